Source: an optimization exercise on an open RTL-to-GDS flow (aim: small area, a short achievable clock period and few clock cycles per item). Production flows keep margins and buffers that such runs may drop. RTL that was checked went through simulation tests only; none was proved equivalent to the original. The runs stand in the order in which they began. Some may have run side by side, so a run need not build on the results above it, and the first need not be the original design. Some runs may be left out. An edit can pass the tests and still lose a function that they never use. For runs 5, 7 to 12 and 15 to 20, only the layout was checked, not whether the RTL still works. Power and IR drop assume default switching activity.

==> design.v <==
package fkd_pkg;
  localparam int TIME_BITS_DEF = 32;
  localparam int NUM_KEYS      = 4;
  localparam int NOW_W         = 32;
  localparam int MS_W          = 16;
  localparam int CFG_IDX_W     = 2;
  localparam int EV_W          = 3;
  localparam logic [MS_W-1:0] DEBOUNCE_RST = 16'd30;
  localparam logic [MS_W-1:0] LONG_RST     = 16'd1200;
  localparam logic [CFG_IDX_W-1:0] CFG_DEBOUNCE = 2'd0;
  localparam logic [CFG_IDX_W-1:0] CFG_LONG     = 2'd1;
  localparam logic OP_TICK  = 1'b0;
  localparam logic OP_FETCH = 1'b1;
  typedef enum logic [EV_W-1:0] {
    EV_NONE       = 3'd0,
    EV_FUNC_SHORT = 3'd1,
    EV_FUNC_LONG  = 3'd2,
    EV_PLUS       = 3'd3,
    EV_MINUS      = 3'd4,
    EV_OK         = 3'd5
  } ev_t;
  typedef struct packed {
    logic stable_nxt;
    logic rise;
    logic fall;
  } lane_st_t;
  typedef struct packed {
    logic [EV_W-1:0]     event_code;
    logic [NUM_KEYS-1:0] stable_keys;
  } res_t;
endpackage
import fkd_pkg::*;
module fkd_lane #(
  parameter int TIME_BITS = fkd_pkg::TIME_BITS_DEF
) (
  input  logic                      clk,
  input  logic                      rst_n,
  input  logic                      tick,
  input  logic [TIME_BITS-1:0]      now,
  input  logic                      lvl,
  input  logic [fkd_pkg::MS_W-1:0]  debounce_ms,
  output fkd_pkg::lane_st_t         st
);
  logic                 last_r, last_nxt;
  logic                 stable_r, stable_nxt;
  logic [TIME_BITS-1:0] change_r, change_nxt;
  logic [TIME_BITS-1:0] held;
  logic                 accept;
  always_comb begin
    last_nxt   = last_r;
    change_nxt = change_r;
    if (tick && (lvl != last_r)) begin
      last_nxt   = lvl;
      change_nxt = now;
    end
    held       = now - change_nxt;
    accept     = tick && (lvl != stable_r) && (held >= TIME_BITS'(debounce_ms));
    stable_nxt = accept ? lvl : stable_r;
  end
  assign st.stable_nxt = stable_nxt;
  assign st.rise       = accept && lvl;
  assign st.fall       = accept && !lvl;
  always_ff @(posedge clk) begin
    if (!rst_n) begin
      last_r   <= 1'b0;
      stable_r <= 1'b0;
      change_r <= '0;
    end else begin
      last_r   <= last_nxt;
      stable_r <= stable_nxt;
      change_r <= change_nxt;
    end
  end
endmodule
import fkd_pkg::*;
module fkd_merge #(
  parameter int TIME_BITS = fkd_pkg::TIME_BITS_DEF
) (
  input  logic                                      clk,
  input  logic                                      rst_n,
  input  logic                                      tick,
  input  logic                                      fetch,
  input  logic [TIME_BITS-1:0]                      now,
  input  logic [fkd_pkg::MS_W-1:0]                  long_ms,
  input  logic [fkd_pkg::NUM_KEYS-1:0]              st_stable_nxt,
  input  logic [fkd_pkg::NUM_KEYS-1:0]              st_rise,
  input  logic [fkd_pkg::NUM_KEYS-1:0]              st_fall,
  output logic [fkd_pkg::EV_W-1:0]                  event_code
);
  fkd_pkg::ev_t         slot_r, slot_nxt;
  logic [TIME_BITS-1:0] press_r, press_nxt;
  logic                 sent_r, sent_nxt;
  logic                 sent_mid;
  logic                 long_hit;
  always_comb begin
    slot_nxt  = slot_r;
    press_nxt = press_r;
    sent_nxt  = sent_r;
    sent_mid  = st_rise[0] ? 1'b0 : sent_r;
    press_nxt = (tick && st_rise[0]) ? now : press_r;
    long_hit  = st_stable_nxt[0] && !sent_mid &&
                ((now - press_nxt) >= TIME_BITS'(long_ms));
    event_code = EV_NONE;
    if (fetch) begin
      event_code = slot_r;
      slot_nxt   = EV_NONE;
    end else if (tick) begin
      sent_nxt = sent_mid;
      if (slot_r == EV_NONE) begin
        priority if (st_fall[0] && !sent_r) begin
          slot_nxt = EV_FUNC_SHORT;
        end else if (long_hit) begin
          slot_nxt = EV_FUNC_LONG;
          sent_nxt = 1'b1;
        end else if (st_fall[1]) begin
          slot_nxt = EV_PLUS;
        end else if (st_fall[2]) begin
          slot_nxt = EV_MINUS;
        end else if (st_fall[3]) begin
          slot_nxt = EV_OK;
        end else begin
          slot_nxt = EV_NONE;
        end
      end
    end
  end
  always_ff @(posedge clk) begin
    if (!rst_n) begin
      slot_r  <= EV_NONE;
      press_r <= '0;
      sent_r  <= 1'b0;
    end else begin
      slot_r  <= slot_nxt;
      press_r <= press_nxt;
      sent_r  <= sent_nxt;
    end
  end
endmodule
import fkd_pkg::*;
module four_key_debounce_long_press_events #(
  parameter int TIME_BITS = fkd_pkg::TIME_BITS_DEF
) (
  input  logic                         clk,
  input  logic                         rst_n,
  input  logic                         in_valid,
  output logic                         in_ready,
  input  logic                         in_operation,
  input  logic [fkd_pkg::NOW_W-1:0]    in_now_time,
  input  logic [fkd_pkg::NUM_KEYS-1:0] in_raw_pressed,
  output logic                         out_valid,
  input  logic                         out_ready,
  output logic [fkd_pkg::EV_W-1:0]     out_event_code,
  output logic [fkd_pkg::NUM_KEYS-1:0] out_stable_keys,
  input  logic                         cfg_valid,
  output logic                         cfg_ready,
  input  logic [fkd_pkg::CFG_IDX_W-1:0] cfg_index,
  input  logic [fkd_pkg::MS_W-1:0]     cfg_data
);
  logic [MS_W-1:0]      debounce_r, long_r;
  logic                 accept, tick, fetch;
  logic [TIME_BITS-1:0] now;
  logic [NUM_KEYS-1:0]  st_rise, st_fall;
  logic [NUM_KEYS-1:0]  stable_all;
  logic [EV_W-1:0]      code;
  fkd_pkg::res_t        res;
  fkd_pkg::res_t        main_r, skid_r;
  logic                 main_v_r, skid_v_r;
  logic                 pop;
  assign cfg_ready = 1'b1;
  always_ff @(posedge clk) begin
    if (!rst_n) begin
      debounce_r <= DEBOUNCE_RST;
      long_r     <= LONG_RST;
    end else if (cfg_valid) begin
      if (cfg_index == CFG_DEBOUNCE) debounce_r <= cfg_data;
      if (cfg_index == CFG_LONG)     long_r     <= cfg_data;
    end
  end
  assign in_ready = !skid_v_r;
  assign accept      = in_valid && in_ready;
  assign tick        = accept && (in_operation == OP_TICK);
  assign fetch       = accept && (in_operation == OP_FETCH);
  assign now         = TIME_BITS'(in_now_time);
  for (genvar k = 0; k < NUM_KEYS; k++) begin : g_lane
    fkd_pkg::lane_st_t st;
    fkd_lane #(.TIME_BITS(TIME_BITS)) u_lane (
      .clk         (clk),
      .rst_n       (rst_n),
      .tick        (tick),
      .now         (now),
      .lvl         (in_raw_pressed[k]),
      .debounce_ms (debounce_r),
      .st          (st)
    );
    assign stable_all[k] = st.stable_nxt;
    assign st_rise[k]    = st.rise;
    assign st_fall[k]    = st.fall;
  end
  fkd_merge #(.TIME_BITS(TIME_BITS)) u_merge (
    .clk        (clk),
    .rst_n      (rst_n),
    .tick       (tick),
    .fetch      (fetch),
    .now        (now),
    .long_ms    (long_r),
    .st_stable_nxt (stable_all),
    .st_rise       (st_rise),
    .st_fall       (st_fall),
    .event_code (code)
  );
  assign res.event_code  = code;
  assign res.stable_keys = stable_all;
  assign pop = main_v_r && out_ready;
  always_ff @(posedge clk) begin
    if (!rst_n) begin
      main_v_r <= 1'b0;
      skid_v_r <= 1'b0;
    end else begin
      if (!main_v_r) begin
        main_v_r <= accept;
      end else if (pop) begin
        main_v_r <= skid_v_r || accept;
        skid_v_r <= 1'b0;
      end else if (accept) begin
        skid_v_r <= 1'b1;
      end
    end
  end
  always_ff @(posedge clk) begin
    if (!main_v_r || (pop && !skid_v_r)) begin
      main_r <= res;
    end else if (pop) begin
      main_r <= skid_r;
    end
    if (main_v_r && !pop && accept) begin
      skid_r <= res;
    end
  end
  assign out_valid       = main_v_r;
  assign out_event_code  = main_r.event_code;
  assign out_stable_keys = main_r.stable_keys;
endmodule
==> run.sh <==
#!/bin/bash
# synth_recipe.tcl (not shown) runs the flow's synth.tcl, then flattens the netlist and writes it again
# the make line also repeats each setting of config.mk as NAME=value (left out here)
make -C /OpenROAD-flow-scripts/flow DESIGN_CONFIG=/design/flow/config.mk WORK_HOME=/design/flow/orfs CLKGATE_MAP_FILE= SYNTH_SCRIPT=/design/flow/synth_recipe.tcl finish
==> config.mk <==
export PLATFORM = sky130hd
export DESIGN_NAME = four_key_debounce_long_press_events
export DESIGN_NICKNAME = four_key_debounce_long_press_events
export VERILOG_FILES = /design/flow/design.v
export SDC_FILE = /design/flow/constraint.sdc
export NUM_CORES = 4
export LEC_CHECK = 0
export CAP_MARGIN = 20
export CORE_MARGIN = 2
export CORE_UTILIZATION = 40
export SLEW_MARGIN = 20
==> constraint.sdc <==
create_clock -name core_clock -period 13.0 [get_ports {clk}]
set_input_delay 2.6000 -clock core_clock [delete_from_list [all_inputs] [get_ports {clk}]]
set_output_delay 2.6000 -clock core_clock [all_outputs]
set_load 0.01 [all_outputs]
==> PnR_summary.wiki, run 1 <==
{| class="wikitable"
! Metric !! Value
|-
| Layout Cell Area excl Fill || ~22,000 sq um
|-
| Detail Route Antenna Nets || 0
|-
| Leakage component of the power || 9.035 nW
|-
| Global-route congestion overflow total || 0
|-
| Internal || 1.562 mW
|-
| Register bit total from synthesis || 220
|-
| Number of clock buffers inserted by TritonCTS || 28
|-
| Crit Path Class || primary input to flip-flop
|-
| Fraction of synthesized cell area taken by the top area cell type || 22.11%
|-
| Placed cell count || 2,984
|-
| Top Layer Used || met4
|-
| Dpl ws || -58.42 ps
|-
| Synth top cells by count || sky130_fd_sc_hd__ha_1 (222), sky130_fd_sc_hd__dfxtp_1 (206), sky130_fd_sc_hd__nand2_1 (205), sky130_fd_sc_hd__a21oi_1 (190), sky130_fd_sc_hd__nor2b_1 (179)
|-
| Final weighted congestion of routability-driven global placement || 0.9197
|-
| Worst-case clock skew || 11.27 ps
|-
| Share of the yosys chip area belonging to registers || 24.36%
|-
| First-pass GRT wire length || between 80 and 90 mm
|-
| Sum of buffers and inverters on the critical path || 2
|-
| XOR/XNOR Fraction of Synth Area || 5.869%
|-
| Type of the tightest min-delay check || flip-flop to flip-flop
|-
| GR Util All Layers || 22.87%
|-
| Syn_nets || 2,602
|-
| Top area cells in the synthesized netlist || sky130_fd_sc_hd__dfxtp_1 (22%), sky130_fd_sc_hd__ha_1 (15%), sky130_fd_sc_hd__mux2i_1 (7.0%)
|-
| CP Capture Type || flip-flop
|-
| Worst ir drop on vdd || between 0.1 and 0.15 mV
|-
| Number of levels in the clock H-tree || 1
|-
| Root Buffer Master || sky130_fd_sc_hd__clkbuf_16
|-
| Number of sinks on the clock net || 220
|-
| Count leader, synth || sky130_fd_sc_hd__ha_1
|-
| Post-synth EDFFs || 14
|-
| Post-synthesis instance total || 2,316
|-
| Number of maximum-capacitance violations || 0
|-
| Core Area || 46,260 sq um
|-
| Number of antenna violations at the first check in global routing || 0
|-
| Clock latency reported for the late side of the worst-skew pair || 570 ps
|-
| Area share of fa/ha/maj cells after synthesis || between 10% and 20%
|-
| Part of the power in the clock network || a little over a third
|-
| Hold Vio Cnt, Final || 0
|-
| Largest net degree at the start of global routing || 72
|-
| Floorplan die area || 48,380 sq um
|-
| Number of global-route vias before repair || approximately 16,000
|-
| Number of antenna cells inserted || 0
|-
| Average cell area after synthesis || 8.054 sq um
|-
| Number of DRC markers after the initial detailed-route iteration || around 940
|-
| Run status || timing/DRC/antenna clean
|-
| Met2 layer wire length in the routed design || 25.80 mm
|-
| CP arrival || 12,810 ps
|-
| Filler cell count || 4,595
|-
| Worst Tran Pin Value || slightly above 800 ps
|-
| Count of synthesis-stage warnings from yosys || 3
|-
| WHS || 465.5 ps
|-
| Die span in y || 219.9 um
|-
| Power spent charging and discharging nets || 789.8 uW
|-
| Period utilization || between 90 and 100%
|-
| Critical Path RT || 13,500 ps
|-
| Number of hold buffers added after CTS || 0
|-
| Slew Limit Headroom || 45.73%
|-
| Cell family contributing the most delay on the critical path || compound AO/OA/AOI/OAI gates
|-
| Type of element launching the critical path || primary input
|-
| Dominant register cell in the synthesized netlist || sky130_fd_sc_hd__dfxtp_1
|-
| Cell type with the highest aggregate area in the netlist || sky130_fd_sc_hd__dfxtp_1
|-
| Number of placed I/O pins || 70
|-
| Clock tree from TritonCTS || built
|-
| Net count reported at finish || 2,693
|-
| Final critical-path setup slack || 692.8 ps
|-
| Bufs on Longest Clock Path || 3
|-
| Std-Cell Rows || 79
|-
| PwrDens || approximately 110 nW/um^2
|-
| Area fraction in compound gates after synthesis || around a fifth
|-
| Maximum clock frequency || 0.08125 GHz
|-
| Count of final max-slew check failures || 0
|-
| Met3 wire len || 2.425 mm
|-
| RSZ-0062 raised after global routing || no
|-
| Post-Route Utilization || 46.53%
|-
| Buffers on Ports || 68
|-
| First drt pass iteration count || 5
|-
| Netlist Area Pre-Place || 18,650 sq um
|-
| Chip width || 219.9 um
|-
| Detail Placement HPWL || 43.28 mm
|-
| Routed metal-1 wirelength || 25.95 mm
|-
| Fin cells || 3,035
|-
| FFs w/ async S/R, synth || 0%
|-
| Setup Buffers After CTS || 0
|-
| Main combinational cell family by area after synthesis || simple AND/OR/NAND/NOR gates
|-
| DR vias || 16,770
|-
| Area growth from synthesis to layout || 15.40%
|-
| Worst path slowest cell || sky130_fd_sc_hd__or4b_4
|-
| Vias per Instance || 5.526
|-
| Area share of and/or/nand/nor cells after synthesis || 21.22%
|-
| Sequential share of power || 30.6%
|-
| Shortest period the worst path allows || 12,310 ps
|-
| Post-Place Cell Area || 20,420 sq um
|-
| Switching part of the total power || between 30 and 40%
|-
| Max incr delay on CP || between 500 and 600 ps
|-
| CTS clock-pin slew for the worst setup and hold paths || 60 ps
|-
| Post-route DRC || 0
|-
| Total design power || roughly 2.4 mW
|-
| Fin Setup TNS || 0 ps
|-
| Detailed-route wire length per cell || between 15 and 20 um
|-
| Starting Density || 40.32%
|-
| Total wire length after detailed routing || 56.19 mm
|-
| Share of final-layout standard cells stronger than drive strength 1 || ~7.8%
|-
| Mux cell area share after synthesis || 7.580%
|-
| Share of power burned in combinational logic || 33.9%
|-
| Highest fanout seen on the critical path || 8
|-
| # setup viols final || 0
|-
| Count of unique library cells instantiated by Yosys || 86
|}
-- registers in the layout (all words and copies together) (netlist names) --
register,flops
debounce_r,16
g_lane.u_lane.change_r,128
g_lane.u_lane.last_r,4
g_lane.u_lane.stable_r,4
long_r,16
main_r,7
main_v_r,1
skid_r,7
skid_v_r,1
u_merge.press_r,32
u_merge.sent_r,1
u_merge.slot_r,3
-- power by group through the flow --
stage	registers, mW	logic [mW]	clock network [mW]
2_1_floorplan	0.733	0.554	0
3_3_place_gp	0.734	0.769	0
3_5_place_dp	0.735	0.779	0
4_1_cts	0.721	0.785	0.855
5_1_grt	0.723	0.886	0.878
6_report	0.721	0.797	0.834
-- kinds of logic after synthesis --
kind of cell,Yosys count
AND/OR/NAND/NOR,779
AO/OA/AOI/OAI,615
adder cells (fa/ha/maj),235
flip-flops,220
buffers and inverters,202
multiplexers,139
XOR/XNOR,125
other,1
-- per-layer routing --
layer	track usage (%)	vias up
met1	29.70	7913
met2	38.72	340
met3	3.202	96
li1	-	8421
met5	0	-
met4	7.830	0
-- cells in the final DEF, fill, tap and decap left out, types with 9 or more instances in the layout --
| master | n |
|---|---|
| sky130_fd_sc_hd__and2_1 | 18 |
| sky130_fd_sc_hd__nand2b_1 | 42 |
| sky130_fd_sc_hd__nand2_1 | 202 |
| sky130_fd_sc_hd__a21oi_1 | 185 |
| sky130_fd_sc_hd__nor2b_1 | 179 |
| sky130_fd_sc_hd__and3_1 | 11 |
| sky130_fd_sc_hd__o21bai_1 | 19 |
| sky130_fd_sc_hd__xor2_1 | 50 |
| sky130_fd_sc_hd__nor2_1 | 174 |
| sky130_fd_sc_hd__a211oi_1 | 11 |
| sky130_fd_sc_hd__ha_1 | 220 |
| sky130_fd_sc_hd__edfxtp_1 | 14 |
| sky130_fd_sc_hd__nand4_1 | 24 |
| sky130_fd_sc_hd__a31oi_1 | 20 |
| sky130_fd_sc_hd__nor3_1 | 26 |
| sky130_fd_sc_hd__clkbuf_16 | 29 |
| sky130_fd_sc_hd__o2111ai_1 | 9 |
| sky130_fd_sc_hd__a21o_1 | 59 |
| sky130_fd_sc_hd__clkdlybuf4s50_1 | 67 |
| sky130_fd_sc_hd__inv_1 | 110 |
| sky130_fd_sc_hd__o21a_1 | 29 |
| sky130_fd_sc_hd__o22ai_1 | 11 |
| sky130_fd_sc_hd__buf_4 | 85 |
| sky130_fd_sc_hd__dfxtp_1 | 206 |
| sky130_fd_sc_hd__mux2i_1 | 129 |
| sky130_fd_sc_hd__o211ai_1 | 15 |
| sky130_fd_sc_hd__a21boi_0 | 49 |
| sky130_fd_sc_hd__nand3_1 | 35 |
| sky130_fd_sc_hd__o21ai_0 | 121 |
| sky130_fd_sc_hd__xnor2_1 | 75 |
-- final timing paths --
path                                         from                             end  slack [ps]  cells past startpoint
max reg2reg  g_lane[0].u_lane.last_r$_SDFFE_PN0P_  u_merge.slot_r[0]$_SDFFE_PP0P_        2880                     51
min reg2reg           debounce_r[11]$_SDFFE_PN0P_     debounce_r[11]$_SDFFE_PN0P_         470                      2
min                   debounce_r[11]$_SDFFE_PN0P_     debounce_r[11]$_SDFFE_PN0P_         470                      2
max                                      in_valid  u_merge.slot_r[0]$_SDFFE_PP0P_         690                     52
-- what timing repair did --
action,4_1_cts,5_1_grt
endpoints found under the hold margin,0,0
endpoints found under the setup margin,0,4
resized for setup,0,29
-- area by class of cell --
cell class	instances	area (sq um)	area share, %
clock buffers	34	754.5	3.505
well taps	607	759.5	3.528
clock inverters	17	220.2	1.023
repair buffers	153	1329	6.173
multi-input cells	1894	13510	62.74
flip-flops and latches	220	4544	21.11
inverters	110	412.9	1.918
-- tightest hold or removal path, stage by stage (launching register included) --
cell and delay, ps:
sky130_fd_sc_hd__dfxtp_1 310, sky130_fd_sc_hd__nand2_1 50, sky130_fd_sc_hd__a21boi_0 60
Testbench counts, summed over its fixed seeds: cycles 32,008, items 32,000.
==> run 2, diff against run 1 <==
==> design.v (replaced) <==
package fkd_pkg;
  localparam int TIME_BITS_DEF = 32;
  localparam int NUM_KEYS      = 4;
  localparam int NOW_W         = 32;
  localparam int MS_W          = 16;
  localparam int CFG_IDX_W     = 2;
  localparam int EV_W          = 3;
  localparam logic [MS_W-1:0] DEBOUNCE_RST = 16'd30;
  localparam logic [MS_W-1:0] LONG_RST     = 16'd1200;
  localparam logic [CFG_IDX_W-1:0] CFG_DEBOUNCE = 2'd0;
  localparam logic [CFG_IDX_W-1:0] CFG_LONG     = 2'd1;
  localparam logic OP_TICK  = 1'b0;
  localparam logic OP_FETCH = 1'b1;
  typedef enum logic [EV_W-1:0] {
    EV_NONE       = 3'd0,
    EV_FUNC_SHORT = 3'd1,
    EV_FUNC_LONG  = 3'd2,
    EV_PLUS       = 3'd3,
    EV_MINUS      = 3'd4,
    EV_OK         = 3'd5
  } ev_t;
  typedef struct packed {
    logic stable_nxt;
    logic rise;
    logic fall;
  } lane_st_t;
  typedef struct packed {
    logic [EV_W-1:0]     event_code;
    logic [NUM_KEYS-1:0] stable_keys;
  } res_t;
endpackage
import fkd_pkg::*;
module fkd_lane #(
  parameter int TIME_BITS = fkd_pkg::TIME_BITS_DEF
) (
  input  logic                      clk,
  input  logic                      rst_n,
  input  logic                      tick,
  input  logic [TIME_BITS-1:0]      now,
  input  logic                      lvl,
  input  logic [15:0]               lo_m_deb,
  input  logic                      lo_wrap,
  input  logic                      dh_zero,
  input  logic                      dh_plus1,
  input  logic                      dh_minus1,
  input  logic                      debounce_zero,
  output logic                      stable_nxt,
  output logic                      rise,
  output logic                      fall
);
  logic        last_r;
  logic        stable_r;
  logic [15:0] change_lo_r;
  logic        change_hb_r;
  logic        moved;
  logic        c_gt_now, c_gt_lo, in_lo, hi_zero;
  logic        held_ok;
  logic        accept;
  assign moved = lvl ^ last_r;
  fkd_gt16 u_gt_now (.a(change_lo_r), .b(now[15:0]), .gt(c_gt_now));
  fkd_gt16 u_gt_lo  (.a(change_lo_r), .b(lo_m_deb),  .gt(c_gt_lo));
  assign in_lo   = lo_wrap ? (c_gt_lo || !c_gt_now) : (c_gt_lo && !c_gt_now);
  assign hi_zero = (c_gt_now == change_hb_r) ? dh_zero :
                   (c_gt_now ? dh_plus1 : dh_minus1);
  assign held_ok = !(hi_zero && in_lo);
  assign accept  = tick && (lvl ^ stable_r) && (moved ? debounce_zero : held_ok);
  assign stable_nxt = stable_r ^ accept;
  assign rise       = accept && lvl;
  assign fall       = accept && !lvl;
  always_ff @(posedge clk) begin
    if (!rst_n) begin
      last_r   <= 1'b0;
      stable_r <= 1'b0;
    end else begin
      if (tick) last_r <= lvl;
      stable_r <= stable_nxt;
    end
  end
  always_ff @(posedge clk) begin
    if (tick && moved) change_lo_r <= now[15:0];
    if (tick)          change_hb_r <= !moved && c_gt_now;
  end
endmodule
module fkd_gt16 (
  input  logic [15:0] a,
  input  logic [15:0] b,
  output logic        gt
);
  logic [15:0] g0, p0;
  logic [7:0]  g1, p1;
  logic [3:0]  g2, p2;
  logic [1:0]  g3, p3;
  assign g0 = a & ~b;
  assign p0 = a | ~b;
  for (genvar i = 0; i < 8; i++) begin : g_l1
    assign g1[i] = g0[2*i+1] | (p0[2*i+1] & g0[2*i]);
    assign p1[i] = p0[2*i+1] & p0[2*i];
  end
  for (genvar i = 0; i < 4; i++) begin : g_l2
    assign g2[i] = g1[2*i+1] | (p1[2*i+1] & g1[2*i]);
    assign p2[i] = p1[2*i+1] & p1[2*i];
  end
  for (genvar i = 0; i < 2; i++) begin : g_l3
    assign g3[i] = g2[2*i+1] | (p2[2*i+1] & g2[2*i]);
    assign p3[i] = p2[2*i+1] & p2[2*i];
  end
  assign gt = g3[1] | (p3[1] & g3[0]);
endmodule
module fkd_held_ge (
  input  logic [31:0] now,
  input  logic [31:0] c,
  input  logic [15:0] lo_m_d,
  input  logic        lo_wrap,
  input  logic [15:0] hi_m1,
  output logic        ge
);
  logic c_gt_now, c_gt_lo, in_lo, hi_zero;
  fkd_gt16 u_gt_now (.a(c[15:0]), .b(now[15:0]), .gt(c_gt_now));
  fkd_gt16 u_gt_lo  (.a(c[15:0]), .b(lo_m_d),    .gt(c_gt_lo));
  assign in_lo   = lo_wrap ? (c_gt_lo || !c_gt_now) : (c_gt_lo && !c_gt_now);
  assign hi_zero = c_gt_now ? (c[31:16] == hi_m1) : (c[31:16] == now[31:16]);
  assign ge      = !(hi_zero && in_lo);
endmodule
import fkd_pkg::*;
module fkd_merge #(
  parameter int TIME_BITS = fkd_pkg::TIME_BITS_DEF
) (
  input  logic                                      clk,
  input  logic                                      rst_n,
  input  logic                                      tick,
  input  logic                                      fetch,
  input  logic [TIME_BITS-1:0]                      now,
  input  logic [15:0]                               lo_m_long,
  input  logic                                      lo_wrap,
  input  logic [15:0]                               hi_m1,
  input  logic                                      long_zero,
  input  logic [fkd_pkg::NUM_KEYS-1:0]              st_stable_nxt,
  input  logic [fkd_pkg::NUM_KEYS-1:0]              st_rise,
  input  logic [fkd_pkg::NUM_KEYS-1:0]              st_fall,
  output logic [fkd_pkg::EV_W-1:0]                  event_code
);
  logic [EV_W-1:0]      slot_r;
  logic [TIME_BITS-1:0] press_r;
  logic                 sent_r;
  logic                 press_ok;
  logic                 long_hit;
  logic                 slot_free;
  fkd_held_ge u_held (
    .now    (now),
    .c      (press_r),
    .lo_m_d (lo_m_long),
    .lo_wrap(lo_wrap),
    .hi_m1  (hi_m1),
    .ge     (press_ok)
  );
  assign long_hit  = st_rise[0] ? long_zero : (st_stable_nxt[0] && !sent_r && press_ok);
  assign slot_free = (slot_r == EV_NONE);
  assign event_code = fetch ? slot_r : EV_NONE;
  always_ff @(posedge clk) begin
    if (!rst_n) begin
      slot_r <= EV_NONE;
      sent_r <= 1'b0;
    end else if (fetch) begin
      slot_r <= EV_NONE;
    end else if (tick) begin
      if (st_rise[0]) sent_r <= 1'b0;
      if (slot_free) begin
        if (st_fall[0] && !sent_r) begin
          slot_r <= EV_FUNC_SHORT;
        end else if (long_hit) begin
          slot_r <= EV_FUNC_LONG;
          sent_r <= 1'b1;
        end else if (st_fall[1]) begin
          slot_r <= EV_PLUS;
        end else if (st_fall[2]) begin
          slot_r <= EV_MINUS;
        end else if (st_fall[3]) begin
          slot_r <= EV_OK;
        end
      end
    end
  end
  always_ff @(posedge clk) begin
    if (tick && st_rise[0]) press_r <= now;
  end
endmodule
import fkd_pkg::*;
module four_key_debounce_long_press_events #(
  parameter int TIME_BITS = fkd_pkg::TIME_BITS_DEF
) (
  input  logic                         clk,
  input  logic                         rst_n,
  input  logic                         in_valid,
  output logic                         in_ready,
  input  logic                         in_operation,
  input  logic [fkd_pkg::NOW_W-1:0]    in_now_time,
  input  logic [fkd_pkg::NUM_KEYS-1:0] in_raw_pressed,
  output logic                         out_valid,
  input  logic                         out_ready,
  output logic [fkd_pkg::EV_W-1:0]     out_event_code,
  output logic [fkd_pkg::NUM_KEYS-1:0] out_stable_keys,
  input  logic                         cfg_valid,
  output logic                         cfg_ready,
  input  logic [fkd_pkg::CFG_IDX_W-1:0] cfg_index,
  input  logic [fkd_pkg::MS_W-1:0]     cfg_data
);
  localparam int RES_W = EV_W + NUM_KEYS;
  logic                 in_ready_r;
  logic                 accept;
  logic                 tick_q, fetch_q;
  logic [TIME_BITS-1:0] now_q;
  logic [NUM_KEYS-1:0]  raw_q;
  logic                 deb_we_q, long_we_q;
  logic [MS_W-1:0]      cfg_data_q;
  assign cfg_ready = 1'b1;
  assign in_ready  = in_ready_r;
  assign accept    = in_valid && in_ready_r;
  always_ff @(posedge clk) begin
    if (!rst_n) begin
      tick_q    <= 1'b0;
      fetch_q   <= 1'b0;
      deb_we_q  <= 1'b0;
      long_we_q <= 1'b0;
    end else begin
      tick_q    <= accept && (in_operation == OP_TICK);
      fetch_q   <= accept && (in_operation == OP_FETCH);
      deb_we_q  <= cfg_valid && (cfg_index == CFG_DEBOUNCE);
      long_we_q <= cfg_valid && (cfg_index == CFG_LONG);
    end
  end
  always_ff @(posedge clk) begin
    now_q      <= TIME_BITS'(in_now_time);
    raw_q      <= in_raw_pressed;
    cfg_data_q <= cfg_data;
  end
  logic [MS_W-1:0] debounce_r, long_r;
  always_ff @(posedge clk) begin
    if (!rst_n) begin
      debounce_r <= DEBOUNCE_RST;
      long_r     <= LONG_RST;
    end else begin
      if (deb_we_q)  debounce_r <= cfg_data_q;
      if (long_we_q) long_r     <= cfg_data_q;
    end
  end
  logic [NUM_KEYS-1:0] st_rise, st_fall;
  logic [NUM_KEYS-1:0] stable_all;
  logic [EV_W-1:0]     code;
  logic                deb_zero, long_zero;
  logic [15:0] lo_m_deb, lo_m_long, hi_m1;
  logic        deb_wrap, long_wrap;
  assign {deb_wrap, lo_m_deb}   = {1'b0, now_q[15:0]} - {1'b0, debounce_r};
  assign {long_wrap, lo_m_long} = {1'b0, now_q[15:0]} - {1'b0, long_r};
  assign hi_m1                  = now_q[31:16] - 16'd1;
  logic [15:0] t_hi_r;
  logic        dh_zero, dh_plus1, dh_minus1;
  always_ff @(posedge clk) begin
    if (tick_q) t_hi_r <= now_q[31:16];
  end
  assign dh_zero   = (now_q[31:16] == t_hi_r);
  assign dh_plus1  = (hi_m1 == t_hi_r);
  assign dh_minus1 = (now_q[31:16] + 16'd1 == t_hi_r);
  assign deb_zero  = (debounce_r == '0);
  assign long_zero = (long_r == '0);
  for (genvar k = 0; k < NUM_KEYS; k++) begin : g_lane
    fkd_lane #(.TIME_BITS(TIME_BITS)) u_lane (
      .clk           (clk),
      .rst_n         (rst_n),
      .tick          (tick_q),
      .now           (now_q),
      .lvl           (raw_q[k]),
      .lo_m_deb      (lo_m_deb),
      .lo_wrap       (deb_wrap),
      .dh_zero       (dh_zero),
      .dh_plus1      (dh_plus1),
      .dh_minus1     (dh_minus1),
      .debounce_zero (deb_zero),
      .stable_nxt    (stable_all[k]),
      .rise          (st_rise[k]),
      .fall          (st_fall[k])
    );
  end
  fkd_merge #(.TIME_BITS(TIME_BITS)) u_merge (
    .clk           (clk),
    .rst_n         (rst_n),
    .tick          (tick_q),
    .fetch         (fetch_q),
    .now           (now_q),
    .lo_m_long     (lo_m_long),
    .lo_wrap       (long_wrap),
    .hi_m1         (hi_m1),
    .long_zero     (long_zero),
    .st_stable_nxt (stable_all),
    .st_rise       (st_rise),
    .st_fall       (st_fall),
    .event_code    (code)
  );
  logic [RES_W-1:0] res, q0_r, q1_r, q2_r;
  logic             v0_r, v1_r, v2_r;
  logic             wr, pop;
  logic             v0_n, v1_n, v2_n;
  assign res = {code, stable_all};
  assign wr  = tick_q || fetch_q;
  assign pop = v0_r && out_ready;
  always_comb begin
    if (pop && !wr) begin
      v0_n = v1_r; v1_n = v2_r; v2_n = 1'b0;
    end else if (!pop && wr) begin
      v0_n = 1'b1; v1_n = v0_r; v2_n = v1_r;
    end else begin
      v0_n = v0_r; v1_n = v1_r; v2_n = v2_r;
    end
  end
  always_ff @(posedge clk) begin
    if (!rst_n) begin
      v0_r       <= 1'b0;
      v1_r       <= 1'b0;
      v2_r       <= 1'b0;
      in_ready_r <= 1'b1;
    end else begin
      v0_r <= v0_n;
      v1_r <= v1_n;
      v2_r <= v2_n;
      in_ready_r <= !v1_n || (!v2_n && !accept);
    end
  end
  always_ff @(posedge clk) begin
    if (!v0_r || (pop && !v1_r)) q0_r <= res;
    else if (pop)                q0_r <= q1_r;
    if (pop ? !v2_r : !v1_r)     q1_r <= res;
    else if (pop)                q1_r <= q2_r;
    if (pop || !v2_r)            q2_r <= res;
  end
  assign out_valid       = v0_r;
  assign out_event_code  = q0_r[RES_W-1 -: EV_W];
  assign out_stable_keys = q0_r[NUM_KEYS-1:0];
endmodule
==> run 2 against run 1 <==
Global-route usage is 3.1 points lower. Combinational power down 65%. Routed wire length decreased by 36%. Via count shrank 35%. First-iteration DRC count is 13% lower. Flip-flop and latch count rose by 21. Cell area shrank 26%. Total power down 18%. Largest power group is now registers.
==> PnR_summary.wiki, run 2 <==
{| class="wikitable"
! Metric !! Value
|-
| Fin Setup TNS || 0 ps
|-
| Internal || 1.402 mW
|-
| CP arrival || between 5000 and 6000 ps
|-
| Total wire length after detailed routing || 35.75 mm
|-
| Detailed-route wire length per cell || around 19 um
|-
| Type of the tightest min-delay check || flip-flop to flip-flop
|-
| Total area of multi-input combinational cells || 7034 sq um
|-
| Worst path slowest cell || sky130_fd_sc_hd__xor2_1
|-
| Maximum clock frequency || 0.2010 GHz
|-
| Part of the power in the clock network || 40.7%
|-
| Number of flip-flops under the largest register name || 64
|-
| # setup viols final || 0
|-
| Clock tree from TritonCTS || built
|-
| Period utilization || 38.26%
|-
| Cell family contributing the most delay on the critical path || compound AO/OA/AOI/OAI gates
|-
| Number of DRC markers after the initial detailed-route iteration || slightly above 800
|-
| Sum of buffers and inverters on the critical path || 1
|-
| Syn_nets || between 1,000 and 1,500
|-
| Register bit total from synthesis || 241
|-
| Number of levels in the clock H-tree || 1
|-
| Highest fanout seen on the critical path || 10
|-
| PwrDens || around 120 nW/um^2
|-
| Switching part of the total power || 27.00%
|-
| Area growth from synthesis to layout || 15.13%
|-
| Number of resized instances in the post-cts repair step || 0
|-
| Worst Tran Pin Value || 1053 ps
|-
| Slew Limit Headroom || around 29%
|-
| Filler cell count || 3,183
|-
| Detail Placement HPWL || about 26 mm
|-
| Critical Path RT || about 13,000 ps
|-
| Run status || timing/DRC/antenna clean
|-
| DR vias || around 11,000
|-
| Number of clock buffers inserted by TritonCTS || 28
|-
| Number of antenna violations at the first check in global routing || 0
|-
| First-pass GRT wire length || approximately 57 mm
|-
| Commonest cells after routing, fill and taps aside || sky130_fd_sc_hd__edfxtp_1 (137), sky130_fd_sc_hd__dfxtp_1 (104), sky130_fd_sc_hd__nor2_1 (99), sky130_fd_sc_hd__inv_1 (90), sky130_fd_sc_hd__clkdlybuf4s50_1 (68)
|-
| Max incr delay on CP || approximately 630 ps
|-
| Detail Route Antenna Nets || 0
|-
| Most used cell along the critical path || sky130_fd_sc_hd__mux2_2
|-
| Starting Density || 40.79%
|-
| Count of unique library cells instantiated by Yosys || 96
|-
| Count of final max-slew check failures || 0
|-
| Worst ir drop on vdd || 0.09588 mV
|-
| Root Buffer Master || sky130_fd_sc_hd__clkbuf_16
|-
| Share of final-layout standard cells stronger than drive strength 1 || 7.840%
|-
| Dominant register cell in the synthesized netlist || sky130_fd_sc_hd__edfxtp_1
|-
| Final weighted congestion of routability-driven global placement || ~0.88
|-
| Shortest period the worst path allows || 4974 ps
|-
| Fraction of synthesized cell area taken by the top area cell type || 29.93%
|-
| Top area cells in the synthesized netlist || sky130_fd_sc_hd__edfxtp_1 (30%), sky130_fd_sc_hd__dfxtp_1 (15%), sky130_fd_sc_hd__ha_1 (3.3%)
|-
| Setup Buffers After CTS || 0
|-
| Buffers on Ports || 68
|-
| Final critical-path setup slack || 8026 ps
|-
| Post-route DRC || 0
|-
| Synth top cells by count || sky130_fd_sc_hd__edfxtp_1 (137), sky130_fd_sc_hd__dfxtp_1 (104), sky130_fd_sc_hd__nor2_1 (100), sky130_fd_sc_hd__inv_1 (90), sky130_fd_sc_hd__nand2_1 (65)
|-
| Count of synthesis-stage warnings from yosys || 3
|-
| Post-synth EDFFs || ~140
|-
| Bufs on Longest Clock Path || 3
|-
| Count leader, synth || sky130_fd_sc_hd__edfxtp_1
|-
| Share of the yosys chip area belonging to registers || 45.08%
|-
| Core Area || 33,700 sq um
|-
| CTS clock-pin slew for the worst setup and hold paths || roughly 60 ps
|-
| Number of maximum-capacitance violations || 0
|-
| Number of global-route vias before repair || 10,540
|-
| Sequential standard cell area || 6196 sq um
|-
| FFs w/ async S/R, synth || 0%
|-
| Vias per Instance || roughly 5.7
|-
| Largest net degree at the start of global routing || 41
|-
| Worst-case clock skew || approximately 26 ps
|-
| Clock latency reported for the late side of the worst-skew pair || 570 ps
|-
| Number of hold buffers added after CTS || 0
|-
| Most common cell after layout, fill and taps aside || sky130_fd_sc_hd__edfxtp_1
|-
| Floorplan die area || 35,860 sq um
|-
| Global-route congestion overflow total || 0
|-
| GR Util All Layers || between 10% and 20%
|-
| Chip width || 189.4 um
|-
| Average cell area after synthesis || 10.04 sq um
|-
| Leading registers by flop count || g_lane.u_lane.change_lo_r x64, now_q x32, u_merge.press_r x32
|-
| Netlist Area Pre-Place || 13,750 sq um
|-
| Post-synthesis instance total || 1,369
|-
| Crit Path Class || flip-flop to flip-flop
|-
| Dpl ws || 7431 ps
|-
| Share of power burned in combinational logic || 14.3%
|-
| Largest register by flop count || g_lane.u_lane.change_lo_r
|-
| Cell type with the highest aggregate area in the netlist || sky130_fd_sc_hd__edfxtp_1
|-
| Std-Cell Rows || 67
|-
| Power spent charging and discharging nets || approximately 520 uW
|-
| Net count reported at finish || ~1,500
|-
| Sequential share of power || 45.0%
|-
| First drt pass iteration count || 5
|-
| Type of element launching the critical path || flip-flop
|-
| Leakage component of the power || about 5.7 nW
|-
| Number of antenna cells inserted || 0
|-
| Number of placed I/O pins || 70
|-
| RSZ-0062 raised after global routing || no
|-
| Hold Vio Cnt, Final || 0
|-
| CP Capture Type || flip-flop
|-
| Series of cell instances along the critical path || inv_1 -> fa_1 -> nand2b_1 -> a21oi_1 -> o21ai_0 -> xor2_1 -> or2_2 -> a221oi_1 -> or4_1 -> a211o_1 -> nand3_1 -> mux2_2 -> mux2_2
|-
| Die span in y || 189.4 um
|-
| Number of sinks on the clock net || 241
|}
[run 2: metrics by stage]
stage                     instances  utilization [%]  instance area [sq um]  hold WS [ps]  power [mW]
after floorplan                1369                -                  13750         423.7       1.061
after global placement         1850            44.18                  14890         475.9       1.149
after detailed placement       1850            44.18                  14890         473.2       1.152
after CTS                      1902            46.96                  15830         488.5       1.943
after global routing           1902            46.96                  15830         514.8       2.003
final                          1902            46.96                  15830         483.8       1.921
[run 2: final timing paths]
check	to	slack [ps]	start	cells past startpoint
max	q1_r[3]$_DFFE_PP_	8030	now_q[1]$_DFF_P_	13
min	debounce_r[3]$_SDFFE_PN1P_	480	cfg_data_q[3]$_DFF_P_	2
max reg2reg	q1_r[3]$_DFFE_PP_	8030	now_q[1]$_DFF_P_	13
min reg2reg	debounce_r[3]$_SDFFE_PN1P_	480	cfg_data_q[3]$_DFF_P_	2
[run 2: tightest hold or removal path, stage by stage, from the launching register on]
cell and delay, ps:
sky130_fd_sc_hd__dfxtp_1 330, sky130_fd_sc_hd__nand2_1 50, sky130_fd_sc_hd__o211ai_1 60
[run 2: power by group through the flow]
stage	logic, mW	clock network (mW)	registers [mW]
after floorplan	0.195	0	0.866
after global placement	0.269	0	0.880
after detailed placement	0.272	0	0.880
after CTS	0.274	0.805	0.864
after global routing	0.304	0.831	0.868
final	0.275	0.782	0.864
[run 2: area by class of cell]
class / count / share of cell area, %
multi-input combinational: 992 / 44.45
clock buffer: 37 / 5.194
timing repair buffer: 78 / 4.775
clock inverter: 15 / 0.7274
tap: 448 / 3.542
sequential: 241 / 39.15
inverter: 91 / 2.158
[run 2: per-layer routing]
metal / GRT usage, % / routed length [um] / vias to the layer above / share of wire (%)
li1: - / - / 5314 / -
met1: 25.39 / 15640 / 5175 / 44
met2: 34.39 / 17330 / 284 / 48
met3: 2.465 / 1591 / 68 / 4.5
met4: 6.589 / 1194 / 0 / 3.3
met5: 0 / 0 / - / 0
[run 2: logic make-up (layout without fill, tap and decap cells)]
logic type,after synthesis,in the layout,share of synthesized area (%)
compound gates,356,356,18.60
xor+xnor,80,80,5.197
fa+ha+maj,80,80,6.627
buf+inv,136,221,3.805
flops,241,241,45.08
mux,57,57,4.451
other cells,1,1,0.02728
simple gates,418,418,16.22
Testbench counts for the RTL of run 2, summed over its fixed seeds: cycles 32,016, items 32,000.
==> run 3, diff against run 2 <==
==> flow/run.sh (new file) <==
#!/bin/bash
# Own layout flow: the standard flow (standard synthesis unchanged), with
# timing repair aimed below the clock period and stronger port buffers.
set -euo pipefail
export SETUP_SLACK_MARGIN=${SETUP_SLACK_MARGIN:-9}
export BUFFER_PORTS_ARGS="-buffer_cell sky130_fd_sc_hd__buf_4"
bash standard.sh > std_flow.log 2>&1
==> standard.sh (new file) <==
#!/bin/bash
# synth_recipe.tcl (not shown) runs the flow's synth.tcl, then flattens the netlist and writes it again
# the make line also repeats each setting of config.mk as NAME=value (left out here)
make -C /OpenROAD-flow-scripts/flow DESIGN_CONFIG=/design/flow/config.mk WORK_HOME=/design/flow/orfs CLKGATE_MAP_FILE= SYNTH_SCRIPT=/design/flow/synth_recipe.tcl "${@:-finish}"
removed: run.sh
==> run 3 against run 2 <==
Count of clock-buffer cells in the layout up 5. Clock power down 7.4%. Maximum frequency up 24%. First-iteration DRC count down 7.8%. Total power up 0.18%. Register-to-register slack better by 950 ps. Sequential power about the same. Final cell count up 3.9%. Flip-flop and latch count unchanged.
==> PnR_summary.wiki, run 3 <==
{| class="wikitable"
! Metric !! Value
|-
| Run status || timing/DRC/antenna clean
|-
| # setup viols final || 0
|-
| Register bit total from synthesis || 241
|-
| Number of antenna cells inserted || 0
|-
| Fin Setup TNS || 0 ps
|-
| Global-route congestion overflow total || 0
|-
| Post-synth EDFFs || 137
|-
| Post-synthesis instance total || 1,369
|-
| Number of DRC markers after the initial detailed-route iteration || 752
|-
| Area growth from synthesis to layout || 23.22%
|-
| Count of final max-slew check failures || 0
|-
| Type of element launching the critical path || flip-flop
|-
| Number of global-route vias before repair || 10,782
|-
| Series of cell instances along the critical path || ha_1 -> inv_1 -> fa_1 -> a211oi_4 -> o21ai_0 -> nand2_1 -> o21ai_0 -> a21bo_2 -> a21oi_2 -> nor3b_4 -> a221oi_1 -> a211o_1 -> a211o_1 -> a222oi_1 -> o221a_2
|-
| Chip width || ~190 um
|-
| Vias per Instance || 5.756
|-
| Maximum clock frequency || 0.2484 GHz
|-
| Die span in y || roughly 190 um
|-
| Netlist Area Pre-Place || ~14,000 sq um
|-
| Shortest period the worst path allows || 4026 ps
|-
| Std-Cell Rows || 67
|-
| Final weighted congestion of routability-driven global placement || just over 0.9
|-
| Largest register by flop count || g_lane.u_lane.change_lo_r
|-
| CP arrival || between 4000 and 5000 ps
|-
| Top Layer Used || met4
|-
| Root Buffer Master || sky130_fd_sc_hd__clkbuf_16
|-
| FFs w/ async S/R, synth || 0%
|-
| Core Area || about 34,000 sq um
|-
| WHS || between 400 and 500 ps
|-
| First drt pass iteration count || 7
|-
| Starting Density || 40.79%
|-
| CP Capture Type || flip-flop
|-
| Detail Route Antenna Nets || 0
|-
| Average cell area after synthesis || 10.04 sq um
|-
| Worst ir drop on vdd || 0.1132 mV
|-
| Crit Path Class || flip-flop to flip-flop
|-
| Slew Limit Headroom || 22.68%
|-
| Met3 wire len || ~1.8 mm
|-
| Count leader, synth || sky130_fd_sc_hd__edfxtp_1
|-
| DR vias || 11,373
|-
| RR Endpoint || u_merge.slot_r[0]$_SDFFE_PP0P_
|-
| Syn_nets || 1,467
|-
| Type of the tightest min-delay check || flip-flop to flip-flop
|-
| Worst path slowest cell || sky130_fd_sc_hd__fa_1
|-
| Floorplan die area || roughly 36,000 sq um
|-
| Met2 layer wire length in the routed design || 19.35 mm
|-
| Reg2Reg Launch Point || long_r[0]$_SDFFE_PN0P_
|-
| Hold wc startpoint || cfg_data_q[1]$_DFF_P_
|-
| Register-to-register setup slack || 8970 ps
|-
| Number of levels in the clock H-tree || 1
|-
| Fraction of synthesized cell area taken by the top area cell type || 29.93%
|-
| Share of final-layout standard cells stronger than drive strength 1 || 24.02%
|-
| GR Util All Layers || 21.32%
|-
| Clock tree from TritonCTS || built
|-
| Highest fanout seen on the critical path || 3
|-
| Most common cell after layout, fill and taps aside || sky130_fd_sc_hd__buf_4
|-
| Worst Hold Endpoint || debounce_r[1]$_SDFFE_PN1P_
|-
| Number of flip-flops under the largest register name || 64
|-
| Dominant register cell in the synthesized netlist || sky130_fd_sc_hd__edfxtp_1
|-
| Period utilization || 30.97%
|-
| Detail Placement HPWL || approximately 28 mm
|-
| RSZ-0062 raised after global routing || yes
|-
| Hold Path Depth || 2
|-
| Total wire length after detailed routing || 39.24 mm
|-
| Bufs on Longest Clock Path || 3
|-
| Clock latency reported for the late side of the worst-skew pair || 560 ps
|-
| Worst Tran Pin Value || 1150 ps
|-
| Count of unique library cells instantiated by Yosys || 96
|-
| Worst-case clock skew || 11.80 ps
|-
| Largest net degree at the start of global routing || a little over 40
|-
| Critical Path RT || around 14,000 ps
|-
| Leading registers by flop count || g_lane.u_lane.change_lo_r x64, now_q x32, u_merge.press_r x32
|-
| Buffers on Ports || about 70
|-
| Hold Vio Cnt, Final || 0
|-
| Number of placed I/O pins || 70
|-
| Top area cells in the synthesized netlist || sky130_fd_sc_hd__edfxtp_1 (30%), sky130_fd_sc_hd__dfxtp_1 (15%), sky130_fd_sc_hd__ha_1 (3.3%)
|-
| Count of synthesis-stage warnings from yosys || 3
|-
| Post-route DRC || 0
|-
| Logic depth of the worst register-to-register path || 15
|-
| Number of maximum-capacitance violations || 0
|-
| Commonest cells after routing, fill and taps aside || sky130_fd_sc_hd__buf_4 (141), sky130_fd_sc_hd__edfxtp_1 (137), sky130_fd_sc_hd__nor2_1 (96), sky130_fd_sc_hd__inv_1 (86), sky130_fd_sc_hd__dfxtp_1 (78)
|-
| Share of the yosys chip area belonging to registers || 45.08%
|-
| Post-Route Utilization || 50.26%
|-
| Leakage component of the power || ~6.2 nW
|-
| First-pass GRT wire length || approximately 60 mm
|-
| Detailed-route wire length per cell || 19.86 um
|-
| Cell type with the highest aggregate area in the netlist || sky130_fd_sc_hd__edfxtp_1
|-
| Net count reported at finish || 1,604
|-
| Routed metal-1 wirelength || 16.53 mm
|-
| Number of sinks on the clock net || 241
|-
| Synth top cells by count || sky130_fd_sc_hd__edfxtp_1 (137), sky130_fd_sc_hd__dfxtp_1 (104), sky130_fd_sc_hd__nor2_1 (100), sky130_fd_sc_hd__inv_1 (90), sky130_fd_sc_hd__nand2_1 (65)
|-
| Number of clock buffers inserted by TritonCTS || 28
|-
| Max incr delay on CP || roughly 440 ps
|-
| Number of antenna violations at the first check in global routing || 0
|-
| CTS clock-pin slew for the worst setup and hold paths || 60 ps
|-
| PwrDens || 113.6 nW/um^2
|}
==> run 3: cell count changes in the layout (fill, tap and decap cells not counted), sizes merged <==
cell           delta
clkdlybuf4s50    -68
inv               -4
clkbuf            +5
nor2              +1
clkinv            -4
buf             +141
clkinvlp          +3
==> run 3: layout make-up <==
| cell class | count | area (sq um) |
|---|---|---|
| multi-input combinational | 993 | 7709 |
| clock inverter | 10 | 66.31 |
| inverter | 91 | 346.6 |
| tap | 448 | 560.5 |
| fill | 3128 | 16760 |
| clock buffer | 42 | 763.2 |
| sequential | 241 | 6274 |
| timing repair buffer | 151 | 1219 |
==> run 3: logic make-up (layout without fill, tap and decap cells) <==
group / Yosys count / count (layout) / share of synthesized area [%]
other: 1 / 1 / 0.02728
muxes: 57 / 57 / 4.451
and+or+nand+nor: 418 / 419 / 16.22
buffers and inverters: 136 / 294 / 3.805
DFF: 241 / 241 / 45.08
adders and majority gates: 80 / 80 / 6.627
AOI/OAI and AO/OA: 356 / 356 / 18.60
xor gates and xnor gates: 80 / 80 / 5.197
==> run 3: worst max-delay path by stage <==
stage                                 from                        endpoint  slack, ps  depth (start not counted)
floorplan                 now_q[0]$_DFF_P_               q1_r[3]$_DFFE_PP_       9010                         14
global placement    long_r[0]$_SDFFE_PN0P_  u_merge.slot_r[0]$_SDFFE_PP0P_       8280                         15
detailed placement        now_q[0]$_DFF_P_  u_merge.slot_r[0]$_SDFFE_PP0P_       8170                         15
CTS                 long_r[0]$_SDFFE_PN0P_  u_merge.slot_r[0]$_SDFFE_PP0P_       8980                         14
global route        long_r[0]$_SDFFE_PN0P_  u_merge.slot_r[0]$_SDFFE_PP0P_       8810                         15
finish              long_r[0]$_SDFFE_PN0P_  u_merge.slot_r[0]$_SDFFE_PP0P_       8970                         15
==> run 3: critical path: cells and delay by family, from the launching register on <==
kind	cells	cell delay (ps)
simple gates	2	480
flops	1	400
compound gates	10	2410
buf+inv	1	60
fa+ha+maj	2	640
==> run 3: report_power, final <==
part / total [mW] / switching (mW) / internal [mW]
Combinational: 0.336 / 0.181 / 0.155
Clock: 0.724 / 0.318 / 0.406
Sequential: 0.864 / 0.0331 / 0.830
Total: 1.92 / 0.532 / 1.39
==> run 3: per-layer routing <==
layer	GRT usage, %	vias to the layer above
met3	2.614	102
met2	37.31	365
met4	7.364	0
li1	-	5432
met1	27.16	5474
met5	0	-
==> run 3: repair_timing <==
item / 4_1_cts / 5_1_grt
hold buffers: 0 / 0
resized for setup: 99 / 87
setup buffers: 30 / 45
endpoints found under the setup margin: 52 / 49
gates cloned: 1 / 0
pin swaps: 19 / 44
==> run 3: through the flow <==
stage	area [sq um]	instances	power (mW)	setup WS [ps]
3_3_place_gp	14730	1848	1.147	8282
6_report	16940	1976	1.924	8974
5_1_grt	16940	1976	2.006	8809
4_1_cts	16220	1931	1.910	8980
2_1_floorplan	13780	1369	1.063	9009
3_5_place_dp	14730	1848	1.149	8174
==> run 4, diff against run 3 <==
==> flow/run.sh (replaced) <==
#!/bin/bash
# Own layout flow: the standard flow (standard synthesis unchanged), with
# timing repair aimed below the clock period and stronger port buffers.
set -euo pipefail
export SETUP_SLACK_MARGIN=${SETUP_SLACK_MARGIN:-10.2}
export BUFFER_PORTS_ARGS="-buffer_cell sky130_fd_sc_hd__buf_4"
bash standard.sh > std_flow.log 2>&1
==> run 4 against run 3 <==
Still clean. Count of clock-buffer cells in the layout fell by 1. Total power increased by 7.8%. Combinational power rose by 6.5%. Routed wire length up 3.2%. Non-clock buffer count grew 6. Critical path type unchanged. Largest cell class unchanged. Largest power group unchanged.
==> PnR_summary.wiki, run 4 <==
{| class="wikitable"
! Metric !! Value
|-
| Period utilization || 30.65%
|-
| Clock latency reported for the late side of the worst-skew pair || 560 ps
|-
| Crit Path Class || flip-flop to flip-flop
|-
| Number of levels in the clock H-tree || 1
|-
| Largest register by flop count || g_lane.u_lane.change_lo_r
|-
| Number of placed I/O pins || 70
|-
| Total wire length after detailed routing || 40.50 mm
|-
| Floorplan die area || about 36,000 sq um
|-
| RSZ-0062 raised after global routing || yes
|-
| Die span in y || 189.4 um
|-
| Worst-case clock skew || 20.10 ps
|-
| Leakage component of the power || 6.503 nW
|-
| Cell type with the highest aggregate area in the netlist || sky130_fd_sc_hd__edfxtp_1
|-
| Slew Limit Headroom || between 20% and 30%
|-
| Maximum clock frequency || around 0.25 GHz
|-
| Run status || timing/DRC/antenna clean
|-
| Top Layer Used || met4
|-
| Dominant register cell in the synthesized netlist || sky130_fd_sc_hd__edfxtp_1
|-
| DR vias || roughly 11,000
|-
| CP arrival || around 4500 ps
|-
| Top area cells in the synthesized netlist || sky130_fd_sc_hd__edfxtp_1 (30%), sky130_fd_sc_hd__dfxtp_1 (15%), sky130_fd_sc_hd__ha_1 (3.3%)
|-
| Number of hold buffers added after CTS || 0
|-
| Worst Tran Pin Value || between 1000 and 1500 ps
|-
| Area growth from synthesis to layout || 28.84%
|-
| Post-synth EDFFs || 137
|-
| Bufs on Longest Clock Path || 3
|-
| Critical Path RT || between 10,000 and 15,000 ps
|-
| Number of antenna violations at the first check in global routing || 0
|-
| Number of global-route vias before repair || 11,062
|-
| Post-Place Cell Area || 15,120 sq um
|-
| PwrDens || 117.1 nW/um^2
|-
| Detail Placement HPWL || 28.14 mm
|-
| Number of flip-flops under the largest register name || 64
|-
| Leading registers by flop count || g_lane.u_lane.change_lo_r x64, now_q x32, u_merge.press_r x32
|-
| # setup viols final || 0
|-
| Root Buffer Master || sky130_fd_sc_hd__clkbuf_16
|-
| Worst ir drop on vdd || 0.1040 mV
|-
| Buffers on Ports || 68
|-
| Vias per Instance || 5.775
|-
| Net count reported at finish || 1,611
|-
| Number of DRC markers after the initial detailed-route iteration || 739
|-
| Global-route congestion overflow total || 0
|-
| Clock tree from TritonCTS || built
|-
| CTS clock-pin slew for the worst setup and hold paths || 60 ps
|-
| Most common cell after layout, fill and taps aside || sky130_fd_sc_hd__edfxtp_1
|-
| Number of sinks on the clock net || ~240
|-
| Core Area || approximately 34,000 sq um
|-
| FFs w/ async S/R, synth || 0%
|-
| Average cell area after synthesis || 10.04 sq um
|-
| Final weighted congestion of routability-driven global placement || 0.9261
|-
| Met2 layer wire length in the routed design || 19.91 mm
|-
| Count of final max-slew check failures || 0
|-
| Netlist Area Pre-Place || 13,750 sq um
|-
| Chip width || 189.4 um
|-
| First-pass GRT wire length || 62.53 mm
|-
| Post-route DRC || 0
|-
| Count of synthesis-stage warnings from yosys || 3
|-
| Shortest period the worst path allows || 3985 ps
|-
| Fin Setup TNS || 0 ps
|-
| Detailed-route wire length per cell || 20.42 um
|-
| Largest net degree at the start of global routing || 41
|-
| Detail Route Antenna Nets || 0
|-
| Sequential standard cell area || 6289 sq um
|-
| Type of the tightest min-delay check || flip-flop to flip-flop
|-
| Commonest cells after routing, fill and taps aside || sky130_fd_sc_hd__edfxtp_1 (137), sky130_fd_sc_hd__buf_4 (133), sky130_fd_sc_hd__nor2_1 (96), sky130_fd_sc_hd__inv_1 (81), sky130_fd_sc_hd__dfxtp_1 (74)
|-
| Count leader, synth || sky130_fd_sc_hd__edfxtp_1
|-
| Syn_nets || 1,467
|-
| Count of unique library cells instantiated by Yosys || 96
|-
| Share of final-layout standard cells stronger than drive strength 1 || 27.36%
|-
| Highest fanout seen on the critical path || 5
|-
| Number of maximum-capacitance violations || 0
|-
| Total area of multi-input combinational cells || 8093 sq um
|-
| Hold Vio Cnt, Final || 0
|-
| Std-Cell Rows || 67
|-
| Starting Density || 40.79%
|-
| CP Capture Type || flip-flop
|-
| Register bit total from synthesis || 241
|-
| GR Util All Layers || between 20% and 30%
|-
| Fraction of synthesized cell area taken by the top area cell type || 29.93%
|-
| Layout Cell Area excl Fill || approximately 18,000 sq um
|-
| Number of antenna cells inserted || 0
|-
| First drt pass iteration count || 5
|-
| Number of clock buffers inserted by TritonCTS || 29
|-
| Routed metal-1 wirelength || 16.90 mm
|-
| Met3 wire len || 1.852 mm
|-
| Filler cell count || 3,019
|-
| Synth top cells by count || sky130_fd_sc_hd__edfxtp_1 (137), sky130_fd_sc_hd__dfxtp_1 (104), sky130_fd_sc_hd__nor2_1 (100), sky130_fd_sc_hd__inv_1 (90), sky130_fd_sc_hd__nand2_1 (65)
|-
| Share of the yosys chip area belonging to registers || 45.08%
|-
| Type of element launching the critical path || flip-flop
|-
| Post-synthesis instance total || 1,369
|}
-- run 4: where the power goes --
group          switching, mW  internal, mW
clock network          0.322         0.530
registers             0.0339         0.830
logic                  0.192         0.165
total                  0.548          1.53
-- run 4: what timing repair did --
item	CTS	global route
setup buffers	69	16
setup endpoints to repair	74	72
gates cloned	1	0
gates resized for setup	131	53
pin swaps	50	34
hold endpoints to repair	0	0
-- run 4: area by class of cell --
cell class	instances	share of cell area [%]
Clock inverter	12	0.9821
Tap cell	448	3.165
Multi-Input combinational cell	993	45.70
Clock buffer	41	4.755
Timing Repair Buffer	157	7.701
Inverter	91	2.190
Sequential cell	241	35.51
-- run 4: final timing paths --
check / start / end / slack (ps) / depth (start not counted)
worst max register to register: now_q[16]$_DFF_P_ / u_merge.slot_r[2]$_SDFFE_PP0P_ / 9020 / 15
worst max-delay path: now_q[16]$_DFF_P_ / u_merge.slot_r[2]$_SDFFE_PP0P_ / 9020 / 15
worst min-delay path: cfg_data_q[3]$_DFF_P_ / debounce_r[3]$_SDFFE_PN1P_ / 480 / 2
worst min register to register: cfg_data_q[3]$_DFF_P_ / debounce_r[3]$_SDFFE_PN1P_ / 480 / 2
-- run 4: kinds of logic after synthesis --
logic type	Yosys count	synth area share (%)
and+or+nand+nor	418	16.22
AOI/OAI and AO/OA	356	18.60
DFF	241	45.08
buffers and inverters	136	3.805
adders and majority gates	80	6.627
xor gates and xnor gates	80	5.197
muxes	57	4.451
other	1	0.02728
-- run 4: per-stage QoR --
step / util (%) / instances / setup slack [ps] / power (mW) / hold WS, ps
finish: 52.55 / 1983 / 9015 / 2.074 / 480.5
global route: 52.55 / 1983 / 8873 / 2.155 / 507.0
detailed placement: 44.87 / 1844 / 8386 / 1.166 / 476.2
floorplan: - / 1369 / 9221 / 1.083 / 423.7
global placement: 44.87 / 1844 / 8439 / 1.163 / 470.9
CTS: 51.43 / 1967 / 9011 / 2.072 / 484.4
-- run 4: metal layers --
| metal | up-vias | track usage, % |
|---|---|---|
| li1 | 5450 | - |
| met1 | 5553 | 27.43 |
| met2 | 335 | 38.66 |
| met3 | 114 | 2.873 |
| met4 | 0 | 9.720 |
| met5 | - | 0 |
-- run 4: worst max-delay path: stages (launching register included) --
cell	delay [ps]
sky130_fd_sc_hd__dfxtp_4	390
sky130_fd_sc_hd__inv_4	40
sky130_fd_sc_hd__ha_4	170
sky130_fd_sc_hd__buf_4	130
sky130_fd_sc_hd__buf_4	150
sky130_fd_sc_hd__nand2b_1	160
sky130_fd_sc_hd__a311o_1	400
sky130_fd_sc_hd__a2111oi_4	450
sky130_fd_sc_hd__o2111ai_4	220
sky130_fd_sc_hd__mux2_4	290
sky130_fd_sc_hd__mux2_4	280
sky130_fd_sc_hd__a2111o_1	320
sky130_fd_sc_hd__and2_4	180
sky130_fd_sc_hd__a2111oi_4	380
sky130_fd_sc_hd__nand2_2	100
sky130_fd_sc_hd__o31ai_2	210
==> run 5, diff against run 4 <==
--- a/design.v
+++ b/design.v
@@ -44,6 +44,7 @@
   input  logic                      dh_plus1,
   input  logic                      dh_minus1,
   input  logic                      debounce_zero,
+  output logic                      stable,
   output logic                      stable_nxt,
   output logic                      rise,
   output logic                      fall
@@ -53,17 +54,24 @@
   logic [15:0] change_lo_r;
   logic        change_hb_r;
   logic        moved;
-  logic        c_gt_now, c_gt_lo, in_lo, hi_zero;
+  logic        c_gt_now, c_gt_lo;
   logic        held_ok;
   logic        accept;
   assign moved = lvl ^ last_r;
   fkd_gt16 u_gt_now (.a(change_lo_r), .b(now[15:0]), .gt(c_gt_now));
   fkd_gt16 u_gt_lo  (.a(change_lo_r), .b(lo_m_deb),  .gt(c_gt_lo));
-  assign in_lo   = lo_wrap ? (c_gt_lo || !c_gt_now) : (c_gt_lo && !c_gt_now);
-  assign hi_zero = (c_gt_now == change_hb_r) ? dh_zero :
-                   (c_gt_now ? dh_plus1 : dh_minus1);
-  assign held_ok = !(hi_zero && in_lo);
-  assign accept  = tick && (lvl ^ stable_r) && (moved ? debounce_zero : held_ok);
+  logic hz_nb, hz_b;        
+  logic ok_nb, ok_b;        
+  logic pre, acc_moved;
+  assign hz_nb   = change_hb_r ? dh_minus1 : dh_zero;
+  assign hz_b    = change_hb_r ? dh_zero   : dh_plus1;
+  assign ok_nb   = !hz_nb || (!lo_wrap && !c_gt_lo);
+  assign ok_b    = !(hz_b && lo_wrap) || !c_gt_lo;
+  assign held_ok = c_gt_now ? ok_b : ok_nb;
+  assign pre       = tick && (lvl ^ stable_r);
+  assign acc_moved = pre && debounce_zero;
+  assign accept    = moved ? acc_moved : (pre && held_ok);
+  assign stable     = stable_r;
   assign stable_nxt = stable_r ^ accept;
   assign rise       = accept && lvl;
   assign fall       = accept && !lvl;
@@ -134,6 +142,8 @@
   input  logic                                      lo_wrap,
   input  logic [15:0]                               hi_m1,
   input  logic                                      long_zero,
+  input  logic                                      lvl0,
+  input  logic                                      stable0,
   input  logic [fkd_pkg::NUM_KEYS-1:0]              st_stable_nxt,
   input  logic [fkd_pkg::NUM_KEYS-1:0]              st_rise,
   input  logic [fkd_pkg::NUM_KEYS-1:0]              st_fall,
@@ -181,7 +191,7 @@
     end
   end
   always_ff @(posedge clk) begin
-    if (tick && st_rise[0]) press_r <= now;
+    if (tick && lvl0 && !stable0) press_r <= now;
   end
 endmodule
 import fkd_pkg::*;
@@ -245,6 +255,7 @@
   end
   logic [NUM_KEYS-1:0] st_rise, st_fall;
   logic [NUM_KEYS-1:0] stable_all;
+  logic [NUM_KEYS-1:0] stable_cur;
   logic [EV_W-1:0]     code;
   logic                deb_zero, long_zero;
   logic [15:0] lo_m_deb, lo_m_long, hi_m1;
@@ -275,6 +286,7 @@
       .dh_plus1      (dh_plus1),
       .dh_minus1     (dh_minus1),
       .debounce_zero (deb_zero),
+      .stable        (stable_cur[k]),
       .stable_nxt    (stable_all[k]),
       .rise          (st_rise[k]),
       .fall          (st_fall[k])
@@ -290,6 +302,8 @@
     .lo_wrap       (long_wrap),
     .hi_m1         (hi_m1),
     .long_zero     (long_zero),
+    .lvl0          (raw_q[0]),
+    .stable0       (stable_cur[0]),
     .st_stable_nxt (stable_all),
     .st_rise       (st_rise),
     .st_fall       (st_fall),
@@ -324,12 +338,16 @@
       in_ready_r <= !v1_n || (!v2_n && !accept);
     end
   end
+  logic ld0, ld1, ld2, sh0, sh1;
+  assign ld0 = !v0_r || (pop && !v1_r);
+  assign sh0 = pop && v1_r;
+  assign ld1 = pop ? !v2_r : !v1_r;
+  assign sh1 = pop && v2_r;
+  assign ld2 = pop || !v2_r;
   always_ff @(posedge clk) begin
-    if (!v0_r || (pop && !v1_r)) q0_r <= res;
-    else if (pop)                q0_r <= q1_r;
-    if (pop ? !v2_r : !v1_r)     q1_r <= res;
-    else if (pop)                q1_r <= q2_r;
-    if (pop || !v2_r)            q2_r <= res;
+    if (ld0 || sh0) q0_r <= ld0 ? res : q1_r;
+    if (ld1 || sh1) q1_r <= ld1 ? res : q2_r;
+    if (ld2)        q2_r <= res;
   end
   assign out_valid       = v0_r;
   assign out_event_code  = q0_r[RES_W-1 -: EV_W];
==> flow/run.sh (replaced) <==
#!/bin/bash
# Own layout flow: the standard flow (standard synthesis unchanged), with
# timing repair aimed below the clock period and stronger port buffers.
set -euo pipefail
export SETUP_SLACK_MARGIN=${SETUP_SLACK_MARGIN:-9.6}
export BUFFER_PORTS_ARGS="-buffer_cell sky130_fd_sc_hd__buf_4"
bash standard.sh > std_flow.log 2>&1
==> run 5 against run 4 <==
Sequential share of layout area rose by 0.44 points. Area after synthesis rose by 2.9%. Count of clock-buffer cells in the layout fell by 4. Clock power fell by 7.5%. Non-clock buffer count fell by 29. Final cell count rose by 1.8%. Total power fell by 4.1%. Register-to-register slack barely moved. Flip-flop and latch count did not move. Cell area fell by 1.4%. Critical endpoint is now q0_r[1]$_DFFE_PP_. Largest cell class unchanged. Largest power group unchanged.
==> PnR_summary.wiki, run 5 <==
{| class="wikitable"
! Metric !! Value
|-
| Syn_nets || around 1,500
|-
| Dominant register cell in the synthesized netlist || sky130_fd_sc_hd__edfxtp_1
|-
| Placed cell count || 1,917
|-
| Crit Path Class || flip-flop to flip-flop
|-
| Fin cells || 2,018
|-
| Type of element launching the critical path || flip-flop
|-
| Die span in y || 192.0 um
|-
| Global-route congestion overflow total || 0
|-
| Net count reported at finish || 1,642
|-
| Clock tree from TritonCTS || built
|-
| Number of clock buffers inserted by TritonCTS || 26
|-
| Commonest cells after routing, fill and taps aside || sky130_fd_sc_hd__edfxtp_1 (137), sky130_fd_sc_hd__buf_4 (115), sky130_fd_sc_hd__inv_1 (96), sky130_fd_sc_hd__nand2_1 (84), sky130_fd_sc_hd__nor2_1 (74)
|-
| WHS || ~460 ps
|-
| First-pass GRT wire length || 62.33 mm
|-
| Buffers on Ports || 68
|-
| Top area cells in the synthesized netlist || sky130_fd_sc_hd__edfxtp_1 (29%), sky130_fd_sc_hd__dfxtp_1 (15%), sky130_fd_sc_hd__ha_1 (3.2%)
|-
| Global-route met1 utilization || 31.50%
|-
| Slew Limit Headroom || between 20% and 30%
|-
| Post-route DRC || 0
|-
| Type of the tightest min-delay check || flip-flop to flip-flop
|-
| Number of antenna violations at the first check in global routing || 0
|-
| Maximum clock frequency || roughly 0.25 GHz
|-
| Area growth from synthesis to layout || 23.46%
|-
| Hold wc startpoint || u_merge.slot_r[2]$_SDFFE_PP0P_
|-
| Reg2Reg Launch Point || now_q[0]$_DFF_P_
|-
| Highest fanout seen on the critical path || 5
|-
| Layer with the highest usage || met2
|-
| Count of final max-slew check failures || 0
|-
| RSZ-0062 raised after global routing || yes
|-
| Starting Density || roughly two fifths
|-
| Setup crit start || now_q[0]$_DFF_P_
|-
| Chip width || around 190 um
|-
| Total wire length after detailed routing || ~40 mm
|-
| Number of global-route vias before repair || ~11,000
|-
| Number of levels in the clock H-tree || 1
|-
| Netlist Area Pre-Place || 14,140 sq um
|-
| Worst-case clock skew || about 16 ps
|-
| Average cell area after synthesis || 9.885 sq um
|-
| Cell type with the highest aggregate area in the netlist || sky130_fd_sc_hd__edfxtp_1
|-
| Largest register by flop count || g_lane.u_lane.change_lo_r
|-
| Period utilization || 30.65%
|-
| Leakage component of the power || about 6.3 nW
|-
| Most common cell after layout, fill and taps aside || sky130_fd_sc_hd__edfxtp_1
|-
| # setup viols final || 0
|-
| Number of DRC markers after the initial detailed-route iteration || around 990
|-
| Detailed-route wire length per cell || between 15 and 20 um
|-
| Count leader, synth || sky130_fd_sc_hd__edfxtp_1
|-
| FFs w/ async S/R, synth || 0%
|-
| Clock latency reported for the late side of the worst-skew pair || 550 ps
|-
| Detail Placement HPWL || 28.88 mm
|-
| Met3 demand-to-capacity share in global routing || under 10%
|-
| Number of antenna cells inserted || 0
|-
| Leading registers by flop count || g_lane.u_lane.change_lo_r x64, now_q x32, u_merge.press_r x32
|-
| Worst Tran Pin Value || 1178 ps
|-
| CP arrival || ~4300 ps
|-
| Global routing met2 resource utilization || 33.30%
|-
| Run status || timing/DRC/antenna clean
|-
| CP Capture Type || flip-flop
|-
| Shortest period the worst path allows || between 3000 and 4000 ps
|-
| Count of synthesis-stage warnings from yosys || 3
|-
| Core Area || 34,710 sq um
|-
| Std-Cell Rows || 68
|-
| GR Util All Layers || 21.48%
|-
| Floorplan die area || 36,880 sq um
|-
| First drt pass iteration count || 5
|-
| Post-synthesis instance total || 1,431
|-
| Number of flip-flops under the largest register name || 64
|-
| DR vias || 11,719
|-
| Number of sinks on the clock net || 241
|-
| Number of maximum-capacitance violations || 0
|-
| Bufs on Longest Clock Path || 3
|-
| Fin Setup TNS || 0 ps
|-
| Detail Route Antenna Nets || 0
|-
| Vias per Instance || 5.807
|-
| CTS clock-pin slew for the worst setup and hold paths || 60 ps
|-
| Share of final-layout standard cells stronger than drive strength 1 || about a quarter
|-
| Register bit total from synthesis || 241
|-
| PwrDens || 113.9 nW/um^2
|-
| Number of placed I/O pins || 70
|-
| Hold Vio Cnt, Final || 0
|-
| Worst ir drop on vdd || 0.1125 mV
|-
| Critical Path RT || about 13,000 ps
|-
| Largest net degree at the start of global routing || 50
|-
| Synth top cells by count || sky130_fd_sc_hd__edfxtp_1 (137), sky130_fd_sc_hd__dfxtp_1 (104), sky130_fd_sc_hd__inv_1 (100), sky130_fd_sc_hd__nand2_1 (88), sky130_fd_sc_hd__nor2_1 (76)
|-
| Count of unique library cells instantiated by Yosys || 99
|-
| Root Buffer Master || sky130_fd_sc_hd__clkbuf_16
|-
| Final weighted congestion of routability-driven global placement || 0.9528
|-
| Post-synth EDFFs || between 100 and 150
|-
| Share of the yosys chip area belonging to registers || 43.80%
|-
| Fraction of synthesized cell area taken by the top area cell type || 29.08%
|}
==> run 5: cell count changes after synthesis, sizes merged, moves of 8 or more <==
cell	previous run	this run
a2111oi	4	12
a211oi	14	22
a31oi	18	8
inv	90	100
nand2	66	88
nand2b	40	32
nor2	100	76
nor2b	23	60
xor2	44	35
==> run 5: layer usage <==
| layer | part of all wire [%] | vias up |
|---|---|---|
| li1 | - | 5628 |
| met1 | 47 | 5666 |
| met2 | 44 | 366 |
| met3 | 5.9 | 59 |
| met4 | 2.7 | 0 |
| met5 | 0 | - |
==> run 5: cells by family (layout without fill, tap and decap cells) <==
family / after synthesis / after routing / synth area share [%]
XOR/XNOR: 77 / 77 / 4.768
multiplexers: 54 / 54 / 3.998
AO/OA/AOI/OAI: 360 / 360 / 18.60
buffers and inverters: 145 / 277 / 4.007
other: 1 / 1 / 0.02651
flip-flops: 241 / 241 / 43.80
AND/OR/NAND/NOR: 471 / 471 / 18.21
adder cells (fa/ha/maj): 82 / 82 / 6.581
==> run 5: path summary, 6_finish.rpt <==
kind	to	slack [ps]	depth (start not counted)
setup / recovery	q0_r[1]$_DFFE_PP_	9020	14
hold / removal	u_merge.slot_r[2]$_SDFFE_PP0P_	460	2
setup reg to reg	q0_r[1]$_DFFE_PP_	9020	14
hold reg to reg	u_merge.slot_r[2]$_SDFFE_PP0P_	460	2
==> run 5: area by class of cell <==
cell class | instances | area, sq um
Multi-Input combinational cell | 1045 | 8290
Tap cell | 455 | 569.3
Clock buffer | 37 | 785.8
Sequential cell | 241 | 6277
Clock inverter | 10 | 133.9
Fill cell | 3211 | 17250
Inverter | 102 | 396.6
Timing Repair Buffer | 128 | 1010
==> run 5: repair_timing <==
action	in CTS	in global routing
hold buffers	0	0
endpoints found under the hold margin	0	0
setup buffers	39	15
gates resized for setup	143	55
endpoints found under the setup margin	32	29
pin swaps	36	28
==> run 5: where the power goes <==
group          switching, mW  internal, mW
clock network          0.308         0.479
registers             0.0398         0.832
logic                  0.180         0.149
total                  0.529          1.46
==> run 5: critical path, stage by stage, from the launching register on <==
cell,delay [ps]
sky130_fd_sc_hd__dfxtp_4,350
sky130_fd_sc_hd__inv_4,40
sky130_fd_sc_hd__ha_4,150
sky130_fd_sc_hd__fa_2,490
sky130_fd_sc_hd__a22oi_2,180
sky130_fd_sc_hd__nor2_1,70
sky130_fd_sc_hd__maj3_2,310
sky130_fd_sc_hd__a221oi_2,250
sky130_fd_sc_hd__o2bb2ai_1,100
sky130_fd_sc_hd__maj3_2,330
sky130_fd_sc_hd__a2111oi_4,430
sky130_fd_sc_hd__o21ai_1,130
sky130_fd_sc_hd__a31o_4,270
sky130_fd_sc_hd__a211o_4,360
sky130_fd_sc_hd__mux2_4,260
==> run 5: per-stage QoR <==
stage / power [mW] / util (%) / cell area (sq um) / worst slack [ps]
finish: 1.989 / 50.31 / 17460 / 9015
global route: 2.070 / 50.31 / 17460 / 8904
CTS: 1.990 / 49.25 / 17100 / 9066
detailed placement: 1.161 / 44.11 / 15310 / 8328
global placement: 1.159 / 44.11 / 15310 / 8454
floorplan: 1.076 / - / 14400 / 9277
==> run 6, diff against run 5 <==
==> design.v: back to that of run 2 <==
==> run 6 against run 5 <==
Still clean. Hold slack gained 17 ps. Clock skew grew 12 ps. Total power shrank 0.24%. Critical path depth did not move. Cell area is 1.5% lower. Clock power shrank 0.9%. Non-clock buffer count grew 6. Sequential share of layout area rose by 0.54 points. Count of clock-buffer cells in the layout up 10. Critical path type unchanged.
==> PnR_summary.wiki, run 6 <==
{| class="wikitable"
! Metric !! Value
|-
| Total wire length after detailed routing || 38.16 mm
|-
| Part of the power in the clock network || about two fifths
|-
| Filler cell count || ~3,100
|-
| Vias per Instance || 5.715
|-
| FFs w/ async S/R, synth || 0%
|-
| Fin Setup TNS || 0 ps
|-
| Share of final-layout standard cells stronger than drive strength 1 || 24.70%
|-
| Number of flip-flops under the largest register name || 64
|-
| Run status || timing/DRC/antenna clean
|-
| Post-route DRC || 0
|-
| PwrDens || 115.4 nW/um^2
|-
| Number of placed I/O pins || 70
|-
| Fraction of synthesized cell area taken by the top area cell type || 29.93%
|-
| Dominant register cell in the synthesized netlist || sky130_fd_sc_hd__edfxtp_1
|-
| Number of antenna cells inserted || 0
|-
| Cell type with the highest aggregate area in the netlist || sky130_fd_sc_hd__edfxtp_1
|-
| Critical Path RT || around 13,000 ps
|-
| Synth top cells by count || sky130_fd_sc_hd__edfxtp_1 (137), sky130_fd_sc_hd__dfxtp_1 (104), sky130_fd_sc_hd__nor2_1 (100), sky130_fd_sc_hd__inv_1 (90), sky130_fd_sc_hd__nand2_1 (65)
|-
| RSZ-0062 raised after global routing || yes
|-
| Buffers on Ports || 68
|-
| Crit Path Class || flip-flop to flip-flop
|-
| Type of the tightest min-delay check || flip-flop to flip-flop
|-
| Count of final max-slew check failures || 0
|-
| Sequential standard cell area || 6275 sq um
|-
| # setup viols final || 0
|-
| Worst ir drop on vdd || 0.1122 mV
|-
| Hold Vio Cnt, Final || 0
|-
| Syn_nets || 1,467
|-
| Final weighted congestion of routability-driven global placement || 0.9260
|-
| Share of the yosys chip area belonging to registers || 45.08%
|-
| Number of levels in the clock H-tree || 1
|-
| Average cell area after synthesis || between 10 and 15 sq um
|-
| Number of clock buffers inserted by TritonCTS || 28
|-
| Largest register by flop count || g_lane.u_lane.change_lo_r
|-
| Leakage component of the power || approximately 6.3 nW
|-
| Number of maximum-capacitance violations || 0
|-
| Number of DRC markers after the initial detailed-route iteration || 740
|-
| Shortest period the worst path allows || 3951 ps
|-
| Count of synthesis-stage warnings from yosys || 3
|-
| Core Area || about 34,000 sq um
|-
| Largest net degree at the start of global routing || 41
|-
| Commonest cells after routing, fill and taps aside || sky130_fd_sc_hd__edfxtp_1 (137), sky130_fd_sc_hd__buf_4 (112), sky130_fd_sc_hd__nor2_1 (96), sky130_fd_sc_hd__inv_1 (82), sky130_fd_sc_hd__dfxtp_1 (75)
|-
| Number of hold buffers added after CTS || 0
|-
| Maximum clock frequency || 0.2531 GHz
|-
| Share of power burned in combinational logic || 17.0%
|-
| Number of antenna violations at the first check in global routing || 0
|-
| Period utilization || 30.39%
|-
| Internal || 1.456 mW
|-
| Power spent charging and discharging nets || 528.5 uW
|-
| Global-route congestion overflow total || 0
|-
| Highest fanout seen on the critical path || 13
|-
| Netlist Area Pre-Place || around 14,000 sq um
|-
| First-pass GRT wire length || 59.77 mm
|-
| CTS clock-pin slew for the worst setup and hold paths || 60 ps
|-
| CP Capture Type || flip-flop
|-
| First drt pass iteration count || 7
|-
| Worst Tran Pin Value || 1090 ps
|-
| Chip width || 189.4 um
|-
| Total design power || around 2 mW
|-
| CP arrival || 4250 ps
|-
| Root Buffer Master || sky130_fd_sc_hd__clkbuf_16
|-
| DR vias || 11,190
|-
| Most common cell after layout, fill and taps aside || sky130_fd_sc_hd__edfxtp_1
|-
| Top area cells in the synthesized netlist || sky130_fd_sc_hd__edfxtp_1 (30%), sky130_fd_sc_hd__dfxtp_1 (15%), sky130_fd_sc_hd__ha_1 (3.3%)
|-
| Leading registers by flop count || g_lane.u_lane.change_lo_r x64, now_q x32, u_merge.press_r x32
|-
| Detailed-route wire length per cell || 19.49 um
|-
| Number of sinks on the clock net || 241
|-
| GR Util All Layers || 20.92%
|-
| Die span in y || about 190 um
|-
| Number of global-route vias before repair || 10,904
|-
| Count leader, synth || sky130_fd_sc_hd__edfxtp_1
|-
| Post-synthesis instance total || 1,369
|-
| Net count reported at finish || 1,587
|-
| Detail Placement HPWL || about 27 mm
|-
| Detail Route Antenna Nets || 0
|-
| Floorplan die area || 35,860 sq um
|-
| Sequential share of power || a little over two fifths
|-
| Std-Cell Rows || 67
|-
| Total area of multi-input combinational cells || 7926 sq um
|-
| Bufs on Longest Clock Path || 3
|-
| Clock tree from TritonCTS || built
|-
| Slew Limit Headroom || 26.72%
|-
| Switching part of the total power || between 20% and 30%
|-
| Starting Density || 40.79%
|-
| Count of unique library cells instantiated by Yosys || 96
|-
| Register bit total from synthesis || 241
|-
| Area growth from synthesis to layout || 25.10%
|-
| Clock latency reported for the late side of the worst-skew pair || 560 ps
|-
| Type of element launching the critical path || flip-flop
|-
| Post-synth EDFFs || roughly 140
|-
| Worst-case clock skew || 28.37 ps
|}
==> run 6: cell types whose count changed in the layout (fill, tap and decap cells not counted), sizes merged, moves of 7 or more <==
cell	delta
nand3	-7
nand2b	+8
inv	-9
nand2	-22
a211oi	-8
clkbuf	+10
nor2b	-37
a31oi	+10
xnor2	-7
a21o	+7
a2111oi	-8
nor2	+25
xor2	+9
==> run 6: power groups by stage <==
stage               logic [mW]  clock network [mW]  registers [mW]
global placement         0.271                   0           0.886
floorplan                0.211                   0           0.868
detailed placement       0.274                   0           0.886
finish                   0.338               0.781           0.866
CTS                      0.320               0.801           0.866
global route             0.366               0.830           0.870
==> run 6: logic make-up after synthesis <==
group	share of synthesized area (%)
adder cells (fa/ha/maj)	6.627
flip-flops	45.08
AND/OR/NAND/NOR	16.22
buffers and inverters	3.805
other	0.02728
XOR/XNOR	5.197
multiplexers	4.451
AO/OA/AOI/OAI	18.60
==> run 6: critical path: stages (launching register included) <==
cell and delay (ps):
sky130_fd_sc_hd__dfxtp_4 460, sky130_fd_sc_hd__ha_4 260, sky130_fd_sc_hd__buf_12 130, sky130_fd_sc_hd__o211ai_1 160, sky130_fd_sc_hd__a21oi_4 100, sky130_fd_sc_hd__buf_4 160
sky130_fd_sc_hd__o2111ai_1 390, sky130_fd_sc_hd__o31ai_4 180, sky130_fd_sc_hd__o21ai_1 210, sky130_fd_sc_hd__nand3_1 110, sky130_fd_sc_hd__or4_4 500, sky130_fd_sc_hd__a211o_1 340
sky130_fd_sc_hd__nand3_2 110, sky130_fd_sc_hd__mux2_4 320, sky130_fd_sc_hd__mux2_4 260
==> run 6: worst paths after layout <==
kind / start / to / slack (ps) / cells past startpoint
worst max-delay path: now_q[4]$_DFF_P_ / q0_r[3]$_DFFE_PP_ / 9050 / 14
worst min-delay path: cfg_data_q[3]$_DFF_P_ / debounce_r[3]$_SDFFE_PN1P_ / 480 / 2
worst max register to register: now_q[4]$_DFF_P_ / q0_r[3]$_DFFE_PP_ / 9050 / 14
worst min register to register: cfg_data_q[3]$_DFF_P_ / debounce_r[3]$_SDFFE_PN1P_ / 480 / 2
==> run 6: repair_timing <==
| action | in CTS | in global routing |
|---|---|---|
| setup buffers | 50 | 13 |
| gates cloned | 1 | 0 |
| pin swaps | 42 | 36 |
| gates resized for setup | 110 | 48 |
| endpoints found under the setup margin | 61 | 62 |
| hold endpoints to repair | 0 | 0 |
==> run 6: area by class of cell <==
class,instances,area share [%]
Clock buffer,47,5.239
Clock inverter,4,0.1455
Inverter,91,2.125
Multi-Input combinational cell,993,46.09
Sequential cell,241,36.49
Tap cell,448,3.260
Timing Repair Buffer,134,6.650
==> run 6: metrics by stage <==
| step | hold slack (ps) | util [%] | setup slack (ps) | instance area, sq um | cells |
|---|---|---|---|---|---|
| 2_1_floorplan | 423.7 | - | 9221 | 14180 | 1369 |
| 3_5_place_dp | 472.4 | 44.60 | 8428 | 15030 | 1843 |
| 3_3_place_gp | 468.1 | 44.60 | 8461 | 15030 | 1843 |
| 4_1_cts | 481.5 | 50.03 | 9130 | 16860 | 1945 |
| 5_1_grt | 499.9 | 51.03 | 8927 | 17200 | 1958 |
| 6_report | 476.4 | 51.03 | 9049 | 17200 | 1958 |
==> run 6: metal layers <==
metal	wire length (um)	vias to the layer above	track usage, %
li1	-	5418	-
met1	16450	5384	26.16
met2	18760	309	36.52
met3	1652	79	3.040
met4	1307	0	7.931
met5	0	-	0
Testbench counts for the RTL of run 6, summed over its fixed seeds: cycles 32,016, items 32,000.
==> run 7, diff against run 6 <==
--- a/design.v
+++ b/design.v
@@ -38,12 +38,14 @@
   input  logic                      tick,
   input  logic [TIME_BITS-1:0]      now,
   input  logic                      lvl,
-  input  logic [15:0]               lo_m_deb,
-  input  logic                      lo_wrap,
+  input  logic [15:0]               win_q,
+  input  logic [15:0]               win_a,
+  input  logic [15:0]               win_o,
   input  logic                      dh_zero,
   input  logic                      dh_plus1,
   input  logic                      dh_minus1,
   input  logic                      debounce_zero,
+  output logic                      stable,
   output logic                      stable_nxt,
   output logic                      rise,
   output logic                      fall
@@ -53,17 +55,31 @@
   logic [15:0] change_lo_r;
   logic        change_hb_r;
   logic        moved;
-  logic        c_gt_now, c_gt_lo, in_lo, hi_zero;
+  logic        c_gt_now, win_ge1, win_ge2;
   logic        held_ok;
   logic        accept;
   assign moved = lvl ^ last_r;
   fkd_gt16 u_gt_now (.a(change_lo_r), .b(now[15:0]), .gt(c_gt_now));
-  fkd_gt16 u_gt_lo  (.a(change_lo_r), .b(lo_m_deb),  .gt(c_gt_lo));
-  assign in_lo   = lo_wrap ? (c_gt_lo || !c_gt_now) : (c_gt_lo && !c_gt_now);
-  assign hi_zero = (c_gt_now == change_hb_r) ? dh_zero :
-                   (c_gt_now ? dh_plus1 : dh_minus1);
-  assign held_ok = !(hi_zero && in_lo);
-  assign accept  = tick && (lvl ^ stable_r) && (moved ? debounce_zero : held_ok);
+  fkd_win16 u_win (
+    .c   (change_lo_r),
+    .q   (win_q),
+    .a   (win_a),
+    .o   (win_o),
+    .ge1 (win_ge1),
+    .ge2 (win_ge2)
+  );
+  logic hz_nb, hz_b;
+  logic ok_nb, ok_b;
+  logic pre, acc_moved;
+  assign hz_nb   = change_hb_r ? dh_minus1 : dh_zero;
+  assign hz_b    = change_hb_r ? dh_zero   : dh_plus1;
+  assign ok_nb   = !(hz_nb && win_ge1);
+  assign ok_b    = !(hz_b && win_ge2);
+  assign held_ok = c_gt_now ? ok_b : ok_nb;
+  assign pre       = tick && (lvl ^ stable_r);
+  assign acc_moved = pre && debounce_zero;
+  assign accept    = moved ? acc_moved : (pre && held_ok);
+  assign stable     = stable_r;
   assign stable_nxt = stable_r ^ accept;
   assign rise       = accept && lvl;
   assign fall       = accept && !lvl;
@@ -81,20 +97,17 @@
     if (tick)          change_hb_r <= !moved && c_gt_now;
   end
 endmodule
-module fkd_gt16 (
-  input  logic [15:0] a,
-  input  logic [15:0] b,
-  output logic        gt
+module fkd_cout16 (
+  input  logic [15:0] g,
+  input  logic [15:0] p,
+  output logic        c
 );
-  logic [15:0] g0, p0;
-  logic [7:0]  g1, p1;
-  logic [3:0]  g2, p2;
-  logic [1:0]  g3, p3;
-  assign g0 = a & ~b;
-  assign p0 = a | ~b;
+  logic [7:0] g1, p1;
+  logic [3:0] g2, p2;
+  logic [1:0] g3, p3;
   for (genvar i = 0; i < 8; i++) begin : g_l1
-    assign g1[i] = g0[2*i+1] | (p0[2*i+1] & g0[2*i]);
-    assign p1[i] = p0[2*i+1] & p0[2*i];
+    assign g1[i] = g[2*i+1] | (p[2*i+1] & g[2*i]);
+    assign p1[i] = p[2*i+1] & p[2*i];
   end
   for (genvar i = 0; i < 4; i++) begin : g_l2
     assign g2[i] = g1[2*i+1] | (p1[2*i+1] & g1[2*i]);
@@ -104,22 +117,69 @@
     assign g3[i] = g2[2*i+1] | (p2[2*i+1] & g2[2*i]);
     assign p3[i] = p2[2*i+1] & p2[2*i];
   end
-  assign gt = g3[1] | (p3[1] & g3[0]);
+  assign c = g3[1] | (p3[1] & g3[0]);
+endmodule
+module fkd_gt16 (
+  input  logic [15:0] a,
+  input  logic [15:0] b,
+  output logic        gt
+);
+  fkd_cout16 u_c (.g(a & ~b), .p(a | ~b), .c(gt));
+endmodule
+module fkd_win16 (
+  input  logic [15:0] c,
+  input  logic [15:0] q,
+  input  logic [15:0] a,
+  input  logic [15:0] o,
+  output logic        ge1,
+  output logic        ge2
+);
+  logic [15:0] s, m;
+  logic        co;
+  assign s = c ^ q;           
+  assign m = a | (c & o);     
+  fkd_cout16 u_c (.g({s[15:1] & m[14:0], 1'b0}), .p({s[15:1] | m[14:0], 1'b0}), .c(co));
+  assign ge1 = m[15] | co;
+  assign ge2 = m[15] & co;
+endmodule
+module fkd_plus1_16 (
+  input  logic [15:0] x,
+  input  logic [15:0] y,
+  output logic        eq
+);
+  logic [16:0] z;
+  logic [15:0] t;
+  assign z = {1'b1, x ^ y};
+  for (genvar i = 0; i < 16; i++) begin : g_t
+    if (i == 0) begin : g_0
+      assign t[i] = z[0] && (x[0] ^ z[1]);
+    end else begin : g_i
+      assign t[i] = !z[i] || (z[i-1] && (x[i] ^ z[i+1]));
+    end
+  end
+  assign eq = &t;
 endmodule
 module fkd_held_ge (
   input  logic [31:0] now,
   input  logic [31:0] c,
-  input  logic [15:0] lo_m_d,
-  input  logic        lo_wrap,
-  input  logic [15:0] hi_m1,
+  input  logic [15:0] win_q,
+  input  logic [15:0] win_a,
+  input  logic [15:0] win_o,
   output logic        ge
 );
-  logic c_gt_now, c_gt_lo, in_lo, hi_zero;
+  logic c_gt_now, win_ge1, win_ge2, hi_eq, hi_eq1;
   fkd_gt16 u_gt_now (.a(c[15:0]), .b(now[15:0]), .gt(c_gt_now));
-  fkd_gt16 u_gt_lo  (.a(c[15:0]), .b(lo_m_d),    .gt(c_gt_lo));
-  assign in_lo   = lo_wrap ? (c_gt_lo || !c_gt_now) : (c_gt_lo && !c_gt_now);
-  assign hi_zero = c_gt_now ? (c[31:16] == hi_m1) : (c[31:16] == now[31:16]);
-  assign ge      = !(hi_zero && in_lo);
+  fkd_win16 u_win (
+    .c   (c[15:0]),
+    .q   (win_q),
+    .a   (win_a),
+    .o   (win_o),
+    .ge1 (win_ge1),
+    .ge2 (win_ge2)
+  );
+  fkd_plus1_16 u_p1 (.x(now[31:16]), .y(c[31:16]), .eq(hi_eq1));
+  assign hi_eq = (now[31:16] == c[31:16]);
+  assign ge = c_gt_now ? !(hi_eq1 && win_ge2) : !(hi_eq && win_ge1);
 endmodule
 import fkd_pkg::*;
 module fkd_merge #(
@@ -130,10 +190,12 @@
   input  logic                                      tick,
   input  logic                                      fetch,
   input  logic [TIME_BITS-1:0]                      now,
-  input  logic [15:0]                               lo_m_long,
-  input  logic                                      lo_wrap,
-  input  logic [15:0]                               hi_m1,
+  input  logic [15:0]                               win_q,
+  input  logic [15:0]                               win_a,
+  input  logic [15:0]                               win_o,
   input  logic                                      long_zero,
+  input  logic                                      lvl0,
+  input  logic                                      stable0,
   input  logic [fkd_pkg::NUM_KEYS-1:0]              st_stable_nxt,
   input  logic [fkd_pkg::NUM_KEYS-1:0]              st_rise,
   input  logic [fkd_pkg::NUM_KEYS-1:0]              st_fall,
@@ -148,9 +210,9 @@
   fkd_held_ge u_held (
     .now    (now),
     .c      (press_r),
-    .lo_m_d (lo_m_long),
-    .lo_wrap(lo_wrap),
-    .hi_m1  (hi_m1),
+    .win_q  (win_q),
+    .win_a  (win_a),
+    .win_o  (win_o),
     .ge     (press_ok)
   );
   assign long_hit  = st_rise[0] ? long_zero : (st_stable_nxt[0] && !sent_r && press_ok);
@@ -181,7 +243,7 @@
     end
   end
   always_ff @(posedge clk) begin
-    if (tick && st_rise[0]) press_r <= now;
+    if (tick && lvl0 && !stable0) press_r <= now;
   end
 endmodule
 import fkd_pkg::*;
@@ -245,21 +307,24 @@
   end
   logic [NUM_KEYS-1:0] st_rise, st_fall;
   logic [NUM_KEYS-1:0] stable_all;
+  logic [NUM_KEYS-1:0] stable_cur;
   logic [EV_W-1:0]     code;
   logic                deb_zero, long_zero;
-  logic [15:0] lo_m_deb, lo_m_long, hi_m1;
-  logic        deb_wrap, long_wrap;
-  assign {deb_wrap, lo_m_deb}   = {1'b0, now_q[15:0]} - {1'b0, debounce_r};
-  assign {long_wrap, lo_m_long} = {1'b0, now_q[15:0]} - {1'b0, long_r};
-  assign hi_m1                  = now_q[31:16] - 16'd1;
+  logic [15:0] dq, da, do_, lq, la, lo;
+  assign dq  = ~(debounce_r ^ now_q[15:0]);
+  assign da  = debounce_r & ~now_q[15:0];
+  assign do_ = debounce_r | ~now_q[15:0];
+  assign lq  = ~(long_r ^ now_q[15:0]);
+  assign la  = long_r & ~now_q[15:0];
+  assign lo  = long_r | ~now_q[15:0];
   logic [15:0] t_hi_r;
   logic        dh_zero, dh_plus1, dh_minus1;
   always_ff @(posedge clk) begin
     if (tick_q) t_hi_r <= now_q[31:16];
   end
-  assign dh_zero   = (now_q[31:16] == t_hi_r);
-  assign dh_plus1  = (hi_m1 == t_hi_r);
-  assign dh_minus1 = (now_q[31:16] + 16'd1 == t_hi_r);
+  assign dh_zero = (now_q[31:16] == t_hi_r);
+  fkd_plus1_16 u_dh_p1 (.x(now_q[31:16]), .y(t_hi_r), .eq(dh_plus1));
+  fkd_plus1_16 u_dh_m1 (.x(t_hi_r), .y(now_q[31:16]), .eq(dh_minus1));
   assign deb_zero  = (debounce_r == '0);
   assign long_zero = (long_r == '0);
   for (genvar k = 0; k < NUM_KEYS; k++) begin : g_lane
@@ -269,12 +334,14 @@
       .tick          (tick_q),
       .now           (now_q),
       .lvl           (raw_q[k]),
-      .lo_m_deb      (lo_m_deb),
-      .lo_wrap       (deb_wrap),
+      .win_q         (dq),
+      .win_a         (da),
+      .win_o         (do_),
       .dh_zero       (dh_zero),
       .dh_plus1      (dh_plus1),
       .dh_minus1     (dh_minus1),
       .debounce_zero (deb_zero),
+      .stable        (stable_cur[k]),
       .stable_nxt    (stable_all[k]),
       .rise          (st_rise[k]),
       .fall          (st_fall[k])
@@ -286,10 +353,12 @@
     .tick          (tick_q),
     .fetch         (fetch_q),
     .now           (now_q),
-    .lo_m_long     (lo_m_long),
-    .lo_wrap       (long_wrap),
-    .hi_m1         (hi_m1),
+    .win_q         (lq),
+    .win_a         (la),
+    .win_o         (lo),
     .long_zero     (long_zero),
+    .lvl0          (raw_q[0]),
+    .stable0       (stable_cur[0]),
     .st_stable_nxt (stable_all),
     .st_rise       (st_rise),
     .st_fall       (st_fall),
@@ -324,12 +393,16 @@
       in_ready_r <= !v1_n || (!v2_n && !accept);
     end
   end
+  logic ld0, ld1, ld2, sh0, sh1;
+  assign ld0 = !v0_r || (pop && !v1_r);
+  assign sh0 = pop && v1_r;
+  assign ld1 = pop ? !v2_r : !v1_r;
+  assign sh1 = pop && v2_r;
+  assign ld2 = pop || !v2_r;
   always_ff @(posedge clk) begin
-    if (!v0_r || (pop && !v1_r)) q0_r <= res;
-    else if (pop)                q0_r <= q1_r;
-    if (pop ? !v2_r : !v1_r)     q1_r <= res;
-    else if (pop)                q1_r <= q2_r;
-    if (pop || !v2_r)            q2_r <= res;
+    if (ld0 || sh0) q0_r <= ld0 ? res : q1_r;
+    if (ld1 || sh1) q1_r <= ld1 ? res : q2_r;
+    if (ld2)        q2_r <= res;
   end
   assign out_valid       = v0_r;
   assign out_event_code  = q0_r[RES_W-1 -: EV_W];
==> flow/run.sh (replaced) <==
#!/bin/bash
# Own layout flow: the standard flow (standard synthesis unchanged), with
# timing repair aimed below the clock period and stronger port buffers.
set -euo pipefail
export SETUP_SLACK_MARGIN=${SETUP_SLACK_MARGIN:-9.9}
export BUFFER_PORTS_ARGS="-buffer_cell sky130_fd_sc_hd__buf_4"
bash standard.sh > std_flow.log 2>&1
==> run 7 against run 6 <==
Still clean. Hold slack gained 1.9 ps. Sequential share of layout area is 0.79 points higher. Final cell count shrank 5.7%. Flip-flop and latch count unchanged. First-iteration DRC count up 15%. Global-route usage shrank 0.24 points. Via count shrank 9.5%. Non-clock buffer count is 25 higher. Maximum frequency grew 6.9%. Synthesized cell count decreased by 11%. Critical path type is now flip-flop to output pin. Critical endpoint is now out_stable_keys[1]. Largest cell class unchanged. Largest power group unchanged.
==> PnR_summary.wiki, run 7 <==
{| class="wikitable"
! Metric !! Value
|-
| Run status || timing/DRC/antenna clean
|-
| Post-Place Cell Area || 14,680 sq um
|-
| Fin Setup TNS || 0 ps
|-
| Count of unique library cells instantiated by Yosys || 93
|-
| Number of clock buffers inserted by TritonCTS || 27
|-
| Syn_nets || 1,351
|-
| Maximum clock frequency || 0.2705 GHz
|-
| Leakage component of the power || 6.242 nW
|-
| Type of the tightest min-delay check || flip-flop to flip-flop
|-
| Net count reported at finish || 1,514
|-
| Average cell area after synthesis || 11.14 sq um
|-
| Largest register by flop count || g_lane.u_lane.change_lo_r
|-
| Slew Limit Headroom || 31.75%
|-
| Root Buffer Master || sky130_fd_sc_hd__clkbuf_16
|-
| Post-synthesis instance total || 1,214
|-
| GR Util All Layers || 20.69%
|-
| Std-Cell Rows || 67
|-
| Number of DRC markers after the initial detailed-route iteration || 850
|-
| Total wire length after detailed routing || 36.42 mm
|-
| Number of antenna cells inserted || 0
|-
| PwrDens || 113.0 nW/um^2
|-
| RSZ-0062 raised after global routing || yes
|-
| Synth top cells by count || sky130_fd_sc_hd__edfxtp_1 (137), sky130_fd_sc_hd__inv_1 (108), sky130_fd_sc_hd__dfxtp_1 (104), sky130_fd_sc_hd__nor2b_1 (83), sky130_fd_sc_hd__fa_1 (75)
|-
| Max incr delay on CP || 410 ps
|-
| Clock latency reported for the late side of the worst-skew pair || between 500 and 600 ps
|-
| FFs w/ async S/R, synth || 0%
|-
| Starting Density || about two fifths
|-
| Floorplan die area || between 30,000 and 40,000 sq um
|-
| Clock tree from TritonCTS || built
|-
| Netlist Area Pre-Place || 13,520 sq um
|-
| Shortest period the worst path allows || 3697 ps
|-
| Commonest cells after routing, fill and taps aside || sky130_fd_sc_hd__edfxtp_1 (137), sky130_fd_sc_hd__buf_4 (134), sky130_fd_sc_hd__inv_1 (86), sky130_fd_sc_hd__nor2b_1 (78), sky130_fd_sc_hd__dfxtp_1 (74)
|-
| Die span in y || 187.8 um
|-
| First drt pass iteration count || 8
|-
| CP arrival || 1100 ps
|-
| Number of maximum-capacitance violations || 0
|-
| Worst path slowest cell || sky130_fd_sc_hd__edfxtp_1
|-
| Number of global-route vias before repair || 10,200
|-
| Post-synth EDFFs || 137
|-
| Sum of buffers and inverters on the critical path || 1
|-
| Global-route congestion overflow total || 0
|-
| Area growth from synthesis to layout || 24.78%
|-
| Post-Route Utilization || roughly half
|-
| Number of sinks on the clock net || around 240
|-
| Post-route DRC || 0
|-
| Count leader, synth || sky130_fd_sc_hd__edfxtp_1
|-
| Share of the yosys chip area belonging to registers || between 40% and 50%
|-
| Worst Tran Pin Value || 1024 ps
|-
| Worst-case clock skew || 14.19 ps
|-
| Fraction of synthesized cell area taken by the top area cell type || 30.43%
|-
| Register bit total from synthesis || 241
|-
| Number of levels in the clock H-tree || 1
|-
| Type of element launching the critical path || flip-flop
|-
| Hold Vio Cnt, Final || 0
|-
| Detailed-route wire length per cell || a little under 20 um
|-
| Final weighted congestion of routability-driven global placement || slightly above 0.9
|-
| Number of placed I/O pins || 70
|-
| Number of flip-flops under the largest register name || 64
|-
| WHS || 478.3 ps
|-
| Core Area || 33,450 sq um
|-
| Layout Cell Area excl Fill || 16,870 sq um
|-
| Chip width || roughly 190 um
|-
| CTS clock-pin slew for the worst setup and hold paths || around 60 ps
|-
| Series of cell instances along the critical path || buf_6
|-
| Top area cells in the synthesized netlist || sky130_fd_sc_hd__edfxtp_1 (30%), sky130_fd_sc_hd__dfxtp_1 (15%), sky130_fd_sc_hd__fa_1 (11%)
|-
| Dominant register cell in the synthesized netlist || sky130_fd_sc_hd__edfxtp_1
|-
| Most common cell after layout, fill and taps aside || sky130_fd_sc_hd__edfxtp_1
|-
| Crit Path Class || flip-flop to output pin
|-
| Count of final max-slew check failures || 0
|-
| Critical Path RT || 10,400 ps
|-
| Cell family contributing the most delay on the critical path || flip-flops
|-
| Largest net degree at the start of global routing || 50
|-
| First-pass GRT wire length || around 57 mm
|-
| Cell type with the highest aggregate area in the netlist || sky130_fd_sc_hd__edfxtp_1
|-
| Period utilization || 28.44%
|-
| Share of final-layout standard cells stronger than drive strength 1 || 26.11%
|-
| CP Capture Type || output pin
|-
| Leading registers by flop count || g_lane.u_lane.change_lo_r x64, now_q x32, u_merge.press_r x32
|-
| Buffers on Ports || 68
|-
| Detail Route Antenna Nets || 0
|-
| DR vias || 10,124
|-
| Detail Placement HPWL || 26.06 mm
|-
| Number of antenna violations at the first check in global routing || 0
|-
| # setup viols final || 0
|-
| Number of hold buffers added after CTS || 0
|-
| Vias per Instance || about 5.5
|-
| Worst ir drop on vdd || 0.1098 mV
|-
| Bufs on Longest Clock Path || 3
|-
| Count of synthesis-stage warnings from yosys || 3
|-
| Highest fanout seen on the critical path || 1
|}
[run 7: where the power goes]
part	internal, mW	switching, mW
Sequential	0.832	0.0344
Clock	0.453	0.317
Combinational	0.130	0.140
Total	1.42	0.491
[run 7: final cells by class]
class / count / area (sq um)
inverters: 112 / 499.2
repair buffers: 159 / 1321
fillers: 3012 / 16580
flip-flops and latches: 241 / 6289
multi-input cells: 836 / 7301
clock buffers: 40 / 809.5
well taps: 448 / 560.5
clock inverters: 10 / 88.84
[run 7: routing by layer]
metal | up-vias | routed length [um] | GRT usage, %
met5 | - | 0 | 0
met2 | 333 | 16480 | 32.85
met3 | 44 | 2424 | 3.088
met1 | 4985 | 16780 | 29.85
li1 | 4762 | - | -
met4 | 0 | 738 | 4.906
[run 7: kinds of logic after synthesis]
group / Yosys count / synth area share [%]
XOR/XNOR: 50 / 3.721
adder cells (fa/ha/maj): 100 / 13.02
buffers and inverters: 137 / 3.915
AND/OR/NAND/NOR: 358 / 14.85
other: 1 / 0.02774
flip-flops: 241 / 45.83
AO/OA/AOI/OAI: 273 / 14.39
multiplexers: 54 / 4.239
[run 7: metrics by stage]
stage               setup WS, ps  total power, mW  cells
global placement            8760            1.099   1709
detailed placement          8643            1.101   1709
finish                      9303            1.906   1846
floorplan                   9550            1.028   1214
CTS                         9259            1.911   1823
global route                9246            1.987   1846
[run 7: tightest hold or removal path, stage by stage (launching register included)]
cell	delay, ps
sky130_fd_sc_hd__dfxtp_1	310
sky130_fd_sc_hd__nand2_1	60
sky130_fd_sc_hd__o211ai_1	70
[run 7: final timing paths]
path / from / to / slack, ps / cells past startpoint
max: q0_r[1]$_DFFE_PP_ / out_stable_keys[1] / 9300 / 1
min: cfg_data_q[2]$_DFF_P_ / debounce_r[2]$_SDFFE_PN1P_ / 480 / 2
max reg2reg: debounce_r[3]$_SDFFE_PN1P_ / q1_r[2]$_DFFE_PP_ / 9550 / 13
min reg2reg: cfg_data_q[2]$_DFF_P_ / debounce_r[2]$_SDFFE_PN1P_ / 480 / 2
[run 7: what timing repair did]
item                                   4_1_cts  5_1_grt
setup buffers                               64       23
setup endpoints to repair                   35       34
endpoints found under the hold margin        0        0
pin swaps                                   37       24
gates resized for setup                    140       36
==> run 8, diff against run 7 <==
==> flow/run.sh (replaced) <==
#!/bin/bash
# Own layout flow: the standard flow (standard synthesis unchanged), with
# timing repair aimed below the clock period and stronger port buffers.
set -euo pipefail
export SETUP_SLACK_MARGIN=${SETUP_SLACK_MARGIN:-9.6}
export BUFFER_PORTS_ARGS="-buffer_cell sky130_fd_sc_hd__buf_4"
bash standard.sh > std_flow.log 2>&1
==> run 8 against run 7 <==
Register-to-register slack worse by 30 ps. Routed wire length up 1.9%. Highest routed layer unchanged. Area after synthesis unchanged. Clock power up 1%. Clock skew about the same. Final cell count is 0.92% lower. Via count shrank 0.88%. Utilization fell by 0.53 points. Sequential power about the same. First-iteration DRC count is 1.1% higher. Count of clock-buffer cells in the layout fell by 4.
==> PnR_summary.wiki, run 8 <==
{| class="wikitable"
! Metric !! Value
|-
| RSZ-0062 raised after global routing || yes
|-
| Share of final-layout standard cells stronger than drive strength 1 || 24.62%
|-
| Hold Vio Cnt, Final || 0
|-
| Synth top cells by count || sky130_fd_sc_hd__edfxtp_1 (137), sky130_fd_sc_hd__inv_1 (108), sky130_fd_sc_hd__dfxtp_1 (104), sky130_fd_sc_hd__nor2b_1 (83), sky130_fd_sc_hd__fa_1 (75)
|-
| Worst Tran Pin Value || 1098 ps
|-
| Final weighted congestion of routability-driven global placement || 0.9701
|-
| Leakage component of the power || 6.129 nW
|-
| Chip width || 187.8 um
|-
| Sum of buffers and inverters on the critical path || 1
|-
| Root Buffer Master || sky130_fd_sc_hd__clkbuf_16
|-
| Highest fanout seen on the critical path || 1
|-
| Type of the tightest min-delay check || flip-flop to flip-flop
|-
| Max incr delay on CP || around 400 ps
|-
| Worst path slowest cell || sky130_fd_sc_hd__edfxtp_1
|-
| Clock tree from TritonCTS || built
|-
| Sequential share of power || 45.3%
|-
| Part of the power in the clock network || 40.8%
|-
| Worst ir drop on vdd || 0.08770 mV
|-
| Period utilization || 28.38%
|-
| Cell family contributing the most delay on the critical path || flip-flops
|-
| Net count reported at finish || roughly 1,500
|-
| Power spent charging and discharging nets || 486.8 uW
|-
| Count leader, synth || sky130_fd_sc_hd__edfxtp_1
|-
| CP arrival || 1090 ps
|-
| Floorplan die area || 35,280 sq um
|-
| Total area of multi-input combinational cells || 7312 sq um
|-
| Area growth from synthesis to layout || 23.47%
|-
| Register bit total from synthesis || 241
|-
| Most common cell after layout, fill and taps aside || sky130_fd_sc_hd__edfxtp_1
|-
| GR Util All Layers || 20.84%
|-
| Buffers on Ports || 68
|-
| Critical Path RT || about 10,000 ps
|-
| Number of antenna violations at the first check in global routing || 0
|-
| Starting Density || 40.42%
|-
| Dominant register cell in the synthesized netlist || sky130_fd_sc_hd__edfxtp_1
|-
| Number of hold buffers added after CTS || 0
|-
| Vias per Instance || 5.487
|-
| Internal || 1.421 mW
|-
| PwrDens || 114.3 nW/um^2
|-
| Largest register by flop count || g_lane.u_lane.change_lo_r
|-
| Share of the yosys chip area belonging to registers || between 40% and 50%
|-
| Share of power burned in combinational logic || roughly 14%
|-
| Slew Limit Headroom || ~27%
|-
| Post-route DRC || 0
|-
| Die span in y || 187.8 um
|-
| Switching part of the total power || 25.51%
|-
| Total wire length after detailed routing || 37.10 mm
|-
| Count of final max-slew check failures || 0
|-
| Largest net degree at the start of global routing || 50
|-
| Top area cells in the synthesized netlist || sky130_fd_sc_hd__edfxtp_1 (30%), sky130_fd_sc_hd__dfxtp_1 (15%), sky130_fd_sc_hd__fa_1 (11%)
|-
| Number of placed I/O pins || 70
|-
| Number of maximum-capacitance violations || 0
|-
| Fin Setup TNS || 0 ps
|-
| Number of flip-flops under the largest register name || 64
|-
| Commonest cells after routing, fill and taps aside || sky130_fd_sc_hd__edfxtp_1 (137), sky130_fd_sc_hd__buf_4 (123), sky130_fd_sc_hd__inv_1 (89), sky130_fd_sc_hd__nor2b_1 (78), sky130_fd_sc_hd__dfxtp_1 (75)
|-
| Netlist Area Pre-Place || 13,520 sq um
|-
| Fraction of synthesized cell area taken by the top area cell type || 30.43%
|-
| Bufs on Longest Clock Path || 3
|-
| DR vias || 10,035
|-
| Worst-case clock skew || roughly 14 ps
|-
| Clock latency reported for the late side of the worst-skew pair || around 560 ps
|-
| Detail Route Antenna Nets || 0
|-
| Count of synthesis-stage warnings from yosys || 3
|-
| Number of DRC markers after the initial detailed-route iteration || 859
|-
| Std-Cell Rows || 67
|-
| Filler cell count || around 3,000
|-
| Shortest period the worst path allows || approximately 3700 ps
|-
| First drt pass iteration count || 6
|-
| Average cell area after synthesis || 11.14 sq um
|-
| Maximum clock frequency || 0.2711 GHz
|-
| Number of antenna cells inserted || 0
|-
| Series of cell instances along the critical path || buf_6
|-
| Placed cell count || 1,713
|-
| First-pass GRT wire length || 57.26 mm
|-
| Number of clock buffers inserted by TritonCTS || 27
|-
| Leading registers by flop count || g_lane.u_lane.change_lo_r x64, now_q x32, u_merge.press_r x32
|-
| CP Capture Type || output pin
|-
| Count of unique library cells instantiated by Yosys || just over 90
|-
| Global-route congestion overflow total || 0
|-
| FFs w/ async S/R, synth || 0%
|-
| Crit Path Class || flip-flop to output pin
|-
| Fin cells || about 1,800
|-
| # setup viols final || 0
|-
| WHS || 462.9 ps
|-
| Total design power || 1.908 mW
|-
| Post-synthesis instance total || roughly 1,200
|-
| Sequential standard cell area || 6280 sq um
|-
| Post-synth EDFFs || 137
|-
| Detailed-route wire length per cell || 20.28 um
|-
| Core Area || 33,450 sq um
|-
| CTS clock-pin slew for the worst setup and hold paths || 60 ps
|-
| Number of levels in the clock H-tree || 1
|-
| Number of sinks on the clock net || 241
|-
| Number of global-route vias before repair || 9,789
|-
| Syn_nets || ~1,400
|-
| Cell type with the highest aggregate area in the netlist || sky130_fd_sc_hd__edfxtp_1
|-
| Detail Placement HPWL || 26.92 mm
|-
| Run status || timing/DRC/antenna clean
|-
| Type of element launching the critical path || flip-flop
|}
## run 8: area by class of cell
cell class / count / area share (%)
multi-input combinational: 836 / 43.80
sequential: 241 / 37.62
timing repair buffer: 142 / 6.836
clock buffer: 36 / 4.490
tap: 448 / 3.358
inverter: 112 / 2.968
clock inverter: 14 / 0.9220
## run 8: path summary, 6_finish.rpt
path | start | depth (start not counted) | end | slack, ps
worst max-delay path | q0_r[1]$_DFFE_PP_ | 1 | out_stable_keys[1] | 9310
worst min-delay path | u_merge.slot_r[1]$_SDFFE_PP0P_ | 2 | u_merge.slot_r[1]$_SDFFE_PP0P_ | 460
worst max register to register | debounce_r[3]$_SDFFE_PN1P_ | 13 | q1_r[1]$_DFFE_PP_ | 9520
worst min register to register | u_merge.slot_r[1]$_SDFFE_PP0P_ | 2 | u_merge.slot_r[1]$_SDFFE_PP0P_ | 460
## run 8: logic make-up (layout without fill, tap and decap cells)
family	Yosys count	count (layout)	synth area share (%)
AND/OR/NAND/NOR	358	358	14.85
multiplexers	54	54	4.239
buffers and inverters	137	304	3.915
AO/OA/AOI/OAI	273	273	14.39
XOR/XNOR	50	50	3.721
adder cells (fa/ha/maj)	100	100	13.02
flip-flops	241	241	45.83
other	1	1	0.02774
## run 8: layer usage
layer  part of all wire, %  global-route usage [%]  up-vias
met2                    44                   31.38      318
met5                     0                       0        -
met1                    48                   31.31     4950
li1                      -                       -     4717
met4                   2.1                   5.118        0
met3                   6.0                   3.331       50
## run 8: power by group through the flow
stage	Combinational (mW)	Clock [mW]	Sequential, mW
3_5_place_dp	0.216	0	0.886
2_1_floorplan	0.152	0	0.873
3_3_place_gp	0.216	0	0.885
5_1_grt	0.288	0.826	0.869
4_1_cts	0.246	0.793	0.866
6_report	0.266	0.778	0.865
## run 8: metrics by stage
stage	utilization, %	setup WS, ps	area, sq um
after floorplan	-	9550	13670
after global placement	43.91	8650	14690
after detailed placement	43.92	8751	14690
after CTS	48.62	9276	16260
after global routing	49.90	9267	16690
final	49.90	9311	16690
## run 8: what timing repair did
action                     in CTS  in global routing
setup endpoints to repair      29                 28
gates resized for setup        98                 69
pin swaps                      30                 36
setup buffers                  47                 19
==> run 9, diff against run 8 <==
--- a/config.mk
+++ b/config.mk
@@ -7,5 +7,7 @@
 export LEC_CHECK = 0
 export CAP_MARGIN = 20
 export CORE_MARGIN = 2
-export CORE_UTILIZATION = 40
+export CORE_UTILIZATION = 55
+export CTS_BUF_LIST = sky130_fd_sc_hd__clkbuf_8
+export CTS_CLUSTER_SIZE = 25
 export SLEW_MARGIN = 20
==> run 9 against run 8 <==
Non-clock buffer count up 7. Combinational power up 2%. Critical path depth unchanged. Via count up 2.6%. Largest cell class unchanged. Utilization up 19 points. Final cell count down 5.0%. Global-route usage up 9.0 points. Still clean.
==> PnR_summary.wiki, run 9 <==
{| class="wikitable"
! Metric !! Value
|-
| Post-Route Utilization || about two thirds
|-
| Sequential share of power || a little under half
|-
| Net count reported at finish || 1,518
|-
| Register bit total from synthesis || 241
|-
| CP Capture Type || output pin
|-
| Worst-case clock skew || 27.84 ps
|-
| Clock latency reported for the late side of the worst-skew pair || 580 ps
|-
| Share of final-layout standard cells stronger than drive strength 1 || 26.10%
|-
| Sum of buffers and inverters on the critical path || 1
|-
| Part of the power in the clock network || 40.8%
|-
| Detail Placement HPWL || 27.48 mm
|-
| First-pass GRT wire length || 58.98 mm
|-
| Number of clock buffers inserted by TritonCTS || 41
|-
| Count of final max-slew check failures || 0
|-
| Starting Density || approximately 56%
|-
| Fraction of synthesized cell area taken by the top area cell type || 30.43%
|-
| Cell family contributing the most delay on the critical path || flip-flops
|-
| WHS || slightly below 500 ps
|-
| GR Util All Layers || 29.81%
|-
| Type of the tightest min-delay check || flip-flop to flip-flop
|-
| Floorplan die area || 25,850 sq um
|-
| Post-synthesis instance total || 1,214
|-
| FFs w/ async S/R, synth || 0%
|-
| Fin cells || ~1,700
|-
| Synth top cells by count || sky130_fd_sc_hd__edfxtp_1 (137), sky130_fd_sc_hd__inv_1 (108), sky130_fd_sc_hd__dfxtp_1 (104), sky130_fd_sc_hd__nor2b_1 (83), sky130_fd_sc_hd__fa_1 (75)
|-
| Worst ir drop on vdd || between 0.1 and 0.15 mV
|-
| Count of synthesis-stage warnings from yosys || 3
|-
| Average cell area after synthesis || 11.14 sq um
|-
| Number of antenna cells inserted || 0
|-
| Bufs on Longest Clock Path || 3
|-
| RSZ-0062 raised after global routing || yes
|-
| Largest net degree at the start of global routing || 50
|-
| Filler cell count || 1,871
|-
| Share of power burned in combinational logic || 14.0%
|-
| Die span in y || 160.8 um
|-
| Std-Cell Rows || 57
|-
| Post-synth EDFFs || between 100 and 150
|-
| Vias per Instance || a little under 6
|-
| Internal || approximately 1.4 mW
|-
| Number of maximum-capacitance violations || 0
|-
| Switching part of the total power || between 20% and 30%
|-
| Total wire length after detailed routing || 38.01 mm
|-
| Power spent charging and discharging nets || 503.8 uW
|-
| Area growth from synthesis to layout || 22.85%
|-
| Number of antenna violations at the first check in global routing || 0
|-
| Run status || timing/DRC/antenna clean
|-
| Sequential standard cell area || 6281 sq um
|-
| Fin Setup TNS || 0 ps
|-
| Netlist Area Pre-Place || 13,520 sq um
|-
| Count of unique library cells instantiated by Yosys || 93
|-
| Max incr delay on CP || 400 ps
|-
| Clock tree from TritonCTS || built
|-
| Maximum clock frequency || between 0.2 and 0.3 GHz
|-
| Global-route congestion overflow total || 0
|-
| Chip width || 160.8 um
|-
| Post-Place Cell Area || 14,500 sq um
|-
| Number of DRC markers after the initial detailed-route iteration || 952
|-
| Critical Path RT || approximately 10,000 ps
|-
| Worst path slowest cell || sky130_fd_sc_hd__edfxtp_1
|-
| Core Area || 24,250 sq um
|-
| Leading registers by flop count || g_lane.u_lane.change_lo_r x64, now_q x32, u_merge.press_r x32
|-
| Leakage component of the power || 6.237 nW
|-
| Detailed-route wire length per cell || roughly 22 um
|-
| Largest register by flop count || g_lane.u_lane.change_lo_r
|-
| Count leader, synth || sky130_fd_sc_hd__edfxtp_1
|-
| Slew Limit Headroom || 26.02%
|-
| Total area of multi-input combinational cells || 7313 sq um
|-
| Series of cell instances along the critical path || buf_6
|-
| Most common cell after layout, fill and taps aside || sky130_fd_sc_hd__edfxtp_1
|-
| Detail Route Antenna Nets || 0
|-
| Shortest period the worst path allows || 3704 ps
|-
| Post-route DRC || 0
|-
| Number of flip-flops under the largest register name || between 60 and 70
|-
| Dominant register cell in the synthesized netlist || sky130_fd_sc_hd__edfxtp_1
|-
| CTS clock-pin slew for the worst setup and hold paths || approximately 60 ps
|-
| Share of the yosys chip area belonging to registers || 45.83%
|-
| Number of levels in the clock H-tree || 2
|-
| Number of placed I/O pins || 70
|-
| Top area cells in the synthesized netlist || sky130_fd_sc_hd__edfxtp_1 (30%), sky130_fd_sc_hd__dfxtp_1 (15%), sky130_fd_sc_hd__fa_1 (11%)
|-
| Cell type with the highest aggregate area in the netlist || sky130_fd_sc_hd__edfxtp_1
|-
| Highest fanout seen on the critical path || 1
|-
| # setup viols final || 0
|-
| Hold Vio Cnt, Final || 0
|-
| Period utilization || ~28%
|-
| Type of element launching the critical path || flip-flop
|-
| First drt pass iteration count || 5
|-
| Placed cell count || 1,584
|-
| Final weighted congestion of routability-driven global placement || slightly below 1
|-
| Buffers on Ports || just under 70
|-
| Layout Cell Area excl Fill || 16,610 sq um
|-
| Worst Tran Pin Value || ~1100 ps
|-
| CP arrival || 1100 ps
|-
| PwrDens || 115.8 nW/um^2
|-
| Number of global-route vias before repair || 10,403
|-
| Syn_nets || 1,351
|-
| DR vias || 10,300
|-
| Number of sinks on the clock net || around 240
|-
| Number of hold buffers added after CTS || 0
|-
| Crit Path Class || flip-flop to output pin
|-
| Root Buffer Master || sky130_fd_sc_hd__clkbuf_8
|-
| Commonest cells after routing, fill and taps aside || sky130_fd_sc_hd__edfxtp_1 (137), sky130_fd_sc_hd__buf_4 (135), sky130_fd_sc_hd__inv_1 (102), sky130_fd_sc_hd__nor2b_1 (77), sky130_fd_sc_hd__dfxtp_1 (76)
|}
[run 9: logic make-up (layout without fill, tap and decap cells)]
logic type               after synthesis  after routing  share of synthesized area [%]
XOR/XNOR                              50             50                          3.721
flip-flops                           241            241                          45.83
buffers and inverters                137            337                          3.915
multiplexers                          54             54                          4.239
other                                  1              1                        0.02774
AO/OA/AOI/OAI                        273            273                          14.39
AND/OR/NAND/NOR                      358            358                          14.85
adder cells (fa/ha/maj)              100            100                          13.02
[run 9: what timing repair did]
item / CTS / global route
setup endpoints to repair: 29 / 27
endpoints found under the hold margin: 0 / 0
setup buffers: 50 / 28
resized for setup: 119 / 37
pin swaps: 27 / 34
[run 9: power groups by stage]
stage	Combinational, mW	Sequential [mW]	Clock, mW
after floorplan	0.152	0.873	0
after global placement	0.213	0.889	0
after CTS	0.251	0.869	0.797
after global routing	0.293	0.872	0.836
final	0.270	0.868	0.785
after detailed placement	0.214	0.889	0
[run 9: final cells by class]
cell class / instances / area share, %
Multi-Input combinational cell: 836 / 44.03
Sequential cell: 241 / 37.82
Timing Repair Buffer: 149 / 7.051
Clock buffer: 51 / 4.226
Inverter: 112 / 2.855
Tap cell: 324 / 2.441
Clock inverter: 25 / 1.575
[run 9: metrics by stage]
step | setup slack, ps | power [mW]
global route | 9246 | 2.001
floorplan | 9550 | 1.025
finish | 9296 | 1.923
detailed placement | 8139 | 1.104
global placement | 8200 | 1.101
CTS | 9271 | 1.917
[run 9: final timing paths]
path | end | slack (ps) | cells after the start | start
hold / removal | g_lane[1].u_lane.change_lo_r[12]$_DFFE_PP_ | 480 | 0 | now_q[12]$_DFF_P_
hold reg to reg | g_lane[1].u_lane.change_lo_r[12]$_DFFE_PP_ | 480 | 0 | now_q[12]$_DFF_P_
setup / recovery | out_stable_keys[2] | 9300 | 1 | q0_r[2]$_DFFE_PP_
setup reg to reg | q1_r[2]$_DFFE_PP_ | 9450 | 12 | now_q[7]$_DFF_P_
[run 9: routing by layer]
| layer | wire length (um) | part of all wire, % | track usage (%) | vias up |
|---|---|---|---|---|
| met3 | 2756 | 7.3 | 5.682 | 79 |
| met1 | 15910 | 42 | 40.23 | 5060 |
| met2 | 18060 | 48 | 49.02 | 392 |
| met5 | 0 | 0 | 0 | - |
| met4 | 1280 | 3.4 | 9.659 | 0 |
| li1 | - | - | - | 4769 |
==> run 10, diff against run 9 <==
--- a/design.v
+++ b/design.v
@@ -399,8 +399,12 @@
   assign ld1 = pop ? !v2_r : !v1_r;
   assign sh1 = pop && v2_r;
   assign ld2 = pop || !v2_r;
+  logic hd0;
+  assign hd0 = !(ld0 || sh0);
+  always_ff @(posedge clk) begin
+    q0_r <= ({RES_W{ld0}} & res) | ({RES_W{sh0}} & q1_r) | ({RES_W{hd0}} & q0_r);
+  end
   always_ff @(posedge clk) begin
-    if (ld0 || sh0) q0_r <= ld0 ? res : q1_r;
     if (ld1 || sh1) q1_r <= ld1 ? res : q2_r;
     if (ld2)        q2_r <= res;
   end
--- a/config.mk
+++ b/config.mk
@@ -8,6 +8,7 @@
 export CAP_MARGIN = 20
 export CORE_MARGIN = 2
 export CORE_UTILIZATION = 55
-export CTS_BUF_LIST = sky130_fd_sc_hd__clkbuf_8
+export CTS_BUF_LIST = sky130_fd_sc_hd__clkbuf_16
+export CTS_CLUSTER_DIAMETER = 80
 export CTS_CLUSTER_SIZE = 25
 export SLEW_MARGIN = 20
==> run 10 against run 9 <==
Routed wire length down 3.6%. Clock power down 37%. Utilization down 2.8 points. Flip-flop and latch count unchanged. Non-clock buffer count down 28. Via count down 0.89%. Area after synthesis up 0.90%. Cell area down 3.8%. Synthesized cell count up 4.4%. Critical path depth up 11. Sequential share of layout area up 1.2 points. Count of clock-buffer cells in the layout down 36. Largest power group unchanged.
==> PnR_summary.wiki, run 10 <==
{| class="wikitable"
! Metric !! Value
|-
| Type of element launching the critical path || flip-flop
|-
| DR vias || between 10,000 and 15,000
|-
| Register-to-register setup slack || 9390 ps
|-
| Share of the yosys chip area belonging to registers || between 40% and 50%
|-
| Final weighted congestion of routability-driven global placement || 0.9157
|-
| Maximum clock frequency || 0.2771 GHz
|-
| Post-synthesis instance total || about 1,300
|-
| Share of final-layout standard cells stronger than drive strength 1 || between 20 and 25%
|-
| Dominant register cell in the synthesized netlist || sky130_fd_sc_hd__edfxtp_1
|-
| Count of synthesis-stage warnings from yosys || 3
|-
| Die span in y || 161.5 um
|-
| Number of flip-flops under the largest register name || 64
|-
| CP arrival || 4080 ps
|-
| Critical Path RT || 13,470 ps
|-
| PwrDens || 100.8 nW/um^2
|-
| Number of antenna violations at the first check in global routing || 0
|-
| Switching part of the total power || 27.87%
|-
| Top area cells in the synthesized netlist || sky130_fd_sc_hd__edfxtp_1 (29%), sky130_fd_sc_hd__dfxtp_1 (16%), sky130_fd_sc_hd__fa_1 (11%)
|-
| Area growth from synthesis to layout || 17.08%
|-
| Hold wc startpoint || cfg_data_q[1]$_DFF_P_
|-
| Max incr delay on CP || 570 ps
|-
| Leading registers by flop count || g_lane.u_lane.change_lo_r x64, now_q x32, u_merge.press_r x32
|-
| First drt pass iteration count || 5
|-
| First-pass GRT wire length || 56.61 mm
|-
| Buffers on Ports || 68
|-
| Starting Density || a little under three fifths
|-
| Count of final max-slew check failures || 0
|-
| Largest register by flop count || g_lane.u_lane.change_lo_r
|-
| Worst Tran Pin Value || 1109 ps
|-
| FFs w/ async S/R, synth || 0%
|-
| Cell type with the highest aggregate area in the netlist || sky130_fd_sc_hd__edfxtp_1
|-
| Series of cell instances along the critical path || inv_1 -> fa_1 -> nor2_1 -> o21ai_0 -> o21ai_1 -> o2111ai_2 -> nand3_2 -> o2111a_1 -> a311o_1 -> or4b_4 -> a2111oi_4 -> a32o_2
|-
| Number of levels in the clock H-tree || 1
|-
| Part of the power in the clock network || 30.7%
|-
| Cell family contributing the most delay on the critical path || compound AO/OA/AOI/OAI gates
|-
| Share of power burned in combinational logic || 15.6%
|-
| Chip width || 161.5 um
|-
| Run status || timing/DRC/antenna clean
|-
| Leakage component of the power || 5.954 nW
|-
| Sum of buffers and inverters on the critical path || 1
|-
| Worst ir drop on vdd || roughly 0.11 mV
|-
| CP Capture Type || flip-flop
|-
| Final critical-path setup slack || 9391 ps
|-
| Shortest period the worst path allows || 3609 ps
|-
| Hold Vio Cnt, Final || 0
|-
| Crit Path Class || flip-flop to flip-flop
|-
| Clock tree from TritonCTS || built
|-
| Hold Path Depth || 2
|-
| Post-synth EDFFs || 130
|-
| Bufs on Longest Clock Path || 3
|-
| Fin Setup TNS || 0 ps
|-
| Number of antenna cells inserted || 0
|-
| RR Endpoint || u_merge.slot_r[2]$_SDFFE_PP0P_
|-
| Post-Route Utilization || 65.67%
|-
| RSZ-0062 raised after global routing || yes
|-
| Reg2Reg Launch Point || debounce_r[2]$_SDFFE_PN1P_
|-
| Commonest cells after routing, fill and taps aside || sky130_fd_sc_hd__edfxtp_1 (130), sky130_fd_sc_hd__inv_1 (119), sky130_fd_sc_hd__buf_4 (105), sky130_fd_sc_hd__nor2b_1 (83), sky130_fd_sc_hd__fa_1 (72)
|-
| Internal || roughly 1.2 mW
|-
| Power spent charging and discharging nets || 448.5 uW
|-
| Vias per Instance || 5.945
|-
| Netlist Area Pre-Place || 13,640 sq um
|-
| Largest net degree at the start of global routing || 50
|-
| Detail Route Antenna Nets || 0
|-
| Floorplan die area || roughly 26,000 sq um
|-
| Worst path slowest cell || sky130_fd_sc_hd__fa_1
|-
| Number of clock buffers inserted by TritonCTS || 15
|-
| Number of placed I/O pins || 70
|-
| Number of global-route vias before repair || 10,052
|-
| Net count reported at finish || 1,521
|-
| Number of DRC markers after the initial detailed-route iteration || 781
|-
| Number of sinks on the clock net || approximately 240
|-
| Clock latency reported for the late side of the worst-skew pair || 530 ps
|-
| Synth top cells by count || sky130_fd_sc_hd__edfxtp_1 (130), sky130_fd_sc_hd__inv_1 (128), sky130_fd_sc_hd__dfxtp_1 (111), sky130_fd_sc_hd__nor2b_1 (84), sky130_fd_sc_hd__fa_1 (75)
|-
| Core Area || ~24,000 sq um
|-
| Highest fanout seen on the critical path || 5
|-
| Dpl ws || between 8000 and 9000 ps
|-
| Sequential share of power || 53.7%
|-
| Logic depth of the worst register-to-register path || 12
|-
| Number of maximum-capacitance violations || 0
|-
| Post-route DRC || 0
|-
| # setup viols final || 0
|-
| Worst-case clock skew || 43.01 ps
|-
| Root Buffer Master || sky130_fd_sc_hd__clkbuf_16
|-
| Filler cell count || just under 2,000
|-
| Std-Cell Rows || 57
|-
| GR Util All Layers || 28.17%
|-
| Total wire length after detailed routing || 36.65 mm
|-
| Period utilization || 27.76%
|-
| Worst Hold Endpoint || debounce_r[1]$_SDFFE_PN1P_
|-
| Slew Limit Headroom || 25.97%
|-
| CTS clock-pin slew for the worst setup and hold paths || 90 ps
|-
| Type of the tightest min-delay check || flip-flop to flip-flop
|-
| Most common cell after layout, fill and taps aside || sky130_fd_sc_hd__edfxtp_1
|-
| Global-route congestion overflow total || 0
|-
| Number of hold buffers added after CTS || 0
|-
| Detail Placement HPWL || 27.08 mm
|-
| Total design power || ~1.6 mW
|-
| Count leader, synth || sky130_fd_sc_hd__edfxtp_1
|-
| Syn_nets || 1,405
|-
| Count of unique library cells instantiated by Yosys || 92
|-
| Average cell area after synthesis || 10.76 sq um
|-
| Detailed-route wire length per cell || about 21 um
|-
| Register bit total from synthesis || 241
|-
| Fraction of synthesized cell area taken by the top area cell type || 28.62%
|}
[run 10: tightest hold or removal path, stage by stage, from the launching register on]
cell	delay [ps]
sky130_fd_sc_hd__dfxtp_1	340
sky130_fd_sc_hd__nand2_1	60
sky130_fd_sc_hd__o211ai_1	70
[run 10: per-layer routing]
metal	wire (um)	share of wire, %	up-vias	track usage [%]
met4	1017	2.8	0	7.346
met3	1910	5.2	56	3.621
li1	-	-	4830	-
met2	18190	50	311	48.47
met1	15540	42	5011	37.88
met5	0	0	-	0
[run 10: worst max-delay path by stage]
stage / start / end / slack (ps) / depth (start not counted)
floorplan: out_ready / q1_r[2]$_DFFE_PP_ / 9400 / 5
global placement: now_q[12]$_DFF_P_ / u_merge.slot_r[1]$_SDFFE_PP0P_ / 8320 / 12
detailed placement: now_q[15]$_DFF_P_ / u_merge.slot_r[1]$_SDFFE_PP0P_ / 8230 / 12
CTS: v0_r$_SDFFE_PN0P_ / out_valid / 9390 / 1
global route: g_lane[3].u_lane.change_lo_r[7]$_DFFE_PP_ / u_merge.slot_r[2]$_SDFFE_PP0P_ / 9280 / 12
finish: debounce_r[2]$_SDFFE_PN1P_ / u_merge.slot_r[2]$_SDFFE_PP0P_ / 9390 / 12
[run 10: logic make-up after synthesis]
| kind of cell | Yosys count | synth area share, % |
|---|---|---|
| adder cells (fa/ha/maj) | 108 | 13.47 |
| buffers and inverters | 155 | 4.449 |
| AND/OR/NAND/NOR | 395 | 15.75 |
| flip-flops | 241 | 44.91 |
| AO/OA/AOI/OAI | 277 | 14.80 |
| XOR/XNOR | 48 | 3.385 |
| other | 1 | 0.02749 |
| multiplexers | 43 | 3.201 |
[run 10: power by group through the flow]
| stage | Sequential [mW] | Combinational (mW) | Clock [mW] |
|---|---|---|---|
| CTS | 0.864 | 0.238 | 0.505 |
| global route | 0.869 | 0.274 | 0.530 |
| detailed placement | 0.886 | 0.211 | 0 |
| finish | 0.864 | 0.251 | 0.494 |
| floorplan | 0.869 | 0.150 | 0 |
| global placement | 0.885 | 0.209 | 0 |
[run 10: final cells by class]
class | instances | area, sq um | area share [%]
multi-input cells | 872 | 7336 | 45.93
well taps | 324 | 405.4 | 2.538
clock buffers | 15 | 375.4 | 2.350
clock inverters | 11 | 78.83 | 0.4936
inverters | 133 | 559.3 | 3.502
repair buffers | 121 | 991.0 | 6.205
flip-flops and latches | 241 | 6225 | 38.98
[run 10: repair_timing]
action / 4_1_cts / 5_1_grt
endpoints found under the setup margin: 29 / 25
gates resized for setup: 106 / 49
pin swaps: 29 / 28
setup buffers: 34 / 13
[run 10: per-stage QoR]
stage | hold WS (ps) | std cells | cell area, sq um
floorplan | 420.2 | 1268 | 13730
global placement | 472.6 | 1643 | 14570
detailed placement | 469.0 | 1644 | 14600
CTS | 495.5 | 1704 | 15670
global route | 511.4 | 1717 | 15970
finish | 488.3 | 1717 | 15970
==> run 11, diff against run 10 <==
--- a/config.mk
+++ b/config.mk
@@ -8,7 +8,6 @@
 export CAP_MARGIN = 20
 export CORE_MARGIN = 2
 export CORE_UTILIZATION = 55
-export CTS_BUF_LIST = sky130_fd_sc_hd__clkbuf_16
-export CTS_CLUSTER_DIAMETER = 80
-export CTS_CLUSTER_SIZE = 25
+export CTS_CLUSTER_DIAMETER = 100
+export CTS_CLUSTER_SIZE = 30
 export SLEW_MARGIN = 20
==> run 11 against run 10 <==
Highest routed layer unchanged. Area after synthesis stayed put. Hold slack gained 5.8 ps. Critical endpoint unchanged. Still clean. Synthesized cell count unchanged. Via count up 0.66%. Critical path type unchanged. Non-clock buffer count is 7 higher.
==> PnR_summary.wiki, run 11 <==
{| class="wikitable"
! Metric !! Value
|-
| Total wire length after detailed routing || around 37 mm
|-
| Fin Setup TNS || 0 ps
|-
| Detailed-route wire length per cell || roughly 21 um
|-
| Max incr delay on CP || 610 ps
|-
| FFs w/ async S/R, synth || 0%
|-
| Number of antenna violations at the first check in global routing || 0
|-
| CP Capture Type || flip-flop
|-
| Post-Route Utilization || 65.81%
|-
| Layer with the highest usage || met2
|-
| Shortest period the worst path allows || 3644 ps
|-
| Detail Route Antenna Nets || 0
|-
| Floorplan die area || 26,080 sq um
|-
| Final weighted congestion of routability-driven global placement || 0.9157
|-
| Maximum clock frequency || roughly 0.27 GHz
|-
| Std-Cell Rows || 57
|-
| Share of final-layout standard cells stronger than drive strength 1 || 21.15%
|-
| Number of levels in the clock H-tree || 1
|-
| Number of antenna cells inserted || 0
|-
| Worst path slowest cell || sky130_fd_sc_hd__fa_2
|-
| Most common cell after layout, fill and taps aside || sky130_fd_sc_hd__edfxtp_1
|-
| Total area of multi-input combinational cells || 7357 sq um
|-
| Number of clock buffers inserted by TritonCTS || 13
|-
| Bufs on Longest Clock Path || 3
|-
| Post-synth EDFFs || 130
|-
| Crit Path Class || flip-flop to flip-flop
|-
| Sum of buffers and inverters on the critical path || 1
|-
| # setup viols final || 0
|-
| Leakage component of the power || a little under 6 nW
|-
| Chip width || 161.5 um
|-
| Count of unique library cells instantiated by Yosys || about 90
|-
| Worst Tran Pin Value || between 1000 and 1500 ps
|-
| CP arrival || a little over 4000 ps
|-
| Filler cell count || 1,953
|-
| Count of synthesis-stage warnings from yosys || 3
|-
| Detail Placement HPWL || 27.08 mm
|-
| Series of cell instances along the critical path || inv_4 -> fa_2 -> o21ai_2 -> a2111oi_2 -> o21ai_1 -> o2111ai_2 -> nand3_2 -> o2111a_1 -> a311o_1 -> or4b_4 -> a2111oi_4 -> a32o_2
|-
| Dominant register cell in the synthesized netlist || sky130_fd_sc_hd__edfxtp_1
|-
| Global routing met2 resource utilization || a little under half
|-
| Slew Limit Headroom || between 20% and 30%
|-
| WHS || 494.0 ps
|-
| DR vias || between 10,000 and 15,000
|-
| Syn_nets || 1,405
|-
| Clock tree from TritonCTS || built
|-
| Critical Path RT || 13,440 ps
|-
| Die span in y || about 160 um
|-
| Core Area || 24,320 sq um
|-
| RSZ-0062 raised after global routing || yes
|-
| Worst-case clock skew || 32.15 ps
|-
| Period utilization || 28.03%
|-
| Post-route DRC || 0
|-
| Register bit total from synthesis || roughly 240
|-
| First-pass GRT wire length || approximately 56 mm
|-
| Cell type with the highest aggregate area in the netlist || sky130_fd_sc_hd__edfxtp_1
|-
| Highest fanout seen on the critical path || 4
|-
| Hold Vio Cnt, Final || 0
|-
| CTS clock-pin slew for the worst setup and hold paths || 110 ps
|-
| Global-route congestion overflow total || 0
|-
| Worst ir drop on vdd || about 0.13 mV
|-
| Type of the tightest min-delay check || flip-flop to flip-flop
|-
| Global-route met1 utilization || 37.77%
|-
| Type of element launching the critical path || flip-flop
|-
| Layout Cell Area excl Fill || approximately 16,000 sq um
|-
| Leading registers by flop count || g_lane.u_lane.change_lo_r x64, now_q x32, u_merge.press_r x32
|-
| Synth top cells by count || sky130_fd_sc_hd__edfxtp_1 (130), sky130_fd_sc_hd__inv_1 (128), sky130_fd_sc_hd__dfxtp_1 (111), sky130_fd_sc_hd__nor2b_1 (84), sky130_fd_sc_hd__fa_1 (75)
|-
| Share of the yosys chip area belonging to registers || 44.91%
|-
| Area growth from synthesis to layout || 17.33%
|-
| Run status || timing/DRC/antenna clean
|-
| Average cell area after synthesis || about 11 sq um
|-
| Starting Density || 56.09%
|-
| Post-synthesis instance total || 1,268
|-
| Sequential standard cell area || ~6200 sq um
|-
| Clock latency reported for the late side of the worst-skew pair || 510 ps
|-
| Largest register by flop count || g_lane.u_lane.change_lo_r
|-
| Count of final max-slew check failures || 0
|-
| Number of DRC markers after the initial detailed-route iteration || between 800 and 900
|-
| Post-Place Cell Area || around 15,000 sq um
|-
| Commonest cells after routing, fill and taps aside || sky130_fd_sc_hd__edfxtp_1 (130), sky130_fd_sc_hd__inv_1 (114), sky130_fd_sc_hd__buf_4 (114), sky130_fd_sc_hd__nor2b_1 (84), sky130_fd_sc_hd__fa_1 (72)
|-
| Net count reported at finish || 1,526
|-
| First drt pass iteration count || 6
|-
| Vias per Instance || ~6
|-
| Number of global-route vias before repair || around 10,000
|-
| Total design power || 1.597 mW
|-
| PwrDens || between 90 and 100 nW/um^2
|-
| Number of flip-flops under the largest register name || 64
|-
| Fraction of synthesized cell area taken by the top area cell type || 28.62%
|-
| Root Buffer Master || sky130_fd_sc_hd__clkbuf_16
|-
| Buffers on Ports || 68
|-
| Count leader, synth || sky130_fd_sc_hd__edfxtp_1
|-
| Top area cells in the synthesized netlist || sky130_fd_sc_hd__edfxtp_1 (29%), sky130_fd_sc_hd__dfxtp_1 (16%), sky130_fd_sc_hd__fa_1 (11%)
|-
| Number of sinks on the clock net || 241
|-
| GR Util All Layers || 27.90%
|-
| Largest net degree at the start of global routing || 50
|-
| Number of placed I/O pins || 70
|-
| Met3 demand-to-capacity share in global routing || 3.749%
|-
| Cell family contributing the most delay on the critical path || compound AO/OA/AOI/OAI gates
|-
| Number of maximum-capacitance violations || 0
|-
| Netlist Area Pre-Place || 13,640 sq um
|-
| Number of hold buffers added after CTS || 0
|}
## run 11: per-stage QoR
step / cells / worst slack, ps
3_5_place_dp: 1644 / 8229
2_1_floorplan: 1268 / 9398
4_1_cts: 1700 / 9369
6_report: 1719 / 9356
3_3_place_gp: 1643 / 8320
5_1_grt: 1719 / 9219
## run 11: layout make-up
| class | instances | share of cell area, % |
|---|---|---|
| Timing Repair Buffer | 128 | 6.395 |
| Clock inverter | 5 | 0.4534 |
| Sequential cell | 241 | 38.88 |
| Multi-Input combinational cell | 872 | 45.97 |
| Tap cell | 324 | 2.533 |
| Inverter | 133 | 3.534 |
| Clock buffer | 16 | 2.236 |
## run 11: what timing repair did
item / in CTS / in global routing
gates resized for setup: 104 / 59
gates cloned: 0 / 0
setup endpoints to repair: 29 / 24
setup buffers: 35 / 19
pin swaps: 29 / 29
## run 11: worst min-delay path: stages, from the launching register on
cell	delay (ps)
sky130_fd_sc_hd__dfxtp_1	350
sky130_fd_sc_hd__nand2_1	60
sky130_fd_sc_hd__o211ai_1	70
## run 11: report_power, final
group / internal [mW] / leakage [nW] / switching (mW)
clock network: 0.210 / 0.207 / 0.268
logic: 0.117 / 3.60 / 0.139
registers: 0.827 / 2.16 / 0.0360
## run 11: cells by family after synthesis
logic type | synth area share (%)
and+or+nand+nor | 15.75
AOI/OAI and AO/OA | 14.80
DFF | 44.91
buffers and inverters | 4.449
adders and majority gates | 13.47
xor gates and xnor gates | 3.385
muxes | 3.201
other | 0.02749
## run 11: metal layers
layer  up-vias  part of all wire, %
met5         -                    0
met4         0                  2.4
met3        53                  5.2
met2       329                   50
met1      5055                   43
li1       4838                    -
## run 11: worst paths after layout
| kind | to | depth (start not counted) | slack, ps | startpoint |
|---|---|---|---|---|
| setup / recovery | u_merge.slot_r[2]$_SDFFE_PP0P_ | 12 | 9360 | debounce_r[7]$_SDFFE_PN0P_ |
| hold / removal | debounce_r[1]$_SDFFE_PN1P_ | 2 | 490 | cfg_data_q[1]$_DFF_P_ |
| setup reg to reg | u_merge.slot_r[2]$_SDFFE_PP0P_ | 12 | 9360 | debounce_r[7]$_SDFFE_PN0P_ |
| hold reg to reg | debounce_r[1]$_SDFFE_PN1P_ | 2 | 490 | cfg_data_q[1]$_DFF_P_ |
==> run 12, diff against run 11 <==
==> flow/run.sh (replaced) <==
#!/bin/bash
# Own layout flow: the standard flow (standard synthesis unchanged), with
# timing repair aimed below the clock period, strong output port buffers and
# small input port buffers. Each tool's output goes to the logs under orfs/.
set -euo pipefail
here=$(pwd)
export SETUP_SLACK_MARGIN=${SETUP_SLACK_MARGIN:-9.6}
export BUFFER_PORTS_ARGS="-buffer_cell sky130_fd_sc_hd__buf_4"
export PRE_RESIZE_TCL=$here/flow/ports.tcl
bash standard.sh > std_flow.log 2>&1
==> flow/ports.tcl (new file) <==
# Sourced before the placement resize step: the input ports keep their own
# buffer, but the smallest one; timing repair upsizes any that need it.
foreach inst [get_cells input*] {
  if { [get_property [get_lib_cells -of_objects $inst] name] == "sky130_fd_sc_hd__buf_4" } {
    replace_cell $inst sky130_fd_sc_hd__buf_1
  }
}
--- a/config.mk
+++ b/config.mk
@@ -8,6 +8,7 @@
 export CAP_MARGIN = 20
 export CORE_MARGIN = 2
 export CORE_UTILIZATION = 55
-export CTS_CLUSTER_DIAMETER = 100
-export CTS_CLUSTER_SIZE = 30
+export CTS_BUF_LIST = sky130_fd_sc_hd__clkbuf_16
+export CTS_CLUSTER_DIAMETER = 80
+export CTS_CLUSTER_SIZE = 25
 export SLEW_MARGIN = 20
==> run 12 against run 11 <==
Still clean. Hold slack worse by 4.8 ps. Cell area shrank 0.89%. Total power is 0.58% higher. Maximum frequency up 0.36%. Non-clock buffer count is 6 higher. Critical path depth stayed put. Critical endpoint unchanged. Largest power group unchanged.
==> PnR_summary.wiki, run 12 <==
{| class="wikitable"
! Metric !! Value
|-
| Run status || timing/DRC/antenna clean
|-
| Area fraction in compound gates after synthesis || between 10% and 20%
|-
| Vias per Instance || a little under 6
|-
| Root Buffer Master || sky130_fd_sc_hd__clkbuf_16
|-
| Share of final-layout standard cells stronger than drive strength 1 || about 17%
|-
| Register bit total from synthesis || 241
|-
| Final critical-path setup slack || 9369 ps
|-
| Clock latency reported for the late side of the worst-skew pair || 510 ps
|-
| Net count reported at finish || between 1,500 and 2,000
|-
| Global-route congestion overflow total || 0
|-
| Placed cell count || about 1,600
|-
| Most common cell after layout, fill and taps aside || sky130_fd_sc_hd__edfxtp_1
|-
| Share of the yosys chip area belonging to registers || 44.91%
|-
| Number of maximum-capacitance violations || 0
|-
| Number of flip-flops under the largest register name || between 60 and 70
|-
| Mux cell area share after synthesis || about 3.2%
|-
| CP arrival || 4090 ps
|-
| Worst ir drop on vdd || 0.1254 mV
|-
| Core Area || 24,320 sq um
|-
| Synth top cells by count || sky130_fd_sc_hd__edfxtp_1 (130), sky130_fd_sc_hd__inv_1 (128), sky130_fd_sc_hd__dfxtp_1 (111), sky130_fd_sc_hd__nor2b_1 (84), sky130_fd_sc_hd__fa_1 (75)
|-
| Std-Cell Rows || 57
|-
| Detail Route Antenna Nets || 0
|-
| Post-Place Cell Area || 14,410 sq um
|-
| Total design power || between 1.5 and 2 mW
|-
| Crit Path Class || flip-flop to flip-flop
|-
| XOR/XNOR Fraction of Synth Area || 3.385%
|-
| Dominant register cell in the synthesized netlist || sky130_fd_sc_hd__edfxtp_1
|-
| Type of element launching the critical path || flip-flop
|-
| Count of unique library cells instantiated by Yosys || 92
|-
| Number of DRC markers after the initial detailed-route iteration || between 800 and 900
|-
| Fraction of synthesized cell area taken by the top area cell type || about 29%
|-
| RSZ-0062 raised after global routing || yes
|-
| Detail Placement HPWL || 27.10 mm
|-
| PwrDens || 101.3 nW/um^2
|-
| Number of clock buffers inserted by TritonCTS || 15
|-
| CP Capture Type || flip-flop
|-
| Bufs on Longest Clock Path || 3
|-
| Number of placed I/O pins || 70
|-
| GR Util All Layers || 27.94%
|-
| Number of antenna cells inserted || 0
|-
| Area share of and/or/nand/nor cells after synthesis || 15.75%
|-
| Number of global-route vias before repair || 10,119
|-
| Floorplan die area || roughly 26,000 sq um
|-
| First-pass GRT wire length || 56.28 mm
|-
| Period utilization || 27.93%
|-
| WHS || just under 500 ps
|-
| Leading registers by flop count || g_lane.u_lane.change_lo_r x64, now_q x32, u_merge.press_r x32
|-
| Number of antenna violations at the first check in global routing || 0
|-
| Netlist Area Pre-Place || between 10,000 and 15,000 sq um
|-
| Worst Tran Pin Value || 885.7 ps
|-
| Die span in y || roughly 160 um
|-
| Maximum clock frequency || 0.2754 GHz
|-
| Post-synthesis instance total || 1,268
|-
| First drt pass iteration count || 6
|-
| Average cell area after synthesis || 10.76 sq um
|-
| Commonest cells after routing, fill and taps aside || sky130_fd_sc_hd__edfxtp_1 (130), sky130_fd_sc_hd__inv_1 (116), sky130_fd_sc_hd__nor2b_1 (84), sky130_fd_sc_hd__fa_1 (73), sky130_fd_sc_hd__dfxtp_1 (69)
|-
| Number of sinks on the clock net || 241
|-
| Count of final max-slew check failures || 0
|-
| Final weighted congestion of routability-driven global placement || 0.9157
|-
| Count leader, synth || sky130_fd_sc_hd__edfxtp_1
|-
| Filler cell count || 1,973
|-
| Type of the tightest min-delay check || flip-flop to flip-flop
|-
| Shortest period the worst path allows || 3631 ps
|-
| Largest net degree at the start of global routing || 32
|-
| Post-synth EDFFs || 130
|-
| Chip width || ~160 um
|-
| Total wire length after detailed routing || 36.19 mm
|-
| Dpl ws || ~8200 ps
|-
| Detailed-route wire length per cell || 20.94 um
|-
| Area share of fa/ha/maj cells after synthesis || a little over an eighth
|-
| FFs w/ async S/R, synth || 0%
|-
| Area growth from synthesis to layout || 16.28%
|-
| Worst-case clock skew || around 21 ps
|-
| Layout Cell Area excl Fill || ~16,000 sq um
|-
| Post-Route Utilization || 65.22%
|-
| Fin cells || 1,728
|-
| Slew Limit Headroom || 40.95%
|-
| Number of levels in the clock H-tree || 1
|-
| Count of synthesis-stage warnings from yosys || 3
|-
| Clock tree from TritonCTS || built
|-
| CTS clock-pin slew for the worst setup and hold paths || 100 ps
|-
| Top area cells in the synthesized netlist || sky130_fd_sc_hd__edfxtp_1 (29%), sky130_fd_sc_hd__dfxtp_1 (16%), sky130_fd_sc_hd__fa_1 (11%)
|-
| Hold Vio Cnt, Final || 0
|-
| Post-route DRC || 0
|-
| Largest register by flop count || g_lane.u_lane.change_lo_r
|-
| Buffers on Ports || 68
|-
| Highest fanout seen on the critical path || 4
|-
| Main combinational cell family by area after synthesis || simple AND/OR/NAND/NOR gates
|-
| Fin Setup TNS || 0 ps
|-
| Leakage component of the power || 5.812 nW
|-
| DR vias || around 10,000
|-
| Starting Density || a little under three fifths
|-
| Cell type with the highest aggregate area in the netlist || sky130_fd_sc_hd__edfxtp_1
|-
| Syn_nets || 1,405
|-
| Critical Path RT || 13,450 ps
|-
| # setup viols final || 0
|}
-- run 12: changes by cell type in the layout (fill, tap and decap cells not counted), sizes merged --
cell,before,now
inv,126,128
clkinvlp,6,7
buf,127,134
clkbuf,17,15
clkinv,5,6
-- run 12: path summary, 6_finish.rpt --
check	start	end	slack, ps	depth (start not counted)
worst max register to register	g_lane[3].u_lane.change_lo_r[6]$_DFFE_PP_	u_merge.slot_r[2]$_SDFFE_PP0P_	9370	12
worst min-delay path	cfg_data_q[1]$_DFF_P_	debounce_r[1]$_SDFFE_PN1P_	490	2
worst max-delay path	g_lane[3].u_lane.change_lo_r[6]$_DFFE_PP_	u_merge.slot_r[2]$_SDFFE_PP0P_	9370	12
worst min register to register	cfg_data_q[1]$_DFF_P_	debounce_r[1]$_SDFFE_PN1P_	490	2
-- run 12: worst max-delay path, stage by stage, from the launching register on --
cell	delay, ps
sky130_fd_sc_hd__edfxtp_1	400
sky130_fd_sc_hd__inv_2	60
sky130_fd_sc_hd__fa_2	610
sky130_fd_sc_hd__o31ai_2	80
sky130_fd_sc_hd__a2111oi_2	400
sky130_fd_sc_hd__o21ai_1	150
sky130_fd_sc_hd__o2111ai_2	130
sky130_fd_sc_hd__nand3_2	180
sky130_fd_sc_hd__o2111a_1	270
sky130_fd_sc_hd__a311o_1	290
sky130_fd_sc_hd__or4b_4	520
sky130_fd_sc_hd__a2111oi_4	310
sky130_fd_sc_hd__a32o_2	200
-- run 12: area by class of cell --
cell class / instances / area [sq um] / area share [%]
Tap cell: 324 / 405.4 / 2.556
Clock buffer: 15 / 375.4 / 2.366
Multi-Input combinational cell: 872 / 7327 / 46.19
Sequential cell: 241 / 6223 / 39.24
Timing Repair Buffer: 134 / 873.3 / 5.506
Inverter: 133 / 573.1 / 3.613
Clock inverter: 9 / 83.83 / 0.5285
-- run 12: timing repair --
item	4_1_cts	5_1_grt
gates resized for setup	106	49
setup buffers	37	22
endpoints found under the setup margin	38	24
hold buffers	0	0
cloned	0	0
pin swaps	32	32
hold endpoints to repair	0	0
-- run 12: kinds of logic (layout without fill, tap and decap cells) --
kind of cell | after synthesis | after routing
AO/OA/AOI/OAI | 277 | 277
XOR/XNOR | 48 | 48
adder cells (fa/ha/maj) | 108 | 108
buffers and inverters | 155 | 291
flip-flops | 241 | 241
multiplexers | 43 | 43
other | 1 | 1
AND/OR/NAND/NOR | 395 | 395
-- run 12: per-layer routing --
layer / track usage [%] / up-vias / routed length, um
met5: 0 / - / 0
met4: 7.630 / 0 / 999
met3: 3.133 / 54 / 1793
met2: 47.67 / 291 / 17850
met1: 38.11 / 5052 / 15550
li1: - / 4839 / -
-- run 12: report_power, final --
part	switching, mW	leakage [nW]	total [mW]	internal [mW]
sequential	0.0359	2.16	0.863	0.827
combinational	0.139	3.42	0.250	0.111
clock	0.272	0.230	0.494	0.221
total	0.447	5.81	1.61	1.16
==> run 13, diff against run 12 <==
--- a/design.v
+++ b/design.v
@@ -142,22 +142,20 @@
   assign ge1 = m[15] | co;
   assign ge2 = m[15] & co;
 endmodule
-module fkd_plus1_16 (
+module fkd_pm1_16 (
   input  logic [15:0] x,
   input  logic [15:0] y,
-  output logic        eq
+  output logic        zero,
+  output logic        plus1,
+  output logic        minus1
 );
-  logic [16:0] z;
-  logic [15:0] t;
-  assign z = {1'b1, x ^ y};
-  for (genvar i = 0; i < 16; i++) begin : g_t
-    if (i == 0) begin : g_0
-      assign t[i] = z[0] && (x[0] ^ z[1]);
-    end else begin : g_i
-      assign t[i] = !z[i] || (z[i-1] && (x[i] ^ z[i+1]));
-    end
-  end
-  assign eq = &t;
+  logic [15:0] z, lo, hi;
+  assign z      = x ^ y;
+  assign lo     = ~x & y;
+  assign hi     = x & ~y;
+  assign zero   = !(|z);
+  assign plus1  = z[0] && (z[15:1] == lo[14:0]);
+  assign minus1 = z[0] && (z[15:1] == hi[14:0]);
 endmodule
 module fkd_held_ge (
   input  logic [31:0] now,
@@ -177,8 +175,8 @@
     .ge1 (win_ge1),
     .ge2 (win_ge2)
   );
-  fkd_plus1_16 u_p1 (.x(now[31:16]), .y(c[31:16]), .eq(hi_eq1));
-  assign hi_eq = (now[31:16] == c[31:16]);
+  logic hi_m1_unused;
+  fkd_pm1_16 u_hi (.x(now[31:16]), .y(c[31:16]), .zero(hi_eq), .plus1(hi_eq1), .minus1(hi_m1_unused));
   assign ge = c_gt_now ? !(hi_eq1 && win_ge2) : !(hi_eq && win_ge1);
 endmodule
 import fkd_pkg::*;
@@ -322,9 +320,13 @@
   always_ff @(posedge clk) begin
     if (tick_q) t_hi_r <= now_q[31:16];
   end
-  assign dh_zero = (now_q[31:16] == t_hi_r);
-  fkd_plus1_16 u_dh_p1 (.x(now_q[31:16]), .y(t_hi_r), .eq(dh_plus1));
-  fkd_plus1_16 u_dh_m1 (.x(t_hi_r), .y(now_q[31:16]), .eq(dh_minus1));
+  fkd_pm1_16 u_dh (
+    .x      (now_q[31:16]),
+    .y      (t_hi_r),
+    .zero   (dh_zero),
+    .plus1  (dh_plus1),
+    .minus1 (dh_minus1)
+  );
   assign deb_zero  = (debounce_r == '0);
   assign long_zero = (long_r == '0);
   for (genvar k = 0; k < NUM_KEYS; k++) begin : g_lane
==> run 13 against run 12 <==
Still clean. Count of clock-buffer cells in the layout unchanged. Setup slack better by 66 ps. Non-clock buffer count grew 7. Maximum frequency increased by 1.9%. Critical path depth decreased by 11. First-iteration DRC count down 14%. Routed wire length down 6.9%. Area after synthesis fell by 1.7%. Sequential share of layout area increased by 0.88 points. Critical path type is now flip-flop to output pin.
==> PnR_summary.wiki, run 13 <==
{| class="wikitable"
! Metric !! Value
|-
| RSZ-0062 raised after global routing || yes
|-
| Number of placed I/O pins || 70
|-
| Series of cell instances along the critical path || buf_6
|-
| Fraction of synthesized cell area taken by the top area cell type || 29.11%
|-
| First-pass GRT wire length || between 50 and 60 mm
|-
| Clock tree from TritonCTS || built
|-
| Netlist Area Pre-Place || 13,410 sq um
|-
| Top area cells in the synthesized netlist || sky130_fd_sc_hd__edfxtp_1 (29%), sky130_fd_sc_hd__dfxtp_1 (17%), sky130_fd_sc_hd__fa_1 (11%)
|-
| Leakage component of the power || 5.838 nW
|-
| Global-route congestion overflow total || 0
|-
| RR Endpoint || u_merge.slot_r[2]$_SDFFE_PP0P_
|-
| Net count reported at finish || 1,515
|-
| Logic depth of the worst register-to-register path || 11
|-
| Cell type with the highest aggregate area in the netlist || sky130_fd_sc_hd__edfxtp_1
|-
| Post-Place Cell Area || 14,110 sq um
|-
| Share of power burned in combinational logic || 15.2%
|-
| Share of the yosys chip area belonging to registers || 45.68%
|-
| Fin cells || approximately 1,700
|-
| FFs w/ async S/R, synth || 0%
|-
| Detail Route Antenna Nets || 0
|-
| Crit Path Class || flip-flop to output pin
|-
| Switching part of the total power || 26.60%
|-
| DR vias || 9,634
|-
| Shortest period the worst path allows || 3565 ps
|-
| Starting Density || 55.64%
|-
| Worst path slowest cell || sky130_fd_sc_hd__dfxtp_4
|-
| Number of clock buffers inserted by TritonCTS || 15
|-
| Number of flip-flops under the largest register name || 64
|-
| Number of DRC markers after the initial detailed-route iteration || 754
|-
| Run status || timing/DRC/antenna clean
|-
| Type of the tightest min-delay check || flip-flop to flip-flop
|-
| Number of levels in the clock H-tree || 1
|-
| Register-to-register setup slack || 9540 ps
|-
| Register bit total from synthesis || 241
|-
| Largest register by flop count || g_lane.u_lane.change_lo_r
|-
| Hold wc startpoint || cfg_data_q[3]$_DFF_P_
|-
| Period utilization || a little over a quarter
|-
| Worst Hold Endpoint || debounce_r[3]$_SDFFE_PN1P_
|-
| Average cell area after synthesis || 11.24 sq um
|-
| Count leader, synth || sky130_fd_sc_hd__inv_1
|-
| Worst-case clock skew || 21.06 ps
|-
| First drt pass iteration count || 5
|-
| Commonest cells after routing, fill and taps aside || sky130_fd_sc_hd__inv_1 (136), sky130_fd_sc_hd__edfxtp_1 (130), sky130_fd_sc_hd__dfxtp_1 (75), sky130_fd_sc_hd__fa_1 (74), sky130_fd_sc_hd__buf_4 (73)
|-
| Worst ir drop on vdd || about 0.13 mV
|-
| Share of final-layout standard cells stronger than drive strength 1 || 16.18%
|-
| Highest fanout seen on the critical path || 2
|-
| Number of hold buffers added after CTS || 0
|-
| Reg2Reg Launch Point || g_lane[0].u_lane.change_lo_r[11]$_DFFE_PP_
|-
| Number of global-route vias before repair || 9,784
|-
| Synth top cells by count || sky130_fd_sc_hd__inv_1 (149), sky130_fd_sc_hd__edfxtp_1 (130), sky130_fd_sc_hd__dfxtp_1 (111), sky130_fd_sc_hd__fa_1 (75), sky130_fd_sc_hd__nand2_1 (61)
|-
| Max incr delay on CP || 360 ps
|-
| Syn_nets || 1,375
|-
| Placed cell count || 1,571
|-
| Cell family contributing the most delay on the critical path || flip-flops
|-
| Critical Path RT || 10,400 ps
|-
| # setup viols final || 0
|-
| Largest net degree at the start of global routing || 41
|-
| Area growth from synthesis to layout || 15.58%
|-
| Number of sinks on the clock net || around 240
|-
| Clock latency reported for the late side of the worst-skew pair || 500 ps
|-
| Core Area || approximately 24,000 sq um
|-
| Detailed-route wire length per cell || 20.24 um
|-
| Layout Cell Area excl Fill || about 16,000 sq um
|-
| Post-route DRC || 0
|-
| Part of the power in the clock network || 31.4%
|-
| Leading registers by flop count || g_lane.u_lane.change_lo_r x64, now_q x32, u_merge.press_r x32
|-
| Floorplan die area || approximately 26,000 sq um
|-
| Number of antenna cells inserted || 0
|-
| Chip width || about 160 um
|-
| Count of synthesis-stage warnings from yosys || 3
|-
| Sum of buffers and inverters on the critical path || 1
|-
| Sequential share of power || 53.4%
|-
| Post-synthesis instance total || between 1,000 and 1,500
|-
| Number of antenna violations at the first check in global routing || 1
|-
| Bufs on Longest Clock Path || 3
|-
| Dominant register cell in the synthesized netlist || sky130_fd_sc_hd__edfxtp_1
|-
| Number of maximum-capacitance violations || 0
|-
| Total wire length after detailed routing || 33.71 mm
|-
| Die span in y || 160.2 um
|-
| Total design power || 1.601 mW
|-
| Type of element launching the critical path || flip-flop
|-
| Power spent charging and discharging nets || 425.9 uW
|-
| Detail Placement HPWL || about 25 mm
|-
| Internal || between 1 and 1.5 mW
|-
| Slew Limit Headroom || a little under a third
|-
| Hold Path Depth || 2
|-
| Filler cell count || 2,004
|-
| Buffers on Ports || 68
|-
| CP Capture Type || output pin
|-
| PwrDens || approximately 100 nW/um^2
|-
| Fin Setup TNS || 0 ps
|-
| Vias per Instance || 5.786
|-
| Most common cell after layout, fill and taps aside || sky130_fd_sc_hd__inv_1
|-
| CP arrival || 960 ps
|-
| Std-Cell Rows || 57
|-
| Hold Vio Cnt, Final || 0
|-
| GR Util All Layers || 26.45%
|-
| CTS clock-pin slew for the worst setup and hold paths || 100 ps
|-
| Worst Tran Pin Value || 1034 ps
|-
| Count of unique library cells instantiated by Yosys || 83
|-
| Post-synth EDFFs || 130
|-
| Final weighted congestion of routability-driven global placement || 0.9167
|-
| Root Buffer Master || sky130_fd_sc_hd__clkbuf_16
|-
| Count of final max-slew check failures || 0
|-
| Maximum clock frequency || 0.2805 GHz
|}
## run 13: cell count changes in the layout (fill, tap and decap cells not counted), sizes merged, moves of 14 or more
cell / change
nor2b: -26
a21oi: -19
xnor2: +19
nand2b: -15
nor3: -21
nor2: -23
ha: +45
inv: +14
maj3: +14
## run 13: worst max-delay path by stage
stage,start,endpoint,slack (ps),cells after the start
global route,v0_r$_SDFFE_PN0P_,out_valid,9400,1
floorplan,out_ready,q1_r[3]$_DFFE_PP_,9480,6
global placement,now_q[4]$_DFF_P_,q1_r[2]$_DFFE_PP_,9030,12
CTS,v0_r$_SDFFE_PN0P_,out_valid,9410,1
detailed placement,out_ready,q1_r[3]$_DFFE_PP_,8820,7
finish,v0_r$_SDFFE_PN0P_,out_valid,9440,1
## run 13: cells by family (layout without fill, tap and decap cells)
family	after synthesis	count (layout)	synth area share, %
simple gates	303	303	12.31
other cells	1	1	0.02796
flops	241	241	45.68
buf+inv	170	318	4.851
compound gates	221	221	11.92
xor+xnor	54	54	3.526
mux	36	36	2.724
fa+ha+maj	167	167	18.96
## run 13: layout make-up
class	instances	area, sq um	share of cell area (%)
clock inverter	10	96.34	0.6215
inverter	152	634.4	4.092
clock buffer	15	375.4	2.422
timing repair buffer	141	895.9	5.779
sequential	241	6218	40.12
multi-input combinational	782	6875	44.35
tap	324	405.4	2.615
## run 13: power groups by stage
stage               Sequential, mW  Clock, mW  Combinational (mW)
floorplan                    0.866          0               0.148
global placement             0.878          0               0.209
detailed placement           0.879          0               0.205
CTS                          0.856      0.517               0.229
global route                 0.859      0.544               0.269
finish                       0.855      0.502               0.244
## run 13: per-stage QoR
step                      hold WS (ps)  setup slack, ps  util [%]
after global routing             521.5             9398     64.31
after CTS                        492.7             9411     62.93
after global placement           459.6             9034     59.35
after detailed placement         468.9             8823     58.55
final                            485.5             9435     64.31
after floorplan                  442.5             9485         -
## run 13: what timing repair did
item,CTS,global route
resized for setup,91,34
pin swaps,13,21
setup buffers,44,25
endpoints found under the setup margin,30,28
## run 13: per-layer routing
layer	track usage (%)	vias to the layer above	routed length (um)
li1	-	4537	-
met1	35.58	4735	14200
met2	45.42	308	16630
met3	3.325	54	1929
met4	7.371	0	943
met5	0	-	0
Testbench counts for the RTL of run 13, summed over its fixed seeds: cycles 32,016, items 32,000.
==> run 14, diff against run 13 <==
--- a/config.mk
+++ b/config.mk
@@ -7,7 +7,7 @@
 export LEC_CHECK = 0
 export CAP_MARGIN = 20
 export CORE_MARGIN = 2
-export CORE_UTILIZATION = 55
+export CORE_UTILIZATION = 65
 export CTS_BUF_LIST = sky130_fd_sc_hd__clkbuf_16
 export CTS_CLUSTER_DIAMETER = 80
 export CTS_CLUSTER_SIZE = 25
==> run 14 against run 13 <==
Still clean. Area after synthesis is the same. Count of clock-buffer cells in the layout shrank 1. Maximum frequency up 0.30%. Flip-flop and latch count unchanged. Clock power down 14%. Setup slack better by 11 ps. Utilization rose by 12 points. Routed wire length decreased by 1.3%.
==> PnR_summary.wiki, run 14 <==
{| class="wikitable"
! Metric !! Value
|-
| Layer with the highest usage || met2
|-
| Largest register by flop count || g_lane.u_lane.change_lo_r
|-
| PwrDens || 99.64 nW/um^2
|-
| Reg2Reg Launch Point || g_lane[0].u_lane.change_lo_r[9]$_DFFE_PP_
|-
| Die span in y || roughly 150 um
|-
| Switching part of the total power || around a quarter
|-
| Number of global-route vias before repair || about 9,700
|-
| Global-route congestion overflow total || 0
|-
| GR Util All Layers || 30.64%
|-
| Slew Limit Headroom || 27.81%
|-
| Total design power || 1.542 mW
|-
| Count leader, synth || sky130_fd_sc_hd__inv_1
|-
| Type of the tightest min-delay check || flip-flop to flip-flop
|-
| RSZ-0062 raised after global routing || yes
|-
| Logic depth of the worst register-to-register path || 11
|-
| Sum of buffers and inverters on the critical path || 1
|-
| Area share of fa/ha/maj cells after synthesis || 18.96%
|-
| Number of antenna violations at the first check in global routing || 0
|-
| Most common cell after layout, fill and taps aside || sky130_fd_sc_hd__inv_1
|-
| Share of final-layout standard cells stronger than drive strength 1 || 16.64%
|-
| Clock latency reported for the late side of the worst-skew pair || 500 ps
|-
| Number of flip-flops under the largest register name || 64
|-
| Worst-case clock skew || 26.61 ps
|-
| Post-route DRC || 0
|-
| Hold wc startpoint || cfg_data_q[1]$_DFF_P_
|-
| Commonest cells after routing, fill and taps aside || sky130_fd_sc_hd__inv_1 (141), sky130_fd_sc_hd__edfxtp_1 (130), sky130_fd_sc_hd__fa_1 (72), sky130_fd_sc_hd__dfxtp_1 (72), sky130_fd_sc_hd__buf_4 (72)
|-
| Worst Hold Endpoint || debounce_r[1]$_SDFFE_PN1P_
|-
| Fin Setup TNS || 0 ps
|-
| CTS clock-pin slew for the worst setup and hold paths || 90 ps
|-
| Post-Place Cell Area || 14,040 sq um
|-
| Leading registers by flop count || g_lane.u_lane.change_lo_r x64, now_q x32, u_merge.press_r x32
|-
| Number of levels in the clock H-tree || 1
|-
| Number of maximum-capacitance violations || 0
|-
| Floorplan die area || between 20,000 and 25,000 sq um
|-
| Root Buffer Master || sky130_fd_sc_hd__clkbuf_16
|-
| CP arrival || 950 ps
|-
| Count of unique library cells instantiated by Yosys || 83
|-
| Highest fanout seen on the critical path || 2
|-
| First-pass GRT wire length || 51.65 mm
|-
| Detail Placement HPWL || 24.52 mm
|-
| Maximum clock frequency || 0.2814 GHz
|-
| Count of synthesis-stage warnings from yosys || 3
|-
| Hold Path Depth || 2
|-
| Vias per Instance || 6.052
|-
| Main combinational cell family by area after synthesis || adder cells
|-
| Area growth from synthesis to layout || 15.38%
|-
| Mux cell area share after synthesis || 2.724%
|-
| Part of the power in the clock network || 28.2%
|-
| Post-synth EDFFs || 130
|-
| Clock tree from TritonCTS || built
|-
| Number of sinks on the clock net || 241
|-
| Top area cells in the synthesized netlist || sky130_fd_sc_hd__edfxtp_1 (29%), sky130_fd_sc_hd__dfxtp_1 (17%), sky130_fd_sc_hd__fa_1 (11%)
|-
| Max incr delay on CP || roughly 360 ps
|-
| Largest net degree at the start of global routing || 41
|-
| Number of DRC markers after the initial detailed-route iteration || approximately 750
|-
| Series of cell instances along the critical path || buf_6
|-
| Worst path slowest cell || sky130_fd_sc_hd__dfxtp_4
|-
| Shortest period the worst path allows || between 3000 and 4000 ps
|-
| Std-Cell Rows || 52
|-
| Cell family contributing the most delay on the critical path || flip-flops
|-
| Count of final max-slew check failures || 0
|-
| Core Area || 20,230 sq um
|-
| Run status || timing/DRC/antenna clean
|-
| Area share of and/or/nand/nor cells after synthesis || between 10% and 20%
|-
| Met3 demand-to-capacity share in global routing || 5.000%
|-
| Internal || roughly 1.1 mW
|-
| Fraction of synthesized cell area taken by the top area cell type || 29.11%
|-
| Number of antenna cells inserted || 0
|-
| Register-to-register setup slack || 9540 ps
|-
| Critical Path RT || 10,400 ps
|-
| RR Endpoint || u_merge.slot_r[2]$_SDFFE_PP0P_
|-
| Hold Vio Cnt, Final || 0
|-
| CP Capture Type || output pin
|-
| Number of hold buffers added after CTS || 0
|-
| Final weighted congestion of routability-driven global placement || 0.9507
|-
| Total area of multi-input combinational cells || 6955 sq um
|-
| Power spent charging and discharging nets || 404.2 uW
|-
| Worst ir drop on vdd || about 0.14 mV
|-
| Detail Route Antenna Nets || 0
|-
| Chip width || 147.6 um
|-
| Area fraction in compound gates after synthesis || about an eighth
|-
| Share of the yosys chip area belonging to registers || 45.68%
|-
| Type of element launching the critical path || flip-flop
|-
| XOR/XNOR Fraction of Synth Area || 3.526%
|-
| Dominant register cell in the synthesized netlist || sky130_fd_sc_hd__edfxtp_1
|-
| Sequential share of power || between 50 and 60%
|-
| Crit Path Class || flip-flop to output pin
|-
| Syn_nets || about 1,400
|-
| Layout Cell Area excl Fill || 15,470 sq um
|-
| Total wire length after detailed routing || approximately 33 mm
|-
| Post-synthesis instance total || 1,193
|-
| Synth top cells by count || sky130_fd_sc_hd__inv_1 (149), sky130_fd_sc_hd__edfxtp_1 (130), sky130_fd_sc_hd__dfxtp_1 (111), sky130_fd_sc_hd__fa_1 (75), sky130_fd_sc_hd__nand2_1 (61)
|-
| Bufs on Longest Clock Path || 3
|-
| Buffers on Ports || 68
|-
| Number of clock buffers inserted by TritonCTS || 13
|-
| FFs w/ async S/R, synth || 0%
|-
| Filler cell count || 1,407
|-
| Netlist Area Pre-Place || approximately 13,000 sq um
|-
| First drt pass iteration count || 6
|-
| Net count reported at finish || 1,516
|-
| Detailed-route wire length per cell || 20.66 um
|-
| DR vias || 9,744
|-
| Register bit total from synthesis || around 240
|-
| # setup viols final || 0
|-
| Average cell area after synthesis || roughly 11 sq um
|-
| Number of placed I/O pins || 70
|-
| Cell type with the highest aggregate area in the netlist || sky130_fd_sc_hd__edfxtp_1
|-
| Sequential standard cell area || between 6000 and 7000 sq um
|-
| Period utilization || approximately 27%
|-
| Global routing met2 resource utilization || 52.93%
|-
| Worst Tran Pin Value || 1081 ps
|-
| Global-route met1 utilization || about two fifths
|-
| Leakage component of the power || 5.878 nW
|-
| Starting Density || 66.28%
|-
| Share of power burned in combinational logic || 16.4%
|}
[run 14: cell families after synthesis]
family	count (synthesis)
AOI/OAI and AO/OA	221
xor gates and xnor gates	54
adders and majority gates	167
buffers and inverters	170
DFF	241
muxes	36
other	1
and+or+nand+nor	303
[run 14: layer usage]
metal | share of wire [%] | wire, um | up-vias
met4 | 3.0 | 1005 | 0
met5 | 0 | 0 | -
met3 | 6.9 | 2289 | 69
met1 | 40 | 13290 | 4758
met2 | 50 | 16670 | 386
li1 | - | - | 4531
[run 14: what timing repair did]
item | in CTS | in global routing
setup endpoints to repair | 32 | 29
cloned | 0 | 0
gates resized for setup | 91 | 58
setup buffers | 38 | 34
pin swaps | 17 | 21
[run 14: through the flow]
| stage | setup slack [ps] | cells | hold slack [ps] | utilization [%] |
|---|---|---|---|---|
| 2_1_floorplan | 9485 | 1193 | 442.5 | - |
| 3_3_place_gp | 9058 | 1516 | 462.1 | 70.34 |
| 3_5_place_dp | 8825 | 1517 | 463.8 | 69.39 |
| 4_1_cts | 9438 | 1576 | 482.1 | 73.98 |
| 5_1_grt | 9421 | 1610 | 504.4 | 76.48 |
| 6_report | 9446 | 1610 | 482.8 | 76.48 |
[run 14: worst max-delay path by stage]
stage | startpoint | to | slack, ps | depth (start not counted)
global route | v0_r$_SDFFE_PN0P_ | out_valid | 9420 | 1
global placement | now_q[9]$_DFF_P_ | u_merge.slot_r[2]$_SDFFE_PP0P_ | 9060 | 12
detailed placement | out_ready | q1_r[3]$_DFFE_PP_ | 8820 | 7
finish | v0_r$_SDFFE_PN0P_ | out_valid | 9450 | 1
CTS | v0_r$_SDFFE_PN0P_ | out_valid | 9440 | 1
floorplan | out_ready | q1_r[3]$_DFFE_PP_ | 9480 | 6
[run 14: power by group through the flow]
stage               Sequential, mW  Combinational (mW)  Clock [mW]
global placement             0.877               0.206           0
detailed placement           0.878               0.205           0
floorplan                    0.866               0.148           0
global route                 0.859               0.275       0.466
CTS                          0.855               0.230       0.441
finish                       0.855               0.252       0.434
[run 14: cell type report]
cell class,count,area share [%]
repair buffers,144,6.202
inverters,152,4.018
flip-flops and latches,241,40.21
clock buffers,14,2.264
clock inverters,7,0.1779
multi-input cells,782,44.95
well taps,270,2.183
==> run 15, diff against run 14 <==
--- a/design.v
+++ b/design.v
@@ -395,22 +395,27 @@
       in_ready_r <= !v1_n || (!v2_n && !accept);
     end
   end
-  logic ld0, ld1, ld2, sh0, sh1;
-  assign ld0 = !v0_r || (pop && !v1_r);
-  assign sh0 = pop && v1_r;
-  assign ld1 = pop ? !v2_r : !v1_r;
-  assign sh1 = pop && v2_r;
-  assign ld2 = pop || !v2_r;
-  logic hd0;
-  assign hd0 = !(ld0 || sh0);
+  logic [2:0] ld_t, ld_f, sh_t, hd_t, hd_f;    
+  logic [2:0] ld, sh, hd;
+  assign ld_t = {v0_r || !v2_r, v0_r ? !v2_r : !v1_r, !v0_r || !v1_r};
+  assign sh_t = {1'b0, v0_r && v2_r, v0_r && v1_r};
+  assign hd_t = {!v0_r && v2_r, !v0_r && v1_r, 1'b0};
+  assign ld_f = {!v2_r, !v1_r, !v0_r};
+  assign hd_f = {v2_r, v1_r, v0_r};
+  assign ld = out_ready ? ld_t : ld_f;
+  assign sh = out_ready ? sh_t : 3'b000;
+  assign hd = out_ready ? hd_t : hd_f;
   always_ff @(posedge clk) begin
-    q0_r <= ({RES_W{ld0}} & res) | ({RES_W{sh0}} & q1_r) | ({RES_W{hd0}} & q0_r);
+    q0_r <= ({RES_W{ld[0]}} & res) | ({RES_W{sh[0]}} & q1_r) | ({RES_W{hd[0]}} & q0_r);
+    q1_r <= ({RES_W{ld[1]}} & res) | ({RES_W{sh[1]}} & q2_r) | ({RES_W{hd[1]}} & q1_r);
+    q2_r <= ({RES_W{ld[2]}} & res) | ({RES_W{hd[2]}} & q2_r);
   end
+  logic ov_r;
   always_ff @(posedge clk) begin
-    if (ld1 || sh1) q1_r <= ld1 ? res : q2_r;
-    if (ld2)        q2_r <= res;
+    if (!rst_n) ov_r <= 1'b0;
+    else        ov_r <= v0_n;
   end
-  assign out_valid       = v0_r;
+  assign out_valid       = ov_r;
   assign out_event_code  = q0_r[RES_W-1 -: EV_W];
   assign out_stable_keys = q0_r[NUM_KEYS-1:0];
 endmodule
--- a/config.mk
+++ b/config.mk
@@ -7,7 +7,7 @@
 export LEC_CHECK = 0
 export CAP_MARGIN = 20
 export CORE_MARGIN = 2
-export CORE_UTILIZATION = 65
+export CORE_UTILIZATION = 55
 export CTS_BUF_LIST = sky130_fd_sc_hd__clkbuf_16
 export CTS_CLUSTER_DIAMETER = 80
 export CTS_CLUSTER_SIZE = 25
==> run 15 against run 14 <==
Still clean. Hold slack got worse by 18 ps. Sequential share of layout area decreased by 1.0 points. Setup slack got worse by 17 ps. Register-to-register slack improved by 150 ps. Cell area about the same. Flip-flop and latch count unchanged. Routed wire length grew 5.0%. Combinational power decreased by 6%. Area after synthesis increased by 0.80%. Critical endpoint unchanged. Largest power group unchanged.
==> PnR_summary.wiki, run 15 <==
{| class="wikitable"
! Metric !! Value
|-
| Count of final max-slew check failures || 0
|-
| Leakage component of the power || 5.694 nW
|-
| Fin Setup TNS || 0 ps
|-
| WHS || 464.5 ps
|-
| Post-synthesis instance total || around 1,200
|-
| Root Buffer Master || sky130_fd_sc_hd__clkbuf_16
|-
| Largest net degree at the start of global routing || approximately 50
|-
| Sum of buffers and inverters on the critical path || 1
|-
| Net count reported at finish || roughly 1,500
|-
| PwrDens || between 100 and 150 nW/um^2
|-
| Filler cell count || 2,028
|-
| CP Capture Type || output pin
|-
| Run status || timing/DRC/antenna clean
|-
| Max incr delay on CP || 350 ps
|-
| CP arrival || 970 ps
|-
| Clock latency reported for the late side of the worst-skew pair || 520 ps
|-
| Worst path slowest cell || sky130_fd_sc_hd__dfxtp_4
|-
| Hold wc startpoint || cfg_data_q[1]$_DFF_P_
|-
| Count of unique library cells instantiated by Yosys || 84
|-
| Worst-case clock skew || 25.08 ps
|-
| Period utilization || 27.47%
|-
| RSZ-0062 raised after global routing || yes
|-
| Starting Density || 55.75%
|-
| Number of sinks on the clock net || 241
|-
| Detail Route Antenna Nets || 0
|-
| Std-Cell Rows || 57
|-
| Share of the yosys chip area belonging to registers || roughly 44%
|-
| FFs w/ async S/R, synth || 0%
|-
| DR vias || a little under 10,000
|-
| Share of final-layout standard cells stronger than drive strength 1 || 13.97%
|-
| RR Endpoint || u_merge.slot_r[0]$_SDFFE_PP0P_
|-
| Hold Vio Cnt, Final || 0
|-
| Type of element launching the critical path || flip-flop
|-
| Number of levels in the clock H-tree || 1
|-
| Global-route congestion overflow total || 0
|-
| First drt pass iteration count || 6
|-
| Number of DRC markers after the initial detailed-route iteration || 750
|-
| Buffers on Ports || 68
|-
| Highest fanout seen on the critical path || 2
|-
| CTS clock-pin slew for the worst setup and hold paths || ~100 ps
|-
| Number of antenna cells inserted || 0
|-
| Count leader, synth || sky130_fd_sc_hd__inv_1
|-
| Count of synthesis-stage warnings from yosys || 3
|-
| Total design power || 1.585 mW
|-
| Reg2Reg Launch Point || debounce_r[3]$_SDFFE_PN1P_
|-
| Number of placed I/O pins || 70
|-
| Vias per Instance || 5.846
|-
| Chip width || 160.8 um
|-
| Commonest cells after routing, fill and taps aside || sky130_fd_sc_hd__inv_1 (127), sky130_fd_sc_hd__edfxtp_1 (116), sky130_fd_sc_hd__dfxtp_1 (93), sky130_fd_sc_hd__fa_1 (75), sky130_fd_sc_hd__nor2b_1 (66)
|-
| Register bit total from synthesis || 241
|-
| Total wire length after detailed routing || 34.94 mm
|-
| Sequential standard cell area || 6061 sq um
|-
| Final critical-path setup slack || ~9400 ps
|-
| First-pass GRT wire length || 53.79 mm
|-
| Core Area || 24,250 sq um
|-
| Leading registers by flop count || g_lane.u_lane.change_lo_r x64, now_q x32, u_merge.press_r x32
|-
| Bufs on Longest Clock Path || 3
|-
| Post-Route Utilization || 63.79%
|-
| Number of global-route vias before repair || 9,730
|-
| Series of cell instances along the critical path || buf_6
|-
| Cell type with the highest aggregate area in the netlist || sky130_fd_sc_hd__edfxtp_1
|-
| Type of the tightest min-delay check || flip-flop to flip-flop
|-
| Maximum clock frequency || about 0.28 GHz
|-
| GR Util All Layers || 26.97%
|-
| Worst ir drop on vdd || 0.1500 mV
|-
| Critical Path RT || 10,400 ps
|-
| Largest register by flop count || g_lane.u_lane.change_lo_r
|-
| Logic depth of the worst register-to-register path || 11
|-
| Hold Path Depth || 2
|-
| Syn_nets || 1,423
|-
| Fraction of synthesized cell area taken by the top area cell type || 25.77%
|-
| Number of clock buffers inserted by TritonCTS || 15
|-
| Die span in y || 160.8 um
|-
| Register-to-register setup slack || roughly 9700 ps
|-
| Synth top cells by count || sky130_fd_sc_hd__inv_1 (131), sky130_fd_sc_hd__dfxtp_1 (125), sky130_fd_sc_hd__edfxtp_1 (116), sky130_fd_sc_hd__fa_1 (75), sky130_fd_sc_hd__nor2b_1 (68)
|-
| Number of flip-flops under the largest register name || 64
|-
| Crit Path Class || flip-flop to output pin
|-
| Cell family contributing the most delay on the critical path || flip-flops
|-
| Detailed-route wire length per cell || 20.66 um
|-
| Clock tree from TritonCTS || built
|-
| Detail Placement HPWL || 26.55 mm
|-
| Fin cells || 1,691
|-
| Number of maximum-capacitance violations || 0
|-
| Worst Tran Pin Value || 1073 ps
|-
| # setup viols final || 0
|-
| Number of hold buffers added after CTS || 0
|-
| Final weighted congestion of routability-driven global placement || 0.9184
|-
| Number of antenna violations at the first check in global routing || 0
|-
| Average cell area after synthesis || 10.89 sq um
|-
| Floorplan die area || 25,850 sq um
|-
| Post-Place Cell Area || roughly 14,000 sq um
|-
| Most common cell after layout, fill and taps aside || sky130_fd_sc_hd__inv_1
|-
| Shortest period the worst path allows || 3571 ps
|-
| Worst Hold Endpoint || debounce_r[1]$_SDFFE_PN1P_
|-
| Area growth from synthesis to layout || 14.42%
|-
| Dominant register cell in the synthesized netlist || sky130_fd_sc_hd__dfxtp_1
|-
| Dpl ws || a little under 9000 ps
|-
| Post-route DRC || 0
|-
| Total area of multi-input combinational cells || 7236 sq um
|-
| Post-synth EDFFs || 116
|-
| Slew Limit Headroom || 28.49%
|-
| Layout Cell Area excl Fill || 15,470 sq um
|-
| Netlist Area Pre-Place || between 10,000 and 15,000 sq um
|-
| Placed cell count || 1,618
|-
| Top area cells in the synthesized netlist || sky130_fd_sc_hd__edfxtp_1 (26%), sky130_fd_sc_hd__dfxtp_1 (19%), sky130_fd_sc_hd__fa_1 (11%)
|}
[run 15: logic make-up after synthesis]
group / count (synthesis) / synth area share, %
AOI/OAI and AO/OA: 261 / 13.58
xor gates and xnor gates: 57 / 3.693
adders and majority gates: 152 / 17.70
buffers and inverters: 156 / 4.470
DFF: 241 / 44.28
muxes: 33 / 2.443
other: 1 / 0.02774
and+or+nand+nor: 340 / 13.81
[run 15: final cells by class]
class | instances | area share (%)
repair buffers | 120 | 4.829
flip-flops and latches | 241 | 39.18
inverters | 136 | 3.527
multi-input cells | 844 | 46.78
clock buffers | 15 | 2.427
clock inverters | 11 | 0.6390
well taps | 324 | 2.621
[run 15: how the worst max path moves through the flow]
stage / depth (start not counted) / endpoint / slack (ps) / start
finish: 1 / out_valid / 9430 / v0_r$_SDFFE_PN0P_
global route: 1 / out_valid / 9390 / v0_r$_SDFFE_PN0P_
CTS: 1 / out_valid / 9400 / v0_r$_SDFFE_PN0P_
detailed placement: 11 / q1_r[3]$_DFF_P_ / 8770 / now_q[15]$_DFF_P_
global placement: 11 / q0_r[3]$_DFF_P_ / 8790 / now_q[15]$_DFF_P_
floorplan: 6 / in_ready_r$_SDFF_PN1_ / 9600 / out_ready
[run 15: per-layer routing]
metal / track usage [%] / vias up / routed length [um]
li1: - / 4690 / -
met1: 36.11 / 4822 / 15160
met2: 44.65 / 294 / 16510
met3: 3.874 / 79 / 1701
met4: 10.55 / 0 / 1561
met5: 0 / - / 0
[run 15: power breakdown]
part / leakage, nW / internal, mW / switching [mW]
Sequential: 2.10 / 0.818 / 0.0306
Combinational: 3.35 / 0.103 / 0.133
Clock: 0.245 / 0.224 / 0.277
[run 15: repair_timing]
action | in CTS | in global routing
gates resized for setup | 80 | 51
pin swaps | 3 | 16
setup buffers | 22 | 25
endpoints found under the setup margin | 29 | 29
==> run 16, diff against run 15 <==
--- a/design.v
+++ b/design.v
@@ -36,7 +36,7 @@
   input  logic                      clk,
   input  logic                      rst_n,
   input  logic                      tick,
-  input  logic [TIME_BITS-1:0]      now,
+  input  logic [15:0]               now,
   input  logic                      lvl,
   input  logic [15:0]               win_q,
   input  logic [15:0]               win_a,
@@ -158,25 +158,25 @@
   assign minus1 = z[0] && (z[15:1] == hi[14:0]);
 endmodule
 module fkd_held_ge (
-  input  logic [31:0] now,
-  input  logic [31:0] c,
+  input  logic [15:0] now_lo,
+  input  logic [15:0] c_lo,
+  input  logic        hi_eq,
+  input  logic        hi_eq1,
   input  logic [15:0] win_q,
   input  logic [15:0] win_a,
   input  logic [15:0] win_o,
   output logic        ge
 );
-  logic c_gt_now, win_ge1, win_ge2, hi_eq, hi_eq1;
-  fkd_gt16 u_gt_now (.a(c[15:0]), .b(now[15:0]), .gt(c_gt_now));
+  logic c_gt_now, win_ge1, win_ge2;
+  fkd_gt16 u_gt_now (.a(c_lo), .b(now_lo), .gt(c_gt_now));
   fkd_win16 u_win (
-    .c   (c[15:0]),
+    .c   (c_lo),
     .q   (win_q),
     .a   (win_a),
     .o   (win_o),
     .ge1 (win_ge1),
     .ge2 (win_ge2)
   );
-  logic hi_m1_unused;
-  fkd_pm1_16 u_hi (.x(now[31:16]), .y(c[31:16]), .zero(hi_eq), .plus1(hi_eq1), .minus1(hi_m1_unused));
   assign ge = c_gt_now ? !(hi_eq1 && win_ge2) : !(hi_eq && win_ge1);
 endmodule
 import fkd_pkg::*;
@@ -187,7 +187,9 @@
   input  logic                                      rst_n,
   input  logic                                      tick,
   input  logic                                      fetch,
-  input  logic [TIME_BITS-1:0]                      now,
+  input  logic [15:0]                               now,
+  input  logic [15:0]                               in_now_hi,
+  input  logic [15:0]                               t_hi,
   input  logic [15:0]                               win_q,
   input  logic [15:0]                               win_a,
   input  logic [15:0]                               win_o,
@@ -200,14 +202,33 @@
   output logic [fkd_pkg::EV_W-1:0]                  event_code
 );
   logic [EV_W-1:0]      slot_r;
-  logic [TIME_BITS-1:0] press_r;
+  logic [15:0]          press_lo_r, press_hi_r;
+  logic                 press_we;
+  logic [15:0]          press_hi_a;
+  logic                 p_eq_a, p_eq1_a, p_m1_unused;
+  logic                 p_eq_r, p_eq1_r;
   logic                 sent_r;
   logic                 press_ok;
   logic                 long_hit;
   logic                 slot_free;
+  assign press_we   = tick && lvl0 && !stable0;
+  assign press_hi_a = press_we ? t_hi : press_hi_r;
+  fkd_pm1_16 u_hi (
+    .x      (in_now_hi),
+    .y      (press_hi_a),
+    .zero   (p_eq_a),
+    .plus1  (p_eq1_a),
+    .minus1 (p_m1_unused)
+  );
+  always_ff @(posedge clk) begin
+    p_eq_r  <= p_eq_a;
+    p_eq1_r <= p_eq1_a;
+  end
   fkd_held_ge u_held (
-    .now    (now),
-    .c      (press_r),
+    .now_lo (now),
+    .c_lo   (press_lo_r),
+    .hi_eq  (p_eq_r),
+    .hi_eq1 (p_eq1_r),
     .win_q  (win_q),
     .win_a  (win_a),
     .win_o  (win_o),
@@ -241,7 +262,10 @@
     end
   end
   always_ff @(posedge clk) begin
-    if (tick && lvl0 && !stable0) press_r <= now;
+    if (press_we) begin
+      press_lo_r <= now;
+      press_hi_r <= t_hi;
+    end
   end
 endmodule
 import fkd_pkg::*;
@@ -268,7 +292,7 @@
   logic                 in_ready_r;
   logic                 accept;
   logic                 tick_q, fetch_q;
-  logic [TIME_BITS-1:0] now_q;
+  logic [15:0]          now_q;
   logic [NUM_KEYS-1:0]  raw_q;
   logic                 deb_we_q, long_we_q;
   logic [MS_W-1:0]      cfg_data_q;
@@ -289,7 +313,7 @@
     end
   end
   always_ff @(posedge clk) begin
-    now_q      <= TIME_BITS'(in_now_time);
+    now_q      <= in_now_time[15:0];
     raw_q      <= in_raw_pressed;
     cfg_data_q <= cfg_data;
   end
@@ -316,17 +340,23 @@
   assign la  = long_r & ~now_q[15:0];
   assign lo  = long_r | ~now_q[15:0];
   logic [15:0] t_hi_r;
+  logic        dh_zero_a, dh_plus1_a, dh_minus1_a;
   logic        dh_zero, dh_plus1, dh_minus1;
   always_ff @(posedge clk) begin
-    if (tick_q) t_hi_r <= now_q[31:16];
+    if (accept && (in_operation == OP_TICK)) t_hi_r <= in_now_time[31:16];
   end
   fkd_pm1_16 u_dh (
-    .x      (now_q[31:16]),
+    .x      (in_now_time[31:16]),
     .y      (t_hi_r),
-    .zero   (dh_zero),
-    .plus1  (dh_plus1),
-    .minus1 (dh_minus1)
+    .zero   (dh_zero_a),
+    .plus1  (dh_plus1_a),
+    .minus1 (dh_minus1_a)
   );
+  always_ff @(posedge clk) begin
+    dh_zero   <= dh_zero_a;
+    dh_plus1  <= dh_plus1_a;
+    dh_minus1 <= dh_minus1_a;
+  end
   assign deb_zero  = (debounce_r == '0);
   assign long_zero = (long_r == '0);
   for (genvar k = 0; k < NUM_KEYS; k++) begin : g_lane
@@ -355,6 +385,8 @@
     .tick          (tick_q),
     .fetch         (fetch_q),
     .now           (now_q),
+    .in_now_hi     (in_now_time[31:16]),
+    .t_hi          (t_hi_r),
     .win_q         (lq),
     .win_a         (la),
     .win_o         (lo),
==> run 16 against run 15 <==
Synthesized cell count stayed put. Global-route usage is 0.68 points lower. Critical endpoint unchanged. Sequential share of layout area is 3.4 points lower. Critical path depth stayed put. Non-clock buffer count is 26 higher. Still clean.
==> PnR_summary.wiki, run 16 <==
{| class="wikitable"
! Metric !! Value
|-
| Run status || timing/DRC/antenna clean
|-
| First drt pass iteration count || 7
|-
| Top area cells in the synthesized netlist || sky130_fd_sc_hd__edfxtp_1 (23%), sky130_fd_sc_hd__dfxtp_1 (20%), sky130_fd_sc_hd__fa_1 (11%)
|-
| Share of the yosys chip area belonging to registers || 42.51%
|-
| Buffers on Ports || 68
|-
| Number of DRC markers after the initial detailed-route iteration || 651
|-
| Shortest period the worst path allows || 3573 ps
|-
| Count of final max-slew check failures || 0
|-
| Starting Density || between 50% and 60%
|-
| Worst ir drop on vdd || 0.1335 mV
|-
| CTS clock-pin slew for the worst setup and hold paths || 90 ps
|-
| Average cell area after synthesis || 10.63 sq um
|-
| Worst-case clock skew || 18.42 ps
|-
| Clock tree from TritonCTS || built
|-
| Most common cell after layout, fill and taps aside || sky130_fd_sc_hd__inv_1
|-
| Hold Vio Cnt, Final || 0
|-
| RR Endpoint || q1_r[2]$_DFF_P_
|-
| Crit Path Class || flip-flop to output pin
|-
| Total wire length after detailed routing || 33.73 mm
|-
| Cell family contributing the most delay on the critical path || flip-flops
|-
| Period utilization || 27.49%
|-
| Commonest cells after routing, fill and taps aside || sky130_fd_sc_hd__inv_1 (105), sky130_fd_sc_hd__edfxtp_1 (100), sky130_fd_sc_hd__dfxtp_1 (94), sky130_fd_sc_hd__buf_4 (78), sky130_fd_sc_hd__nand2_1 (75)
|-
| DR vias || 9,892
|-
| Synth top cells by count || sky130_fd_sc_hd__dfxtp_1 (130), sky130_fd_sc_hd__inv_1 (129), sky130_fd_sc_hd__edfxtp_1 (100), sky130_fd_sc_hd__nand2_1 (76), sky130_fd_sc_hd__fa_1 (75)
|-
| Share of final-layout standard cells stronger than drive strength 1 || 22.95%
|-
| Global-route congestion overflow total || 0
|-
| Netlist Area Pre-Place || 13,190 sq um
|-
| Register-to-register setup slack || between 9000 and 10,000 ps
|-
| Reg2Reg Launch Point || debounce_r[14]$_SDFFE_PN0P_
|-
| CP Capture Type || output pin
|-
| Number of levels in the clock H-tree || 1
|-
| Detailed-route wire length per cell || 19.74 um
|-
| Final weighted congestion of routability-driven global placement || around 0.92
|-
| # setup viols final || 0
|-
| Sum of buffers and inverters on the critical path || 1
|-
| Leakage component of the power || between 6 and 7 nW
|-
| Chip width || roughly 160 um
|-
| CP arrival || 970 ps
|-
| Highest fanout seen on the critical path || 2
|-
| Count leader, synth || sky130_fd_sc_hd__dfxtp_1
|-
| Critical Path Sink || out_valid
|-
| Detail Route Antenna Nets || 0
|-
| Type of the tightest min-delay check || flip-flop to flip-flop
|-
| Syn_nets || 1,423
|-
| Post-route DRC || 0
|-
| Number of global-route vias before repair || 9,904
|-
| Number of placed I/O pins || 70
|-
| Number of maximum-capacitance violations || 0
|-
| Number of antenna cells inserted || 0
|-
| FFs w/ async S/R, synth || 0%
|-
| Root Buffer Master || sky130_fd_sc_hd__clkbuf_16
|-
| Dominant register cell in the synthesized netlist || sky130_fd_sc_hd__dfxtp_1
|-
| Register bit total from synthesis || 230
|-
| Number of sinks on the clock net || 230
|-
| Top Layer Used || met4
|-
| Number of flip-flops under the largest register name || 64
|-
| Met2 layer wire length in the routed design || 16.26 mm
|-
| Logic depth of the worst register-to-register path || 14
|-
| Number of hold buffers added after CTS || 0
|-
| Met3 wire len || 1.503 mm
|-
| Post-synth EDFFs || 100
|-
| Fraction of synthesized cell area taken by the top area cell type || a little under a quarter
|-
| Detail Placement HPWL || approximately 25 mm
|-
| Largest net degree at the start of global routing || 35
|-
| Worst path slowest cell || sky130_fd_sc_hd__dfxtp_4
|-
| Series of cell instances along the critical path || buf_6
|-
| Post-Route Utilization || 68.01%
|-
| Routed metal-1 wirelength || 14.84 mm
|-
| Net count reported at finish || 1,562
|-
| Maximum clock frequency || 0.2799 GHz
|-
| Die span in y || 158.8 um
|-
| First-pass GRT wire length || 52.46 mm
|-
| Max incr delay on CP || 360 ps
|-
| PwrDens || 103.2 nW/um^2
|-
| Critical Path RT || 10,400 ps
|-
| Type of element launching the critical path || flip-flop
|-
| Bufs on Longest Clock Path || 3
|-
| Worst Tran Pin Value || 1014 ps
|-
| GR Util All Layers || 26.28%
|-
| Std-Cell Rows || 56
|-
| Filler cell count || roughly 1,900
|-
| Count of synthesis-stage warnings from yosys || 3
|-
| Core Area || 23,470 sq um
|-
| Fin Setup TNS || 0 ps
|-
| Number of clock buffers inserted by TritonCTS || 16
|-
| Largest register by flop count || g_lane.u_lane.change_lo_r
|-
| Count of unique library cells instantiated by Yosys || 81
|-
| Post-synthesis instance total || 1,241
|-
| Floorplan die area || around 25,000 sq um
|-
| Cell count along the critical path || 1
|-
| Number of antenna violations at the first check in global routing || 0
|-
| Slew Limit Headroom || 32.30%
|-
| Area growth from synthesis to layout || 21.06%
|-
| Cell type with the highest aggregate area in the netlist || sky130_fd_sc_hd__edfxtp_1
|-
| Vias per Instance || 5.788
|-
| RSZ-0062 raised after global routing || yes
|-
| Clock latency reported for the late side of the worst-skew pair || 500 ps
|-
| Setup crit start || v0_r$_SDFFE_PN0P_
|}
[run 16: cell count changes after synthesis, sizes merged, moves of 8 or more]
| cell | before | now |
|---|---|---|
| nor2b | 68 | 51 |
| edfxtp | 116 | 100 |
| mux2 | 0 | 8 |
| nand2 | 56 | 76 |
| nand3 | 19 | 11 |
| nand2b | 37 | 48 |
[run 16: repair_timing]
item,4_1_cts,5_1_grt
pin swaps,23,44
setup endpoints to repair,36,31
setup buffers,19,55
gates resized for setup,122,116
[run 16: layout make-up]
| class | count | area, sq um | area share [%] |
|---|---|---|---|
| Tap cell | 319 | 399.1 | 2.500 |
| Inverter | 136 | 606.8 | 3.801 |
| Clock inverter | 11 | 98.84 | 0.6192 |
| Multi-Input combinational cell | 850 | 7677 | 48.09 |
| Timing Repair Buffer | 146 | 1051 | 6.584 |
| Sequential cell | 230 | 5705 | 35.74 |
| Clock buffer | 17 | 425.4 | 2.665 |
[run 16: worst min path at each step]
stage,cells after the start,slack (ps),startpoint,end
after detailed placement,2,450,q2_r[4]$_DFF_P_,q2_r[4]$_DFF_P_
after floorplan,2,420,q2_r[4]$_DFF_P_,q2_r[4]$_DFF_P_
after global placement,2,440,q2_r[2]$_DFF_P_,q2_r[2]$_DFF_P_
after global routing,2,490,u_merge.sent_r$_SDFFE_PN0P_,u_merge.sent_r$_SDFFE_PN0P_
after CTS,2,460,u_merge.sent_r$_SDFFE_PN0P_,u_merge.sent_r$_SDFFE_PN0P_
final,2,460,u_merge.sent_r$_SDFFE_PN0P_,u_merge.sent_r$_SDFFE_PN0P_
[run 16: metrics by stage]
step                      cells  worst slack [ps]  hold WS (ps)  instance area, sq um  power, mW
after floorplan            1241              9221         424.4                 13450      1.004
after global placement     1607              8829         436.3                 14230      1.086
after detailed placement   1607              8663         446.9                 14010      1.082
after CTS                  1654              9400         461.7                 15100      1.630
after global routing       1709              9391         491.7                 15960      1.720
final                      1709              9427         456.4                 15960      1.648
[run 16: logic make-up after synthesis]
kind of cell	share of synthesized area [%]
compound gates	13.27
other cells	0.02844
mux	3.596
xor+xnor	3.454
flops	42.51
fa+ha+maj	18.12
simple gates	14.38
buf+inv	4.640
[run 16: report_power, final]
group,leakage [nW],switching [mW],internal (mW)
registers,2.00,0.0296,0.782
logic,3.74,0.166,0.147
clock network,0.267,0.273,0.249
total,6.01,0.469,1.18
[run 16: routing by layer]
layer | vias to the layer above | global-route usage [%]
li1 | 4711 | -
met1 | 4822 | 35.40
met2 | 297 | 44.58
met3 | 62 | 2.717
met4 | 0 | 8.799
met5 | - | 0
==> run 17, diff against run 16 <==
==> design.v: back to that of run 15 <==
--- a/flow/run.sh
+++ b/flow/run.sh
@@ -4,7 +4,7 @@
 # small input port buffers. Each tool's output goes to the logs under orfs/.
 set -euo pipefail
 here=$(pwd)
-export SETUP_SLACK_MARGIN=${SETUP_SLACK_MARGIN:-9.6}
+export SETUP_SLACK_MARGIN=${SETUP_SLACK_MARGIN:-9.45}
 export BUFFER_PORTS_ARGS="-buffer_cell sky130_fd_sc_hd__buf_4"
 export PRE_RESIZE_TCL=$here/flow/ports.tcl
 bash standard.sh > std_flow.log 2>&1
==> run 17 against run 16 <==
Critical endpoint unchanged. Cell area decreased by 5.2%. Still clean on timing, DRC and antenna. Total power shrank 4.6%. Flip-flop and latch count up 11. Critical path type unchanged. Utilization is 5.6 points lower. Maximum frequency about the same. Clock power fell by 4.0%.
==> PnR_summary.wiki, run 17 <==
{| class="wikitable"
! Metric !! Value
|-
| Floorplan die area || 25,850 sq um
|-
| Final weighted congestion of routability-driven global placement || 0.9324
|-
| Filler cell count || 2,018
|-
| Area fraction in compound gates after synthesis || 13.58%
|-
| Leakage component of the power || 5.565 nW
|-
| Worst path slowest cell || sky130_fd_sc_hd__dfxtp_4
|-
| Largest net degree at the start of global routing || 48
|-
| Area share of fa/ha/maj cells after synthesis || 17.70%
|-
| Clock tree from TritonCTS || built
|-
| GR Util All Layers || 26.63%
|-
| Detail Placement HPWL || 26.28 mm
|-
| Bufs on Longest Clock Path || 3
|-
| RSZ-0062 raised after global routing || yes
|-
| FFs w/ async S/R, synth || 0%
|-
| Critical Path RT || 10,400 ps
|-
| Layout Cell Area excl Fill || 15,130 sq um
|-
| Count of synthesis-stage warnings from yosys || 3
|-
| Shortest period the worst path allows || 3574 ps
|-
| Net count reported at finish || 1,521
|-
| Synth top cells by count || sky130_fd_sc_hd__inv_1 (131), sky130_fd_sc_hd__dfxtp_1 (125), sky130_fd_sc_hd__edfxtp_1 (116), sky130_fd_sc_hd__fa_1 (75), sky130_fd_sc_hd__nor2b_1 (68)
|-
| First drt pass iteration count || 5
|-
| Vias per Instance || 5.822
|-
| Number of placed I/O pins || 70
|-
| Dominant register cell in the synthesized netlist || sky130_fd_sc_hd__dfxtp_1
|-
| Type of the tightest min-delay check || flip-flop to flip-flop
|-
| Syn_nets || 1,423
|-
| Global routing met2 resource utilization || 45.96%
|-
| Area growth from synthesis to layout || 11.89%
|-
| Number of sinks on the clock net || 241
|-
| Highest fanout seen on the critical path || 2
|-
| Number of flip-flops under the largest register name || 64
|-
| Fin Setup TNS || 0 ps
|-
| Slew Limit Headroom || 29.33%
|-
| First-pass GRT wire length || 53.38 mm
|-
| Number of maximum-capacitance violations || 0
|-
| Largest register by flop count || g_lane.u_lane.change_lo_r
|-
| Area share of and/or/nand/nor cells after synthesis || between 10% and 20%
|-
| CP arrival || 970 ps
|-
| XOR/XNOR Fraction of Synth Area || 3.693%
|-
| Global-route congestion overflow total || 0
|-
| Register bit total from synthesis || 241
|-
| Cell type with the highest aggregate area in the netlist || sky130_fd_sc_hd__edfxtp_1
|-
| Hold Vio Cnt, Final || 0
|-
| Main combinational cell family by area after synthesis || adder cells
|-
| Worst ir drop on vdd || approximately 0.13 mV
|-
| Mux cell area share after synthesis || 2.443%
|-
| Sequential standard cell area || approximately 6100 sq um
|-
| CTS clock-pin slew for the worst setup and hold paths || 90 ps
|-
| Run status || timing/DRC/antenna clean
|-
| Number of hold buffers added after CTS || 0
|-
| Type of element launching the critical path || flip-flop
|-
| Count leader, synth || sky130_fd_sc_hd__inv_1
|-
| Root Buffer Master || sky130_fd_sc_hd__clkbuf_16
|-
| Crit Path Class || flip-flop to output pin
|-
| Post-Place Cell Area || approximately 14,000 sq um
|-
| Total wire length after detailed routing || 34.14 mm
|-
| Total area of multi-input combinational cells || 7077 sq um
|-
| CP Capture Type || output pin
|-
| Worst-case clock skew || 44.39 ps
|-
| Post-synthesis instance total || 1,241
|-
| Share of the yosys chip area belonging to registers || 44.28%
|-
| Maximum clock frequency || 0.2798 GHz
|-
| Post-route DRC || 0
|-
| Detail Route Antenna Nets || 0
|-
| Share of final-layout standard cells stronger than drive strength 1 || a little over a tenth
|-
| Series of cell instances along the critical path || buf_6
|-
| Number of clock buffers inserted by TritonCTS || 15
|-
| Global-route met1 utilization || 35.92%
|-
| Commonest cells after routing, fill and taps aside || sky130_fd_sc_hd__inv_1 (127), sky130_fd_sc_hd__edfxtp_1 (116), sky130_fd_sc_hd__dfxtp_1 (96), sky130_fd_sc_hd__fa_1 (75), sky130_fd_sc_hd__nor2b_1 (67)
|-
| Clock latency reported for the late side of the worst-skew pair || 510 ps
|-
| Max incr delay on CP || 350 ps
|-
| Number of antenna cells inserted || 0
|-
| Number of levels in the clock H-tree || 1
|-
| Std-Cell Rows || 57
|-
| Chip width || around 160 um
|-
| # setup viols final || 0
|-
| Top area cells in the synthesized netlist || sky130_fd_sc_hd__edfxtp_1 (26%), sky130_fd_sc_hd__dfxtp_1 (19%), sky130_fd_sc_hd__fa_1 (11%)
|-
| Die span in y || ~160 um
|-
| Buffers on Ports || 68
|-
| Detailed-route wire length per cell || between 20 and 25 um
|-
| DR vias || 9,734
|-
| PwrDens || 103.9 nW/um^2
|-
| Cell family contributing the most delay on the critical path || flip-flops
|-
| Core Area || 24,250 sq um
|-
| Count of unique library cells instantiated by Yosys || 84
|-
| Leading registers by flop count || g_lane.u_lane.change_lo_r x64, now_q x32, u_merge.press_r x32
|-
| Met3 demand-to-capacity share in global routing || 2.660%
|-
| Netlist Area Pre-Place || roughly 14,000 sq um
|-
| Worst Tran Pin Value || about 1100 ps
|-
| Post-synth EDFFs || roughly 120
|-
| Average cell area after synthesis || 10.89 sq um
|-
| Number of antenna violations at the first check in global routing || 0
|-
| Number of global-route vias before repair || 9,615
|-
| Starting Density || a little under three fifths
|-
| Most common cell after layout, fill and taps aside || sky130_fd_sc_hd__inv_1
|-
| Fraction of synthesized cell area taken by the top area cell type || 25.77%
|-
| Layer with the highest usage || met2
|-
| Number of DRC markers after the initial detailed-route iteration || roughly 800
|-
| Period utilization || a little over a quarter
|-
| Count of final max-slew check failures || 0
|-
| Sum of buffers and inverters on the critical path || 1
|}
## run 17: changes by cell type in the layout (fill, tap and decap cells not counted), sizes merged, moves of 6 or more
cell	before	now
edfxtp	100	116
nand2	76	56
xnor2	25	31
o21ai	54	60
buf	146	101
nor2b	51	68
o211ai	11	17
nand3	11	19
mux2	8	0
o2111ai	5	11
nand2b	48	37
## run 17: power breakdown
| part | total [mW] | internal, mW | switching, mW |
|---|---|---|---|
| combinational | 0.222 | 0.0957 | 0.126 |
| sequential | 0.850 | 0.818 | 0.0312 |
| clock | 0.501 | 0.238 | 0.263 |
| total | 1.57 | 1.15 | 0.420 |
## run 17: final cells by class
cell class	instances	share of cell area, %
multi-input combinational	844	46.78
sequential	241	40.01
timing repair buffer	101	3.863
inverter	136	3.557
tap	324	2.680
clock buffer	15	2.481
clock inverter	11	0.6286
## run 17: cells by family after synthesis
| group | after synthesis |
|---|---|
| AND/OR/NAND/NOR | 340 |
| AO/OA/AOI/OAI | 261 |
| flip-flops | 241 |
| buffers and inverters | 156 |
| adder cells (fa/ha/maj) | 152 |
| XOR/XNOR | 57 |
| multiplexers | 33 |
| other | 1 |
## run 17: timing repair
item	CTS	global route
pin swaps	0	4
setup endpoints to repair	29	29
gates resized for setup	61	30
setup buffers	11	17
hold endpoints to repair	0	0
## run 17: worst min-delay path: cells and delay by family (launching register included)
kind | cells | cell delay [ps]
flip-flops | 1 | 340
AO/OA/AOI/OAI | 1 | 60
AND/OR/NAND/NOR | 1 | 40
## run 17: final timing paths
kind,start,to,slack (ps),cells after the start
setup reg to reg,now_q[6]$_DFF_P_,u_merge.slot_r[0]$_SDFFE_PP0P_,9520,12
hold reg to reg,q2_r[4]$_DFF_P_,q2_r[4]$_DFF_P_,470,2
setup / recovery,v0_r$_SDFFE_PN0P_,out_valid,9430,1
hold / removal,q2_r[4]$_DFF_P_,q2_r[4]$_DFF_P_,470,2
## run 17: stage by stage
step	worst slack [ps]	utilization (%)	hold slack (ps)	total power [mW]	instances
after floorplan	9483	-	425.9	1.001	1241
final	9426	62.38	465.7	1.572	1672
after CTS	9403	61.41	472.2	1.580	1655
after global routing	9382	62.38	490.5	1.639	1672
after global placement	8657	59.30	438.9	1.074	1617
after detailed placement	8669	58.47	449.6	1.071	1618
## run 17: per-layer routing
| metal | share of wire (%) | wire length (um) |
|---|---|---|
| met5 | 0 | 0 |
| met4 | 3.0 | 1017 |
| met3 | 4.9 | 1671 |
| met2 | 49 | 16720 |
| met1 | 43 | 14720 |
==> run 18, diff against run 17 <==
==> design.v: back to that of run 16 <==
==> run 18 against run 17 <==
Synthesized cell count unchanged. Global-route usage down 0.62 points. Clock skew shrank 19 ps. Area after synthesis down 2.5%. Sequential power fell by 4.2%. Still clean. Count of clock-buffer cells in the layout is the same. Utilization is 2.1 points higher. First-iteration DRC count is 18% lower. Clock power about the same. Die area shrank 2.4%.
==> PnR_summary.wiki, run 18 <==
{| class="wikitable"
! Metric !! Value
|-
| DR vias || 9,719
|-
| Root Buffer Master || sky130_fd_sc_hd__clkbuf_16
|-
| Filler cell count || 1,934
|-
| Number of hold buffers added after CTS || 0
|-
| Leakage component of the power || 5.672 nW
|-
| WHS || between 400 and 500 ps
|-
| Critical Path RT || 13,420 ps
|-
| Slew Limit Headroom || between 30% and 40%
|-
| Type of element launching the critical path || primary input
|-
| Post-Place Cell Area || 13,960 sq um
|-
| Largest net degree at the start of global routing || 35
|-
| First drt pass iteration count || 5
|-
| CP arrival || around 4000 ps
|-
| Maximum clock frequency || roughly 0.28 GHz
|-
| CTS clock-pin slew for the worst setup and hold paths || about 90 ps
|-
| Post-route DRC || 0
|-
| Fin Setup TNS || 0 ps
|-
| Commonest cells after routing, fill and taps aside || sky130_fd_sc_hd__inv_1 (112), sky130_fd_sc_hd__edfxtp_1 (100), sky130_fd_sc_hd__dfxtp_1 (97), sky130_fd_sc_hd__nand2_1 (75), sky130_fd_sc_hd__fa_1 (75)
|-
| Max incr delay on CP || between 300 and 400 ps
|-
| Fraction of synthesized cell area taken by the top area cell type || a little under a quarter
|-
| Final critical-path setup slack || 9403 ps
|-
| Vias per Instance || 5.830
|-
| Worst ir drop on vdd || 0.1336 mV
|-
| Worst Tran Pin Value || 1011 ps
|-
| Run status || timing/DRC/antenna clean
|-
| Number of sinks on the clock net || 230
|-
| Starting Density || 56.18%
|-
| Dominant register cell in the synthesized netlist || sky130_fd_sc_hd__dfxtp_1
|-
| Area growth from synthesis to layout || 14.71%
|-
| Number of flip-flops under the largest register name || 64
|-
| Post-synth EDFFs || 100
|-
| Number of DRC markers after the initial detailed-route iteration || 658
|-
| Number of levels in the clock H-tree || 1
|-
| Number of antenna violations at the first check in global routing || 1
|-
| Number of antenna cells inserted || 0
|-
| Share of final-layout standard cells stronger than drive strength 1 || around 17%
|-
| Final weighted congestion of routability-driven global placement || 0.9107
|-
| Register bit total from synthesis || 230
|-
| Largest register by flop count || g_lane.u_lane.change_lo_r
|-
| Number of placed I/O pins || 70
|-
| Most common cell after layout, fill and taps aside || sky130_fd_sc_hd__inv_1
|-
| Number of maximum-capacitance violations || 0
|-
| Cell family contributing the most delay on the critical path || simple AND/OR/NAND/NOR gates
|-
| Std-Cell Rows || 56
|-
| Chip width || 158.8 um
|-
| Total area of multi-input combinational cells || 7366 sq um
|-
| Hold Vio Cnt, Final || 0
|-
| GR Util All Layers || between 20% and 30%
|-
| Total wire length after detailed routing || about 33 mm
|-
| Die span in y || 158.8 um
|-
| Crit Path Class || primary input to flip-flop
|-
| Dpl ws || 8664 ps
|-
| Detail Placement HPWL || 25.01 mm
|-
| Share of the yosys chip area belonging to registers || 42.51%
|-
| Fin cells || 1,667
|-
| Type of the tightest min-delay check || flip-flop to flip-flop
|-
| Clock tree from TritonCTS || built
|-
| Cell type with the highest aggregate area in the netlist || sky130_fd_sc_hd__edfxtp_1
|-
| Worst path slowest cell || sky130_fd_sc_hd__nor4_2
|-
| Synth top cells by count || sky130_fd_sc_hd__dfxtp_1 (130), sky130_fd_sc_hd__inv_1 (129), sky130_fd_sc_hd__edfxtp_1 (100), sky130_fd_sc_hd__nand2_1 (76), sky130_fd_sc_hd__fa_1 (75)
|-
| Number of clock buffers inserted by TritonCTS || 15
|-
| CP Capture Type || flip-flop
|-
| Floorplan die area || 25,230 sq um
|-
| PwrDens || roughly 110 nW/um^2
|-
| Count of unique library cells instantiated by Yosys || 81
|-
| Count of synthesis-stage warnings from yosys || 3
|-
| Buffers on Ports || 68
|-
| Worst-case clock skew || around 25 ps
|-
| Average cell area after synthesis || 10.63 sq um
|-
| Number of global-route vias before repair || 9,603
|-
| Clock latency reported for the late side of the worst-skew pair || 500 ps
|-
| Post-synthesis instance total || 1,241
|-
| RSZ-0062 raised after global routing || yes
|-
| Core Area || 23,470 sq um
|-
| Total design power || 1.591 mW
|-
| Top area cells in the synthesized netlist || sky130_fd_sc_hd__edfxtp_1 (23%), sky130_fd_sc_hd__dfxtp_1 (20%), sky130_fd_sc_hd__fa_1 (11%)
|-
| Period utilization || 27.67%
|-
| Sum of buffers and inverters on the critical path || 2
|-
| Placed cell count || roughly 1,600
|-
| Sequential standard cell area || 5684 sq um
|-
| FFs w/ async S/R, synth || 0%
|-
| Count of final max-slew check failures || 0
|-
| Global-route congestion overflow total || 0
|-
| Net count reported at finish || 1,521
|-
| Count leader, synth || sky130_fd_sc_hd__dfxtp_1
|-
| Detailed-route wire length per cell || 19.83 um
|-
| Detail Route Antenna Nets || 0
|-
| Shortest period the worst path allows || 3597 ps
|-
| Bufs on Longest Clock Path || 3
|-
| Syn_nets || about 1,400
|-
| Series of cell instances along the critical path || buf_1 -> inv_1 -> ha_4 -> xnor2_1 -> nor4_2 -> nand4_1 -> nor4_2
|-
| Most used cell along the critical path || sky130_fd_sc_hd__nor4_2
|-
| Post-Route Utilization || 64.44%
|-
| Highest fanout seen on the critical path || 3
|-
| Layout Cell Area excl Fill || 15,130 sq um
|-
| Netlist Area Pre-Place || 13,190 sq um
|-
| First-pass GRT wire length || 51.96 mm
|-
| # setup viols final || 0
|}
run 18: cell count changes in the layout (fill, tap and decap cells not counted), moves of 8 or more:
cell	delta
sky130_fd_sc_hd__ha_4	+17
sky130_fd_sc_hd__nand2b_1	+10
sky130_fd_sc_hd__nand3_1	-8
sky130_fd_sc_hd__ha_1	-18
sky130_fd_sc_hd__buf_1	-9
sky130_fd_sc_hd__xnor2_1	-8
sky130_fd_sc_hd__inv_2	+8
sky130_fd_sc_hd__nand2_1	+19
sky130_fd_sc_hd__edfxtp_1	-16
sky130_fd_sc_hd__inv_1	-15
sky130_fd_sc_hd__nor2b_1	-16
run 18: logic make-up after synthesis:
kind of cell / count (synthesis) / share of synthesized area, %
simple gates: 350 / 14.38
fa+ha+maj: 151 / 18.12
compound gates: 250 / 13.27
buf+inv: 161 / 4.640
other cells: 1 / 0.02844
xor+xnor: 52 / 3.454
mux: 46 / 3.596
flops: 230 / 42.51
run 18: per-layer routing:
metal	global-route usage (%)	wire, um	part of all wire, %	vias to the layer above
met4	9.008	1235	3.7	2
met3	3.710	1477	4.5	69
met1	34.87	14670	44	4777
met5	0	13	0.039	-
met2	43.39	15660	47	244
li1	-	-	-	4627
run 18: worst paths after layout:
path	startpoint	cells past startpoint	slack, ps	to
worst max-delay path	in_now_time[19]	7	9400	dh_plus1$_DFF_P_
worst min-delay path	q2_r[6]$_DFF_P_	2	460	q2_r[6]$_DFF_P_
worst max register to register	now_q[14]$_DFF_P_	13	9530	q1_r[3]$_DFF_P_
worst min register to register	q2_r[6]$_DFF_P_	2	460	q2_r[6]$_DFF_P_
run 18: timing repair:
| item | in CTS | in global routing |
|---|---|---|
| setup buffers | 7 | 27 |
| resized for setup | 47 | 84 |
| setup endpoints to repair | 33 | 34 |
| pin swaps | 8 | 12 |
run 18: final cells by class:
type | instances | share of cell area (%)
Tap cell | 319 | 2.639
Inverter | 136 | 3.755
Timing Repair Buffer | 106 | 4.194
Sequential cell | 230 | 37.58
Clock inverter | 11 | 0.6535
Clock buffer | 15 | 2.482
Multi-Input combinational cell | 850 | 48.70
run 18: tightest hold or removal path: stages, from the launching register on:
cell                      delay [ps]
sky130_fd_sc_hd__dfxtp_1         340
sky130_fd_sc_hd__nand2_1          50
sky130_fd_sc_hd__o21ai_0          50
run 18: power breakdown:
part / switching, mW / total, mW / internal, mW
combinational: 0.152 / 0.276 / 0.123
clock: 0.262 / 0.501 / 0.239
sequential: 0.0308 / 0.814 / 0.783
total: 0.446 / 1.59 / 1.15
==> run 19, diff against run 18 <==
==> design.v: back to that of run 15 <==
--- a/flow/run.sh
+++ b/flow/run.sh
@@ -4,7 +4,7 @@
 # small input port buffers. Each tool's output goes to the logs under orfs/.
 set -euo pipefail
 here=$(pwd)
-export SETUP_SLACK_MARGIN=${SETUP_SLACK_MARGIN:-9.45}
+export SETUP_SLACK_MARGIN=${SETUP_SLACK_MARGIN:-9.35}
 export BUFFER_PORTS_ARGS="-buffer_cell sky130_fd_sc_hd__buf_4"
 export PRE_RESIZE_TCL=$here/flow/ports.tcl
 bash standard.sh > std_flow.log 2>&1
==> run 19 against run 18 <==
Still clean on timing, DRC and antenna. Total power down 1.5%. Global-route usage up 0.49 points. Final cell count down 0.18%. Sequential share of layout area up 2.8 points. First-iteration DRC count up 14%. Critical path type is now flip-flop to output pin. Critical endpoint is now out_event_code[2].
==> PnR_summary.wiki, run 19 <==
{| class="wikitable"
! Metric !! Value
|-
| FFs w/ async S/R, synth || 0%
|-
| PwrDens || ~100 nW/um^2
|-
| Final critical-path setup slack || 9396 ps
|-
| Count leader, synth || sky130_fd_sc_hd__inv_1
|-
| Maximum clock frequency || between 0.2 and 0.3 GHz
|-
| Worst ir drop on vdd || 0.1272 mV
|-
| WHS || about 470 ps
|-
| Shortest period the worst path allows || around 3600 ps
|-
| Number of flip-flops under the largest register name || 64
|-
| Share of power burned in combinational logic || 13.7%
|-
| Area fraction in compound gates after synthesis || 13.58%
|-
| Total wire length after detailed routing || between 30 and 40 mm
|-
| Bufs on Longest Clock Path || 3
|-
| Most common cell after layout, fill and taps aside || sky130_fd_sc_hd__inv_1
|-
| Post-Place Cell Area || 14,180 sq um
|-
| Main combinational cell family by area after synthesis || adder cells
|-
| Die span in y || 160.8 um
|-
| XOR/XNOR Fraction of Synth Area || 3.693%
|-
| Largest net degree at the start of global routing || 48
|-
| Post-synthesis instance total || 1,241
|-
| CTS clock-pin slew for the worst setup and hold paths || about 90 ps
|-
| Hold wc startpoint || q2_r[4]$_DFF_P_
|-
| Layout Cell Area excl Fill || about 15,000 sq um
|-
| Worst path slowest cell || sky130_fd_sc_hd__dfxtp_1
|-
| DR vias || roughly 10,000
|-
| Detail Placement HPWL || ~26 mm
|-
| Dominant register cell in the synthesized netlist || sky130_fd_sc_hd__dfxtp_1
|-
| Global-route congestion overflow total || 0
|-
| Area share of and/or/nand/nor cells after synthesis || 13.81%
|-
| Crit Path Class || flip-flop to output pin
|-
| Setup crit start || q0_r[6]$_DFF_P_
|-
| Cell type with the highest aggregate area in the netlist || sky130_fd_sc_hd__edfxtp_1
|-
| Power spent charging and discharging nets || 418.0 uW
|-
| Count of unique library cells instantiated by Yosys || 84
|-
| Post-route DRC || 0
|-
| Top area cells in the synthesized netlist || sky130_fd_sc_hd__edfxtp_1 (26%), sky130_fd_sc_hd__dfxtp_1 (19%), sky130_fd_sc_hd__fa_1 (11%)
|-
| Internal || 1.149 mW
|-
| Syn_nets || 1,423
|-
| Post-Route Utilization || 61.68%
|-
| Number of maximum-capacitance violations || 0
|-
| Number of clock buffers inserted by TritonCTS || 15
|-
| Highest fanout seen on the critical path || 2
|-
| Critical Path RT || 10,400 ps
|-
| RSZ-0062 raised after global routing || yes
|-
| Switching part of the total power || 26.67%
|-
| Average cell area after synthesis || 10.89 sq um
|-
| GR Util All Layers || 26.50%
|-
| Buffers on Ports || 68
|-
| Mux cell area share after synthesis || under 10%
|-
| Number of placed I/O pins || 70
|-
| Filler cell count || between 2,000 and 2,500
|-
| Dpl ws || 8669 ps
|-
| Cell family contributing the most delay on the critical path || flip-flops
|-
| Largest register by flop count || g_lane.u_lane.change_lo_r
|-
| Std-Cell Rows || 57
|-
| Leading registers by flop count || g_lane.u_lane.change_lo_r x64, now_q x32, u_merge.press_r x32
|-
| Slew Limit Headroom || 29.98%
|-
| Area growth from synthesis to layout || 10.62%
|-
| Series of cell instances along the critical path || buf_4
|-
| Max incr delay on CP || 360 ps
|-
| Type of element launching the critical path || flip-flop
|-
| Sum of buffers and inverters on the critical path || 1
|-
| Clock tree from TritonCTS || built
|-
| # setup viols final || 0
|-
| Post-synth EDFFs || 116
|-
| Share of the yosys chip area belonging to registers || 44.28%
|-
| Netlist Area Pre-Place || 13,520 sq um
|-
| Type of the tightest min-delay check || flip-flop to flip-flop
|-
| Net count reported at finish || 1,512
|-
| Reg2Reg Launch Point || now_q[8]$_DFF_P_
|-
| Commonest cells after routing, fill and taps aside || sky130_fd_sc_hd__inv_1 (129), sky130_fd_sc_hd__edfxtp_1 (116), sky130_fd_sc_hd__dfxtp_1 (104), sky130_fd_sc_hd__fa_1 (75), sky130_fd_sc_hd__nor2b_1 (68)
|-
| Root Buffer Master || sky130_fd_sc_hd__clkbuf_16
|-
| Hold Vio Cnt, Final || 0
|-
| Floorplan die area || 25,850 sq um
|-
| First-pass GRT wire length || 53.10 mm
|-
| Vias per Instance || 5.840
|-
| Fin Setup TNS || 0 ps
|-
| First drt pass iteration count || 6
|-
| Fraction of synthesized cell area taken by the top area cell type || between 20% and 30%
|-
| Part of the power in the clock network || 32.0%
|-
| CP Capture Type || output pin
|-
| Chip width || 160.8 um
|-
| Sequential share of power || 54.3%
|-
| Area share of fa/ha/maj cells after synthesis || between 10% and 20%
|-
| Starting Density || 55.75%
|-
| Count of final max-slew check failures || 0
|-
| Core Area || around 24,000 sq um
|-
| Count of synthesis-stage warnings from yosys || 3
|-
| Number of DRC markers after the initial detailed-route iteration || 753
|-
| Run status || timing/DRC/antenna clean
|-
| Clock latency reported for the late side of the worst-skew pair || 520 ps
|-
| Worst Tran Pin Value || approximately 1100 ps
|-
| Number of global-route vias before repair || 9,575
|-
| Period utilization || 27.73%
|-
| Leakage component of the power || 5.502 nW
|-
| Share of final-layout standard cells stronger than drive strength 1 || 8.813%
|-
| Synth top cells by count || sky130_fd_sc_hd__inv_1 (131), sky130_fd_sc_hd__dfxtp_1 (125), sky130_fd_sc_hd__edfxtp_1 (116), sky130_fd_sc_hd__fa_1 (75), sky130_fd_sc_hd__nor2b_1 (68)
|-
| Register bit total from synthesis || 241
|-
| Number of antenna violations at the first check in global routing || 0
|-
| Number of sinks on the clock net || 241
|-
| Detailed-route wire length per cell || 20.48 um
|-
| Final weighted congestion of routability-driven global placement || roughly 0.93
|-
| CP arrival || 1000 ps
|-
| Detail Route Antenna Nets || 0
|-
| Number of levels in the clock H-tree || 1
|-
| Worst-case clock skew || 45.47 ps
|}
[run 19: area by class of cell]
type | count | area (sq um) | area share [%]
Antenna cell | 1 | 2.502 | 0.01673
Tap cell | 324 | 405.4 | 2.711
Clock inverter | 11 | 95.09 | 0.6358
Timing Repair Buffer | 92 | 483.0 | 3.229
Multi-Input combinational cell | 844 | 7025 | 46.98
Clock buffer | 15 | 375.4 | 2.510
Inverter | 136 | 534.3 | 3.572
Sequential cell | 241 | 6035 | 40.35
[run 19: path summary, 6_finish.rpt]
kind / to / slack (ps) / cells after the start
hold / removal: q2_r[4]$_DFF_P_ / 470 / 2
setup reg to reg: u_merge.slot_r[0]$_SDFFE_PP0P_ / 9460 / 13
setup / recovery: out_event_code[2] / 9400 / 1
hold reg to reg: q2_r[4]$_DFF_P_ / 470 / 2
[run 19: power by group through the flow]
| stage | Sequential (mW) | Combinational [mW] | Clock, mW |
|---|---|---|---|
| floorplan | 0.857 | 0.145 | 0 |
| finish | 0.851 | 0.215 | 0.502 |
| global placement | 0.868 | 0.206 | 0 |
| global route | 0.855 | 0.239 | 0.540 |
| detailed placement | 0.868 | 0.202 | 0 |
| CTS | 0.852 | 0.208 | 0.516 |
[run 19: cells by family after synthesis]
kind of cell    Yosys count
fa+ha+maj               152
other cells               1
compound gates          261
buf+inv                 156
mux                      33
flops                   241
xor+xnor                 57
simple gates            340
[run 19: per-layer routing]
metal / track usage, % / up-vias / routed length (um)
met3: 2.867 / 59 / 1761
met1: 35.66 / 4755 / 14580
met2: 45.67 / 262 / 16680
met5: 0 / - / 0
met4: 7.670 / 0 / 1053
li1: - / 4641 / -
[run 19: metrics by stage]
stage	total power [mW]	instances
2_1_floorplan	1.001	1241
4_1_cts	1.575	1652
6_report	1.567	1664
3_5_place_dp	1.071	1618
3_3_place_gp	1.074	1617
5_1_grt	1.635	1663
[run 19: what timing repair did]
| action | CTS | global route |
|---|---|---|
| setup endpoints to repair | 21 | 22 |
| gates cloned | 0 | 0 |
| hold endpoints to repair | 0 | 0 |
| setup buffers | 8 | 11 |
| hold buffers | 0 | 0 |
| resized for setup | 29 | 29 |
| pin swaps | 0 | 2 |
==> run 20, diff against run 19 <==
--- a/flow/run.sh
+++ b/flow/run.sh
@@ -4,7 +4,7 @@
 # small input port buffers. Each tool's output goes to the logs under orfs/.
 set -euo pipefail
 here=$(pwd)
-export SETUP_SLACK_MARGIN=${SETUP_SLACK_MARGIN:-9.35}
+export SETUP_SLACK_MARGIN=${SETUP_SLACK_MARGIN:-9.45}
 export BUFFER_PORTS_ARGS="-buffer_cell sky130_fd_sc_hd__buf_4"
 export PRE_RESIZE_TCL=$here/flow/ports.tcl
 bash standard.sh > std_flow.log 2>&1
--- a/config.mk
+++ b/config.mk
@@ -9,6 +9,6 @@
 export CORE_MARGIN = 2
 export CORE_UTILIZATION = 55
 export CTS_BUF_LIST = sky130_fd_sc_hd__clkbuf_16
-export CTS_CLUSTER_DIAMETER = 80
-export CTS_CLUSTER_SIZE = 25
+export CTS_CLUSTER_DIAMETER = 100
+export CTS_CLUSTER_SIZE = 30
 export SLEW_MARGIN = 20
==> run 20 against run 19 <==
Critical path depth did not move. Hold slack better by 1.4 ps. Via count rose by 0.16%. Maximum frequency rose by 1.3%. Count of clock-buffer cells in the layout shrank 1. Routed wire length decreased by 0.13%. Flip-flop and latch count unchanged. Non-clock buffer count grew 4. Highest routed layer unchanged. Critical endpoint is now out_valid. Still clean on timing, DRC and antenna. Setup slack better by 47 ps.
==> PnR_summary.wiki, run 20 <==
{| class="wikitable"
! Metric !! Value
|-
| Main combinational cell family by area after synthesis || adder cells
|-
| Area share of fa/ha/maj cells after synthesis || 17.70%
|-
| Critical Path RT || 10,400 ps
|-
| Number of sinks on the clock net || 241
|-
| Slew Limit Headroom || 29.44%
|-
| Worst-case clock skew || about 24 ps
|-
| Bufs on Longest Clock Path || 3
|-
| Hold Path Depth || 2
|-
| # setup viols final || 0
|-
| Count of unique library cells instantiated by Yosys || between 80 and 90
|-
| Setup crit start || v0_r$_SDFFE_PN0P_
|-
| Synth top cells by count || sky130_fd_sc_hd__inv_1 (131), sky130_fd_sc_hd__dfxtp_1 (125), sky130_fd_sc_hd__edfxtp_1 (116), sky130_fd_sc_hd__fa_1 (75), sky130_fd_sc_hd__nor2b_1 (68)
|-
| WHS || 469.7 ps
|-
| CP arrival || approximately 960 ps
|-
| Detail Route Antenna Nets || 0
|-
| Shortest period the worst path allows || about 3600 ps
|-
| Syn_nets || about 1,400
|-
| First drt pass iteration count || 6
|-
| Number of placed I/O pins || 70
|-
| Top area cells in the synthesized netlist || sky130_fd_sc_hd__edfxtp_1 (26%), sky130_fd_sc_hd__dfxtp_1 (19%), sky130_fd_sc_hd__fa_1 (11%)
|-
| DR vias || between 9,000 and 10,000
|-
| Average cell area after synthesis || 10.89 sq um
|-
| Post-synth EDFFs || 116
|-
| Starting Density || a little under three fifths
|-
| Final critical-path setup slack || ~9400 ps
|-
| Count of synthesis-stage warnings from yosys || 3
|-
| Register-to-register setup slack || 9550 ps
|-
| Most common cell after layout, fill and taps aside || sky130_fd_sc_hd__inv_1
|-
| Max incr delay on CP || 360 ps
|-
| Root Buffer Master || sky130_fd_sc_hd__clkbuf_16
|-
| Period utilization || between 20% and 30%
|-
| Commonest cells after routing, fill and taps aside || sky130_fd_sc_hd__inv_1 (125), sky130_fd_sc_hd__edfxtp_1 (116), sky130_fd_sc_hd__dfxtp_1 (93), sky130_fd_sc_hd__fa_1 (75), sky130_fd_sc_hd__nor2b_1 (66)
|-
| Cell count along the critical path || 1
|-
| Largest net degree at the start of global routing || 48
|-
| Chip width || 160.8 um
|-
| Area share of and/or/nand/nor cells after synthesis || 13.81%
|-
| Series of cell instances along the critical path || buf_6
|-
| Net count reported at finish || 1,513
|-
| Leading registers by flop count || g_lane.u_lane.change_lo_r x64, now_q x32, u_merge.press_r x32
|-
| Fraction of synthesized cell area taken by the top area cell type || 25.77%
|-
| Final weighted congestion of routability-driven global placement || 0.9324
|-
| Clock tree from TritonCTS || built
|-
| Reg2Reg Launch Point || now_q[15]$_DFF_P_
|-
| PwrDens || 100.7 nW/um^2
|-
| Hold Vio Cnt, Final || 0
|-
| XOR/XNOR Fraction of Synth Area || 3.693%
|-
| First-pass GRT wire length || roughly 53 mm
|-
| Number of global-route vias before repair || around 9,600
|-
| Fin Setup TNS || 0 ps
|-
| Core Area || approximately 24,000 sq um
|-
| FFs w/ async S/R, synth || 0%
|-
| Largest register by flop count || g_lane.u_lane.change_lo_r
|-
| Leakage component of the power || 5.504 nW
|-
| Sum of buffers and inverters on the critical path || 1
|-
| Share of final-layout standard cells stronger than drive strength 1 || 10.62%
|-
| Register bit total from synthesis || between 200 and 250
|-
| Count leader, synth || sky130_fd_sc_hd__inv_1
|-
| Count of final max-slew check failures || 0
|-
| Crit Path Class || flip-flop to output pin
|-
| Critical Path Sink || out_valid
|-
| Total wire length after detailed routing || 34.03 mm
|-
| Area growth from synthesis to layout || 11.26%
|-
| RSZ-0062 raised after global routing || yes
|-
| Buffers on Ports || ~70
|-
| Filler cell count || roughly 2,000
|-
| Clock latency reported for the late side of the worst-skew pair || 490 ps
|-
| Number of hold buffers added after CTS || 0
|-
| Detailed-route wire length per cell || 20.49 um
|-
| Number of clock buffers inserted by TritonCTS || 12
|-
| Number of DRC markers after the initial detailed-route iteration || between 800 and 900
|-
| Number of maximum-capacitance violations || 0
|-
| Floorplan die area || 25,850 sq um
|-
| Run status || timing/DRC/antenna clean
|-
| Number of flip-flops under the largest register name || 64
|-
| Highest fanout seen on the critical path || 2
|-
| CTS clock-pin slew for the worst setup and hold paths || 110 ps
|-
| Vias per Instance || 5.860
|-
| Type of element launching the critical path || flip-flop
|-
| Post-route DRC || 0
|-
| Cell type with the highest aggregate area in the netlist || sky130_fd_sc_hd__edfxtp_1
|-
| Type of the tightest min-delay check || flip-flop to flip-flop
|-
| Mux cell area share after synthesis || 2.443%
|-
| Std-Cell Rows || 57
|-
| Dpl ws || 8669 ps
|-
| Number of antenna violations at the first check in global routing || 0
|-
| Global-route congestion overflow total || 0
|-
| Worst path slowest cell || sky130_fd_sc_hd__dfxtp_4
|-
| Post-synthesis instance total || around 1,200
|-
| GR Util All Layers || 26.44%
|-
| RR Endpoint || u_merge.slot_r[0]$_SDFFE_PP0P_
|-
| Detail Placement HPWL || 26.28 mm
|-
| Dominant register cell in the synthesized netlist || sky130_fd_sc_hd__dfxtp_1
|-
| Netlist Area Pre-Place || around 14,000 sq um
|-
| Share of the yosys chip area belonging to registers || between 40 and 50%
|-
| Number of antenna cells inserted || 0
|-
| Logic depth of the worst register-to-register path || 12
|-
| Maximum clock frequency || 0.2811 GHz
|-
| Worst Tran Pin Value || between 1000 and 1500 ps
|-
| Area fraction in compound gates after synthesis || 13.58%
|-
| Number of levels in the clock H-tree || 1
|-
| Worst ir drop on vdd || 0.1428 mV
|-
| Post-Place Cell Area || 14,180 sq um
|-
| Die span in y || 160.8 um
|-
| CP Capture Type || output pin
|-
| Cell family contributing the most delay on the critical path || flip-flops
|-
| Layout Cell Area excl Fill || 15,040 sq um
|}
run 20: logic make-up after synthesis:
group | after synthesis
other cells | 1
xor+xnor | 57
mux | 33
flops | 241
compound gates | 261
simple gates | 340
buf+inv | 156
fa+ha+maj | 152
run 20: metrics by stage:
| step | instances | util, % | power (mW) |
|---|---|---|---|
| 6_report | 1661 | 62.03 | 1.515 |
| 5_1_grt | 1661 | 62.03 | 1.583 |
| 3_5_place_dp | 1618 | 58.47 | 1.071 |
| 3_3_place_gp | 1617 | 59.30 | 1.074 |
| 2_1_floorplan | 1241 | - | 1.001 |
| 4_1_cts | 1650 | 61.15 | 1.524 |
run 20: layer usage:
layer	track usage, %	vias to the layer above	wire [um]
li1	-	4632	-
met1	35.90	4819	15010
met2	45.91	229	16780
met3	2.557	53	1417
met4	6.696	0	822
met5	0	-	0
run 20: area by class of cell:
| class | count | area (sq um) | share of cell area [%] |
|---|---|---|---|
| multi-input cells | 844 | 7087 | 47.11 |
| clock buffers | 14 | 350.3 | 2.329 |
| flip-flops and latches | 241 | 6061 | 40.29 |
| repair buffers | 96 | 559.3 | 3.718 |
| inverters | 136 | 538.0 | 3.577 |
| clock inverters | 6 | 41.29 | 0.2745 |
| well taps | 324 | 405.4 | 2.695 |
run 20: repair_timing:
item / 4_1_cts / 5_1_grt
setup endpoints to repair: 29 / 29
pin swaps: 1 / 4
gates resized for setup: 66 / 32
setup buffers: 12 / 11
run 20: worst min-delay path by stage:
stage                          startpoint  slack, ps              end
after global placement    q2_r[6]$_DFF_P_        440  q2_r[6]$_DFF_P_
after global routing      q2_r[5]$_DFF_P_        490  q2_r[5]$_DFF_P_
final                     q2_r[4]$_DFF_P_        470  q2_r[4]$_DFF_P_
after floorplan           q2_r[4]$_DFF_P_        430  q2_r[4]$_DFF_P_
after CTS                 q2_r[4]$_DFF_P_        480  q2_r[4]$_DFF_P_
after detailed placement  q2_r[4]$_DFF_P_        450  q2_r[4]$_DFF_P_
run 20: power breakdown:
part	internal, mW	total, mW	leakage [nW]	switching [mW]
sequential	0.818	0.850	2.10	0.0312
combinational	0.0958	0.223	3.21	0.127
clock	0.199	0.443	0.202	0.244
==> run 21, diff against run 20 <==
--- a/design.v
+++ b/design.v
@@ -268,7 +268,9 @@
   logic                 in_ready_r;
   logic                 accept;
   logic                 tick_q, fetch_q;
+  logic [15:0]          now_hi_q, now_lo_nq;
   logic [TIME_BITS-1:0] now_q;
+  assign now_q = {now_hi_q, ~now_lo_nq};
   logic [NUM_KEYS-1:0]  raw_q;
   logic                 deb_we_q, long_we_q;
   logic [MS_W-1:0]      cfg_data_q;
@@ -289,7 +291,8 @@
     end
   end
   always_ff @(posedge clk) begin
-    now_q      <= TIME_BITS'(in_now_time);
+    now_hi_q   <= in_now_time[31:16];
+    now_lo_nq  <= ~in_now_time[15:0];
     raw_q      <= in_raw_pressed;
     cfg_data_q <= cfg_data;
   end
==> run 21 against run 20 <==
Still clean. Total power grew 0.12%. Sequential share of layout area grew 0.27 points. Hold slack lost 3.6 ps. Critical path depth is the same. Critical path type unchanged. Sequential power shrank 0.5%. Via count grew 1.3%. Die area shrank 1.7%. Maximum frequency grew 0.34%. Count of clock-buffer cells in the layout is the same. Final cell count grew 1.7%. First-iteration DRC count shrank 1.1%.
==> PnR_summary.wiki, run 21 <==
{| class="wikitable"
! Metric !! Value
|-
| Run status || timing/DRC/antenna clean
|-
| First-pass GRT wire length || 53.81 mm
|-
| Count of unique library cells instantiated by Yosys || 77
|-
| Worst Tran Pin Value || roughly 1100 ps
|-
| Period utilization || 27.27%
|-
| Met3 wire len || approximately 1.9 mm
|-
| Core Area || 23,610 sq um
|-
| Number of maximum-capacitance violations || 0
|-
| Top area cells in the synthesized netlist || sky130_fd_sc_hd__edfxtp_1 (26%), sky130_fd_sc_hd__dfxtp_1 (19%), sky130_fd_sc_hd__fa_1 (11%)
|-
| PwrDens || 101.6 nW/um^2
|-
| Number of sinks on the clock net || 241
|-
| Part of the power in the clock network || 29.5%
|-
| Area growth from synthesis to layout || 12.42%
|-
| Cell type with the highest aggregate area in the netlist || sky130_fd_sc_hd__edfxtp_1
|-
| Post-Place Cell Area || between 10,000 and 15,000 sq um
|-
| Average cell area after synthesis || 10.54 sq um
|-
| Worst path slowest cell || sky130_fd_sc_hd__dfxtp_2
|-
| Cell count along the critical path || 1
|-
| Fin Setup TNS || 0 ps
|-
| RSZ-0062 raised after global routing || yes
|-
| Leakage component of the power || 5.764 nW
|-
| GR Util All Layers || 26.95%
|-
| Post-synthesis instance total || 1,260
|-
| Syn_nets || approximately 1,400
|-
| Leading registers by flop count || g_lane.u_lane.change_lo_r x64, u_merge.press_r x32
|-
| Final critical-path setup slack || ~9500 ps
|-
| DR vias || 9,863
|-
| Die span in y || 159.4 um
|-
| Top Layer Used || met4
|-
| Number of DRC markers after the initial detailed-route iteration || slightly below 800
|-
| Type of element launching the critical path || flip-flop
|-
| Met2 layer wire length in the routed design || 16.56 mm
|-
| Hold Vio Cnt, Final || 0
|-
| Clock latency reported for the late side of the worst-skew pair || 490 ps
|-
| Most common cell after layout, fill and taps aside || sky130_fd_sc_hd__inv_1
|-
| Total wire length after detailed routing || approximately 34 mm
|-
| Switching part of the total power || 26.72%
|-
| Number of placed I/O pins || 70
|-
| Critical Path RT || between 10,000 and 15,000 ps
|-
| Count of final max-slew check failures || 0
|-
| Count of synthesis-stage warnings from yosys || 3
|-
| Register-to-register setup slack || 9560 ps
|-
| Synth top cells by count || sky130_fd_sc_hd__inv_1 (169), sky130_fd_sc_hd__dfxtp_1 (125), sky130_fd_sc_hd__edfxtp_1 (116), sky130_fd_sc_hd__nor2_1 (91), sky130_fd_sc_hd__fa_1 (75)
|-
| Cell family contributing the most delay on the critical path || flip-flops
|-
| Routed metal-1 wirelength || about 15 mm
|-
| Type of the tightest min-delay check || flip-flop to flip-flop
|-
| Detail Placement HPWL || 25.82 mm
|-
| Dpl ws || 8688 ps
|-
| Detailed-route wire length per cell || 20.15 um
|-
| Buffers on Ports || 68
|-
| First drt pass iteration count || 7
|-
| Share of the yosys chip area belonging to registers || a little under half
|-
| Netlist Area Pre-Place || 13,280 sq um
|-
| Final weighted congestion of routability-driven global placement || 0.9084
|-
| Number of antenna cells inserted || 0
|-
| Maximum clock frequency || 0.2821 GHz
|-
| Largest register by flop count || g_lane.u_lane.change_lo_r
|-
| Starting Density || 56.24%
|-
| Internal || 1.112 mW
|-
| CP arrival || roughly 950 ps
|-
| Detail Route Antenna Nets || 0
|-
| Number of flip-flops under the largest register name || 64
|-
| Number of clock buffers inserted by TritonCTS || 12
|-
| Number of levels in the clock H-tree || 1
|-
| CTS clock-pin slew for the worst setup and hold paths || 110 ps
|-
| Worst-case clock skew || between 10 and 15 ps
|-
| Number of global-route vias before repair || 9,727
|-
| # setup viols final || 0
|-
| Hold Path Depth || 2
|-
| Register bit total from synthesis || 241
|-
| Worst ir drop on vdd || 0.1259 mV
|-
| Series of cell instances along the critical path || buf_6
|-
| Bufs on Longest Clock Path || 3
|-
| Chip width || 159.4 um
|-
| Net count reported at finish || 1,546
|-
| Shortest period the worst path allows || around 3500 ps
|-
| Number of hold buffers added after CTS || 0
|-
| Floorplan die area || around 25,000 sq um
|-
| Post-synth EDFFs || around 120
|-
| Post-route DRC || 0
|-
| Setup crit start || q0_r[2]$_DFF_P_
|-
| Global-route congestion overflow total || 0
|-
| Root Buffer Master || sky130_fd_sc_hd__clkbuf_16
|-
| Sum of buffers and inverters on the critical path || 1
|-
| Sequential share of power || 55.8%
|-
| Fin cells || 1,689
|-
| Highest fanout seen on the critical path || 2
|-
| Number of antenna violations at the first check in global routing || 0
|-
| Share of power burned in combinational logic || between 10 and 15%
|-
| Count leader, synth || sky130_fd_sc_hd__inv_1
|-
| Largest net degree at the start of global routing || 39
|-
| Crit Path Class || flip-flop to output pin
|-
| Vias per Instance || approximately 5.8
|-
| Reg2Reg Launch Point || debounce_r[11]$_SDFFE_PN0P_
|-
| Slew Limit Headroom || 24.16%
|-
| Commonest cells after routing, fill and taps aside || sky130_fd_sc_hd__inv_1 (160), sky130_fd_sc_hd__edfxtp_1 (116), sky130_fd_sc_hd__dfxtp_1 (97), sky130_fd_sc_hd__nor2_1 (90), sky130_fd_sc_hd__fa_1 (75)
|-
| Share of final-layout standard cells stronger than drive strength 1 || 11.61%
|-
| Max incr delay on CP || 350 ps
|-
| CP Capture Type || output pin
|-
| Critical Path Sink || out_stable_keys[2]
|-
| Clock tree from TritonCTS || built
|-
| Std-Cell Rows || between 50 and 60
|-
| Dominant register cell in the synthesized netlist || sky130_fd_sc_hd__dfxtp_1
|-
| FFs w/ async S/R, synth || 0%
|-
| RR Endpoint || u_merge.slot_r[1]$_SDFFE_PP0P_
|-
| Layout Cell Area excl Fill || 14,930 sq um
|-
| Power spent charging and discharging nets || just over 400 uW
|-
| Fraction of synthesized cell area taken by the top area cell type || a little over a quarter
|-
| Logic depth of the worst register-to-register path || 9
|-
| Placed cell count || 1,617
|}
-- run 21: cell count changes after synthesis, moves of 7 or more --
cell	previous run	this run
sky130_fd_sc_hd__a211oi_1	4	15
sky130_fd_sc_hd__a21oi_1	32	53
sky130_fd_sc_hd__a22oi_1	21	30
sky130_fd_sc_hd__a31oi_1	15	22
sky130_fd_sc_hd__buf_2	0	9
sky130_fd_sc_hd__inv_1	131	169
sky130_fd_sc_hd__maj3_1	27	17
sky130_fd_sc_hd__nand2b_1	37	12
sky130_fd_sc_hd__nor2_1	57	91
sky130_fd_sc_hd__nor2b_1	68	10
sky130_fd_sc_hd__o2111ai_1	11	3
sky130_fd_sc_hd__o21ai_0	59	48
sky130_fd_sc_hd__o22ai_1	14	34
-- run 21: cell families (layout without fill, tap and decap cells) --
| logic type | Yosys count | in the layout | share of synthesized area (%) |
|---|---|---|---|
| other cells | 1 | 1 | 0.02824 |
| simple gates | 291 | 291 | 10.85 |
| xor+xnor | 53 | 53 | 3.496 |
| flops | 241 | 241 | 45.08 |
| buf+inv | 205 | 315 | 5.993 |
| compound gates | 294 | 294 | 14.81 |
| fa+ha+maj | 139 | 139 | 17.02 |
| mux | 36 | 36 | 2.723 |
-- run 21: area by class of cell --
| cell class | count | area [sq um] |
|---|---|---|
| Inverter | 171 | 681.9 |
| Tap cell | 319 | 399.1 |
| Timing Repair Buffer | 124 | 757.0 |
| Fill cell | 1945 | 8685 |
| Multi-Input combinational cell | 814 | 6645 |
| Clock inverter | 6 | 38.79 |
| Clock buffer | 14 | 350.3 |
| Sequential cell | 241 | 6056 |
-- run 21: metal layers --
layer	GRT usage, %	vias up
met5	0	-
met4	6.983	0
met3	3.360	56
met2	45.77	307
met1	36.90	4814
li1	-	4686
-- run 21: what timing repair did --
| item | in CTS | in global routing |
|---|---|---|
| setup buffers | 17 | 35 |
| gates resized for setup | 59 | 37 |
| endpoints found under the hold margin | 0 | 0 |
| setup endpoints to repair | 30 | 24 |
| pin swaps | 1 | 8 |
-- run 21: power by group through the flow --
stage | Sequential [mW] | Clock [mW] | Combinational [mW]
finish | 0.846 | 0.448 | 0.223
global route | 0.850 | 0.485 | 0.246
CTS | 0.850 | 0.460 | 0.205
detailed placement | 0.867 | 0 | 0.195
global placement | 0.867 | 0 | 0.200
floorplan | 0.852 | 0 | 0.145
-- run 21: worst min path at each step --
stage / start / end / slack, ps
floorplan: q2_r[0]$_DFF_P_ / q2_r[0]$_DFF_P_ / 430
global placement: q2_r[6]$_DFF_P_ / q2_r[6]$_DFF_P_ / 440
detailed placement: q2_r[5]$_DFF_P_ / q2_r[5]$_DFF_P_ / 450
CTS: q2_r[5]$_DFF_P_ / q2_r[5]$_DFF_P_ / 470
global route: q2_r[4]$_DFF_P_ / q2_r[4]$_DFF_P_ / 510
finish: q2_r[5]$_DFF_P_ / q2_r[5]$_DFF_P_ / 470
-- run 21: per-stage QoR --
stage / hold slack (ps) / utilization [%] / power [mW]
2_1_floorplan: 425.9 / - / 0.9969
3_3_place_gp: 439.2 / 59.60 / 1.067
3_5_place_dp: 446.5 / 58.66 / 1.062
4_1_cts: 473.1 / 61.57 / 1.516
5_1_grt: 506.2 / 63.22 / 1.582
6_report: 466.0 / 63.22 / 1.517
-- run 21: worst register-to-register path, delay by kind of cell, from the launching register on --
kind	cells	cell delay, ps
simple gates	6	2090
flops	1	470
compound gates	3	790
Testbench counts for the RTL of run 21, summed over its fixed seeds: cycles 32,016, items 32,000.
==> run 22, diff against run 21 <==
--- a/flow/run.sh
+++ b/flow/run.sh
@@ -4,7 +4,7 @@
 # small input port buffers. Each tool's output goes to the logs under orfs/.
 set -euo pipefail
 here=$(pwd)
-export SETUP_SLACK_MARGIN=${SETUP_SLACK_MARGIN:-9.45}
+export SETUP_SLACK_MARGIN=${SETUP_SLACK_MARGIN:-9.35}
 export BUFFER_PORTS_ARGS="-buffer_cell sky130_fd_sc_hd__buf_4"
 export PRE_RESIZE_TCL=$here/flow/ports.tcl
 bash standard.sh > std_flow.log 2>&1
==> run 22 against run 21 <==
Global-route usage fell by 0.49 points. Sequential share of layout area increased by 0.81 points. Largest power group unchanged. Total power shrank 1.7%. First-iteration DRC count up 1.3%. Flip-flop and latch count unchanged. Count of clock-buffer cells in the layout decreased by 1. Hold slack worse by 1.9 ps. Largest cell class unchanged. Non-clock buffer count shrank 26. Register-to-register slack worse by 150 ps. Via count decreased by 1.2%. Highest routed layer unchanged. Maximum frequency decreased by 1.2%. Still clean. Final cell count decreased by 1.5%.
==> PnR_summary.wiki, run 22 <==
{| class="wikitable"
! Metric !! Value
|-
| Run status || timing/DRC/antenna clean
|-
| Cell count along the critical path || 1
|-
| Average cell area after synthesis || 10.54 sq um
|-
| Share of final-layout standard cells stronger than drive strength 1 || under 10%
|-
| Worst-case clock skew || between 20 and 25 ps
|-
| Leading registers by flop count || g_lane.u_lane.change_lo_r x64, u_merge.press_r x32
|-
| Worst Tran Pin Value || 1106 ps
|-
| RSZ-0062 raised after global routing || no
|-
| Most common cell after layout, fill and taps aside || sky130_fd_sc_hd__inv_1
|-
| Number of hold buffers added after CTS || 0
|-
| Period utilization || approximately 28%
|-
| Netlist Area Pre-Place || 13,280 sq um
|-
| RR Endpoint || u_merge.slot_r[1]$_SDFFE_PP0P_
|-
| Number of clock buffers inserted by TritonCTS || 12
|-
| FFs w/ async S/R, synth || 0%
|-
| DR vias || 9,743
|-
| Root Buffer Master || sky130_fd_sc_hd__clkbuf_16
|-
| Total area of multi-input combinational cells || 6580 sq um
|-
| Net count reported at finish || around 1,500
|-
| PwrDens || between 100 and 150 nW/um^2
|-
| Power spent charging and discharging nets || between 300 and 400 uW
|-
| Leakage component of the power || 5.620 nW
|-
| Count of synthesis-stage warnings from yosys || 3
|-
| Total design power || approximately 1.5 mW
|-
| Post-synth EDFFs || 116
|-
| Critical Path Sink || out_valid
|-
| Part of the power in the clock network || 29.0%
|-
| Number of maximum-capacitance violations || 0
|-
| Clock latency reported for the late side of the worst-skew pair || 490 ps
|-
| GR Util All Layers || 26.47%
|-
| Number of antenna violations at the first check in global routing || 1
|-
| Syn_nets || 1,442
|-
| Post-route DRC || 0
|-
| Number of sinks on the clock net || 241
|-
| Number of DRC markers after the initial detailed-route iteration || 806
|-
| CTS clock-pin slew for the worst setup and hold paths || around 110 ps
|-
| Type of element launching the critical path || flip-flop
|-
| Register-to-register setup slack || 9410 ps
|-
| Fin Setup TNS || 0 ps
|-
| Detailed-route wire length per cell || 20.21 um
|-
| Number of levels in the clock H-tree || 1
|-
| Sum of buffers and inverters on the critical path || 1
|-
| Highest fanout seen on the critical path || 6
|-
| Crit Path Class || flip-flop to output pin
|-
| First drt pass iteration count || 6
|-
| Final weighted congestion of routability-driven global placement || 0.9158
|-
| Area growth from synthesis to layout || 9.912%
|-
| Type of the tightest min-delay check || flip-flop to flip-flop
|-
| Sequential share of power || a little under three fifths
|-
| Slew Limit Headroom || 26.29%
|-
| Worst path slowest cell || sky130_fd_sc_hd__dfxtp_2
|-
| Shortest period the worst path allows || roughly 3600 ps
|-
| First-pass GRT wire length || ~53 mm
|-
| WHS || 464.2 ps
|-
| Count leader, synth || sky130_fd_sc_hd__inv_1
|-
| Cell family contributing the most delay on the critical path || flip-flops
|-
| Std-Cell Rows || 56
|-
| Global-route congestion overflow total || 0
|-
| Fraction of synthesized cell area taken by the top area cell type || a little over a quarter
|-
| Largest net degree at the start of global routing || 40
|-
| Setup crit start || v0_r$_SDFFE_PN0P_
|-
| Dominant register cell in the synthesized netlist || sky130_fd_sc_hd__dfxtp_1
|-
| Detail Route Antenna Nets || 0
|-
| Sequential standard cell area || 6040 sq um
|-
| Buffers on Ports || 68
|-
| Number of placed I/O pins || 70
|-
| Post-synthesis instance total || 1,260
|-
| CP arrival || 990 ps
|-
| Share of power burned in combinational logic || about 14%
|-
| Switching part of the total power || a little over a quarter
|-
| Die span in y || 159.4 um
|-
| Top area cells in the synthesized netlist || sky130_fd_sc_hd__edfxtp_1 (26%), sky130_fd_sc_hd__dfxtp_1 (19%), sky130_fd_sc_hd__fa_1 (11%)
|-
| Hold Vio Cnt, Final || 0
|-
| Max incr delay on CP || about 380 ps
|-
| Synth top cells by count || sky130_fd_sc_hd__inv_1 (169), sky130_fd_sc_hd__dfxtp_1 (125), sky130_fd_sc_hd__edfxtp_1 (116), sky130_fd_sc_hd__nor2_1 (91), sky130_fd_sc_hd__fa_1 (75)
|-
| Core Area || 23,610 sq um
|-
| Count of final max-slew check failures || 0
|-
| Cell type with the highest aggregate area in the netlist || sky130_fd_sc_hd__edfxtp_1
|-
| Total wire length after detailed routing || 33.62 mm
|-
| Reg2Reg Launch Point || now_lo_nq[6]$_DFF_P_
|-
| # setup viols final || 0
|-
| Share of the yosys chip area belonging to registers || between 40% and 50%
|-
| Filler cell count || just over 2,000
|-
| Register bit total from synthesis || roughly 240
|-
| Bufs on Longest Clock Path || 3
|-
| Maximum clock frequency || 0.2787 GHz
|-
| Worst ir drop on vdd || 0.1422 mV
|-
| Count of unique library cells instantiated by Yosys || 77
|-
| Vias per Instance || slightly below 6
|-
| Logic depth of the worst register-to-register path || 11
|-
| Starting Density || a little under three fifths
|-
| Number of flip-flops under the largest register name || 64
|-
| Internal || roughly 1.1 mW
|-
| Number of global-route vias before repair || 9,617
|-
| Largest register by flop count || g_lane.u_lane.change_lo_r
|-
| Critical Path RT || 10,400 ps
|-
| Clock tree from TritonCTS || built
|-
| CP Capture Type || output pin
|-
| Chip width || 159.4 um
|-
| Detail Placement HPWL || between 20 and 30 mm
|-
| Commonest cells after routing, fill and taps aside || sky130_fd_sc_hd__inv_1 (161), sky130_fd_sc_hd__edfxtp_1 (116), sky130_fd_sc_hd__dfxtp_1 (108), sky130_fd_sc_hd__nor2_1 (90), sky130_fd_sc_hd__fa_1 (75)
|-
| Series of cell instances along the critical path || buf_4
|-
| Floorplan die area || roughly 25,000 sq um
|}
## run 22: power groups by stage
stage,logic [mW],registers [mW],clock network [mW]
after floorplan,0.145,0.852,0
after global placement,0.199,0.867,0
after detailed placement,0.194,0.867,0
after CTS,0.200,0.851,0.446
after global routing,0.232,0.854,0.474
final,0.209,0.849,0.433
## run 22: cell families (layout without fill, tap and decap cells)
kind of cell	after synthesis	count (layout)	synth area share (%)
AOI/OAI and AO/OA	294	294	14.81
adders and majority gates	139	139	17.02
buffers and inverters	205	288	5.993
DFF	241	241	45.08
muxes	36	36	2.723
xor gates and xnor gates	53	53	3.496
and+or+nand+nor	291	291	10.85
other	1	2	0.02824
## run 22: layer usage
layer | wire length, um | vias to the layer above | share of wire, % | global-route usage, %
met5 | 0 | - | 0 | 0
met4 | 1154 | 0 | 3.4 | 9.215
met3 | 1949 | 72 | 5.8 | 4.194
met2 | 16240 | 299 | 48 | 44.41
met1 | 14270 | 4736 | 42 | 35.10
li1 | - | 4636 | - | -
## run 22: through the flow
step	cells	worst slack (ps)	cell area [sq um]	util [%]
4_1_cts	1644	9364	14360	60.83
6_report	1663	9412	14600	61.81
3_3_place_gp	1617	8954	14070	59.60
2_1_floorplan	1260	9437	13280	-
5_1_grt	1662	9320	14590	61.80
3_5_place_dp	1617	8908	13850	58.66
## run 22: worst reg2reg max path: cells and delay by family, from the launching register on
family	cells	cell delay, ps
AO/OA/AOI/OAI	5	1590
AND/OR/NAND/NOR	5	1340
flip-flops	1	410
buffers and inverters	1	160
## run 22: area by class of cell
cell class | instances | share of cell area [%]
tap | 319 | 2.735
sequential | 241 | 41.38
timing repair buffer | 98 | 3.618
multi-input combinational | 814 | 45.08
antenna | 1 | 0.01715
clock buffer | 13 | 2.229
inverter | 171 | 4.646
clock inverter | 6 | 0.2915
## run 22: worst min path at each step
stage                         start         endpoint  slack (ps)  depth (start not counted)
floorplan           q2_r[0]$_DFF_P_  q2_r[0]$_DFF_P_         430                          2
global placement    q2_r[4]$_DFF_P_  q2_r[4]$_DFF_P_         440                          2
detailed placement  q2_r[4]$_DFF_P_  q2_r[4]$_DFF_P_         440                          2
CTS                 q2_r[4]$_DFF_P_  q2_r[4]$_DFF_P_         470                          2
global route        q2_r[5]$_DFF_P_  q2_r[5]$_DFF_P_         490                          2
finish              q2_r[4]$_DFF_P_  q2_r[4]$_DFF_P_         460                          2
## run 22: timing repair
item | in CTS | in global routing
pin swaps | 0 | 1
setup buffers | 8 | 18
resized for setup | 29 | 29
cloned | 0 | 0
endpoints found under the setup margin | 20 | 17
==> run 23, diff against run 22 <==
--- a/flow/run.sh
+++ b/flow/run.sh
@@ -4,7 +4,7 @@
 # small input port buffers. Each tool's output goes to the logs under orfs/.
 set -euo pipefail
 here=$(pwd)
-export SETUP_SLACK_MARGIN=${SETUP_SLACK_MARGIN:-9.35}
+export SETUP_SLACK_MARGIN=${SETUP_SLACK_MARGIN:-9.2}
 export BUFFER_PORTS_ARGS="-buffer_cell sky130_fd_sc_hd__buf_4"
 export PRE_RESIZE_TCL=$here/flow/ports.tcl
 bash standard.sh > std_flow.log 2>&1
==> run 23 against run 22 <==
Maximum frequency decreased by 2.0%. Still clean on timing, DRC and antenna. Largest power group unchanged. Critical path depth unchanged. Clock skew decreased by 3.0 ps. Sequential share of layout area increased by 0.22 points. Critical path type unchanged. Total power decreased by 0.26%. Highest routed layer unchanged. Largest cell class unchanged. First-iteration DRC count increased by 5.2%. Routed wire length decreased by 0.49%. Sequential power about the same. Die area unchanged.
==> PnR_summary.wiki, run 23 <==
{| class="wikitable"
! Metric !! Value
|-
| Number of clock buffers inserted by TritonCTS || 12
|-
| DR vias || just under 10,000
|-
| Count of unique library cells instantiated by Yosys || 77
|-
| CTS clock-pin slew for the worst setup and hold paths || 110 ps
|-
| Type of the tightest min-delay check || flip-flop to flip-flop
|-
| Detail Placement HPWL || 25.67 mm
|-
| Number of DRC markers after the initial detailed-route iteration || 848
|-
| Register bit total from synthesis || 241
|-
| Cell family contributing the most delay on the critical path || flip-flops
|-
| Part of the power in the clock network || between 20 and 30%
|-
| Number of hold buffers added after CTS || 0
|-
| Worst path slowest cell || sky130_fd_sc_hd__dfxtp_1
|-
| Number of global-route vias before repair || about 9,600
|-
| Final weighted congestion of routability-driven global placement || 0.9158
|-
| Number of placed I/O pins || 70
|-
| Die span in y || 159.4 um
|-
| Buffers on Ports || 68
|-
| Critical Path RT || 10,400 ps
|-
| Largest register by flop count || g_lane.u_lane.change_lo_r
|-
| Post-Place Cell Area || approximately 14,000 sq um
|-
| Post-synth EDFFs || between 100 and 150
|-
| Top area cells in the synthesized netlist || sky130_fd_sc_hd__edfxtp_1 (26%), sky130_fd_sc_hd__dfxtp_1 (19%), sky130_fd_sc_hd__fa_1 (11%)
|-
| Share of power burned in combinational logic || 13.7%
|-
| Shortest period the worst path allows || 3662 ps
|-
| Count of final max-slew check failures || 0
|-
| Worst ir drop on vdd || about 0.14 mV
|-
| GR Util All Layers || 26.35%
|-
| CP Capture Type || output pin
|-
| Switching part of the total power || 26.59%
|-
| Syn_nets || 1,442
|-
| Fraction of synthesized cell area taken by the top area cell type || 26.23%
|-
| Floorplan die area || 25,400 sq um
|-
| Post-synthesis instance total || around 1,300
|-
| First drt pass iteration count || 6
|-
| Number of sinks on the clock net || 241
|-
| RSZ-0062 raised after global routing || yes
|-
| Filler cell count || 2,054
|-
| Synth top cells by count || sky130_fd_sc_hd__inv_1 (169), sky130_fd_sc_hd__dfxtp_1 (125), sky130_fd_sc_hd__edfxtp_1 (116), sky130_fd_sc_hd__nor2_1 (91), sky130_fd_sc_hd__fa_1 (75)
|-
| Area growth from synthesis to layout || 9.093%
|-
| Chip width || ~160 um
|-
| Run status || timing/DRC/antenna clean
|-
| Detailed-route wire length per cell || 20.16 um
|-
| Dominant register cell in the synthesized netlist || sky130_fd_sc_hd__dfxtp_1
|-
| # setup viols final || 0
|-
| Mux cell area share after synthesis || 2.723%
|-
| Vias per Instance || just under 6
|-
| Detail Route Antenna Nets || 0
|-
| Worst Tran Pin Value || 1124 ps
|-
| Clock latency reported for the late side of the worst-skew pair || 490 ps
|-
| Root Buffer Master || sky130_fd_sc_hd__clkbuf_16
|-
| Number of maximum-capacitance violations || 0
|-
| Count of synthesis-stage warnings from yosys || 3
|-
| Starting Density || 56.24%
|-
| Period utilization || 28.17%
|-
| Bufs on Longest Clock Path || 3
|-
| First-pass GRT wire length || 52.42 mm
|-
| XOR/XNOR Fraction of Synth Area || 3.496%
|-
| Slew Limit Headroom || 25.08%
|-
| Most common cell after layout, fill and taps aside || sky130_fd_sc_hd__inv_1
|-
| Leakage component of the power || 5.586 nW
|-
| Count leader, synth || sky130_fd_sc_hd__inv_1
|-
| Crit Path Class || flip-flop to output pin
|-
| Type of element launching the critical path || flip-flop
|-
| PwrDens || 102.7 nW/um^2
|-
| Area share of fa/ha/maj cells after synthesis || 17.02%
|-
| Std-Cell Rows || 56
|-
| Post-route DRC || 0
|-
| Share of final-layout standard cells stronger than drive strength 1 || 7.020%
|-
| Sum of buffers and inverters on the critical path || 1
|-
| Area fraction in compound gates after synthesis || 14.81%
|-
| Cell type with the highest aggregate area in the netlist || sky130_fd_sc_hd__edfxtp_1
|-
| Largest net degree at the start of global routing || 40
|-
| Total wire length after detailed routing || around 33 mm
|-
| Average cell area after synthesis || 10.54 sq um
|-
| Clock tree from TritonCTS || built
|-
| Total design power || about 1.5 mW
|-
| Fin Setup TNS || 0 ps
|-
| Number of levels in the clock H-tree || 1
|-
| FFs w/ async S/R, synth || 0%
|-
| Leading registers by flop count || g_lane.u_lane.change_lo_r x64, u_merge.press_r x32
|-
| CP arrival || approximately 1100 ps
|-
| Max incr delay on CP || 430 ps
|-
| Number of flip-flops under the largest register name || between 60 and 70
|-
| Layout Cell Area excl Fill || ~14,000 sq um
|-
| Area share of and/or/nand/nor cells after synthesis || 10.85%
|-
| Series of cell instances along the critical path || buf_4
|-
| Net count reported at finish || between 1,500 and 2,000
|-
| Commonest cells after routing, fill and taps aside || sky130_fd_sc_hd__inv_1 (164), sky130_fd_sc_hd__edfxtp_1 (116), sky130_fd_sc_hd__dfxtp_1 (111), sky130_fd_sc_hd__nor2_1 (90), sky130_fd_sc_hd__fa_1 (75)
|-
| Share of the yosys chip area belonging to registers || a little under half
|-
| Worst-case clock skew || 21.07 ps
|-
| Highest fanout seen on the critical path || 6
|-
| Global-route congestion overflow total || 0
|-
| Power spent charging and discharging nets || 395.5 uW
|-
| Core Area || about 24,000 sq um
|-
| Internal || 1.092 mW
|-
| Hold Vio Cnt, Final || 0
|-
| Maximum clock frequency || 0.2731 GHz
|-
| Sequential share of power || 57.2%
|-
| Number of antenna violations at the first check in global routing || 1
|-
| Netlist Area Pre-Place || roughly 13,000 sq um
|-
| Main combinational cell family by area after synthesis || adder cells
|}
[run 23: cell types whose count changed in the layout (fill, tap and decap cells not counted), sizes merged]
| cell | delta |
|---|---|
| inv | +2 |
| clkinvlp | -2 |
| buf | -4 |
[run 23: timing repair]
| item | in CTS | in global routing |
|---|---|---|
| endpoints found under the hold margin | 0 | 0 |
| endpoints found under the setup margin | 15 | 19 |
| gates resized for setup | 16 | 23 |
| setup buffers | 4 | 18 |
[run 23: power by group through the flow]
stage	clock network, mW	logic (mW)	registers, mW
finish	0.433	0.204	0.851
global route	0.474	0.226	0.855
CTS	0.446	0.197	0.851
detailed placement	0	0.194	0.867
global placement	0	0.199	0.867
floorplan	0	0.145	0.852
[run 23: cells by family after synthesis]
family	count (synthesis)
AND/OR/NAND/NOR	291
multiplexers	36
AO/OA/AOI/OAI	294
other	1
flip-flops	241
XOR/XNOR	53
buffers and inverters	205
adder cells (fa/ha/maj)	139
[run 23: worst paths after layout]
kind                              start                           to  slack (ps)  depth (start not counted)
max                   v0_r$_SDFFE_PN0P_                    out_valid        9340                          1
min                     q2_r[4]$_DFF_P_              q2_r[4]$_DFF_P_         460                          2
max reg2reg  debounce_r[2]$_SDFFE_PN1P_  u_merge.sent_r$_SDFFE_PN0P_        9360                         12
min reg2reg             q2_r[4]$_DFF_P_              q2_r[4]$_DFF_P_         460                          2
[run 23: area by class of cell]
type / instances / area [sq um] / share of cell area, %
clock inverter: 6 / 42.54 / 0.2937
clock buffer: 13 / 325.3 / 2.246
sequential: 241 / 6026 / 41.60
tap: 319 / 399.1 / 2.755
antenna: 1 / 2.502 / 0.01727
inverter: 171 / 668.1 / 4.612
timing repair buffer: 94 / 481.7 / 3.325
multi-input combinational: 814 / 6541 / 45.15
[run 23: per-stage QoR]
| step | setup WS [ps] | util [%] | cells | hold WS [ps] |
|---|---|---|---|---|
| floorplan | 9437 | - | 1260 | 425.9 |
| CTS | 9216 | 60.49 | 1640 | 469.6 |
| detailed placement | 8908 | 58.66 | 1617 | 444.6 |
| finish | 9338 | 61.35 | 1659 | 464.7 |
| global placement | 8954 | 59.60 | 1617 | 435.1 |
| global route | 9200 | 61.34 | 1658 | 487.4 |
[run 23: metal layers]
| layer | GRT usage (%) | vias up | share of wire, % |
|---|---|---|---|
| met5 | 0 | - | 0 |
| met4 | 8.678 | 0 | 3.5 |
| met3 | 4.090 | 74 | 5.5 |
| met2 | 44.49 | 269 | 48 |
| met1 | 34.95 | 4699 | 43 |
| li1 | - | 4622 | - |
==> run 24, diff against run 23 <==
--- a/design.v
+++ b/design.v
@@ -52,6 +52,7 @@
 );
   logic        last_r;
   logic        stable_r;
+  logic [15:0] change_lo_nr;   
   logic [15:0] change_lo_r;
   logic        change_hb_r;
   logic        moved;
@@ -59,6 +60,7 @@
   logic        held_ok;
   logic        accept;
   assign moved = lvl ^ last_r;
+  assign change_lo_r = ~change_lo_nr;
   fkd_gt16 u_gt_now (.a(change_lo_r), .b(now[15:0]), .gt(c_gt_now));
   fkd_win16 u_win (
     .c   (change_lo_r),
@@ -93,7 +95,7 @@
     end
   end
   always_ff @(posedge clk) begin
-    if (tick && moved) change_lo_r <= now[15:0];
+    if (tick && moved) change_lo_nr <= ~now[15:0];
     if (tick)          change_hb_r <= !moved && c_gt_now;
   end
 endmodule
@@ -200,7 +202,9 @@
   output logic [fkd_pkg::EV_W-1:0]                  event_code
 );
   logic [EV_W-1:0]      slot_r;
+  logic [TIME_BITS-1:0] press_nr;   
   logic [TIME_BITS-1:0] press_r;
+  assign press_r = {press_nr[31:16], ~press_nr[15:0]};
   logic                 sent_r;
   logic                 press_ok;
   logic                 long_hit;
@@ -241,7 +245,7 @@
     end
   end
   always_ff @(posedge clk) begin
-    if (tick && lvl0 && !stable0) press_r <= now;
+    if (tick && lvl0 && !stable0) press_nr <= {now[31:16], ~now[15:0]};
   end
 endmodule
 import fkd_pkg::*;
@@ -268,9 +272,9 @@
   logic                 in_ready_r;
   logic                 accept;
   logic                 tick_q, fetch_q;
-  logic [15:0]          now_hi_q, now_lo_nq;
+  logic [15:0]          now_hi_q, now_lo_q;
   logic [TIME_BITS-1:0] now_q;
-  assign now_q = {now_hi_q, ~now_lo_nq};
+  assign now_q = {now_hi_q, now_lo_q};
   logic [NUM_KEYS-1:0]  raw_q;
   logic                 deb_we_q, long_we_q;
   logic [MS_W-1:0]      cfg_data_q;
@@ -292,7 +296,7 @@
   end
   always_ff @(posedge clk) begin
     now_hi_q   <= in_now_time[31:16];
-    now_lo_nq  <= ~in_now_time[15:0];
+    now_lo_q   <= in_now_time[15:0];
     raw_q      <= in_raw_pressed;
     cfg_data_q <= cfg_data;
   end
--- a/flow/run.sh
+++ b/flow/run.sh
@@ -4,7 +4,7 @@
 # small input port buffers. Each tool's output goes to the logs under orfs/.
 set -euo pipefail
 here=$(pwd)
-export SETUP_SLACK_MARGIN=${SETUP_SLACK_MARGIN:-9.2}
+export SETUP_SLACK_MARGIN=${SETUP_SLACK_MARGIN:-9.3}
 export BUFFER_PORTS_ARGS="-buffer_cell sky130_fd_sc_hd__buf_4"
 export PRE_RESIZE_TCL=$here/flow/ports.tcl
 bash standard.sh > std_flow.log 2>&1
==> run 24 against run 23 <==
Combinational power shrank 3%. Still clean on timing, DRC and antenna. First-iteration DRC count shrank 14%. Largest power group unchanged. Via count shrank 3.6%. Maximum frequency grew 1.7%. Setup slack gained 60 ps. Highest routed layer unchanged.
==> PnR_summary.wiki, run 24 <==
{| class="wikitable"
! Metric !! Value
|-
| Number of DRC markers after the initial detailed-route iteration || 733
|-
| Maximum clock frequency || 0.2777 GHz
|-
| Net count reported at finish || 1,465
|-
| Post-synth EDFFs || 116
|-
| Period utilization || 27.70%
|-
| Worst ir drop on vdd || 0.1106 mV
|-
| Buffers on Ports || slightly below 70
|-
| First drt pass iteration count || 6
|-
| Cell count along the critical path || 1
|-
| Worst Tran Pin Value || 1042 ps
|-
| CP arrival || 1000 ps
|-
| Area growth from synthesis to layout || 9.268%
|-
| Commonest cells after routing, fill and taps aside || sky130_fd_sc_hd__inv_1 (140), sky130_fd_sc_hd__edfxtp_1 (116), sky130_fd_sc_hd__dfxtp_1 (107), sky130_fd_sc_hd__nor2_1 (83), sky130_fd_sc_hd__fa_1 (75)
|-
| Register bit total from synthesis || 241
|-
| Number of flip-flops under the largest register name || 64
|-
| Dominant register cell in the synthesized netlist || sky130_fd_sc_hd__dfxtp_1
|-
| Number of maximum-capacitance violations || 0
|-
| RSZ-0062 raised after global routing || no
|-
| Average cell area after synthesis || 10.85 sq um
|-
| Netlist Area Pre-Place || 13,110 sq um
|-
| Leading registers by flop count || g_lane.u_lane.change_lo_nr x64, u_merge.press_nr x32
|-
| Fraction of synthesized cell area taken by the top area cell type || 26.57%
|-
| Post-Route Utilization || 61.21%
|-
| Post-synthesis instance total || approximately 1,200
|-
| Std-Cell Rows || 56
|-
| Count of unique library cells instantiated by Yosys || 84
|-
| Main combinational cell family by area after synthesis || adder cells
|-
| Setup crit start || q0_r[3]$_DFF_P_
|-
| Hold Vio Cnt, Final || 0
|-
| First-pass GRT wire length || 50.03 mm
|-
| FFs w/ async S/R, synth || 0%
|-
| Final weighted congestion of routability-driven global placement || 0.9194
|-
| Type of the tightest min-delay check || flip-flop to flip-flop
|-
| Syn_nets || around 1,400
|-
| Clock tree from TritonCTS || built
|-
| CTS clock-pin slew for the worst setup and hold paths || 120 ps
|-
| Number of placed I/O pins || 70
|-
| XOR/XNOR Fraction of Synth Area || 3.675%
|-
| Mux cell area share after synthesis || 2.596%
|-
| Detail Route Antenna Nets || 0
|-
| Clock latency reported for the late side of the worst-skew pair || 500 ps
|-
| RR Endpoint || u_merge.sent_r$_SDFFE_PN0P_
|-
| Fin Setup TNS || 0 ps
|-
| Series of cell instances along the critical path || buf_4
|-
| Top area cells in the synthesized netlist || sky130_fd_sc_hd__edfxtp_1 (27%), sky130_fd_sc_hd__dfxtp_1 (19%), sky130_fd_sc_hd__fa_1 (11%)
|-
| Highest fanout seen on the critical path || 2
|-
| Cell type with the highest aggregate area in the netlist || sky130_fd_sc_hd__edfxtp_1
|-
| Floorplan die area || 25,090 sq um
|-
| Core Area || 23,400 sq um
|-
| Post-route DRC || 0
|-
| Bufs on Longest Clock Path || 3
|-
| Critical Path RT || ~10,000 ps
|-
| CP Capture Type || output pin
|-
| # setup viols final || 0
|-
| Sum of buffers and inverters on the critical path || 1
|-
| Area share of fa/ha/maj cells after synthesis || 17.64%
|-
| Worst-case clock skew || 38.96 ps
|-
| Total wire length after detailed routing || approximately 32 mm
|-
| Chip width || ~160 um
|-
| Shortest period the worst path allows || roughly 3600 ps
|-
| Detailed-route wire length per cell || 20.12 um
|-
| Logic depth of the worst register-to-register path || 12
|-
| Number of clock buffers inserted by TritonCTS || 12
|-
| Largest net degree at the start of global routing || 39
|-
| Worst path slowest cell || sky130_fd_sc_hd__dfxtp_1
|-
| Most common cell after layout, fill and taps aside || sky130_fd_sc_hd__inv_1
|-
| Run status || timing/DRC/antenna clean
|-
| Number of sinks on the clock net || ~240
|-
| Synth top cells by count || sky130_fd_sc_hd__inv_1 (142), sky130_fd_sc_hd__dfxtp_1 (125), sky130_fd_sc_hd__edfxtp_1 (116), sky130_fd_sc_hd__nor2_1 (83), sky130_fd_sc_hd__fa_1 (75)
|-
| Number of antenna violations at the first check in global routing || 0
|-
| Slew Limit Headroom || 29.86%
|-
| Crit Path Class || flip-flop to output pin
|-
| Count leader, synth || sky130_fd_sc_hd__inv_1
|-
| Starting Density || 56.01%
|-
| Max incr delay on CP || ~370 ps
|-
| PwrDens || 104.0 nW/um^2
|-
| Count of synthesis-stage warnings from yosys || 3
|-
| Global-route congestion overflow total || 0
|-
| Count of final max-slew check failures || 0
|-
| Detail Placement HPWL || 25.12 mm
|-
| DR vias || roughly 9,300
|-
| Number of antenna cells inserted || 0
|-
| WHS || 465.6 ps
|-
| Root Buffer Master || sky130_fd_sc_hd__clkbuf_16
|-
| Die span in y || 158.4 um
|-
| Reg2Reg Launch Point || debounce_r[2]$_SDFFE_PN1P_
|-
| Share of the yosys chip area belonging to registers || 45.66%
|-
| Critical Path Sink || out_stable_keys[3]
|-
| Type of element launching the critical path || flip-flop
|-
| Largest register by flop count || g_lane.u_lane.change_lo_nr
|-
| Filler cell count || between 2,000 and 2,500
|-
| Vias per Instance || 5.794
|-
| Leakage component of the power || between 5 and 6 nW
|-
| Area fraction in compound gates after synthesis || about 14%
|-
| Cell family contributing the most delay on the critical path || flip-flops
|-
| GR Util All Layers || 26.25%
|-
| Area share of and/or/nand/nor cells after synthesis || 10.79%
|-
| Number of levels in the clock H-tree || 1
|-
| Register-to-register setup slack || 9400 ps
|-
| Number of global-route vias before repair || 9,226
|-
| Share of final-layout standard cells stronger than drive strength 1 || 7.758%
|}
## run 24: how the worst min path moves through the flow
| stage | from | end | slack, ps | cells after the start |
|---|---|---|---|---|
| 6_report | q2_r[6]$_DFF_P_ | q2_r[6]$_DFF_P_ | 470 | 2 |
| 5_1_grt | q2_r[4]$_DFF_P_ | q2_r[4]$_DFF_P_ | 500 | 2 |
| 4_1_cts | q2_r[4]$_DFF_P_ | q2_r[4]$_DFF_P_ | 470 | 2 |
| 3_5_place_dp | q2_r[4]$_DFF_P_ | q2_r[4]$_DFF_P_ | 450 | 2 |
| 3_3_place_gp | q2_r[5]$_DFF_P_ | q2_r[5]$_DFF_P_ | 440 | 2 |
| 2_1_floorplan | q2_r[2]$_DFF_P_ | q2_r[2]$_DFF_P_ | 430 | 2 |
## run 24: per-stage QoR
| step | power (mW) | instance area (sq um) | setup slack [ps] | cells |
|---|---|---|---|---|
| 2_1_floorplan | 0.9931 | 13110 | 9483 | 1208 |
| 3_3_place_gp | 1.061 | 13920 | 9001 | 1570 |
| 3_5_place_dp | 1.057 | 13700 | 8667 | 1570 |
| 4_1_cts | 1.497 | 14160 | 9290 | 1598 |
| 5_1_grt | 1.556 | 14320 | 9291 | 1608 |
| 6_report | 1.490 | 14320 | 9398 | 1608 |
## run 24: repair_timing
action,4_1_cts,5_1_grt
setup endpoints to repair,16,20
hold buffers,0,0
gates resized for setup,18,28
setup buffers,8,10
cloned,0,0
pin swaps,0,2
## run 24: cell families after synthesis
family | after synthesis
AND/OR/NAND/NOR | 289
AO/OA/AOI/OAI | 269
flip-flops | 241
buffers and inverters | 175
adder cells (fa/ha/maj) | 144
XOR/XNOR | 55
multiplexers | 34
other | 1
## run 24: cell type report
class	instances	area (sq um)	area share [%]
clock inverter	7	50.05	0.3494
sequential	241	6026	42.07
multi-input combinational	792	6487	45.29
tap	319	399.1	2.787
timing repair buffer	92	470.5	3.284
inverter	144	565.5	3.948
clock buffer	13	325.3	2.271
## run 24: metal layers
layer | wire (um) | GRT usage, % | share of wire (%) | vias up
met3 | 1545 | 4.273 | 4.8 | 47
met4 | 1001 | 8.494 | 3.1 | 0
met1 | 14290 | 34.60 | 44 | 4552
met5 | 0 | 0 | 0 | -
met2 | 15510 | 44.51 | 48 | 240
li1 | - | - | - | 4477
## run 24: report_power, final
group          internal, mW  leakage (nW)  total [mW]  switching, mW
registers             0.819          2.09       0.850         0.0317
clock network         0.190         0.202       0.442          0.253
logic                0.0840          3.11       0.197          0.113
total                  1.09          5.41        1.49          0.398
Testbench counts for the RTL of run 24, summed over its fixed seeds: cycles 32,016, items 32,000.
==> run 25, diff against run 24 <==
--- a/flow/run.sh
+++ b/flow/run.sh
@@ -4,7 +4,7 @@
 # small input port buffers. Each tool's output goes to the logs under orfs/.
 set -euo pipefail
 here=$(pwd)
-export SETUP_SLACK_MARGIN=${SETUP_SLACK_MARGIN:-9.3}
+export SETUP_SLACK_MARGIN=${SETUP_SLACK_MARGIN:-9.4}
 export BUFFER_PORTS_ARGS="-buffer_cell sky130_fd_sc_hd__buf_4"
 export PRE_RESIZE_TCL=$here/flow/ports.tcl
 bash standard.sh > std_flow.log 2>&1
==> run 25 against run 24 <==
Register-to-register slack better by 180 ps. Routed wire length grew 0.24%. Cell area grew 0.44%. Clock skew decreased by 0.64 ps. Largest cell class unchanged.
==> PnR_summary.wiki, run 25 <==
{| class="wikitable"
! Metric !! Value
|-
| Fin cells || between 1,500 and 2,000
|-
| Final weighted congestion of routability-driven global placement || 0.9194
|-
| Sum of buffers and inverters on the critical path || 1
|-
| Number of global-route vias before repair || 9,239
|-
| Number of antenna cells inserted || 0
|-
| Highest fanout seen on the critical path || 2
|-
| Cell family contributing the most delay on the critical path || flip-flops
|-
| Root Buffer Master || sky130_fd_sc_hd__clkbuf_16
|-
| Detailed-route wire length per cell || 20.18 um
|-
| Max incr delay on CP || 340 ps
|-
| DR vias || 9,295
|-
| Dominant register cell in the synthesized netlist || sky130_fd_sc_hd__dfxtp_1
|-
| Worst ir drop on vdd || 0.1122 mV
|-
| Post-Route Utilization || around 61%
|-
| Chip width || 158.4 um
|-
| Main combinational cell family by area after synthesis || adder cells
|-
| Global-route congestion overflow total || 0
|-
| Worst-case clock skew || 38.32 ps
|-
| Syn_nets || 1,390
|-
| Post-route DRC || 0
|-
| Most common cell after layout, fill and taps aside || sky130_fd_sc_hd__inv_1
|-
| Netlist Area Pre-Place || 13,110 sq um
|-
| PwrDens || 103.8 nW/um^2
|-
| Share of final-layout standard cells stronger than drive strength 1 || 8.618%
|-
| Shortest period the worst path allows || 3570 ps
|-
| Number of levels in the clock H-tree || 1
|-
| Area fraction in compound gates after synthesis || 14.41%
|-
| Worst Tran Pin Value || 1044 ps
|-
| Run status || timing/DRC/antenna clean
|-
| Fin Setup TNS || 0 ps
|-
| CP Capture Type || output pin
|-
| First drt pass iteration count || 7
|-
| Register-to-register setup slack || ~9600 ps
|-
| Total wire length after detailed routing || 32.43 mm
|-
| Mux cell area share after synthesis || 2.596%
|-
| Post-synth EDFFs || between 100 and 150
|-
| Logic depth of the worst register-to-register path || 12
|-
| Area share of fa/ha/maj cells after synthesis || 17.64%
|-
| Std-Cell Rows || 56
|-
| Net count reported at finish || 1,464
|-
| Count of synthesis-stage warnings from yosys || 3
|-
| Slew Limit Headroom || 29.73%
|-
| Hold wc startpoint || q2_r[6]$_DFF_P_
|-
| Type of element launching the critical path || flip-flop
|-
| CP arrival || 970 ps
|-
| Period utilization || a little over a quarter
|-
| Series of cell instances along the critical path || buf_4
|-
| Leakage component of the power || 5.415 nW
|-
| Number of flip-flops under the largest register name || 64
|-
| Buffers on Ports || 68
|-
| Clock latency reported for the late side of the worst-skew pair || 500 ps
|-
| Critical Path RT || 10,400 ps
|-
| Maximum clock frequency || 0.2801 GHz
|-
| Number of antenna violations at the first check in global routing || 0
|-
| Placed cell count || 1,570
|-
| Detail Placement HPWL || 25.12 mm
|-
| Leading registers by flop count || g_lane.u_lane.change_lo_nr x64, u_merge.press_nr x32
|-
| Commonest cells after routing, fill and taps aside || sky130_fd_sc_hd__inv_1 (140), sky130_fd_sc_hd__edfxtp_1 (116), sky130_fd_sc_hd__dfxtp_1 (100), sky130_fd_sc_hd__nor2_1 (83), sky130_fd_sc_hd__fa_1 (75)
|-
| Worst path slowest cell || sky130_fd_sc_hd__dfxtp_2
|-
| CTS clock-pin slew for the worst setup and hold paths || 110 ps
|-
| Number of maximum-capacitance violations || 0
|-
| Largest register by flop count || g_lane.u_lane.change_lo_nr
|-
| First-pass GRT wire length || 50.19 mm
|-
| Reg2Reg Launch Point || debounce_r[6]$_SDFFE_PN0P_
|-
| Core Area || 23,400 sq um
|-
| Number of DRC markers after the initial detailed-route iteration || a little over 700
|-
| Count leader, synth || sky130_fd_sc_hd__inv_1
|-
| Final critical-path setup slack || approximately 9400 ps
|-
| Type of the tightest min-delay check || flip-flop to flip-flop
|-
| Synth top cells by count || sky130_fd_sc_hd__inv_1 (142), sky130_fd_sc_hd__dfxtp_1 (125), sky130_fd_sc_hd__edfxtp_1 (116), sky130_fd_sc_hd__nor2_1 (83), sky130_fd_sc_hd__fa_1 (75)
|-
| Filler cell count || 2,014
|-
| Bufs on Longest Clock Path || 3
|-
| Floorplan die area || 25,090 sq um
|-
| GR Util All Layers || 26.34%
|-
| Register bit total from synthesis || 241
|-
| Worst Hold Endpoint || q2_r[6]$_DFF_P_
|-
| Post-Place Cell Area || 13,700 sq um
|-
| Detail Route Antenna Nets || 0
|-
| Hold Vio Cnt, Final || 0
|-
| RR Endpoint || u_merge.slot_r[0]$_SDFFE_PP0P_
|-
| Clock tree from TritonCTS || built
|-
| Die span in y || 158.4 um
|-
| Vias per Instance || 5.784
|-
| Area growth from synthesis to layout || 9.745%
|-
| Starting Density || a little under three fifths
|-
| Layout Cell Area excl Fill || 14,390 sq um
|-
| Crit Path Class || flip-flop to output pin
|-
| Post-synthesis instance total || 1,208
|-
| Number of sinks on the clock net || 241
|-
| Hold Path Depth || 2
|-
| Count of final max-slew check failures || 0
|-
| RSZ-0062 raised after global routing || yes
|-
| Top area cells in the synthesized netlist || sky130_fd_sc_hd__edfxtp_1 (27%), sky130_fd_sc_hd__dfxtp_1 (19%), sky130_fd_sc_hd__fa_1 (11%)
|-
| Average cell area after synthesis || 10.85 sq um
|-
| Number of placed I/O pins || 70
|-
| Fraction of synthesized cell area taken by the top area cell type || 26.57%
|-
| Count of unique library cells instantiated by Yosys || 84
|-
| FFs w/ async S/R, synth || 0%
|-
| # setup viols final || 0
|-
| Number of clock buffers inserted by TritonCTS || 12
|-
| Dpl ws || 8667 ps
|-
| Cell type with the highest aggregate area in the netlist || sky130_fd_sc_hd__edfxtp_1
|-
| XOR/XNOR Fraction of Synth Area || 3.675%
|-
| Largest net degree at the start of global routing || 39
|-
| Share of the yosys chip area belonging to registers || 45.66%
|-
| Area share of and/or/nand/nor cells after synthesis || between 10% and 20%
|}
-- run 25: cell counts after synthesis --
Identical to the previous run, type by type.
-- run 25: logic make-up (layout without fill, tap and decap cells) --
| family | after synthesis | count (layout) |
|---|---|---|
| buffers and inverters | 175 | 255 |
| XOR/XNOR | 55 | 55 |
| flip-flops | 241 | 241 |
| adder cells (fa/ha/maj) | 144 | 144 |
| AO/OA/AOI/OAI | 269 | 269 |
| other | 1 | 1 |
| multiplexers | 34 | 34 |
| AND/OR/NAND/NOR | 289 | 289 |
-- run 25: per-layer routing --
layer	global-route usage, %	part of all wire [%]	up-vias
li1	-	-	4470
met1	34.83	44	4560
met2	44.78	48	217
met3	4.164	4.3	48
met4	8.194	3.2	0
met5	0	0	-
-- run 25: repair_timing --
item                                    in CTS  in global routing
pin swaps                                    0                  6
hold buffers                                 0                  0
gates resized for setup                     31                 40
hold endpoints to repair                     0                  0
setup buffers                               12                  5
endpoints found under the setup margin      19                 26
-- run 25: stage by stage --
stage | hold WS (ps) | power [mW]
after floorplan | 425.9 | 0.9931
after detailed placement | 447.8 | 1.057
after global routing | 499.3 | 1.558
after global placement | 442.7 | 1.061
final | 466.4 | 1.494
after CTS | 474.1 | 1.501
-- run 25: cell type report --
class | count | area, sq um | area share (%)
multi-input cells | 792 | 6520 | 45.32
flip-flops and latches | 241 | 6045 | 42.02
clock inverters | 7 | 50.05 | 0.3479
well taps | 319 | 399.1 | 2.774
inverters | 144 | 565.5 | 3.931
clock buffers | 13 | 325.3 | 2.261
repair buffers | 91 | 481.7 | 3.348
-- run 25: how the worst max path moves through the flow --
stage	start	end	slack (ps)	depth (start not counted)
4_1_cts	now_lo_q[11]$_DFF_P_	u_merge.slot_r[0]$_SDFFE_PP0P_	9380	13
5_1_grt	now_lo_q[5]$_DFF_P_	u_merge.sent_r$_SDFFE_PN0P_	9390	11
3_3_place_gp	now_lo_q[11]$_DFF_P_	u_merge.slot_r[0]$_SDFFE_PP0P_	9000	11
2_1_floorplan	out_ready	q1_r[6]$_DFF_P_	9480	5
3_5_place_dp	rst_n	u_merge.slot_r[2]$_SDFFE_PP0P_	8670	6
6_report	q0_r[1]$_DFF_P_	out_stable_keys[1]	9430	1
-- run 25: power breakdown --
group / internal [mW] / switching [mW] / leakage, nW
logic: 0.0853 / 0.115 / 3.12
registers: 0.819 / 0.0314 / 2.10
clock network: 0.190 / 0.254 / 0.202

-- what the ideal ports hide --
In the flow no input, the clock included, has a driving cell. The finished layouts below were timed again as built, in two steps.
Step 1 sets driving cells, clkbuf_16 on the clock port and buf_2 on the other inputs (assumed; they add their load-dependent delay and slew).
Step 2 adds t to the input delays and takes it off the output delays; t is the mean of the earliest and latest rising clock arrival at the registers after step 1. Input paths then give back, and output paths get back, about the clock's delay inside the block.
Slacks: ideal / step 1 / step 2; pairs: ideal / step 1.
| run | shift t [ns] | setup WS [ns] | hold WS [ns] | pins driven straight from the clock port |
|---|---|---|---|---|
| run 1 | 0.620 | 0.693 / 0.724 / 0.104 | 0.466 / 0.466 / 0.466 | 1 |
| run 2 | 0.606 | 8.026 / 8.026 / 8.026 | 0.484 / 0.484 / 0.484 | 1 |
| run 3 | 0.607 | 8.974 / 8.974 / 8.746 | 0.481 / 0.481 / 0.481 | 1 |
| run 4 | 0.603 | 9.015 / 9.015 / 9.015 | 0.480 / 0.480 / 0.480 | 1 |
| run 5 | 0.597 | 9.015 / 9.015 / 9.015 | 0.459 / 0.459 / 0.459 | 1 |
| run 6 | 0.602 | 9.049 / 9.049 / 9.049 | 0.476 / 0.476 / 0.476 | 1 |
| run 7 | 0.593 | 9.303 / 9.251 / 9.230 | 0.478 / 0.478 / 0.478 | 1 |
| run 8 | 0.603 | 9.311 / 9.259 / 9.191 | 0.463 / 0.463 / 0.463 | 1 |
| run 9 | 0.609 | 9.296 / 9.249 / 9.104 | 0.482 / 0.482 / 0.482 | 1 |
| run 10 | 0.555 | 9.391 / 9.351 / 9.130 | 0.488 / 0.488 / 0.488 | 1 |
| run 11 | 0.544 | 9.356 / 9.356 / 9.112 | 0.494 / 0.494 / 0.494 | 1 |
| run 12 | 0.547 | 9.369 / 9.369 / 9.154 | 0.489 / 0.489 / 0.489 | 1 |
| run 13 | 0.536 | 9.435 / 9.388 / 9.130 | 0.486 / 0.486 / 0.486 | 1 |
| run 14 | 0.532 | 9.446 / 9.398 / 9.109 | 0.483 / 0.483 / 0.483 | 1 |
| run 15 | 0.550 | 9.429 / 9.382 / 9.221 | 0.465 / 0.465 / 0.465 | 1 |
| run 16 | 0.540 | 9.427 / 9.379 / 8.975 | 0.456 / 0.456 / 0.456 | 1 |
| run 17 | 0.543 | 9.426 / 9.376 / 9.150 | 0.466 / 0.466 / 0.466 | 1 |
| run 18 | 0.542 | 9.403 / 9.378 / 8.890 | 0.463 / 0.463 / 0.463 | 1 |
| run 19 | 0.544 | 9.396 / 9.346 / 9.156 | 0.468 / 0.468 / 0.468 | 1 |
| run 20 | 0.524 | 9.443 / 9.396 / 9.163 | 0.470 / 0.470 / 0.470 | 1 |
| run 21 | 0.531 | 9.455 / 9.408 / 9.000 | 0.466 / 0.466 / 0.466 | 1 |
| run 22 | 0.524 | 9.412 / 9.367 / 9.178 | 0.464 / 0.464 / 0.464 | 1 |
| run 23 | 0.524 | 9.338 / 9.294 / 9.057 | 0.465 / 0.465 / 0.465 | 1 |
| run 24 | 0.532 | 9.398 / 9.351 / 9.019 | 0.466 / 0.466 / 0.466 | 1 |
| run 25 | 0.532 | 9.430 / 9.383 / 9.028 | 0.466 / 0.466 / 0.466 | 1 |
After both steps every run listed still meets setup and hold. For run 1, which loses most, drivers alone change the setup slack by +0.031 ns; drivers and shift together by -0.589 ns.
